Context: an optimization exercise on an open-source flow, tuned for small area and few clock cycles per item. The choices shown serve that exercise and are no tape-out recipe. RTL that was checked went through simulation tests only; none was proved equivalent to the original. Order is by start time. A run may have started before the one above it ended, and the first run may already hold edits. Not every run is shown, and edits may drop behaviour that the tests do not exercise. Function not checked in runs 2 to 5, 19 and 29: the RTL went through the layout flow alone. Power is estimated from default activity; no workload was simulated.

--- design/flow/run.sh ---
#!/bin/bash
# synth_recipe.tcl (not shown) runs the flow's synth.tcl, then flattens the netlist and writes it again
# the make line also repeats each setting of config.mk as NAME=value (left out here)
make -C /OpenROAD-flow-scripts/flow DESIGN_CONFIG=/design/flow/config.mk WORK_HOME=/design/flow/orfs CLKGATE_MAP_FILE= SYNTH_SCRIPT=/design/flow/synth_recipe.tcl finish
--- design/flow/config.mk ---
export PLATFORM = sky130hd
export DESIGN_NAME = temperature_band_statistics
export DESIGN_NICKNAME = temperature_band_statistics
export VERILOG_FILES = /design/flow/design.v
export SDC_FILE = /design/flow/constraint.sdc
export NUM_CORES = 4
export LEC_CHECK = 0
export CAP_MARGIN = 20
export CORE_MARGIN = 2
export CORE_UTILIZATION = 40
export SLEW_MARGIN = 20
--- design/flow/constraint.sdc ---
create_clock -name core_clock -period 6.0 [get_ports {clk_i}]
set_input_delay 1.2000 -clock core_clock [delete_from_list [all_inputs] [get_ports {clk_i}]]
set_output_delay 1.2000 -clock core_clock [all_outputs]
set_load 0.01 [all_outputs]
--- design/flow/design.v ---
package tbs_pkg;
  localparam int CountMax = 65535;
  localparam logic [15:0] CntMax = 16'(CountMax);
  localparam logic [15:0] PosMax = 16'hFFFF;
  localparam logic [30:0] SumMax = 31'h7FFF_FFFF;
  localparam logic [14:0] LowestReset = 15'h7FFF;
  localparam logic [14:0] NormalLimitReset = 15'd464;
  localparam logic [14:0] WarningLimitReset = 15'd704;
  localparam logic [14:0] CriticalLimitReset = 15'd944;
  localparam logic [14:0] TripLevelReset = 15'd720;
  typedef enum logic [1:0] {
    CfgNormalLimit = 2'd0,
    CfgWarningLimit = 2'd1,
    CfgCriticalLimit = 2'd2,
    CfgTripLevel = 2'd3
  } cfg_idx_e;
  typedef enum logic {
    ActSample = 1'b0,
    ActClear = 1'b1
  } action_e;
  typedef struct packed {
    logic              action;
    logic signed [15:0] sample;
  } in_t;
  typedef struct packed {
    logic [14:0] min_seen;
    logic [14:0] max_seen;
    logic [30:0] total;
    logic [15:0] skipped_count;
    logic [15:0] normal_count;
    logic [15:0] warning_count;
    logic [15:0] critical_count;
    logic [15:0] shutdown_count;
    logic        trip_seen;
    logic [15:0] trip_index;
  } out_t;
  typedef struct packed {
    logic [14:0] normal_limit;
    logic [14:0] warning_limit;
    logic [14:0] critical_limit;
    logic [14:0] trip_level;
  } cfg_t;
  localparam out_t StatsReset = {
    LowestReset,   
    15'd0,         
    31'd0,         
    16'd0,         
    16'd0,         
    16'd0,         
    16'd0,         
    16'd0,         
    1'b0,          
    16'd0          
  };
endpackage
import tbs_pkg::*;
module tbs_cfg_regs (
  input  logic        clk_i,
  input  logic        rst_ni,
  input  logic        cfg_we_i,
  input  logic [1:0]  cfg_idx_i,
  input  logic [14:0] cfg_data_i,
  output tbs_pkg::cfg_t        cfg_o
);
  tbs_pkg::cfg_t cfg_d;
  tbs_pkg::cfg_t cfg_q;
  always_comb begin
    cfg_d = cfg_q;
    if (cfg_we_i) begin
      unique case (cfg_idx_i)
        CfgNormalLimit:   cfg_d.normal_limit = cfg_data_i;
        CfgWarningLimit:  cfg_d.warning_limit = cfg_data_i;
        CfgCriticalLimit: cfg_d.critical_limit = cfg_data_i;
        CfgTripLevel:     cfg_d.trip_level = cfg_data_i;
        default:          cfg_d = cfg_q;
      endcase
    end
  end
  always_ff @(posedge clk_i or negedge rst_ni) begin
    if (!rst_ni) begin
      cfg_q <= {NormalLimitReset, WarningLimitReset, CriticalLimitReset, TripLevelReset};
    end else begin
      cfg_q <= cfg_d;
    end
  end
  assign cfg_o = cfg_q;
endmodule
import tbs_pkg::*;
module tbs_stats (
  input  logic clk_i,
  input  logic rst_ni,
  input  logic in_valid_i,
  output logic in_ready_o,
  input  tbs_pkg::in_t  in_data_i,
  input  tbs_pkg::cfg_t cfg_i,
  input  logic res_free_i,
  output logic res_push_o,
  output tbs_pkg::out_t res_data_o
);
  logic        in_valid_q;
  tbs_pkg::in_t         in_q;
  logic        advance;
  tbs_pkg::out_t        stats_d;
  tbs_pkg::out_t        stats_q;
  logic [15:0] pos_d, pos_q;
  logic [14:0] t;
  logic [31:0] sum_wide;
  logic        in_normal, in_warning, in_critical;
  function automatic logic [15:0] sat_inc(input logic [15:0] v);
    sat_inc = (v >= CntMax) ? CntMax : v + 16'd1;
  endfunction
  assign advance    = in_valid_q && res_free_i;
  assign in_ready_o = !in_valid_q || advance;
  assign t        = in_q.sample[14:0];
  assign sum_wide = {1'b0, stats_q.total} + {17'd0, t};
  assign in_normal   = t <= cfg_i.normal_limit;
  assign in_warning  = !in_normal && (t <= cfg_i.warning_limit);
  assign in_critical = !in_normal && !in_warning && (t <= cfg_i.critical_limit);
  always_comb begin
    stats_d = stats_q;
    pos_d   = pos_q;
    if (in_q.action == ActClear) begin
      stats_d = StatsReset;
      pos_d   = 16'd0;
    end else if (in_q.sample[15]) begin
      stats_d.skipped_count = sat_inc(stats_q.skipped_count);
      pos_d = (pos_q >= PosMax) ? PosMax : pos_q + 16'd1;
    end else begin
      if (!stats_q.trip_seen && (t >= cfg_i.trip_level)) begin
        stats_d.trip_seen  = 1'b1;
        stats_d.trip_index = pos_q;
      end
      if (t < stats_q.min_seen) stats_d.min_seen = t;
      if (t > stats_q.max_seen) stats_d.max_seen = t;
      stats_d.total = sum_wide[31] ? SumMax : sum_wide[30:0];
      if (in_normal) begin
        stats_d.normal_count = sat_inc(stats_q.normal_count);
      end else if (in_warning) begin
        stats_d.warning_count = sat_inc(stats_q.warning_count);
      end else if (in_critical) begin
        stats_d.critical_count = sat_inc(stats_q.critical_count);
      end else begin
        stats_d.shutdown_count = sat_inc(stats_q.shutdown_count);
      end
      pos_d = (pos_q >= PosMax) ? PosMax : pos_q + 16'd1;
    end
  end
  always_ff @(posedge clk_i or negedge rst_ni) begin
    if (!rst_ni) begin
      in_valid_q <= 1'b0;
      stats_q    <= StatsReset;
      pos_q      <= 16'd0;
    end else begin
      if (in_ready_o) in_valid_q <= in_valid_i;
      if (advance) begin
        stats_q <= stats_d;
        pos_q   <= pos_d;
      end
    end
  end
  always_ff @(posedge clk_i) begin
    if (in_ready_o && in_valid_i) in_q <= in_data_i;
  end
  assign res_push_o = advance;
  assign res_data_o = stats_d;
endmodule
import tbs_pkg::*;
module tbs_out_reg (
  input  logic clk_i,
  input  logic rst_ni,
  input  logic res_push_i,
  input  tbs_pkg::out_t res_data_i,
  output logic res_free_o,
  output logic out_valid_o,
  input  logic out_ready_i,
  output tbs_pkg::out_t out_data_o
);
  logic out_valid_q;
  tbs_pkg::out_t out_q;
  assign res_free_o = !out_valid_q || out_ready_i;
  always_ff @(posedge clk_i or negedge rst_ni) begin
    if (!rst_ni) begin
      out_valid_q <= 1'b0;
    end else if (res_free_o) begin
      out_valid_q <= res_push_i;
    end
  end
  always_ff @(posedge clk_i) begin
    if (res_push_i) out_q <= res_data_i;
  end
  assign out_valid_o = out_valid_q;
  assign out_data_o  = out_q;
endmodule
import tbs_pkg::*;
module temperature_band_statistics (
  input  logic         clk_i,
  input  logic         rst_ni,
  input  logic         in_valid_i,
  output logic         in_ready_o,
  input  logic [16:0]  in_data_i,
  output logic         out_valid_o,
  input  logic         out_ready_i,
  output logic [157:0] out_data_o,
  input  logic         cfg_we_i,
  input  logic [1:0]   cfg_idx_i,
  input  logic [14:0]  cfg_data_i
);
  tbs_pkg::cfg_t cfg;
  logic res_free;
  logic res_push;
  tbs_pkg::out_t res_data;
  tbs_pkg::in_t  in_data;
  tbs_pkg::out_t out_data;
  assign in_data    = in_data_i;
  assign out_data_o = out_data;
  tbs_cfg_regs u_cfg (
    .clk_i,
    .rst_ni,
    .cfg_we_i,
    .cfg_idx_i,
    .cfg_data_i,
    .cfg_o (cfg)
  );
  tbs_stats u_stats (
    .clk_i,
    .rst_ni,
    .in_valid_i,
    .in_ready_o,
    .in_data_i  (in_data),
    .cfg_i      (cfg),
    .res_free_i (res_free),
    .res_push_o (res_push),
    .res_data_o (res_data)
  );
  tbs_out_reg u_out (
    .clk_i,
    .rst_ni,
    .res_push_i (res_push),
    .res_data_i (res_data),
    .res_free_o (res_free),
    .out_valid_o,
    .out_ready_i,
    .out_data_o (out_data)
  );
endmodule
==> notes.md, run 1 <==
status no timing/DRC/antenna violations; Clock Skews 16.3 ps; Critical Path Start Type register; GPL Wtd Cong 0.863; cell with the most instances after synthesis dfrtp_1; Final period util 65.3%; TNS Setup 0 ps; Util after Layout 48.0%; Row Count 87; grt ovf 0; Core Region 56100 um^2; Yosys cell types 95; Total Wirelength 63.7 mm; Clock Path Buffers 3; vias 18300; post-synthesis sequential element count 411; I/O pin count 199; DR iter-0 viols 1825; Final Setup Violations 0; critical path endpoint category register; Primary FF master, synth dfrtp_1; Filler Cell Count 5124; Critical Path RT 6510 ps; cell area after synthesis 22600 um^2; final hold vios 0; Synth top area share 23.3%; max cap viols 0; worst hold path class register to register; met2 wire len 29.3 mm; CTS Hold Bufs 0; RSZ-0062 raised after global routing no; first-pass detailed-route iteration total 7; Area contributors post-synth edfxtp_1 (23%), dfrtp_1 (23%), ha_1 (6.1%); Pwr Density 326 nW/um^2; later-pin clock latency in the skew report 590 ps; fin nets 2467; DRC 0; Die H 242 um; initial antenna violation count 0; Slew Viols, Final 0; CP Max Fanout 15; Yosys top cell by area edfxtp_1; GRT Overall Usage 21.3%; die area 58400 um^2; htree depth 2; CTS tree done; number of port buffers 198; wire length of the first global-routing pass 100 mm; post-layout min period 3920 ps; average size of a mapped cell 10.4 um^2; Clock transition at path regs 60 ps; CTS sink count 411; EDFF count, synth 175; Layout area overhead 19.2%; Initial Util 40.3%; Mapped Cells 2171; vias in the first global route 17600; root buf cell clkbuf_16; Via-to-Cell Ratio 5.87; cts repair resizes 0; largest net degree at the start of global routing 106; Rel. slew slack 26.6%; type of the worst setup path register to register; Static Leakage 0.0108 uW; met1 wire length 28.8 mm; Worst Max-Slew Pin Slew 1090 ps; Achievable Freq 255 MHz; Net Count, Synth 2321; Die X 242 um; maximum vdd drop 0.000198 V; CP arrival 4420 ps; Setup Buffers After CTS 0; ANT cells 0; post-route ant nets 0; met3 wire len 3.76 mm; CTS Buf Count 48; share of post-route cells with drive strength above 1 11.0%; Avg WL per Cell 20.5 um; top sig layer met4; synth cell count leaders dfrtp_1 (205), a21oi_1 (187), edfxtp_1 (175), nand2_1 (131), nor2_1 (128); Async S/R FF share, synth 57.4%; Detail Placement HPWL 42.1 mm; Seq/Total Area, Yosys 49.6%; Synth warnings 3
## per-stage QoR
| step | cells | setup slack (ps) | power [uW] | cell area (um^2) | hold slack (ps) |
|---|---|---|---|---|---|
| after floorplan | 2171 | 1250 | 4940 | 22600 | 457 |
| after global placement | 3023 | 2210 | 5630 | 25200 | 489 |
| after detailed placement | 3023 | 2160 | 5680 | 25200 | 494 |
| after CTS | 3113 | 2180 | 8870 | 26900 | 507 |
| after global routing | 3113 | 2040 | 9220 | 26900 | 524 |
| final | 3113 | 2080 | 8780 | 26900 | 506 |
## area by class of cell
| cell class | instances | area [um^2] | share of cell area (%) |
|---|---|---|---|
| repair buffers | 228 | 2240 | 8.32 |
| multi-input cells | 1507 | 10400 | 38.6 |
| clock inverters | 27 | 347 | 1.29 |
| well taps | 756 | 946 | 3.51 |
| flip-flops and latches | 411 | 11200 | 41.6 |
| clock buffers | 63 | 1340 | 4.97 |
| inverters | 121 | 462 | 1.72 |
## power by group
group / switching, uW / total (uW) / internal [uW] / leakage, uW
sequential: 290 / 3670 / 3380 / 0.00476
clock: 1220 / 3140 / 1920 / 0.000830
combinational: 1140 / 1980 / 840 / 0.00525
total: 2650 / 8780 / 6130 / 0.0108
## logic make-up after synthesis
family,Yosys count,share of synthesized area (%)
compound gates,612,18.4
xor+xnor,29,1.12
fa+ha+maj,111,6.18
buf+inv,253,4.54
flops,411,49.6
mux,104,4.94
simple gates,651,15.2
## cell usage in the layout (no fill, tap or decap), drive strengths merged, types with 14 or more instances in the layout
cell,netlist,layout
a311oi,32,32
and4,17,17
o211ai,18,18
dfrtp,205,205
o21ai,116,116
dfstp,31,31
clkbuf,96,63
and2,25,25
nor3,58,58
clkdlybuf4s50,0,197
and3,68,68
a31oi,51,51
a21o,20,20
mux2,59,59
buf,36,31
mux2i,45,45
xnor2,15,15
a32o,14,14
nor3b,19,19
nand3,100,100
clkinv,0,15
a221o,17,17
ha,110,110
o221a,16,16
o21a,16,16
xor2,14,14
a211oi,31,31
inv,121,124
a21oi,188,188
nor2,129,129
nand2,132,132
nand4,43,43
edfxtp,175,175
## per-layer routing
layer  global-route usage (%)  up-vias
met5                        0        -
met4                     7.54        0
met3                     3.41      108
met2                     33.9      600
met1                     29.5     9064
li1                         -     8498
## path summary, 6_finish.rpt
path / end / slack [ps] / start / cells past startpoint
setup reg to reg: u_stats.stats_q[155] / 2080 / u_stats.in_q[5] / 7
hold / removal: u_cfg.cfg_q[14] / 510 / u_cfg.cfg_q[14] / 1
max in group asynchronous: u_stats.stats_q[126] / 4120 / rst_ni / 2
setup / recovery: u_stats.stats_q[155] / 2080 / u_stats.in_q[5] / 7
min in group asynchronous: u_stats.stats_q[2] / 610 / rst_ni / 1
hold reg to reg: u_cfg.cfg_q[14] / 510 / u_cfg.cfg_q[14] / 1
## critical path: stages (launching register included)
cell and delay, ps:
edfxtp_1 750, ha_1 380, and3_1 170, a21oi_1 100, o21ai_0 190, o31ai_2 910, nand3_1 830, o221a_2 490
## state kept, by name, summed over array words and instances, names as in the netlist
register            count
u_cfg.cfg_q            60
u_out.out_q           158
u_out.out_valid_q       1
u_stats.in_q           17
u_stats.in_valid_q      1
u_stats.pos_q          16
u_stats.stats_q       158
Testbench counts, summed over its fixed seeds: cycles 32,016, items 32,000.
==> run 2, diff against run 1 <==
==> design/flow/design.v (replaced) <==
package tbs_pkg;
  localparam int CountMax = 65535;
  localparam logic [15:0] CntMax = 16'(CountMax);
  localparam logic [15:0] PosMax = 16'hFFFF;
  localparam logic [30:0] SumMax = 31'h7FFF_FFFF;
  localparam logic [14:0] LowestReset = 15'h7FFF;
  localparam logic [14:0] NormalLimitReset = 15'd464;
  localparam logic [14:0] WarningLimitReset = 15'd704;
  localparam logic [14:0] CriticalLimitReset = 15'd944;
  localparam logic [14:0] TripLevelReset = 15'd720;
  typedef enum logic [1:0] {
    CfgNormalLimit = 2'd0,
    CfgWarningLimit = 2'd1,
    CfgCriticalLimit = 2'd2,
    CfgTripLevel = 2'd3
  } cfg_idx_e;
  typedef enum logic {
    ActSample = 1'b0,
    ActClear = 1'b1
  } action_e;
  typedef struct packed {
    logic              action;
    logic signed [15:0] sample;
  } in_t;
  typedef struct packed {
    logic [14:0] min_seen;
    logic [14:0] max_seen;
    logic [30:0] total;
    logic [15:0] skipped_count;
    logic [15:0] normal_count;
    logic [15:0] warning_count;
    logic [15:0] critical_count;
    logic [15:0] shutdown_count;
    logic        trip_seen;
    logic [15:0] trip_index;
  } out_t;
  typedef struct packed {
    logic [14:0] normal_limit;
    logic [14:0] warning_limit;
    logic [14:0] critical_limit;
    logic [14:0] trip_level;
  } cfg_t;
  localparam out_t StatsReset = {
    LowestReset,   
    15'd0,         
    31'd0,         
    16'd0,         
    16'd0,         
    16'd0,         
    16'd0,         
    16'd0,         
    1'b0,          
    16'd0          
  };
endpackage
import tbs_pkg::*;
module tbs_cfg_regs (
  input  logic        clk_i,
  input  logic        rst_ni,
  input  logic        cfg_we_i,
  input  logic [1:0]  cfg_idx_i,
  input  logic [14:0] cfg_data_i,
  output tbs_pkg::cfg_t        cfg_o
);
  tbs_pkg::cfg_t cfg_d;
  tbs_pkg::cfg_t cfg_q;
  always_comb begin
    cfg_d = cfg_q;
    if (cfg_we_i) begin
      unique case (cfg_idx_i)
        CfgNormalLimit:   cfg_d.normal_limit = cfg_data_i;
        CfgWarningLimit:  cfg_d.warning_limit = cfg_data_i;
        CfgCriticalLimit: cfg_d.critical_limit = cfg_data_i;
        CfgTripLevel:     cfg_d.trip_level = cfg_data_i;
        default:          cfg_d = cfg_q;
      endcase
    end
  end
  always_ff @(posedge clk_i or negedge rst_ni) begin
    if (!rst_ni) begin
      cfg_q <= {NormalLimitReset, WarningLimitReset, CriticalLimitReset, TripLevelReset};
    end else begin
      cfg_q <= cfg_d;
    end
  end
  assign cfg_o = cfg_q;
endmodule
import tbs_pkg::*;
module tbs_stats (
  input  logic clk_i,
  input  logic rst_ni,
  input  logic accept_i,
  input  tbs_pkg::in_t  in_data_i,
  input  tbs_pkg::cfg_t cfg_i,
  output tbs_pkg::out_t res_o
);
  logic [14:0] min_q, max_q;
  logic [30:0] total_q;
  logic [15:0] skip_q, norm_q, warn_q, crit_q, shut_q;
  logic        trip_q;
  logic [15:0] pidx_q;
  logic        clr, skip, smp;
  logic [14:0] t;
  logic        in_normal, in_warning, in_critical, trip_hit;
  logic [15:0] lo_sum;
  logic [15:0] hi_sum;
  function automatic logic [15:0] sat_inc(input logic [15:0] v);
    sat_inc = (&v) ? v : v + 16'd1;
  endfunction
  assign clr  = in_data_i.action;
  assign skip = !clr && in_data_i.sample[15];
  assign smp  = !clr && !in_data_i.sample[15];
  assign t    = in_data_i.sample[14:0];
  assign in_normal   = t <= cfg_i.normal_limit;
  assign in_warning  = t <= cfg_i.warning_limit;
  assign in_critical = t <= cfg_i.critical_limit;
  assign trip_hit    = !trip_q && (t >= cfg_i.trip_level);
  assign lo_sum = {1'b0, total_q[14:0]} + {1'b0, t};
  assign hi_sum = sat_inc(total_q[30:15]);
  always_ff @(posedge clk_i or negedge rst_ni) begin
    if (!rst_ni) begin
      min_q   <= LowestReset;
      max_q   <= '0;
      total_q <= '0;
      skip_q  <= '0;
      norm_q  <= '0;
      warn_q  <= '0;
      crit_q  <= '0;
      shut_q  <= '0;
      trip_q  <= 1'b0;
      pidx_q  <= '0;
    end else if (accept_i) begin
      if (clr) begin
        min_q   <= LowestReset;
        max_q   <= '0;
        total_q <= '0;
        skip_q  <= '0;
        norm_q  <= '0;
        warn_q  <= '0;
        crit_q  <= '0;
        shut_q  <= '0;
        trip_q  <= 1'b0;
        pidx_q  <= '0;
      end else begin
        if (!trip_q && !(smp && trip_hit)) pidx_q <= sat_inc(pidx_q);
        if (skip) skip_q <= sat_inc(skip_q);
        if (smp) begin
          if (trip_hit) trip_q <= 1'b1;
          if (t < min_q) min_q <= t;
          if (t > max_q) max_q <= t;
          if (lo_sum[15] && (&total_q[30:15])) total_q <= '1;
          else total_q <= {lo_sum[15] ? hi_sum : total_q[30:15], lo_sum[14:0]};
          if (in_normal)        norm_q <= sat_inc(norm_q);
          else if (in_warning)  warn_q <= sat_inc(warn_q);
          else if (in_critical) crit_q <= sat_inc(crit_q);
          else                  shut_q <= sat_inc(shut_q);
        end
      end
    end
  end
  assign res_o = {min_q, max_q, total_q, skip_q, norm_q, warn_q, crit_q, shut_q,
                  trip_q, pidx_q & {16{trip_q}}};
endmodule
import tbs_pkg::*;
module tbs_out_reg (
  input  logic clk_i,
  input  logic rst_ni,
  input  logic in_valid_i,
  output logic in_ready_o,
  output logic accept_o,
  output logic out_valid_o,
  input  logic out_ready_i
);
  logic out_valid_q;
  assign in_ready_o = !out_valid_q || out_ready_i;
  assign accept_o   = in_valid_i && in_ready_o;
  always_ff @(posedge clk_i or negedge rst_ni) begin
    if (!rst_ni) begin
      out_valid_q <= 1'b0;
    end else if (in_ready_o) begin
      out_valid_q <= in_valid_i;
    end
  end
  assign out_valid_o = out_valid_q;
endmodule
import tbs_pkg::*;
module temperature_band_statistics (
  input  logic         clk_i,
  input  logic         rst_ni,
  input  logic         in_valid_i,
  output logic         in_ready_o,
  input  logic [16:0]  in_data_i,
  output logic         out_valid_o,
  input  logic         out_ready_i,
  output logic [157:0] out_data_o,
  input  logic         cfg_we_i,
  input  logic [1:0]   cfg_idx_i,
  input  logic [14:0]  cfg_data_i
);
  tbs_pkg::cfg_t cfg;
  tbs_pkg::in_t  in_data;
  tbs_pkg::out_t res;
  logic accept;
  assign in_data    = in_data_i;
  assign out_data_o = res;
  tbs_cfg_regs u_cfg (
    .clk_i,
    .rst_ni,
    .cfg_we_i,
    .cfg_idx_i,
    .cfg_data_i,
    .cfg_o (cfg)
  );
  tbs_out_reg u_out (
    .clk_i,
    .rst_ni,
    .in_valid_i,
    .in_ready_o,
    .accept_o (accept),
    .out_valid_o,
    .out_ready_i
  );
  tbs_stats u_stats (
    .clk_i,
    .rst_ni,
    .accept_i  (accept),
    .in_data_i (in_data),
    .cfg_i     (cfg),
    .res_o     (res)
  );
endmodule
==> run 2 against run 1 <==
Still clean on timing, DRC and antenna. Sequential share of layout area shrank 8.9 points. First-iteration DRC count decreased by 63%. Count of clock-buffer cells in the layout is 22 lower. Die area is 39% lower. Synthesized cell count fell by 34%. Final area decreased by 37%. Power shrank 43%. Clock skew shrank 7.7 ps. Critical path depth is 2 higher. Via count is 37% lower. Sequential power shrank 47%. Critical endpoint is now u_stats.total_q[19]. Highest routed layer unchanged.
==> notes.md, run 2 <==
Setup Buffers After CTS 0 (unchanged); Detail Placement HPWL 26.0 mm (was 42.1 mm); fin nets 1770 (was 2467); critical path endpoint category register (unchanged); Worst R2R End u_stats.warn_q[12] (was u_stats.stats_q[155]); Worst Path Buf+Inv 1 (was 0); Clock Skews 8.60 ps (was 16.3 ps); Net Count, Synth 1589 (was 2321); RSZ-0062 raised after global routing no (unchanged); wire length of the first global-routing pass 60.6 mm (was 100 mm); WHS Endpoint u_stats.min_q[10] (was u_cfg.cfg_q[14]); Die X 188 um (was 242 um); Final period util 70.3% (was 65.3%); Row Count 67 (was 87); TNS Setup 0 ps (unchanged); cts repair resizes 0 (unchanged); Yosys cell types 77 (was 95); Synth warnings 3 (unchanged); Avg WL per Cell 18.0 um (was 20.5 um); CP Max Fanout 21 (was 15); DRC 0 (unchanged); cell with the most instances after synthesis dfrtp_1 (unchanged); I/O pin count 199 (unchanged); Layout area overhead 24.5% (was 19.2%); cell family with most CP delay compound AO/OA/AOI/OAI gates (unchanged); Via-to-Cell Ratio 5.55 (was 5.87); root buf cell clkbuf_16 (unchanged); first-pass detailed-route iteration total 4 (was 7); GPL Wtd Cong 0.832 (was 0.863); Worst R2R Setup Slack 2870 ps (was 2080 ps); Area contributors post-synth dfrtp_1 (35%), ha_1 (10%), dfstp_2 (6.0%) (was edfxtp_1 (23%), dfrtp_1 (23%), ha_1 (6.1%)); CP arrival 4650 ps (was 4420 ps); largest net degree at the start of global routing 94 (was 106); Mapped Cells 1438 (was 2171); Primary FF master, synth dfrtp_1 (unchanged); worst hold path startpoint u_stats.min_q[10] (was u_cfg.cfg_q[14]); Critical Path RT 6430 ps (was 6510 ps); worst r2r path cells 10 (was 7); Initial Util 40.6% (was 40.3%); cell area after synthesis 13600 um^2 (was 22600 um^2); final hold vios 0 (unchanged); CTS sink count 219 (was 411); Worst Max-Slew Pin Slew 971 ps (was 1090 ps); EDFF count, synth 0 (was 175); Final Setup Violations 0 (unchanged); Static Leakage 0.00738 uW (was 0.0108 uW); status no timing/DRC/antenna violations (unchanged); htree depth 1 (was 2); worst hold path class register to register (unchanged); vias 11600 (was 18300); Util after Layout 50.5% (was 48.0%); max cap viols 0 (unchanged); Pwr Density 298 nW/um^2 (was 326 nW/um^2); CTS Hold Bufs 0 (unchanged); CP dominant cell by count o21ai_0; type of the worst setup path primary input to register (was register to register); Largest Register u_cfg.cfg_q; synth cell count leaders dfrtp_1 (188), inv_1 (119), nand2_1 (116), ha_1 (111), a21oi_1 (100) (was dfrtp_1 (205), a21oi_1 (187), edfxtp_1 (175), nand2_1 (131), nor2_1 (128)); post-layout min period 4220 ps (was 3920 ps); Async S/R FF share, synth 100% (was 57.4%); Max stage delay on crit path 760 ps (was 910 ps); CTS Buf Count 27 (was 48); share of post-route cells with drive strength above 1 10.6% (was 11.0%); Total Wirelength 37.6 mm (was 63.7 mm); Clock transition at path regs 60 ps (about the same); later-pin clock latency in the skew report 540 ps (was 590 ps); Yosys top cell by area dfrtp_1 (was edfxtp_1); post-route ant nets 0 (unchanged); ANT cells 0 (unchanged); GRT Overall Usage 21.1% (was 21.3%); WP depth 9 (was 7); hold depth 2 (was 1); CP Cell Sequence clkdlybuf4s50_1 > ha_1 > o21ai_0 > o21ai_0 > nand2_1 > o21ai_2 > a211o_1 > a21oi_2 > a221o_1 (was ha_1 > and3_1 > a21oi_1 > o21ai_0 > o31ai_2 > nand3_1 > o221a_2); DR iter-0 viols 676 (was 1825); Rel. slew slack 35.2% (was 26.6%); Die H 188 um (was 242 um); largest registers u_cfg.cfg_q: 60 flops, u_stats.total_q: 31 flops (was u_out.out_q: 158 flops, u_stats.stats_q: 158 flops, u_cfg.cfg_q: 60 flops); average size of a mapped cell 9.43 um^2 (was 10.4 um^2); post-synthesis sequential element count 219 (was 411); maximum vdd drop 0.000214 V (was 0.000198 V); vias in the first global route 11200 (was 17600); Largest register FFs 60; commonest non-fill, non-tap cell in the layout clkdlybuf4s50_1 (was dfrtp_1); Core Region 33400 um^2 (was 56100 um^2); Slew Viols, Final 0 (unchanged); Seq/Total Area, Yosys 40.7% (was 49.6%); die area 35400 um^2 (was 58400 um^2); Clock Path Buffers 3 (unchanged); number of port buffers 198 (unchanged); grt ovf 0 (unchanged); CTS tree done (unchanged); Critical Path Start Type primary input (was register); slowest CP cell clkdlybuf4s50_1 (was o31ai_2); Synth top area share 34.7% (was 23.3%); Achievable Freq 237 MHz (was 255 MHz); most frequent cells in the layout clkdlybuf4s50_1 (196), dfrtp_1 (188), inv_1 (119) (was dfrtp_1 (205), clkdlybuf4s50_1 (197), a21oi_1 (186)); initial antenna violation count 0 (unchanged); Worst R2R Start u_cfg.cfg_q[53] (was u_stats.in_q[5])
[run 2: worst register-to-register path, cell delays in order (launching register included)]
cell and delay (ps):
dfstp_2 510, inv_1 40, ha_1 290, a211oi_1 70
o21a_1 190, o31ai_1 360, o21ai_1 110, buf_4 190
o31a_1 560, or4_1 570, a21oi_1 160
[run 2: area by class of cell]
type / count / area [um^2]
fill: 3077 / 16600
tap: 448 / 561
multi-input combinational: 1036 / 7380
sequential: 219 / 5520
clock inverter: 9 / 48.8
timing repair buffer: 216 / 2120
clock buffer: 41 / 818
inverter: 119 / 447
[run 2: power by group]
group          total, uW  switching, uW  internal (uW)
logic               1520            820            700
registers           1940            213           1720
clock network       1580            649            935
[run 2: per-stage QoR]
stage	instances	hold slack [ps]	setup slack (ps)	cell area (um^2)	power (uW)
finish	2088	496	1780	16900	5040
CTS	2088	500	1800	16900	5090
global route	2088	516	1550	16900	5350
detailed placement	2038	491	1220	16000	3470
global placement	2038	470	1330	16000	3440
floorplan	1438	478	2680	13600	2810
[run 2: cells by family (layout without fill, tap and decap cells)]
logic type	after synthesis	count (layout)	synth area share, %
compound gates	346	346	17.1
fa+ha+maj	112	112	10.4
simple gates	474	474	18.7
flops	219	219	40.7
mux	76	76	6.05
buf+inv	183	385	5.34
xor+xnor	28	28	1.81
[run 2: how the worst max path moves through the flow]
stage | start | end
floorplan | in_data_i[7] | u_stats.total_q[22]
global placement | in_data_i[13] | u_stats.shut_q[13]
detailed placement | in_data_i[14] | u_stats.warn_q[4]
CTS | in_data_i[14] | u_stats.warn_q[12]
global route | in_data_i[14] | u_stats.warn_q[12]
finish | in_data_i[3] | u_stats.total_q[19]
[run 2: layer usage]
| layer | vias to the layer above | wire length (um) | track usage (%) |
|---|---|---|---|
| met4 | 0 | 856 | 5.15 |
| met3 | 53 | 1660 | 2.75 |
| met5 | - | 0 | 0 |
| met1 | 5660 | 18100 | 30.4 |
| met2 | 227 | 17000 | 33.7 |
| li1 | 5653 | - | - |
==> run 3, diff against run 2 <==
--- a/design/flow/design.v
+++ b/design/flow/design.v
@@ -94,72 +94,92 @@
   input  tbs_pkg::cfg_t cfg_i,
   output tbs_pkg::out_t res_o
 );
+  logic        fresh_q;
   logic [14:0] min_q, max_q;
-  logic [30:0] total_q;
+  logic [14:0] total_lo_q;
+  logic [15:0] total_hi_q;
   logic [15:0] skip_q, norm_q, warn_q, crit_q, shut_q;
   logic        trip_q;
   logic [15:0] pidx_q;
-  logic        clr, skip, smp;
+  logic        clr_a, skip_a, smp_a, wipe;
   logic [14:0] t;
   logic        in_normal, in_warning, in_critical, trip_hit;
-  logic [15:0] lo_sum;
-  logic [15:0] hi_sum;
-  function automatic logic [15:0] sat_inc(input logic [15:0] v);
-    sat_inc = (&v) ? v : v + 16'd1;
+  logic        lt_min, gt_max;
+  function automatic logic le15(input logic [14:0] a, input logic [14:0] b);
+    logic r;
+    r = 1'b1;
+    for (int i = 0; i < 15; i++) r = (!a[i] && b[i]) || (!a[i] && r) || (b[i] && r);
+    le15 = r;
   endfunction
-  assign clr  = in_data_i.action;
-  assign skip = !clr && in_data_i.sample[15];
-  assign smp  = !clr && !in_data_i.sample[15];
-  assign t    = in_data_i.sample[14:0];
-  assign in_normal   = t <= cfg_i.normal_limit;
-  assign in_warning  = t <= cfg_i.warning_limit;
-  assign in_critical = t <= cfg_i.critical_limit;
-  assign trip_hit    = !trip_q && (t >= cfg_i.trip_level);
-  assign lo_sum = {1'b0, total_q[14:0]} + {1'b0, t};
-  assign hi_sum = sat_inc(total_q[30:15]);
+  function automatic logic [15:0] cnt_next(input logic [15:0] v, input logic en,
+                                           input logic wp);
+    logic c;
+    c = en && !(&v);
+    cnt_next[0] = wp ? en : v[0] ^ c;
+    c = c && v[0];
+    for (int i = 1; i < 16; i++) begin
+      cnt_next[i] = !wp && (v[i] ^ c);
+      c = c && v[i];
+    end
+  endfunction
+  assign t      = in_data_i.sample[14:0];
+  assign clr_a  = accept_i && in_data_i.action;
+  assign skip_a = accept_i && !in_data_i.action && in_data_i.sample[15];
+  assign smp_a  = accept_i && !in_data_i.action && !in_data_i.sample[15];
+  assign wipe   = clr_a || fresh_q;
+  assign in_normal   = le15(t, cfg_i.normal_limit);
+  assign in_warning  = le15(t, cfg_i.warning_limit);
+  assign in_critical = le15(t, cfg_i.critical_limit);
+  assign trip_hit    = le15(cfg_i.trip_level, t);
+  assign lt_min      = !le15(min_q, t);
+  assign gt_max      = !le15(t, max_q);
+  logic [14:0] addend, lo_sum;
+  logic        lo_c, ovf;
+  always_comb begin
+    logic c;
+    addend = smp_a ? t : 15'd0;
+    c = 1'b0;
+    for (int i = 0; i < 15; i++) begin
+      lo_sum[i] = total_lo_q[i] ^ addend[i] ^ c;
+      c = (total_lo_q[i] && addend[i]) || (c && (total_lo_q[i] ^ addend[i]));
+    end
+    lo_c = c;
+  end
+  assign ovf = lo_c && (&total_hi_q) && !fresh_q;
   always_ff @(posedge clk_i or negedge rst_ni) begin
     if (!rst_ni) begin
-      min_q   <= LowestReset;
-      max_q   <= '0;
-      total_q <= '0;
-      skip_q  <= '0;
-      norm_q  <= '0;
-      warn_q  <= '0;
-      crit_q  <= '0;
-      shut_q  <= '0;
-      trip_q  <= 1'b0;
-      pidx_q  <= '0;
-    end else if (accept_i) begin
-      if (clr) begin
-        min_q   <= LowestReset;
-        max_q   <= '0;
-        total_q <= '0;
-        skip_q  <= '0;
-        norm_q  <= '0;
-        warn_q  <= '0;
-        crit_q  <= '0;
-        shut_q  <= '0;
-        trip_q  <= 1'b0;
-        pidx_q  <= '0;
+      fresh_q    <= 1'b1;
+      total_lo_q <= '0;
+      trip_q     <= 1'b0;
+    end else begin
+      if (accept_i) fresh_q <= 1'b0;
+      if (clr_a) begin
+        total_lo_q <= '0;
+        trip_q     <= 1'b0;
       end else begin
-        if (!trip_q && !(smp && trip_hit)) pidx_q <= sat_inc(pidx_q);
-        if (skip) skip_q <= sat_inc(skip_q);
-        if (smp) begin
-          if (trip_hit) trip_q <= 1'b1;
-          if (t < min_q) min_q <= t;
-          if (t > max_q) max_q <= t;
-          if (lo_sum[15] && (&total_q[30:15])) total_q <= '1;
-          else total_q <= {lo_sum[15] ? hi_sum : total_q[30:15], lo_sum[14:0]};
-          if (in_normal)        norm_q <= sat_inc(norm_q);
-          else if (in_warning)  warn_q <= sat_inc(warn_q);
-          else if (in_critical) crit_q <= sat_inc(crit_q);
-          else                  shut_q <= sat_inc(shut_q);
-        end
+        total_lo_q <= lo_sum | {15{ovf}};
+        trip_q     <= trip_q || (smp_a && trip_hit);
       end
     end
   end
-  assign res_o = {min_q, max_q, total_q, skip_q, norm_q, warn_q, crit_q, shut_q,
-                  trip_q, pidx_q & {16{trip_q}}};
+  always_ff @(posedge clk_i) begin
+    if (smp_a && (fresh_q || lt_min)) min_q <= t;
+    else if (wipe)                    min_q <= LowestReset;
+    if (smp_a && (fresh_q || gt_max)) max_q <= t;
+    else if (wipe)                    max_q <= '0;
+    total_hi_q <= clr_a ? '0 : cnt_next(total_hi_q, lo_c, fresh_q);
+    skip_q <= clr_a ? '0 : cnt_next(skip_q, skip_a, fresh_q);
+    norm_q <= clr_a ? '0 : cnt_next(norm_q, smp_a && in_normal, fresh_q);
+    warn_q <= clr_a ? '0 : cnt_next(warn_q, smp_a && !in_normal && in_warning, fresh_q);
+    crit_q <= clr_a ? '0 : cnt_next(crit_q, smp_a && !in_normal && !in_warning && in_critical,
+                                    fresh_q);
+    shut_q <= clr_a ? '0 : cnt_next(shut_q, smp_a && !in_normal && !in_warning && !in_critical,
+                                    fresh_q);
+    pidx_q <= clr_a ? '0 : cnt_next(pidx_q, (skip_a || smp_a) && !trip_q &&
+                                    !(smp_a && trip_hit), fresh_q);
+  end
+  assign res_o = {min_q, max_q, total_hi_q, total_lo_q,
+                  skip_q, norm_q, warn_q, crit_q, shut_q, trip_q, pidx_q & {16{trip_q}}};
 endmodule
 import tbs_pkg::*;
 module tbs_out_reg (
==> design/flow/flow/run.sh (new file) <==
#!/bin/bash
# Own flow: the standard layout (standard.sh, unchanged synthesis), with
#  - port buffers made with the smallest buffer (buf_1) instead of the one buffer_ports picks,
#  - clock tree from small clock buffers, without dummy loads.
set -euo pipefail
export BUFFER_PORTS_ARGS="-buffer_cell sky130_fd_sc_hd__buf_1"
export CTS_ARGS="-sink_clustering_enable -repair_clock_nets -dont_use_dummy_load -buf_list sky130_fd_sc_hd__clkbuf_4"
bash standard.sh > standard_make.log 2>&1
==> design/flow/standard.sh (new file) <==
#!/bin/bash
# synth_recipe.tcl (not shown) runs the flow's synth.tcl, then flattens the netlist and writes it again
# the make line also repeats each setting of config.mk as NAME=value (left out here)
make -C /OpenROAD-flow-scripts/flow DESIGN_CONFIG=/design/flow/config.mk WORK_HOME=/design/flow/orfs CLKGATE_MAP_FILE= SYNTH_SCRIPT=/design/flow/synth_recipe.tcl "${@:-finish}"
removed: design/flow/run.sh
==> run 3 against run 2 <==
Now fails the layout checks on setup timing. Wire length decreased by 24%. Setup slack got worse by 4500 ps. Non-clock buffer count increased by 46. Sequential power decreased by 9%. Register-to-register slack got worse by 5300 ps. Critical path type unchanged. Largest power group unchanged. Highest routed layer unchanged.
==> notes.md, run 3 <==
status failed layout checks (was no timing/DRC/antenna violations); layout violations setup timing; commonest non-fill, non-tap cell in the layout buf_1 (was clkdlybuf4s50_1); CP endpoint u_stats.total_hi_q[15] (was u_stats.total_q[19]); DRC 0 (unchanged); Worst R2R End u_stats.total_hi_q[15] (was u_stats.warn_q[12]); CP dominant cell by count ha_4 (was o21ai_0); final hold vios 0 (unchanged); Synth warnings 3 (unchanged); Filler Cell Count 2470 (was 3077); Net Count, Synth 1105 (was 1589); type of the worst setup path primary input to register (unchanged); GPL Wtd Cong 0.836 (was 0.832); DR iter-0 viols 422 (was 676); Seq/Total Area, Yosys 48.2% (was 40.7%); Synth top area share 21.1% (was 34.7%); Achievable Freq 114 MHz (was 237 MHz); Detail Placement HPWL 21.5 mm (was 26.0 mm); Die X 167 um (was 188 um); Max stage delay on crit path 400 ps (was 760 ps); root buf cell clkbuf_4 (was clkbuf_16); Yosys top cell by area dfxtp_1 (was dfrtp_1); vias 8145 (was 11600); Non-Filler Instances 1558 (was 2088); first-pass detailed-route iteration total 7 (was 4); max cap viols 0 (unchanged); Die H 167 um (was 188 um); Initial Util 40.7% (was 40.6%); post-synthesis sequential element count 220 (was 219); Avg WL per Cell 18.4 um (was 18.0 um); vias in the first global route 7947 (was 11200); Mapped Cells 946 (was 1438); CTS sink count 220 (was 219); cell area after synthesis 10600 um^2 (was 13600 um^2); Total Wirelength 28.7 mm (was 37.6 mm); GRT Overall Usage 20.3% (was 21.1%); worst r2r path cells 41 (was 10); grt ovf 0 (unchanged); Final Setup Violations 31 (was 0); synth cell count leaders dfxtp_1 (112), ha_1 (106), and3_1 (101), dfrtp_1 (61), mux2_2 (55) (was dfrtp_1 (188), inv_1 (119), nand2_1 (116), ha_1 (111), a21oi_1 (100)); cell with the most instances after synthesis dfxtp_1 (was dfrtp_1); Largest register FFs 60 (unchanged); post-layout min period 8760 ps (was 4220 ps); Setup Slack @ Placement -3490 ps (was 1220 ps); CTS Buf Count 59 (was 27); average size of a mapped cell 11.2 um^2 (was 9.43 um^2); I/O pin count 199 (unchanged); CTS tree done (unchanged); initial antenna violation count 1 (was 0); Final period util 146% (was 70.3%); Rel. slew slack 34.5% (was 35.2%); die area 27900 um^2 (was 35400 um^2); Core Region 26100 um^2 (was 33400 um^2); later-pin clock latency in the skew report 680 ps (was 540 ps); Clock transition at path regs 60 ps (about the same); Util after Layout 49.2% (was 50.5%); Worst Max-Slew Pin Slew 979 ps (was 971 ps); Clock Skews 65.7 ps (was 8.60 ps); Via-to-Cell Ratio 5.23 (was 5.55); Critical Path Start Type primary input (unchanged); EDFF count, synth 30 (was 0); Async S/R FF share, synth 35.5% (was 100%); Clock Path Buffers 3 (unchanged); RSZ-0062 raised after global routing yes (was no); Inst Count DP 1494 (was 2038); Yosys cell types 67 (was 77); Layout area overhead 20.7% (was 24.5%); htree depth 2 (was 1); Critical Path RT 6550 ps (was 6430 ps); largest net degree at the start of global routing 108 (was 94); maximum vdd drop 0.000125 V (was 0.000214 V); Row Count 59 (was 67); post-route ant nets 0 (unchanged); Slew Viols, Final 0 (unchanged); share of post-route cells with drive strength above 1 21.5% (was 10.6%); Primary FF master, synth dfxtp_1 (was dfrtp_1); Worst R2R Start u_out.out_valid_q (was u_cfg.cfg_q[53]); CP arrival 9300 ps (was 4650 ps); Area contributors post-synth dfxtp_1 (21%), dfrtp_1 (14%), ha_1 (12%) (was dfrtp_1 (35%), ha_1 (10%), dfstp_2 (6.0%)); critical path endpoint category register (unchanged); CTS Hold Bufs 0 (unchanged); CP Max Fanout 2 (was 21); Static Leakage 0.00588 uW (was 0.00738 uW); crit path from out_ready_i (was in_data_i[3]); number of port buffers 198 (unchanged); fin nets 1383 (was 1770); Worst R2R Setup Slack -2460 ps (was 2870 ps); most frequent cells in the layout buf_1 (197), dfxtp_1 (112), and3_1 (100) (was clkdlybuf4s50_1 (196), dfrtp_1 (188), inv_1 (119)); wire length of the first global-routing pass 45.0 mm (was 60.6 mm); Largest Register u_cfg.cfg_q (unchanged); worst hold path class register to register (unchanged); Pwr Density 256 nW/um^2 (was 298 nW/um^2); slowest CP cell fa_2 (was clkdlybuf4s50_1); PnR worst setup slack -2760 ps (was 1780 ps)
## run 3: cell types whose count changed after synthesis, moves of 24 or more
cell      previous run  this run
a21oi_1            100        12
and3_1              23       101
dfrtp_1            188        61
dfxtp_1              0       112
edfxtp_1             0        30
inv_1              119        30
mux2i_1             28         1
nand2_1            116        41
nand3_1             51         4
nand4_1             53        29
o21ai_0             72        16
o31ai_1             38         2
or4_1               40         1
## run 3: stage by stage
step	TNS [ps]	hold WS [ps]	total power (uW)	instance area [um^2]
after global placement	-59450	481	2310	12300
after global routing	-43530	516	3480	12800
after CTS	-37850	499	3330	12800
after detailed placement	-62730	485	2320	12300
final	-39790	497	3280	12800
after floorplan	-52210	470	2080	10900
## run 3: cell type report
cell class | instances | area, um^2 | share of cell area [%]
Tap cell | 335 | 419 | 3.27
Multi-Input combinational cell | 645 | 5460 | 42.6
Sequential cell | 220 | 5120 | 39.9
Inverter | 36 | 135 | 1.05
Timing Repair Buffer | 262 | 1240 | 9.70
Antenna cell | 1 | 2.50 | 0.0195
Clock buffer | 59 | 443 | 3.46
## run 3: power breakdown
group	leakage, uW	switching (uW)	total (uW)	internal, uW
Combinational	0.00352	281	534	253
Sequential	0.00208	115	1760	1650
Clock	0.000271	539	980	442
## run 3: how the worst min path moves through the flow
stage	startpoint	slack (ps)	endpoint	depth (start not counted)
2_1_floorplan	u_cfg.cfg_q[30]	470	u_cfg.cfg_q[30]	1
3_3_place_gp	u_cfg.cfg_q[30]	480	u_cfg.cfg_q[30]	1
3_5_place_dp	u_cfg.cfg_q[30]	480	u_cfg.cfg_q[30]	1
4_1_cts	u_cfg.cfg_q[30]	500	u_cfg.cfg_q[30]	1
5_1_grt	u_cfg.cfg_q[30]	520	u_cfg.cfg_q[30]	1
6_report	u_cfg.cfg_q[30]	500	u_cfg.cfg_q[30]	1
## run 3: critical path, delay by kind of cell
| family | cells | cell delay [ps] |
|---|---|---|
| xor+xnor | 1 | 140 |
| fa+ha+maj | 30 | 7050 |
| buf+inv | 5 | 260 |
| simple gates | 6 | 610 |
## run 3: logic make-up (layout without fill, tap and decap cells)
group / count (synthesis) / count (layout) / synth area share (%)
adder cells (fa/ha/maj): 148 / 148 / 17.9
AO/OA/AOI/OAI: 94 / 94 / 6.36
other: 0 / 1 / 0
buffers and inverters: 81 / 357 / 3.05
flip-flops: 220 / 220 / 48.2
AND/OR/NAND/NOR: 340 / 340 / 18.0
multiplexers: 56 / 56 / 5.93
XOR/XNOR: 7 / 7 / 0.578
## run 3: routing by layer
layer	track usage, %	share of wire, %	vias up	routed length, um
met3	5.28	6.6	57	1900
met4	6.82	2.5	0	711
met5	0	0	-	0
met2	33.0	46	237	13300
li1	-	-	3995	-
met1	26.5	45	3856	12800
## run 3: timing repair
action / CTS / global route
setup buffers: 2 / 2
endpoints found under the setup margin: 31 / 33
endpoints found under the hold margin: 0 / 0
resized for setup: 3 / 7
==> run 4, diff against run 3 <==
==> design/flow/run.sh (new file) <==
#!/bin/bash
# synth_recipe.tcl (not shown) runs the flow's synth.tcl, then flattens the netlist and writes it again
# the make line also repeats each setting of config.mk as NAME=value (left out here)
make -C /OpenROAD-flow-scripts/flow DESIGN_CONFIG=/design/flow/config.mk WORK_HOME=/design/flow/orfs CLKGATE_MAP_FILE= SYNTH_SCRIPT=/design/flow/synth_recipe.tcl finish
removed: design/flow/flow/run.sh
removed: design/flow/standard.sh
==> run 4 against run 3 <==
Area after synthesis is the same. Combinational power up 17%. Critical path depth unchanged. Setup slack worse by 150 ps. Still fails the layout checks on setup timing. Highest routed layer unchanged. Wire length grew 1.8%. Clock skew down 50 ps. Critical endpoint unchanged. Synthesized cell count unchanged. Flip-flop and latch count is the same.
==> notes.md, run 4 <==
root buf cell clkbuf_16 (was clkbuf_4); CTS Buf Count 25 (was 59); largest net degree at the start of global routing 107 (was 108); type of the worst setup path primary input to register (unchanged); Util after Layout 55.9% (was 49.2%); met3 wire len 1.81 mm (was 1.90 mm); EDFF count, synth 30 (unchanged); post-route ant nets 0 (unchanged); sequential cell area 5120 um^2 (unchanged); DRC 0 (unchanged); Layout area overhead 37.2% (was 20.7%); Row Count 59 (unchanged); Largest register FFs 60 (unchanged); Final period util 148% (was 146%); Clock Skews 15.9 ps (was 65.7 ps); worst hold path class register to register (unchanged); Net Count, Synth 1105 (unchanged); critical path endpoint category register (unchanged); DR iter-0 viols 456 (was 422); CTS tree done (unchanged); Rel. slew slack 35.1% (was 34.5%); commonest non-fill, non-tap cell in the layout clkdlybuf4s50_1 (was buf_1); initial antenna violation count 0 (was 1); CTS Hold Bufs 0 (unchanged); RSZ-0062 raised after global routing yes (unchanged); Final Setup Violations 31 (unchanged); fin nets 1356 (was 1383); Worst Max-Slew Pin Slew 970 ps (was 979 ps); maximum vdd drop 0.000182 V (was 0.000125 V); GPL Wtd Cong 0.858 (was 0.836); number of port buffers 198 (unchanged); Worst Path Buf+Inv 5 (unchanged); grt ovf 0 (unchanged); ANT cells 0 (was 1); Synth top area share 21.1% (unchanged); Largest Register u_cfg.cfg_q (unchanged); post-layout min period 8900 ps (was 8760 ps); met1 wire length 13.1 mm (was 12.8 mm); vias 8189 (was 8145); Via-to-Cell Ratio 5.28 (was 5.23); met2 wire len 13.8 mm (was 13.3 mm); final hold vios 0 (unchanged); Area contributors post-synth dfxtp_1 (21%), dfrtp_1 (14%), ha_1 (12%) (unchanged); max cap viols 0 (unchanged); first-pass detailed-route iteration total 5 (was 7); average size of a mapped cell 11.2 um^2 (unchanged); Yosys top cell by area dfxtp_1 (unchanged); wire length of the first global-routing pass 46.4 mm (was 45.0 mm); htree depth 1 (was 2); CP Max Fanout 2 (unchanged); Clock transition at path regs 60 ps (about the same); multi-input logic area 5520 um^2 (was 5460 um^2); Mapped Cells 946 (unchanged); Finished Cell Area 14600 um^2 (was 12800 um^2); placed inst area 13600 um^2 (was 12300 um^2); Critical Path RT 6390 ps (was 6550 ps); Slew Viols, Final 0 (unchanged); Non-Filler Instances 1551 (was 1558); CP arrival 9290 ps (was 9300 ps); Static Leakage 0.00660 uW (was 0.00588 uW); Filler Cell Count 2274 (was 2470); Inst Count DP 1498 (was 1494); synth cell count leaders dfxtp_1 (112), ha_1 (106), and3_1 (101), dfrtp_1 (61), mux2_2 (55) (unchanged); Yosys cell types 67 (unchanged); share of post-route cells with drive strength above 1 21.5% (about the same); CP dominant cell by count ha_4 (unchanged); Seq/Total Area, Yosys 48.2% (unchanged); Max stage delay on crit path 390 ps (was 400 ps); layout violations setup timing (unchanged); die area 27900 um^2 (unchanged); Die X 167 um (unchanged); I/O pin count 199 (unchanged); Critical Path Start Type primary input (unchanged); Async S/R FF share, synth 35.5% (unchanged); PnR worst setup slack -2900 ps (was -2760 ps); Die H 167 um (unchanged); Core Region 26100 um^2 (unchanged); CTS sink count 220 (unchanged); Achievable Freq 112 MHz (was 114 MHz); Clock Path Buffers 3 (unchanged); Pwr Density 268 nW/um^2 (was 256 nW/um^2); vias in the first global route 8100 (was 7947); Total Wirelength 29.2 mm (was 28.7 mm); Primary FF master, synth dfxtp_1 (unchanged); most frequent cells in the layout clkdlybuf4s50_1 (180), dfxtp_1 (112), and3_1 (100) (was buf_1 (197), dfxtp_1 (112), and3_1 (100)); status failed layout checks (unchanged); Detail Placement HPWL 22.1 mm (was 21.5 mm); cell family with most CP delay adder cells (unchanged); top sig layer met4 (unchanged); GRT Overall Usage 20.9% (was 20.3%); post-synthesis sequential element count 220 (unchanged); slowest CP cell fa_2 (unchanged); Avg WL per Cell 18.8 um (was 18.4 um); later-pin clock latency in the skew report 520 ps (was 680 ps); Initial Util 40.7% (unchanged); Synth warnings 3 (unchanged); cell area after synthesis 10600 um^2 (unchanged); cell with the most instances after synthesis dfxtp_1 (unchanged)
[run 4: cell counts after synthesis]
Identical to the previous run, type by type.
[run 4: where the power goes]
group / internal, uW / switching (uW)
Sequential: 1650 / 122
Combinational: 336 / 287
Clock: 922 / 588
[run 4: logic make-up (layout without fill, tap and decap cells)]
group,count (synthesis),after routing,synth area share (%)
compound gates,94,94,6.36
xor+xnor,7,7,0.578
fa+ha+maj,148,148,17.9
buf+inv,81,351,3.05
flops,220,220,48.2
mux,56,56,5.93
simple gates,340,340,18.0
[run 4: stage by stage]
stage / setup WS [ps] / TNS (ps) / hold slack, ps / total power [uW]
after floorplan: -3220 / -52210 / 470 / 2080
after global placement: -3710 / -75710 / 481 / 2390
after detailed placement: -3800 / -77950 / 485 / 2400
after CTS: -2890 / -41990 / 499 / 3950
after global routing: -3090 / -49430 / 512 / 4100
final: -2900 / -44410 / 498 / 3900
[run 4: area by class of cell]
type                       instances  share of cell area (%)
inverter                          36                   0.928
tap                              335                    2.88
clock inverter                     1                  0.0601
clock buffer                      45                    5.65
multi-input combinational        645                    37.9
sequential                       220                    35.1
timing repair buffer             269                    17.5
[run 4: worst paths after layout]
path | from | end | slack [ps] | depth (start not counted)
max | out_ready_i | u_stats.total_hi_q[15] | -2900 | 42
min | u_cfg.cfg_q[30] | u_cfg.cfg_q[30] | 500 | 1
max reg2reg | u_out.out_valid_q | u_stats.total_hi_q[15] | -2460 | 41
min reg2reg | u_cfg.cfg_q[30] | u_cfg.cfg_q[30] | 500 | 1
max in group asynchronous | rst_ni | u_cfg.cfg_q[28] | 4770 | 1
min in group asynchronous | rst_ni | u_cfg.cfg_q[34] | 730 | 1
[run 4: layer usage]
metal / up-vias / global-route usage (%)
li1: 3937 / -
met1: 3997 / 28.2
met2: 220 / 34.6
met3: 35 / 4.35
met4: 0 / 4.84
met5: - / 0
[run 4: what timing repair did]
item                                   in CTS  in global routing
gates resized for setup                    33                 22
pin swaps                                   3                  5
endpoints found under the hold margin       0                  0
setup endpoints to repair                  38                 43
setup buffers                               3                  4
==> run 5, diff against run 4 <==
--- a/design/flow/design.v
+++ b/design/flow/design.v
@@ -113,12 +113,12 @@
   endfunction
   function automatic logic [15:0] cnt_next(input logic [15:0] v, input logic en,
                                            input logic wp);
-    logic c;
-    c = en && !(&v);
-    cnt_next[0] = wp ? en : v[0] ^ c;
-    c = c && v[0];
-    for (int i = 1; i < 16; i++) begin
-      cnt_next[i] = !wp && (v[i] ^ c);
+    logic g, c;
+    g = en && !(&v);
+    c = g;
+    for (int i = 0; i < 16; i++) begin
+      if (i == 8) c = g && (&v[7:0]);
+      cnt_next[i] = (i == 0) ? (wp ? en : v[i] ^ c) : (!wp && (v[i] ^ c));
       c = c && v[i];
     end
   endfunction
@@ -136,16 +136,40 @@
   logic [14:0] addend, lo_sum;
   logic        lo_c, ovf;
   always_comb begin
-    logic c;
+    logic c, c0, c1;
+    logic [14:8] s0, s1;
     addend = smp_a ? t : 15'd0;
     c = 1'b0;
-    for (int i = 0; i < 15; i++) begin
+    for (int i = 0; i < 8; i++) begin
       lo_sum[i] = total_lo_q[i] ^ addend[i] ^ c;
       c = (total_lo_q[i] && addend[i]) || (c && (total_lo_q[i] ^ addend[i]));
     end
-    lo_c = c;
+    c0 = 1'b0;
+    c1 = 1'b1;
+    for (int i = 8; i < 15; i++) begin
+      s0[i] = total_lo_q[i] ^ addend[i] ^ c0;
+      c0 = (total_lo_q[i] && addend[i]) || (c0 && (total_lo_q[i] ^ addend[i]));
+      s1[i] = total_lo_q[i] ^ addend[i] ^ c1;
+      c1 = (total_lo_q[i] && addend[i]) || (c1 && (total_lo_q[i] ^ addend[i]));
+    end
+    lo_sum[14:8] = c ? s1 : s0;
+    lo_c = c ? c1 : c0;
   end
   assign ovf = lo_c && (&total_hi_q) && !fresh_q;
+  logic [15:0] hi_next;
+  always_comb begin
+    logic g, c;
+    g = lo_c && !(&total_hi_q);
+    c = g;
+    for (int i = 0; i < 16; i++) begin
+      if (i == 4)  c = g && (&total_hi_q[3:0]);
+      if (i == 8)  c = g && (&total_hi_q[7:0]);
+      if (i == 12) c = g && (&total_hi_q[11:0]);
+      hi_next[i] = (i == 0) ? (fresh_q ? 1'b0 : total_hi_q[i] ^ c)
+                            : (!fresh_q && (total_hi_q[i] ^ c));
+      c = c && total_hi_q[i];
+    end
+  end
   always_ff @(posedge clk_i or negedge rst_ni) begin
     if (!rst_ni) begin
       fresh_q    <= 1'b1;
@@ -167,7 +191,7 @@
     else if (wipe)                    min_q <= LowestReset;
     if (smp_a && (fresh_q || gt_max)) max_q <= t;
     else if (wipe)                    max_q <= '0;
-    total_hi_q <= clr_a ? '0 : cnt_next(total_hi_q, lo_c, fresh_q);
+    total_hi_q <= clr_a ? '0 : hi_next;
     skip_q <= clr_a ? '0 : cnt_next(skip_q, skip_a, fresh_q);
     norm_q <= clr_a ? '0 : cnt_next(norm_q, smp_a && in_normal, fresh_q);
     warn_q <= clr_a ? '0 : cnt_next(warn_q, smp_a && !in_normal && in_warning, fresh_q);
==> design/flow/flow/run.sh (new file) <==
#!/bin/bash
# Own flow: the standard layout (standard.sh, unchanged synthesis), with
#  - port buffers made with the smallest buffer (buf_1) instead of the one buffer_ports picks,
#  - clock tree from small clock buffers, without dummy loads.
set -euo pipefail
export BUFFER_PORTS_ARGS="-buffer_cell sky130_fd_sc_hd__buf_1"
export CTS_ARGS="-sink_clustering_enable -repair_clock_nets -dont_use_dummy_load -buf_list sky130_fd_sc_hd__clkbuf_4"
bash standard.sh > standard_make.log 2>&1
==> design/flow/standard.sh (new file) <==
#!/bin/bash
# synth_recipe.tcl (not shown) runs the flow's synth.tcl, then flattens the netlist and writes it again
# the make line also repeats each setting of config.mk as NAME=value (left out here)
make -C /OpenROAD-flow-scripts/flow DESIGN_CONFIG=/design/flow/config.mk WORK_HOME=/design/flow/orfs CLKGATE_MAP_FILE= SYNTH_SCRIPT=/design/flow/synth_recipe.tcl "${@:-finish}"
removed: design/flow/run.sh
==> run 5 against run 4 <==
Non-clock buffer count decreased by 41. Flip-flop and latch count unchanged. Wire length decreased by 3.2%. Highest routed layer unchanged. Still fails the layout checks on setup timing. Synthesized cell count increased by 2.0%. Sequential power about the same. Power decreased by 17%. Critical endpoint unchanged. Global-route usage decreased by 0.95 points. Setup slack improved by 2200 ps. Core utilization decreased by 7.6 points. Worst hold slack improved by 4.4 ps. Clock power decreased by 34%.
==> notes.md, run 5 <==
worst hold path startpoint u_cfg.cfg_q[0] (was u_cfg.cfg_q[30]); Total Wirelength 28.3 mm (was 29.2 mm); largest net degree at the start of global routing 98 (was 107); P_int 2320 uW (was 2910 uW); GRT Overall Usage 20.0% (was 20.9%); Gate power share 15.4% (was 16.0%); first-pass detailed-route iteration total 5 (unchanged); slowest CP cell fa_2 (unchanged); critical path endpoint category register (unchanged); worst hold path class register to register (unchanged); htree depth 2 (was 1); Critical Path Start Type primary input (unchanged); Worst Max-Slew Pin Slew 848 ps (was 970 ps); Largest Register u_cfg.cfg_q (unchanged); grt ovf 0 (unchanged); sequential cell area 5120 um^2 (unchanged); Pwr Total 3260 uW (was 3900 uW); Slew Viols, Final 0 (unchanged); WHS Endpoint u_cfg.cfg_q[0] (was u_cfg.cfg_q[30]); Util after Layout 48.3% (was 55.9%); CTS sink count 220 (unchanged); Synth top area share 21.0% (was 21.1%); Seq pwr share 54.1% (was 45.3%); post-route ant nets 0 (unchanged); Yosys top cell by area dfxtp_1 (unchanged); post-layout min period 6720 ps (was 8900 ps); cell area after synthesis 10700 um^2 (was 10600 um^2); Detail Placement HPWL 20.7 mm (was 22.1 mm); initial antenna violation count 1 (was 0); Yosys cell types 77 (was 67); Rel. slew slack 43.3% (was 35.1%); TNS Setup -15220 ps (was -44410 ps); multi-input logic area 5530 um^2 (was 5520 um^2); final hold vios 0 (unchanged); largest family of logic cells by synthesized area simple AND/OR/NAND/NOR gates (unchanged); Filler Cell Count 2458 (was 2274); share of post-route cells with drive strength above 1 19.7% (was 21.5%); Avg WL per Cell 18.3 um (was 18.8 um); Worst R2R Start u_out.out_valid_q (unchanged); I/O pin count 199 (unchanged); post-synthesis mux area share 6.09% (was 5.93%); Clock transition at path regs 50 ps (was 60 ps); Initial Util 41.0% (was 40.7%); Seq/Total Area, Yosys 47.8% (was 48.2%); DRC 0 (unchanged); Setup Buffers After CTS 0 (was 3); Hold WS 503 ps (was 498 ps); GPL Wtd Cong 0.824 (was 0.858); die area 28100 um^2 (was 27900 um^2); sw power 933 uW (was 997 uW); Sw Ratio 28.7% (was 25.5%); Synth warnings 3 (unchanged); Core Region 26100 um^2 (about the same); layout violations setup timing (unchanged); vias 8293 (was 8189); post-synthesis sequential element count 220 (unchanged); type of the worst setup path primary input to register (unchanged); PnR worst setup slack -719 ps (was -2900 ps); hold depth 1 (unchanged); EDFF count, synth 30 (unchanged); Die X 168 um (was 167 um); Area contributors post-synth dfxtp_1 (21%), dfrtp_1 (14%), ha_1 (12%) (unchanged); Die H 168 um (was 167 um); simple-gate share of the synthesized area 18.8% (was 18.0%); maximum vdd drop 0.000117 V (was 0.000182 V); cell with the most instances after synthesis dfxtp_1 (unchanged); area share of fa/ha/maj cells after synthesis 16.2% (was 17.9%); Net Count, Synth 1116 (was 1105); Worst Path Buf+Inv 5 (unchanged); CP arrival 7230 ps (was 9290 ps); Via-to-Cell Ratio 5.36 (was 5.28); Clock Path Buffers 3 (unchanged); root buf cell clkbuf_4 (was clkbuf_16); synth cell count leaders dfxtp_1 (112), ha_1 (99), and3_1 (96), nor2_1 (81), dfrtp_1 (61) (was dfxtp_1 (112), ha_1 (106), and3_1 (101), dfrtp_1 (61), mux2_2 (55)); RSZ-0062 raised after global routing yes (unchanged); CP Max Fanout 4 (was 2); Worst R2R Setup Slack -440 ps (was -2460 ps); most frequent cells in the layout buf_1 (197), dfxtp_1 (112), and3_1 (95) (was clkdlybuf4s50_1 (180), dfxtp_1 (112), and3_1 (100)); Clk network pwr share 30.6% (was 38.7%); Critical Path RT 6510 ps (was 6390 ps); DR iter-0 viols 385 (was 456); Worst R2R End u_stats.total_hi_q[15] (unchanged); Layout area overhead 17.9% (was 37.2%); Compound-Gate Fraction of Synth Area 6.93% (was 6.36%); Async S/R FF share, synth 35.5% (unchanged); wire length of the first global-routing pass 44.8 mm (was 46.4 mm); CTS Buf Count 60 (was 25); worst r2r path cells 30 (was 41); max cap viols 0 (unchanged); Clock Skews 85.8 ps (was 15.9 ps); Static Leakage 0.00567 uW (was 0.00660 uW); cell family with most CP delay adder cells (unchanged); xor/xnor share of the synthesized area 1.39% (was 0.577%); Primary FF master, synth dfxtp_1 (unchanged); Achievable Freq 149 MHz (was 112 MHz); number of port buffers 198 (unchanged); Final period util 112% (was 148%); Row Count 59 (unchanged); commonest non-fill, non-tap cell in the layout buf_1 (was clkdlybuf4s50_1); Mapped Cells 965 (was 946); Setup Slack @ Placement -1440 ps (was -3800 ps); Final Setup Violations 31 (unchanged); CP dominant cell by count fa_2 (was ha_4); status failed layout checks (unchanged); CTS Hold Bufs 0 (unchanged); Max stage delay on crit path 380 ps (was 390 ps); Pwr Density 258 nW/um^2 (was 268 nW/um^2); CTS tree done (unchanged); vias in the first global route 8216 (was 8100); Largest register FFs 60 (unchanged); average size of a mapped cell 11.1 um^2 (was 11.2 um^2); fin nets 1364 (was 1356); later-pin clock latency in the skew report 690 ps (was 520 ps)
## run 5: repair_timing
action | 4_1_cts | 5_1_grt
endpoints found under the setup margin | 31 | 31
gates resized for setup | 6 | 0
pin swaps | 3 | 0
## run 5: worst max-delay path by stage
stage | depth (start not counted) | slack (ps) | to | from
6_report | 31 | -720 | u_stats.total_hi_q[15] | out_ready_i
5_1_grt | 31 | -850 | u_stats.total_hi_q[15] | out_ready_i
4_1_cts | 31 | -690 | u_stats.total_hi_q[15] | out_ready_i
3_5_place_dp | 31 | -1440 | u_stats.total_hi_q[7] | out_ready_i
3_3_place_gp | 31 | -1370 | u_stats.total_hi_q[15] | out_ready_i
2_1_floorplan | 31 | -1380 | u_stats.total_hi_q[10] | out_ready_i
## run 5: metrics by stage
stage / cells / cell area (um^2)
2_1_floorplan: 965 / 10900
5_1_grt: 1547 / 12600
6_report: 1547 / 12600
3_5_place_dp: 1486 / 12100
4_1_cts: 1546 / 12600
3_3_place_gp: 1486 / 12100
## run 5: power groups by stage
stage / logic [uW] / clock network, uW / registers, uW
3_5_place_dp: 503 / 0 / 1790
4_1_cts: 506 / 1040 / 1760
3_3_place_gp: 494 / 0 / 1790
6_report: 501 / 995 / 1760
2_1_floorplan: 320 / 0 / 1770
5_1_grt: 561 / 1120 / 1780
## run 5: layout make-up
class / instances / area share, %
Antenna cell: 1 / 0.0198
Tap cell: 335 / 3.32
Inverter: 33 / 0.982
Sequential cell: 220 / 40.6
Timing Repair Buffer: 228 / 7.74
Multi-Input combinational cell: 670 / 43.8
Clock buffer: 60 / 3.57
## run 5: routing by layer
layer  track usage [%]  part of all wire (%)
met1              27.7                    45
met2              30.7                    45
met3              4.85                   7.3
met4              6.73                   2.4
met5                 0                     0
## run 5: kinds of logic (layout without fill, tap and decap cells)
family	Yosys count	after routing
compound gates	99	99
xor+xnor	17	17
fa+ha+maj	134	134
buf+inv	75	321
flops	220	220
mux	58	58
other cells	0	1
simple gates	362	362
==> run 6, diff against run 5 <==
--- a/design/flow/design.v
+++ b/design/flow/design.v
@@ -152,8 +152,8 @@
       s1[i] = total_lo_q[i] ^ addend[i] ^ c1;
       c1 = (total_lo_q[i] && addend[i]) || (c1 && (total_lo_q[i] ^ addend[i]));
     end
-    lo_sum[14:8] = c ? s1 : s0;
-    lo_c = c ? c1 : c0;
+    lo_sum[14:8] = (s1 & {7{c}}) | (s0 & {7{!c}});
+    lo_c = (c1 & c) | (c0 & !c);
   end
   assign ovf = lo_c && (&total_hi_q) && !fresh_q;
   logic [15:0] hi_next;
==> design/flow/flow/run.sh (replaced) <==
#!/bin/bash
# Own flow: the standard layout (standard.sh, unchanged synthesis), with
#  - port buffers made with the smallest buffer (buf_1) instead of the one buffer_ports picks,
#  - clock tree from small clock buffers, without dummy loads.
set -euo pipefail
export BUFFER_PORTS_ARGS="-buffer_cell sky130_fd_sc_hd__buf_1"
export CTS_ARGS="-sink_clustering_enable -repair_clock_nets -dont_use_dummy_load -buf_list sky130_fd_sc_hd__clkbuf_8 -sink_clustering_size 12 -sink_clustering_max_diameter 50"
bash standard.sh > standard_make.log 2>&1
==> run 6 against run 5 <==
Now clean on timing, DRC and antenna. Final area fell by 1.8%. Sequential power barely moved. Non-clock buffer count fell by 11. Largest power group unchanged. Register-to-register slack improved by 1400 ps. Via count fell by 4.0%. Count of clock-buffer cells in the layout fell by 31. Critical path depth fell by 9. Clock power fell by 6.0%. Combinational power rose by 1%.
==> notes.md, run 6 <==
status no timing/DRC/antenna violations (was failed layout checks); most frequent cells in the layout buf_1 (197), dfxtp_1 (112), ha_1 (99) (was buf_1 (197), dfxtp_1 (112), and3_1 (95)); Yosys cell types 68 (was 77); critical path endpoint category register (unchanged); Max stage delay on crit path 420 ps (was 380 ps); RSZ-0062 raised after global routing no (was yes); Core Region 26800 um^2 (was 26100 um^2); largest family of logic cells by synthesized area simple AND/OR/NAND/NOR gates (unchanged); Critical Path RT 6430 ps (was 6510 ps); post-layout min period 5400 ps (was 6720 ps); Final period util 90.1% (was 112%); Total Wirelength 27.7 mm (was 28.3 mm); fin nets 1337 (was 1364); Row Count 60 (was 59); Worst R2R Start u_out.out_valid_q (unchanged); post-route ant nets 0 (unchanged); CP dominant cell by count fa_1 (was fa_2); Detail Placement HPWL 20.5 mm (was 20.7 mm); Primary FF master, synth dfxtp_1 (unchanged); CTS sink count 220 (unchanged); Seq/Total Area, Yosys 47.2% (was 47.8%); post-synthesis mux area share 6.90% (was 6.09%); GPL Wtd Cong 0.870 (was 0.824); cts repair resizes 0 (was 6); xor/xnor share of the synthesized area 1.37% (was 1.39%); I/O pin count 199 (unchanged); post-synthesis sequential element count 220 (unchanged); Setup Slack @ Placement 6.06 ps (was -1440 ps); Setup Buffers After CTS 0 (unchanged); Hold WS 493 ps (was 503 ps); cell with the most instances after synthesis dfxtp_1 (unchanged); Worst Max-Slew Pin Slew 972 ps (was 848 ps); htree depth 1 (was 2); Filler Cell Count 2549 (was 2458); Slew Viols, Final 0 (unchanged); DRC 0 (unchanged); Largest Register u_cfg.cfg_q (unchanged); Via-to-Cell Ratio 5.24 (was 5.36); placed inst area 12000 um^2 (was 12100 um^2); Util after Layout 46.2% (was 48.3%); Synth warnings 3 (unchanged); CP Cell Sequence buf_1 > nand2b_1 > nand3_4 > nor2_1 > ha_1 > inv_1 > fa_1 > inv_1 > fa_1 > fa_1 > fa_1 > fa_1 > fa_1 > fa_1 > mux2i_1 > or2_2 > nor3_1 > ha_1 > ha_1 > ha_1 > xnor2_1 > nor2_1; met2 wire len 12.7 mm (about the same); Final Setup Violations 0 (was 31); first-pass detailed-route iteration total 5 (unchanged); Die X 169 um (was 168 um); CTS tree done (unchanged); share of post-route cells with drive strength above 1 12.6% (was 19.7%); Compound-Gate Fraction of Synth Area 7.08% (was 6.93%); initial antenna violation count 2 (was 1); Critical Path Start Type primary input (unchanged); simple-gate share of the synthesized area 17.2% (was 18.8%); Area contributors post-synth dfxtp_1 (21%), dfrtp_1 (14%), ha_1 (11%) (was dfxtp_1 (21%), dfrtp_1 (14%), ha_1 (12%)); later-pin clock latency in the skew report 590 ps (was 690 ps); met3 wire len 1.82 mm (was 2.07 mm); maximum vdd drop 0.000171 V (was 0.000117 V); slowest CP cell fa_1 (was fa_2); Worst Path Buf+Inv 3 (was 5); worst r2r path cells 21 (was 30); grt ovf 0 (unchanged); cell area after synthesis 10800 um^2 (was 10700 um^2); Yosys top cell by area dfxtp_1 (unchanged); final hold vios 0 (unchanged); Achievable Freq 185 MHz (was 149 MHz); cell family with most CP delay adder cells (unchanged); Initial Util 40.4% (was 41.0%); CTS Buf Count 29 (was 60); wire length of the first global-routing pass 43.7 mm (was 44.8 mm); Static Leakage 0.00570 uW (was 0.00567 uW); root buf cell clkbuf_8 (was clkbuf_4); ANT cells 0 (was 1); EDFF count, synth 30 (unchanged); Clock Path Buffers 3 (unchanged); synth cell count leaders dfxtp_1 (112), ha_1 (99), and3_1 (92), nor2_1 (77) (was dfxtp_1 (112), ha_1 (99), and3_1 (96), nor2_1 (81), dfrtp_1 (61)); number of port buffers 198 (unchanged); CTS Hold Bufs 0 (unchanged); max cap viols 0 (unchanged); vias in the first global route 7847 (was 8216); area share of fa/ha/maj cells after synthesis 17.1% (was 16.2%); vias 7964 (was 8293); CP Max Fanout 4 (unchanged); Avg WL per Cell 18.2 um (was 18.3 um); Async S/R FF share, synth 35.5% (unchanged); Rel. slew slack 35.1% (was 43.3%); Finished Cell Area 12400 um^2 (was 12600 um^2); Largest register FFs 60 (unchanged); Worst R2R End u_stats.total_hi_q[11] (was u_stats.total_hi_q[15]); CP arrival 5830 ps (was 7230 ps); largest net degree at the start of global routing 99 (was 98); Die H 169 um (was 168 um); commonest non-fill, non-tap cell in the layout buf_1 (unchanged); average size of a mapped cell 11.1 um^2 (about the same); Pwr Density 259 nW/um^2 (was 258 nW/um^2); GRT Overall Usage 19.3% (was 20.0%); Layout area overhead 14.4% (was 17.9%); Worst R2R Setup Slack 990 ps (was -440 ps); TNS Setup 0 ps (was -15220 ps); PnR worst setup slack 596 ps (was -719 ps); Net Count, Synth 1132 (was 1116); Clock Skews 74.2 ps (was 85.8 ps); met1 wire length 12.4 mm (was 12.8 mm); multi-input logic area 5400 um^2 (was 5530 um^2); DR iter-0 viols 528 (was 385); type of the worst setup path primary input to register (unchanged); die area 28400 um^2 (was 28100 um^2); top sig layer met5 (was met4); Synth top area share 20.7% (was 21.0%); worst hold path class primary input to asynchronous set/reset pin (was register to register); sequential cell area 5120 um^2 (unchanged); Clock transition at path regs 60 ps (was 50 ps); Mapped Cells 975 (was 965)
==> run 6: changes by cell type in the layout (fill, tap and decap cells not counted), moves of 13 or more <==
cell,delta
clkbuf_8,+29
inv_1,+15
ha_1,+13
and2_1,+14
fa_1,+19
fa_2,-13
clkbuf_4,-60
==> run 6: where the power goes <==
part | total, uW | switching [uW] | internal [uW]
clock network | 935 | 510 | 425
registers | 1760 | 112 | 1650
logic | 508 | 276 | 231
total | 3200 | 898 | 2300
==> run 6: final cells by class <==
class / instances / area share [%]
Timing Repair Buffer: 217 / 7.18
Multi-Input combinational cell: 669 / 43.6
Clock buffer: 29 / 3.22
Inverter: 43 / 1.30
Sequential cell: 220 / 41.3
Tap cell: 341 / 3.44
==> run 6: cell families (layout without fill, tap and decap cells) <==
family                   after synthesis  count (layout)
AO/OA/AOI/OAI                        108             108
XOR/XNOR                              17              17
adder cells (fa/ha/maj)              141             141
buffers and inverters                 86             289
flip-flops                           220             220
multiplexers                          67              67
AND/OR/NAND/NOR                      336             336
==> run 6: routing by layer <==
| layer | vias to the layer above | global-route usage, % |
|---|---|---|
| met3 | 41 | 4.51 |
| met5 | - | 0 |
| li1 | 3879 | - |
| met1 | 3816 | 25.6 |
| met2 | 226 | 31.7 |
| met4 | 2 | 5.70 |
==> run 6: worst reg2reg max path, delay by kind of cell (launching register included) <==
kind                     cells  cell delay [ps]
adder cells (fa/ha/maj)     11             3190
AND/OR/NAND/NOR              6              900
flip-flops                   1              350
multiplexers                 1              200
buffers and inverters        2              120
XOR/XNOR                     1              110
==> run 6: how the worst max path moves through the flow <==
stage / start / cells after the start / to
6_report: out_ready_i / 22 / u_stats.total_hi_q[11]
3_3_place_gp: out_ready_i / 21 / u_stats.total_hi_q[14]
4_1_cts: out_ready_i / 22 / u_stats.total_hi_q[11]
5_1_grt: out_ready_i / 22 / u_stats.total_hi_q[11]
3_5_place_dp: out_ready_i / 21 / u_stats.total_hi_q[14]
2_1_floorplan: out_ready_i / 23 / u_stats.total_hi_q[14]
==> run 6: metrics by stage <==
stage / total power, uW / instances
after global placement: 2290 / 1489
after detailed placement: 2300 / 1489
final: 3200 / 1519
after global routing: 3400 / 1519
after CTS: 3250 / 1518
after floorplan: 2110 / 975
Testbench counts for the RTL of run 6, summed over its fixed seeds: cycles 32,008, items 32,000.
==> run 7, diff against run 6 <==
==> design/flow/flow/run.sh (replaced) <==
#!/bin/bash
# Own flow: the standard layout (standard.sh, unchanged synthesis), with
#  - port buffers made with the smallest buffer (buf_1) instead of the one buffer_ports picks,
#  - clock tree from small clock buffers, without dummy loads.
set -euo pipefail
export BUFFER_PORTS_ARGS="-buffer_cell sky130_fd_sc_hd__buf_1"
export CTS_ARGS="-sink_clustering_enable -repair_clock_nets -dont_use_dummy_load -buf_list sky130_fd_sc_hd__clkbuf_4"
bash standard.sh > standard_make.log 2>&1
==> run 7 against run 6 <==
Setup slack gained 18 ps. Via count grew 3.5%. Core utilization grew 0.37 points. Cell count grew 2.5%. Register-to-register slack is essentially flat. Fmax grew 0.34%. Combinational power is essentially flat. Power grew 3.7%. Sequential power is essentially flat. Final area grew 0.81%. Worst hold slack lost 54 ps. Critical endpoint is now u_stats.total_hi_q[14].
==> notes.md, run 7 <==
max cap viols 0 (unchanged); Layout area overhead 15.3% (was 14.4%); average size of a mapped cell 11.1 um^2 (unchanged); DRC 0 (unchanged); Filler Cell Count 2575 (was 2549); crit path from out_ready_i (unchanged); wire length of the first global-routing pass 44.2 mm (was 43.7 mm); Util after Layout 46.6% (was 46.2%); Async S/R FF share, synth 35.5% (unchanged); CTS sink count 220 (unchanged); grt ovf 0 (unchanged); Static Leakage 0.00579 uW (was 0.00570 uW); area share of fa/ha/maj cells after synthesis 17.1% (unchanged); Setup Slack @ Placement 6.06 ps (unchanged); Compound-Gate Fraction of Synth Area 7.08% (unchanged); initial antenna violation count 2 (unchanged); Critical Path Start Type primary input (unchanged); most frequent cells in the layout buf_1 (197), dfxtp_1 (112), ha_1 (99) (unchanged); later-pin clock latency in the skew report 650 ps (was 590 ps); Worst Max-Slew Pin Slew 980 ps (was 972 ps); Clock Skews 80.8 ps (was 74.2 ps); post-synthesis mux area share 6.90% (unchanged); Mapped Cells 975 (unchanged); multi-input logic area 5400 um^2 (about the same); Rel. slew slack 34.5% (was 35.1%); synth cell count leaders dfxtp_1 (112), ha_1 (99), and3_1 (92), nor2_1 (77) (unchanged); TNS Setup 0 ps (unchanged); Clock transition at path regs 60 ps (about the same); PnR worst setup slack 614 ps (was 596 ps); I/O pin count 199 (unchanged); vias 8239 (was 7964); Core Region 26800 um^2 (unchanged); Seq/Total Area, Yosys 47.2% (unchanged); Total Wirelength 28.0 mm (was 27.7 mm); die area 28400 um^2 (unchanged); root buf cell clkbuf_4 (was clkbuf_8); Final period util 89.8% (was 90.1%); Via-to-Cell Ratio 5.29 (was 5.24); Yosys top cell by area dfxtp_1 (unchanged); CP arrival 5890 ps (was 5830 ps); largest net degree at the start of global routing 99 (unchanged); Die H 169 um (unchanged); Area contributors post-synth dfxtp_1 (21%), dfrtp_1 (14%), ha_1 (11%) (unchanged); Synth top area share 20.7% (unchanged); Yosys cell types 68 (unchanged); Avg WL per Cell 18.0 um (was 18.2 um); GPL Wtd Cong 0.870 (unchanged); Clock Path Buffers 3 (unchanged); Initial Util 40.4% (unchanged); Setup Buffers After CTS 0 (unchanged); Achievable Freq 186 MHz (was 185 MHz); Critical Path RT 6500 ps (was 6430 ps); Final Setup Violations 0 (unchanged); cell area after synthesis 10800 um^2 (unchanged); cts repair resizes 0 (unchanged); CP Max Fanout 4 (unchanged); Synth warnings 3 (unchanged); xor/xnor share of the synthesized area 1.37% (unchanged); RSZ-0062 raised after global routing no (unchanged); fin nets 1373 (was 1337); number of port buffers 198 (unchanged); DR iter-0 viols 462 (was 528); sequential cell area 5120 um^2 (unchanged); Largest Register u_cfg.cfg_q (unchanged); Pwr Density 266 nW/um^2 (was 259 nW/um^2); GRT Overall Usage 19.7% (was 19.3%); critical path endpoint category register (unchanged); CTS tree done (unchanged); Die X 169 um (unchanged); vias in the first global route 8147 (was 7847); post-layout min period 5390 ps (was 5400 ps); post-route ant nets 0 (unchanged); Slew Viols, Final 0 (unchanged); EDFF count, synth 30 (unchanged); post-synthesis sequential element count 220 (unchanged); first-pass detailed-route iteration total 5 (unchanged); maximum vdd drop 0.000116 V (was 0.000171 V); worst hold path class primary input to asynchronous set/reset pin (unchanged); cell with the most instances after synthesis dfxtp_1 (unchanged); Hold WS 439 ps (was 493 ps); largest family of logic cells by synthesized area simple AND/OR/NAND/NOR gates (unchanged); Largest register FFs 60 (unchanged); CTS Hold Bufs 0 (unchanged); share of post-route cells with drive strength above 1 15.2% (was 12.6%); CTS Buf Count 66 (was 29); htree depth 3 (was 1); Worst R2R Start u_out.out_valid_q (unchanged); final hold vios 0 (unchanged); Detail Placement HPWL 20.5 mm (unchanged); simple-gate share of the synthesized area 17.2% (unchanged); Primary FF master, synth dfxtp_1 (unchanged); commonest non-fill, non-tap cell in the layout buf_1 (unchanged); Row Count 60 (unchanged); Net Count, Synth 1132 (unchanged); status no timing/DRC/antenna violations (unchanged); type of the worst setup path primary input to register (unchanged)
## run 7: cell types whose count changed in the layout (fill, tap and decap cells not counted), sizes merged
cell and change:
diode +2, clkbuf +37, buf -1
## run 7: critical path, stage by stage
cell and delay [ps]:
buf_1 60, nand2b_1 220, nand3_4 120, nor2_1 50, ha_1 170, inv_1 70
fa_1 160, inv_1 50, fa_1 370, fa_1 400, fa_1 400, fa_1 400
fa_1 400, fa_1 420, mux2i_1 190, or2_2 360, nor3_1 160, ha_1 180
ha_1 150, ha_1 220, and3_1 160
## run 7: logic make-up after synthesis
| logic type | after synthesis |
|---|---|
| fa+ha+maj | 141 |
| simple gates | 336 |
| flops | 220 |
| compound gates | 108 |
| mux | 67 |
| xor+xnor | 17 |
| buf+inv | 86 |
## run 7: metrics by stage
step	total power (uW)	instance area [um^2]	cells
finish	3320	12500	1557
CTS	3380	12500	1555
global route	3540	12500	1557
global placement	2290	12000	1489
detailed placement	2300	12000	1489
floorplan	2110	10900	975
## run 7: final cells by class
class	instances	share of cell area (%)
Multi-Input combinational cell	669	43.3
Sequential cell	220	41.0
Timing Repair Buffer	216	7.06
Clock buffer	66	3.97
Tap cell	341	3.42
Inverter	43	1.29
Antenna cell	2	0.0401
## run 7: per-layer routing
metal | share of wire (%) | global-route usage [%] | routed length, um | vias to the layer above
met1 | 45 | 25.4 | 12500 | 3930
met4 | 3.3 | 7.91 | 932 | 2
met3 | 6.2 | 5.12 | 1740 | 67
met2 | 46 | 31.8 | 12800 | 263
li1 | - | - | - | 3977
met5 | 0.046 | 0 | 13 | -
## run 7: final timing paths
kind	end	slack (ps)	depth (start not counted)
hold / removal	u_cfg.cfg_q[16]	440	1
setup reg to reg	u_stats.total_hi_q[14]	990	20
max in group asynchronous	u_cfg.cfg_q[41]	4370	2
min in group core_clock	u_cfg.cfg_q[16]	500	1
setup / recovery	u_stats.total_hi_q[14]	610	21
hold reg to reg	u_cfg.cfg_q[16]	500	1
## run 7: report_power, final
part / total, uW / switching (uW) / internal [uW]
registers: 1760 / 113 / 1650
logic: 507 / 276 / 231
clock network: 1050 / 554 / 498
total: 3320 / 943 / 2380
==> run 8, diff against run 7 <==
==> design/flow/flow/run.sh (replaced) <==
#!/bin/bash
# Own flow: the standard layout (standard.sh, unchanged synthesis), with
#  - port buffers made with the smallest buffer (buf_1) instead of the one buffer_ports picks,
#  - clock tree from small clock buffers, without dummy loads.
set -euo pipefail
export BUFFER_PORTS_ARGS="-buffer_cell sky130_fd_sc_hd__buf_1"
export CTS_ARGS="-sink_clustering_enable -repair_clock_nets -dont_use_dummy_load -buf_list \"sky130_fd_sc_hd__clkbuf_2 sky130_fd_sc_hd__clkbuf_4\""
bash standard.sh > standard_make.log 2>&1
==> run 8 against run 7 <==
Worst hold slack did not move. Clock skew is the same. Sequential power hardly changed. Count of clock-buffer cells in the layout is the same. Non-clock buffer count is the same. Sequential share of layout area stayed put.
==> notes.md, run 8 <==
DRC 0 (unchanged); Static Leakage 0.00579 uW (unchanged); vias 8239 (unchanged); Critical Path Start Type primary input (unchanged); Slew Viols, Final 0 (unchanged); CTS tree done (unchanged); Yosys top cell by area dfxtp_1 (unchanged); Initial Util 40.4% (unchanged); type of the worst setup path primary input to register (unchanged); Clock Skews 80.8 ps (unchanged); Die H 169 um (unchanged); cts repair resizes 0 (unchanged); CTS sink count 220 (unchanged); CTS Buf Count 66 (unchanged); RSZ-0062 raised after global routing no (unchanged); max cap viols 0 (unchanged); maximum vdd drop 0.000116 V (unchanged); Achievable Freq 186 MHz (unchanged); Detail Placement HPWL 20.5 mm (unchanged); EDFF count, synth 30 (unchanged); Mapped Cells 975 (unchanged); Async S/R FF share, synth 35.5% (unchanged); worst hold path class primary input to asynchronous set/reset pin (unchanged); wire length of the first global-routing pass 44.2 mm (unchanged); cell with the most instances after synthesis dfxtp_1 (unchanged); slowest CP cell fa_1 (unchanged); post-synthesis sequential element count 220 (unchanged); DR iter-0 viols 462 (unchanged); Core Region 26800 um^2 (unchanged); root buf cell clkbuf_4 (unchanged); Synth warnings 3 (unchanged); most frequent cells in the layout buf_1 (197), dfxtp_1 (112), ha_1 (99) (unchanged); share of post-route cells with drive strength above 1 15.2% (unchanged); grt ovf 0 (unchanged); Critical Path RT 6500 ps (about the same); average size of a mapped cell 11.1 um^2 (unchanged); synth cell count leaders dfxtp_1 (112), ha_1 (99), and3_1 (92), nor2_1 (77) (unchanged); Primary FF master, synth dfxtp_1 (unchanged); CTS Hold Bufs 0 (unchanged); cell area after synthesis 10800 um^2 (unchanged); Setup Slack @ Placement 6.06 ps (unchanged); Net Count, Synth 1132 (unchanged); Largest register FFs 60 (unchanged); die area 28400 um^2 (unchanged); worst r2r path cells 20 (unchanged); Clock transition at path regs 60 ps (about the same); largest net degree at the start of global routing 99 (unchanged); Clock Path Buffers 3 (unchanged); Synth top area share 20.7% (unchanged); critical path endpoint category register (unchanged); vias in the first global route 8147 (unchanged); Finished Cell Area 12500 um^2 (unchanged); Avg WL per Cell 18.0 um (unchanged); Pwr Density 266 nW/um^2 (unchanged); Row Count 60 (unchanged); CP dominant cell by count fa_1 (unchanged); Largest Register u_cfg.cfg_q (unchanged); Filler Cell Count 2575 (unchanged); later-pin clock latency in the skew report 650 ps (about the same); TNS Setup 0 ps (unchanged); initial antenna violation count 2 (unchanged); Final Setup Violations 0 (unchanged); Total Wirelength 28.0 mm (unchanged); Yosys cell types 68 (unchanged); Final period util 89.8% (unchanged); Worst Max-Slew Pin Slew 980 ps (unchanged); status no timing/DRC/antenna violations (unchanged); CP arrival 5890 ps (about the same); Seq/Total Area, Yosys 47.2% (unchanged); CP Cell Sequence buf_1 > nand2b_1 > nand3_4 > nor2_1 > ha_1 > inv_1 > fa_1 > inv_1 > fa_1 > fa_1 > fa_1 > fa_1 > fa_1 > fa_1 > mux2i_1 > or2_2 > nor3_1 > ha_1 > ha_1 > ha_1 > and3_1 (unchanged); I/O pin count 199 (unchanged); GRT Overall Usage 19.7% (unchanged); Setup Buffers After CTS 0 (unchanged); Rel. slew slack 34.5% (unchanged); Hold WS 439 ps (unchanged); Max stage delay on crit path 420 ps (about the same); post-route ant nets 0 (unchanged); Via-to-Cell Ratio 5.29 (unchanged); htree depth 3 (unchanged); Layout area overhead 15.3% (unchanged); commonest non-fill, non-tap cell in the layout buf_1 (unchanged); first-pass detailed-route iteration total 5 (unchanged); final hold vios 0 (unchanged); placed inst area 12000 um^2 (unchanged); number of port buffers 198 (unchanged); GPL Wtd Cong 0.870 (unchanged); CP Max Fanout 4 (unchanged); PnR worst setup slack 614 ps (unchanged); Die X 169 um (unchanged); Area contributors post-synth dfxtp_1 (21%), dfrtp_1 (14%), ha_1 (11%) (unchanged); post-layout min period 5390 ps (unchanged); fin nets 1373 (unchanged)
-- run 8: final timing paths --
| path | start | endpoint | slack [ps] |
|---|---|---|---|
| max reg2reg | u_out.out_valid_q | u_stats.total_hi_q[14] | 990 |
| max | out_ready_i | u_stats.total_hi_q[14] | 610 |
| min | rst_ni | u_cfg.cfg_q[16] | 440 |
| max in group asynchronous | rst_ni | u_cfg.cfg_q[41] | 4370 |
| min in group core_clock | u_cfg.cfg_q[16] | u_cfg.cfg_q[16] | 500 |
| min reg2reg | u_cfg.cfg_q[16] | u_cfg.cfg_q[16] | 500 |
-- run 8: where the power goes --
part	switching (uW)	internal [uW]
Sequential	113	1650
Combinational	276	231
Clock	554	498
Total	943	2380
-- run 8: final cells by class --
type                            instances  area (um^2)  area share (%)
Antenna cell                            2         5.00          0.0401
Multi-Input combinational cell        669         5400            43.3
Timing Repair Buffer                  216          882            7.06
Sequential cell                       220         5120            41.0
Tap cell                              341          427            3.42
Clock buffer                           66          495            3.97
Inverter                               43          161            1.29
-- run 8: cell families after synthesis --
family,synth area share (%)
flip-flops,47.2
XOR/XNOR,1.37
AO/OA/AOI/OAI,7.08
buffers and inverters,3.15
adder cells (fa/ha/maj),17.1
multiplexers,6.90
AND/OR/NAND/NOR,17.2
-- run 8: metrics by stage --
step,utilization [%],total power [uW],cells
6_report,46.6,3320,1557
5_1_grt,46.6,3540,1557
4_1_cts,46.6,3380,1555
3_5_place_dp,44.7,2300,1489
3_3_place_gp,44.7,2290,1489
2_1_floorplan,-,2110,975
-- run 8: per-layer routing --
layer / share of wire (%) / wire [um] / track usage (%)
met1: 45 / 12500 / 25.4
met2: 46 / 12800 / 31.8
met3: 6.2 / 1740 / 5.12
met4: 3.3 / 932 / 7.91
met5: 0.046 / 13 / 0
-- run 8: worst max-delay path: cells and delay by family --
kind | cells | cell delay (ps)
fa+ha+maj | 11 | 3270
simple gates | 6 | 1070
mux | 1 | 190
buf+inv | 3 | 180
==> run 9, diff against run 8 <==
==> design/flow/flow/run.sh (replaced) <==
#!/bin/bash
# Own flow: the standard layout (standard.sh, unchanged synthesis), with
#  - port buffers made with the smallest buffer (buf_1) instead of the one buffer_ports picks,
#  - clock tree from small clock buffers, without dummy loads.
set -euo pipefail
export BUFFER_PORTS_ARGS="-buffer_cell sky130_fd_sc_hd__buf_1"
export CTS_ARGS="-sink_clustering_enable -repair_clock_nets -dont_use_dummy_load -buf_list sky130_fd_sc_hd__clkbuf_16 -sink_clustering_size 30 -sink_clustering_max_diameter 80"
bash standard.sh > standard_make.log 2>&1
==> run 9 against run 8 <==
Highest routed layer unchanged. Still clean on timing, DRC and antenna. Fmax down 2.2%. Largest power group unchanged. Sequential share of layout area up 0.49 points. Non-clock buffer count grew 1. Critical endpoint unchanged.
==> notes.md, run 9 <==
status no timing/DRC/antenna violations (unchanged); first-pass detailed-route iteration total 5 (unchanged); Row Count 60 (unchanged); root buf cell clkbuf_16 (was clkbuf_4); Critical Path Start Type primary input (unchanged); fin nets 1322 (was 1373); Util after Layout 46.1% (was 46.6%); CTS tree done (unchanged); Avg WL per Cell 18.3 um (was 18.0 um); CP Max Fanout 4 (unchanged); Clock Path Buffers 3 (unchanged); wire length of the first global-routing pass 43.3 mm (was 44.2 mm); die area 28400 um^2 (unchanged); average size of a mapped cell 11.1 um^2 (unchanged); Detail Placement HPWL 20.5 mm (unchanged); Achievable Freq 182 MHz (was 186 MHz); htree depth 1 (was 3); Max stage delay on crit path 420 ps (about the same); grt ovf 0 (unchanged); Yosys cell types 68 (unchanged); Largest register FFs 60 (unchanged); Final Setup Violations 0 (unchanged); CTS Buf Count 14 (was 66); Clock Skews 70.6 ps (was 80.8 ps); Die X 169 um (unchanged); RSZ-0062 raised after global routing no (unchanged); commonest non-fill, non-tap cell in the layout buf_1 (unchanged); cell area after synthesis 10800 um^2 (unchanged); Setup Slack @ Placement 6.06 ps (unchanged); Synth top area share 20.7% (unchanged); Slew Viols, Final 0 (unchanged); worst hold path class register to register (was primary input to asynchronous set/reset pin); Initial Util 40.4% (unchanged); Mapped Cells 975 (unchanged); Die H 169 um (unchanged); max cap viols 0 (unchanged); PnR worst setup slack 491 ps (was 614 ps); Final period util 91.8% (was 89.8%); Synth warnings 3 (unchanged); Rel. slew slack 35.2% (was 34.5%); Critical Path RT 6380 ps (was 6500 ps); Seq/Total Area, Yosys 47.2% (unchanged); Largest Register u_cfg.cfg_q (unchanged); largest net degree at the start of global routing 99 (unchanged); GRT Overall Usage 19.1% (was 19.7%); Core Region 26800 um^2 (unchanged); TNS Setup 0 ps (unchanged); Layout area overhead 13.9% (was 15.3%); post-route ant nets 0 (unchanged); critical path endpoint category register (unchanged); CTS Hold Bufs 0 (unchanged); cts repair resizes 0 (unchanged); DRC 0 (unchanged); I/O pin count 199 (unchanged); initial antenna violation count 2 (unchanged); post-layout min period 5510 ps (was 5390 ps); synth cell count leaders dfxtp_1 (112), ha_1 (99), and3_1 (92), nor2_1 (77) (unchanged); number of port buffers 198 (unchanged); post-synthesis sequential element count 220 (unchanged); share of post-route cells with drive strength above 1 11.4% (was 15.2%); Async S/R FF share, synth 35.5% (unchanged); Pwr Density 257 nW/um^2 (was 266 nW/um^2); Primary FF master, synth dfxtp_1 (unchanged); EDFF count, synth 30 (unchanged); Worst Max-Slew Pin Slew 969 ps (was 980 ps); CP Cell Sequence buf_1 > nand2b_1 > nand3_4 > nor2_1 > ha_1 > inv_1 > fa_1 > inv_1 > fa_1 > fa_1 > fa_1 > fa_1 > fa_1 > fa_1 > mux2i_1 > or2_2 > nor3_1 > ha_1 > ha_1 > ha_1 > and3_1 (unchanged); CP dominant cell by count fa_1 (unchanged); type of the worst setup path primary input to register (unchanged); final hold vios 0 (unchanged); GPL Wtd Cong 0.870 (unchanged); Net Count, Synth 1132 (unchanged); vias 7981 (was 8239); ANT cells 0 (was 2); vias in the first global route 7741 (was 8147); Area contributors post-synth dfxtp_1 (21%), dfrtp_1 (14%), ha_1 (11%) (unchanged); Pwr Total 3180 uW (was 3320 uW); slowest CP cell fa_1 (unchanged); DR iter-0 viols 475 (was 462); Via-to-Cell Ratio 5.31 (was 5.29); maximum vdd drop 0.000155 V (was 0.000116 V); Setup Buffers After CTS 0 (unchanged); cell with the most instances after synthesis dfxtp_1 (unchanged); later-pin clock latency in the skew report 510 ps (was 650 ps); CTS sink count 220 (unchanged); Static Leakage 0.00566 uW (was 0.00579 uW); Total Wirelength 27.6 mm (was 28.0 mm); most frequent cells in the layout buf_1 (197), dfxtp_1 (112), ha_1 (99) (unchanged); CP arrival 5890 ps (about the same); Yosys top cell by area dfxtp_1 (unchanged); Clock transition at path regs 90 ps (was 60 ps)
-- run 9: cell counts after synthesis --
No cell type changed its count.
-- run 9: final timing paths --
kind,from,end,slack [ps],cells after the start
max,out_ready_i,u_stats.total_hi_q[14],490,21
min,u_cfg.cfg_q[16],u_cfg.cfg_q[16],510,1
max reg2reg,u_out.out_valid_q,u_stats.total_hi_q[14],1000,20
min reg2reg,u_cfg.cfg_q[16],u_cfg.cfg_q[16],510,1
max in group asynchronous,rst_ni,u_stats.total_lo_q[4],4270,2
min in group asynchronous,rst_ni,u_cfg.cfg_q[1],570,1
-- run 9: routing by layer --
metal	routed length [um]	share of wire, %	global-route usage [%]
met3	1680	6.1	3.86
met1	12600	46	25.4
met2	12700	46	31.9
met5	13	0.047	0
met4	629	2.3	4.87
-- run 9: final cells by class --
type,instances,area [um^2]
timing repair buffer,217,890
sequential,220,5120
clock buffer,14,350
inverter,43,161
fill,2551,14500
multi-input combinational,669,5400
tap,341,427
-- run 9: critical path, delay by kind of cell --
family | cells | cell delay, ps
multiplexers | 1 | 200
AND/OR/NAND/NOR | 6 | 1060
adder cells (fa/ha/maj) | 11 | 3270
buffers and inverters | 3 | 180
-- run 9: cells by family (layout without fill, tap and decap cells) --
kind of cell,count (synthesis),count (layout),share of synthesized area [%]
buffers and inverters,86,274,3.15
flip-flops,220,220,47.2
XOR/XNOR,17,17,1.37
multiplexers,67,67,6.90
adder cells (fa/ha/maj),141,141,17.1
AO/OA/AOI/OAI,108,108,7.08
AND/OR/NAND/NOR,336,336,17.2
-- run 9: metrics by stage --
step	cells	area, um^2	hold WS, ps
3_5_place_dp	1489	12000	488
2_1_floorplan	975	10900	471
4_1_cts	1503	12300	510
3_3_place_gp	1489	12000	484
6_report	1504	12300	508
5_1_grt	1504	12300	525
-- run 9: power by group --
| part | switching (uW) | leakage, uW | internal [uW] |
|---|---|---|---|
| clock | 492 | 0.000173 | 418 |
| combinational | 276 | 0.00341 | 231 |
| sequential | 113 | 0.00208 | 1650 |
==> run 10, diff against run 9 <==
==> design/flow/flow/run.sh (replaced) <==
#!/bin/bash
# Own flow: the standard layout (standard.sh, unchanged synthesis), with
#  - port buffers made with the smallest buffer (buf_1) instead of the one buffer_ports picks,
#  - clock tree from small clock buffers, without dummy loads.
set -euo pipefail
export BUFFER_PORTS_ARGS="-buffer_cell sky130_fd_sc_hd__buf_1"
export CTS_ARGS="-sink_clustering_enable -repair_clock_nets -dont_use_dummy_load -buf_list sky130_fd_sc_hd__clkbuf_8 -sink_clustering_size 20 -sink_clustering_max_diameter 60"
bash standard.sh > standard_make.log 2>&1
==> run 10 against run 9 <==
Combinational power about the same. Still clean. Worst hold slack worse by 18 ps. Critical path type unchanged. Power shrank 2.4%. Largest power group unchanged. Final area decreased by 0.27%.
==> notes.md, run 10 <==
status no timing/DRC/antenna violations (unchanged); CP Cell Sequence buf_1 > nand2b_1 > nand3_4 > nor2_1 > ha_1 > inv_1 > fa_1 > inv_1 > fa_1 > fa_1 > fa_1 > fa_1 > fa_1 > fa_1 > mux2i_1 > or2_2 > nor3_1 > ha_1 > ha_1 > ha_1 > and3_1 (unchanged); Seq pwr share 56.7% (was 55.4%); cts repair resizes 0 (unchanged); Static Leakage 0.00565 uW (was 0.00566 uW); Sw Ratio 28.4% (was 27.7%); most frequent cells in the layout buf_1 (197), dfxtp_1 (112), ha_1 (99) (unchanged); average size of a mapped cell 11.1 um^2 (unchanged); Mapped Cells 975 (unchanged); largest net degree at the start of global routing 99 (unchanged); EDFF count, synth 30 (unchanged); Area contributors post-synth dfxtp_1 (21%), dfrtp_1 (14%), ha_1 (11%) (unchanged); DR iter-0 viols 553 (was 475); Critical Path Start Type primary input (unchanged); post-synthesis sequential element count 220 (unchanged); synth cell count leaders dfxtp_1 (112), ha_1 (99), and3_1 (92), nor2_1 (77) (unchanged); maximum vdd drop 0.000193 V (was 0.000155 V); Primary FF master, synth dfxtp_1 (unchanged); Die H 169 um (unchanged); vias 8021 (was 7981); number of port buffers 198 (unchanged); Yosys top cell by area dfxtp_1 (unchanged); grt ovf 0 (unchanged); Max stage delay on crit path 420 ps (about the same); DRC 0 (unchanged); Hold WS 490 ps (was 508 ps); Clock transition at path regs 100 ps (was 90 ps); CTS Buf Count 23 (was 14); post-layout min period 5440 ps (was 5510 ps); Synth warnings 3 (unchanged); RSZ-0062 raised after global routing no (unchanged); Clk network pwr share 26.9% (was 28.6%); CTS tree done (unchanged); fin nets 1331 (was 1322); cell family with most CP delay adder cells (unchanged); Die X 169 um (unchanged); wire length of the first global-routing pass 43.5 mm (was 43.3 mm); Yosys cell types 68 (unchanged); Largest Register u_cfg.cfg_q (unchanged); Setup Slack @ Placement 6.06 ps (unchanged); first-pass detailed-route iteration total 5 (unchanged); Achievable Freq 184 MHz (was 182 MHz); htree depth 1 (unchanged); Row Count 60 (unchanged); Clock Skews 36.1 ps (was 70.6 ps); Synth top area share 20.7% (unchanged); Worst Path Buf+Inv 3 (unchanged); Pwr Density 252 nW/um^2 (was 257 nW/um^2); cell area after synthesis 10800 um^2 (unchanged); Initial Util 40.4% (unchanged); Via-to-Cell Ratio 5.30 (was 5.31); PnR worst setup slack 563 ps (was 491 ps); worst hold path class primary input to asynchronous set/reset pin (was register to register); Net Count, Synth 1132 (unchanged); CP dominant cell by count fa_1 (unchanged); final hold vios 0 (unchanged); ANT cells 0 (unchanged); Final Setup Violations 0 (unchanged); vias in the first global route 7802 (was 7741); die area 28400 um^2 (unchanged); Largest register FFs 60 (unchanged); Layout area overhead 13.6% (was 13.9%); root buf cell clkbuf_8 (was clkbuf_16); Clock Path Buffers 3 (unchanged); Setup Buffers After CTS 0 (unchanged); critical path endpoint category register (unchanged); slowest CP cell fa_1 (unchanged); Finished Cell Area 12300 um^2 (about the same); later-pin clock latency in the skew report 560 ps (was 510 ps); type of the worst setup path primary input to register (unchanged); initial antenna violation count 1 (was 2); CP Max Fanout 4 (unchanged); Seq/Total Area, Yosys 47.2% (unchanged); Util after Layout 45.9% (was 46.1%); Detail Placement HPWL 20.5 mm (unchanged); Rel. slew slack 34.8% (was 35.2%); GRT Overall Usage 19.2% (was 19.1%); Critical Path RT 6440 ps (was 6380 ps); cell with the most instances after synthesis dfxtp_1 (unchanged); Gate power share 16.4% (was 16.0%); Slew Viols, Final 0 (unchanged); placed inst area 12000 um^2 (unchanged); P_int 2220 uW (was 2300 uW); CTS sink count 220 (unchanged); Final period util 90.6% (was 91.8%); I/O pin count 199 (unchanged); CTS Hold Bufs 0 (unchanged); share of post-route cells with drive strength above 1 12.1% (was 11.4%); Core Region 26800 um^2 (unchanged); Avg WL per Cell 18.3 um (about the same); post-route ant nets 0 (unchanged); Worst Max-Slew Pin Slew 976 ps (was 969 ps); TNS Setup 0 ps (unchanged); sw power 882 uW (was 881 uW); Async S/R FF share, synth 35.5% (unchanged); GPL Wtd Cong 0.870 (unchanged); CP arrival 5880 ps (was 5890 ps); commonest non-fill, non-tap cell in the layout buf_1 (unchanged); max cap viols 0 (unchanged); Filler Cell Count 2567 (was 2551); Total Wirelength 27.7 mm (was 27.6 mm)
-- run 10: stage by stage --
step | instances | power (uW)
after floorplan | 975 | 2110
after global placement | 1489 | 2290
after detailed placement | 1489 | 2300
after CTS | 1512 | 3150
after global routing | 1513 | 3280
final | 1513 | 3100
-- run 10: power groups by stage --
stage	combinational [uW]	clock (uW)	sequential [uW]
floorplan	329	0	1780
global placement	503	0	1790
detailed placement	508	0	1790
CTS	511	876	1760
global route	568	931	1780
finish	507	834	1760
-- run 10: worst paths after layout --
check	cells past startpoint	slack, ps	to	startpoint
max	21	560	u_stats.total_hi_q[14]	out_ready_i
min	1	490	u_cfg.cfg_q[17]	rst_ni
max reg2reg	20	1000	u_stats.total_hi_q[14]	u_out.out_valid_q
min reg2reg	1	510	u_cfg.cfg_q[45]	u_cfg.cfg_q[45]
max in group asynchronous	2	4310	u_stats.total_lo_q[8]	rst_ni
min in group core_clock	1	510	u_cfg.cfg_q[45]	u_cfg.cfg_q[45]
-- run 10: layout make-up --
cell class / count / area [um^2] / share of cell area (%)
Multi-Input combinational cell: 669 / 5400 / 43.9
Sequential cell: 220 / 5120 / 41.6
Timing Repair Buffer: 217 / 890 / 7.23
Tap cell: 341 / 427 / 3.47
Clock buffer: 23 / 317 / 2.57
Inverter: 43 / 161 / 1.31
-- run 10: logic make-up after synthesis --
group / synth area share, %
muxes: 6.90
AOI/OAI and AO/OA: 7.08
buffers and inverters: 3.15
xor gates and xnor gates: 1.37
DFF: 47.2
adders and majority gates: 17.1
and+or+nand+nor: 17.2
-- run 10: layer usage --
| layer | wire (um) | GRT usage, % |
|---|---|---|
| met1 | 12600 | 25.5 |
| met2 | 12800 | 31.8 |
| met3 | 1630 | 4.16 |
| met4 | 646 | 5.25 |
| met5 | 13 | 0 |
==> run 11, diff against run 10 <==
==> design/flow/flow/run.sh (replaced) <==
#!/bin/bash
set -euo pipefail
HERE=$(pwd)
RES=$HERE/orfs/results/$FLOW_PLATFORM/temperature_band_statistics/base
YOSYS=${FLOW_HOME}/../tools/install/yosys/bin/yosys
[[ -x $YOSYS ]] || YOSYS=yosys

bash standard.sh synth > standard_synth.log 2>&1

cp $RES/1_2_yosys.v $HERE/synth_standard.v
LIB=${FLOW_HOME}/platforms/sky130hd/lib/sky130_fd_sc_hd__tt_025C_1v80.lib
sed -e "s|@LIB@|$LIB|g" -e "s|@IN@|$HERE/synth_standard.v|g" -e "s|@OUT@|$RES/1_2_yosys.v|g" \
    -e "s|@ABC@|$HERE/flow/area.abc|g" -e "s|@CONSTR@|$HERE/flow/abc.constr|g" \
    flow/remap.ys > remap_run.ys
$YOSYS -s remap_run.ys > remap.log 2>&1
rm -f $RES/1_synth.odb $RES/1_synth.sdc

export BUFFER_PORTS_ARGS="-buffer_cell sky130_fd_sc_hd__buf_1"
export CTS_ARGS="-sink_clustering_enable -repair_clock_nets -dont_use_dummy_load -buf_list sky130_fd_sc_hd__clkbuf_8 -sink_clustering_size 20 -sink_clustering_max_diameter 60"
bash standard.sh > standard_make.log 2>&1
==> design/flow/flow/abc.constr (new file) <==
set_driving_cell sky130_fd_sc_hd__buf_1
set_load 5
==> design/flow/flow/area.abc (new file) <==
strash
&get -n
&dch -f
&nf -R 1000
&put
==> design/flow/flow/remap.ys (new file) <==
# Map the combinational logic of the standard synthesis again; registers stay as they are.
read_liberty -ignore_miss_func @LIB@
read_verilog @IN@
hierarchy -check -top temperature_band_statistics
blackbox sky130_fd_sc_hd__df* sky130_fd_sc_hd__edf* sky130_fd_sc_hd__sdf* sky130_fd_sc_hd__dl*
flatten
rename -hide w:*.*
opt_clean
opt -fast
abc -script @ABC@ -liberty @LIB@ -dont_use *lpflow* -dont_use *probe_p* -dont_use *probec_p* -constr @CONSTR@ -D 4000
setundef -zero
splitnets
opt_clean -purge
hilomap -singleton -hicell sky130_fd_sc_hd__conb_1 HI -locell sky130_fd_sc_hd__conb_1 LO
insbuf -buf sky130_fd_sc_hd__buf_4 A X
opt_clean -purge
rename -hide w:*$func$*
stat -liberty @LIB@
write_verilog -noattr -nohex -nodec @OUT@
==> run 11 against run 10 <==
Core utilization rose by 1.0 points. Setup slack better by 680 ps. Critical endpoint is now u_stats.crit_q[7]. Still clean. Clock skew grew 17 ps. Sequential power shrank 2%. Register-to-register slack gained 590 ps. Area after synthesis down 9.0%. Flip-flop and latch count unchanged. Non-clock buffer count decreased by 10.
==> notes.md, run 11 <==
status no timing/DRC/antenna violations (unchanged); maximum vdd drop 0.000148 V (was 0.000193 V); Final Setup Violations 0 (unchanged); Worst R2R Setup Slack 1590 ps (was 1000 ps); vias 8477 (was 8021); htree depth 1 (unchanged); max cap viols 0 (unchanged); CTS Buf Count 21 (was 23); share of post-route cells with drive strength above 1 4.15% (was 12.1%); Net Count, Synth 1064 (was 1132); Worst Max-Slew Pin Slew 1080 ps (was 976 ps); Worst R2R Start u_out.out_valid_q (unchanged); Setup Buffers After CTS 0 (unchanged); fin nets 1293 (was 1331); Hold WS 476 ps (was 490 ps); worst hold path startpoint u_cfg.cfg_q[45]; post-layout min period 4760 ps (was 5440 ps); hold depth 1; die area 25900 um^2 (was 28400 um^2); CTS tree done (unchanged); crit path from in_data_i[7] (was out_ready_i); Critical Path Start Type primary input (unchanged); Largest Register u_cfg.cfg_q (unchanged); Synth warnings 3 (unchanged); I/O pin count 199 (unchanged); Die H 161 um (was 169 um); worst hold path class register to register (was primary input to asynchronous set/reset pin); CP arrival 5190 ps (was 5880 ps); cell area after synthesis 9850 um^2 (was 10800 um^2); CTS sink count 220 (unchanged); critical path endpoint category register (unchanged); Core Region 24200 um^2 (was 26800 um^2); Row Count 57 (was 60); CTS Hold Bufs 0 (unchanged); final hold vios 0 (unchanged); CP Max Fanout 13 (was 4); grt ovf 0 (unchanged); Die X 161 um (was 169 um); Pwr Total 2920 uW (was 3100 uW); Via-to-Cell Ratio 5.37 (was 5.30); Clock transition at path regs 90 ps (was 100 ps); Critical Path RT 6430 ps (was 6440 ps); worst r2r path cells 22 (was 20); Clock Skews 53.1 ps (was 36.1 ps); Static Leakage 0.00413 uW (was 0.00565 uW); RSZ-0062 raised after global routing no (unchanged); later-pin clock latency in the skew report 550 ps (was 560 ps); Layout area overhead 15.6% (was 13.6%); Rel. slew slack 28.1% (was 34.8%); Mapped Cells 1025 (was 975); GRT Overall Usage 19.5% (was 19.2%); Final period util 79.3% (was 90.6%); TNS Setup 0 ps (unchanged); post-route ant nets 0 (unchanged); Largest register FFs 60 (unchanged); initial antenna violation count 2 (was 1); Worst R2R End u_stats.total_hi_q[14] (unchanged); largest net degree at the start of global routing 79 (was 99); vias in the first global route 7926 (was 7802); WHS Endpoint u_cfg.cfg_q[45]; Clock Path Buffers 3 (unchanged); Detail Placement HPWL 18.6 mm (was 20.5 mm); cts repair resizes 0 (unchanged); commonest non-fill, non-tap cell in the layout buf_1 (unchanged); Achievable Freq 210 MHz (was 184 MHz); number of port buffers 198 (unchanged); average size of a mapped cell 9.61 um^2 (was 11.1 um^2); GPL Wtd Cong 0.802 (was 0.870); Total Wirelength 25.5 mm (was 27.7 mm); DRC 0 (unchanged); wire length of the first global-routing pass 41.4 mm (was 43.5 mm); Slew Viols, Final 0 (unchanged); type of the worst setup path primary input to register (unchanged); most frequent cells in the layout buf_1 (197), nor2_1 (126), dfxtp_1 (112) (was buf_1 (197), dfxtp_1 (112), ha_1 (99)); Avg WL per Cell 16.2 um (was 18.3 um); first-pass detailed-route iteration total 4 (was 5); Pwr Density 257 nW/um^2 (was 252 nW/um^2); DR iter-0 viols 415 (was 553); Initial Util 40.6% (was 40.4%); root buf cell clkbuf_8 (unchanged)
[run 11: layer usage]
layer  vias to the layer above  share of wire [%]  GRT usage (%)
met4                         0                2.1           5.44
met2                       186                 44           30.9
met1                      4010                 48           27.4
met3                        44                5.6           3.46
met5                         -                  0              0
li1                       4237                  -              -
[run 11: power by group]
| group | internal (uW) | switching (uW) | total, uW |
|---|---|---|---|
| Sequential | 1630 | 92.2 | 1720 |
| Combinational | 173 | 230 | 403 |
| Clock | 314 | 485 | 798 |
[run 11: how the worst max path moves through the flow]
stage	to	slack [ps]
after CTS	u_stats.total_hi_q[14]	1260
after floorplan	u_stats.total_hi_q[14]	130
after global placement	u_stats.crit_q[7]	810
after global routing	u_stats.crit_q[7]	820
final	u_stats.crit_q[7]	1240
after detailed placement	u_stats.total_hi_q[14]	710
[run 11: worst max-delay path: stages]
cell and delay [ps]:
buf_1 200, clkinv_1 90, buf_4 190, a2bb2oi_1 170
a222oi_1 310, a221oi_1 80, a221oi_1 220, o21ai_0 120
a222oi_1 310, o21ai_0 200, nor2_1 160, clkinv_1 100
nor3_1 380, o21ai_0 220, nor2_1 150, and2_0 240
and3_1 260, and3_1 270, a21oi_1 90, a311oi_1 230
[run 11: stage by stage]
stage	setup slack, ps	instance area, um^2	util [%]	instances
3_5_place_dp	713	11100	45.7	1555
4_1_cts	1260	11400	46.9	1576
5_1_grt	824	11400	46.9	1577
6_report	1240	11400	47.0	1578
3_3_place_gp	812	11100	45.7	1555
2_1_floorplan	129	9860	-	1025
[run 11: area by class of cell]
| type | count | area, um^2 |
|---|---|---|
| diodes | 2 | 5.00 |
| clock buffers | 21 | 289 |
| repair buffers | 207 | 815 |
| well taps | 324 | 405 |
| multi-input cells | 770 | 4630 |
| fillers | 2393 | 12900 |
| flip-flops and latches | 220 | 5120 |
| inverters | 34 | 128 |
==> run 12, diff against run 11 <==
==> design/flow/flow/area.abc (replaced) <==
strash
&get -n
&fraig -x
&put
scorr
dc2
&get -n
&dch -f
&nf -R 1000
&put
==> run 12 against run 11 <==
Still clean on timing, DRC and antenna. Cell count decreased by 3.7%. Largest cell class unchanged. Flip-flop and latch count unchanged. Critical path depth increased by 5. Core utilization increased by 1.4 points. Setup slack got worse by 1000 ps. Via count decreased by 3.9%. Synthesized cell count decreased by 6.8%. Sequential power about the same.
==> notes.md, run 12 <==
first-pass detailed-route iteration total 4 (unchanged); final hold vios 0 (unchanged); CP Max Fanout 5 (was 13); Synth warnings 3 (unchanged); Total Wirelength 25.2 mm (was 25.5 mm); Via-to-Cell Ratio 5.36 (was 5.37); vias in the first global route 7641 (was 7926); CTS Buf Count 19 (was 21); Worst Max-Slew Pin Slew 899 ps (was 1080 ps); type of the worst setup path primary input to register (unchanged); Filler Cell Count 2356 (was 2393); commonest non-fill, non-tap cell in the layout buf_1 (unchanged); DR iter-0 viols 471 (was 415); largest net degree at the start of global routing 80 (was 79); maximum vdd drop 0.000183 V (was 0.000148 V); CP arrival 6190 ps (was 5190 ps); vias 8149 (was 8477); ANT cells 0 (was 2); DRC 0 (unchanged); critical path endpoint category register (unchanged); max cap viols 0 (unchanged); CTS tree done (unchanged); share of post-route cells with drive strength above 1 8.58% (was 4.15%); status no timing/DRC/antenna violations (unchanged); Final period util 96.6% (was 79.3%); average size of a mapped cell 10.1 um^2 (was 9.61 um^2); root buf cell clkbuf_8 (unchanged); Largest register FFs 60 (unchanged); htree depth 1 (unchanged); Layout area overhead 18.6% (was 15.6%); later-pin clock latency in the skew report 530 ps (was 550 ps); Rel. slew slack 39.9% (was 28.1%); Row Count 56 (was 57); cell area after synthesis 9610 um^2 (was 9850 um^2); Core Region 23500 um^2 (was 24200 um^2); Avg WL per Cell 16.6 um (was 16.2 um); Critical Path RT 6400 ps (was 6430 ps); Largest Register u_cfg.cfg_q (unchanged); Net Count, Synth 994 (was 1064); most frequent cells in the layout buf_1 (197), a21oi_1 (120), dfxtp_1 (112) (was buf_1 (197), nor2_1 (126), dfxtp_1 (112)); post-layout min period 5790 ps (was 4760 ps); initial antenna violation count 0 (was 2); Critical Path Start Type primary input (unchanged); Slew Viols, Final 0 (unchanged); die area 25300 um^2 (was 25900 um^2); Die X 159 um (was 161 um); grt ovf 0 (unchanged); GRT Overall Usage 19.6% (was 19.5%); fin nets 1242 (was 1293); Clock transition at path regs 110 ps (was 90 ps); Achievable Freq 173 MHz (was 210 MHz); Pwr Total 2890 uW (was 2920 uW); Util after Layout 48.4% (was 47.0%); Clock Path Buffers 3 (unchanged); Clock Skews 56.3 ps (was 53.1 ps); number of port buffers 198 (unchanged); CTS Hold Bufs 0 (unchanged); I/O pin count 199 (unchanged); wire length of the first global-routing pass 40.9 mm (was 41.4 mm); Static Leakage 0.00420 uW (was 0.00413 uW); Initial Util 40.8% (was 40.6%); post-route ant nets 0 (unchanged); CTS sink count 220 (unchanged); Mapped Cells 955 (was 1025); Pwr Density 253 nW/um^2 (was 257 nW/um^2); Final Setup Violations 0 (unchanged); Detail Placement HPWL 18.2 mm (was 18.6 mm); GPL Wtd Cong 0.791 (was 0.802); TNS Setup 0 ps (unchanged); Die H 159 um (was 161 um); worst hold path class register to register (unchanged)
-- run 12: changes by cell type in the layout (fill, tap and decap cells not counted), moves of 8 or more --
cell      before  now
xnor2_1       18    7
nor2_1       126   75
nor3_1        40   32
clkinv_1      34   24
maj3_1        12   22
buf_4          9   29
nand3_1       20   12
and3_4         0   13
nand2_1       44   23
a21oi_1       99  120
-- run 12: final cells by class --
type | instances | area (um^2) | area share (%)
Clock buffer | 19 | 262 | 2.29
Inverter | 25 | 98.8 | 0.867
Multi-Input combinational cell | 709 | 4540 | 39.9
Sequential cell | 220 | 5120 | 44.9
Tap cell | 319 | 399 | 3.50
Timing Repair Buffer | 228 | 976 | 8.56
-- run 12: per-layer routing --
layer	GRT usage [%]	vias up	share of wire, %
met5	0	-	0
met4	3.76	0	1.3
met3	4.04	27	6.4
met2	31.5	214	44
met1	27.7	3857	48
li1	-	4051	-
-- run 12: per-stage QoR --
stage	cells	area [um^2]	worst slack (ps)	hold WS, ps
finish	1520	11400	207	475
global route	1520	11400	-11.2	497
CTS	1518	11400	204	479
detailed placement	1499	11100	-307	462
global placement	1499	11100	-306	458
floorplan	955	9740	-159	447
-- run 12: final timing paths --
check | slack [ps] | end | start | cells past startpoint
min reg2reg | 480 | u_cfg.cfg_q[36] | u_cfg.cfg_q[36] | 2
min | 480 | u_cfg.cfg_q[36] | u_cfg.cfg_q[36] | 2
min in group asynchronous | 820 | u_cfg.cfg_q[46] | rst_ni | 2
max | 210 | u_stats.pidx_q[15] | in_data_i[1] | 25
max reg2reg | 580 | u_stats.pidx_q[15] | u_cfg.cfg_q[0] | 24
max in group asynchronous | 4610 | u_stats.total_lo_q[13] | rst_ni | 2
-- run 12: critical path: stages --
cell	delay (ps)
buf_1	170
clkinv_4	80
maj3_2	300
maj3_2	310
maj3_2	320
maj3_2	320
maj3_2	310
maj3_2	310
maj3_2	310
maj3_1	360
a21oi_1	130
o21ai_1	90
o221ai_1	80
nand2_1	120
a21oi_4	180
nor4_2	80
and3_1	180
and3_4	150
and3_4	170
and3_4	170
and3_4	170
and3_4	170
and3_4	190
and3_4	180
o21a_1	150
-- run 12: what timing repair did --
action | 4_1_cts | 5_1_grt
setup buffers | 0 | 2
setup endpoints to repair | 0 | 2
gates resized for setup | 0 | 2
-- run 12: power breakdown --
group	internal, uW	total (uW)	switching [uW]
registers	1630	1720	91.0
logic	181	410	230
clock network	285	754	469
total	2100	2890	790
==> run 13, diff against run 12 <==
--- a/design/flow/config.mk
+++ b/design/flow/config.mk
@@ -8,4 +8,5 @@
 export CAP_MARGIN = 20
 export CORE_MARGIN = 2
 export CORE_UTILIZATION = 40
+export GPL_TIMING_DRIVEN = 0
 export SLEW_MARGIN = 20
==> run 13 against run 12 <==
Final area is 0.79% higher. Synthesized cell count stayed put. Non-clock buffer count shrank 13. First-iteration DRC count fell by 9.3%. Power increased by 2.0%. Combinational power is 4% higher. Wire length increased by 0.13%. Area after synthesis unchanged. Sequential power is essentially flat. Global-route usage down 0.15 points. Worst hold slack lost 4.8 ps. Via count shrank 0.16%. Largest cell class unchanged.
==> notes.md, run 13 <==
RSZ-0062 raised after global routing no; Static Leakage 0.00419 uW (was 0.00420 uW); first-pass detailed-route iteration total 5 (was 4); GPL Wtd Cong 0.768 (was 0.791); wire length of the first global-routing pass 40.7 mm (was 40.9 mm); Final Setup Violations 0 (unchanged); Non-Filler Instances 1509 (was 1520); Slew Viols, Final 0 (unchanged); hold depth 2 (unchanged); PnR worst setup slack 199 ps (was 207 ps); Core Region 23500 um^2 (unchanged); Net Count, Synth 994 (unchanged); vias in the first global route 7588 (was 7641); CTS Hold Bufs 0 (unchanged); placed inst area 11100 um^2 (about the same); Achievable Freq 172 MHz (was 173 MHz); CTS Buf Count 21 (was 19); DRC 0 (unchanged); type of the worst setup path primary input to register (unchanged); CP Max Fanout 5 (unchanged); max cap viols 0 (unchanged); final hold vios 0 (unchanged); TNS Setup 0 ps (unchanged); Worst Max-Slew Pin Slew 928 ps (was 899 ps); Row Count 56 (unchanged); post-layout min period 5800 ps (was 5790 ps); Clock transition at path regs 100 ps (was 110 ps); Die H 159 um (unchanged); worst hold path startpoint u_cfg.cfg_q[36] (unchanged); GRT Overall Usage 19.4% (was 19.6%); Synth warnings 3 (unchanged); Pwr Density 256 nW/um^2 (was 253 nW/um^2); DR iter-0 viols 427 (was 471); worst r2r path cells 24 (unchanged); maximum vdd drop 0.000128 V (was 0.000183 V); ANT cells 0 (unchanged); Final period util 96.7% (was 96.6%); grt ovf 0 (unchanged); root buf cell clkbuf_8 (unchanged); average size of a mapped cell 10.1 um^2 (unchanged); Layout area overhead 19.6% (was 18.6%); Avg WL per Cell 16.7 um (was 16.6 um); I/O pin count 199 (unchanged); Rel. slew slack 37.9% (was 39.9%); initial antenna violation count 0 (unchanged); Worst R2R Start u_cfg.cfg_q[0] (unchanged); Largest Register u_cfg.cfg_q (unchanged); Finished Cell Area 11500 um^2 (was 11400 um^2); status no timing/DRC/antenna violations (unchanged); Setup Slack @ Placement -875 ps (was -307 ps); Largest register FFs 60 (unchanged); Critical Path RT 6430 ps (was 6400 ps); die area 25300 um^2 (unchanged); most frequent cells in the layout buf_1 (195), a21oi_1 (119), dfxtp_1 (112) (was buf_1 (197), a21oi_1 (120), dfxtp_1 (112)); Filler Cell Count 2306 (was 2356); fin nets 1231 (was 1242); Clock Skews 82.8 ps (was 56.3 ps); WHS Endpoint u_cfg.cfg_q[36] (unchanged); post-route ant nets 0 (unchanged); Via-to-Cell Ratio 5.39 (was 5.36); vias 8136 (was 8149); CTS tree done (unchanged); share of post-route cells with drive strength above 1 8.49% (was 8.58%); htree depth 1 (unchanged); Initial Util 40.8% (unchanged); critical path endpoint category register (unchanged); CTS sink count 220 (unchanged); commonest non-fill, non-tap cell in the layout buf_1 (unchanged); Total Wirelength 25.3 mm (was 25.2 mm); Critical Path Start Type primary input (unchanged); Inst Count DP 1480 (was 1499); largest net degree at the start of global routing 31 (was 80); Die X 159 um (unchanged); CP arrival 6240 ps (was 6190 ps); Mapped Cells 955 (unchanged); Clock Path Buffers 3 (unchanged); number of port buffers 198 (unchanged); cell area after synthesis 9610 um^2 (unchanged); worst hold path class register to register (unchanged); later-pin clock latency in the skew report 560 ps (was 530 ps); Worst R2R End u_stats.pidx_q[15] (unchanged); Detail Placement HPWL 18.3 mm (was 18.2 mm); Worst R2R Setup Slack 540 ps (was 580 ps)
-- run 13: changes by cell type in the layout (fill, tap and decap cells not counted), sizes merged --
cell	before	now
buf	227	214
clkinvlp	0	1
clkinv	25	24
clkbuf	20	22
-- run 13: worst max-delay path: stages --
cell and delay (ps):
clkbuf_4 140, clkinv_4 60, maj3_2 300, maj3_2 320, maj3_2 310, maj3_2 330, maj3_2 320, maj3_2 310
maj3_2 310, maj3_2 320, a21oi_2 130, o21ai_2 80, o221ai_1 80, nand2_1 120, a21oi_4 190, nor4_4 80
and3_4 180, and3_4 160, and3_4 190, and3_4 190, and3_4 190, and3_4 190, and3_4 190, and3_4 180
o21a_1 150
-- run 13: power by group --
| part | total, uW | switching (uW) | internal [uW] |
|---|---|---|---|
| Sequential | 1720 | 92.7 | 1630 |
| Combinational | 426 | 236 | 190 |
| Clock | 793 | 480 | 313 |
| Total | 2940 | 808 | 2130 |
-- run 13: final cells by class --
type	instances	area, um^2	area share [%]
Buffer	1	7.51	0.0654
Clock buffer	21	289	2.52
Multi-Input combinational cell	709	4580	39.9
Inverter	25	103	0.893
Tap cell	319	399	3.48
Timing Repair Buffer	214	988	8.61
Sequential cell	220	5120	44.5
-- run 13: per-stage QoR --
stage / hold slack [ps] / utilization (%) / total power, uW
detailed placement: 461 / 47.0 / 2170
global route: 497 / 48.8 / 3100
finish: 470 / 48.8 / 2940
global placement: 458 / 46.2 / 2150
floorplan: 447 / - / 2000
CTS: 475 / 48.4 / 2980
-- run 13: worst max-delay path by stage --
stage               slack [ps]  depth (start not counted)    startpoint                      to
floorplan                 -160                         31   out_ready_i  u_stats.total_hi_q[14]
global placement         -1900                          5   out_ready_i        u_stats.min_q[0]
detailed placement        -870                         25  in_data_i[0]      u_stats.pidx_q[15]
CTS                          5                         25  in_data_i[0]      u_stats.pidx_q[15]
global route                 6                         25  in_data_i[1]      u_stats.pidx_q[15]
finish                     200                         25  in_data_i[1]      u_stats.pidx_q[15]
-- run 13: what timing repair did --
action,4_1_cts,5_1_grt
pin swaps,1,4
setup buffers,2,6
gates cloned,0,0
resized for setup,5,9
endpoints found under the setup margin,5,25
-- run 13: per-layer routing --
| layer | GRT usage [%] | wire, um |
|---|---|---|
| met5 | 0 | 0 |
| met4 | 3.93 | 390 |
| met3 | 3.88 | 1580 |
| met2 | 31.8 | 11500 |
| met1 | 26.9 | 11800 |
==> run 14, diff against run 13 <==
==> design/flow/flow/area.abc (replaced) <==
strash
&get -n
&dch -f
&nf -R 1000
&put
==> run 14 against run 13 <==
Synthesized cell count rose by 7.3%. Register-to-register slack improved by 520 ps. Sequential power barely moved. Wire length fell by 2.2%. Largest cell class unchanged. Clock power rose by 1%. Area after synthesis rose by 2.6%. Non-clock buffer count fell by 5. Via count rose by 4.4%. Still clean. Count of clock-buffer cells in the layout rose by 1.
==> notes.md, run 14 <==
final hold vios 0 (unchanged); P_int 2140 uW (was 2130 uW); RSZ-0062 raised after global routing no (unchanged); average size of a mapped cell 9.61 um^2 (was 10.1 um^2); Via-to-Cell Ratio 5.37 (was 5.39); hold depth 1 (was 2); Worst R2R Setup Slack 1060 ps (was 540 ps); CTS Buf Count 22 (was 21); first-pass detailed-route iteration total 4 (was 5); critical path endpoint category register (unchanged); DR iter-0 viols 443 (was 427); Avg WL per Cell 15.6 um (was 16.7 um); Clock Path Buffers 3 (unchanged); Row Count 57 (was 56); Core Region 24200 um^2 (was 23500 um^2); Total Wirelength 24.7 mm (was 25.3 mm); htree depth 1 (unchanged); commonest non-fill, non-tap cell in the layout buf_1 (unchanged); worst r2r path cells 23 (was 24); GPL Wtd Cong 0.788 (was 0.768); Synth warnings 3 (unchanged); Static Leakage 0.00420 uW (was 0.00419 uW); Largest register FFs 60 (unchanged); Worst Max-Slew Pin Slew 899 ps (was 928 ps); Sw Ratio 27.0% (was 27.5%); Initial Util 40.6% (was 40.8%); Rel. slew slack 40.1% (was 37.9%); number of port buffers 198 (unchanged); worst hold path startpoint u_cfg.cfg_q[30] (was u_cfg.cfg_q[36]); Filler Cell Count 2371 (was 2306); Util after Layout 47.6% (was 48.8%); Net Count, Synth 1064 (was 994); Largest Register u_cfg.cfg_q (unchanged); fin nets 1297 (was 1231); Inst Count DP 1555 (was 1480); largest net degree at the start of global routing 30 (was 31); Layout area overhead 17.1% (was 19.6%); post-layout min period 5310 ps (was 5800 ps); met1 wire length 12.0 mm (was 11.8 mm); CTS Hold Bufs 0 (unchanged); Pwr Density 254 nW/um^2 (was 256 nW/um^2); vias in the first global route 7735 (was 7588); Critical Path Start Type primary input (unchanged); max cap viols 0 (unchanged); Clk network pwr share 27.4% (was 27.0%); grt ovf 0 (unchanged); status no timing/DRC/antenna violations (unchanged); Gate power share 14.1% (was 14.5%); I/O pin count 199 (unchanged); maximum vdd drop 0.000147 V (was 0.000128 V); CP arrival 5770 ps (was 6240 ps); cell area after synthesis 9850 um^2 (was 9610 um^2); most frequent cells in the layout buf_1 (197), nor2_1 (125), dfxtp_1 (112) (was buf_1 (195), a21oi_1 (119), dfxtp_1 (112)); share of post-route cells with drive strength above 1 4.62% (was 8.49%); root buf cell clkbuf_8 (unchanged); met2 wire len 11.0 mm (was 11.5 mm); Achievable Freq 188 MHz (was 172 MHz); top sig layer met4 (unchanged); Worst R2R Start u_out.out_valid_q (was u_cfg.cfg_q[0]); vias 8492 (was 8136); Critical Path RT 6470 ps (was 6430 ps); type of the worst setup path primary input to register (unchanged); Slew Viols, Final 0 (unchanged); Die X 161 um (was 159 um); die area 25900 um^2 (was 25300 um^2); post-route ant nets 0 (unchanged); Detail Placement HPWL 18.5 mm (was 18.3 mm); Worst R2R End u_stats.total_hi_q[14] (was u_stats.pidx_q[15]); CP Max Fanout 26 (was 5); Final period util 88.4% (was 96.7%); worst hold path class register to register (unchanged); Seq pwr share 58.5% (was 58.6%); CTS tree done (unchanged); Final Setup Violations 0 (unchanged); Clock Skews 61.0 ps (was 82.8 ps); DRC 0 (unchanged); CTS sink count 220 (unchanged); Non-Filler Instances 1582 (was 1509); Die H 161 um (was 159 um); met3 wire len 1.30 mm (was 1.58 mm); GRT Overall Usage 18.5% (was 19.4%); wire length of the first global-routing pass 39.6 mm (was 40.7 mm); later-pin clock latency in the skew report 550 ps (was 560 ps); sw power 793 uW (was 808 uW); WHS Endpoint u_cfg.cfg_q[30] (was u_cfg.cfg_q[36]); Clock transition at path regs 90 ps (was 100 ps); initial antenna violation count 2 (was 0); Mapped Cells 1025 (was 955)
[run 14: final cells by class]
cell class                      count  area, um^2  share of cell area, %
Clock buffer                       22         303                   2.62
Buffer                              1        7.51                 0.0651
Multi-Input combinational cell    770        4630                   40.2
Antenna cell                        2        5.00                 0.0434
Sequential cell                   220        5120                   44.3
Timing Repair Buffer              209         940                   8.14
Inverter                           34         128                   1.11
Tap cell                          324         405                   3.51
[run 14: what timing repair did]
| action | in CTS | in global routing |
|---|---|---|
| endpoints found under the setup margin | 0 | 31 |
| setup buffers | 0 | 3 |
| endpoints found under the hold margin | 0 | 0 |
| gates resized for setup | 0 | 1 |
[run 14: per-layer routing]
metal | up-vias | track usage (%)
met4 | 0 | 4.55
li1 | 4265 | -
met3 | 29 | 3.72
met2 | 173 | 29.6
met1 | 4025 | 25.7
met5 | - | 0
[run 14: worst max-delay path by stage]
stage                startpoint                endpoint  slack [ps]  cells past startpoint
global placement    out_ready_i  u_stats.total_hi_q[14]       -1400                     23
global route        out_ready_i  u_stats.total_hi_q[14]          30                     24
detailed placement  out_ready_i  u_stats.total_hi_q[14]        -260                     24
floorplan           out_ready_i  u_stats.total_hi_q[14]         130                     22
finish              out_ready_i  u_stats.total_hi_q[14]         690                     24
CTS                 out_ready_i  u_stats.total_hi_q[14]         290                     24
[run 14: power by group through the flow]
stage / Sequential [uW] / Clock [uW] / Combinational [uW]
2_1_floorplan: 1740 / 0 / 265
3_3_place_gp: 1740 / 0 / 395
3_5_place_dp: 1750 / 0 / 417
4_1_cts: 1710 / 839 / 419
5_1_grt: 1730 / 897 / 464
6_report: 1720 / 803 / 415
[run 14: critical path, cell delays in order]
cell	delay, ps
buf_1	60
nand2b_1	240
nand2_1	180
nor3_4	400
buf_8	240
nand3_1	150
o21ai_0	310
nor2_1	70
nor2_1	160
nor2_1	70
nor2_1	180
nor2_1	60
nor2_1	160
nor2_1	60
nor2_1	160
nor2_1	60
nor2_1	160
nor2_1	70
nor2_2	440
o21ai_0	340
nor3_1	480
and3_1	290
o21ai_0	90
a21oi_1	120
[run 14: metrics by stage]
stage | hold slack (ps) | worst slack, ps | setup TNS (ps) | cell area (um^2) | power, uW
5_1_grt | 499 | 34.9 | 0 | 11500 | 3090
3_5_place_dp | 472 | -256 | -2150 | 11200 | 2160
6_report | 484 | 695 | 0 | 11500 | 2930
2_1_floorplan | 448 | 129 | 0 | 9860 | 2000
3_3_place_gp | 462 | -1400 | -71650 | 11000 | 2140
4_1_cts | 487 | 293 | 0 | 11500 | 2970
==> run 15, diff against run 14 <==
--- a/design/flow/flow/run.sh
+++ b/design/flow/flow/run.sh
@@ -16,5 +16,5 @@
 rm -f $RES/1_synth.odb $RES/1_synth.sdc
 
 export BUFFER_PORTS_ARGS="-buffer_cell sky130_fd_sc_hd__buf_1"
-export CTS_ARGS="-sink_clustering_enable -repair_clock_nets -dont_use_dummy_load -buf_list sky130_fd_sc_hd__clkbuf_8 -sink_clustering_size 20 -sink_clustering_max_diameter 60"
+export CTS_ARGS="-sink_clustering_enable -repair_clock_nets -dont_use_dummy_load -buf_list {sky130_fd_sc_hd__clkbuf_8 sky130_fd_sc_hd__clkbuf_16} -sink_clustering_size 25 -sink_clustering_max_diameter 50"
 bash standard.sh > standard_make.log 2>&1
--- a/design/flow/config.mk
+++ b/design/flow/config.mk
@@ -8,5 +8,4 @@
 export CAP_MARGIN = 20
 export CORE_MARGIN = 2
 export CORE_UTILIZATION = 40
-export GPL_TIMING_DRIVEN = 0
 export SLEW_MARGIN = 20
==> run 15 against run 14 <==
Die area unchanged. Via count is essentially flat. Synthesized cell count is the same. Flip-flop and latch count is the same. Non-clock buffer count is 3 lower. Critical path depth fell by 4. Global-route usage increased by 1.2 points. Register-to-register slack better by 540 ps. Sequential share of layout area decreased by 0.79 points. Final area grew 1.8%. Still clean. Setup slack better by 540 ps. Cell count about the same.
==> notes.md, run 15 <==
wire length of the first global-routing pass 41.7 mm (was 39.6 mm); CTS Buf Count 26 (was 22); later-pin clock latency in the skew report 530 ps (was 550 ps); CP dominant cell by count o21ai_0 (was nor2_1); TNS Setup 0 ps (unchanged); Die X 161 um (unchanged); Pwr Total 3430 uW (was 2930 uW); Slew Viols, Final 0 (unchanged); Seq pwr share 50.2% (was 58.5%); Net Count, Synth 1064 (unchanged); largest net degree at the start of global routing 79 (was 30); CP Max Fanout 13 (was 26); Avg WL per Cell 16.1 um (was 15.6 um); CTS tree done (unchanged); P_int 2560 uW (was 2140 uW); grt ovf 0 (unchanged); vias 8491 (was 8492); Clock Skews 48.8 ps (was 61.0 ps); most frequent cells in the layout buf_1 (197), nor2_1 (126), dfxtp_1 (112) (was buf_1 (197), nor2_1 (125), dfxtp_1 (112)); Total Wirelength 25.5 mm (was 24.7 mm); max cap viols 0 (unchanged); CP Cell Sequence buf_1 > clkinv_1 > buf_4 > a2bb2oi_1 > a222oi_1 > a221oi_1 > a221oi_1 > o21ai_0 > a222oi_1 > o21ai_0 > nor2_1 > clkinv_1 > nor3_1 > o21ai_0 > nor2_1 > and2_0 > and3_1 > and3_1 > a21oi_1 > a311oi_1 (was buf_1 > nand2b_1 > nand2_1 > nor3_4 > buf_8 > nand3_1 > o21ai_0 > nor2_1 > nor2_1 > nor2_1 > nor2_1 > nor2_1 > nor2_1 > nor2_1 > nor2_1 > nor2_1 > nor2_1 > nor2_1 > nor2_2 > o21ai_0 > nor3_1 > and3_1 > o21ai_0 > a21oi_1); Pwr Density 292 nW/um^2 (was 254 nW/um^2); Worst Max-Slew Pin Slew 1080 ps (was 899 ps); post-layout min period 4760 ps (was 5310 ps); average size of a mapped cell 9.61 um^2 (unchanged); post-route ant nets 0 (unchanged); root buf cell clkbuf_16 (was clkbuf_8); cell area after synthesis 9850 um^2 (unchanged); sw power 876 uW (was 793 uW); vias in the first global route 8005 (was 7735); Achievable Freq 210 MHz (was 188 MHz); Final Setup Violations 0 (unchanged); first-pass detailed-route iteration total 4 (unchanged); worst hold path class register to register (unchanged); number of port buffers 198 (unchanged); Row Count 57 (unchanged); Rel. slew slack 28.0% (was 40.1%); share of post-route cells with drive strength above 1 4.53% (was 4.62%); Die H 161 um (unchanged); DR iter-0 viols 478 (was 443); CTS Hold Bufs 0 (unchanged); Final period util 79.4% (was 88.4%); Via-to-Cell Ratio 5.36 (was 5.37); maximum vdd drop 0.000188 V (was 0.000147 V); RSZ-0062 raised after global routing no (unchanged); Critical Path Start Type primary input (unchanged); htree depth 1 (unchanged); Static Leakage 0.00430 uW (was 0.00420 uW); Core Region 24200 um^2 (unchanged); GPL Wtd Cong 0.802 (was 0.788); die area 25900 um^2 (unchanged); Largest Register u_cfg.cfg_q (unchanged); Layout area overhead 19.2% (was 17.1%); slowest CP cell nor3_1 (unchanged); Largest register FFs 60 (unchanged); status no timing/DRC/antenna violations (unchanged); Gate power share 11.7% (was 14.1%); type of the worst setup path primary input to register (unchanged); DRC 0 (unchanged); Setup Buffers After CTS 0 (unchanged); Critical Path RT 6430 ps (was 6470 ps); GRT Overall Usage 19.6% (was 18.5%); CTS sink count 220 (unchanged); critical path endpoint category register (unchanged); initial antenna violation count 2 (unchanged); Clock Path Buffers 3 (unchanged); cts repair resizes 0 (unchanged); fin nets 1298 (was 1297); Initial Util 40.6% (unchanged); Detail Placement HPWL 18.6 mm (was 18.5 mm); commonest non-fill, non-tap cell in the layout buf_1 (unchanged); Synth warnings 3 (unchanged); CP arrival 5190 ps (was 5770 ps); Max stage delay on crit path 370 ps (was 480 ps); Clock transition at path regs 60 ps (was 90 ps); Mapped Cells 1025 (unchanged); I/O pin count 199 (unchanged); Clk network pwr share 38.0% (was 27.4%); Sw Ratio 25.5% (was 27.0%); final hold vios 0 (unchanged)
[run 15: cell types whose count changed in the layout (fill, tap and decap cells not counted)]
cell | before | now
clkbuf_16 | 0 | 26
clkbuf_8 | 22 | 0
buf_16 | 4 | 0
buf_4 | 5 | 9
buf_12 | 2 | 0
a21oi_1 | 98 | 99
a21oi_2 | 1 | 0
buf_2 | 1 | 0
buf_8 | 1 | 0
clkbuf_4 | 0 | 1
nor2_1 | 125 | 126
nor2_2 | 1 | 0
[run 15: layout make-up]
class,instances,area [um^2]
Multi-Input combinational cell,770,4630
Sequential cell,220,5120
Clock buffer,26,651
Fill cell,2346,12500
Antenna cell,2,5.00
Inverter,34,128
Timing Repair Buffer,207,815
Tap cell,324,405
[run 15: worst max-delay path: cells and delay by family]
kind | cells | cell delay [ps]
AOI/OAI and AO/OA | 10 | 1980
buffers and inverters | 4 | 580
and+or+nand+nor | 6 | 1450
[run 15: stage by stage]
stage               area [um^2]  util, %  hold slack [ps]  worst slack (ps)  instances
floorplan                  9860        -              448               129       1025
global placement          11100     45.7              463               812       1555
detailed placement        11100     45.7              466               713       1555
CTS                       11700     48.4              476              1230       1581
global route              11700     48.4              502               789       1582
finish                    11700     48.4              474              1240       1583
[run 15: worst paths after layout]
path	slack, ps	endpoint	from	cells after the start
setup / recovery	1240	u_stats.crit_q[7]	in_data_i[7]	20
hold / removal	470	u_cfg.cfg_q[45]	u_cfg.cfg_q[45]	1
setup reg to reg	1600	u_stats.total_hi_q[14]	u_out.out_valid_q	22
hold reg to reg	470	u_cfg.cfg_q[45]	u_cfg.cfg_q[45]	1
max in group asynchronous	4380	u_cfg.cfg_q[38]	rst_ni	2
min in group asynchronous	950	u_stats.total_lo_q[0]	rst_ni	2
[run 15: power by group through the flow]
stage	Sequential, uW	Combinational, uW	Clock (uW)
floorplan	1740	265	0
finish	1720	403	1310
global route	1740	454	1410
detailed placement	1750	407	0
global placement	1750	400	0
CTS	1720	408	1340
[run 15: routing by layer]
layer / up-vias / wire length [um] / GRT usage (%)
met5: - / 0 / 0
met4: 0 / 672 / 5.84
met3: 48 / 1370 / 3.87
met2: 183 / 11200 / 30.8
met1: 4013 / 12300 / 27.6
li1: 4247 / - / -
==> run 16, diff against run 15 <==
--- a/design/flow/flow/run.sh
+++ b/design/flow/flow/run.sh
@@ -16,5 +16,5 @@
 rm -f $RES/1_synth.odb $RES/1_synth.sdc
 
 export BUFFER_PORTS_ARGS="-buffer_cell sky130_fd_sc_hd__buf_1"
-export CTS_ARGS="-sink_clustering_enable -repair_clock_nets -dont_use_dummy_load -buf_list {sky130_fd_sc_hd__clkbuf_8 sky130_fd_sc_hd__clkbuf_16} -sink_clustering_size 25 -sink_clustering_max_diameter 50"
+export CTS_ARGS="-sink_clustering_enable -repair_clock_nets -dont_use_dummy_load -buf_list sky130_fd_sc_hd__clkbuf_16 -sink_clustering_size 40 -sink_clustering_max_diameter 60"
 bash standard.sh > standard_make.log 2>&1
==> run 16 against run 15 <==
Final area decreased by 1.1%. Wire length down 0.11%. Sequential power hardly changed. First-iteration DRC count increased by 0.63%. Sequential share of layout area up 0.47 points.
==> notes.md, run 16 <==
Static Leakage 0.00424 uW (was 0.00430 uW); DRC 0 (unchanged); Setup Slack @ Placement 713 ps (unchanged); Worst Max-Slew Pin Slew 1090 ps (was 1080 ps); Row Count 57 (unchanged); Pwr Density 281 nW/um^2 (was 292 nW/um^2); Final Setup Violations 0 (unchanged); Worst R2R Start u_out.out_valid_q (unchanged); cts repair resizes 0 (unchanged); CP dominant cell by count o21ai_0 (unchanged); grt ovf 0 (unchanged); final hold vios 0 (unchanged); Critical Path Start Type primary input (unchanged); CTS Buf Count 21 (was 26); Largest Register u_cfg.cfg_q (unchanged); Critical Path RT 6390 ps (was 6430 ps); DR iter-0 viols 481 (was 478); worst r2r path cells 22 (unchanged); CP Cell Sequence buf_1 > clkinv_1 > buf_4 > a2bb2oi_1 > a222oi_1 > a221oi_1 > a221oi_1 > o21ai_0 > a222oi_1 > o21ai_0 > nor2_1 > clkinv_1 > nor3_1 > o21ai_0 > nor2_1 > and2_0 > and3_1 > and3_1 > a21oi_1 > a311oi_1 (unchanged); average size of a mapped cell 9.61 um^2 (unchanged); commonest non-fill, non-tap cell in the layout buf_1 (unchanged); Initial Util 40.6% (unchanged); slowest CP cell nor3_1 (unchanged); Via-to-Cell Ratio 5.36 (about the same); cell area after synthesis 9850 um^2 (unchanged); htree depth 1 (unchanged); PnR worst setup slack 1210 ps (was 1240 ps); TNS Setup 0 ps (unchanged); later-pin clock latency in the skew report 510 ps (was 530 ps); RSZ-0062 raised after global routing no (unchanged); Achievable Freq 209 MHz (was 210 MHz); share of post-route cells with drive strength above 1 4.15% (was 4.53%); Worst R2R End u_stats.total_hi_q[14] (unchanged); Detail Placement HPWL 18.6 mm (unchanged); Largest register FFs 60 (unchanged); maximum vdd drop 0.000188 V (about the same); worst hold path startpoint u_cfg.cfg_q[45] (unchanged); vias in the first global route 7888 (was 8005); CTS Hold Bufs 0 (unchanged); critical path endpoint category register (unchanged); Total Wirelength 25.5 mm (about the same); met1 wire length 12.3 mm (about the same); max cap viols 0 (unchanged); Mapped Cells 1025 (unchanged); worst hold path class register to register (unchanged); CP arrival 5190 ps (about the same); Die X 161 um (unchanged); vias 8461 (was 8491); Worst R2R Setup Slack 1610 ps (was 1600 ps); Net Count, Synth 1064 (unchanged); Die H 161 um (unchanged); GRT Overall Usage 19.5% (was 19.6%); status no timing/DRC/antenna violations (unchanged); wire length of the first global-routing pass 41.4 mm (was 41.7 mm); Final period util 79.9% (was 79.4%); first-pass detailed-route iteration total 5 (was 4); type of the worst setup path primary input to register (unchanged); Setup Buffers After CTS 0 (unchanged); Avg WL per Cell 16.2 um (was 16.1 um); Synth warnings 3 (unchanged); Rel. slew slack 27.3% (was 28.0%); CP Max Fanout 13 (unchanged); Core Region 24200 um^2 (unchanged); hold depth 1 (unchanged); CTS sink count 220 (unchanged); CTS tree done (unchanged); Slew Viols, Final 0 (unchanged); most frequent cells in the layout buf_1 (197), nor2_1 (126), dfxtp_1 (112) (unchanged); number of port buffers 198 (unchanged); largest net degree at the start of global routing 79 (unchanged); Clock transition at path regs 60 ps (about the same); die area 25900 um^2 (unchanged); post-layout min period 4790 ps (was 4760 ps); root buf cell clkbuf_16 (unchanged); Clock Path Buffers 3 (unchanged); Layout area overhead 18.0% (was 19.2%); Hold WS 477 ps (was 474 ps); top sig layer met4 (unchanged); met2 wire len 11.4 mm (was 11.2 mm); GPL Wtd Cong 0.802 (unchanged); Clock Skews 42.9 ps (was 48.8 ps); post-route ant nets 0 (unchanged); fin nets 1293 (was 1298); initial antenna violation count 2 (unchanged); WHS Endpoint u_cfg.cfg_q[45] (unchanged); Max stage delay on crit path 370 ps (about the same); met3 wire len 1.31 mm (was 1.37 mm); I/O pin count 199 (unchanged)
==> run 16: cell count changes in the layout (fill, tap and decap cells not counted), sizes merged <==
cell	change
clkbuf	-5
==> run 16: through the flow <==
step           power, uW  area [um^2]  std cells  utilization [%]
2_1_floorplan       2000         9860       1025                -
6_report            3260        11600       1578             47.9
3_5_place_dp        2160        11100       1555             45.7
3_3_place_gp        2150        11100       1555             45.7
4_1_cts             3300        11600       1576             47.9
5_1_grt             3430        11600       1577             47.9
==> run 16: where the power goes <==
part / internal, uW / total, uW / leakage [uW] / switching [uW]
Sequential: 1630 / 1720 / 0.00207 / 93.1
Clock: 616 / 1140 / 0.000259 / 520
Combinational: 173 / 404 / 0.00191 / 231
==> run 16: cell type report <==
class / count / area, um^2
fillers: 2375 / 12600
repair buffers: 207 / 815
clock buffers: 21 / 526
flip-flops and latches: 220 / 5120
well taps: 324 / 405
inverters: 34 / 128
diodes: 2 / 5.00
multi-input cells: 770 / 4630
==> run 16: critical path: cells and delay by family <==
family,cells,cell delay (ps)
compound gates,10,1970
buf+inv,4,580
simple gates,6,1450
==> run 16: worst max-delay path by stage <==
stage	from	endpoint	slack [ps]	cells past startpoint
floorplan	out_ready_i	u_stats.total_hi_q[14]	130	22
global placement	in_data_i[0]	u_stats.crit_q[7]	810	20
detailed placement	out_ready_i	u_stats.total_hi_q[14]	710	23
CTS	out_ready_i	u_stats.total_hi_q[14]	1210	23
global route	in_data_i[7]	u_stats.crit_q[7]	770	20
finish	in_data_i[7]	u_stats.crit_q[7]	1210	20
==> run 16: routing by layer <==
layer,track usage [%],vias to the layer above
met3,3.43,35
met5,0,-
met4,5.19,0
li1,-,4239
met2,30.7,178
met1,27.6,4009
==> run 17, diff against run 16 <==
--- a/design/flow/flow/run.sh
+++ b/design/flow/flow/run.sh
@@ -16,5 +16,5 @@
 rm -f $RES/1_synth.odb $RES/1_synth.sdc
 
 export BUFFER_PORTS_ARGS="-buffer_cell sky130_fd_sc_hd__buf_1"
-export CTS_ARGS="-sink_clustering_enable -repair_clock_nets -dont_use_dummy_load -buf_list sky130_fd_sc_hd__clkbuf_16 -sink_clustering_size 40 -sink_clustering_max_diameter 60"
+export CTS_ARGS="-sink_clustering_enable -repair_clock_nets -dont_use_dummy_load -buf_list sky130_fd_sc_hd__clkbuf_8 -sink_clustering_size 20 -sink_clustering_max_diameter 60"
 bash standard.sh > standard_make.log 2>&1
==> design/flow/flow/area.abc (replaced) <==
strash
dc2
dc2
&get -n
&dch -f
&nf -R 1000
&put
==> run 17 against run 16 <==
Still clean on timing, DRC and antenna. Setup slack got worse by 720 ps. Final area fell by 2.0%. Fmax is 13% lower. Register-to-register slack worse by 760 ps. Area after synthesis decreased by 2.4%. Via count is 3.1% lower. Largest cell class unchanged. Largest power group unchanged.
==> notes.md, run 17 <==
multi-input logic area 4420 um^2 (was 4630 um^2); fin nets 1282 (was 1293); DRC 0 (unchanged); CTS tree done (unchanged); DR iter-0 viols 325 (was 481); sw power 779 uW (was 844 uW); Clk network pwr share 27.2% (was 34.8%); I/O pin count 199 (unchanged); Mapped Cells 991 (was 1025); sequential cell area 5120 um^2 (unchanged); Initial Util 40.8% (was 40.6%); largest net degree at the start of global routing 79 (unchanged); Net Count, Synth 1030 (was 1064); Largest Register u_cfg.cfg_q (unchanged); Critical Path RT 6470 ps (was 6390 ps); Pwr Density 253 nW/um^2 (was 281 nW/um^2); CP arrival 5980 ps (was 5190 ps); htree depth 1 (unchanged); P_int 2110 uW (was 2420 uW); max cap viols 0 (unchanged); die area 25300 um^2 (was 25900 um^2); RSZ-0062 raised after global routing no (unchanged); maximum vdd drop 0.000136 V (was 0.000188 V); CP Max Fanout 8 (was 13); most frequent cells in the layout buf_1 (197), a21oi_1 (115), o21ai_0 (114) (was buf_1 (197), nor2_1 (126), dfxtp_1 (112)); Util after Layout 48.4% (was 47.9%); Clock Path Buffers 3 (unchanged); Max stage delay on crit path 240 ps (was 370 ps); Avg WL per Cell 16.0 um (was 16.2 um); initial antenna violation count 3 (was 2); vias 8198 (was 8461); vias in the first global route 7802 (was 7888); wire length of the first global-routing pass 40.5 mm (was 41.4 mm); CTS Hold Bufs 0 (unchanged); Detail Placement HPWL 18.4 mm (was 18.6 mm); cell area after synthesis 9610 um^2 (was 9850 um^2); later-pin clock latency in the skew report 530 ps (was 510 ps); first-pass detailed-route iteration total 6 (was 5); PnR worst setup slack 489 ps (was 1210 ps); worst hold path class register to register (unchanged); Core Region 23500 um^2 (was 24200 um^2); post-route ant nets 0 (unchanged); GRT Overall Usage 19.3% (was 19.5%); Die X 159 um (was 161 um); Non-Filler Instances 1563 (was 1578); Worst Max-Slew Pin Slew 862 ps (was 1090 ps); CTS sink count 220 (unchanged); share of post-route cells with drive strength above 1 7.01% (was 4.15%); Pwr Total 2880 uW (was 3260 uW); Gate power share 13.4% (was 12.4%); Achievable Freq 181 MHz (was 209 MHz); post-layout min period 5510 ps (was 4790 ps); Critical Path Start Type primary input (unchanged); Largest register FFs 60 (unchanged); slowest CP cell and4_1 (was nor3_1); Filler Cell Count 2328 (was 2375); status no timing/DRC/antenna violations (unchanged); Sw Ratio 27.0% (was 25.9%); Final Setup Violations 0 (unchanged); number of port buffers 198 (unchanged); average size of a mapped cell 9.70 um^2 (was 9.61 um^2); Total Wirelength 25.0 mm (was 25.5 mm); CTS Buf Count 21 (unchanged); commonest non-fill, non-tap cell in the layout buf_1 (unchanged); Clock Skews 64.0 ps (was 42.9 ps); Row Count 56 (was 57); Setup Slack @ Placement -77.1 ps (was 713 ps); Die H 159 um (was 161 um); root buf cell clkbuf_8 (was clkbuf_16); Layout area overhead 18.5% (was 18.0%); CP dominant cell by count nor2_1 (was o21ai_0); Synth warnings 3 (unchanged); critical path endpoint category register (unchanged); type of the worst setup path primary input to register (unchanged); Slew Viols, Final 0 (unchanged); Inst Count DP 1537 (was 1555); Final period util 91.8% (was 79.9%); Static Leakage 0.00423 uW (was 0.00424 uW); Rel. slew slack 42.4% (was 27.3%); grt ovf 0 (unchanged); TNS Setup 0 ps (unchanged); Clock transition at path regs 100 ps (was 60 ps); Via-to-Cell Ratio 5.25 (was 5.36); GPL Wtd Cong 0.804 (was 0.802); final hold vios 0 (unchanged); Seq pwr share 59.4% (was 52.8%)
[run 17: per-layer routing]
layer	vias up	global-route usage (%)	share of wire [%]
li1	4150	-	-
met5	-	0	0
met4	0	5.29	2.0
met2	168	30.8	45
met1	3845	26.5	47
met3	35	4.06	6.1
[run 17: metrics by stage]
| stage | hold WS, ps | area, um^2 |
|---|---|---|
| 2_1_floorplan | 446 | 9680 |
| 3_3_place_gp | 458 | 11100 |
| 3_5_place_dp | 463 | 11100 |
| 4_1_cts | 478 | 11300 |
| 5_1_grt | 499 | 11400 |
| 6_report | 475 | 11400 |
[run 17: power by group through the flow]
stage	logic [uW]	clock network, uW	registers [uW]
floorplan	243	0	1740
global route	438	881	1730
detailed placement	389	0	1750
finish	387	783	1710
global placement	381	0	1740
CTS	390	828	1710
[run 17: critical path: cells and delay by family]
| family | cells | cell delay, ps |
|---|---|---|
| buf+inv | 2 | 210 |
| simple gates | 23 | 3140 |
| compound gates | 10 | 1380 |
[run 17: path summary, 6_finish.rpt]
check	startpoint	slack, ps	end	cells after the start
worst max-delay path	out_ready_i	490	u_stats.total_hi_q[14]	35
worst min-delay path	u_cfg.cfg_q[20]	480	u_cfg.cfg_q[20]	2
worst max register to register	u_out.out_valid_q	850	u_stats.total_hi_q[14]	34
worst min register to register	u_cfg.cfg_q[20]	480	u_cfg.cfg_q[20]	2
max in group asynchronous	rst_ni	4570	u_cfg.cfg_q[19]	3
min in group asynchronous	rst_ni	760	u_cfg.cfg_q[0]	2
[run 17: layout make-up]
type | instances | share of cell area [%]
clock buffer | 21 | 2.54
inverter | 39 | 1.28
sequential | 220 | 44.9
multi-input combinational | 731 | 38.8
antenna | 3 | 0.0659
timing repair buffer | 230 | 8.88
tap | 319 | 3.50
[run 17: timing repair]
item	CTS	global route
setup buffers	0	1
setup endpoints to repair	0	2
gates resized for setup	0	1
==> run 18, diff against run 17 <==
==> design/flow/flow/area.abc (replaced) <==
strash
dc2
&get -n
&dch -f
&nf -R 1000
&put
==> run 18 against run 17 <==
Highest routed layer unchanged. Power up 0.76%. Setup slack better by 75 ps. Clock skew down 7.1 ps. Die area up 0.40%. Flip-flop and latch count unchanged. Via count up 3.3%. Combinational power up 5.2%.
==> notes.md, run 18 <==
htree depth 1 (unchanged); final hold vios 0 (unchanged); Via-to-Cell Ratio 5.39 (was 5.25); slowest CP cell maj3_1 (was and4_1); Net Count, Synth 1053 (was 1030); Worst Max-Slew Pin Slew 932 ps (was 862 ps); Worst Path Buf+Inv 4 (was 2); CTS sink count 220 (unchanged); vias 8471 (was 8198); Die H 159 um (about the same); grt ovf 0 (unchanged); worst hold path class register to register (unchanged); Slew Viols, Final 0 (unchanged); root buf cell clkbuf_8 (unchanged); Avg WL per Cell 16.8 um (was 16.0 um); Layout area overhead 16.6% (was 18.5%); initial antenna violation count 1 (was 3); GRT Overall Usage 20.4% (was 19.3%); share of post-route cells with drive strength above 1 5.03% (was 7.01%); post-route ant nets 0 (unchanged); maximum vdd drop 0.000123 V (was 0.000136 V); commonest non-fill, non-tap cell in the layout buf_1 (unchanged); Total Wirelength 26.3 mm (was 25.0 mm); post-layout min period 5440 ps (was 5510 ps); cell area after synthesis 9650 um^2 (was 9610 um^2); CTS Hold Bufs 0 (unchanged); critical path endpoint category register (unchanged); fin nets 1293 (was 1282); Clock Skews 56.9 ps (was 64.0 ps); Achievable Freq 184 MHz (was 181 MHz); vias in the first global route 7968 (was 7802); cell family with most CP delay adder cells (was simple AND/OR/NAND/NOR gates); Initial Util 40.9% (was 40.8%); Max stage delay on crit path 380 ps (was 240 ps); Mapped Cells 1014 (was 991); Core Region 23600 um^2 (was 23500 um^2); GPL Wtd Cong 0.801 (was 0.804); largest net degree at the start of global routing 61 (was 79); Clock Path Buffers 3 (unchanged); wire length of the first global-routing pass 42.5 mm (was 40.5 mm); Finished Cell Area 11300 um^2 (was 11400 um^2); status no timing/DRC/antenna violations (unchanged); ANT cells 0 (was 3); CTS Buf Count 20 (was 21); Clock transition at path regs 70 ps (was 100 ps); Die X 159 um (about the same); Setup Buffers After CTS 0 (unchanged); type of the worst setup path primary input to register (unchanged); I/O pin count 199 (unchanged); first-pass detailed-route iteration total 7 (was 6); Detail Placement HPWL 19.1 mm (was 18.4 mm); RSZ-0062 raised after global routing no (unchanged); most frequent cells in the layout buf_1 (197), a21oi_1 (129), dfxtp_1 (112) (was buf_1 (197), a21oi_1 (115), o21ai_0 (114)); Largest Register u_cfg.cfg_q (unchanged); DR iter-0 viols 522 (was 325); Critical Path Start Type primary input (unchanged); CP arrival 5860 ps (was 5980 ps); Final Setup Violations 0 (unchanged); Rel. slew slack 37.7% (was 42.4%); Synth warnings 3 (unchanged); CP dominant cell by count maj3_1 (was nor2_1); Static Leakage 0.00414 uW (was 0.00423 uW); Pwr Density 258 nW/um^2 (was 253 nW/um^2); TNS Setup 0 ps (unchanged); Critical Path RT 6420 ps (was 6470 ps); later-pin clock latency in the skew report 550 ps (was 530 ps); average size of a mapped cell 9.52 um^2 (was 9.70 um^2); placed inst area 11000 um^2 (was 11100 um^2); die area 25400 um^2 (was 25300 um^2); DRC 0 (unchanged); Final period util 90.6% (was 91.8%); Row Count 56 (unchanged); CP Max Fanout 5 (was 8); cts repair resizes 0 (unchanged); Largest register FFs 60 (unchanged); CTS tree done (unchanged); max cap viols 0 (unchanged); number of port buffers 198 (unchanged)
run 18: path summary, 6_finish.rpt:
| path | startpoint | end | slack (ps) | cells past startpoint |
|---|---|---|---|---|
| setup / recovery | in_data_i[0] | u_stats.shut_q[7] | 560 | 27 |
| hold / removal | u_cfg.cfg_q[4] | u_cfg.cfg_q[4] | 470 | 2 |
| setup reg to reg | u_cfg.cfg_q[30] | u_stats.shut_q[7] | 1000 | 25 |
| hold reg to reg | u_cfg.cfg_q[4] | u_cfg.cfg_q[4] | 470 | 2 |
| max in group asynchronous | rst_ni | u_stats.total_lo_q[13] | 4330 | 2 |
| min in group asynchronous | rst_ni | u_cfg.cfg_q[8] | 540 | 1 |
run 18: routing by layer:
metal  GRT usage, %  share of wire, %  vias up
met2           33.2                45      247
met5              0                 0        -
met4           5.17               2.2        0
li1               -                 -     4201
met1           27.7                46     3988
met3           4.40               7.0       35
run 18: area by class of cell:
class                      count  area [um^2]
sequential                   220         5120
clock buffer                  20          275
inverter                      46          173
timing repair buffer         219          905
multi-input combinational    747         4380
fill                        2343        12400
tap                          319          399
run 18: tightest hold or removal path, delay by kind of cell (launching register included):
kind                   cells  cell delay [ps]
AOI/OAI and AO/OA          1               50
DFF                        1              380
buffers and inverters      1               40
run 18: report_power, final:
group          switching, uW  internal [uW]  total [uW]
Sequential              90.0           1630        1720
Combinational            241            166         407
Clock                    482            300         781
Total                    813           2090        2910
run 18: per-stage QoR:
step | util [%] | setup WS, ps | instances | hold WS [ps] | power (uW)
2_1_floorplan | - | 50.0 | 1014 | 440 | 1990
3_3_place_gp | 46.5 | 176 | 1551 | 451 | 2150
3_5_place_dp | 46.5 | 72.3 | 1551 | 460 | 2160
4_1_cts | 47.7 | 570 | 1571 | 470 | 2940
5_1_grt | 47.7 | 118 | 1571 | 479 | 3050
6_report | 47.7 | 565 | 1571 | 465 | 2910
==> run 19, diff against run 18 <==
--- a/design/flow/design.v
+++ b/design/flow/design.v
@@ -133,7 +133,8 @@
   assign trip_hit    = le15(cfg_i.trip_level, t);
   assign lt_min      = !le15(min_q, t);
   assign gt_max      = !le15(t, max_q);
-  logic [14:0] addend, lo_sum;
+  logic [14:0] addend, lo_sum, lo_cur;
+  assign lo_cur = total_lo_q & {15{!fresh_q}};
   logic        lo_c, ovf;
   always_comb begin
     logic c, c0, c1;
@@ -141,16 +142,16 @@
     addend = smp_a ? t : 15'd0;
     c = 1'b0;
     for (int i = 0; i < 8; i++) begin
-      lo_sum[i] = total_lo_q[i] ^ addend[i] ^ c;
-      c = (total_lo_q[i] && addend[i]) || (c && (total_lo_q[i] ^ addend[i]));
+      lo_sum[i] = lo_cur[i] ^ addend[i] ^ c;
+      c = (lo_cur[i] && addend[i]) || (c && (lo_cur[i] ^ addend[i]));
     end
     c0 = 1'b0;
     c1 = 1'b1;
     for (int i = 8; i < 15; i++) begin
-      s0[i] = total_lo_q[i] ^ addend[i] ^ c0;
-      c0 = (total_lo_q[i] && addend[i]) || (c0 && (total_lo_q[i] ^ addend[i]));
-      s1[i] = total_lo_q[i] ^ addend[i] ^ c1;
-      c1 = (total_lo_q[i] && addend[i]) || (c1 && (total_lo_q[i] ^ addend[i]));
+      s0[i] = lo_cur[i] ^ addend[i] ^ c0;
+      c0 = (lo_cur[i] && addend[i]) || (c0 && (lo_cur[i] ^ addend[i]));
+      s1[i] = lo_cur[i] ^ addend[i] ^ c1;
+      c1 = (lo_cur[i] && addend[i]) || (c1 && (lo_cur[i] ^ addend[i]));
     end
     lo_sum[14:8] = (s1 & {7{c}}) | (s0 & {7{!c}});
     lo_c = (c1 & c) | (c0 & !c);
@@ -173,24 +174,17 @@
   always_ff @(posedge clk_i or negedge rst_ni) begin
     if (!rst_ni) begin
       fresh_q    <= 1'b1;
-      total_lo_q <= '0;
       trip_q     <= 1'b0;
     end else begin
       if (accept_i) fresh_q <= 1'b0;
-      if (clr_a) begin
-        total_lo_q <= '0;
-        trip_q     <= 1'b0;
-      end else begin
-        total_lo_q <= lo_sum | {15{ovf}};
-        trip_q     <= trip_q || (smp_a && trip_hit);
-      end
+      if (clr_a) trip_q <= 1'b0;
+      else       trip_q <= trip_q || (smp_a && trip_hit);
     end
   end
   always_ff @(posedge clk_i) begin
-    if (smp_a && (fresh_q || lt_min)) min_q <= t;
-    else if (wipe)                    min_q <= LowestReset;
-    if (smp_a && (fresh_q || gt_max)) max_q <= t;
-    else if (wipe)                    max_q <= '0;
+    min_q <= (smp_a && (fresh_q || lt_min)) ? t : (min_q | {15{wipe}});
+    max_q <= (smp_a && (fresh_q || gt_max)) ? t : (max_q & {15{!wipe}});
+    total_lo_q <= clr_a ? '0 : (lo_sum | {15{ovf}});
     total_hi_q <= clr_a ? '0 : hi_next;
     skip_q <= clr_a ? '0 : cnt_next(skip_q, skip_a, fresh_q);
     norm_q <= clr_a ? '0 : cnt_next(norm_q, smp_a && in_normal, fresh_q);
==> run 19 against run 18 <==
Global-route usage hardly changed. Area after synthesis is 0.35% lower. Clock power is 7.7% higher. Wire length hardly changed. Power is 5.6% higher. Flip-flop and latch count stayed put. Cell count is 3.8% higher. Synthesized cell count is 3.6% higher. Non-clock buffer count is 19 higher. Combinational power is 21% higher. Core utilization is 0.94 points higher. Clock skew is 1.8 ps lower. Critical path type unchanged. Highest routed layer is now met5.
==> notes.md, run 19 <==
Net Count, Synth 1090 (was 1053); first-pass detailed-route iteration total 5 (was 7); Final period util 92.0% (was 90.6%); later-pin clock latency in the skew report 570 ps (was 550 ps); number of port buffers 198 (unchanged); Avg WL per Cell 16.2 um (was 16.8 um); DR iter-0 viols 539 (was 522); htree depth 1 (unchanged); slowest CP cell maj3_1 (unchanged); Gate power share 16.0% (was 14.0%); grt ovf 0 (unchanged); max cap viols 0 (unchanged); Clk network pwr share 27.4% (was 26.9%); Filler Cell Count 2376 (was 2343); final hold vios 0 (unchanged); status no timing/DRC/antenna violations (unchanged); sw power 890 uW (was 813 uW); Inst Count DP 1607 (was 1551); DRC 0 (unchanged); post-route ant nets 0 (unchanged); Static Leakage 0.00435 uW (was 0.00414 uW); Clock Skews 55.1 ps (was 56.9 ps); Util after Layout 48.6% (was 47.7%); Core Region 23500 um^2 (was 23600 um^2); Seq pwr share 56.6% (was 59.1%); critical path endpoint category register (unchanged); Rel. slew slack 31.4% (was 37.7%); Pwr Density 268 nW/um^2 (was 258 nW/um^2); CP arrival 5980 ps (was 5860 ps); post-layout min period 5520 ps (was 5440 ps); largest net degree at the start of global routing 77 (was 61); vias in the first global route 8238 (was 7968); Total Wirelength 26.3 mm (about the same); cell area after synthesis 9620 um^2 (was 9650 um^2); Via-to-Cell Ratio 5.34 (was 5.39); Die H 159 um (about the same); ANT cells 0 (unchanged); Slew Viols, Final 0 (unchanged); Non-Filler Instances 1630 (was 1571); Pwr Total 3070 uW (was 2910 uW); Row Count 56 (unchanged); CTS sink count 220 (unchanged); Worst Max-Slew Pin Slew 1030 ps (was 932 ps); RSZ-0062 raised after global routing no (unchanged); die area 25300 um^2 (was 25400 um^2); I/O pin count 199 (unchanged); worst hold path class register to register (unchanged); CP dominant cell by count and3_1 (was maj3_1); Hold WS 485 ps (was 465 ps); initial antenna violation count 1 (unchanged); maximum vdd drop 0.000195 V (was 0.000123 V); PnR worst setup slack 481 ps (was 565 ps); commonest non-fill, non-tap cell in the layout buf_1 (unchanged); Max stage delay on crit path 380 ps (about the same); CP Max Fanout 4 (was 5); type of the worst setup path primary input to register (unchanged); wire length of the first global-routing pass 42.8 mm (was 42.5 mm); Critical Path Start Type primary input (unchanged); Final Setup Violations 0 (unchanged); Largest register FFs 60 (unchanged); cell family with most CP delay adder cells (unchanged); Sw Ratio 29.0% (was 28.0%); CTS Buf Count 23 (was 20); Detail Placement HPWL 19.1 mm (about the same); Largest Register u_cfg.cfg_q (unchanged); vias 8706 (was 8471); share of post-route cells with drive strength above 1 6.86% (was 5.03%); Mapped Cells 1051 (was 1014); Setup Slack @ Placement -76.4 ps (was 72.3 ps); P_int 2180 uW (was 2090 uW); Critical Path RT 6460 ps (was 6420 ps); Initial Util 40.9% (about the same); GRT Overall Usage 20.3% (was 20.4%); Clock transition at path regs 70 ps (about the same); fin nets 1352 (was 1293); root buf cell clkbuf_8 (unchanged); GPL Wtd Cong 0.803 (was 0.801); Clock Path Buffers 3 (unchanged); Die X 159 um (about the same); Synth warnings 3 (unchanged); most frequent cells in the layout buf_1 (197), dfxtp_1 (157), a21oi_1 (109) (was buf_1 (197), a21oi_1 (129), dfxtp_1 (112)); CTS tree done (unchanged); Achievable Freq 181 MHz (was 184 MHz); Layout area overhead 18.9% (was 16.6%); average size of a mapped cell 9.15 um^2 (was 9.52 um^2); Worst Path Buf+Inv 2 (was 4)
[run 19: worst min-delay path: stages (launching register included)]
cell,delay (ps)
dfstp_2,360
clkinv_1,60
a21oi_1,60
[run 19: per-stage QoR]
stage               cell area [um^2]  TNS, ps
global route                   11400        0
floorplan                       9650        0
CTS                            11400        0
detailed placement             11100     -209
global placement               11100    -71.3
finish                         11400        0
[run 19: per-layer routing]
metal  vias to the layer above  global-route usage (%)  routed length, um
li1                       4377                       -                  -
met1                      4070                    27.3              12100
met5                         -                       0                 13
met4                         2                    4.42                399
met2                       218                    33.8              12100
met3                        39                    4.38               1690
[run 19: repair_timing]
item / CTS / global route
endpoints found under the setup margin: 0 / 1
setup buffers: 0 / 0
hold buffers: 0 / 0
gates resized for setup: 0 / 1
[run 19: area by class of cell]
| type | instances | area, um^2 | area share (%) |
|---|---|---|---|
| Sequential cell | 220 | 4740 | 41.4 |
| Timing Repair Buffer | 238 | 1040 | 9.13 |
| Clock buffer | 23 | 317 | 2.77 |
| Tap cell | 319 | 399 | 3.49 |
| Multi-Input combinational cell | 795 | 4810 | 42.0 |
| Inverter | 35 | 131 | 1.15 |
[run 19: power groups by stage]
stage | clock [uW] | sequential, uW | combinational [uW]
finish | 841 | 1740 | 491
global route | 920 | 1760 | 552
CTS | 869 | 1740 | 492
detailed placement | 0 | 1770 | 489
global placement | 0 | 1760 | 483
floorplan | 0 | 1760 | 302
[run 19: path summary, 6_finish.rpt]
path | from | to | slack, ps | cells past startpoint
max in group asynchronous | rst_ni | u_cfg.cfg_q[57] | 4620 | 2
min | u_cfg.cfg_q[7] | u_cfg.cfg_q[7] | 490 | 2
max | in_data_i[1] | u_stats.crit_q[14] | 480 | 26
min reg2reg | u_cfg.cfg_q[7] | u_cfg.cfg_q[7] | 490 | 2
max reg2reg | u_cfg.cfg_q[31] | u_stats.crit_q[14] | 910 | 24
min in group asynchronous | rst_ni | u_cfg.cfg_q[16] | 780 | 2
==> run 20, diff against run 19 <==
==> design/flow/design.v: back to that of run 6 <==
==> design/flow/flow/area.abc (replaced) <==
strash
dc2
dch -f
amap
==> run 20 against run 19 <==
Largest power group unchanged. Flip-flop and latch count unchanged. Combinational power decreased by 16%. Power shrank 4.4%. Critical path depth up 13. Area after synthesis is 2.0% higher. Setup slack gained 44 ps. First-iteration DRC count is 7.8% higher. Non-clock buffer count up 21.
==> notes.md, run 20 <==
status no timing/DRC/antenna violations (unchanged); Final period util 91.2% (was 92.0%); first-pass detailed-route iteration total 6 (was 5); CTS Hold Bufs 0 (unchanged); Achievable Freq 183 MHz (was 181 MHz); CP dominant cell by count clkinv_1 (was and3_1); Worst Max-Slew Pin Slew 915 ps (was 1030 ps); WHS Endpoint u_stats.crit_q[7] (was u_cfg.cfg_q[7]); average size of a mapped cell 8.48 um^2 (was 9.15 um^2); slowest CP cell and3_1 (was maj3_1); share of post-route cells with drive strength above 1 7.93% (was 6.86%); root buf cell clkbuf_8 (unchanged); Static Leakage 0.00422 uW (was 0.00435 uW); CP arrival 5840 ps (was 5980 ps); commonest non-fill, non-tap cell in the layout nor2_1 (was buf_1); final hold vios 0 (unchanged); Setup Buffers After CTS 0 (unchanged); Core Region 24200 um^2 (was 23500 um^2); most frequent cells in the layout nor2_1 (219), buf_1 (197), clkinv_1 (150) (was buf_1 (197), dfxtp_1 (157), a21oi_1 (109)); Largest Register u_cfg.cfg_q (unchanged); worst hold path startpoint u_stats.crit_q[7] (was u_cfg.cfg_q[7]); Pwr Density 248 nW/um^2 (was 268 nW/um^2); I/O pin count 199 (unchanged); worst hold path class register to register (unchanged); Worst R2R Start u_out.out_valid_q (was u_cfg.cfg_q[31]); number of port buffers 198 (unchanged); Avg WL per Cell 15.4 um (was 16.2 um); DRC 0 (unchanged); hold depth 1 (was 2); cts repair resizes 0 (unchanged); Initial Util 40.6% (was 40.9%); Clock Path Buffers 3 (unchanged); vias 9281 (was 8706); Largest register FFs 60 (unchanged); post-layout min period 5470 ps (was 5520 ps); later-pin clock latency in the skew report 560 ps (was 570 ps); CTS Buf Count 23 (unchanged); Slew Viols, Final 0 (unchanged); Worst R2R End u_stats.total_hi_q[8] (was u_stats.crit_q[14]); vias in the first global route 8698 (was 8238); type of the worst setup path primary input to register (unchanged); worst r2r path cells 38 (was 24); largest net degree at the start of global routing 57 (was 77); Mapped Cells 1157 (was 1051); GPL Wtd Cong 0.863 (was 0.803); Setup Slack @ Placement -313 ps (was -76.4 ps); Die X 161 um (was 159 um); Detail Placement HPWL 20.3 mm (was 19.1 mm); Total Wirelength 27.2 mm (was 26.3 mm); Row Count 57 (was 56); maximum vdd drop 0.000124 V (was 0.000195 V); PnR worst setup slack 526 ps (was 481 ps); Non-Filler Instances 1764 (was 1630); cell area after synthesis 9810 um^2 (was 9620 um^2); RSZ-0062 raised after global routing no (unchanged); Max stage delay on crit path 210 ps (was 380 ps); Synth warnings 3 (unchanged); max cap viols 0 (unchanged); Filler Cell Count 2421 (was 2376); wire length of the first global-routing pass 44.2 mm (was 42.8 mm); Critical Path Start Type primary input (unchanged); CP Max Fanout 4 (unchanged); DR iter-0 viols 581 (was 539); Worst R2R Setup Slack 910 ps (about the same); multi-input logic area 4180 um^2 (was 4810 um^2); post-route ant nets 0 (unchanged); initial antenna violation count 2 (was 1); Clock Skews 57.0 ps (was 55.1 ps); Die H 161 um (was 159 um); Inst Count DP 1739 (was 1607); CTS tree done (unchanged); Rel. slew slack 38.8% (was 31.4%); GRT Overall Usage 20.8% (was 20.3%); Clock transition at path regs 110 ps (was 70 ps); Final Setup Violations 0 (unchanged); fin nets 1479 (was 1352); htree depth 1 (unchanged); sequential cell area 5120 um^2 (was 4740 um^2); CTS sink count 220 (unchanged); Net Count, Synth 1196 (was 1090); critical path endpoint category register (unchanged); Via-to-Cell Ratio 5.26 (was 5.34); die area 25800 um^2 (was 25300 um^2); grt ovf 0 (unchanged); Layout area overhead 20.4% (was 18.9%); Util after Layout 48.9% (was 48.6%); Critical Path RT 6370 ps (was 6460 ps)
## run 20: report_power, final
group          leakage [uW]  internal (uW)  switching, uW
clock network      0.000165            342            487
registers           0.00210           1620           75.0
logic               0.00196            156            257
total               0.00422           2110            819
## run 20: area by class of cell
class / count / share of cell area, %
repair buffers: 259 / 10.3
clock buffers: 23 / 2.68
well taps: 324 / 3.43
diodes: 2 / 0.0424
multi-input cells: 783 / 35.3
inverters: 153 / 4.87
flip-flops and latches: 220 / 43.3
## run 20: critical path: cells and delay by family
| family | cells | cell delay, ps |
|---|---|---|
| and+or+nand+nor | 15 | 1670 |
| AOI/OAI and AO/OA | 11 | 1630 |
| buffers and inverters | 13 | 1340 |
## run 20: through the flow
stage	TNS [ps]	cell area (um^2)	total power (uW)	hold slack, ps
after floorplan	0	9830	1970	447
after global placement	-207	11400	2120	462
after detailed placement	-1270	11400	2130	473
after CTS	0	11800	2970	487
after global routing	0	11800	3090	498
final	0	11800	2930	485
## run 20: how the worst max path moves through the flow
| stage | end | cells past startpoint | startpoint | slack [ps] |
|---|---|---|---|---|
| after CTS | u_stats.total_hi_q[8] | 39 | out_ready_i | 210 |
| after global placement | u_stats.total_hi_q[8] | 39 | out_ready_i | -140 |
| final | u_stats.total_hi_q[8] | 39 | out_ready_i | 530 |
| after floorplan | u_stats.total_hi_q[8] | 38 | out_ready_i | 30 |
| after detailed placement | u_stats.total_hi_q[8] | 39 | out_ready_i | -310 |
| after global routing | u_stats.total_hi_q[8] | 39 | out_ready_i | 6 |
## run 20: per-layer routing
metal / vias up / wire (um) / global-route usage [%]
met1: 4332 / 13000 / 29.8
li1: 4661 / - / -
met3: 45 / 1500 / 3.28
met5: - / 0 / 0
met4: 0 / 554 / 5.28
met2: 243 / 12100 / 33.1
Testbench counts for the RTL of run 20, summed over its fixed seeds: cycles 32,008, items 32,000.
==> run 21, diff against run 20 <==
==> design/flow/flow/area.abc (replaced) <==
strash
dc2
&get -n
&dch -f
&nf -R 1000
&put
--- a/design/flow/config.mk
+++ b/design/flow/config.mk
@@ -5,7 +5,7 @@
 export SDC_FILE = /design/flow/constraint.sdc
 export NUM_CORES = 4
 export LEC_CHECK = 0
-export CAP_MARGIN = 20
+export CAP_MARGIN = 5
 export CORE_MARGIN = 2
 export CORE_UTILIZATION = 40
-export SLEW_MARGIN = 20
+export SLEW_MARGIN = 5
==> run 21 against run 20 <==
Critical path type unchanged. Sequential power is essentially flat. Still clean. Count of clock-buffer cells in the layout shrank 3. Combinational power shrank 1%. Core utilization shrank 1.2 points. Largest power group unchanged.
==> notes.md, run 21 <==
DR iter-0 viols 522 (was 581); crit path from in_data_i[0] (was out_ready_i); wire length of the first global-routing pass 42.5 mm (was 44.2 mm); root buf cell clkbuf_8 (unchanged); maximum vdd drop 0.000123 V (was 0.000124 V); P_int 2090 uW (was 2110 uW); fin nets 1293 (was 1479); Total Wirelength 26.3 mm (was 27.2 mm); Static Leakage 0.00414 uW (was 0.00422 uW); ANT cells 0 (was 2); post-layout min period 5440 ps (was 5470 ps); share of post-route cells with drive strength above 1 5.03% (was 7.93%); CTS Hold Bufs 0 (unchanged); Clock transition at path regs 70 ps (was 110 ps); status no timing/DRC/antenna violations (unchanged); worst r2r path cells 25 (was 38); Setup Buffers After CTS 0 (unchanged); largest net degree at the start of global routing 61 (was 57); Layout area overhead 16.6% (was 20.4%); Rel. slew slack 37.7% (was 38.8%); hold depth 2 (was 1); post-route ant nets 0 (unchanged); Hold WS 465 ps (was 485 ps); Critical Path Start Type primary input (unchanged); first-pass detailed-route iteration total 7 (was 6); vias 8471 (was 9281); Max stage delay on crit path 380 ps (was 210 ps); Largest Register u_cfg.cfg_q (unchanged); Worst R2R Setup Slack 1000 ps (was 910 ps); multi-input logic area 4380 um^2 (was 4180 um^2); slowest CP cell maj3_1 (was and3_1); Via-to-Cell Ratio 5.39 (was 5.26); Worst R2R Start u_cfg.cfg_q[30] (was u_out.out_valid_q); final hold vios 0 (unchanged); Synth warnings 3 (unchanged); Die X 159 um (was 161 um); CTS sink count 220 (unchanged); GRT Overall Usage 20.4% (was 20.8%); Clock Skews 56.9 ps (was 57.0 ps); grt ovf 0 (unchanged); Filler Cell Count 2343 (was 2421); DRC 0 (unchanged); Avg WL per Cell 16.8 um (was 15.4 um); Slew Viols, Final 0 (unchanged); Initial Util 40.9% (was 40.6%); Final Setup Violations 0 (unchanged); Gate power share 14.0% (was 14.1%); Worst R2R End u_stats.shut_q[7] (was u_stats.total_hi_q[8]); Worst Max-Slew Pin Slew 932 ps (was 915 ps); type of the worst setup path primary input to register (unchanged); Core Region 23600 um^2 (was 24200 um^2); Sw Ratio 28.0% (was 27.9%); CP endpoint u_stats.shut_q[7] (was u_stats.total_hi_q[8]); later-pin clock latency in the skew report 550 ps (was 560 ps); Critical Path RT 6420 ps (was 6370 ps); TNS Setup 0 ps (unchanged); max cap viols 0 (unchanged); average size of a mapped cell 9.52 um^2 (was 8.48 um^2); CTS tree done (unchanged); Final period util 90.6% (was 91.2%); CTS Buf Count 20 (was 23); I/O pin count 199 (unchanged); Clk network pwr share 26.9% (was 28.3%); cell area after synthesis 9650 um^2 (was 9810 um^2); CP Max Fanout 5 (was 4); CP dominant cell by count maj3_1 (was clkinv_1); CP arrival 5860 ps (was 5840 ps); Clock Path Buffers 3 (unchanged); Mapped Cells 1014 (was 1157); Largest register FFs 60 (unchanged); Detail Placement HPWL 19.1 mm (was 20.3 mm); number of port buffers 198 (unchanged); Net Count, Synth 1053 (was 1196); worst hold path class register to register (unchanged); Pwr Density 258 nW/um^2 (was 248 nW/um^2); critical path endpoint category register (unchanged); Seq pwr share 59.1% (was 57.6%); cts repair resizes 0 (unchanged); Row Count 56 (was 57); RSZ-0062 raised after global routing no (unchanged); most frequent cells in the layout buf_1 (197), a21oi_1 (129), dfxtp_1 (112) (was nor2_1 (219), buf_1 (197), clkinv_1 (150)); GPL Wtd Cong 0.801 (was 0.863); Die H 159 um (was 161 um); sequential cell area 5120 um^2 (unchanged); Achievable Freq 184 MHz (was 183 MHz); sw power 813 uW (was 819 uW); initial antenna violation count 1 (was 2); htree depth 1 (unchanged); die area 25400 um^2 (was 25800 um^2); vias in the first global route 7968 (was 8698); commonest non-fill, non-tap cell in the layout buf_1 (was nor2_1)
==> run 21: power groups by stage <==
stage	registers, uW	clock network, uW	logic, uW
after floorplan	1740	0	252
after global routing	1740	859	458
after detailed placement	1750	0	409
after global placement	1750	0	404
final	1720	781	407
after CTS	1720	810	411
==> run 21: critical path, delay by kind of cell <==
| family | cells | cell delay [ps] |
|---|---|---|
| AOI/OAI and AO/OA | 11 | 1470 |
| adders and majority gates | 4 | 1480 |
| and+or+nand+nor | 8 | 1390 |
| buffers and inverters | 4 | 320 |
==> run 21: area by class of cell <==
type	instances	area share, %
clock buffer	20	2.45
timing repair buffer	219	8.04
tap	319	3.55
multi-input combinational	747	39.0
inverter	46	1.53
sequential	220	45.5
==> run 21: worst min-delay path by stage <==
| stage | to | slack (ps) | start |
|---|---|---|---|
| 2_1_floorplan | u_cfg.cfg_q[4] | 440 | u_cfg.cfg_q[4] |
| 3_3_place_gp | u_cfg.cfg_q[4] | 450 | u_cfg.cfg_q[4] |
| 3_5_place_dp | u_cfg.cfg_q[4] | 460 | u_cfg.cfg_q[4] |
| 4_1_cts | u_cfg.cfg_q[4] | 470 | u_cfg.cfg_q[4] |
| 5_1_grt | u_cfg.cfg_q[4] | 480 | u_cfg.cfg_q[4] |
| 6_report | u_cfg.cfg_q[4] | 470 | u_cfg.cfg_q[4] |
==> run 21: through the flow <==
step / util, % / total power, uW / setup WS (ps) / cells / area [um^2]
2_1_floorplan: - / 1990 / 50.0 / 1014 / 9670
3_3_place_gp: 46.5 / 2150 / 176 / 1551 / 11000
3_5_place_dp: 46.5 / 2160 / 72.3 / 1551 / 11000
4_1_cts: 47.7 / 2940 / 570 / 1571 / 11300
5_1_grt: 47.7 / 3050 / 118 / 1571 / 11300
6_report: 47.7 / 2910 / 565 / 1571 / 11300
==> run 21: metal layers <==
layer  track usage [%]  vias up  part of all wire (%)
li1                  -     4201                     -
met1              27.7     3988                    46
met2              33.2      247                    45
met3              4.40       35                   7.0
met4              5.17        0                   2.2
met5                 0        -                     0
==> run 22, diff against run 21 <==
--- a/design/flow/config.mk
+++ b/design/flow/config.mk
@@ -5,7 +5,7 @@
 export SDC_FILE = /design/flow/constraint.sdc
 export NUM_CORES = 4
 export LEC_CHECK = 0
-export CAP_MARGIN = 5
+export CAP_MARGIN = 10
 export CORE_MARGIN = 2
 export CORE_UTILIZATION = 40
-export SLEW_MARGIN = 5
+export SLEW_MARGIN = 10
==> run 22 against run 21 <==
Setup slack is the same. Global-route usage unchanged. Combinational power is essentially flat. Final area is the same. Sequential share of layout area stayed put. Cell count did not move. First-iteration DRC count did not move. Flip-flop and latch count did not move.
==> notes.md, run 22 <==
Static Leakage 0.00414 uW (unchanged); Largest Register u_cfg.cfg_q (unchanged); type of the worst setup path primary input to register (unchanged); later-pin clock latency in the skew report 550 ps (about the same); Critical Path RT 6420 ps (about the same); vias 8471 (unchanged); fin nets 1293 (unchanged); cts repair resizes 0 (unchanged); CTS Buf Count 20 (unchanged); Avg WL per Cell 16.8 um (unchanged); worst hold path startpoint u_cfg.cfg_q[4] (unchanged); I/O pin count 199 (unchanged); RSZ-0062 raised after global routing no (unchanged); status no timing/DRC/antenna violations (unchanged); Slew Viols, Final 0 (unchanged); GPL Wtd Cong 0.801 (unchanged); Layout area overhead 16.6% (unchanged); wire length of the first global-routing pass 42.5 mm (unchanged); post-layout min period 5440 ps (unchanged); Clock Path Buffers 3 (unchanged); commonest non-fill, non-tap cell in the layout buf_1 (unchanged); ANT cells 0 (unchanged); TNS Setup 0 ps (unchanged); Inst Count DP 1551 (unchanged); Rel. slew slack 37.7% (unchanged); Final period util 90.6% (unchanged); final hold vios 0 (unchanged); CP arrival 5860 ps (about the same); most frequent cells in the layout buf_1 (197), a21oi_1 (129), dfxtp_1 (112) (unchanged); worst r2r path cells 25 (unchanged); GRT Overall Usage 20.4% (unchanged); CTS sink count 220 (unchanged); CTS tree done (unchanged); die area 25400 um^2 (unchanged); initial antenna violation count 1 (unchanged); Via-to-Cell Ratio 5.39 (unchanged); Net Count, Synth 1053 (unchanged); first-pass detailed-route iteration total 7 (unchanged); Largest register FFs 60 (unchanged); Setup Buffers After CTS 0 (unchanged); htree depth 1 (unchanged); Clock Skews 56.9 ps (unchanged); share of post-route cells with drive strength above 1 5.03% (unchanged); cell area after synthesis 9650 um^2 (unchanged); Worst R2R Start u_cfg.cfg_q[30] (unchanged); CP Max Fanout 5 (unchanged); DRC 0 (unchanged); Critical Path Start Type primary input (unchanged); Worst Max-Slew Pin Slew 932 ps (unchanged); PnR worst setup slack 565 ps (unchanged); Synth warnings 3 (unchanged); WHS Endpoint u_cfg.cfg_q[4] (unchanged); DR iter-0 viols 522 (unchanged); Total Wirelength 26.3 mm (unchanged); grt ovf 0 (unchanged); Mapped Cells 1014 (unchanged); largest net degree at the start of global routing 61 (unchanged); Die H 159 um (unchanged); Worst R2R End u_stats.shut_q[7] (unchanged); root buf cell clkbuf_8 (unchanged); post-route ant nets 0 (unchanged); hold depth 2 (unchanged); Non-Filler Instances 1571 (unchanged); Final Setup Violations 0 (unchanged); Worst R2R Setup Slack 1000 ps (about the same); worst hold path class register to register (unchanged); max cap viols 0 (unchanged); critical path endpoint category register (unchanged); Achievable Freq 184 MHz (unchanged); Row Count 56 (unchanged); Pwr Density 258 nW/um^2 (unchanged); vias in the first global route 7968 (unchanged); Die X 159 um (unchanged); number of port buffers 198 (unchanged); Util after Layout 47.7% (unchanged); Core Region 23600 um^2 (unchanged); Clock transition at path regs 70 ps (about the same); Initial Util 40.9% (unchanged); Detail Placement HPWL 19.1 mm (unchanged); average size of a mapped cell 9.52 um^2 (unchanged); maximum vdd drop 0.000123 V (unchanged); CTS Hold Bufs 0 (unchanged); Setup Slack @ Placement 72.3 ps (unchanged)
==> run 22: layer usage <==
| metal | routed length, um | GRT usage [%] |
|---|---|---|
| met5 | 0 | 0 |
| met4 | 578 | 5.17 |
| met3 | 1840 | 4.40 |
| met2 | 11900 | 33.2 |
| met1 | 12000 | 27.7 |
==> run 22: stage by stage <==
| step | instance area [um^2] | power, uW | hold WS (ps) |
|---|---|---|---|
| after floorplan | 9670 | 1990 | 440 |
| after global placement | 11000 | 2150 | 451 |
| after detailed placement | 11000 | 2160 | 460 |
| after CTS | 11300 | 2940 | 470 |
| after global routing | 11300 | 3050 | 479 |
| final | 11300 | 2910 | 465 |
==> run 22: critical path, cell delays in order <==
cell	delay, ps
buf_1	100
clkinv_1	80
o22ai_1	140
o21ai_0	100
maj3_1	380
maj3_1	360
maj3_1	370
maj3_1	370
a21oi_1	120
a221oi_1	70
a221oi_1	290
a221oi_1	100
nor3_1	210
o32ai_1	130
clkinv_1	70
nand2_1	50
nor2_1	260
o31ai_1	150
a21boi_0	150
clkinv_1	70
nand2_1	80
nor2_1	130
and3_1	200
and2_0	230
and3_1	230
o21ai_0	80
a21oi_1	140
==> run 22: final cells by class <==
class | count | area, um^2
fillers | 2343 | 12400
flip-flops and latches | 220 | 5120
multi-input cells | 747 | 4380
repair buffers | 219 | 905
well taps | 319 | 399
clock buffers | 20 | 275
inverters | 46 | 173
==> run 22: report_power, final <==
group          total, uW  switching, uW  internal (uW)
Sequential          1720           90.0           1630
Clock                781            482            300
Combinational        407            241            166
==> run 22: worst max-delay path by stage <==
stage	start	to	slack [ps]	cells past startpoint
finish	in_data_i[0]	u_stats.shut_q[7]	560	27
global route	in_data_i[0]	u_stats.shut_q[7]	120	27
CTS	in_data_i[0]	u_stats.shut_q[7]	570	27
detailed placement	in_data_i[0]	u_stats.shut_q[7]	70	27
global placement	in_data_i[0]	u_stats.shut_q[7]	180	27
floorplan	out_ready_i	u_stats.total_hi_q[14]	50	29
==> run 23, diff against run 22 <==
--- a/design/flow/flow/run.sh
+++ b/design/flow/flow/run.sh
@@ -16,5 +16,5 @@
 rm -f $RES/1_synth.odb $RES/1_synth.sdc
 
 export BUFFER_PORTS_ARGS="-buffer_cell sky130_fd_sc_hd__buf_1"
-export CTS_ARGS="-sink_clustering_enable -repair_clock_nets -dont_use_dummy_load -buf_list sky130_fd_sc_hd__clkbuf_8 -sink_clustering_size 20 -sink_clustering_max_diameter 60"
+export CTS_ARGS="-sink_clustering_enable -repair_clock_nets -dont_use_dummy_load -buf_list sky130_fd_sc_hd__clkbuf_8 -sink_clustering_size 30 -sink_clustering_max_diameter 40"
 bash standard.sh > standard_make.log 2>&1
--- a/design/flow/config.mk
+++ b/design/flow/config.mk
@@ -5,7 +5,7 @@
 export SDC_FILE = /design/flow/constraint.sdc
 export NUM_CORES = 4
 export LEC_CHECK = 0
-export CAP_MARGIN = 10
+export CAP_MARGIN = 20
 export CORE_MARGIN = 2
 export CORE_UTILIZATION = 40
-export SLEW_MARGIN = 10
+export SLEW_MARGIN = 20
==> run 23 against run 22 <==
Largest power group unchanged. Cell count is 1.1% higher. Synthesized cell count is the same. Fmax is 0.64% higher. Sequential power is essentially flat. Worst hold slack worse by 2.1 ps. Sequential share of layout area decreased by 0.93 points. Flip-flop and latch count stayed put. Die area did not move.
==> notes.md, run 23 <==
status no timing/DRC/antenna violations (unchanged); CP Max Fanout 5 (unchanged); commonest non-fill, non-tap cell in the layout buf_1 (unchanged); post-layout min period 5400 ps (was 5440 ps); critical path endpoint category register (unchanged); max cap viols 0 (unchanged); Achievable Freq 185 MHz (was 184 MHz); Layout area overhead 19.0% (was 16.6%); average size of a mapped cell 9.52 um^2 (unchanged); final hold vios 0 (unchanged); Rel. slew slack 37.4% (was 37.7%); worst hold path class register to register (unchanged); number of port buffers 198 (unchanged); Pwr Density 280 nW/um^2 (was 258 nW/um^2); htree depth 2 (was 1); CTS sink count 220 (unchanged); Clock Path Buffers 3 (unchanged); Detail Placement HPWL 19.1 mm (unchanged); Largest Register u_cfg.cfg_q (unchanged); RSZ-0062 raised after global routing no (unchanged); Avg WL per Cell 16.8 um (about the same); GRT Overall Usage 20.8% (was 20.4%); Mapped Cells 1014 (unchanged); Largest register FFs 60 (unchanged); Critical Path RT 6450 ps (was 6420 ps); Setup Buffers After CTS 0 (unchanged); sequential cell area 5120 um^2 (unchanged); cell area after synthesis 9650 um^2 (unchanged); grt ovf 0 (unchanged); later-pin clock latency in the skew report 530 ps (was 550 ps); Clock Skews 60.5 ps (was 56.9 ps); first-pass detailed-route iteration total 5 (was 7); Critical Path Start Type primary input (unchanged); largest net degree at the start of global routing 61 (unchanged); CP arrival 5850 ps (was 5860 ps); Util after Layout 48.6% (was 47.7%); CTS tree done (unchanged); Final Setup Violations 0 (unchanged); Initial Util 40.9% (unchanged); Core Region 23600 um^2 (unchanged); slowest CP cell maj3_1 (unchanged); DR iter-0 viols 517 (was 522); cts repair resizes 0 (unchanged); vias 8568 (was 8471); Synth warnings 3 (unchanged); ANT cells 0 (unchanged); CTS Hold Bufs 0 (unchanged); most frequent cells in the layout buf_1 (197), a21oi_1 (129), dfxtp_1 (112) (unchanged); Die X 159 um (unchanged); type of the worst setup path primary input to register (unchanged); Max stage delay on crit path 380 ps (about the same); share of post-route cells with drive strength above 1 6.30% (was 5.03%); root buf cell clkbuf_8 (unchanged); Total Wirelength 26.7 mm (was 26.3 mm); Filler Cell Count 2321 (was 2343); Hold WS 463 ps (was 465 ps); DRC 0 (unchanged); fin nets 1310 (was 1293); Worst Max-Slew Pin Slew 936 ps (was 932 ps); multi-input logic area 4380 um^2 (unchanged); post-route ant nets 0 (unchanged); maximum vdd drop 0.000140 V (was 0.000123 V); die area 25400 um^2 (unchanged); Net Count, Synth 1053 (unchanged); I/O pin count 199 (unchanged); Die H 159 um (unchanged); TNS Setup 0 ps (unchanged); Static Leakage 0.00426 uW (was 0.00414 uW); CP dominant cell by count maj3_1 (unchanged); initial antenna violation count 1 (unchanged); wire length of the first global-routing pass 43.1 mm (was 42.5 mm); Row Count 56 (unchanged); Clock transition at path regs 60 ps (was 70 ps); GPL Wtd Cong 0.801 (unchanged); CTS Buf Count 37 (was 20); Final period util 90.0% (was 90.6%); Via-to-Cell Ratio 5.40 (was 5.39); vias in the first global route 8157 (was 7968); Slew Viols, Final 0 (unchanged)
==> run 23: routing by layer <==
| metal | routed length [um] | vias up | global-route usage [%] |
|---|---|---|---|
| met5 | 0 | - | 0 |
| met1 | 11900 | 4019 | 27.5 |
| met4 | 744 | 0 | 6.45 |
| li1 | - | 4233 | - |
| met3 | 1920 | 54 | 5.42 |
| met2 | 12100 | 262 | 33.5 |
==> run 23: per-stage QoR <==
| stage | instances | setup WS, ps | area (um^2) | power, uW |
|---|---|---|---|---|
| 2_1_floorplan | 1014 | 50.0 | 9670 | 1990 |
| 3_3_place_gp | 1551 | 176 | 11000 | 2150 |
| 3_5_place_dp | 1551 | 72.3 | 11000 | 2160 |
| 4_1_cts | 1588 | 597 | 11500 | 3260 |
| 5_1_grt | 1588 | 104 | 11500 | 3380 |
| 6_report | 1588 | 599 | 11500 | 3210 |
==> run 23: area by class of cell <==
| cell class | instances | area share, % |
|---|---|---|
| Sequential cell | 220 | 44.5 |
| Multi-Input combinational cell | 747 | 38.2 |
| Timing Repair Buffer | 219 | 7.88 |
| Clock buffer | 37 | 4.43 |
| Tap cell | 319 | 3.47 |
| Inverter | 46 | 1.50 |
==> run 23: critical path: cells and delay by family <==
kind	cells	cell delay [ps]
adders and majority gates	4	1480
buffers and inverters	4	320
AOI/OAI and AO/OA	11	1450
and+or+nand+nor	8	1390
==> run 23: final timing paths <==
check,from,to,slack (ps),cells past startpoint
max in group asynchronous,rst_ni,u_cfg.cfg_q[26],4310,2
max,in_data_i[0],u_stats.shut_q[7],600,27
min in group asynchronous,rst_ni,u_cfg.cfg_q[48],580,1
min reg2reg,u_cfg.cfg_q[4],u_cfg.cfg_q[4],460,2
min,u_cfg.cfg_q[4],u_cfg.cfg_q[4],460,2
max reg2reg,u_cfg.cfg_q[30],u_stats.shut_q[7],1070,25
==> run 23: where the power goes <==
group / switching, uW / leakage (uW) / internal, uW
Sequential: 90.7 / 0.00206 / 1630
Combinational: 242 / 0.00193 / 166
Clock: 539 / 0.000266 / 544
Total: 871 / 0.00426 / 2340
==> run 24, diff against run 23 <==
--- a/design/flow/flow/run.sh
+++ b/design/flow/flow/run.sh
@@ -16,5 +16,5 @@
 rm -f $RES/1_synth.odb $RES/1_synth.sdc
 
 export BUFFER_PORTS_ARGS="-buffer_cell sky130_fd_sc_hd__buf_1"
-export CTS_ARGS="-sink_clustering_enable -repair_clock_nets -dont_use_dummy_load -buf_list sky130_fd_sc_hd__clkbuf_8 -sink_clustering_size 30 -sink_clustering_max_diameter 40"
+export CTS_ARGS="-sink_clustering_enable -repair_clock_nets -dont_use_dummy_load -buf_list sky130_fd_sc_hd__clkbuf_4 -sink_clustering_size 10 -sink_clustering_max_diameter 40"
 bash standard.sh > standard_make.log 2>&1
==> run 24 against run 23 <==
Critical endpoint unchanged. Critical path type unchanged. Largest cell class unchanged. Still clean on timing, DRC and antenna. Cell count barely moved. Largest power group unchanged. Global-route usage fell by 0.16 points. Power fell by 9.5%. Core utilization fell by 0.97 points. Area after synthesis did not move. Worst hold slack improved by 3.3 ps. First-iteration DRC count fell by 4.1%. Register-to-register slack improved by 20 ps. Flip-flop and latch count did not move. Final area fell by 2.0%.
==> notes.md, run 24 <==
I/O pin count 199 (unchanged); Filler Cell Count 2358 (was 2321); final hold vios 0 (unchanged); root buf cell clkbuf_4 (was clkbuf_8); RSZ-0062 raised after global routing no (unchanged); later-pin clock latency in the skew report 640 ps (was 530 ps); CTS Hold Bufs 0 (unchanged); die area 25400 um^2 (unchanged); Total Wirelength 26.5 mm (was 26.7 mm); CTS Buf Count 37 (unchanged); DRC 0 (unchanged); Pwr Total 2910 uW (was 3210 uW); Critical Path Start Type primary input (unchanged); Die H 159 um (unchanged); Clock Skews 98.3 ps (was 60.5 ps); Synth warnings 3 (unchanged); Row Count 56 (unchanged); Layout area overhead 16.6% (was 19.0%); GPL Wtd Cong 0.801 (unchanged); most frequent cells in the layout buf_1 (197), a21oi_1 (129), dfxtp_1 (112) (unchanged); CP endpoint u_stats.shut_q[7] (unchanged); Worst Max-Slew Pin Slew 948 ps (was 936 ps); wire length of the first global-routing pass 42.8 mm (was 43.1 mm); Die X 159 um (unchanged); number of port buffers 198 (unchanged); Detail Placement HPWL 19.1 mm (unchanged); CTS tree done (unchanged); Worst R2R Start u_cfg.cfg_q[30] (unchanged); type of the worst setup path primary input to register (unchanged); Via-to-Cell Ratio 5.39 (was 5.40); Core Region 23600 um^2 (unchanged); maximum vdd drop 0.000119 V (was 0.000140 V); Achievable Freq 189 MHz (was 185 MHz); Worst R2R Setup Slack 1090 ps (was 1070 ps); cell area after synthesis 9650 um^2 (unchanged); cts repair resizes 0 (unchanged); fin nets 1310 (unchanged); Net Count, Synth 1053 (unchanged); Mapped Cells 1014 (unchanged); htree depth 2 (unchanged); vias 8569 (was 8568); Clock Path Buffers 3 (unchanged); commonest non-fill, non-tap cell in the layout buf_1 (unchanged); status no timing/DRC/antenna violations (unchanged); first-pass detailed-route iteration total 5 (unchanged); post-layout min period 5290 ps (was 5400 ps); Setup Buffers After CTS 0 (unchanged); Finished Cell Area 11300 um^2 (was 11500 um^2); CP Max Fanout 5 (unchanged); Clock transition at path regs 90 ps (was 60 ps); Rel. slew slack 36.6% (was 37.4%); Pwr Density 258 nW/um^2 (was 280 nW/um^2); Largest Register u_cfg.cfg_q (unchanged); Initial Util 40.9% (unchanged); max cap viols 0 (unchanged); average size of a mapped cell 9.52 um^2 (unchanged); largest net degree at the start of global routing 61 (unchanged); grt ovf 0 (unchanged); GRT Overall Usage 20.6% (was 20.8%); Final period util 88.1% (was 90.0%); post-route ant nets 0 (unchanged); hold depth 2 (unchanged); worst r2r path cells 25 (unchanged); vias in the first global route 8170 (was 8157); worst hold path class register to register (unchanged); CTS sink count 220 (unchanged); Slew Viols, Final 0 (unchanged); Avg WL per Cell 16.6 um (was 16.8 um); Worst R2R End u_stats.shut_q[7] (unchanged); Static Leakage 0.00416 uW (was 0.00426 uW); critical path endpoint category register (unchanged); initial antenna violation count 2 (was 1); crit path from in_data_i[0] (unchanged); share of post-route cells with drive strength above 1 6.30% (unchanged); placed inst area 11000 um^2 (unchanged); Largest register FFs 60 (unchanged); DR iter-0 viols 496 (was 517); Final Setup Violations 0 (unchanged); TNS Setup 0 ps (unchanged); CP arrival 5840 ps (was 5850 ps); Critical Path RT 6560 ps (was 6450 ps)
run 24: cell type report:
type	instances	area, um^2	area share (%)
antenna	1	2.50	0.0222
clock buffer	37	278	2.47
inverter	46	173	1.53
multi-input combinational	747	4380	38.9
sequential	220	5120	45.4
tap	319	399	3.55
timing repair buffer	219	905	8.04
run 24: worst min-delay path by stage:
stage                   start              end  slack [ps]
2_1_floorplan  u_cfg.cfg_q[4]   u_cfg.cfg_q[4]         440
3_3_place_gp   u_cfg.cfg_q[4]   u_cfg.cfg_q[4]         450
3_5_place_dp   u_cfg.cfg_q[4]   u_cfg.cfg_q[4]         460
4_1_cts                rst_ni  u_cfg.cfg_q[48]         450
5_1_grt                rst_ni  u_cfg.cfg_q[48]         470
6_report       u_cfg.cfg_q[4]   u_cfg.cfg_q[4]         470
run 24: critical path: stages:
cell      delay [ps]
buf_1            100
clkinv_1          80
o22ai_1          140
o21ai_0          100
maj3_1           380
maj3_1           360
maj3_1           370
maj3_1           370
a21oi_1          120
a221oi_1          70
a221oi_1         290
a221oi_1         100
nor3_1           210
o32ai_1          130
clkinv_1          70
nand2_1           50
nor2_1           240
o31ai_1          140
a21boi_0         150
clkinv_1          70
nand2_1           80
nor2_1           130
and3_1           200
and2_0           230
and3_1           230
o21ai_0           80
a21oi_1          140
run 24: metrics by stage:
| step | hold slack, ps | util [%] | setup WS (ps) | std cells |
|---|---|---|---|---|
| floorplan | 440 | - | 50.0 | 1014 |
| global placement | 451 | 46.5 | 176 | 1551 |
| detailed placement | 460 | 46.5 | 72.3 | 1551 |
| CTS | 446 | 47.7 | 719 | 1588 |
| global route | 469 | 47.7 | 232 | 1589 |
| finish | 467 | 47.7 | 714 | 1589 |
run 24: power by group:
| part | switching [uW] | internal (uW) | leakage [uW] |
|---|---|---|---|
| Sequential | 90.0 | 1630 | 0.00206 |
| Combinational | 242 | 166 | 0.00193 |
| Clock | 498 | 284 | 0.000170 |
run 24: layer usage:
metal | vias up | routed length [um] | track usage, % | share of wire (%)
met5 | - | 0 | 0 | 0
met4 | 0 | 626 | 6.40 | 2.4
met3 | 52 | 1890 | 5.24 | 7.1
met2 | 254 | 12000 | 33.2 | 45
met1 | 4013 | 12000 | 27.4 | 45
li1 | 4250 | - | - | -
==> run 25, diff against run 24 <==
--- a/design/flow/flow/run.sh
+++ b/design/flow/flow/run.sh
@@ -16,5 +16,5 @@
 rm -f $RES/1_synth.odb $RES/1_synth.sdc
 
 export BUFFER_PORTS_ARGS="-buffer_cell sky130_fd_sc_hd__buf_1"
-export CTS_ARGS="-sink_clustering_enable -repair_clock_nets -dont_use_dummy_load -buf_list sky130_fd_sc_hd__clkbuf_4 -sink_clustering_size 10 -sink_clustering_max_diameter 40"
+export CTS_ARGS="-sink_clustering_enable -repair_clock_nets -dont_use_dummy_load -buf_list sky130_fd_sc_hd__clkbuf_8 -sink_clustering_size 20 -sink_clustering_max_diameter 60"
 bash standard.sh > standard_make.log 2>&1
--- a/design/flow/config.mk
+++ b/design/flow/config.mk
@@ -8,4 +8,5 @@
 export CAP_MARGIN = 20
 export CORE_MARGIN = 2
 export CORE_UTILIZATION = 40
+export GPL_TIMING_DRIVEN = 0
 export SLEW_MARGIN = 20
==> run 25 against run 24 <==
Register-to-register slack lost 170 ps. Global-route usage decreased by 0.35 points. Cell count decreased by 1.8%. Synthesized cell count stayed put. Clock power about the same. Critical endpoint unchanged. Critical path depth stayed put. Die area unchanged. Sequential share of layout area decreased by 0.16 points. Largest power group unchanged.
==> notes.md, run 25 <==
Net Count, Synth 1053 (unchanged); Final period util 92.0% (was 88.1%); Largest Register u_cfg.cfg_q (unchanged); first-pass detailed-route iteration total 5 (unchanged); RSZ-0062 raised after global routing no (unchanged); Final Setup Violations 0 (unchanged); Detail Placement HPWL 19.0 mm (was 19.1 mm); CTS Buf Count 20 (was 37); max cap viols 0 (unchanged); ANT cells 0 (was 1); CP Max Fanout 6 (was 5); average size of a mapped cell 9.52 um^2 (unchanged); Avg WL per Cell 16.9 um (was 16.6 um); worst hold path class register to register (unchanged); vias in the first global route 8008 (was 8170); I/O pin count 199 (unchanged); Pwr Density 258 nW/um^2 (about the same); Non-Filler Instances 1561 (was 1589); maximum vdd drop 0.000140 V (was 0.000119 V); Total Wirelength 26.4 mm (was 26.5 mm); post-route ant nets 0 (unchanged); grt ovf 0 (unchanged); Clock transition at path regs 120 ps (was 90 ps); largest net degree at the start of global routing 38 (was 61); Pwr Total 2920 uW (was 2910 uW); most frequent cells in the layout buf_1 (195), a21oi_1 (129), dfxtp_1 (112) (was buf_1 (197), a21oi_1 (129), dfxtp_1 (112)); DR iter-0 viols 530 (was 496); Synth warnings 3 (unchanged); vias 8517 (was 8569); initial antenna violation count 0 (was 2); Row Count 56 (unchanged); fin nets 1283 (was 1310); root buf cell clkbuf_8 (was clkbuf_4); post-layout min period 5520 ps (was 5290 ps); Finished Cell Area 11300 um^2 (about the same); Initial Util 40.9% (unchanged); Largest register FFs 60 (unchanged); cell area after synthesis 9650 um^2 (unchanged); type of the worst setup path primary input to register (unchanged); CTS Hold Bufs 0 (unchanged); Rel. slew slack 28.0% (was 36.6%); later-pin clock latency in the skew report 560 ps (was 640 ps); CP arrival 5980 ps (was 5840 ps); Via-to-Cell Ratio 5.46 (was 5.39); status no timing/DRC/antenna violations (unchanged); Critical Path RT 6460 ps (was 6560 ps); CTS tree done (unchanged); Layout area overhead 17.0% (was 16.6%); placed inst area 11000 um^2 (about the same); Clock Path Buffers 3 (unchanged); PnR worst setup slack 483 ps (was 714 ps); Inst Count DP 1538 (was 1551); Die H 159 um (unchanged); CTS sink count 220 (unchanged); Hold WS 473 ps (was 467 ps); number of port buffers 198 (unchanged); DRC 0 (unchanged); wire length of the first global-routing pass 42.4 mm (was 42.8 mm); die area 25400 um^2 (unchanged); share of post-route cells with drive strength above 1 5.07% (was 6.30%); GRT Overall Usage 20.3% (was 20.6%); final hold vios 0 (unchanged); Worst Max-Slew Pin Slew 1080 ps (was 948 ps); Filler Cell Count 2381 (was 2358); htree depth 1 (was 2); Core Region 23600 um^2 (unchanged); Achievable Freq 181 MHz (was 189 MHz); GPL Wtd Cong 0.814 (was 0.801); Slew Viols, Final 0 (unchanged); Static Leakage 0.00413 uW (was 0.00416 uW); Critical Path Start Type primary input (unchanged); Die X 159 um (unchanged); Clock Skews 98.6 ps (was 98.3 ps); commonest non-fill, non-tap cell in the layout buf_1 (unchanged); critical path endpoint category register (unchanged); Setup Slack @ Placement -690 ps (was 72.3 ps); Mapped Cells 1014 (unchanged)
-- run 25: per-layer routing --
metal / part of all wire, % / GRT usage (%) / wire length (um) / up-vias
met2: 46 / 33.5 / 12200 / 195
met5: 0 / 0 / 0 / -
met4: 1.8 / 4.96 / 481 / 0
met3: 5.6 / 3.72 / 1470 / 32
li1: - / - / - / 4193
met1: 46 / 27.7 / 12200 / 4097
-- run 25: path summary, 6_finish.rpt --
check,cells past startpoint,end,from,slack [ps]
setup / recovery,27,u_stats.shut_q[7],in_data_i[0],480
hold / removal,2,u_cfg.cfg_q[7],u_cfg.cfg_q[7],470
setup reg to reg,30,u_stats.total_hi_q[14],u_out.out_valid_q,920
hold reg to reg,2,u_cfg.cfg_q[7],u_cfg.cfg_q[7],470
max in group asynchronous,3,u_stats.total_lo_q[13],rst_ni,4400
min in group asynchronous,1,u_cfg.cfg_q[5],rst_ni,670
-- run 25: where the power goes --
part	switching, uW	total, uW	internal (uW)
Combinational	247	417	170
Clock	481	780	299
Sequential	90.9	1720	1630
Total	818	2920	2100
-- run 25: timing repair --
action / in CTS / in global routing
endpoints found under the hold margin: 0 / 0
pin swaps: 1 / 1
gates resized for setup: 1 / 12
setup buffers: 1 / 2
endpoints found under the setup margin: 4 / 17
-- run 25: layout make-up --
class                      instances  area [um^2]  share of cell area [%]
sequential                       220         5120                    45.3
multi-input combinational        747         4420                    39.1
timing repair buffer             208          907                    8.03
tap                              319          399                    3.53
clock buffer                      20          275                    2.44
inverter                          46          175                    1.55
buffer                             1         7.51                  0.0665
-- run 25: critical path, stage by stage --
cell and delay [ps]:
clkbuf_2 170, clkinv_1 180, o22ai_1 180, o21ai_0 120, maj3_1 380, maj3_1 370, maj3_1 380, maj3_1 370
a21oi_1 120, a221oi_1 90, a221oi_2 250, a221oi_1 100, nor3_1 220, o32ai_1 160, clkinv_1 80, nand2_1 60
nor2_2 180, o31ai_1 110, a21boi_0 140, clkinv_1 70, nand2_1 110, nor2_4 150, and3_1 200, and2_1 210
and3_1 220, o21ai_0 80, a21oi_1 100
-- run 25: through the flow --
| step | setup TNS (ps) | utilization (%) |
|---|---|---|
| 2_1_floorplan | 0 | - |
| 3_3_place_gp | -115300 | 45.8 |
| 3_5_place_dp | -7200 | 46.5 |
| 4_1_cts | 0 | 47.7 |
| 5_1_grt | 0 | 47.8 |
| 6_report | 0 | 47.8 |
==> run 26, diff against run 25 <==
--- a/design/flow/flow/run.sh
+++ b/design/flow/flow/run.sh
@@ -16,5 +16,5 @@
 rm -f $RES/1_synth.odb $RES/1_synth.sdc
 
 export BUFFER_PORTS_ARGS="-buffer_cell sky130_fd_sc_hd__buf_1"
-export CTS_ARGS="-sink_clustering_enable -repair_clock_nets -dont_use_dummy_load -buf_list sky130_fd_sc_hd__clkbuf_8 -sink_clustering_size 20 -sink_clustering_max_diameter 60"
+export CTS_ARGS="-sink_clustering_enable -repair_clock_nets -dont_use_dummy_load -buf_list sky130_fd_sc_hd__clkbuf_4 -sink_clustering_size 10 -sink_clustering_max_diameter 40"
 bash standard.sh > standard_make.log 2>&1
--- a/design/flow/config.mk
+++ b/design/flow/config.mk
@@ -7,6 +7,5 @@
 export LEC_CHECK = 0
 export CAP_MARGIN = 20
 export CORE_MARGIN = 2
-export CORE_UTILIZATION = 40
-export GPL_TIMING_DRIVEN = 0
+export CORE_UTILIZATION = 55
 export SLEW_MARGIN = 20
==> run 26 against run 25 <==
Final area fell by 1.6%. Global-route usage is 6.1 points higher. First-iteration DRC count down 22%. Still clean on timing, DRC and antenna. Critical path type unchanged. Combinational power fell by 2%. Setup slack better by 230 ps. Critical path depth did not move. Clock skew is 60 ps lower. Synthesized cell count stayed put. Power shrank 2.0%. Clock power shrank 5.8%. Sequential share of layout area up 0.76 points.
==> notes.md, run 26 <==
Synth warnings 3 (unchanged); post-layout min period 5290 ps (was 5520 ps); status no timing/DRC/antenna violations (unchanged); wire length of the first global-routing pass 39.0 mm (was 42.4 mm); Core Region 17200 um^2 (was 23600 um^2); type of the worst setup path primary input to register (unchanged); CTS sink count 220 (unchanged); final hold vios 0 (unchanged); commonest non-fill, non-tap cell in the layout buf_1 (unchanged); worst hold path class register to register (unchanged); post-route ant nets 0 (unchanged); Seq pwr share 60.1% (was 59.0%); Largest register FFs 60 (unchanged); Largest Register u_cfg.cfg_q (unchanged); I/O pin count 199 (unchanged); grt ovf 0 (unchanged); TNS Setup 0 ps (unchanged); vias in the first global route 7831 (was 8008); P_int 2060 uW (was 2100 uW); cts repair resizes 0 (was 1); Clock transition at path regs 90 ps (was 120 ps); Die X 136 um (was 159 um); htree depth 2 (was 1); first-pass detailed-route iteration total 4 (was 5); most frequent cells in the layout buf_1 (197), a21oi_1 (129), dfxtp_1 (112) (was buf_1 (195), a21oi_1 (129), dfxtp_1 (112)); CTS tree done (unchanged); fin nets 1304 (was 1283); Sw Ratio 28.1% (about the same); PnR worst setup slack 708 ps (was 483 ps); die area 18600 um^2 (was 25400 um^2); root buf cell clkbuf_4 (was clkbuf_8); Via-to-Cell Ratio 5.71 (was 5.46); Die H 136 um (was 159 um); critical path endpoint category register (unchanged); Pwr Density 257 nW/um^2 (was 258 nW/um^2); cell area after synthesis 9650 um^2 (unchanged); Critical Path Start Type primary input (unchanged); vias 8508 (was 8517); Detail Placement HPWL 17.4 mm (was 19.0 mm); Achievable Freq 189 MHz (was 181 MHz); Static Leakage 0.00414 uW (was 0.00413 uW); Row Count 48 (was 56); Initial Util 56.0% (was 40.9%); Rel. slew slack 37.8% (was 28.0%); CP Max Fanout 5 (was 6); RSZ-0062 raised after global routing no (unchanged); Mapped Cells 1014 (unchanged); maximum vdd drop 0.000152 V (was 0.000140 V); DRC 0 (unchanged); Total Wirelength 24.5 mm (was 26.4 mm); Worst Max-Slew Pin Slew 931 ps (was 1080 ps); Finished Cell Area 11100 um^2 (was 11300 um^2); average size of a mapped cell 9.52 um^2 (unchanged); share of post-route cells with drive strength above 1 5.86% (was 5.07%); Critical Path RT 6540 ps (was 6460 ps); initial antenna violation count 1 (was 0); Layout area overhead 15.1% (was 17.0%); Slew Viols, Final 0 (unchanged); later-pin clock latency in the skew report 620 ps (was 560 ps); placed inst area 10800 um^2 (was 11000 um^2); GRT Overall Usage 26.3% (was 20.3%); sw power 803 uW (was 818 uW); number of port buffers 198 (unchanged); Setup Slack @ Placement 43.4 ps (was -690 ps); Clock Path Buffers 3 (unchanged); largest net degree at the start of global routing 79 (was 38); CP arrival 5830 ps (was 5980 ps); Gate power share 14.2% (was 14.3%); Net Count, Synth 1053 (unchanged); CTS Buf Count 34 (was 20); Final Setup Violations 0 (unchanged); Final period util 88.2% (was 92.0%); Clk network pwr share 25.7% (was 26.7%); Clock Skews 38.6 ps (was 98.6 ps); max cap viols 0 (unchanged); GPL Wtd Cong 0.816 (was 0.814); DR iter-0 viols 414 (was 530); Avg WL per Cell 16.5 um (was 16.9 um); CTS Hold Bufs 0 (unchanged)
-- run 26: cell types whose count changed in the layout (fill, tap and decap cells not counted), sizes merged --
cell	previous run	this run
buf	207	215
clkbuf	22	35
clkinv	45	46
diode	0	1
inv	1	0
-- run 26: final timing paths --
path	slack, ps	endpoint	start	cells after the start
min in group asynchronous	740	u_cfg.cfg_q[3]	rst_ni	2
worst min register to register	470	u_cfg.cfg_q[4]	u_cfg.cfg_q[4]	2
max in group asynchronous	4730	u_stats.total_lo_q[10]	rst_ni	2
worst min-delay path	470	u_cfg.cfg_q[4]	u_cfg.cfg_q[4]	2
worst max-delay path	710	u_stats.shut_q[7]	in_data_i[0]	27
worst max register to register	1060	u_stats.total_hi_q[14]	u_out.out_valid_q	31
-- run 26: timing repair --
action / 4_1_cts / 5_1_grt
setup buffers: 0 / 1
endpoints found under the setup margin: 0 / 4
endpoints found under the hold margin: 0 / 0
-- run 26: worst max-delay path, cell delays in order --
cell	delay, ps
buf_1	100
clkinv_1	90
o22ai_1	140
o21ai_0	130
maj3_1	370
maj3_1	360
maj3_1	360
maj3_1	370
a21oi_1	130
a221oi_1	70
a221oi_1	270
a221oi_1	110
nor3_1	220
o32ai_1	130
clkinv_1	70
nand2_1	50
nor2_1	190
o31ai_1	120
a21boi_0	140
clkinv_1	70
nand2_1	80
nor2_1	120
and3_1	210
and2_0	260
and3_1	240
o21ai_0	90
a21oi_1	140
-- run 26: final cells by class --
| cell class | count | area, um^2 |
|---|---|---|
| Fill cell | 1580 | 6130 |
| Sequential cell | 220 | 5120 |
| Clock buffer | 34 | 255 |
| Antenna cell | 1 | 2.50 |
| Tap cell | 225 | 282 |
| Inverter | 46 | 173 |
| Multi-Input combinational cell | 747 | 4380 |
| Timing Repair Buffer | 216 | 898 |
-- run 26: metal layers --
metal	vias to the layer above	track usage [%]	share of wire (%)
li1	4240	-	-
met1	4016	35.5	46
met2	218	42.0	46
met3	34	6.60	5.9
met4	0	7.99	2.2
met5	-	0	0
-- run 26: through the flow --
| step | hold slack [ps] | std cells | power [uW] | utilization (%) |
|---|---|---|---|---|
| final | 465 | 1489 | 2860 | 64.5 |
| after global routing | 481 | 1489 | 3000 | 64.5 |
| after CTS | 467 | 1487 | 2890 | 64.3 |
| after detailed placement | 454 | 1453 | 2150 | 62.8 |
| after global placement | 449 | 1453 | 2140 | 62.8 |
| after floorplan | 440 | 1014 | 1990 | - |
-- run 26: power groups by stage --
stage,Sequential (uW),Combinational (uW),Clock [uW]
3_3_place_gp,1740,399,0
5_1_grt,1730,456,814
3_5_place_dp,1750,406,0
6_report,1720,407,735
4_1_cts,1720,408,762
2_1_floorplan,1740,252,0
==> run 27, diff against run 26 <==
==> design/flow/flow/area.abc (replaced) <==
strash
dc2
rewrite -z
refactor -z
&get -n
&dch -f
&nf -R 1000
&put
--- a/design/flow/config.mk
+++ b/design/flow/config.mk
@@ -7,5 +7,5 @@
 export LEC_CHECK = 0
 export CAP_MARGIN = 20
 export CORE_MARGIN = 2
-export CORE_UTILIZATION = 55
+export CORE_UTILIZATION = 40
 export SLEW_MARGIN = 20
==> run 27 against run 26 <==
Cell count is 4.4% higher. Largest power group unchanged. First-iteration DRC count is 20% higher. Area after synthesis is 0.69% lower. Die area is 35% higher.
==> notes.md, run 27 <==
CP arrival 5920 ps (was 5830 ps); multi-input logic area 4380 um^2 (about the same); cts repair resizes 0 (unchanged); GRT Overall Usage 20.5% (was 26.3%); Initial Util 40.8% (was 56.0%); Final Setup Violations 0 (unchanged); post-layout min period 5390 ps (was 5290 ps); htree depth 2 (unchanged); type of the worst setup path primary input to register (unchanged); Setup Buffers After CTS 0 (unchanged); Util after Layout 47.6% (was 64.5%); Clock Path Buffers 3 (unchanged); Pwr Total 2880 uW (was 2860 uW); Pwr Density 258 nW/um^2 (was 257 nW/um^2); worst hold path class primary input to asynchronous set/reset pin (was register to register); Critical Path Start Type primary input (unchanged); initial antenna violation count 3 (was 1); Via-to-Cell Ratio 5.37 (was 5.71); Rel. slew slack 37.0% (was 37.8%); grt ovf 0 (unchanged); Clock Skews 74.5 ps (was 38.6 ps); Detail Placement HPWL 18.7 mm (was 17.4 mm); vias in the first global route 7820 (was 7831); Largest Register u_cfg.cfg_q (unchanged); Mapped Cells 982 (was 1014); Die H 159 um (was 136 um); Total Wirelength 26.2 mm (was 24.5 mm); wire length of the first global-routing pass 42.4 mm (was 39.0 mm); CP Max Fanout 6 (was 5); vias 8351 (was 8508); Layout area overhead 16.6% (was 15.1%); max cap viols 0 (unchanged); later-pin clock latency in the skew report 620 ps (about the same); first-pass detailed-route iteration total 5 (was 4); Avg WL per Cell 16.8 um (was 16.5 um); cell area after synthesis 9590 um^2 (was 9650 um^2); Static Leakage 0.00413 uW (was 0.00414 uW); Worst R2R Setup Slack 880 ps (was 1060 ps); largest net degree at the start of global routing 67 (was 79); die area 25200 um^2 (was 18600 um^2); Achievable Freq 185 MHz (was 189 MHz); Die X 159 um (was 136 um); sequential cell area 5120 um^2 (unchanged); Worst R2R Start u_out.out_valid_q (unchanged); RSZ-0062 raised after global routing no (unchanged); worst r2r path cells 30 (was 31); Synth warnings 3 (unchanged); Hold WS 438 ps (was 465 ps); CTS Buf Count 36 (was 34); DR iter-0 viols 495 (was 414); Largest register FFs 60 (unchanged); TNS Setup 0 ps (unchanged); status no timing/DRC/antenna violations (unchanged); post-route ant nets 0 (unchanged); CP dominant cell by count nor2_1 (was maj3_1); Worst Max-Slew Pin Slew 942 ps (was 931 ps); CTS Hold Bufs 0 (unchanged); CTS sink count 220 (unchanged); critical path endpoint category register (unchanged); Max stage delay on crit path 340 ps (was 370 ps); DRC 0 (unchanged); Clock transition at path regs 120 ps (was 90 ps); most frequent cells in the layout buf_1 (197), a21oi_1 (123), dfxtp_1 (112) (was buf_1 (197), a21oi_1 (129), dfxtp_1 (112)); Critical Path RT 6530 ps (was 6540 ps); maximum vdd drop 0.000122 V (was 0.000152 V); I/O pin count 199 (unchanged); share of post-route cells with drive strength above 1 6.48% (was 5.86%); Net Count, Synth 1021 (was 1053); Final period util 89.9% (was 88.2%); fin nets 1275 (was 1304); Slew Viols, Final 0 (unchanged); average size of a mapped cell 9.76 um^2 (was 9.52 um^2); slowest CP cell nor3_4 (was maj3_1); Row Count 56 (was 48); commonest non-fill, non-tap cell in the layout buf_1 (unchanged); number of port buffers 198 (unchanged); root buf cell clkbuf_4 (unchanged); Worst R2R End u_stats.total_hi_q[13] (was u_stats.total_hi_q[14]); Filler Cell Count 2357 (was 1580); GPL Wtd Cong 0.832 (was 0.816); CTS tree done (unchanged); final hold vios 0 (unchanged); Core Region 23500 um^2 (was 17200 um^2)
run 27: critical path: cells and delay by family:
kind            cells  cell delay, ps
simple gates       23            3340
buf+inv             1              60
compound gates      7            1310
run 27: final cells by class:
class / instances / share of cell area, %
Tap cell: 319 / 3.57
Timing Repair Buffer: 217 / 7.96
Antenna cell: 2 / 0.0448
Multi-Input combinational cell: 729 / 39.2
Inverter: 32 / 1.07
Sequential cell: 220 / 45.8
Clock buffer: 36 / 2.42
run 27: stage by stage:
step	std cells	setup slack, ps	instance area (um^2)
final	1555	606	11200
after global routing	1554	87.2	11200
after CTS	1553	678	11200
after detailed placement	1517	45.2	10900
after global placement	1517	119	10900
after floorplan	982	52.7	9610
run 27: how the worst max path moves through the flow:
stage / from / end / slack [ps]
CTS: out_ready_i / u_stats.total_hi_q[13] / 680
global route: out_ready_i / u_stats.total_hi_q[13] / 90
finish: out_ready_i / u_stats.total_hi_q[13] / 610
global placement: out_ready_i / u_stats.total_hi_q[13] / 120
floorplan: out_ready_i / u_stats.total_hi_q[12] / 50
detailed placement: out_ready_i / u_stats.total_hi_q[13] / 50
run 27: per-layer routing:
layer  GRT usage [%]  vias up  part of all wire [%]
met5               0        -                 0.050
met4            6.30        2                   2.2
met3            6.48       44                   8.0
met2            31.5      232                    45
met1            27.7     3911                    45
li1                -     4162                     -
run 27: power by group:
part	switching, uW	total (uW)	internal, uW
Combinational	228	393	165
Sequential	95.2	1720	1630
Clock	488	765	277
==> run 28, diff against run 27 <==
==> design/flow/flow/area.abc (replaced) <==
strash
dc2
&get -n
&dch -f
&nf -R 1000
&put
--- a/design/flow/config.mk
+++ b/design/flow/config.mk
@@ -7,5 +7,5 @@
 export LEC_CHECK = 0
 export CAP_MARGIN = 20
 export CORE_MARGIN = 2
-export CORE_UTILIZATION = 40
+export CORE_UTILIZATION = 65
 export SLEW_MARGIN = 20
==> run 28 against run 27 <==
Largest cell class unchanged. Core utilization rose by 28 points. Die area is 37% lower. Global-route usage grew 8.9 points. Area after synthesis is 0.69% higher. Still clean. Sequential power barely moved. Cell count is 7.2% lower. Non-clock buffer count down 1.
==> notes.md, run 28 <==
Die H 126 um (was 159 um); Avg WL per Cell 16.5 um (was 16.8 um); Detail Placement HPWL 17.0 mm (was 18.7 mm); crit path from in_data_i[0] (was out_ready_i); vias 8702 (was 8351); initial antenna violation count 1 (was 3); I/O pin count 199 (unchanged); status no timing/DRC/antenna violations (unchanged); Net Count, Synth 1053 (was 1021); GPL Wtd Cong 0.876 (was 0.832); grt ovf 0 (unchanged); final hold vios 0 (unchanged); Filler Cell Count 1129 (was 2357); Achievable Freq 187 MHz (was 185 MHz); cell area after synthesis 9650 um^2 (was 9590 um^2); Finished Cell Area 11000 um^2 (was 11200 um^2); CTS sink count 220 (unchanged); RSZ-0062 raised after global routing no (unchanged); Static Leakage 0.00411 uW (was 0.00413 uW); worst hold path class register to register (was primary input to asynchronous set/reset pin); Pwr Total 2800 uW (was 2880 uW); post-route ant nets 0 (unchanged); Worst Max-Slew Pin Slew 979 ps (was 942 ps); Non-Filler Instances 1443 (was 1555); first-pass detailed-route iteration total 5 (unchanged); Core Region 14500 um^2 (was 23500 um^2); Row Count 44 (was 56); Layout area overhead 14.1% (was 16.6%); type of the worst setup path primary input to register (unchanged); max cap viols 0 (unchanged); TNS Setup 0 ps (unchanged); vias in the first global route 7914 (was 7820); Slew Viols, Final 0 (unchanged); Largest register FFs 60 (unchanged); most frequent cells in the layout buf_1 (197), a21oi_1 (129), dfxtp_1 (112) (was buf_1 (197), a21oi_1 (123), dfxtp_1 (112)); Final period util 89.0% (was 89.9%); post-layout min period 5340 ps (was 5390 ps); Clock Skews 36.5 ps (was 74.5 ps); Hold WS 474 ps (was 438 ps); DR iter-0 viols 652 (was 495); Synth warnings 3 (unchanged); Critical Path Start Type primary input (unchanged); Clock transition at path regs 100 ps (was 120 ps); number of port buffers 198 (unchanged); DRC 0 (unchanged); share of post-route cells with drive strength above 1 5.48% (was 6.48%); Via-to-Cell Ratio 6.03 (was 5.37); placed inst area 10800 um^2 (was 10900 um^2); fin nets 1299 (was 1275); GRT Overall Usage 29.5% (was 20.5%); CP Max Fanout 5 (was 6); Largest Register u_cfg.cfg_q (unchanged); Setup Buffers After CTS 0 (unchanged); maximum vdd drop 0.000145 V (was 0.000122 V); Pwr Density 254 nW/um^2 (was 258 nW/um^2); Mapped Cells 1014 (was 982); commonest non-fill, non-tap cell in the layout buf_1 (unchanged); worst hold path startpoint u_cfg.cfg_q[4]; Clock Path Buffers 3 (unchanged); critical path endpoint category register (unchanged); Final Setup Violations 0 (unchanged); Critical Path RT 6600 ps (was 6530 ps); Initial Util 66.4% (was 40.8%); wire length of the first global-routing pass 38.8 mm (was 42.4 mm); largest net degree at the start of global routing 79 (was 67); Worst R2R Start u_cfg.cfg_q[30] (was u_out.out_valid_q); Die X 126 um (was 159 um); die area 15800 um^2 (was 25200 um^2); CTS tree done (unchanged); later-pin clock latency in the skew report 660 ps (was 620 ps); Total Wirelength 23.8 mm (was 26.2 mm); htree depth 1 (was 2); CP arrival 5940 ps (was 5920 ps); CTS Buf Count 29 (was 36); average size of a mapped cell 9.52 um^2 (was 9.76 um^2); Rel. slew slack 34.5% (was 37.0%); cts repair resizes 0 (unchanged); CTS Hold Bufs 0 (unchanged); root buf cell clkbuf_4 (unchanged); Inst Count DP 1413 (was 1517)
==> run 28: report_power, final <==
part	total [uW]	switching [uW]	internal, uW
Clock	677	456	221
Sequential	1720	92.1	1630
Combinational	405	239	165
Total	2800	787	2010
==> run 28: critical path, stage by stage <==
cell and delay, ps:
buf_1 100, clkinv_1 80, o22ai_1 130, o21ai_0 130, maj3_1 370, maj3_1 360
maj3_1 360, maj3_1 370, a21oi_1 130, a221oi_1 70, a221oi_1 260, a221oi_1 110
nor3_1 210, o32ai_1 130, clkinv_1 70, nand2_1 50, nor2_1 210, o31ai_1 120
a21boi_0 140, clkinv_1 70, nand2_1 80, nor2_1 220, and3_1 240, and2_0 270
and3_1 230, o21ai_0 80, a21oi_1 140
==> run 28: worst paths after layout <==
check                                    end  slack, ps  cells after the start
min                           u_cfg.cfg_q[4]        470                      2
min in group asynchronous     u_cfg.cfg_q[8]        670                      2
max in group asynchronous  u_out.out_valid_q       4790                      2
max reg2reg                u_stats.shut_q[7]        960                     25
max                        u_stats.shut_q[7]        660                     27
min reg2reg                   u_cfg.cfg_q[4]        470                      2
==> run 28: per-layer routing <==
layer,global-route usage (%),vias up,wire length [um]
li1,-,4220,-
met1,41.1,4103,10400
met2,48.2,332,11100
met3,4.97,47,1870
met4,8.21,0,461
met5,0,-,0
==> run 28: cell type report <==
cell class	instances	area [um^2]	share of cell area (%)
Clock buffer	29	218	1.98
Tap cell	184	230	2.09
Multi-Input combinational cell	747	4380	39.8
Timing Repair Buffer	216	886	8.05
Inverter	46	173	1.57
Antenna cell	1	2.50	0.0227
Sequential cell	220	5120	46.5
==> run 28: through the flow <==
step           util [%]  setup WS, ps
4_1_cts            75.7           743
6_report           75.7           661
3_3_place_gp       74.2           183
3_5_place_dp       74.2          72.5
5_1_grt            75.7          32.2
2_1_floorplan         -          50.0
==> run 29, diff against run 28 <==
==> design/flow/design.v: back to that of run 19 <==
==> design/flow/flow/area.abc (replaced) <==
strash
dc2
rewrite -z
refactor -z
&get -n
&dch -f
&nf -R 1000
&put
--- a/design/flow/config.mk
+++ b/design/flow/config.mk
@@ -7,5 +7,5 @@
 export LEC_CHECK = 0
 export CAP_MARGIN = 20
 export CORE_MARGIN = 2
-export CORE_UTILIZATION = 65
+export CORE_UTILIZATION = 40
 export SLEW_MARGIN = 20
==> run 29 against run 28 <==
Highest routed layer unchanged. Critical path type unchanged. Still clean. Critical path depth fell by 1. Global-route usage fell by 9.4 points. Cell count rose by 13%. Wire length rose by 7.7%. Register-to-register slack got worse by 100 ps. Setup slack got worse by 59 ps. Count of clock-buffer cells in the layout rose by 8. Sequential power barely moved.
==> notes.md, run 29 <==
maximum vdd drop 0.0000879 V (was 0.000145 V); Die X 159 um (was 126 um); Core Region 23500 um^2 (was 14500 um^2); initial antenna violation count 1 (unchanged); post-layout min period 5400 ps (was 5340 ps); Slew Viols, Final 0 (unchanged); cell family with most CP delay compound AO/OA/AOI/OAI gates (was simple AND/OR/NAND/NOR gates); Non-Filler Instances 1633 (was 1443); wire length of the first global-routing pass 40.3 mm (was 38.8 mm); Mapped Cells 1040 (was 1014); Clock Path Buffers 3 (unchanged); largest net degree at the start of global routing 64 (was 79); Clock Skews 54.7 ps (was 36.5 ps); Achievable Freq 185 MHz (was 187 MHz); Die H 159 um (was 126 um); later-pin clock latency in the skew report 630 ps (was 660 ps); DR iter-0 viols 549 (was 652); fin nets 1354 (was 1299); Critical Path Start Type primary input (unchanged); Setup Buffers After CTS 0 (unchanged); vias 8656 (was 8702); type of the worst setup path primary input to register (unchanged); Filler Cell Count 2362 (was 1129); cell area after synthesis 9550 um^2 (was 9650 um^2); status no timing/DRC/antenna violations (unchanged); CTS tree done (unchanged); Final period util 90.0% (was 89.0%); die area 25100 um^2 (was 15800 um^2); Synth warnings 3 (unchanged); CTS Buf Count 37 (was 29); final hold vios 0 (unchanged); critical path endpoint category register (unchanged); slowest CP cell maj3_1 (unchanged); Row Count 56 (was 44); Max stage delay on crit path 360 ps (was 370 ps); Worst R2R End u_stats.crit_q[14] (was u_stats.shut_q[7]); Hold WS 460 ps (was 474 ps); GPL Wtd Cong 0.799 (was 0.876); CP dominant cell by count and3_1 (was maj3_1); I/O pin count 199 (unchanged); Net Count, Synth 1079 (was 1053); Inst Count DP 1594 (was 1413); Clock transition at path regs 90 ps (was 100 ps); Pwr Total 3040 uW (was 2800 uW); vias in the first global route 7889 (was 7914); htree depth 2 (was 1); Detail Placement HPWL 18.7 mm (was 17.0 mm); Initial Util 40.7% (was 66.4%); max cap viols 0 (unchanged); number of port buffers 198 (unchanged); CP Max Fanout 6 (was 5); hold depth 2 (unchanged); cts repair resizes 0 (unchanged); worst hold path class register to register (unchanged); Total Wirelength 25.7 mm (was 23.8 mm); Largest Register u_cfg.cfg_q (unchanged); Static Leakage 0.00430 uW (was 0.00411 uW); most frequent cells in the layout buf_1 (197), dfxtp_1 (157), o21ai_0 (117) (was buf_1 (197), a21oi_1 (129), dfxtp_1 (112)); Avg WL per Cell 15.7 um (was 16.5 um); RSZ-0062 raised after global routing no (unchanged); Worst Max-Slew Pin Slew 978 ps (was 979 ps); Worst Path Buf+Inv 3 (was 4); Critical Path RT 6540 ps (was 6600 ps); Worst R2R Start u_cfg.cfg_q[45] (was u_cfg.cfg_q[30]); Layout area overhead 18.5% (was 14.1%); Via-to-Cell Ratio 5.30 (was 6.03); commonest non-fill, non-tap cell in the layout buf_1 (unchanged); DRC 0 (unchanged); Largest register FFs 60 (unchanged); CTS sink count 220 (unchanged); Worst R2R Setup Slack 860 ps (was 960 ps); average size of a mapped cell 9.18 um^2 (was 9.52 um^2); CTS Hold Bufs 0 (unchanged); WHS Endpoint u_cfg.cfg_q[6] (was u_cfg.cfg_q[4]); grt ovf 0 (unchanged); post-route ant nets 0 (unchanged); root buf cell clkbuf_4 (unchanged); Pwr Density 269 nW/um^2 (was 254 nW/um^2); share of post-route cells with drive strength above 1 7.77% (was 5.48%); CP arrival 5940 ps (about the same); Rel. slew slack 34.6% (was 34.5%); Final Setup Violations 0 (unchanged); worst r2r path cells 27 (was 25); first-pass detailed-route iteration total 6 (was 5); worst hold path startpoint u_cfg.cfg_q[6] (was u_cfg.cfg_q[4]); GRT Overall Usage 20.1% (was 29.5%)
==> run 29: cell type report <==
cell class / instances / area, um^2 / share of cell area, %
Sequential cell: 220 / 4740 / 41.9
Multi-Input combinational cell: 782 / 4700 / 41.6
Timing Repair Buffer: 237 / 1050 / 9.28
Tap cell: 319 / 399 / 3.53
Clock buffer: 37 / 278 / 2.46
Inverter: 37 / 139 / 1.23
Antenna cell: 1 / 2.50 / 0.0221
==> run 29: tightest hold or removal path, stage by stage, from the launching register on <==
cell and delay [ps]:
dfstp_2 380, clkinv_1 30, a21oi_1 50
==> run 29: worst max-delay path by stage <==
| stage | startpoint | to | slack [ps] | depth (start not counted) |
|---|---|---|---|---|
| floorplan | out_ready_i | u_stats.total_hi_q[7] | 6 | 27 |
| global placement | in_data_i[1] | u_stats.crit_q[14] | -40 | 28 |
| detailed placement | in_data_i[1] | u_stats.crit_q[14] | -100 | 28 |
| CTS | in_data_i[1] | u_stats.crit_q[14] | 560 | 28 |
| global route | in_data_i[1] | u_stats.crit_q[14] | 170 | 28 |
| finish | in_data_i[1] | u_stats.crit_q[14] | 600 | 26 |
==> run 29: through the flow <==
stage          area [um^2]  setup WS [ps]  setup TNS (ps)  utilization, %
2_1_floorplan         9570           5.67               0               -
3_3_place_gp         11000          -41.7           -41.7            46.9
3_5_place_dp         11000          -97.6            -113            46.9
4_1_cts              11300            563               0            48.1
5_1_grt              11300            165               0            48.2
6_report             11300            602               0            48.2
==> run 29: power by group <==
group,internal (uW),total [uW],leakage [uW],switching [uW]
Clock,284,778,0.000170,493
Combinational,225,515,0.00214,290
Sequential,1630,1750,0.00199,121
Total,2140,3040,0.00430,904
==> run 29: per-layer routing <==
| metal | up-vias | part of all wire (%) | GRT usage (%) |
|---|---|---|---|
| li1 | 4380 | - | - |
| met1 | 4067 | 47 | 26.9 |
| met2 | 180 | 46 | 33.1 |
| met3 | 29 | 4.4 | 3.81 |
| met4 | 0 | 1.7 | 5.53 |
| met5 | - | 0 | 0 |
==> run 30, diff against run 29 <==
==> design/flow/design.v: back to that of run 6 <==
--- a/design/flow/flow/run.sh
+++ b/design/flow/flow/run.sh
@@ -17,4 +17,6 @@
 
 export BUFFER_PORTS_ARGS="-buffer_cell sky130_fd_sc_hd__buf_1"
 export CTS_ARGS="-sink_clustering_enable -repair_clock_nets -dont_use_dummy_load -buf_list sky130_fd_sc_hd__clkbuf_4 -sink_clustering_size 10 -sink_clustering_max_diameter 40"
+# Downsize non-critical cells after global routing (ORFS power recovery).
+export RECOVER_POWER=100
 bash standard.sh > standard_make.log 2>&1
==> run 30 against run 29 <==
Now fails the layout checks on capacitance limit, slew limit. Cell count down 4.8%. First-iteration DRC count shrank 10%. Critical path depth increased by 5. Worst hold slack better by 23 ps. Sequential power about the same. Die area up 0.39%. Critical endpoint is now u_stats.total_hi_q[13]. Largest power group unchanged. Highest routed layer is now met5.
==> notes.md, run 30 <==
P_int 2070 uW (was 2140 uW); DRC 0 (unchanged); first-pass detailed-route iteration total 5 (was 6); Static Leakage 0.00409 uW (was 0.00430 uW); Layout area overhead 16.1% (was 18.5%); CP dominant cell by count nor2_1 (was and3_1); Via-to-Cell Ratio 5.37 (was 5.30); Core Region 23500 um^2 (unchanged); Final period util 89.5% (was 90.0%); post-layout min period 5370 ps (was 5400 ps); status failed layout checks (was no timing/DRC/antenna violations); worst hold path class register to register (unchanged); Max stage delay on crit path 340 ps (was 360 ps); Critical Path Start Type primary input (unchanged); Pwr Density 259 nW/um^2 (was 269 nW/um^2); htree depth 2 (unchanged); most frequent cells in the layout buf_1 (194), a21oi_1 (123), dfxtp_1 (112) (was buf_1 (197), dfxtp_1 (157), o21ai_0 (117)); number of port buffers 198 (unchanged); multi-input logic area 4370 um^2 (was 4700 um^2); largest net degree at the start of global routing 67 (was 64); Detail Placement HPWL 18.7 mm (about the same); Worst Max-Slew Pin Slew 3650 ps (was 978 ps); GRT Overall Usage 20.5% (was 20.1%); CTS tree done (unchanged); post-route ant nets 0 (unchanged); I/O pin count 199 (unchanged); sequential cell area 5120 um^2 (was 4740 um^2); maximum vdd drop 0.000122 V (was 0.0000879 V); Total Wirelength 26.2 mm (was 25.7 mm); fin nets 1275 (was 1354); commonest non-fill, non-tap cell in the layout buf_1 (unchanged); root buf cell clkbuf_4 (unchanged); Net Count, Synth 1021 (was 1079); cts repair resizes 0 (unchanged); Gate power share 13.6% (was 16.9%); CP Max Fanout 6 (unchanged); CTS Buf Count 36 (was 37); vias in the first global route 7820 (was 7889); GPL Wtd Cong 0.832 (was 0.799); Die H 159 um (about the same); Slew Viols, Final 170 (was 0); Util after Layout 47.4% (was 48.2%); vias 8356 (was 8656); max cap viols 3 (was 0); grt ovf 0 (unchanged); layout violations capacitance limit, slew limit; Synth warnings 3 (unchanged); Rel. slew slack -143% (was 34.6%); Avg WL per Cell 16.8 um (was 15.7 um); initial antenna violation count 3 (was 1); critical path endpoint category register (unchanged); Clock Path Buffers 3 (unchanged); Largest Register u_cfg.cfg_q (unchanged); final hold vios 0 (unchanged); Clock transition at path regs 110 ps (was 90 ps); average size of a mapped cell 9.76 um^2 (was 9.18 um^2); CTS sink count 220 (unchanged); Clk network pwr share 26.6% (was 25.6%); CP arrival 5880 ps (was 5940 ps); share of post-route cells with drive strength above 1 5.51% (was 7.77%); Final Setup Violations 0 (unchanged); Critical Path RT 6510 ps (was 6540 ps); later-pin clock latency in the skew report 620 ps (was 630 ps); Initial Util 40.8% (was 40.7%); Setup Buffers After CTS 0 (unchanged); Clock Skews 73.0 ps (was 54.7 ps); die area 25200 um^2 (was 25100 um^2); wire length of the first global-routing pass 42.4 mm (was 40.3 mm); type of the worst setup path primary input to register (unchanged); Row Count 56 (unchanged); Sw Ratio 28.2% (was 29.7%); CTS Hold Bufs 0 (unchanged); Seq pwr share 59.8% (was 57.5%); RSZ-0062 raised after global routing no (unchanged); Filler Cell Count 2366 (was 2362); sw power 813 uW (was 904 uW); DR iter-0 viols 493 (was 549); TNS Setup 0 ps (unchanged); Achievable Freq 186 MHz (was 185 MHz); cell area after synthesis 9590 um^2 (was 9550 um^2); Largest register FFs 60 (unchanged); slowest CP cell nor3_4 (was maj3_1); Die X 159 um (about the same); Mapped Cells 982 (was 1040)
-- run 30: changes by cell type in the layout (fill, tap and decap cells not counted), sizes merged, moves of 17 or more --
cell    change
dfxtp      -45
o21ai      -33
buf        -32
edfxtp     +30
a21oi      +18
a22o       -18
maj3       -17
-- run 30: cell type report --
| cell class | count | area share [%] |
|---|---|---|
| sequential | 220 | 46.0 |
| multi-input combinational | 729 | 39.2 |
| timing repair buffer | 217 | 7.66 |
| tap | 319 | 3.59 |
| clock buffer | 36 | 2.43 |
| inverter | 32 | 1.08 |
| antenna | 2 | 0.0450 |
-- run 30: per-layer routing --
layer	GRT usage, %	vias up	part of all wire, %
met5	0	-	0.050
met4	6.30	2	2.2
met3	6.48	42	8.3
met2	31.5	230	44
met1	27.7	3921	45
li1	-	4161	-
-- run 30: power by group through the flow --
stage / clock network [uW] / registers (uW) / logic [uW]
4_1_cts: 803 / 1720 / 398
3_5_place_dp: 0 / 1750 / 396
3_3_place_gp: 0 / 1750 / 391
2_1_floorplan: 0 / 1740 / 244
6_report: 766 / 1720 / 390
5_1_grt: 867 / 1740 / 442
-- run 30: critical path: cells and delay by family --
kind | cells | cell delay [ps]
and+or+nand+nor | 23 | 3330
AOI/OAI and AO/OA | 7 | 1300
buffers and inverters | 1 | 60
-- run 30: final timing paths --
check                                  startpoint                     end  slack (ps)  depth (start not counted)
min in group asynchronous                  rst_ni         u_cfg.cfg_q[34]         600                          1
worst min register to register    u_cfg.cfg_q[36]         u_cfg.cfg_q[36]         480                          2
worst max register to register  u_out.out_valid_q  u_stats.total_hi_q[13]         900                         30
worst min-delay path              u_cfg.cfg_q[36]         u_cfg.cfg_q[36]         480                          2
max in group asynchronous                  rst_ni         u_cfg.cfg_q[43]        1460                          2
worst max-delay path                  out_ready_i  u_stats.total_hi_q[13]         630                         31
-- run 30: per-stage QoR --
step	instances	hold WS [ps]	setup slack [ps]	area, um^2	total power, uW
floorplan	982	446	52.7	9610	1980
global route	1554	507	50.8	11100	3050
CTS	1553	398	678	11200	2920
finish	1555	483	628	11100	2880
detailed placement	1517	468	45.2	10900	2150
global placement	1517	458	119	10900	2140
Testbench counts for the RTL of run 30, summed over its fixed seeds: cycles 32,008, items 32,000.
==> run 31, diff against run 30 <==
--- a/design/flow/flow/run.sh
+++ b/design/flow/flow/run.sh
@@ -17,6 +17,4 @@
 
 export BUFFER_PORTS_ARGS="-buffer_cell sky130_fd_sc_hd__buf_1"
 export CTS_ARGS="-sink_clustering_enable -repair_clock_nets -dont_use_dummy_load -buf_list sky130_fd_sc_hd__clkbuf_4 -sink_clustering_size 10 -sink_clustering_max_diameter 40"
-# Downsize non-critical cells after global routing (ORFS power recovery).
-export RECOVER_POWER=100
 bash standard.sh > standard_make.log 2>&1
--- a/design/flow/config.mk
+++ b/design/flow/config.mk
@@ -7,5 +7,5 @@
 export LEC_CHECK = 0
 export CAP_MARGIN = 20
 export CORE_MARGIN = 2
-export CORE_UTILIZATION = 40
+export CORE_UTILIZATION = 65
 export SLEW_MARGIN = 20
==> run 31 against run 30 <==
Now clean on timing, DRC and antenna. Core utilization increased by 28 points. Fmax rose by 0.57%. Final area fell by 1.4%. Count of clock-buffer cells in the layout is 6 lower. Cell count down 9.3%. Wire length is 7.9% lower.
==> notes.md, run 31 <==
status no timing/DRC/antenna violations (was failed layout checks); Final Setup Violations 0 (unchanged); CTS sink count 220 (unchanged); Setup Buffers After CTS 0 (unchanged); share of post-route cells with drive strength above 1 5.95% (was 5.51%); Clock Path Buffers 3 (unchanged); slowest CP cell nor3_4 (unchanged); initial antenna violation count 1 (was 3); Slew Viols, Final 0 (was 170); Die H 125 um (was 159 um); Pwr Density 256 nW/um^2 (was 259 nW/um^2); GRT Overall Usage 29.7% (was 20.5%); max cap viols 0 (was 3); fin nets 1267 (was 1275); worst hold path class register to register (unchanged); later-pin clock latency in the skew report 660 ps (was 620 ps); Avg WL per Cell 17.1 um (was 16.8 um); Worst R2R Start u_out.out_valid_q (unchanged); RSZ-0062 raised after global routing no (unchanged); root buf cell clkbuf_4 (unchanged); Static Leakage 0.00410 uW (was 0.00409 uW); Worst R2R End u_stats.total_hi_q[13] (unchanged); hold depth 2 (unchanged); post-route ant nets 0 (unchanged); largest net degree at the start of global routing 79 (was 67); worst hold path startpoint u_cfg.cfg_q[36] (unchanged); vias 8630 (was 8356); Total Wirelength 24.1 mm (was 26.2 mm); Max stage delay on crit path 330 ps (was 340 ps); CP Max Fanout 6 (unchanged); TNS Setup 0 ps (unchanged); wire length of the first global-routing pass 38.9 mm (was 42.4 mm); Critical Path Start Type primary input (unchanged); Detail Placement HPWL 17.0 mm (was 18.7 mm); Worst R2R Setup Slack 870 ps (was 900 ps); Clock Skews 51.2 ps (was 73.0 ps); commonest non-fill, non-tap cell in the layout buf_1 (unchanged); Finished Cell Area 11000 um^2 (was 11100 um^2); Net Count, Synth 1021 (unchanged); Initial Util 66.2% (was 40.8%); Final period util 89.0% (was 89.5%); Achievable Freq 187 MHz (was 186 MHz); Critical Path RT 6590 ps (was 6510 ps); Largest register FFs 60 (unchanged); DRC 0 (unchanged); WHS Endpoint u_cfg.cfg_q[36] (unchanged); PnR worst setup slack 658 ps (was 628 ps); worst r2r path cells 30 (unchanged); average size of a mapped cell 9.76 um^2 (unchanged); Die X 125 um (was 159 um); Largest Register u_cfg.cfg_q (unchanged); maximum vdd drop 0.000174 V (was 0.000122 V); cell area after synthesis 9590 um^2 (unchanged); Via-to-Cell Ratio 6.12 (was 5.37); number of port buffers 198 (unchanged); CP dominant cell by count nor2_1 (unchanged); CTS tree done (unchanged); placed inst area 10700 um^2 (was 10900 um^2); Worst Path Buf+Inv 1 (unchanged); die area 15700 um^2 (was 25200 um^2); Mapped Cells 982 (unchanged); Rel. slew slack 30.7% (was -143%); cell family with most CP delay simple AND/OR/NAND/NOR gates (unchanged); Worst Max-Slew Pin Slew 1040 ps (was 3650 ps); Clock transition at path regs 100 ps (was 110 ps); first-pass detailed-route iteration total 6 (was 5); final hold vios 0 (unchanged); post-layout min period 5340 ps (was 5370 ps); multi-input logic area 4390 um^2 (was 4370 um^2); vias in the first global route 7936 (was 7820); Row Count 44 (was 56); Setup Slack @ Placement -98.3 ps (was 45.2 ps); grt ovf 0 (unchanged); CP arrival 5930 ps (was 5880 ps); Filler Cell Count 1139 (was 2366); Layout area overhead 14.4% (was 16.1%); crit path from out_ready_i (unchanged); Non-Filler Instances 1411 (was 1555); Inst Count DP 1379 (was 1517); sequential cell area 5120 um^2 (unchanged); critical path endpoint category register (unchanged); type of the worst setup path primary input to register (unchanged); I/O pin count 199 (unchanged); htree depth 1 (was 2); Synth warnings 3 (unchanged); DR iter-0 viols 542 (was 493); CTS Buf Count 30 (was 36); GPL Wtd Cong 0.864 (was 0.832); most frequent cells in the layout buf_1 (197), a21oi_1 (123), dfxtp_1 (112) (was buf_1 (194), a21oi_1 (123), dfxtp_1 (112)); Core Region 14500 um^2 (was 23500 um^2)
==> run 31: cell types whose count changed in the layout (fill, tap and decap cells not counted), moves of 3 or more <==
cell / delta
buf_1: +3
buf_4: +6
clkbuf_1: -13
clkbuf_4: -5
==> run 31: area by class of cell <==
type                       instances  area share, %
antenna                            1         0.0228
clock buffer                      30           2.05
inverter                          32           1.10
multi-input combinational        729           40.0
sequential                       220           46.6
tap                              184           2.10
timing repair buffer             215           8.09
==> run 31: layer usage <==
metal | vias to the layer above | GRT usage (%) | wire length [um]
met2 | 315 | 48.6 | 11300
met4 | 0 | 10.5 | 788
met3 | 54 | 6.29 | 1600
met1 | 4107 | 39.6 | 10400
li1 | 4154 | - | -
met5 | - | 0 | 0
==> run 31: worst register-to-register path: cells and delay by family, from the launching register on <==
kind,cells,cell delay [ps]
simple gates,23,3350
compound gates,7,1310
flops,1,410
==> run 31: stage by stage <==
step                hold WS [ps]  total power (uW)  util (%)
floorplan                    446              1980         -
global placement             461              2120      74.0
detailed placement           467              2140      74.0
CTS                          480              2810      75.5
global route                 512              2940      75.8
finish                       480              2800      75.8
==> run 31: worst max path at each step <==
stage,end,slack (ps),cells after the start
floorplan,u_stats.total_hi_q[12],50,30
global placement,u_stats.total_hi_q[13],100,31
detailed placement,u_stats.total_hi_q[13],-100,31
CTS,u_stats.total_hi_q[13],580,31
global route,u_stats.total_hi_q[13],20,31
finish,u_stats.total_hi_q[13],660,31
==> run 31: report_power, final <==
part | switching, uW | internal (uW) | total, uW
clock network | 461 | 228 | 689
logic | 229 | 163 | 392
registers | 96.2 | 1630 | 1720
==> run 31: repair_timing <==
action / 4_1_cts / 5_1_grt
setup endpoints to repair: 0 / 2
resized for setup: 0 / 2
hold buffers: 0 / 0
==> run 32, diff against run 31 <==
--- a/design/flow/flow/run.sh
+++ b/design/flow/flow/run.sh
@@ -17,4 +17,6 @@
 
 export BUFFER_PORTS_ARGS="-buffer_cell sky130_fd_sc_hd__buf_1"
 export CTS_ARGS="-sink_clustering_enable -repair_clock_nets -dont_use_dummy_load -buf_list sky130_fd_sc_hd__clkbuf_4 -sink_clustering_size 10 -sink_clustering_max_diameter 40"
+# Downsize non-critical cells after global routing (ORFS power recovery).
+export RECOVER_POWER=100
 bash standard.sh > standard_make.log 2>&1
==> run 32 against run 31 <==
Register-to-register slack is essentially flat. Highest routed layer unchanged. Worst hold slack gained 3.3 ps. Clock skew shrank 1.3 ps. Now fails the layout checks on capacitance limit, slew limit. Synthesized cell count is the same. Power shrank 0.12%. Sequential power is essentially flat.
==> notes.md, run 32 <==
status failed layout checks (was no timing/DRC/antenna violations); layout violations capacitance limit, slew limit; PnR worst setup slack 646 ps (was 658 ps); DRC 0 (unchanged); cell area after synthesis 9590 um^2 (unchanged); die area 15700 um^2 (unchanged); Pwr Total 2800 uW (about the same); CP endpoint u_stats.total_hi_q[13] (unchanged); Sw Ratio 28.0% (about the same); post-route ant nets 0 (unchanged); final hold vios 0 (unchanged); most frequent cells in the layout buf_1 (196), a21oi_1 (123), dfxtp_1 (112) (was buf_1 (197), a21oi_1 (123), dfxtp_1 (112)); Seq pwr share 61.5% (was 61.4%); initial antenna violation count 1 (unchanged); Critical Path RT 6580 ps (was 6590 ps); GPL Wtd Cong 0.864 (unchanged); CP Max Fanout 6 (unchanged); first-pass detailed-route iteration total 5 (was 6); Final Setup Violations 0 (unchanged); maximum vdd drop 0.000174 V (about the same); root buf cell clkbuf_4 (unchanged); Clk network pwr share 24.6% (about the same); Via-to-Cell Ratio 6.09 (was 6.12); grt ovf 0 (unchanged); Largest Register u_cfg.cfg_q (unchanged); sw power 786 uW (about the same); Clock Path Buffers 3 (unchanged); CP arrival 5940 ps (was 5930 ps); Pwr Density 257 nW/um^2 (was 256 nW/um^2); Inst Count DP 1379 (unchanged); wire length of the first global-routing pass 38.9 mm (unchanged); max cap viols 3 (was 0); Core Region 14500 um^2 (unchanged); Critical Path Start Type primary input (unchanged); type of the worst setup path primary input to register (unchanged); Worst R2R Start u_out.out_valid_q (unchanged); WP depth 31 (unchanged); Net Count, Synth 1021 (unchanged); Setup Slack @ Placement -98.3 ps (unchanged); Die X 125 um (unchanged); CTS tree done (unchanged); DR iter-0 viols 551 (was 542); Die H 125 um (unchanged); Achievable Freq 187 MHz (about the same); Initial Util 66.2% (unchanged); GRT Overall Usage 29.7% (unchanged); vias in the first global route 7936 (unchanged); Detail Placement HPWL 17.0 mm (unchanged); Final period util 89.2% (was 89.0%); Max stage delay on crit path 330 ps (about the same); CTS sink count 220 (unchanged); CP dominant cell by count nor2_1 (unchanged); vias 8597 (was 8630); post-layout min period 5350 ps (was 5340 ps); Layout area overhead 13.9% (was 14.4%); RSZ-0062 raised after global routing no (unchanged); Clock transition at path regs 100 ps (about the same); placed inst area 10700 um^2 (unchanged); later-pin clock latency in the skew report 660 ps (about the same); Worst Path Buf+Inv 1 (unchanged); Synth warnings 3 (unchanged); Total Wirelength 24.1 mm (about the same); slowest CP cell nor3_4 (unchanged); hold depth 2 (unchanged); Non-Filler Instances 1411 (unchanged); crit path from out_ready_i (unchanged); commonest non-fill, non-tap cell in the layout buf_1 (unchanged); Avg WL per Cell 17.1 um (about the same); Gate power share 13.9% (was 14.0%); fin nets 1267 (unchanged); multi-input logic area 4380 um^2 (was 4390 um^2); Clock Skews 49.9 ps (was 51.2 ps); cell family with most CP delay simple AND/OR/NAND/NOR gates (unchanged); Slew Viols, Final 121 (was 0); number of port buffers 198 (unchanged); worst r2r path cells 30 (unchanged); Worst R2R End u_stats.total_hi_q[13] (unchanged); critical path endpoint category register (unchanged); Worst R2R Setup Slack 860 ps (was 870 ps); Static Leakage 0.00406 uW (was 0.00410 uW); share of post-route cells with drive strength above 1 5.22% (was 5.95%); sequential cell area 5120 um^2 (unchanged); average size of a mapped cell 9.76 um^2 (unchanged); Worst Max-Slew Pin Slew 2130 ps (was 1040 ps); Rel. slew slack -41.8% (was 30.7%); worst hold path class register to register (unchanged); Finished Cell Area 10900 um^2 (was 11000 um^2); htree depth 1 (unchanged); Row Count 44 (unchanged); CTS Buf Count 30 (unchanged); I/O pin count 199 (unchanged); Filler Cell Count 1153 (was 1139); Largest register FFs 60 (unchanged); largest net degree at the start of global routing 79 (unchanged); Mapped Cells 982 (unchanged); P_int 2020 uW (about the same)
[run 32: area by class of cell]
cell class,instances,share of cell area [%]
Sequential cell,220,46.8
Clock buffer,30,2.06
Timing Repair Buffer,215,7.73
Inverter,32,1.10
Antenna cell,1,0.0229
Multi-Input combinational cell,729,40.1
Tap cell,184,2.11
[run 32: worst min path at each step]
stage,from,to,slack (ps)
5_1_grt,u_cfg.cfg_q[36],u_cfg.cfg_q[36],510
2_1_floorplan,u_cfg.cfg_q[36],u_cfg.cfg_q[36],450
4_1_cts,u_cfg.cfg_q[36],u_cfg.cfg_q[36],480
3_5_place_dp,u_cfg.cfg_q[36],u_cfg.cfg_q[36],470
6_report,u_cfg.cfg_q[36],u_cfg.cfg_q[36],480
3_3_place_gp,u_cfg.cfg_q[36],u_cfg.cfg_q[36],460
[run 32: layer usage]
metal | share of wire [%] | vias to the layer above | wire length (um) | track usage, %
li1 | - | 4154 | - | -
met1 | 43 | 4078 | 10400 | 39.6
met2 | 47 | 314 | 11300 | 48.6
met3 | 6.7 | 51 | 1630 | 6.29
met4 | 3.2 | 0 | 762 | 10.5
met5 | 0 | - | 0 | 0
[run 32: through the flow]
step	util [%]	setup TNS [ps]	hold WS, ps
after floorplan	-	0	446
after global placement	74.0	0	461
after detailed placement	74.0	-184	467
after CTS	75.5	0	480
after global routing	75.4	0	512
final	75.4	0	484
[run 32: tightest hold or removal path, cell delays in order, from the launching register on]
cell and delay, ps:
dfstp_2 380, clkinv_1 50, a21oi_1 60
[run 32: power groups by stage]
stage	sequential [uW]	clock (uW)	combinational, uW
2_1_floorplan	1740	0	244
3_3_place_gp	1750	0	374
3_5_place_dp	1750	0	388
4_1_cts	1720	701	391
5_1_grt	1740	760	431
6_report	1720	689	389
[run 32: repair_timing]
action | in CTS | in global routing
setup buffers | 0 | 0
setup endpoints to repair | 0 | 2
resized for setup | 0 | 2
hold buffers | 0 | 0
hold endpoints to repair | 0 | 0
==> run 33, diff against run 32 <==
--- a/design/flow/config.mk
+++ b/design/flow/config.mk
@@ -7,5 +7,5 @@
 export LEC_CHECK = 0
 export CAP_MARGIN = 20
 export CORE_MARGIN = 2
-export CORE_UTILIZATION = 65
+export CORE_UTILIZATION = 75
 export SLEW_MARGIN = 20
==> run 33 against run 32 <==
Still fails the layout checks on capacitance limit, slew limit. Register-to-register slack worse by 120 ps. Global-route usage is 4.3 points higher. Sequential share of layout area rose by 0.18 points. Wire length shrank 0.76%. Largest cell class unchanged. Fmax decreased by 1.7%.
==> notes.md, run 33 <==
average size of a mapped cell 9.76 um^2 (unchanged); wire length of the first global-routing pass 37.2 mm (was 38.9 mm); cell area after synthesis 9590 um^2 (unchanged); number of port buffers 198 (unchanged); Hold WS 482 ps (was 484 ps); fin nets 1262 (was 1267); Critical Path RT 6620 ps (was 6580 ps); post-layout min period 5450 ps (was 5350 ps); Max stage delay on crit path 340 ps (was 330 ps); CTS sink count 220 (unchanged); Final Setup Violations 0 (unchanged); CTS Buf Count 30 (unchanged); Total Wirelength 23.9 mm (was 24.1 mm); maximum vdd drop 0.000184 V (was 0.000174 V); die area 13700 um^2 (was 15700 um^2); Core Region 12600 um^2 (was 14500 um^2); Synth warnings 3 (unchanged); Layout area overhead 13.5% (was 13.9%); critical path endpoint category register (unchanged); Die H 117 um (was 125 um); Die X 117 um (was 125 um); Via-to-Cell Ratio 6.27 (was 6.09); commonest non-fill, non-tap cell in the layout buf_1 (unchanged); RSZ-0062 raised after global routing no (unchanged); vias in the first global route 7779 (was 7936); Setup Buffers After CTS 0 (unchanged); DRC 0 (unchanged); CP dominant cell by count nor2_1 (unchanged); Detail Placement HPWL 17.1 mm (was 17.0 mm); Achievable Freq 184 MHz (was 187 MHz); GRT Overall Usage 34.0% (was 29.7%); Filler Cell Count 736 (was 1153); ANT cells 0 (was 1); vias 8730 (was 8597); Final period util 90.8% (was 89.2%); most frequent cells in the layout buf_1 (196), a21oi_1 (123), dfxtp_1 (112) (unchanged); Row Count 41 (was 44); first-pass detailed-route iteration total 6 (was 5); type of the worst setup path primary input to register (unchanged); Clock transition at path regs 100 ps (about the same); GPL Wtd Cong 0.829 (was 0.864); Clock Path Buffers 3 (unchanged); CP Max Fanout 6 (unchanged); htree depth 1 (unchanged); status failed layout checks (unchanged); Clock Skews 96.8 ps (was 49.9 ps); largest net degree at the start of global routing 79 (unchanged); share of post-route cells with drive strength above 1 5.24% (was 5.22%); layout violations capacitance limit, slew limit (unchanged); DR iter-0 viols 866 (was 551); post-route ant nets 0 (unchanged); Mapped Cells 982 (unchanged); grt ovf 0 (unchanged); max cap viols 2 (was 3); root buf cell clkbuf_4 (unchanged); worst hold path class register to register (unchanged); TNS Setup 0 ps (unchanged); Slew Viols, Final 136 (was 121); Pwr Density 257 nW/um^2 (about the same); Largest Register u_cfg.cfg_q (unchanged); slowest CP cell nor3_4 (unchanged); Net Count, Synth 1021 (unchanged); Rel. slew slack -177% (was -41.8%); Critical Path Start Type primary input (unchanged); CTS tree done (unchanged); Static Leakage 0.00405 uW (was 0.00406 uW); initial antenna violation count 0 (was 1); CTS Hold Bufs 0 (unchanged); CP arrival 6070 ps (was 5940 ps); Initial Util 76.3% (was 66.2%); Largest register FFs 60 (unchanged); Avg WL per Cell 17.2 um (was 17.1 um); later-pin clock latency in the skew report 690 ps (was 660 ps); final hold vios 0 (unchanged); I/O pin count 199 (unchanged); Worst Max-Slew Pin Slew 4150 ps (was 2130 ps)
## run 33: path summary, 6_finish.rpt
kind	start	to	slack (ps)	cells past startpoint
max	out_ready_i	u_stats.total_hi_q[12]	550	31
min	u_cfg.cfg_q[36]	u_cfg.cfg_q[36]	480	2
max reg2reg	u_out.out_valid_q	u_stats.total_hi_q[12]	740	30
min reg2reg	u_cfg.cfg_q[36]	u_cfg.cfg_q[36]	480	2
max in group asynchronous	rst_ni	u_stats.total_lo_q[3]	1500	2
min in group asynchronous	rst_ni	u_stats.total_lo_q[12]	2130	2
## run 33: metrics by stage
| step | cells | power, uW | cell area [um^2] | utilization, % | worst slack [ps] |
|---|---|---|---|---|---|
| 2_1_floorplan | 982 | 1980 | 9610 | - | 52.7 |
| 3_3_place_gp | 1363 | 2110 | 10700 | 84.9 | 105 |
| 3_5_place_dp | 1363 | 2140 | 10700 | 84.9 | -128 |
| 4_1_cts | 1393 | 2800 | 10900 | 86.7 | 592 |
| 5_1_grt | 1393 | 2920 | 10900 | 86.6 | 35.7 |
| 6_report | 1393 | 2800 | 10900 | 86.6 | 552 |
## run 33: cell type report
cell class                      instances  area, um^2  area share, %
Sequential cell                       220        5120           47.0
Multi-Input combinational cell        729        4380           40.3
Timing Repair Buffer                  210         822           7.56
Inverter                               32         120           1.10
Tap cell                              172         215           1.98
Clock buffer                           30         225           2.07
## run 33: critical path, delay by kind of cell
kind / cells / cell delay [ps]
buffers and inverters: 1 / 60
AND/OR/NAND/NOR: 22 / 3260
AO/OA/AOI/OAI: 8 / 1520
## run 33: power breakdown
group	internal (uW)	leakage, uW	switching (uW)	total, uW
sequential	1630	0.00207	99.1	1730
clock	228	0.000138	460	688
combinational	159	0.00184	227	387
total	2020	0.00405	786	2800
## run 33: layer usage
metal  track usage (%)  routed length (um)  up-vias
met5                 0                   0        -
met4              11.9                 720        0
met3              6.95                1950       71
met2              55.6               11400      402
met1              45.8                9870     4133
li1                  -                   -     4124
## run 33: timing repair
action | 4_1_cts | 5_1_grt
hold endpoints to repair | 0 | 0
resized for setup | 0 | 2
setup endpoints to repair | 0 | 2
==> run 34, diff against run 33 <==
--- a/design/flow/flow/run.sh
+++ b/design/flow/flow/run.sh
@@ -17,6 +17,4 @@
 
 export BUFFER_PORTS_ARGS="-buffer_cell sky130_fd_sc_hd__buf_1"
 export CTS_ARGS="-sink_clustering_enable -repair_clock_nets -dont_use_dummy_load -buf_list sky130_fd_sc_hd__clkbuf_4 -sink_clustering_size 10 -sink_clustering_max_diameter 40"
-# Downsize non-critical cells after global routing (ORFS power recovery).
-export RECOVER_POWER=100
 bash standard.sh > standard_make.log 2>&1
==> design/flow/flow/area.abc (replaced) <==
strash
dc2
rewrite -z
refactor -z
&get -n
&deepsyn -T 60
&dch -f
&nf -R 1000
&put
--- a/design/flow/config.mk
+++ b/design/flow/config.mk
@@ -7,5 +7,5 @@
 export LEC_CHECK = 0
 export CAP_MARGIN = 20
 export CORE_MARGIN = 2
-export CORE_UTILIZATION = 75
+export CORE_UTILIZATION = 65
 export SLEW_MARGIN = 20
==> run 34 against run 33 <==
Now clean on timing, DRC and antenna. Wire length fell by 4.1%. Worst hold slack got worse by 3.0 ps. Critical path depth shrank 7. Sequential share of layout area is 0.91 points lower. Largest cell class unchanged. Critical endpoint is now u_stats.crit_q[15].
==> notes.md, run 34 <==
worst hold path startpoint u_cfg.cfg_q[6] (was u_cfg.cfg_q[36]); CP arrival 6110 ps (was 6070 ps); critical path endpoint category register (unchanged); Slew Viols, Final 0 (was 136); CTS sink count 220 (unchanged); Net Count, Synth 1030 (was 1021); Worst R2R Setup Slack 660 ps (was 740 ps); CP Cell Sequence buf_1 > nand2b_1 > maj3_1 > a21oi_1 > o21ai_0 > a222oi_1 > o22ai_1 > a222oi_1 > o2bb2ai_1 > maj3_1 > maj3_1 > maj3_1 > maj3_1 > nand2_1 > nor2_1 > and3_1 > and3_1 > and3_1 > and3_1 > and2_0 > and4_1 > and3_1 > a21oi_1 > nor2_1; Largest register FFs 60 (unchanged); CTS Buf Count 31 (was 30); fin nets 1304 (was 1262); Worst R2R End u_stats.crit_q[15] (was u_stats.total_hi_q[12]); Setup Buffers After CTS 0 (unchanged); commonest non-fill, non-tap cell in the layout buf_1 (unchanged); P_int 2050 uW (was 2020 uW); Non-Filler Instances 1448 (was 1393); Core Region 14400 um^2 (was 12600 um^2); final hold vios 0 (unchanged); DR iter-0 viols 724 (was 866); vias in the first global route 7880 (was 7779); post-route ant nets 0 (unchanged); post-layout min period 5570 ps (was 5450 ps); Clock Skews 59.6 ps (was 96.8 ps); Static Leakage 0.00430 uW (was 0.00405 uW); Inst Count DP 1416 (was 1363); Synth warnings 3 (unchanged); status no timing/DRC/antenna violations (was failed layout checks); wire length of the first global-routing pass 37.7 mm (was 37.2 mm); Pwr Total 2860 uW (was 2800 uW); RSZ-0062 raised after global routing no (unchanged); Worst R2R Start u_cfg.cfg_q[15] (was u_out.out_valid_q); hold depth 2 (unchanged); Critical Path Start Type primary input (unchanged); cts repair resizes 0 (unchanged); maximum vdd drop 0.000194 V (was 0.000184 V); Largest Register u_cfg.cfg_q (unchanged); share of post-route cells with drive strength above 1 7.76% (was 5.24%); max cap viols 0 (was 2); DRC 0 (unchanged); vias 8593 (was 8730); Pwr Density 258 nW/um^2 (was 257 nW/um^2); Filler Cell Count 1105 (was 736); root buf cell clkbuf_4 (unchanged); worst hold path class register to register (unchanged); Rel. slew slack 36.0% (was -177%); Die H 125 um (was 117 um); Gate power share 15.1% (was 13.8%); largest net degree at the start of global routing 79 (unchanged); Clock Path Buffers 3 (unchanged); Detail Placement HPWL 16.7 mm (was 17.1 mm); Final Setup Violations 0 (unchanged); CP Max Fanout 4 (was 6); grt ovf 0 (unchanged); htree depth 1 (unchanged); CTS tree done (unchanged); most frequent cells in the layout buf_1 (197), dfxtp_1 (112), nor2_1 (105) (was buf_1 (196), a21oi_1 (123), dfxtp_1 (112)); Critical Path RT 6540 ps (was 6620 ps); Initial Util 66.1% (was 76.3%); first-pass detailed-route iteration total 6 (unchanged); cell area after synthesis 9540 um^2 (was 9590 um^2); Mapped Cells 991 (was 982); Setup Slack @ Placement -224 ps (was -128 ps); Worst Max-Slew Pin Slew 958 ps (was 4150 ps); I/O pin count 199 (unchanged); Seq pwr share 60.6% (was 61.6%); Achievable Freq 180 MHz (was 184 MHz); Clk network pwr share 24.3% (was 24.6%); Clock transition at path regs 100 ps (about the same); number of port buffers 198 (unchanged); Final period util 92.8% (was 90.8%); PnR worst setup slack 430 ps (was 552 ps); WHS Endpoint u_cfg.cfg_q[6] (was u_cfg.cfg_q[36]); GRT Overall Usage 28.9% (was 34.0%); worst r2r path cells 23 (was 30); type of the worst setup path primary input to register (unchanged); Total Wirelength 22.9 mm (was 23.9 mm); die area 15700 um^2 (was 13700 um^2); TNS Setup 0 ps (unchanged); later-pin clock latency in the skew report 670 ps (was 690 ps); slowest CP cell maj3_1 (was nor3_4); Max stage delay on crit path 380 ps (was 340 ps); Via-to-Cell Ratio 5.93 (was 6.27); GPL Wtd Cong 0.886 (was 0.829); sw power 807 uW (was 786 uW); Layout area overhead 16.3% (was 13.5%); Die X 125 um (was 117 um); average size of a mapped cell 9.63 um^2 (was 9.76 um^2); initial antenna violation count 1 (was 0); Sw Ratio 28.2% (was 28.1%); Avg WL per Cell 15.8 um (was 17.2 um); Util after Layout 76.9% (was 86.6%); Row Count 44 (was 41); CTS Hold Bufs 0 (unchanged)
run 34: changes by cell type in the layout (fill, tap and decap cells not counted), sizes merged, moves of 7 or more:
cell / delta
a21oi: -24
and2: +13
buf: +38
maj3: +8
nand2: +36
nor2: +14
o211ai: +12
o21ai: -15
xnor2: -7
run 34: layer usage:
metal  global-route usage, %  share of wire [%]
met1                    41.0                 45
met2                    46.2                 45
met3                    4.28                6.7
met4                    10.2                2.9
met5                       0                  0
run 34: layout make-up:
class	instances	area, um^2	area share [%]
multi-input cells	737	4310	38.9
well taps	184	230	2.08
repair buffers	242	1080	9.71
diodes	1	2.50	0.0226
inverters	33	125	1.13
clock buffers	31	233	2.10
flip-flops and latches	220	5120	46.1
run 34: critical path: cells and delay by family:
kind                     cells  cell delay [ps]
buffers and inverters        1              100
AND/OR/NAND/NOR             11             1640
adder cells (fa/ha/maj)      5             1830
AO/OA/AOI/OAI                7             1340
run 34: power by group through the flow:
| stage | combinational [uW] | clock (uW) | sequential (uW) |
|---|---|---|---|
| final | 431 | 695 | 1730 |
| after global routing | 482 | 776 | 1750 |
| after CTS | 431 | 709 | 1730 |
| after detailed placement | 429 | 0 | 1760 |
| after global placement | 415 | 0 | 1750 |
| after floorplan | 274 | 0 | 1750 |
run 34: worst max path at each step:
stage,to,startpoint,cells past startpoint,slack [ps]
after CTS,u_stats.crit_q[15],in_data_i[0],24,480
final,u_stats.crit_q[15],in_data_i[0],24,430
after global placement,u_stats.crit_q[15],in_data_i[0],24,-180
after detailed placement,u_stats.crit_q[15],in_data_i[0],24,-220
after floorplan,u_stats.crit_q[15],in_data_i[1],23,90
after global routing,u_stats.total_hi_q[15],in_data_i[1],36,20
run 34: stage by stage:
| step | hold WS [ps] | cell area, um^2 |
|---|---|---|
| after floorplan | 447 | 9540 |
| final | 479 | 11100 |
| after global routing | 502 | 11100 |
| after detailed placement | 464 | 10900 |
| after global placement | 455 | 10900 |
| after CTS | 480 | 11100 |
==> run 35, diff against run 34 <==
--- a/design/flow/flow/run.sh
+++ b/design/flow/flow/run.sh
@@ -17,4 +17,8 @@
 
 export BUFFER_PORTS_ARGS="-buffer_cell sky130_fd_sc_hd__buf_1"
 export CTS_ARGS="-sink_clustering_enable -repair_clock_nets -dont_use_dummy_load -buf_list sky130_fd_sc_hd__clkbuf_4 -sink_clustering_size 10 -sink_clustering_max_diameter 40"
+# Downsize non-critical cells after global routing (ORFS power recovery).
+export RECOVER_POWER=100
+# ... then fix any slew/cap violation it leaves (flow/post_grt.tcl).
+export POST_GLOBAL_ROUTE_TCL=$HERE/flow/post_grt.tcl
 bash standard.sh > standard_make.log 2>&1
==> design/flow/flow/post_grt.tcl (new file) <==
# After ORFS's power recovery (which downsizes cells and may leave slew or capacitance
# violations, e.g. on the reset tree), repair slew/cap again and re-route the nets
# that changed, then rewrite the route guides for detailed routing.
log_cmd estimate_parasitics -global_routing
log_cmd global_route -start_incremental
log_cmd repair_design -slew_margin 20 -cap_margin 20 -verbose
log_cmd detailed_placement
log_cmd global_route -end_incremental
log_cmd estimate_parasitics -global_routing
report_check_types -max_slew -max_capacitance -violators
write_guides $::env(RESULTS_DIR)/route.guide
==> run 35 against run 34 <==
Critical path depth unchanged. Synthesized cell count did not move. Area after synthesis is the same. First-iteration DRC count is 14% lower. Power is essentially flat. Global-route usage unchanged. Largest power group unchanged.
==> notes.md, run 35 <==
Clock transition at path regs 100 ps (about the same); Detail Placement HPWL 16.7 mm (unchanged); Worst Max-Slew Pin Slew 966 ps (was 958 ps); number of port buffers 198 (unchanged); fin nets 1305 (was 1304); Achievable Freq 179 MHz (was 180 MHz); wire length of the first global-routing pass 37.7 mm (unchanged); type of the worst setup path primary input to register (unchanged); max cap viols 0 (unchanged); CTS tree done (unchanged); Net Count, Synth 1030 (unchanged); Pwr Density 259 nW/um^2 (was 258 nW/um^2); Inst Count DP 1416 (unchanged); sequential cell area 5120 um^2 (unchanged); DRC 0 (unchanged); Clock Skews 60.2 ps (was 59.6 ps); GRT Overall Usage 28.9% (unchanged); Via-to-Cell Ratio 5.93 (about the same); Clock Path Buffers 3 (unchanged); initial antenna violation count 1 (unchanged); Layout area overhead 15.7% (was 16.3%); Total Wirelength 22.9 mm (about the same); Filler Cell Count 1120 (was 1105); CTS Hold Bufs 0 (unchanged); share of post-route cells with drive strength above 1 6.25% (was 7.76%); first-pass detailed-route iteration total 5 (was 6); Hold WS 478 ps (was 479 ps); Static Leakage 0.00422 uW (was 0.00430 uW); average size of a mapped cell 9.63 um^2 (unchanged); Final period util 92.9% (was 92.8%); Largest Register u_cfg.cfg_q (unchanged); later-pin clock latency in the skew report 680 ps (was 670 ps); Critical Path RT 6540 ps (about the same); post-layout min period 5570 ps (about the same); I/O pin count 199 (unchanged); Avg WL per Cell 15.8 um (about the same); post-route ant nets 0 (unchanged); hold depth 2 (unchanged); CTS sink count 220 (unchanged); PnR worst setup slack 427 ps (was 430 ps); Slew Viols, Final 0 (unchanged); Mapped Cells 991 (unchanged); status no timing/DRC/antenna violations (unchanged); htree depth 1 (unchanged); TNS Setup 0 ps (unchanged); vias in the first global route 7880 (unchanged); CP arrival 6120 ps (was 6110 ps); CTS Buf Count 31 (unchanged); CP Max Fanout 4 (unchanged); slowest CP cell maj3_1 (unchanged); Final Setup Violations 0 (unchanged); vias 8599 (was 8593); Die H 125 um (unchanged); Setup Slack @ Placement -224 ps (unchanged); Max stage delay on crit path 380 ps (about the same); root buf cell clkbuf_4 (unchanged); final hold vios 0 (unchanged); grt ovf 0 (unchanged); critical path endpoint category register (unchanged); Critical Path Start Type primary input (unchanged); CP Cell Sequence buf_1 > nand2b_1 > maj3_1 > a21oi_1 > o21ai_0 > a222oi_1 > o22ai_1 > a222oi_1 > o2bb2ai_1 > maj3_1 > maj3_1 > maj3_1 > maj3_1 > nand2_1 > nor2_1 > and3_1 > and3_1 > and3_1 > and3_1 > and2_0 > and4_1 > and3_1 > a21oi_1 > nor2_1 (unchanged); cell area after synthesis 9540 um^2 (unchanged); Pwr Total 2860 uW (about the same); Largest register FFs 60 (unchanged); Initial Util 66.1% (unchanged); Synth warnings 3 (unchanged); Setup Buffers After CTS 0 (unchanged); maximum vdd drop 0.000196 V (was 0.000194 V); Core Region 14400 um^2 (unchanged); most frequent cells in the layout buf_1 (197), dfxtp_1 (112), nor2_1 (106) (was buf_1 (197), dfxtp_1 (112), nor2_1 (105)); largest net degree at the start of global routing 79 (unchanged); Row Count 44 (unchanged); multi-input logic area 4300 um^2 (was 4310 um^2); commonest non-fill, non-tap cell in the layout buf_1 (unchanged); worst hold path class register to register (unchanged); worst r2r path cells 23 (unchanged); DR iter-0 viols 622 (was 724); cts repair resizes 0 (unchanged); Non-Filler Instances 1449 (was 1448); die area 15700 um^2 (unchanged); Die X 125 um (unchanged); GPL Wtd Cong 0.886 (unchanged); Rel. slew slack 35.4% (was 36.0%)
run 35: layer usage:
| layer | up-vias | global-route usage, % | share of wire [%] |
|---|---|---|---|
| li1 | 4202 | - | - |
| met1 | 4061 | 41.0 | 45 |
| met2 | 287 | 46.2 | 45 |
| met3 | 49 | 4.28 | 6.5 |
| met4 | 0 | 10.2 | 2.9 |
| met5 | - | 0 | 0 |
run 35: final cells by class:
cell class | count | area share [%]
Antenna cell | 1 | 0.0227
Clock buffer | 31 | 2.11
Inverter | 33 | 1.13
Multi-Input combinational cell | 737 | 39.0
Sequential cell | 220 | 46.4
Tap cell | 184 | 2.09
Timing Repair Buffer | 243 | 9.33
run 35: report_power, final:
part	switching, uW	total, uW	internal, uW
Clock	461	697	236
Combinational	247	431	183
Sequential	100	1730	1630
run 35: worst paths after layout:
kind | start | end | slack [ps]
hold reg to reg | u_cfg.cfg_q[6] | u_cfg.cfg_q[6] | 480
max in group asynchronous | rst_ni | u_cfg.cfg_q[39] | 4790
setup / recovery | in_data_i[0] | u_stats.crit_q[15] | 430
hold / removal | u_cfg.cfg_q[6] | u_cfg.cfg_q[6] | 480
min in group asynchronous | rst_ni | u_stats.total_lo_q[5] | 510
setup reg to reg | u_cfg.cfg_q[15] | u_stats.crit_q[15] | 660
run 35: stage by stage:
stage	util [%]	cell area (um^2)
2_1_floorplan	-	9540
4_1_cts	76.9	11100
3_3_place_gp	75.3	10900
6_report	76.5	11000
3_5_place_dp	75.3	10900
run 35: critical path: cells and delay by family:
family                     cells  cell delay, ps
AOI/OAI and AO/OA              7            1340
adders and majority gates      5            1830
buffers and inverters          1             100
and+or+nand+nor               11            1630
==> run 36, diff against run 35 <==
--- a/design/flow/flow/run.sh
+++ b/design/flow/flow/run.sh
@@ -15,10 +15,8 @@
 $YOSYS -s remap_run.ys > remap.log 2>&1
 rm -f $RES/1_synth.odb $RES/1_synth.sdc
 
+# Timing-driven placement weights nets by timing but does not keep its trial buffering.
+export GPL_KEEP_OVERFLOW=0
 export BUFFER_PORTS_ARGS="-buffer_cell sky130_fd_sc_hd__buf_1"
 export CTS_ARGS="-sink_clustering_enable -repair_clock_nets -dont_use_dummy_load -buf_list sky130_fd_sc_hd__clkbuf_4 -sink_clustering_size 10 -sink_clustering_max_diameter 40"
-# Downsize non-critical cells after global routing (ORFS power recovery).
-export RECOVER_POWER=100
-# ... then fix any slew/cap violation it leaves (flow/post_grt.tcl).
-export POST_GLOBAL_ROUTE_TCL=$HERE/flow/post_grt.tcl
 bash standard.sh > standard_make.log 2>&1
removed: design/flow/flow/post_grt.tcl
==> run 36 against run 35 <==
Flip-flop and latch count unchanged. Via count decreased by 1.7%. Critical path depth unchanged. Setup slack got worse by 190 ps. Wire length decreased by 0.97%. Area after synthesis unchanged. Count of clock-buffer cells in the layout increased by 3.
==> notes.md, run 36 <==
status no timing/DRC/antenna violations (unchanged); largest net degree at the start of global routing 40 (was 79); first-pass detailed-route iteration total 5 (unchanged); Die H 125 um (unchanged); grt ovf 0 (unchanged); GR peak layer met2 (unchanged); Row Count 44 (unchanged); CP Cell Sequence buf_2 > nand2b_1 > maj3_1 > a21oi_1 > o21ai_0 > a222oi_1 > o22ai_1 > a222oi_1 > o2bb2ai_1 > maj3_1 > maj3_1 > maj3_1 > maj3_2 > nand2_2 > nor2_1 > and3_4 > and3_1 > and3_1 > and3_1 > and2_1 > and4_2 > and3_2 > nor2_1 > a211oi_2 (was buf_1 > nand2b_1 > maj3_1 > a21oi_1 > o21ai_0 > a222oi_1 > o22ai_1 > a222oi_1 > o2bb2ai_1 > maj3_1 > maj3_1 > maj3_1 > maj3_1 > nand2_1 > nor2_1 > and3_1 > and3_1 > and3_1 > and3_1 > and2_0 > and4_1 > and3_1 > a21oi_1 > nor2_1); CP Max Fanout 7 (was 4); worst hold path class register to register (unchanged); CTS Hold Bufs 0 (unchanged); share of post-route cells with drive strength above 1 6.89% (was 6.25%); Finished Cell Area 11000 um^2 (about the same); critical path endpoint category register (unchanged); CTS Buf Count 34 (was 31); Total Wirelength 22.7 mm (was 22.9 mm); GRT Overall Usage 28.4% (was 28.9%); Synth warnings 3 (unchanged); I/O pin count 199 (unchanged); Static Leakage 0.00416 uW (was 0.00422 uW); Non-Filler Instances 1418 (was 1449); Critical Path RT 6480 ps (was 6540 ps); Clock Path Buffers 3 (unchanged); placed inst area 10600 um^2 (was 10900 um^2); sequential cell area 5120 um^2 (unchanged); Final period util 96.1% (was 92.9%); max cap viols 0 (unchanged); Core Region 14400 um^2 (unchanged); Util after Layout 76.0% (was 76.5%); Slew Viols, Final 0 (unchanged); Initial Util 66.1% (unchanged); CTS sink count 220 (unchanged); Detail Placement HPWL 16.6 mm (was 16.7 mm); Achievable Freq 173 MHz (was 179 MHz); cell family with most CP delay simple AND/OR/NAND/NOR gates (was adder cells); maximum vdd drop 0.000210 V (was 0.000196 V); commonest non-fill, non-tap cell in the layout buf_1 (unchanged); Max stage delay on crit path 380 ps (about the same); CP dominant cell by count maj3_1; Largest Register u_cfg.cfg_q (unchanged); Inst Count DP 1378 (was 1416); fin nets 1274 (was 1305); multi-input logic area 4340 um^2 (was 4300 um^2); slowest CP cell maj3_1 (unchanged); Filler Cell Count 1116 (was 1120); cell area after synthesis 9540 um^2 (unchanged); Avg WL per Cell 16.0 um (was 15.8 um); number of port buffers 198 (unchanged); Worst Max-Slew Pin Slew 954 ps (was 966 ps); final hold vios 0 (unchanged); most frequent cells in the layout buf_1 (194), dfxtp_1 (112), nor2_1 (105) (was buf_1 (197), dfxtp_1 (112), nor2_1 (106)); Mapped Cells 991 (unchanged); vias in the first global route 7473 (was 7880); die area 15700 um^2 (unchanged); Rel. slew slack 36.2% (was 35.4%); type of the worst setup path primary input to register (unchanged); met3 GRT Util 5.39% (was 4.28%); Worst Path Buf+Inv 1 (unchanged); Die X 125 um (unchanged); DRC 0 (unchanged); grt met1 use 39.4% (was 41.0%); CTS tree done (unchanged); DR iter-0 viols 527 (was 622); initial antenna violation count 1 (unchanged); Clock transition at path regs 100 ps (about the same); htree depth 2 (was 1); Critical Path Start Type primary input (unchanged); vias 8452 (was 8599); GPL Wtd Cong 0.869 (was 0.886); later-pin clock latency in the skew report 630 ps (was 680 ps); post-route ant nets 0 (unchanged); RSZ-0062 raised after global routing no; Net Count, Synth 1030 (unchanged); wire length of the first global-routing pass 36.7 mm (was 37.7 mm); Largest register FFs 60 (unchanged); Final Setup Violations 0 (unchanged); met2 Usage GRT 45.5% (was 46.2%); CP arrival 6240 ps (was 6120 ps); post-layout min period 5760 ps (was 5570 ps); Clock Skews 88.3 ps (was 60.2 ps); Layout area overhead 14.9% (was 15.7%); Pwr Density 263 nW/um^2 (was 259 nW/um^2); Via-to-Cell Ratio 5.96 (was 5.93); average size of a mapped cell 9.63 um^2 (unchanged); root buf cell clkbuf_4 (unchanged)
## run 36: through the flow
step                      power (uW)  setup slack (ps)  hold slack (ps)  TNS, ps
after floorplan                 2020              85.3              447        0
after global placement          2160              -659              456   -21500
after detailed placement        2180              -667              463    -5250
after CTS                       2900              26.8              457        0
after global routing            3030              4.61              489        0
final                           2890               236              475        0
## run 36: worst min-delay path, cell delays in order, from the launching register on
cell	delay, ps
dfstp_2	380
clkinv_1	50
a21oi_1	50
## run 36: final cells by class
| type | count | share of cell area (%) |
|---|---|---|
| clock buffer | 34 | 2.33 |
| antenna | 1 | 0.0228 |
| inverter | 33 | 1.26 |
| multi-input combinational | 737 | 39.6 |
| sequential | 220 | 46.7 |
| tap | 184 | 2.10 |
| timing repair buffer | 209 | 8.07 |
## run 36: worst paths after layout
path / cells after the start / to / slack, ps / start
max: 24 / u_stats.crit_q[14] / 240 / in_data_i[0]
min: 2 / u_cfg.cfg_q[6] / 470 / u_cfg.cfg_q[6]
max reg2reg: 23 / u_stats.crit_q[14] / 520 / u_cfg.cfg_q[15]
min reg2reg: 2 / u_cfg.cfg_q[6] / 470 / u_cfg.cfg_q[6]
max in group asynchronous: 2 / u_cfg.cfg_q[9] / 4900 / rst_ni
min in group asynchronous: 1 / u_cfg.cfg_q[33] / 490 / rst_ni
## run 36: timing repair
item,in CTS,in global routing
setup buffers,1,4
setup endpoints to repair,1,9
pin swaps,0,3
gates resized for setup,1,18
hold endpoints to repair,0,0
## run 36: report_power, final
group / internal, uW / total, uW / switching [uW]
combinational: 182 / 425 / 243
clock: 262 / 729 / 467
sequential: 1630 / 1730 / 103
total: 2070 / 2890 / 813
## run 36: metal layers
metal  wire, um  share of wire (%)
met1      10200                 45
met2      10200                 45
met3       1560                6.9
met4        671                3.0
met5          0                  0
==> run 37, diff against run 36 <==
--- a/design/flow/flow/run.sh
+++ b/design/flow/flow/run.sh
@@ -15,8 +15,10 @@
 $YOSYS -s remap_run.ys > remap.log 2>&1
 rm -f $RES/1_synth.odb $RES/1_synth.sdc
 
-# Timing-driven placement weights nets by timing but does not keep its trial buffering.
-export GPL_KEEP_OVERFLOW=0
 export BUFFER_PORTS_ARGS="-buffer_cell sky130_fd_sc_hd__buf_1"
 export CTS_ARGS="-sink_clustering_enable -repair_clock_nets -dont_use_dummy_load -buf_list sky130_fd_sc_hd__clkbuf_4 -sink_clustering_size 10 -sink_clustering_max_diameter 40"
+# Downsize non-critical cells after global routing (ORFS power recovery).
+export RECOVER_POWER=100
+# ... then fix any slew/cap violation it leaves (flow/post_grt.tcl).
+export POST_GLOBAL_ROUTE_TCL=$HERE/flow/post_grt.tcl
 bash standard.sh > standard_make.log 2>&1
==> design/flow/flow/area.abc (replaced) <==
strash
dc2
rewrite -z
refactor -z
&get -n
&dch -f
&nf -R 1000
&put
==> design/flow/flow/post_grt.tcl (new file) <==
# After ORFS's power recovery (which downsizes cells and may leave slew or capacitance
# violations, e.g. on the reset tree), repair slew/cap again and re-route the nets
# that changed, then rewrite the route guides for detailed routing.
log_cmd estimate_parasitics -global_routing
log_cmd global_route -start_incremental
log_cmd repair_design -slew_margin 20 -cap_margin 20 -verbose
log_cmd detailed_placement
log_cmd global_route -end_incremental
log_cmd estimate_parasitics -global_routing
report_check_types -max_slew -max_capacitance -violators
write_guides $::env(RESULTS_DIR)/route.guide
==> run 37 against run 36 <==
Via count rose by 1.6%. Setup slack improved by 420 ps. Cell count fell by 0.35%. Critical path depth rose by 7. Die area rose by 0.47%. Combinational power fell by 7.5%. Final area barely moved. Register-to-register slack improved by 350 ps. Sequential power barely moved. Clock skew fell by 35 ps. Power fell by 2.9%.
==> notes.md, run 37 <==
CTS Buf Count 30 (was 34); CP Max Fanout 6 (was 7); wire length of the first global-routing pass 38.9 mm (was 36.7 mm); Via-to-Cell Ratio 6.08 (was 5.96); share of post-route cells with drive strength above 1 5.62% (was 6.89%); met1 wire length 10.4 mm (was 10.2 mm); Clock Skews 52.9 ps (was 88.3 ps); Mapped Cells 982 (was 991); Util after Layout 75.7% (was 76.0%); Worst R2R Start u_out.out_valid_q (was u_cfg.cfg_q[15]); Total Wirelength 24.1 mm (was 22.7 mm); initial antenna violation count 1 (unchanged); DRC 0 (unchanged); GPL Wtd Cong 0.864 (was 0.869); Net Count, Synth 1021 (was 1030); fin nets 1269 (was 1274); CTS Hold Bufs 0 (unchanged); root buf cell clkbuf_4 (unchanged); first-pass detailed-route iteration total 5 (unchanged); worst r2r path cells 30 (was 23); Row Count 44 (unchanged); sequential cell area 5120 um^2 (unchanged); average size of a mapped cell 9.76 um^2 (was 9.63 um^2); CTS sink count 220 (unchanged); GRT Overall Usage 29.7% (was 28.4%); crit path from out_ready_i (was in_data_i[0]); type of the worst setup path primary input to register (unchanged); Filler Cell Count 1140 (was 1116); Core Region 14500 um^2 (was 14400 um^2); die area 15700 um^2 (about the same); placed inst area 10700 um^2 (was 10600 um^2); Die X 125 um (about the same); status no timing/DRC/antenna violations (unchanged); cell area after synthesis 9590 um^2 (was 9540 um^2); CP arrival 5930 ps (was 6240 ps); Worst R2R End u_stats.total_hi_q[13] (was u_stats.crit_q[14]); Worst Max-Slew Pin Slew 1050 ps (was 954 ps); grt ovf 0 (unchanged); Slew Viols, Final 0 (unchanged); cts repair resizes 0 (was 1); Static Leakage 0.00409 uW (was 0.00416 uW); Layout area overhead 14.4% (was 14.9%); largest net degree at the start of global routing 79 (was 40); htree depth 1 (was 2); maximum vdd drop 0.000174 V (was 0.000210 V); Pwr Density 256 nW/um^2 (was 263 nW/um^2); Critical Path RT 6580 ps (was 6480 ps); post-route ant nets 0 (unchanged); CTS tree done (unchanged); Setup Buffers After CTS 0 (was 1); Clock transition at path regs 100 ps (about the same); Largest register FFs 60 (unchanged); Finished Cell Area 11000 um^2 (about the same); Die H 125 um (about the same); worst hold path class register to register (unchanged); Worst R2R Setup Slack 870 ps (was 520 ps); Achievable Freq 187 MHz (was 173 MHz); number of port buffers 198 (unchanged); slowest CP cell nor3_4 (was maj3_1); later-pin clock latency in the skew report 660 ps (was 630 ps); Avg WL per Cell 17.0 um (was 16.0 um); Largest Register u_cfg.cfg_q (unchanged); top sig layer met4 (unchanged); Clock Path Buffers 3 (unchanged); Worst Path Buf+Inv 1 (unchanged); Rel. slew slack 29.8% (was 36.2%); vias 8585 (was 8452); WP depth 31 (was 24); met2 wire len 11.2 mm (was 10.2 mm); most frequent cells in the layout buf_1 (196), a21oi_1 (123), dfxtp_1 (112) (was buf_1 (194), dfxtp_1 (112), nor2_1 (105)); final hold vios 0 (unchanged); post-layout min period 5340 ps (was 5760 ps); DR iter-0 viols 555 (was 527); Max stage delay on crit path 330 ps (was 380 ps); max cap viols 0 (unchanged); multi-input logic area 4380 um^2 (was 4340 um^2); Synth warnings 3 (unchanged); Detail Placement HPWL 17.0 mm (was 16.6 mm); I/O pin count 199 (unchanged); commonest non-fill, non-tap cell in the layout buf_1 (unchanged); Initial Util 66.2% (was 66.1%); CP dominant cell by count nor2_1 (was maj3_1); cell family with most CP delay simple AND/OR/NAND/NOR gates (unchanged); met3 wire len 1.69 mm (was 1.56 mm); vias in the first global route 7936 (was 7473); critical path endpoint category register (unchanged); Final period util 89.1% (was 96.1%); CP endpoint u_stats.total_hi_q[13] (was u_stats.crit_q[14]); Critical Path Start Type primary input (unchanged); Final Setup Violations 0 (unchanged)
run 37: power by group:
part,internal [uW],total [uW],switching [uW],leakage [uW]
Sequential,1630,1720,95.9,0.00207
Clock,228,688,459,0.000138
Combinational,163,393,230,0.00188
run 37: cell type report:
type	count	share of cell area (%)
diodes	1	0.0228
inverters	32	1.10
flip-flops and latches	220	46.7
repair buffers	217	8.10
well taps	184	2.10
clock buffers	30	2.05
multi-input cells	729	40.0
run 37: metrics by stage:
stage	total power (uW)	setup slack, ps	TNS [ps]	hold WS, ps	instances
6_report	2800	657	0	482	1413
4_1_cts	2810	577	0	480	1409
3_5_place_dp	2140	-98.3	-184	467	1379
3_3_place_gp	2120	105	0	461	1379
2_1_floorplan	1980	52.7	0	446	982
run 37: how the worst min path moves through the flow:
stage	start	to	slack, ps	depth (start not counted)
floorplan	u_cfg.cfg_q[36]	u_cfg.cfg_q[36]	450	2
global placement	u_cfg.cfg_q[36]	u_cfg.cfg_q[36]	460	2
detailed placement	u_cfg.cfg_q[36]	u_cfg.cfg_q[36]	470	2
CTS	u_cfg.cfg_q[36]	u_cfg.cfg_q[36]	480	2
finish	u_cfg.cfg_q[36]	u_cfg.cfg_q[36]	480	2
run 37: layer usage:
layer / vias to the layer above / track usage, %
met2: 308 / 48.6
met4: 0 / 10.5
met5: - / 0
li1: 4157 / -
met3: 55 / 6.29
met1: 4065 / 39.6
run 37: worst register-to-register path: cells and delay by family (launching register included):
family	cells	cell delay, ps
DFF	1	410
and+or+nand+nor	23	3330
AOI/OAI and AO/OA	7	1310
==> run 38, diff against run 37 <==
--- a/design/flow/flow/run.sh
+++ b/design/flow/flow/run.sh
@@ -15,6 +15,8 @@
 $YOSYS -s remap_run.ys > remap.log 2>&1
 rm -f $RES/1_synth.odb $RES/1_synth.sdc
 
+# Timing-driven placement weights nets by timing but does not keep its trial buffering.
+export GPL_KEEP_OVERFLOW=0
 export BUFFER_PORTS_ARGS="-buffer_cell sky130_fd_sc_hd__buf_1"
 export CTS_ARGS="-sink_clustering_enable -repair_clock_nets -dont_use_dummy_load -buf_list sky130_fd_sc_hd__clkbuf_4 -sink_clustering_size 10 -sink_clustering_max_diameter 40"
 # Downsize non-critical cells after global routing (ORFS power recovery).
==> design/flow/flow/area.abc (replaced) <==
strash
dc2
rewrite -z
refactor -z
&get -n
&deepsyn -T 60
&dch -f
&nf -R 1000
&put
==> run 38 against run 37 <==
Still clean on timing, DRC and antenna. Final area increased by 0.17%. Clock skew increased by 45 ps. Sequential share of layout area decreased by 0.080 points. Core utilization increased by 0.42 points. Clock power increased by 6.2%. Worst hold slack got worse by 7.0 ps. Wire length decreased by 4.6%. Synthesized cell count increased by 0.92%. Via count decreased by 1.4%. Fmax decreased by 8.0%. First-iteration DRC count decreased by 8.6%. Highest routed layer unchanged.
==> notes.md, run 38 <==
status no timing/DRC/antenna violations (unchanged); Rel. slew slack 35.4% (was 29.8%); worst r2r path cells 22 (was 30); fin nets 1277 (was 1269); Util after Layout 76.2% (was 75.7%); DRC 0 (unchanged); Non-Filler Instances 1421 (was 1413); commonest non-fill, non-tap cell in the layout buf_1 (unchanged); average size of a mapped cell 9.63 um^2 (was 9.76 um^2); CP Max Fanout 7 (was 6); GPL Wtd Cong 0.869 (was 0.864); Net Count, Synth 1030 (was 1021); vias 8461 (was 8585); Final period util 96.7% (was 89.1%); Achievable Freq 172 MHz (was 187 MHz); post-route ant nets 0 (unchanged); Setup Buffers After CTS 1 (was 0); Detail Placement HPWL 16.6 mm (was 17.0 mm); vias in the first global route 7473 (was 7936); critical path endpoint category register (unchanged); Static Leakage 0.00418 uW (was 0.00409 uW); CTS tree done (unchanged); Largest register FFs 60 (unchanged); Inst Count DP 1378 (was 1379); Largest Register u_cfg.cfg_q (unchanged); I/O pin count 199 (unchanged); Worst R2R Start u_cfg.cfg_q[15] (was u_out.out_valid_q); Worst R2R Setup Slack 470 ps (was 870 ps); worst hold path startpoint u_cfg.cfg_q[6] (was u_cfg.cfg_q[36]); Setup Slack @ Placement -667 ps (was -98.3 ps); GRT Overall Usage 28.4% (was 29.7%); Hold WS 475 ps (was 482 ps); share of post-route cells with drive strength above 1 6.72% (was 5.62%); sequential cell area 5120 um^2 (unchanged); PnR worst setup slack 195 ps (was 657 ps); most frequent cells in the layout buf_1 (194), dfxtp_1 (112), nor2_1 (105) (was buf_1 (196), a21oi_1 (123), dfxtp_1 (112)); Worst R2R End u_stats.crit_q[14] (was u_stats.total_hi_q[13]); Clock transition at path regs 100 ps (about the same); grt ovf 0 (unchanged); Die X 125 um (about the same); Synth warnings 3 (unchanged); Pwr Total 2890 uW (was 2800 uW); post-layout min period 5800 ps (was 5340 ps); Filler Cell Count 1109 (was 1140); Initial Util 66.1% (was 66.2%); Clock Path Buffers 3 (unchanged); Clock Skews 97.7 ps (was 52.9 ps); first-pass detailed-route iteration total 5 (unchanged); wire length of the first global-routing pass 36.7 mm (was 38.9 mm); Die H 125 um (about the same); number of port buffers 198 (unchanged); CTS sink count 220 (unchanged); Via-to-Cell Ratio 5.95 (was 6.08); Mapped Cells 991 (was 982); Worst Max-Slew Pin Slew 966 ps (was 1050 ps); max cap viols 0 (unchanged); Slew Viols, Final 0 (unchanged); multi-input logic area 4320 um^2 (was 4380 um^2); Critical Path Start Type primary input (unchanged); hold depth 2 (unchanged); die area 15700 um^2 (about the same); largest net degree at the start of global routing 40 (was 79); Row Count 44 (unchanged); maximum vdd drop 0.000214 V (was 0.000174 V); CTS Buf Count 34 (was 30); Avg WL per Cell 16.2 um (was 17.0 um); WHS Endpoint u_cfg.cfg_q[6] (was u_cfg.cfg_q[36]); Total Wirelength 23.0 mm (was 24.1 mm); worst hold path class register to register (unchanged); htree depth 2 (was 1); Core Region 14400 um^2 (was 14500 um^2); DR iter-0 viols 507 (was 555); Final Setup Violations 0 (unchanged); type of the worst setup path primary input to register (unchanged); cts repair resizes 1 (was 0); CTS Hold Bufs 0 (unchanged); CP arrival 6320 ps (was 5930 ps); final hold vios 0 (unchanged); initial antenna violation count 1 (unchanged); Layout area overhead 15.1% (was 14.4%); later-pin clock latency in the skew report 640 ps (was 660 ps); cell area after synthesis 9540 um^2 (was 9590 um^2); root buf cell clkbuf_4 (unchanged); Critical Path RT 6510 ps (was 6580 ps); Pwr Density 263 nW/um^2 (was 256 nW/um^2)
==> run 38: changes by cell type in the layout (fill, tap and decap cells not counted), moves of 7 or more <==
cell,change
o21ai_0,-15
nand2_1,+35
a21oi_1,-24
xnor2_1,-7
nor2_1,+15
maj3_1,+7
and2_0,+12
o211ai_1,+12
==> run 38: cell type report <==
| type | instances | area share, % |
|---|---|---|
| diodes | 1 | 0.0228 |
| well taps | 184 | 2.10 |
| clock buffers | 34 | 2.32 |
| repair buffers | 212 | 8.37 |
| multi-input cells | 737 | 39.4 |
| inverters | 33 | 1.25 |
| flip-flops and latches | 220 | 46.6 |
==> run 38: worst max path at each step <==
stage | depth (start not counted) | from | endpoint
6_report | 23 | in_data_i[0] | u_stats.crit_q[14]
4_1_cts | 23 | in_data_i[0] | u_stats.crit_q[14]
3_5_place_dp | 22 | in_data_i[4] | u_stats.crit_q[14]
2_1_floorplan | 23 | in_data_i[1] | u_stats.crit_q[15]
3_3_place_gp | 23 | in_data_i[4] | u_stats.crit_q[15]
==> run 38: through the flow <==
stage	TNS [ps]	cell area, um^2
6_report	0	11000
3_3_place_gp	-21500	10500
3_5_place_dp	-5250	10600
2_1_floorplan	0	9540
4_1_cts	0	10900
==> run 38: where the power goes <==
part	switching, uW	internal, uW
clock	469	262
combinational	245	184
sequential	104	1630
total	818	2080
==> run 38: routing by layer <==
layer  global-route usage [%]  wire length, um  vias up  part of all wire [%]
li1                         -                -     4131                     -
met1                     39.4            10100     3992                    44
met2                     45.5            10500      291                    46
met3                     5.39             1640       47                   7.1
met4                     9.67              716        0                   3.1
met5                        0                0        -                     0
==> run 38: worst max-delay path, stage by stage <==
cell	delay, ps
buf_2	150
nand2b_1	70
maj3_1	350
a21oi_1	130
o21ai_0	130
a222oi_1	360
o22ai_1	120
a222oi_1	380
o2bb2ai_1	110
maj3_1	360
maj3_1	360
maj3_1	380
maj3_2	340
nand2_2	90
nor2_1	60
and3_4	210
and3_1	210
and3_1	210
and3_1	210
and2_1	180
and4_1	250
and3_1	230
a211oi_1	230
==> run 39, diff against run 38 <==
==> design/flow/flow/area.abc (replaced) <==
strash
dc2
rewrite -z
refactor -z
&get -n
&dch -f
&nf -R 1000
&put
==> run 39 against run 38 <==
Flip-flop and latch count is the same. Synthesized cell count fell by 0.91%. Clock power down 4.4%. Global-route usage grew 1.3 points. Worst hold slack gained 9.0 ps. Combinational power is about 10% lower. Non-clock buffer count fell by 6. First-iteration DRC count shrank 3.0%. Die area grew 0.47%. Critical endpoint is now u_stats.total_hi_q[13]. Largest cell class unchanged.
==> notes.md, run 39 <==
Avg WL per Cell 17.0 um (was 16.2 um); post-layout min period 5490 ps (was 5800 ps); Worst R2R End u_stats.total_hi_q[13] (was u_stats.crit_q[14]); type of the worst setup path primary input to register (unchanged); multi-input logic area 4410 um^2 (was 4320 um^2); Mapped Cells 982 (was 991); worst r2r path cells 31 (was 22); Static Leakage 0.00406 uW (was 0.00418 uW); WHS Endpoint u_cfg.cfg_q[36] (was u_cfg.cfg_q[6]); GPL Wtd Cong 0.864 (was 0.869); crit path from out_ready_i (was in_data_i[0]); Setup Buffers After CTS 0 (was 1); CP Max Fanout 8 (was 7); DRC 0 (unchanged); Critical Path RT 6570 ps (was 6510 ps); DR iter-0 viols 492 (was 507); vias in the first global route 7924 (was 7473); worst hold path startpoint u_cfg.cfg_q[36] (was u_cfg.cfg_q[6]); htree depth 1 (was 2); cts repair resizes 0 (was 1); Filler Cell Count 1123 (was 1109); cell family with most CP delay simple AND/OR/NAND/NOR gates (was adder cells); Largest Register u_cfg.cfg_q (unchanged); Layout area overhead 14.0% (was 15.1%); GRT Overall Usage 29.7% (was 28.4%); commonest non-fill, non-tap cell in the layout buf_1 (unchanged); Gate power share 13.7% (was 14.8%); Inst Count DP 1367 (was 1378); CTS tree done (unchanged); wire length of the first global-routing pass 39.0 mm (was 36.7 mm); status no timing/DRC/antenna violations (unchanged); Synth warnings 3 (unchanged); grt ovf 0 (unchanged); Seq pwr share 61.4% (was 59.9%); Worst R2R Setup Slack 720 ps (was 470 ps); CP dominant cell by count nor2_1; root buf cell clkbuf_4 (unchanged); Slew Viols, Final 0 (unchanged); maximum vdd drop 0.000149 V (was 0.000214 V); Core Region 14500 um^2 (was 14400 um^2); Achievable Freq 182 MHz (was 172 MHz); CTS sink count 220 (unchanged); Clock Skews 108 ps (was 97.7 ps); Total Wirelength 23.8 mm (was 23.0 mm); sw power 786 uW (was 818 uW); Initial Util 66.2% (was 66.1%); Pwr Total 2810 uW (was 2890 uW); Non-Filler Instances 1405 (was 1421); post-route ant nets 0 (unchanged); CP arrival 6060 ps (was 6320 ps); die area 15700 um^2 (about the same); Clock Path Buffers 3 (unchanged); Final period util 91.5% (was 96.7%); final hold vios 0 (unchanged); P_int 2020 uW (was 2080 uW); Row Count 44 (unchanged); Die X 125 um (about the same); CTS Hold Bufs 0 (unchanged); share of post-route cells with drive strength above 1 5.49% (was 6.72%); hold depth 2 (unchanged); Rel. slew slack 36.5% (was 35.4%); Critical Path Start Type primary input (unchanged); largest net degree at the start of global routing 60 (was 40); Final Setup Violations 0 (unchanged); Via-to-Cell Ratio 6.08 (was 5.95); sequential cell area 5120 um^2 (unchanged); critical path endpoint category register (unchanged); vias 8542 (was 8461); Pwr Density 257 nW/um^2 (was 263 nW/um^2); Worst Path Buf+Inv 2 (was 1); most frequent cells in the layout buf_1 (196), a21oi_1 (123), dfxtp_1 (112) (was buf_1 (194), dfxtp_1 (112), nor2_1 (105)); Largest register FFs 60 (unchanged); Detail Placement HPWL 17.0 mm (was 16.6 mm); Clock transition at path regs 100 ps (about the same); Sw Ratio 28.0% (was 28.3%); max cap viols 0 (unchanged); slowest CP cell nor2b_1 (was a222oi_1); worst hold path class register to register (unchanged); CTS Buf Count 31 (was 34); later-pin clock latency in the skew report 700 ps (was 640 ps); Net Count, Synth 1021 (was 1030); Max stage delay on crit path 290 ps (was 380 ps); initial antenna violation count 1 (unchanged); Worst R2R Start u_out.out_valid_q (was u_cfg.cfg_q[15]); Worst Max-Slew Pin Slew 949 ps (was 966 ps); Die H 125 um (about the same); I/O pin count 199 (unchanged); average size of a mapped cell 9.76 um^2 (was 9.63 um^2); fin nets 1261 (was 1277); number of port buffers 198 (unchanged); cell area after synthesis 9590 um^2 (was 9540 um^2); first-pass detailed-route iteration total 5 (unchanged); Clk network pwr share 24.9% (was 25.3%)
-- run 39: final cells by class --
type	count	area share, %
Inverter	32	1.10
Antenna cell	1	0.0229
Multi-Input combinational cell	731	40.4
Clock buffer	31	2.13
Timing Repair Buffer	206	7.50
Tap cell	184	2.11
Sequential cell	220	46.8
-- run 39: per-stage QoR --
step	util, %	setup TNS (ps)	setup WS [ps]	cell area [um^2]	hold slack [ps]
CTS	75.4	0	167	10900	479
floorplan	-	0	52.7	9610	446
detailed placement	73.7	-11360	-948	10700	468
finish	75.5	0	510	10900	484
global placement	73.0	-17710	-773	10600	459
-- run 39: worst max path at each step --
stage	end	slack [ps]	cells after the start
after floorplan	u_stats.total_hi_q[12]	50	30
after global placement	u_stats.total_hi_q[14]	-770	30
after detailed placement	u_stats.total_hi_q[13]	-950	31
after CTS	u_stats.total_hi_q[13]	170	31
final	u_stats.total_hi_q[13]	510	32
-- run 39: tightest hold or removal path: stages (launching register included) --
cell	delay, ps
dfstp_2	370
clkinv_1	60
a21oi_1	60
-- run 39: power by group through the flow --
stage	logic [uW]	clock network, uW	registers [uW]
floorplan	244	0	1740
global placement	364	0	1750
detailed placement	384	0	1750
CTS	386	710	1720
finish	386	699	1720
-- run 39: metal layers --
layer	wire (um)	GRT usage (%)	share of wire [%]	up-vias
li1	-	-	-	4142
met1	10400	40.2	43	4026
met2	11000	47.9	46	316
met3	1780	6.38	7.4	58
met4	665	10.1	2.8	0
met5	0	0	0	-
==> run 40, diff against run 39 <==
--- a/design/flow/flow/run.sh
+++ b/design/flow/flow/run.sh
@@ -1,4 +1,11 @@
 #!/bin/bash
+# Own flow: the standard layout (standard.sh) with these changes.
+#  2. Port buffers use the smallest buffer (buf_1) instead of the one buffer_ports picks.
+#  3. The clock tree is built from small clock buffers, without dummy loads.
+#  4. Timing-driven global placement does not keep its trial buffering.
+#  5. After global routing, ORFS's power recovery downsizes non-critical cells, and
+#     flow/post_grt.tcl repairs any slew/capacitance violation that leaves.
+# Each tool's output goes to a log file of its own in this folder.
 set -euo pipefail
 HERE=$(pwd)
 RES=$HERE/orfs/results/$FLOW_PLATFORM/temperature_band_statistics/base
==> run 40 against run 39 <==
Critical endpoint unchanged. Critical path depth is the same. Sequential power is essentially flat. Largest power group unchanged. First-iteration DRC count is the same. Worst hold slack is the same. Still clean on timing, DRC and antenna. Count of clock-buffer cells in the layout is the same. Core utilization is the same. Highest routed layer unchanged. Fmax is the same. Flip-flop and latch count is the same.
==> notes.md, run 40 <==
post-route ant nets 0 (unchanged); CP Max Fanout 8 (unchanged); DRC 0 (unchanged); GPL Wtd Cong 0.864 (unchanged); Rel. slew slack 36.5% (unchanged); CTS Buf Count 31 (unchanged); Clock Path Buffers 3 (unchanged); met3 GRT Util 6.38% (unchanged); grt met1 use 40.2% (unchanged); GRT Overall Usage 29.7% (unchanged); average size of a mapped cell 9.76 um^2 (unchanged); cts repair resizes 0 (unchanged); Finished Cell Area 10900 um^2 (unchanged); slowest CP cell nor2b_1 (unchanged); Clock Skews 108 ps (unchanged); Slew Viols, Final 0 (unchanged); Critical Path Start Type primary input (unchanged); most frequent cells in the layout buf_1 (196), a21oi_1 (123), dfxtp_1 (112) (unchanged); post-layout min period 5490 ps (unchanged); Setup Slack @ Placement -948 ps (unchanged); Via-to-Cell Ratio 6.08 (unchanged); Final Setup Violations 0 (unchanged); PnR worst setup slack 510 ps (unchanged); hold depth 2 (unchanged); I/O pin count 199 (unchanged); CTS tree done (unchanged); Achievable Freq 182 MHz (unchanged); wire length of the first global-routing pass 39.0 mm (unchanged); maximum vdd drop 0.000149 V (unchanged); Row Count 44 (unchanged); Net Count, Synth 1021 (unchanged); Max stage delay on crit path 290 ps (about the same); vias in the first global route 7924 (unchanged); Util after Layout 75.5% (unchanged); Static Leakage 0.00406 uW (unchanged); Total Wirelength 23.8 mm (unchanged); GR peak layer met2 (unchanged); later-pin clock latency in the skew report 700 ps (about the same); max cap viols 0 (unchanged); CP dominant cell by count nor2_1 (unchanged); Critical Path RT 6570 ps (about the same); Synth warnings 3 (unchanged); die area 15700 um^2 (unchanged); vias 8542 (unchanged); Worst Max-Slew Pin Slew 949 ps (unchanged); CTS sink count 220 (unchanged); commonest non-fill, non-tap cell in the layout buf_1 (unchanged); fin nets 1261 (unchanged); critical path endpoint category register (unchanged); Final period util 91.5% (unchanged); Avg WL per Cell 17.0 um (unchanged); grt ovf 0 (unchanged); Clock transition at path regs 100 ps (about the same); Setup Buffers After CTS 0 (unchanged); number of port buffers 198 (unchanged); Detail Placement HPWL 17.0 mm (unchanged); first-pass detailed-route iteration total 5 (unchanged); met2 Usage GRT 47.9% (unchanged); placed inst area 10700 um^2 (unchanged); Largest Register u_cfg.cfg_q (unchanged); largest net degree at the start of global routing 60 (unchanged); root buf cell clkbuf_4 (unchanged); CP arrival 6060 ps (about the same); final hold vios 0 (unchanged); Hold WS 484 ps (unchanged); status no timing/DRC/antenna violations (unchanged); htree depth 1 (unchanged); Pwr Total 2810 uW (unchanged); type of the worst setup path primary input to register (unchanged); Filler Cell Count 1123 (unchanged); initial antenna violation count 1 (unchanged); Layout area overhead 14.0% (unchanged); share of post-route cells with drive strength above 1 5.49% (unchanged); Largest register FFs 60 (unchanged); Core Region 14500 um^2 (unchanged); Die X 125 um (unchanged); cell area after synthesis 9590 um^2 (unchanged); Initial Util 66.2% (unchanged); CTS Hold Bufs 0 (unchanged); worst r2r path cells 31 (unchanged); Pwr Density 257 nW/um^2 (unchanged); DR iter-0 viols 492 (unchanged); Mapped Cells 982 (unchanged); worst hold path class register to register (unchanged); Die H 125 um (unchanged)
[run 40: path summary, 6_finish.rpt]
path	start	end	slack, ps
max	out_ready_i	u_stats.total_hi_q[13]	510
min	u_cfg.cfg_q[36]	u_cfg.cfg_q[36]	480
max reg2reg	u_out.out_valid_q	u_stats.total_hi_q[13]	720
min reg2reg	u_cfg.cfg_q[36]	u_cfg.cfg_q[36]	480
max in group asynchronous	rst_ni	u_cfg.cfg_q[13]	4300
min in group asynchronous	rst_ni	u_cfg.cfg_q[33]	520
[run 40: cell type report]
class | instances | area [um^2] | area share, %
antenna | 1 | 2.50 | 0.0229
clock buffer | 31 | 233 | 2.13
inverter | 32 | 120 | 1.10
multi-input combinational | 731 | 4410 | 40.4
sequential | 220 | 5120 | 46.8
tap | 184 | 230 | 2.11
timing repair buffer | 206 | 820 | 7.50
[run 40: power breakdown]
part | total, uW | internal (uW) | switching [uW] | leakage, uW
Clock | 699 | 236 | 464 | 0.000143
Sequential | 1720 | 1630 | 96.6 | 0.00207
Combinational | 386 | 160 | 226 | 0.00185
[run 40: critical path: cells and delay by family]
family | cells | cell delay, ps
and+or+nand+nor | 23 | 3200
AOI/OAI and AO/OA | 7 | 1380
buffers and inverters | 2 | 240
[run 40: per-stage QoR]
| step | std cells | setup TNS (ps) |
|---|---|---|
| 2_1_floorplan | 982 | 0 |
| 3_3_place_gp | 1363 | -17710 |
| 3_5_place_dp | 1367 | -11360 |
| 4_1_cts | 1399 | 0 |
| 6_report | 1405 | 0 |
[run 40: metal layers]
metal	vias to the layer above	routed length [um]
met5	-	0
met4	0	665
met3	58	1780
met2	316	11000
met1	4026	10400
li1	4142	-
==> run 41, diff against run 40 <==
--- a/design/flow/config.mk
+++ b/design/flow/config.mk
@@ -7,5 +7,5 @@
 export LEC_CHECK = 0
 export CAP_MARGIN = 20
 export CORE_MARGIN = 2
-export CORE_UTILIZATION = 65
+export CORE_UTILIZATION = 55
 export SLEW_MARGIN = 20
==> run 41 against run 40 <==
Clock power increased by 7.4%. Register-to-register slack improved by 170 ps. Count of clock-buffer cells in the layout increased by 4. Sequential power about the same. Wire length increased by 0.34%. Critical endpoint unchanged. Largest power group unchanged.
==> notes.md, run 41 <==
wire length of the first global-routing pass 37.4 mm (was 39.0 mm); Via-to-Cell Ratio 5.81 (was 6.08); initial antenna violation count 1 (unchanged); Non-Filler Instances 1448 (was 1405); max cap viols 0 (unchanged); met2 wire len 11.2 mm (was 11.0 mm); Clock transition at path regs 110 ps (was 100 ps); Clock Path Buffers 3 (unchanged); Max stage delay on crit path 290 ps (about the same); root buf cell clkbuf_4 (unchanged); critical path endpoint category register (unchanged); Hold WS 475 ps (was 484 ps); slowest CP cell nor2b_1 (unchanged); Achievable Freq 186 MHz (was 182 MHz); Detail Placement HPWL 17.1 mm (was 17.0 mm); worst hold path class register to register (unchanged); Critical Path Start Type primary input (unchanged); Layout area overhead 14.9% (was 14.0%); most frequent cells in the layout buf_1 (196), a21oi_1 (121), dfxtp_1 (112) (was buf_1 (196), a21oi_1 (123), dfxtp_1 (112)); I/O pin count 199 (unchanged); number of port buffers 198 (unchanged); Clk network pwr share 26.3% (was 24.9%); vias 8406 (was 8542); largest net degree at the start of global routing 60 (unchanged); Filler Cell Count 1566 (was 1123); Critical Path RT 6550 ps (was 6570 ps); status no timing/DRC/antenna violations (unchanged); Slew Viols, Final 0 (unchanged); Gate power share 13.3% (was 13.7%); GRT Overall Usage 25.4% (was 29.7%); first-pass detailed-route iteration total 4 (was 5); Mapped Cells 982 (unchanged); Avg WL per Cell 16.5 um (was 17.0 um); average size of a mapped cell 9.76 um^2 (unchanged); Worst Max-Slew Pin Slew 988 ps (was 949 ps); Initial Util 55.8% (was 66.2%); Seq pwr share 60.3% (was 61.4%); multi-input logic area 4400 um^2 (was 4410 um^2); Final period util 89.5% (was 91.5%); post-route ant nets 0 (unchanged); Rel. slew slack 34.0% (was 36.5%); CTS Hold Bufs 0 (unchanged); Net Count, Synth 1021 (unchanged); Clock Skews 48.3 ps (was 108 ps); CTS Buf Count 35 (was 31); cts repair resizes 0 (unchanged); Core Region 17200 um^2 (was 14500 um^2); Inst Count DP 1409 (was 1367); CTS sink count 220 (unchanged); Final Setup Violations 0 (unchanged); DR iter-0 viols 447 (was 492); grt ovf 0 (unchanged); met3 wire len 1.69 mm (was 1.78 mm); type of the worst setup path primary input to register (unchanged); top sig layer met4 (unchanged); CP Max Fanout 25 (was 8); Total Wirelength 23.9 mm (was 23.8 mm); CP arrival 5910 ps (was 6060 ps); met1 wire length 10.5 mm (was 10.4 mm); Die X 136 um (was 125 um); Setup Buffers After CTS 0 (unchanged); Largest Register u_cfg.cfg_q (unchanged); sw power 797 uW (was 786 uW); die area 18500 um^2 (was 15700 um^2); Largest register FFs 60 (unchanged); Synth warnings 3 (unchanged); Util after Layout 64.1% (was 75.5%); Row Count 48 (was 44); commonest non-fill, non-tap cell in the layout buf_1 (unchanged); share of post-route cells with drive strength above 1 5.73% (was 5.49%); final hold vios 0 (unchanged); DRC 0 (unchanged); P_int 2060 uW (was 2020 uW); post-layout min period 5370 ps (was 5490 ps); vias in the first global route 7447 (was 7924); Pwr Density 259 nW/um^2 (was 257 nW/um^2); CP dominant cell by count nor2_1 (unchanged); cell area after synthesis 9590 um^2 (unchanged); htree depth 2 (was 1); CTS tree done (unchanged); Static Leakage 0.00408 uW (was 0.00406 uW); later-pin clock latency in the skew report 620 ps (was 700 ps); Die H 136 um (was 125 um); sequential cell area 5120 um^2 (unchanged); fin nets 1263 (was 1261); GPL Wtd Cong 0.832 (was 0.864); Sw Ratio 27.9% (was 28.0%); maximum vdd drop 0.000170 V (was 0.000149 V)
run 41: metal layers:
metal / up-vias / GRT usage, %
met4: 0 / 7.93
met3: 48 / 6.64
met2: 238 / 41.2
met1: 3970 / 33.4
met5: - / 0
li1: 4150 / -
run 41: power groups by stage:
stage,Combinational [uW],Clock [uW],Sequential (uW)
4_1_cts,385,779,1720
3_3_place_gp,370,0,1750
6_report,381,751,1720
3_5_place_dp,383,0,1750
2_1_floorplan,244,0,1740
run 41: path summary, 6_finish.rpt:
kind,from,to,slack (ps),cells past startpoint
setup / recovery,out_ready_i,u_stats.total_hi_q[13],630,32
hold / removal,u_cfg.cfg_q[36],u_cfg.cfg_q[36],470,2
setup reg to reg,u_out.out_valid_q,u_stats.total_hi_q[13],890,31
hold reg to reg,u_cfg.cfg_q[36],u_cfg.cfg_q[36],470,2
max in group asynchronous,rst_ni,u_cfg.cfg_q[40],3590,3
min in group asynchronous,rst_ni,u_cfg.cfg_q[17],580,1
run 41: per-stage QoR:
step | setup slack [ps] | power, uW | setup TNS, ps | area, um^2
finish | 633 | 2850 | 0 | 11000
CTS | 129 | 2880 | 0 | 11000
detailed placement | -535 | 2130 | -3600 | 10700
global placement | -833 | 2120 | -25400 | 10600
floorplan | 52.7 | 1980 | 0 | 9610
run 41: worst max-delay path, delay by kind of cell:
family	cells	cell delay, ps
buffers and inverters	2	280
AOI/OAI and AO/OA	7	1210
and+or+nand+nor	23	3200
run 41: area by class of cell:
type | count | area share (%)
sequential | 220 | 46.5
tap | 225 | 2.56
antenna | 1 | 0.0227
inverter | 32 | 1.09
clock buffer | 35 | 2.39
multi-input combinational | 729 | 40.0
timing repair buffer | 206 | 7.51
==> run 42, diff against run 41 <==
--- a/design/flow/flow/run.sh
+++ b/design/flow/flow/run.sh
@@ -25,7 +25,7 @@
 # Timing-driven placement weights nets by timing but does not keep its trial buffering.
 export GPL_KEEP_OVERFLOW=0
 export BUFFER_PORTS_ARGS="-buffer_cell sky130_fd_sc_hd__buf_1"
-export CTS_ARGS="-sink_clustering_enable -repair_clock_nets -dont_use_dummy_load -buf_list sky130_fd_sc_hd__clkbuf_4 -sink_clustering_size 10 -sink_clustering_max_diameter 40"
+export CTS_ARGS="-sink_clustering_enable -repair_clock_nets -dont_use_dummy_load -buf_list {sky130_fd_sc_hd__clkbuf_2 sky130_fd_sc_hd__clkbuf_4} -sink_clustering_size 8 -sink_clustering_max_diameter 30"
 # Downsize non-critical cells after global routing (ORFS power recovery).
 export RECOVER_POWER=100
 # ... then fix any slew/cap violation it leaves (flow/post_grt.tcl).
--- a/design/flow/config.mk
+++ b/design/flow/config.mk
@@ -7,5 +7,5 @@
 export LEC_CHECK = 0
 export CAP_MARGIN = 20
 export CORE_MARGIN = 2
-export CORE_UTILIZATION = 55
+export CORE_UTILIZATION = 65
 export SLEW_MARGIN = 20
==> run 42 against run 41 <==
Still clean. Global-route usage up 4.9 points. Clock skew rose by 14 ps. Final area is 0.16% higher. Core utilization increased by 12 points. Setup slack worse by 150 ps. Critical path depth did not move. Critical path type unchanged.
==> notes.md, run 42 <==
status no timing/DRC/antenna violations (unchanged); Detail Placement HPWL 17.0 mm (was 17.1 mm); CTS sink count 220 (unchanged); initial antenna violation count 1 (unchanged); Final Setup Violations 0 (unchanged); Static Leakage 0.00412 uW (was 0.00408 uW); Worst Max-Slew Pin Slew 958 ps (was 988 ps); commonest non-fill, non-tap cell in the layout buf_1 (unchanged); Layout area overhead 15.0% (was 14.9%); Core Region 14500 um^2 (was 17200 um^2); Clock Path Buffers 3 (unchanged); CP Max Fanout 8 (was 25); Row Count 44 (was 48); post-layout min period 5510 ps (was 5370 ps); Max stage delay on crit path 300 ps (was 290 ps); Largest register FFs 60 (unchanged); CP arrival 6070 ps (was 5910 ps); Filler Cell Count 1108 (was 1566); CP dominant cell by count nor2_1 (unchanged); worst hold path class register to register (unchanged); fin nets 1273 (was 1263); first-pass detailed-route iteration total 5 (was 4); max cap viols 0 (unchanged); htree depth 2 (unchanged); critical path endpoint category register (unchanged); DRC 0 (unchanged); TNS Setup 0 ps (unchanged); vias in the first global route 8022 (was 7447); Die H 125 um (was 136 um); Rel. slew slack 35.9% (was 34.0%); Pwr Total 2930 uW (was 2850 uW); Achievable Freq 181 MHz (was 186 MHz); Via-to-Cell Ratio 6.07 (was 5.81); most frequent cells in the layout buf_1 (196), a21oi_1 (123), dfxtp_1 (112) (was buf_1 (196), a21oi_1 (121), dfxtp_1 (112)); Net Count, Synth 1021 (unchanged); wire length of the first global-routing pass 39.3 mm (was 37.4 mm); Largest Register u_cfg.cfg_q (unchanged); post-route ant nets 0 (unchanged); I/O pin count 199 (unchanged); grt ovf 0 (unchanged); CTS Buf Count 43 (was 35); DR iter-0 viols 596 (was 447); number of port buffers 198 (unchanged); Worst R2R Setup Slack 780 ps (was 890 ps); die area 15700 um^2 (was 18500 um^2); GRT Overall Usage 30.3% (was 25.4%); average size of a mapped cell 9.76 um^2 (unchanged); later-pin clock latency in the skew report 650 ps (was 620 ps); Critical Path RT 6560 ps (was 6550 ps); root buf cell clkbuf_4 (unchanged); Clock transition at path regs 80 ps (was 110 ps); Synth warnings 3 (unchanged); maximum vdd drop 0.000151 V (was 0.000170 V); GPL Wtd Cong 0.864 (was 0.832); Slew Viols, Final 0 (unchanged); type of the worst setup path primary input to register (unchanged); Setup Buffers After CTS 0 (unchanged); Critical Path Start Type primary input (unchanged); CTS tree done (unchanged); vias 8603 (was 8406); largest net degree at the start of global routing 60 (unchanged); Final period util 91.9% (was 89.5%); share of post-route cells with drive strength above 1 6.41% (was 5.73%); cts repair resizes 0 (unchanged); Initial Util 66.2% (was 55.8%); cell area after synthesis 9590 um^2 (unchanged); Clock Skews 62.7 ps (was 48.3 ps); Total Wirelength 23.9 mm (about the same); slowest CP cell nor2b_1 (unchanged); Avg WL per Cell 16.9 um (was 16.5 um); Die X 125 um (was 136 um); Pwr Density 265 nW/um^2 (was 259 nW/um^2); CTS Hold Bufs 0 (unchanged); final hold vios 0 (unchanged); Mapped Cells 982 (unchanged)
[run 42: cell count changes in the layout (fill, tap and decap cells not counted)]
cell	before	now
nand2_2	0	1
a21oi_2	2	0
nor3_2	0	1
nor2_4	1	0
nor3_4	1	2
a21oi_1	121	123
nor2_2	1	2
buf_4	2	3
nand2_1	53	52
buf_8	1	0
clkbuf_4	35	43
[run 42: path summary, 6_finish.rpt]
path / from / end / cells past startpoint
setup / recovery: out_ready_i / u_stats.total_hi_q[13] / 32
hold / removal: u_cfg.cfg_q[36] / u_cfg.cfg_q[36] / 2
setup reg to reg: u_out.out_valid_q / u_stats.total_hi_q[13] / 31
hold reg to reg: u_cfg.cfg_q[36] / u_cfg.cfg_q[36] / 2
max in group asynchronous: rst_ni / u_cfg.cfg_q[5] / 2
min in group asynchronous: rst_ni / u_cfg.cfg_q[33] / 1
[run 42: cell type report]
class	count	area [um^2]	area share, %
flip-flops and latches	220	5120	46.4
multi-input cells	731	4420	40.0
repair buffers	206	820	7.43
clock buffers	43	323	2.93
well taps	184	230	2.09
inverters	32	120	1.09
diodes	1	2.50	0.0227
[run 42: power breakdown]
group / leakage, uW / switching (uW) / internal (uW)
sequential: 0.00207 / 96.3 / 1630
clock: 0.000198 / 488 / 328
combinational: 0.00185 / 226 / 160
[run 42: critical path: cells and delay by family]
kind | cells | cell delay [ps]
simple gates | 23 | 3200
compound gates | 7 | 1400
buf+inv | 2 | 250
[run 42: stage by stage]
step	hold slack [ps]	util, %	worst slack (ps)	cells	instance area [um^2]
after floorplan	446	-	52.7	982	9610
after CTS	476	76.0	145	1411	11000
after global placement	459	73.0	-773	1363	10600
after detailed placement	468	73.7	-948	1367	10700
final	480	76.2	487	1417	11000
[run 42: per-layer routing]
metal	share of wire [%]	vias up	GRT usage, %
met5	0	-	0
met4	3.0	0	12.5
li1	-	4166	-
met3	7.5	54	6.97
met2	47	303	48.3
met1	43	4080	40.2
==> run 43, diff against run 42 <==
--- a/design/flow/flow/run.sh
+++ b/design/flow/flow/run.sh
@@ -25,7 +25,7 @@
 # Timing-driven placement weights nets by timing but does not keep its trial buffering.
 export GPL_KEEP_OVERFLOW=0
 export BUFFER_PORTS_ARGS="-buffer_cell sky130_fd_sc_hd__buf_1"
-export CTS_ARGS="-sink_clustering_enable -repair_clock_nets -dont_use_dummy_load -buf_list {sky130_fd_sc_hd__clkbuf_2 sky130_fd_sc_hd__clkbuf_4} -sink_clustering_size 8 -sink_clustering_max_diameter 30"
+export CTS_ARGS="-sink_clustering_enable -repair_clock_nets -dont_use_dummy_load -buf_list sky130_fd_sc_hd__clkbuf_4 -sink_clustering_size 10 -sink_clustering_max_diameter 40"
 # Downsize non-critical cells after global routing (ORFS power recovery).
 export RECOVER_POWER=100
 # ... then fix any slew/cap violation it leaves (flow/post_grt.tcl).
--- a/design/flow/config.mk
+++ b/design/flow/config.mk
@@ -7,5 +7,5 @@
 export LEC_CHECK = 0
 export CAP_MARGIN = 20
 export CORE_MARGIN = 2
-export CORE_UTILIZATION = 65
+export CORE_UTILIZATION = 85
 export SLEW_MARGIN = 20
==> run 43 against run 42 <==
The run now fails in global placement (3_3_place_gp). Synthesized cell count unchanged. Area after synthesis unchanged.
==> notes.md, run 43 <==
Die H 110 um (was 125 um); cell area after synthesis 9590 um^2 (unchanged); average size of a mapped cell 9.76 um^2 (unchanged); Run Error [ERROR GPL-0301] Utilization 104.201 % exceeds 100%.; Net Count, Synth 1021 (unchanged); number of port buffers 198 (unchanged); Row Count 38 (was 44); Die X 110 um (was 125 um); Mapped Cells 982 (unchanged); Synth warnings 3 (unchanged); status did not finish (was no timing/DRC/antenna violations); I/O pin count 199 (unchanged); Initial Util 87.7% (was 66.2%); failing step global placement (3_3_place_gp)
==> run 44, diff against run 43 <==
--- a/design/flow/config.mk
+++ b/design/flow/config.mk
@@ -7,5 +7,5 @@
 export LEC_CHECK = 0
 export CAP_MARGIN = 20
 export CORE_MARGIN = 2
-export CORE_UTILIZATION = 85
+export CORE_UTILIZATION = 75
 export SLEW_MARGIN = 20
==> run 44 against run 43 <==
Now clean on timing, DRC and antenna. Synthesized cell count unchanged. Area after synthesis unchanged.
==> notes.md, run 44 <==
status no timing/DRC/antenna violations (was did not finish); Critical Path RT 6580 ps; Worst R2R End u_stats.total_hi_q[13]; most frequent cells in the layout buf_1 (195), a21oi_1 (122), dfxtp_1 (112); maximum vdd drop 0.000164 V; Inst Count DP 1356; Initial Util 76.3% (was 87.7%); Pwr Total 2790 uW; Pwr Density 256 nW/um^2; Final Setup Violations 0; Detail Placement HPWL 17.2 mm; worst r2r path cells 31; max cap viols 0; Setup Slack @ Placement -584 ps; grt ovf 0; htree depth 1; Core Region 12600 um^2; Layout area overhead 13.5%; share of post-route cells with drive strength above 1 5.27%; Clock Path Buffers 3; cts repair resizes 0; Synth warnings 3 (unchanged); TNS Setup 0 ps; DR iter-0 viols 902; DRC 0; later-pin clock latency in the skew report 660 ps; Clock transition at path regs 100 ps; CP dominant cell by count nor2_1; final hold vios 0; CTS tree done; first-pass detailed-route iteration total 7; Filler Cell Count 717; crit path from out_ready_i; PnR worst setup slack 582 ps; largest net degree at the start of global routing 60; Worst Max-Slew Pin Slew 993 ps; I/O pin count 199 (unchanged); Mapped Cells 982 (unchanged); Slew Viols, Final 0; Via-to-Cell Ratio 6.31; type of the worst setup path primary input to register; commonest non-fill, non-tap cell in the layout buf_1; ANT cells 0; wire length of the first global-routing pass 38.3 mm; Max stage delay on crit path 260 ps; GRT Overall Usage 35.0%; die area 13700 um^2; Largest register FFs 60; multi-input logic area 4400 um^2; Static Leakage 0.00404 uW; number of port buffers 198 (unchanged); sequential cell area 5120 um^2; Die X 117 um (was 110 um); CTS sink count 220; Worst R2R Start u_out.out_valid_q; CP endpoint u_stats.total_hi_q[13]; post-layout min period 5420 ps; Net Count, Synth 1021 (unchanged); CP Max Fanout 23; CTS Hold Bufs 0; fin nets 1256; Final period util 90.3%; Non-Filler Instances 1387; Die H 117 um (was 110 um); Row Count 41 (was 38); Critical Path Start Type primary input; Rel. slew slack 33.6%; Clock Skews 51.3 ps; CTS Buf Count 28; slowest CP cell a21oi_1; average size of a mapped cell 9.76 um^2 (unchanged); Achievable Freq 185 MHz; cell area after synthesis 9590 um^2 (unchanged); CP arrival 6000 ps; Largest Register u_cfg.cfg_q; GPL Wtd Cong 0.845; Setup Buffers After CTS 0; worst hold path class register to register; Total Wirelength 24.4 mm; Avg WL per Cell 17.6 um; post-route ant nets 0; Worst R2R Setup Slack 810 ps; critical path endpoint category register; vias 8753; root buf cell clkbuf_4; initial antenna violation count 0; vias in the first global route 7904
## run 44: worst max-delay path: cells and delay by family
kind / cells / cell delay [ps]
buf+inv: 2 / 280
simple gates: 23 / 3190
compound gates: 7 / 1300
## run 44: area by class of cell
type	count	area share, %
clock buffers	28	1.93
inverters	32	1.10
multi-input cells	729	40.4
flip-flops and latches	220	47.0
well taps	172	1.98
repair buffers	206	7.51
## run 44: through the flow
| stage | hold slack, ps | instance area [um^2] | utilization (%) |
|---|---|---|---|
| 2_1_floorplan | 446 | 9610 | - |
| 3_3_place_gp | 463 | 10600 | 84.0 |
| 3_5_place_dp | 466 | 10700 | 84.9 |
| 4_1_cts | 482 | 10900 | 86.6 |
| 6_report | 487 | 10900 | 86.6 |
## run 44: per-layer routing
layer	vias up	part of all wire, %	routed length (um)	global-route usage [%]
met2	424	48	11600	56.6
met3	76	9.3	2270	8.96
li1	4130	-	-	-
met1	4123	40	9720	45.9
met4	0	3.4	821	13.3
met5	-	0	0	0
## run 44: worst min-delay path by stage
stage	start	end	slack, ps	depth (start not counted)
detailed placement	u_cfg.cfg_q[36]	u_cfg.cfg_q[36]	470	2
finish	u_cfg.cfg_q[36]	u_cfg.cfg_q[36]	490	2
CTS	u_cfg.cfg_q[36]	u_cfg.cfg_q[36]	480	2
floorplan	u_cfg.cfg_q[36]	u_cfg.cfg_q[36]	450	2
global placement	u_cfg.cfg_q[36]	u_cfg.cfg_q[36]	460	2
## run 44: power by group
| group | switching [uW] | internal (uW) | total, uW |
|---|---|---|---|
| clock network | 455 | 214 | 669 |
| logic | 235 | 160 | 394 |
| registers | 97.8 | 1630 | 1720 |
==> run 45, diff against run 44 <==
==> design/flow/flow/area.abc (replaced) <==
strash
dc2
rewrite -z
refactor -z
&get -n
&deepsyn -T 60
&dch -f
&nf -R 1000
&put
==> run 45 against run 44 <==
Still clean. First-iteration DRC count rose by 8.2%. Critical path depth fell by 8. Worst hold slack improved by 12 ps. Via count fell by 0.21%. Fmax fell by 4.9%. Register-to-register slack got worse by 260 ps. Clock skew fell by 5.6 ps. Setup slack got worse by 280 ps. Core utilization rose by 0.66 points. Die area fell by 0.47%. Non-clock buffer count rose by 3. Critical endpoint is now u_stats.crit_q[15].
==> notes.md, run 45 <==
Seq pwr share 60.6% (was 61.9%); CTS Hold Bufs 0 (unchanged); post-route ant nets 0 (unchanged); later-pin clock latency in the skew report 640 ps (was 660 ps); placed inst area 10600 um^2 (was 10700 um^2); Critical Path Start Type primary input (unchanged); P_int 2050 uW (was 2000 uW); cell area after synthesis 9540 um^2 (was 9590 um^2); Hold WS 499 ps (was 487 ps); multi-input logic area 4340 um^2 (was 4400 um^2); status no timing/DRC/antenna violations (unchanged); vias 8735 (was 8753); number of port buffers 198 (unchanged); cts repair resizes 0 (unchanged); Filler Cell Count 711 (was 717); Die X 117 um (about the same); Critical Path RT 6540 ps (was 6580 ps); ANT cells 0 (unchanged); Clock Skews 45.7 ps (was 51.3 ps); Inst Count DP 1366 (was 1356); root buf cell clkbuf_4 (unchanged); DRC 0 (unchanged); Die H 117 um (about the same); type of the worst setup path primary input to register (unchanged); share of post-route cells with drive strength above 1 6.50% (was 5.27%); Total Wirelength 23.9 mm (was 24.4 mm); Finished Cell Area 10900 um^2 (about the same); largest net degree at the start of global routing 37 (was 60); Clock Path Buffers 3 (unchanged); Sw Ratio 28.7% (was 28.2%); CTS Buf Count 31 (was 28); Worst Max-Slew Pin Slew 1010 ps (was 993 ps); critical path endpoint category register (unchanged); Final Setup Violations 0 (unchanged); max cap viols 0 (unchanged); final hold vios 0 (unchanged); Detail Placement HPWL 17.2 mm (about the same); first-pass detailed-route iteration total 5 (was 7); Avg WL per Cell 17.0 um (was 17.6 um); Achievable Freq 175 MHz (was 185 MHz); Clk network pwr share 24.2% (was 24.0%); Synth warnings 3 (unchanged); GRT Overall Usage 32.9% (was 35.0%); wire length of the first global-routing pass 35.9 mm (was 38.3 mm); Net Count, Synth 1030 (was 1021); die area 13600 um^2 (was 13700 um^2); CTS sink count 220 (unchanged); CTS tree done (unchanged); commonest non-fill, non-tap cell in the layout buf_1 (unchanged); Static Leakage 0.00414 uW (was 0.00404 uW); GPL Wtd Cong 0.923 (was 0.845); fin nets 1271 (was 1256); grt ovf 0 (unchanged); DR iter-0 viols 976 (was 902); Layout area overhead 14.4% (was 13.5%); Row Count 41 (unchanged); Gate power share 15.3% (was 14.1%); Pwr Density 263 nW/um^2 (was 256 nW/um^2); most frequent cells in the layout buf_1 (194), dfxtp_1 (112), nor2_1 (103) (was buf_1 (195), a21oi_1 (122), dfxtp_1 (112)); I/O pin count 199 (unchanged); sequential cell area 5120 um^2 (unchanged); Slew Viols, Final 0 (unchanged); worst hold path class register to register (unchanged); Initial Util 76.2% (was 76.3%); Non-Filler Instances 1402 (was 1387); Via-to-Cell Ratio 6.23 (was 6.31); sw power 824 uW (was 788 uW); Largest Register u_cfg.cfg_q (unchanged); maximum vdd drop 0.000225 V (was 0.000164 V); Setup Slack @ Placement -639 ps (was -584 ps); vias in the first global route 7626 (was 7904); Core Region 12500 um^2 (was 12600 um^2); Final period util 95.0% (was 90.3%); Pwr Total 2870 uW (was 2790 uW); CP arrival 6240 ps (was 6000 ps); htree depth 1 (unchanged); Mapped Cells 991 (was 982); initial antenna violation count 0 (unchanged); Setup Buffers After CTS 0 (unchanged); Rel. slew slack 32.4% (was 33.6%); CP Max Fanout 7 (was 23); post-layout min period 5700 ps (was 5420 ps); Clock transition at path regs 100 ps (about the same); Largest register FFs 60 (unchanged); PnR worst setup slack 300 ps (was 582 ps); average size of a mapped cell 9.63 um^2 (was 9.76 um^2)
-- run 45: critical path, cell delays in order --
cell and delay (ps):
clkbuf_4 160, nand2b_1 70, maj3_1 370, a21oi_1 140, o21ai_0 120, a222oi_1 340
o22ai_1 150, a222oi_1 330, o2bb2ai_1 130, maj3_1 370, maj3_1 360, maj3_1 380
maj3_2 340, nand2_2 100, nor2_1 60, and3_1 230, and3_1 220, and3_4 190
and3_1 200, and2_1 190, and4_4 210, and3_4 200, a21oi_1 150, nor2_1 50
-- run 45: worst paths after layout --
| check | cells after the start | startpoint | slack (ps) | end |
|---|---|---|---|---|
| setup reg to reg | 23 | u_cfg.cfg_q[15] | 550 | u_stats.crit_q[15] |
| max in group asynchronous | 2 | rst_ni | 4430 | u_stats.fresh_q |
| hold / removal | 1 | u_cfg.cfg_q[45] | 500 | u_cfg.cfg_q[45] |
| hold reg to reg | 1 | u_cfg.cfg_q[45] | 500 | u_cfg.cfg_q[45] |
| min in group asynchronous | 1 | rst_ni | 560 | u_cfg.cfg_q[50] |
| setup / recovery | 24 | in_data_i[0] | 300 | u_stats.crit_q[15] |
-- run 45: cell type report --
| class | count | share of cell area (%) |
|---|---|---|
| flip-flops and latches | 220 | 46.9 |
| well taps | 172 | 1.97 |
| multi-input cells | 737 | 39.8 |
| clock buffers | 31 | 2.13 |
| repair buffers | 209 | 8.00 |
| inverters | 33 | 1.26 |
-- run 45: per-stage QoR --
stage,utilization [%],setup TNS (ps)
2_1_floorplan,-,0
3_3_place_gp,83.8,-16800
3_5_place_dp,84.9,-5050
4_1_cts,86.7,0
6_report,87.2,0
-- run 45: power groups by stage --
stage | Sequential (uW) | Clock, uW | Combinational, uW
4_1_cts | 1730 | 692 | 427
3_3_place_gp | 1760 | 0 | 395
3_5_place_dp | 1770 | 0 | 425
2_1_floorplan | 1750 | 0 | 274
6_report | 1740 | 694 | 438
-- run 45: metal layers --
metal | vias up | routed length [um] | global-route usage [%]
met4 | 0 | 786 | 11.1
met2 | 412 | 11400 | 54.6
met5 | - | 0 | 0
met3 | 69 | 1950 | 4.02
met1 | 4118 | 9730 | 45.7
li1 | 4136 | - | -

[static timing again, ports no longer ideal]
How much do the figures lean on ideal ports? The routed layouts below were timed once more, with nothing changed but the port constraints.
Step 1 (the two cells are an assumption about what drives the block):
set clk [get_ports {clk_i}]
set_driving_cell -lib_cell sky130_fd_sc_hd__clkbuf_16 $clk
set_driving_cell -lib_cell sky130_fd_sc_hd__buf_2 [delete_from_list [all_inputs] $clk]
Step 2 times the ports against the registers' clock, not the clock port: input delays grow and output delays shrink by t, the midpoint of the rising clock arrivals with the driver on.
a / b / c = ideal ports / drivers / drivers and shift; a / b = the first two.
| run | t, ns | setup slack, ns | worst setup path at the end | latest minus earliest clock arrival (ns) | cell pins on the clock port's net |
|---|---|---|---|---|---|
| run 1 | 0.643 | 2.084 / 2.084 / 2.084 | register to register | 0.021 / 0.021 | 1 |
| run 2 | 0.595 | 1.780 / 1.815 / 1.220 | input to register | 0.009 / 0.009 | 1 |
| run 3 | 0.690 | -2.758 / -2.767 / -3.457 | input to register | 0.066 / 0.066 | 1 |
| run 4 | 0.561 | -2.903 / -2.919 / -3.480 | input to register | 0.016 / 0.017 | 1 |
| run 5 | 0.695 | -0.719 / -0.700 / -1.395 | input to register | 0.088 / 0.088 | 1 |
| run 6 | 0.595 | 0.596 / 0.618 / 0.023 | input to register | 0.074 / 0.074 | 1 |
| run 7 | 0.650 | 0.614 / 0.633 / -0.017 | input to register | 0.082 / 0.082 | 1 |
| run 8 | 0.650 | 0.614 / 0.633 / -0.017 | input to register | 0.082 / 0.082 | 1 |
| run 9 | 0.520 | 0.491 / 0.518 / -0.002 | input to register | 0.071 / 0.072 | 1 |
| run 10 | 0.576 | 0.563 / 0.586 / 0.010 | input to register | 0.046 / 0.046 | 1 |
| run 11 | 0.565 | 1.239 / 1.226 / 0.661 | input to register | 0.053 / 0.053 | 1 |
| run 12 | 0.548 | 0.207 / 0.230 / -0.318 | input to register | 0.057 / 0.056 | 1 |
| run 13 | 0.567 | 0.199 / 0.217 / -0.349 | input to register | 0.083 / 0.083 | 1 |
| run 14 | 0.568 | 0.695 / 0.713 / 0.145 | input to register | 0.061 / 0.061 | 1 |
| run 15 | 0.555 | 1.237 / 1.230 / 0.674 | input to register | 0.048 / 0.049 | 1 |
| run 16 | 0.534 | 1.205 / 1.197 / 0.662 | input to register | 0.043 / 0.043 | 1 |
| run 17 | 0.553 | 0.489 / 0.509 / -0.044 | input to register | 0.089 / 0.090 | 1 |
| run 18 | 0.565 | 0.565 / 0.588 / 0.023 | input to register | 0.064 / 0.064 | 1 |
| run 19 | 0.574 | 0.481 / 0.499 / -0.075 | input to register | 0.075 / 0.075 | 1 |
| run 20 | 0.572 | 0.526 / 0.550 / -0.022 | input to register | 0.057 / 0.057 | 1 |
| run 21 | 0.565 | 0.565 / 0.588 / 0.023 | input to register | 0.064 / 0.064 | 1 |
| run 22 | 0.565 | 0.565 / 0.588 / 0.023 | input to register | 0.064 / 0.064 | 1 |
| run 23 | 0.544 | 0.599 / 0.620 / 0.076 | input to register | 0.068 / 0.068 | 1 |
| run 24 | 0.633 | 0.714 / 0.732 / 0.099 | input to register | 0.098 / 0.098 | 1 |
| run 25 | 0.561 | 0.483 / 0.501 / -0.060 | input to register | 0.099 / 0.099 | 1 |
| run 26 | 0.641 | 0.708 / 0.727 / 0.087 | input to register | 0.038 / 0.039 | 1 |
| run 27 | 0.623 | 0.606 / 0.610 / -0.013 | input to register | 0.074 / 0.075 | 1 |
| run 28 | 0.683 | 0.661 / 0.675 / -0.008 | input to register | 0.037 / 0.037 | 1 |
| run 29 | 0.635 | 0.602 / 0.620 / -0.016 | input to register | 0.067 / 0.067 | 1 |
| run 30 | 0.625 | 0.628 / 0.632 / 0.007 | input to register | 0.073 / 0.073 | 1 |
| run 31 | 0.676 | 0.658 / 0.677 / 0.000 | input to register | 0.053 / 0.053 | 1 |
| run 32 | 0.671 | 0.646 / 0.663 / -0.009 | input to register | 0.051 / 0.051 | 1 |
| run 33 | 0.682 | 0.552 / 0.555 / -0.127 | input to register | 0.098 / 0.098 | 1 |
| run 34 | 0.684 | 0.430 / 0.445 / -0.239 | input to register | 0.060 / 0.060 | 1 |
| run 35 | 0.685 | 0.427 / 0.443 / -0.243 | input to register | 0.061 / 0.061 | 1 |
| run 36 | 0.621 | 0.236 / 0.253 / -0.368 | input to register | 0.091 / 0.091 | 1 |
| run 37 | 0.671 | 0.657 / 0.674 / 0.003 | input to register | 0.053 / 0.053 | 1 |
| run 38 | 0.627 | 0.195 / 0.213 / -0.414 | input to register | 0.098 / 0.098 | 1 |
| run 39 | 0.683 | 0.510 / 0.522 / -0.161 | input to register | 0.109 / 0.108 | 1 |
| run 40 | 0.683 | 0.510 / 0.522 / -0.161 | input to register | 0.109 / 0.108 | 1 |
| run 41 | 0.633 | 0.633 / 0.648 / 0.015 | input to register | 0.048 / 0.048 | 1 |
| run 42 | 0.657 | 0.487 / 0.501 / -0.156 | input to register | 0.063 / 0.064 | 1 |
| run 44 | 0.674 | 0.582 / 0.567 / -0.108 | input to register | 0.052 / 0.051 | 1 |
| run 45 | 0.657 | 0.300 / 0.294 / -0.363 | input to register | 0.049 / 0.048 | 1 |
For run 3, which loses most, drivers alone change the setup slack by -0.009 ns; drivers and shift together by -0.699 ns.
